From an optimization exercise on the open Yosys and OpenROAD flow, aimed at small area, a short achievable clock period and few clock cycles per item; shortcuts taken in it are not production practice.
RTL that was checked went through simulation tests only; none was proved equivalent to the original.
Order is by start time. A run may have started before the one above it ended, and the first run may already hold edits.
Not every run is shown, and edits may drop behaviour that the tests do not exercise.
For runs 8, 9, 20 to 22, 24, 25 and 30 to 37, only the layout was checked, not whether the RTL still works.
No activity file was given, so power comes from the tool's default toggle rates.

==> flow/design.v <==
module pe8_feeder #(
  parameter int N      = 32,
  parameter int Q      = 19,
  parameter int E8     = 10,
  parameter int PE_LAT = 3
) (
  input  logic            clk,
  input  logic            rst_n,
  input  logic            i_start,
  input  logic [E8-1:0]   i_cfg_en,
  output logic            o_busy,
  input  logic            i_s_valid,
  output logic            o_s_ready,
  input  logic [N-1:0]    i_s_data,
  input  logic [N-1:0]    i_s_weight,
  output logic [14*N-1:0] o_pe_in,
  output logic [14*N-1:0] o_pe_w,
  output logic [E8-1:0]   o_pe_en,
  input  logic [7*N-1:0]  i_pe_res,
  output logic            o_m_valid,
  input  logic            i_m_ready,
  output logic [N-1:0]    o_m_data,
  output logic            o_m_last,
  output logic            o_done
);
  localparam int CW = (PE_LAT > 1) ? $clog2(PE_LAT) : 1;
  localparam logic [CW-1:0] WCNT_LAST = CW'(PE_LAT - 1);
  if (Q >= N || PE_LAT < 1) begin : g_param_check
    $error("pe8_feeder: parameters need Q < N and PE_LAT >= 1");
  end
  typedef enum logic [2:0] {S_IDLE, S_LOAD, S_FIRE, S_WAIT, S_DRAIN} state_t;
  state_t        r_state, w_state_nxt;
  logic [E8-1:0] r_cfg;
  logic [N-1:0]  r_sd [14];
  logic [N-1:0]  r_sw [14];
  logic [N-1:0]  r_res [7];
  logic [3:0]    r_idx;
  logic [2:0]    r_ridx, w_ridx_nxt;
  logic [CW-1:0] r_wcnt;
  logic          r_s_ready, r_busy, r_m_valid, r_m_last, r_done;
  logic [E8-1:0] r_pe_en;
  logic [N-1:0]  r_m_data, w_m_data_nxt;
  logic       w_full, w_s_hs, w_m_hs, w_wait_done;
  logic [3:0] w_k_last;
  logic [2:0] w_r_last;
  assign w_full      = r_cfg[E8-1];
  assign w_k_last    = w_full ? 4'd7 : 4'd13;
  assign w_r_last    = w_full ? 3'd0 : 3'd6;
  assign w_s_hs      = i_s_valid & r_s_ready;
  assign w_m_hs      = r_m_valid & i_m_ready;
  assign w_wait_done = (r_wcnt == WCNT_LAST);
  always_comb begin
    w_state_nxt = r_state;
    w_ridx_nxt  = r_ridx;
    case (r_state)
      S_IDLE: begin
        w_ridx_nxt = 3'd0;
        if (i_start) w_state_nxt = S_LOAD;
        else         w_state_nxt = S_IDLE;
      end
      S_LOAD: begin
        if (w_s_hs && (r_idx == w_k_last)) w_state_nxt = S_FIRE;
        else                               w_state_nxt = S_LOAD;
      end
      S_FIRE: w_state_nxt = S_WAIT;
      S_WAIT: begin
        if (w_wait_done) w_state_nxt = S_DRAIN;
        else             w_state_nxt = S_WAIT;
      end
      S_DRAIN: begin
        if (w_m_hs && (r_ridx == w_r_last)) w_state_nxt = S_IDLE;
        else if (w_m_hs)                    w_ridx_nxt  = r_ridx + 3'd1;
        else                                w_ridx_nxt  = r_ridx;
      end
      default: w_state_nxt = S_IDLE;
    endcase
  end
  always_comb begin
    w_m_data_nxt = {N{1'b0}};
    if (w_state_nxt != S_DRAIN)  w_m_data_nxt = {N{1'b0}};
    else if (r_state == S_WAIT)  w_m_data_nxt = i_pe_res[N-1:0];
    else                         w_m_data_nxt = r_res[w_ridx_nxt];
  end
  always_ff @(posedge clk or negedge rst_n) begin
    if (!rst_n) r_state <= S_IDLE;
    else        r_state <= w_state_nxt;
  end
  always_ff @(posedge clk or negedge rst_n) begin
    if (!rst_n) begin
      r_cfg  <= {E8{1'b0}};
      r_idx  <= 4'd0;
      r_ridx <= 3'd0;
      r_wcnt <= {CW{1'b0}};
      for (int k = 0; k < 14; k++) begin
        r_sd[k] <= {N{1'b0}};
        r_sw[k] <= {N{1'b0}};
      end
      for (int k = 0; k < 7; k++) r_res[k] <= {N{1'b0}};
    end else begin
      r_ridx <= w_ridx_nxt;
      case (r_state)
        S_IDLE: begin
          if (i_start) begin
            r_cfg <= i_cfg_en;
            r_idx <= 4'd0;
            for (int k = 0; k < 14; k++) begin
              r_sd[k] <= {N{1'b0}};
              r_sw[k] <= {N{1'b0}};
            end
          end
        end
        S_LOAD: begin
          if (w_s_hs) begin
            r_sd[r_idx] <= i_s_data;
            r_sw[r_idx] <= i_s_weight;
            r_idx       <= r_idx + 4'd1;
          end
        end
        S_FIRE: r_wcnt <= {CW{1'b0}};
        S_WAIT: begin
          r_wcnt <= r_wcnt + {{(CW-1){1'b0}}, 1'b1};
          if (w_wait_done) begin
            for (int k = 0; k < 7; k++) r_res[k] <= i_pe_res[k*N +: N];
          end
        end
        default: ;
      endcase
    end
  end
  always_ff @(posedge clk or negedge rst_n) begin
    if (!rst_n) begin
      r_s_ready <= 1'b0;
      r_busy    <= 1'b0;
      r_pe_en   <= {E8{1'b0}};
      r_m_valid <= 1'b0;
      r_m_data  <= {N{1'b0}};
      r_m_last  <= 1'b0;
      r_done    <= 1'b0;
    end else begin
      r_s_ready <= (w_state_nxt == S_LOAD);
      r_busy    <= (w_state_nxt != S_IDLE);
      r_pe_en   <= ((w_state_nxt == S_FIRE) || (w_state_nxt == S_WAIT)) ? r_cfg : {E8{1'b0}};
      r_m_valid <= (w_state_nxt == S_DRAIN);
      r_m_data  <= w_m_data_nxt;
      r_m_last  <= (w_state_nxt == S_DRAIN) && (w_ridx_nxt == w_r_last);
      r_done    <= (r_state == S_DRAIN) && w_m_hs && (r_ridx == w_r_last);
    end
  end
  for (genvar k = 0; k < 14; k++) begin : g_slot
    assign o_pe_in[k*N +: N] = r_sd[k];
    assign o_pe_w[k*N +: N]  = r_sw[k];
  end
  assign o_busy    = r_busy;
  assign o_s_ready = r_s_ready;
  assign o_pe_en   = r_pe_en;
  assign o_m_valid = r_m_valid;
  assign o_m_data  = r_m_data;
  assign o_m_last  = r_m_last;
  assign o_done    = r_done;
endmodule
==> flow/run.sh <==
#!/bin/bash
# synth_recipe.tcl (not shown) runs the flow's synth.tcl, then flattens the netlist and writes it again
# the make line also repeats each setting of config.mk as NAME=value (left out here)
make -C /OpenROAD-flow-scripts/flow DESIGN_CONFIG=/design/flow/config.mk WORK_HOME=/design/flow/orfs CLKGATE_MAP_FILE= SYNTH_SCRIPT=/design/flow/synth_recipe.tcl finish
==> flow/config.mk <==
export PLATFORM = sky130hd
export DESIGN_NAME = pe8_feeder
export DESIGN_NICKNAME = pe8_feeder
export VERILOG_FILES = /design/flow/design.v
export SDC_FILE = /design/flow/constraint.sdc
export NUM_CORES = 4
export LEC_CHECK = 0
export CAP_MARGIN = 20
export CORE_MARGIN = 2
export CORE_UTILIZATION = 30
export SLEW_MARGIN = 20
==> flow/constraint.sdc <==
create_clock -name core_clock -period 4.0 [get_ports {clk}]
set_input_delay 0.8000 -clock core_clock [delete_from_list [all_inputs] [get_ports {clk}]]
set_output_delay 0.8000 -clock core_clock [all_outputs]
set_load 0.01 [all_outputs]
==> impl_metrics.tcl, run 1 <==
set metrics [dict create \
    clock_power_share_pct 26.2 \
    fin_tns_setup_ns 0 \
    place_ws_ns 0.152 \
    postLayoutSetupSlackWorst_ns 0.564 \
    max_freq_ghz 0.291 \
    number_of_distinct_library_cells_after_synthesis 60 \
    drive_above_1_share_pct 12.2 \
    cell_area_after_technology_mapping_sq_mm 0.0463 \
    synth_enable_flop_cells 0 \
    post-cts-setup-buffers 0 \
    internal-power_mw 30.0 \
    finalClockSkew_ns 0.0343 \
    numPlacedInstances 7229 \
    layout_min_cycle_time_ns 3.44 \
    core_area_sq_mm 0.154 \
    rsz0062_at_grt "false" \
    post_drt_via_cell_ratio 5.23 \
    switching_pwr_mw 17.5 \
    via_count 39139 \
    totalPowerFinal_mw 47.5 \
    p_seq_share_pct 37.2 \
    design.die.area_sq_mm 0.158 \
    worstSetupStartpointType "flop" \
    synth_ff_type "sky130_fd_sc_hd__dfrtp_1" \
    yosys_warnings 4 \
    place_hpwl_mm 149 \
    required_time_at_the_worst_slack_endpoint_ns 4.66 \
    detail_route.first_pass.iterations 5 \
    cpMaxStageDelayCell "sky130_fd_sc_hd__nor3_2" \
    irDropWorstVdd_mv 0.403 \
    io_pins 1246 \
    synth_fp_nets 4551 \
    total_routing_resource_utilization_after_global_routing_pct 25.8 \
    largest_net_degree_at_the_start_of_global_routing 152 \
    max_cap_viol_count 0 \
    cts.sink_count 1189 \
    headroom_to_the_max_slew_limit_pct 20.7 \
    clock_tree.htree_level_count 4 \
    syn-instance-count 4242 \
    ant_nets 0 \
    finalNonFillerCells 7490 \
    numCtsBuffers 133 \
    seq_area_frac_synth_pct 64.3 \
    cts_resized 0 \
    floorplan.die.height_microns 397 \
    globalRoute.totalOverflow 0 \
    part_of_the_total_power_dissipated_in_combinational_logic_pct 36.6 \
    drc_violations_left 0 \
    syn2layout_area_growth_pct 42.3 \
    postCtsHoldBufs 1 \
    synth_async_sr_flop_share_pct 100 \
    multi_input_comb_area_sq_mm 0.0150 \
    final-seq-area_sq_mm 0.0298 \
    placementRows 144 \
    final.period_utilization_pct 85.9 \
    tritoncts "built" \
    clock_latency_ns 0.75 \
    finalNetCount 5631 \
    fill_cells 14518 \
    max-clock-path-buffers 3 \
    report.final.hold_viol_count 0 \
    power.leakage_nw 28.3 \
    first_global_vias 37551 \
    postSynthRegisterBits 1189 \
    worst_slew_pin_tran_ns 1.19 \
    hold_path_class "reg2reg" \
    worstSetupEndpointType "flop" \
    wire_length_of_the_first_global_routing_pass_mm 291 \
    power_per_cell_area_mw_per_mm2 721 \
    outcome "finished clean" \
    clock_pin_slew_on_the_worst_setup_and_hold_paths_ns 0.06 \
    slew_viol_final 0 \
    cts_root_buf "sky130_fd_sc_hd__clkbuf_16" \
    cp_cell_sequence "nor3_1 -> a211oi_1 -> nor2_4 -> inv_1 -> nor3_2 -> buf_4 -> o21ai_0 -> a31oi_1" \
    initial_utilization_pct 30.1 \
    antenna_violations_before_repair 55 \
    finalSetupViolations 0 \
    portBuffers 1245 \
    synthesized_area_per_cell_sq_um 10.9 \
    critical_path.max_stage_delay_ns 0.67 \
    peak_fanout_along_the_critical_path 22 \
    gpl.final_weighted_congestion 0.885 \
    route.final.wire_length_mm 210 \
    first_iter_violations 3114 \
    sw_frac_of_total_pct 36.9 \
    critPathKind "reg2reg" \
    die-width_microns 397 \
    critPathArrivalTime_ns 4.10 \
    routed_wire_length_per_instance_microns 28.0 \
]
[metal layers]
layer	share of wire, %	vias to the layer above	track usage (%)
met1	36	19574	29.9
met3	9.1	472	7.60
met2	50	1816	44.2
met4	4.8	38	11.1
met5	0.12	-	0
li1	-	17239	-
[through the flow]
stage	hold slack, ns	area, sq um	util [%]
final	0.469	65900	42.9
after global routing	0.488	65900	42.9
after CTS	0.469	65800	42.8
after detailed placement	0.455	61400	39.9
after global placement	0.451	61400	39.9
after floorplan	0.437	46300	-
[cells by family after synthesis]
group	count (synthesis)	synth area share, %
multiplexers	238	5.78
buffers and inverters	456	3.85
flip-flops	1189	64.3
AO/OA/AOI/OAI	1186	13.6
adder cells (fa/ha/maj)	6	0.162
AND/OR/NAND/NOR	1164	12.3
XOR/XNOR	3	0.0568
[registers in the layout, summed over array words and instances, names as in the netlist, 2 cells and up]
register / flops
r_cfg: 10
r_idx: 4
r_m_data: 32
r_pe_en: 10
r_res: 224
r_ridx: 3
r_sd: 448
r_state: 3
r_sw: 448
r_wcnt: 2
[cell usage in the layout, fill, tap and decap left out, types with 34 or more instances in the layout]
cell type / n
sky130_fd_sc_hd__o21ai_0: 996
sky130_fd_sc_hd__buf_12: 34
sky130_fd_sc_hd__a31oi_1: 39
sky130_fd_sc_hd__mux2_2: 233
sky130_fd_sc_hd__dfrtp_1: 1189
sky130_fd_sc_hd__nand2_1: 200
sky130_fd_sc_hd__nand3_1: 861
sky130_fd_sc_hd__clkdlybuf4s50_1: 1244
sky130_fd_sc_hd__buf_4: 110
sky130_fd_sc_hd__a21oi_1: 57
sky130_fd_sc_hd__clkbuf_16: 134
[critical path, delay by kind of cell (launching register included)]
kind | cells | cell delay (ns)
and+or+nand+nor | 3 | 1.67
DFF | 1 | 0.58
AOI/OAI and AO/OA | 3 | 0.50
buffers and inverters | 2 | 0.58
[final timing paths]
| kind | endpoint | start | cells after the start | slack [ns] |
|---|---|---|---|---|
| hold / removal | r_cfg[7] | r_cfg[7] | 2 | 0.47 |
| max in group asynchronous | r_sd[1][23] | rst_n | 3 | 2.09 |
| hold reg to reg | r_cfg[7] | r_cfg[7] | 2 | 0.47 |
| setup / recovery | r_m_data[15] | r_state[2] | 8 | 0.56 |
| setup reg to reg | r_m_data[15] | r_state[2] | 8 | 0.56 |
| min in group asynchronous | r_sd[12][29] | rst_n | 2 | 0.62 |
[synthesized netlist by cell type, types with 3 or more instances]
master | n | share of area, %
sky130_fd_sc_hd__buf_1 | 128 | 1.0
sky130_fd_sc_hd__nand2_1 | 211 | 1.7
sky130_fd_sc_hd__a41oi_1 | 6 | 0.11
sky130_fd_sc_hd__buf_2 | 34 | 0.37
sky130_fd_sc_hd__a31oi_1 | 49 | 0.66
sky130_fd_sc_hd__dfrtp_1 | 1189 | 64
sky130_fd_sc_hd__nor2b_1 | 4 | 0.054
sky130_fd_sc_hd__nand4_1 | 4 | 0.054
sky130_fd_sc_hd__o2bb2ai_1 | 5 | 0.095
sky130_fd_sc_hd__nor3_2 | 4 | 0.086
sky130_fd_sc_hd__mux2i_1 | 3 | 0.065
sky130_fd_sc_hd__and2_1 | 14 | 0.19
sky130_fd_sc_hd__a32oi_1 | 3 | 0.057
sky130_fd_sc_hd__inv_1 | 8 | 0.065
sky130_fd_sc_hd__nor2_1 | 15 | 0.12
sky130_fd_sc_hd__o32ai_1 | 5 | 0.095
sky130_fd_sc_hd__a21oi_1 | 57 | 0.62
sky130_fd_sc_hd__a221o_1 | 4 | 0.086
sky130_fd_sc_hd__mux2_2 | 233 | 5.7
sky130_fd_sc_hd__nor3b_1 | 4 | 0.065
sky130_fd_sc_hd__and3_1 | 13 | 0.18
sky130_fd_sc_hd__o21ai_1 | 3 | 0.032
sky130_fd_sc_hd__o22ai_1 | 7 | 0.095
sky130_fd_sc_hd__nand3_1 | 873 | 9.4
sky130_fd_sc_hd__a31o_2 | 26 | 0.49
sky130_fd_sc_hd__o21ai_0 | 996 | 11
sky130_fd_sc_hd__a221oi_1 | 5 | 0.095
sky130_fd_sc_hd__clkbuf_1 | 280 | 2.3
sky130_fd_sc_hd__ha_1 | 6 | 0.16
sky130_fd_sc_hd__a21o_1 | 4 | 0.065
sky130_fd_sc_hd__a32o_1 | 4 | 0.086
[cell type report]
cell class / count / share of cell area, %
inverter: 9 / 0.0551
tap: 2044 / 3.88
multi-input combinational: 2597 / 22.8
timing repair buffer: 1392 / 21.3
antenna: 22 / 0.0836
sequential: 1189 / 45.2
clock buffer: 192 / 5.80
clock inverter: 45 / 0.913
[power groups by stage]
| stage | logic [mW] | registers (mW) | clock network, mW |
|---|---|---|---|
| 2_1_floorplan | 5.23 | 18.7 | 0 |
| 3_3_place_gp | 17.4 | 17.7 | 0 |
| 3_5_place_dp | 17.6 | 17.8 | 0 |
| 4_1_cts | 17.6 | 17.7 | 12.7 |
| 5_1_grt | 18.5 | 18.1 | 13.1 |
| 6_report | 17.4 | 17.7 | 12.4 |
Testbench counts, summed over its fixed seeds: cycles 6,004, jobs 320.
==> run 2: changes to the inputs <==
==> flow/design.v (replaced) <==
module pe8_feeder #(
  parameter int N      = 32,
  parameter int Q      = 19,
  parameter int E8     = 10,
  parameter int PE_LAT = 3
) (
  input  logic            clk,
  input  logic            rst_n,
  input  logic            i_start,
  input  logic [E8-1:0]   i_cfg_en,
  output logic            o_busy,
  input  logic            i_s_valid,
  output logic            o_s_ready,
  input  logic [N-1:0]    i_s_data,
  input  logic [N-1:0]    i_s_weight,
  output logic [14*N-1:0] o_pe_in,
  output logic [14*N-1:0] o_pe_w,
  output logic [E8-1:0]   o_pe_en,
  input  logic [7*N-1:0]  i_pe_res,
  output logic            o_m_valid,
  input  logic            i_m_ready,
  output logic [N-1:0]    o_m_data,
  output logic            o_m_last,
  output logic            o_done
);
  if (Q >= N || PE_LAT < 1) begin : g_param_check
    $error("pe8_feeder: parameters need Q < N and PE_LAT >= 1");
  end
  logic          r_p_v;             
  logic [E8-1:0] r_p_cfg;
  logic          r_l_v;             
  logic [E8-1:0] r_l_cfg;
  logic [3:0]    r_idx;             
  logic          r_s_ready;
  logic          r_b_v;             
  logic [E8-1:0] r_b_cfg;
  logic          r_pe_on;           
  logic [1:0]    r_bc;              
  logic [E8-1:0] r_pe_en;
  logic          r_done;
  logic [N-1:0]  r_sd [14];
  logic [N-1:0]  r_sw [14];
  logic [N-1:0]  r_bd [3];
  logic [N-1:0]  r_bw [3];
  logic [N-1:0]  r_res [7];
  logic [6:0]    r_rv;              
  logic [6:0]    r_rl;              
  logic w_l_full, w_s_hs, w_last_hs, w_start, w_l_take;
  logic w_b_end, w_b_now, w_b_start, w_b_v_nxt, w_pe_on_nxt, w_l_v_nxt;
  logic [3:0] w_idx_nxt;
  logic w_m_hs, w_cap, w_cap_full, w_res_empty_nxt;
  logic [6:0] w_t, w_rv_sh;
  assign w_l_full  = r_l_cfg[E8-1];
  assign w_s_hs    = i_s_valid & r_s_ready;
  assign w_last_hs = w_s_hs & (r_idx == (w_l_full ? 4'd7 : 4'd13));
  assign w_start   = i_start & ~r_p_v;
  assign w_l_take  = (~r_l_v | w_last_hs) & (r_p_v | w_start);
  assign w_l_v_nxt = w_l_take | (r_l_v & ~w_last_hs);
  assign w_idx_nxt = w_l_take ? 4'd0 : (w_s_hs ? r_idx + 4'd1 : r_idx);
  assign w_b_end   = r_pe_on & (r_bc == 2'd3);
  assign w_b_now   = w_last_hs & ~r_pe_on &
                     (w_l_full ? (w_rv_sh[6:3] == 4'd0) : (w_rv_sh == 7'd0));
  assign w_b_start = r_b_v & ~r_pe_on &
                     (r_b_cfg[E8-1] ? (r_rv[6:3] == 4'd0) : (r_rv == 7'd0));
  assign w_pe_on_nxt = w_b_now | w_b_start | (r_pe_on & ~w_b_end);
  assign w_b_v_nxt   = w_last_hs | (r_b_v & ~w_b_end);
  always_ff @(posedge clk or negedge rst_n) begin
    if (!rst_n) begin
      r_p_v     <= 1'b0;
      r_l_v     <= 1'b0;
      r_s_ready <= 1'b0;
      r_b_v     <= 1'b0;
      r_pe_on   <= 1'b0;
      r_pe_en   <= {E8{1'b0}};
      r_rv      <= 7'd0;
      r_done    <= 1'b0;
    end else begin
      r_p_v     <= r_p_v ? ~w_l_take : (w_start & ~w_l_take);
      r_l_v     <= w_l_v_nxt;
      r_s_ready <= w_l_v_nxt & ((w_idx_nxt < 4'd3) | ~w_b_v_nxt | (w_pe_on_nxt & r_pe_on & (r_bc == 2'd2)));
      r_b_v     <= w_b_v_nxt;
      r_pe_on   <= w_pe_on_nxt;
      r_pe_en   <= w_b_now ? r_l_cfg : (w_pe_on_nxt ? r_b_cfg : {E8{1'b0}});
      r_rv      <= w_cap ? (w_cap_full ? (w_res_empty_nxt ? 7'b0000001 : w_rv_sh | 7'b0001000)
                                       : 7'b1111111)
                         : w_rv_sh;
      r_done    <= w_m_hs & r_rl[0];
    end
  end
  always_ff @(posedge clk) begin
    r_idx <= w_idx_nxt;
    r_bc  <= r_pe_on ? r_bc + 2'd1 : 2'd0;
    if (w_start & ~r_p_v & ~w_l_take) r_p_cfg <= i_cfg_en;
    if (w_l_take) r_l_cfg <= r_p_v ? r_p_cfg : i_cfg_en;
    if (w_last_hs) r_b_cfg <= r_l_cfg;
  end
  logic w_commit;
  logic [N-1:0] w_zd, w_zw;
  assign w_commit = r_s_ready & (r_idx == 4'd3);
  assign w_zd = r_idx[3] ? i_s_data   : {N{1'b0}};
  assign w_zw = r_idx[3] ? i_s_weight : {N{1'b0}};
  always_ff @(posedge clk) begin
    for (int k = 0; k < 3; k++) begin
      if (r_l_v & (r_idx == 4'(k))) begin
        r_bd[k] <= i_s_data;
        r_bw[k] <= i_s_weight;
      end
      if (w_commit) begin
        r_sd[k] <= r_bd[k];
        r_sw[k] <= r_bw[k];
      end
    end
    for (int k = 3; k < 8; k++) begin
      if (r_s_ready & (r_idx == 4'(k))) begin
        r_sd[k] <= i_s_data;
        r_sw[k] <= i_s_weight;
      end
    end
    for (int k = 8; k < 14; k++) begin
      if (r_s_ready & ((r_idx == 4'(k)) | ((r_idx == 4'd3) & w_l_full))) begin
        r_sd[k] <= w_zd;
        r_sw[k] <= w_zw;
      end
    end
  end
  assign w_m_hs = r_rv[0] & i_m_ready;
  always_comb begin
    w_t[0] = w_m_hs | ~r_rv[0];
    for (int k = 1; k < 7; k++) w_t[k] = w_t[k-1] | ~r_rv[k];
  end
  assign w_rv_sh    = ({1'b0, r_rv[6:1]} & w_t) | (r_rv & ~w_t);
  assign w_cap      = r_pe_on & (r_bc == 2'd3);
  assign w_cap_full = r_b_cfg[E8-1];
  assign w_res_empty_nxt = (r_rv[6:1] == 6'd0) & (~r_rv[0] | i_m_ready);
  always_ff @(posedge clk) begin
    for (int k = 0; k < 7; k++) begin
      if (w_cap & ~w_cap_full) begin
        r_res[k] <= i_pe_res[k*N +: N];
        r_rl[k]  <= (k == 6);
      end else if (w_cap & w_cap_full & (k == 0) & w_res_empty_nxt) begin
        r_res[k] <= i_pe_res[N-1:0];
        r_rl[k]  <= 1'b1;
      end else if (w_cap & w_cap_full & (k == 3) & ~w_res_empty_nxt) begin
        r_res[k] <= i_pe_res[N-1:0];
        r_rl[k]  <= 1'b1;
      end else if (w_t[k] & (k < 6)) begin
        r_res[k] <= r_res[(k < 6) ? k + 1 : k];
        r_rl[k]  <= r_rl[(k < 6) ? k + 1 : k];
      end
    end
  end
  for (genvar k = 0; k < 14; k++) begin : g_slot
    assign o_pe_in[k*N +: N] = r_sd[k];
    assign o_pe_w[k*N +: N]  = r_sw[k];
  end
  assign o_busy    = r_p_v;
  assign o_s_ready = r_s_ready;
  assign o_pe_en   = r_pe_en;
  assign o_m_valid = r_rv[0];
  assign o_m_data  = r_res[0];
  assign o_m_last  = r_rl[0];
  assign o_done    = r_done;
endmodule
==> impl_metrics.tcl, run 2 <==
set metrics [dict create \
    cts_root_buf "sky130_fd_sc_hd__clkbuf_16" \
    irDropWorstVdd_mv 0.463 \
    post_drt_via_cell_ratio 4.52 \
    adder_cell_share_of_the_synthesized_area_pct 0.166 \
    slew_viol_final 0 \
    synth-compound-area-share_pct 1.47 \
    postCtsHoldBufs 0 \
    clock_latency_ns 0.78 \
    portBuffers 1245 \
    crit_cells 1 \
    syn-instance-count 2189 \
    total_routing_resource_utilization_after_global_routing_pct 20.8 \
    synthesized_area_per_cell_sq_um 20.6 \
    via_count 25977 \
    clock_pin_slew_on_the_worst_setup_and_hold_paths_ns 0.06 \
    required_time_at_the_worst_slack_endpoint_ns 3.20 \
    reg_top3 "r_sd (448), r_sw (448), r_res (224)" \
    synth_fp_nets 2498 \
    cpMaxStageDelayCell "sky130_fd_sc_hd__clkdlybuf4s50_1" \
    finalClockSkew_ns 0.0404 \
    detail_route.first_pass.iterations 6 \
    critical_path.max_stage_delay_ns 0.96 \
    number_of_distinct_library_cells_after_synthesis 48 \
    cts.sink_count 1377 \
    wire_length_of_the_first_global_routing_pass_mm 217 \
    place_hpwl_mm 120 \
    worst_slew_pin_tran_ns 1.07 \
    ant_nets 0 \
    seq_area_frac_synth_pct 91.0 \
    headroom_to_the_max_slew_limit_pct 29.0 \
    cp_cell_sequence "clkdlybuf4s50_1" \
    numCtsBuffers 146 \
    die-width_microns 392 \
    core_area_sq_mm 0.150 \
    max_cap_viol_count 0 \
    synth_ff_type "sky130_fd_sc_hd__edfxtp_1" \
    drive_above_1_share_pct 9.38 \
    finalSetupViolations 0 \
    drc_violations_left 0 \
    first_global_vias 25442 \
    final_cell_mix "sky130_fd_sc_hd__edfxtp_1, sky130_fd_sc_hd__clkdlybuf4s50_1, sky130_fd_sc_hd__nand2_1" \
    final_common_cell "sky130_fd_sc_hd__edfxtp_1" \
    synth_async_sr_flop_share_pct 1.67 \
    outcome "finished clean" \
    gpl.final_weighted_congestion 0.879 \
    power_per_cell_area_mw_per_mm2 659 \
    yosys_warnings 6 \
    design.die.area_sq_mm 0.154 \
    syn2layout_area_growth_pct 45.1 \
    rsz0062_at_grt "false" \
    power.leakage_nw 22.7 \
    cts_resized 0 \
    max_freq_ghz 0.346 \
    first_iter_violations 2413 \
    globalRoute.totalOverflow 0 \
    finalNetCount 3907 \
    yosysMostFrequentCell "sky130_fd_sc_hd__edfxtp_1" \
    post-synth-top-area-fraction_pct 89.2 \
    synth_simple_gate_area_share_pct 5.28 \
    tritoncts "built" \
    worstSetupStartpointType "flop" \
    layout_min_cycle_time_ns 2.89 \
    worstSetupEndpointType "output port" \
    floorplan.die.height_microns 392 \
    postSynthRegisterBits 1377 \
    hold_path_class "in2async" \
    synth_enable_flop_cells 1342 \
    synth_top_area_cell "sky130_fd_sc_hd__edfxtp_1" \
    cell_area_after_technology_mapping_sq_mm 0.0452 \
    clock_tree.htree_level_count 4 \
    route.final.wire_length_mm 166 \
    routed_wire_length_per_instance_microns 28.9 \
    synth_comb_area_leader "simple AND/OR/NAND/NOR gates" \
    reg2regPathDepth 7 \
    antenna_violations_before_repair 29 \
    report.final.hold_viol_count 0 \
    initial_utilization_pct 30.2 \
    placementRows 142 \
    place_ws_ns 0.618 \
    post-cts-setup-buffers 0 \
    timing.critical_path.buf_inv 1 \
    critical-path-top-delay-family "buffers and inverters" \
    largest_net_degree_at_the_start_of_global_routing 130 \
    peak_fanout_along_the_critical_path 1 \
    critPathArrivalTime_ns 2.09 \
    io_pins 1246 \
    finalHoldWorstSlack_ns 0.0571 \
    critPathKind "reg2out" \
    max-clock-path-buffers 3 \
    post_synth_most_frequent_cells "sky130_fd_sc_hd__edfxtp_1, sky130_fd_sc_hd__nand2_1, sky130_fd_sc_hd__and2_1, sky130_fd_sc_hd__clkbuf_1, sky130_fd_sc_hd__o21ai_0" \
    yosys.area_share.xor_xnor_pct 0.0775 \
    synth.area.mux_share_pct 1.31 \
    postLayoutSetupSlackWorst_ns 1.11 \
    netlist_top_cells_area "sky130_fd_sc_hd__edfxtp_1, sky130_fd_sc_hd__nand2_1, sky130_fd_sc_hd__dfrtp_1" \
    final.period_utilization_pct 72.3 \
]
## run 2: cells by family after synthesis
logic type,after synthesis
AO/OA/AOI/OAI,104
XOR/XNOR,4
adder cells (fa/ha/maj),6
buffers and inverters,82
flip-flops,1377
multiplexers,54
AND/OR/NAND/NOR,562
## run 2: stage by stage
stage	cells	util [%]	total power, mW	setup TNS, ns	instance area [sq um]
floorplan	2189	-	24.0	-1041.97	45300
global placement	5465	40.6	30.5	0	60900
detailed placement	5465	40.6	30.6	0	60900
CTS	5726	43.7	43.7	0	65500
global route	5735	43.8	44.8	0	65500
finish	5744	43.8	43.2	0	65600
## run 2: final timing paths
check	from	end	slack [ns]
min in group core_clock	r_bw[0][18]	r_sw[0][18]	0.41
worst max register to register	r_bc[0]	r_res[3][26]	1.29
worst min-delay path	rst_n	r_done	0.06
worst min register to register	r_bw[0][18]	r_sw[0][18]	0.41
worst max-delay path	r_sw[9][4]	o_pe_w[292]	1.11
max in group asynchronous	rst_n	r_s_ready	3.48
## run 2: layout make-up
cell class,instances,area (sq um)
Clock buffer,178,3870
Timing Repair Buffer,1325,13300
Multi-Input combinational cell,730,3900
Sequential cell,1377,41100
Antenna cell,17,42.5
Inverter,18,72.6
Tap cell,2016,2520
Fill cell,13150,84200
Clock inverter,83,762
## run 2: per-layer routing
metal  track usage [%]  vias up  wire (microns)  part of all wire, %
li1                  -    11118               -                    -
met1              23.9    13356           59400                   36
met2              36.0     1324           84800                   51
met3              7.43      177           17200                   10
met4              6.25        2            4220                  2.5
met5                 0        -               8               0.0048
## run 2: power by group
group          total [mW]  switching [mW]  internal (mW)  leakage [nW]
Clock                13.1            5.67           7.39          2.24
Combinational        9.44            5.64           3.80          7.49
Sequential           20.7           0.926           19.8          13.0
Total                43.2            12.2           31.0          22.7
Testbench counts for the RTL of run 2, summed over its fixed seeds: cycles 3,394, jobs 320.
==> run 3: changes to the inputs <==
--- a/flow/config.mk
+++ b/flow/config.mk
@@ -7,5 +7,6 @@
 export LEC_CHECK = 0
 export CAP_MARGIN = 20
 export CORE_MARGIN = 2
-export CORE_UTILIZATION = 30
+export CORE_UTILIZATION = 50
+export SETUP_SLACK_MARGIN = 2.3
 export SLEW_MARGIN = 20
==> impl_metrics.tcl, run 3 <==
set metrics [dict create \
    last-stage-reached "I/O pin placement" \
    post-synth-top-area-fraction_pct 89.2 \
    number_of_distinct_library_cells_after_synthesis 48 \
    yosys_warnings 6 \
    syn-instance-count 2189 \
    floorplan.die.height_microns 305 \
    yosysMostFrequentCell "sky130_fd_sc_hd__edfxtp_1" \
    synth_top_area_cell "sky130_fd_sc_hd__edfxtp_1" \
    synthesized_area_per_cell_sq_um 20.6 \
    flow.first_error "[ERROR PPL-0024] Number of IO pins (1246) exceeds maximum number of available positions (1098). Increase the die perimeter from 1218.58um to 1694.56um." \
    cell_area_after_technology_mapping_sq_mm 0.0452 \
    die-width_microns 305 \
    synth_ff_type "sky130_fd_sc_hd__edfxtp_1" \
    synth_fp_nets 2498 \
    netlist_top_cells_area "sky130_fd_sc_hd__edfxtp_1, sky130_fd_sc_hd__nand2_1, sky130_fd_sc_hd__dfrtp_1" \
    synth_async_sr_flop_share_pct 1.67 \
    postSynthRegisterBits 1377 \
    placementRows 110 \
    post_synth_most_frequent_cells "sky130_fd_sc_hd__edfxtp_1, sky130_fd_sc_hd__nand2_1, sky130_fd_sc_hd__and2_1, sky130_fd_sc_hd__clkbuf_1, sky130_fd_sc_hd__o21ai_0" \
    seq_area_frac_synth_pct 91.0 \
    initial_utilization_pct 50.4 \
    synth_enable_flop_cells 1342 \
    outcome "did not finish" \
]
-- run 3: cell counts after synthesis --
No cell type changed its count.
-- run 3: logic make-up after synthesis --
kind of cell | synth area share, %
AOI/OAI and AO/OA | 1.47
xor gates and xnor gates | 0.0775
adders and majority gates | 0.166
buffers and inverters | 0.725
DFF | 91.0
muxes | 1.31
and+or+nand+nor | 5.28
==> run 4: changes to the inputs <==
--- a/flow/config.mk
+++ b/flow/config.mk
@@ -7,6 +7,5 @@
 export LEC_CHECK = 0
 export CAP_MARGIN = 20
 export CORE_MARGIN = 2
-export CORE_UTILIZATION = 50
-export SETUP_SLACK_MARGIN = 2.3
+export CORE_UTILIZATION = 60
 export SLEW_MARGIN = 20
==> impl_metrics.tcl, run 4 <==
set metrics [dict create \
    outcome "did not finish" \
    last-stage-reached "I/O pin placement" \
    flow.first_error "[ERROR PPL-0024] Number of IO pins (1246) exceeds maximum number of available positions (1004). Increase the die perimeter from 1113.80um to 1694.56um." \
    yosysMostFrequentCell "sky130_fd_sc_hd__edfxtp_1" \
    synth_top_area_cell "sky130_fd_sc_hd__edfxtp_1" \
    synth_enable_flop_cells 1342 \
    post-synth-top-area-fraction_pct 89.2 \
    synthesized_area_per_cell_sq_um 20.6 \
    synth_fp_nets 2498 \
    postSynthRegisterBits 1377 \
    seq_area_frac_synth_pct 91.0 \
    netlist_top_cells_area "sky130_fd_sc_hd__edfxtp_1, sky130_fd_sc_hd__nand2_1, sky130_fd_sc_hd__dfrtp_1" \
    placementRows 100 \
    synth_async_sr_flop_share_pct 1.67 \
    synth_ff_type "sky130_fd_sc_hd__edfxtp_1" \
    die-width_microns 278 \
    yosys_warnings 6 \
    cell_area_after_technology_mapping_sq_mm 0.0452 \
    floorplan.die.height_microns 278 \
    initial_utilization_pct 60.7 \
    syn-instance-count 2189 \
    post_synth_most_frequent_cells "sky130_fd_sc_hd__edfxtp_1, sky130_fd_sc_hd__nand2_1, sky130_fd_sc_hd__and2_1, sky130_fd_sc_hd__clkbuf_1, sky130_fd_sc_hd__o21ai_0" \
    number_of_distinct_library_cells_after_synthesis 48 \
]
==> run 4: cell counts after synthesis <==
Identical to the previous run, type by type.
==> run 4: cells by family after synthesis <==
family | synth area share, %
adder cells (fa/ha/maj) | 0.166
AND/OR/NAND/NOR | 5.28
flip-flops | 91.0
AO/OA/AOI/OAI | 1.47
multiplexers | 1.31
XOR/XNOR | 0.0775
buffers and inverters | 0.725
==> run 5: changes to the inputs <==
--- a/flow/config.mk
+++ b/flow/config.mk
@@ -7,5 +7,8 @@
 export LEC_CHECK = 0
 export CAP_MARGIN = 20
 export CORE_MARGIN = 2
-export CORE_UTILIZATION = 60
+export CORE_UTILIZATION = 30
+export CTS_BUF_LIST = sky130_fd_sc_hd__clkbuf_8
+export CTS_CLUSTER_SIZE = 40
+export SETUP_SLACK_MARGIN = 2.3
 export SLEW_MARGIN = 20
==> impl_metrics.tcl, run 5 <==
set metrics [dict create \
    worstSetupEndpointType "output port" \
    cpMaxStageDelayCell "sky130_fd_sc_hd__edfxtp_1" \
    die-width_microns 392 \
    portBuffers 1245 \
    finalClockSkew_ns 0.0801 \
    route.final.wire_length_mm 211 \
    rsz0062_at_grt "true" \
    outcome "finished clean" \
    place_hpwl_mm 118 \
    first_global_vias 27739 \
    final_common_cell "sky130_fd_sc_hd__edfxtp_1" \
    post-route-util_pct 46.9 \
    drc_violations_left 0 \
    detailroute.wirelength.met3_mm 23.5 \
    reg2reg_slack_ns 1.65 \
    cell_area_after_technology_mapping_sq_mm 0.0452 \
    finalSetupViolations 0 \
    post_drt_via_cell_ratio 4.77 \
    total_routing_resource_utilization_after_global_routing_pct 24.4 \
    netlist_top_cells_area "sky130_fd_sc_hd__edfxtp_1, sky130_fd_sc_hd__nand2_1, sky130_fd_sc_hd__dfrtp_1" \
    critPathArrivalTime_ns 1.67 \
    postSynthRegisterBits 1377 \
    synth_fp_nets 2498 \
    critical-path-top-delay-family "flip-flops" \
    cts_root_buf "sky130_fd_sc_hd__clkbuf_8" \
    worstSetupStartpointType "flop" \
    routed-wl-met2_mm 103 \
    slew_viol_final 0 \
    layout_min_cycle_time_ns 2.47 \
    highest_layer "met5" \
    power_per_cell_area_mw_per_mm2 663 \
    report.final.hold_viol_count 0 \
    gpl.final_weighted_congestion 0.879 \
    irDropWorstVdd_mv 0.363 \
    worst_slew_pin_tran_ns 0.905 \
    final_cell_mix "sky130_fd_sc_hd__edfxtp_1, sky130_fd_sc_hd__buf_2, sky130_fd_sc_hd__nand2_1" \
    design.die.area_sq_mm 0.154 \
    globalRoute.totalOverflow 0 \
    crit_cells 1 \
    numCtsBuffers 216 \
    final.period_utilization_pct 61.8 \
    antenna_violations_before_repair 42 \
    clock_pin_slew_on_the_worst_setup_and_hold_paths_ns 0.06 \
    required_time_at_the_worst_slack_endpoint_ns 3.20 \
    detail_route.first_pass.iterations 8 \
    via_count 29991 \
    syn-instance-count 2189 \
    reg2regPathDepth 11 \
    worst_r2r_start "r_rv[0]" \
    max-clock-path-buffers 3 \
    place_ws_ns 0.836 \
    yosysMostFrequentCell "sky130_fd_sc_hd__edfxtp_1" \
    initial_utilization_pct 30.2 \
    syn2layout_area_growth_pct 55.4 \
    peak_fanout_along_the_critical_path 1 \
    cts.sink_count 1377 \
    max_cap_viol_count 0 \
    finalHoldWorstSlack_ns 0.334 \
    clock_tree.htree_level_count 4 \
    core_area_sq_mm 0.150 \
    floorplan.die.height_microns 392 \
    crit-reg2reg-capture "r_res[0][18]" \
    placementRows 142 \
    cp_cell_sequence "buf_6" \
    critical_path.max_stage_delay_ns 0.52 \
    first_iter_violations 3273 \
    endpoint "o_m_data[2]" \
    reg_top3 "r_sd (448), r_sw (448), r_res (224)" \
    power.leakage_nw 27.1 \
    synth_ff_type "sky130_fd_sc_hd__edfxtp_1" \
    crit_start "r_res[0][2]" \
    synth_enable_flop_cells 1342 \
    seq_area_frac_synth_pct 91.0 \
    yosys_warnings 6 \
    largest_net_degree_at_the_start_of_global_routing 57 \
    clock_latency_ns 1.02 \
    postLayoutSetupSlackWorst_ns 1.53 \
    finalNetCount 4380 \
    totalPowerFinal_mw 46.6 \
    synthesized_area_per_cell_sq_um 20.6 \
    post_synth_most_frequent_cells "sky130_fd_sc_hd__edfxtp_1, sky130_fd_sc_hd__nand2_1, sky130_fd_sc_hd__and2_1, sky130_fd_sc_hd__clkbuf_1, sky130_fd_sc_hd__o21ai_0" \
    synth_top_area_cell "sky130_fd_sc_hd__edfxtp_1" \
    drive_above_1_share_pct 45.8 \
    io_pins 1246 \
    wire_length_of_the_first_global_routing_pass_mm 250 \
    timing.critical_path.buf_inv 1 \
    post-synth-top-area-fraction_pct 89.2 \
    max_freq_ghz 0.404 \
    headroom_to_the_max_slew_limit_pct 39.5 \
    hold_path_class "in2async" \
    critPathKind "reg2out" \
    routed_wire_length_per_instance_microns 33.6 \
    tritoncts "built" \
    number_of_distinct_library_cells_after_synthesis 48 \
    ant_nets 0 \
    route.layer.met1.wl_mm 77.7 \
    synth_async_sr_flop_share_pct 1.67 \
]
-- run 5: metrics by stage --
stage,setup TNS (ns),std cells,area [sq um]
floorplan,-1111.75,2189,45300
global placement,0,5459,60800
detailed placement,0,5459,60800
CTS,0,6101,66400
global route,0,6277,70200
finish,0,6284,70200
-- run 5: cells by family (layout without fill, tap and decap cells) --
family | count (synthesis) | in the layout | synth area share, %
and+or+nand+nor | 562 | 566 | 5.28
xor gates and xnor gates | 4 | 4 | 0.0775
buffers and inverters | 82 | 2126 | 0.725
AOI/OAI and AO/OA | 104 | 105 | 1.47
other | 0 | 30 | 0
DFF | 1377 | 1377 | 91.0
adders and majority gates | 6 | 6 | 0.166
muxes | 54 | 54 | 1.31
-- run 5: worst min path at each step --
stage                             start      endpoint  slack [ns]
after floorplan              r_bd[0][0]    r_sd[0][0]        0.40
after global placement      r_bd[0][14]   r_sd[0][14]        0.40
after detailed placement    r_bd[0][31]   r_sd[0][31]        0.40
after CTS                 i_pe_res[193]   r_res[6][1]        0.28
after global routing      i_pe_res[218]  r_res[6][26]        0.33
final                             rst_n        r_done        0.33
-- run 5: cell type report --
type / instances / area [sq um]
Tap cell: 2016 / 2520
Clock inverter: 164 / 1000
Timing Repair Buffer: 1717 / 17400
Antenna cell: 30 / 75.1
Sequential cell: 1377 / 41100
Fill cell: 12754 / 79500
Multi-Input combinational cell: 735 / 4910
Inverter: 18 / 104
Clock buffer: 221 / 3040
Timing Repair inverter: 6 / 86.3
-- run 5: report_power, final --
part	total [mW]	switching, mW	internal, mW
clock network	11.4	5.87	5.53
registers	20.7	0.952	19.8
logic	14.5	8.08	6.39
total	46.6	14.9	31.7
-- run 5: repair_timing --
action,CTS,global route
endpoints found under the setup margin,2794,2336
setup buffers,163,61
hold buffers,0,1
gates cloned,94,91
hold endpoints to repair,0,20
pin swaps,43,94
resized for setup,4531,339
-- run 5: metal layers --
metal,track usage [%],vias up
li1,-,12221
met1,29.6,15239
met2,41.0,2091
met3,7.91,428
met4,7.96,12
met5,0,-
==> run 6: changes to the inputs <==
--- a/flow/config.mk
+++ b/flow/config.mk
@@ -8,7 +8,5 @@
 export CAP_MARGIN = 20
 export CORE_MARGIN = 2
 export CORE_UTILIZATION = 30
-export CTS_BUF_LIST = sky130_fd_sc_hd__clkbuf_8
-export CTS_CLUSTER_SIZE = 40
-export SETUP_SLACK_MARGIN = 2.3
+export SETUP_SLACK_MARGIN = 1.65
 export SLEW_MARGIN = 20
==> impl_metrics.tcl, run 6 <==
set metrics [dict create \
    crit-reg2reg-capture "r_sd[12][1]" \
    critical_path.max_stage_delay_ns 0.38 \
    crit_cells 1 \
    critPathArrivalTime_ns 1.51 \
    max_cap_viol_count 0 \
    finalHoldWorstSlack_ns 0.393 \
    numPlacedInstances 5456 \
    irDropWorstVdd_mv 0.456 \
    syn-instance-count 2189 \
    max-clock-path-buffers 3 \
    fin_tns_setup_ns 0 \
    core_area_sq_mm 0.150 \
    critical-path-top-delay-family "flip-flops" \
    first_iter_violations 2352 \
    worst_r2r_start "r_idx[3]" \
    number_of_distinct_library_cells_after_synthesis 48 \
    report.final.hold_viol_count 0 \
    synth_fp_nets 2498 \
    post-synth-top-area-fraction_pct 89.2 \
    yosysMostFrequentCell "sky130_fd_sc_hd__edfxtp_1" \
    cts.sink_count 1377 \
    finalNonFillerCells 5746 \
    place_hpwl_mm 116 \
    yosys.area_share.xor_xnor_pct 0.0775 \
    die-width_microns 392 \
    final_cell_mix "sky130_fd_sc_hd__edfxtp_1, sky130_fd_sc_hd__dlygate4sd2_1, sky130_fd_sc_hd__nand2_1" \
    power_per_cell_area_mw_per_mm2 655 \
    netlist_top_cells_area "sky130_fd_sc_hd__edfxtp_1, sky130_fd_sc_hd__nand2_1, sky130_fd_sc_hd__dfrtp_1" \
    headroom_to_the_max_slew_limit_pct 33.2 \
    placementRows 142 \
    totalPowerFinal_mw 42.5 \
    power.leakage_nw 24.1 \
    min_to "r_sd[0][14]" \
    ant_nets 0 \
    max_freq_ghz 0.433 \
    syn2layout_area_growth_pct 43.6 \
    total_routing_resource_utilization_after_global_routing_pct 20.6 \
    detail_route.first_pass.iterations 5 \
    globalRoute.totalOverflow 0 \
    final_common_cell "sky130_fd_sc_hd__edfxtp_1" \
    seq_area_frac_synth_pct 91.0 \
    postSynthRegisterBits 1377 \
    synth_async_sr_flop_share_pct 1.67 \
    layout_min_cycle_time_ns 2.31 \
    post_drt_via_cell_ratio 4.57 \
    design.die.area_sq_mm 0.154 \
    drive_above_1_share_pct 11.2 \
    reg2regPathDepth 4 \
    floorplan.die.height_microns 392 \
    required_time_at_the_worst_slack_endpoint_ns 3.20 \
    finalNetCount 3917 \
    io_pins 1246 \
    synth_comb_area_leader "simple AND/OR/NAND/NOR gates" \
    worstSetupEndpointType "output port" \
    via_count 26252 \
    cpMaxStageDelayCell "sky130_fd_sc_hd__edfxtp_1" \
    gpl.final_weighted_congestion 0.878 \
    post-route-util_pct 43.3 \
    finalClockSkew_ns 0.0432 \
    outcome "finished clean" \
    worst_slew_pin_tran_ns 0.998 \
    adder_cell_share_of_the_synthesized_area_pct 0.166 \
    portBuffers 1245 \
    cell_area_after_technology_mapping_sq_mm 0.0452 \
    hold_path_class "reg2reg" \
    synth-compound-area-share_pct 1.47 \
    synth_ff_type "sky130_fd_sc_hd__edfxtp_1" \
    wire_length_of_the_first_global_routing_pass_mm 215 \
    synth.area.mux_share_pct 1.31 \
    hold_path.startpoint "r_bd[0][14]" \
    reg2reg_slack_ns 1.74 \
    clock_pin_slew_on_the_worst_setup_and_hold_paths_ns 0.06 \
    slew_viol_final 0 \
    drc_violations_left 0 \
    worstSetupStartpointType "flop" \
    fill_cells 13414 \
    synth_top_area_cell "sky130_fd_sc_hd__edfxtp_1" \
    largest_net_degree_at_the_start_of_global_routing 120 \
    synthesized_area_per_cell_sq_um 20.6 \
    yosys_warnings 6 \
    synth_simple_gate_area_share_pct 5.28 \
    critPathKind "reg2out" \
    worstHoldPathCells 0 \
    rsz0062_at_grt "true" \
    reg_top3 "r_sd (448), r_sw (448), r_res (224)" \
    first_global_vias 25494 \
    timing.critical_path.buf_inv 1 \
    finalSetupViolations 0 \
    final.period_utilization_pct 57.7 \
    synth_enable_flop_cells 1342 \
    routed_wire_length_per_instance_microns 28.7 \
    cts_root_buf "sky130_fd_sc_hd__clkbuf_16" \
    post_synth_most_frequent_cells "sky130_fd_sc_hd__edfxtp_1, sky130_fd_sc_hd__nand2_1, sky130_fd_sc_hd__and2_1, sky130_fd_sc_hd__clkbuf_1, sky130_fd_sc_hd__o21ai_0" \
    peak_fanout_along_the_critical_path 1 \
    route.final.wire_length_mm 165 \
    clock_tree.htree_level_count 4 \
    numCtsBuffers 144 \
    initial_utilization_pct 30.2 \
    clock_latency_ns 0.78 \
    antenna_violations_before_repair 22 \
    tritoncts "built" \
    cp_cell_sequence "clkdlybuf4s15_1" \
]
-- run 6: cell counts after synthesis --
Identical to the previous run, type by type.
-- run 6: report_power, final --
part	internal (mW)	leakage (nW)	total [mW]	switching, mW
Sequential	19.8	13.0	20.6	0.856
Combinational	2.81	8.88	8.49	5.67
Clock	7.61	2.30	13.4	5.81
Total	30.2	24.1	42.5	12.3
-- run 6: worst max-delay path by stage --
stage,slack (ns),start,to
floorplan,-3.14,r_idx[1],r_sd[0][0]
global placement,0.86,i_m_ready,r_res[1][27]
detailed placement,0.82,i_m_ready,r_res[1][18]
CTS,1.46,r_p_v,o_busy
global route,1.61,r_l_cfg[9],r_p_cfg[0]
finish,1.69,r_sw[5][30],o_pe_w[190]
-- run 6: routing by layer --
layer / track usage (%) / up-vias / wire [microns]
met4: 6.85 / 6 / 5110
li1: - / 11133 / -
met2: 34.6 / 1359 / 81900
met5: 0 / - / 40
met1: 24.9 / 13506 / 61600
met3: 6.47 / 248 / 16100
-- run 6: timing repair --
item / 4_1_cts / 5_1_grt
setup buffers: 13 / 4
gates resized for setup: 1054 / 25
pin swaps: 7 / 2
gates cloned: 3 / 2
endpoints found under the setup margin: 1531 / 323
hold buffers: 0 / 0
-- run 6: final cells by class --
cell class | count | area, sq um | share of cell area [%]
inverters | 18 | 87.6 | 0.135
clock inverters | 86 | 1020 | 1.58
flip-flops and latches | 1377 | 41100 | 63.4
multi-input cells | 733 | 3980 | 6.13
repair buffers | 1334 | 12400 | 19.1
diodes | 12 | 30.0 | 0.0463
well taps | 2016 | 2520 | 3.89
clock buffers | 170 | 3720 | 5.74
-- run 6: logic make-up (layout without fill, tap and decap cells) --
| group | Yosys count | after routing |
|---|---|---|
| simple gates | 562 | 565 |
| other cells | 0 | 12 |
| fa+ha+maj | 6 | 6 |
| compound gates | 104 | 104 |
| flops | 1377 | 1377 |
| buf+inv | 82 | 1608 |
| mux | 54 | 54 |
| xor+xnor | 4 | 4 |
-- run 6: through the flow --
step	worst slack [ns]	area (sq um)
6_report	1.69	64900
5_1_grt	1.61	64900
4_1_cts	1.46	64800
3_5_place_dp	0.819	60800
3_3_place_gp	0.863	60800
2_1_floorplan	-3.14	45300
==> run 7: changes to the inputs <==
--- a/flow/config.mk
+++ b/flow/config.mk
@@ -8,5 +8,7 @@
 export CAP_MARGIN = 20
 export CORE_MARGIN = 2
 export CORE_UTILIZATION = 30
+export CTS_CLUSTER_DIAMETER = 100
+export CTS_CLUSTER_SIZE = 30
 export SETUP_SLACK_MARGIN = 1.65
 export SLEW_MARGIN = 20
==> impl_metrics.tcl, run 7 <==
set metrics [dict create \
    outcome "finished clean" \
    clock_latency_ns 0.70 \
    reg2reg_slack_ns 1.70 \
    netlist_top_cells_area "sky130_fd_sc_hd__edfxtp_1, sky130_fd_sc_hd__nand2_1, sky130_fd_sc_hd__dfrtp_1" \
    placementRows 142 \
    core_area_sq_mm 0.150 \
    headroom_to_the_max_slew_limit_pct 33.7 \
    floorplan.die.height_microns 392 \
    reg_top3 "r_sd (448), r_sw (448), r_res (224)" \
    cts.sink_count 1377 \
    max_cap_viol_count 0 \
    post_synth_most_frequent_cells "sky130_fd_sc_hd__edfxtp_1, sky130_fd_sc_hd__nand2_1, sky130_fd_sc_hd__and2_1, sky130_fd_sc_hd__clkbuf_1, sky130_fd_sc_hd__o21ai_0" \
    drive_above_1_share_pct 7.21 \
    design.die.area_sq_mm 0.154 \
    globalRoute.totalOverflow 0 \
    max-clock-path-buffers 3 \
    worst_r2r_start "r_idx[2]" \
    detail_route.first_pass.iterations 5 \
    antenna_violations_before_repair 21 \
    timing.critical_path.buf_inv 1 \
    route.final.wire_length_mm 162 \
    critical_path.max_stage_delay_ns 0.58 \
    number_of_distinct_library_cells_after_synthesis 48 \
    place_hpwl_mm 116 \
    cp_cell_sequence "clkdlybuf4s50_1 -> and4b_1 -> a2111o_1 -> a2111o_2 -> mux2i_1" \
    power_per_cell_area_mw_per_mm2 588 \
    hold_path_class "reg2reg" \
    slew_viol_final 0 \
    ant_nets 0 \
    io_pins 1246 \
    gpl.final_weighted_congestion 0.878 \
    wire_length_of_the_first_global_routing_pass_mm 210 \
    largest_net_degree_at_the_start_of_global_routing 120 \
    multi_input_comb_area_sq_mm 0.00397 \
    max_freq_ghz 0.430 \
    final-seq-area_sq_mm 0.0411 \
    postSynthRegisterBits 1377 \
    first_global_vias 24564 \
    total_routing_resource_utilization_after_global_routing_pct 20.0 \
    finalClockSkew_ns 0.0627 \
    critPathArrivalTime_ns 2.89 \
    power.leakage_nw 22.7 \
    post-synth-top-area-fraction_pct 89.2 \
    final_cell_mix "sky130_fd_sc_hd__edfxtp_1, sky130_fd_sc_hd__dlygate4sd2_1, sky130_fd_sc_hd__nand2_1" \
    drc_violations_left 0 \
    hold_path.startpoint "r_bd[2][5]" \
    via_count 25529 \
    initial_utilization_pct 30.2 \
    layout_min_cycle_time_ns 2.32 \
    cpMaxStageDelayCell "sky130_fd_sc_hd__a2111o_2" \
    synth_top_area_cell "sky130_fd_sc_hd__edfxtp_1" \
    final.period_utilization_pct 58.1 \
    tritoncts "built" \
    cts_root_buf "sky130_fd_sc_hd__clkbuf_16" \
    synth_enable_flop_cells 1342 \
    synth_ff_type "sky130_fd_sc_hd__edfxtp_1" \
    seq_area_frac_synth_pct 91.0 \
    finalSetupViolations 0 \
    clock_pin_slew_on_the_worst_setup_and_hold_paths_ns 0.11 \
    final_common_cell "sky130_fd_sc_hd__edfxtp_1" \
    routed_wire_length_per_instance_microns 29.1 \
    worstSetupEndpointType "flop" \
    cell_area_after_technology_mapping_sq_mm 0.0452 \
    worst_slew_pin_tran_ns 0.992 \
    report.final.hold_viol_count 0 \
    synth_async_sr_flop_share_pct 1.67 \
    critical-path-top-delay-family "compound AO/OA/AOI/OAI gates" \
    peak_fanout_along_the_critical_path 9 \
    portBuffers 1245 \
    finalNetCount 3833 \
    irDropWorstVdd_mv 0.402 \
    synth_fp_nets 2498 \
    placed_cell_area_sq_mm 0.0608 \
    worstHoldPathCells 0 \
    clock_tree.htree_level_count 2 \
    required_time_at_the_worst_slack_endpoint_ns 4.56 \
    yosysMostFrequentCell "sky130_fd_sc_hd__edfxtp_1" \
    reg2regPathDepth 4 \
    post-route-util_pct 41.2 \
    syn2layout_area_growth_pct 36.7 \
    min_to "r_sd[2][5]" \
    critPathKind "in2reg" \
    postCtsHoldBufs 0 \
    design_area_sq_mm 0.0618 \
    yosys_warnings 6 \
    fill_cells 13704 \
    synthesized_area_per_cell_sq_um 20.6 \
    worstSetupStartpointType "primary input" \
    numCtsBuffers 56 \
    post_drt_via_cell_ratio 4.57 \
    syn-instance-count 2189 \
    die-width_microns 392 \
    crit-reg2reg-capture "r_sd[12][24]" \
    rsz0062_at_grt "true" \
    first_iter_violations 2497 \
]
## run 7: logic make-up after synthesis
group / Yosys count / share of synthesized area, %
simple gates: 562 / 5.28
flops: 1377 / 91.0
xor+xnor: 4 / 0.0775
mux: 54 / 1.31
compound gates: 104 / 1.47
buf+inv: 82 / 0.725
fa+ha+maj: 6 / 0.166
## run 7: cell type report
class,instances,share of cell area (%)
timing repair buffer,1338,19.9
tap,2016,4.08
antenna,14,0.0567
clock inverter,12,0.395
sequential,1377,66.6
multi-input combinational,733,6.43
inverter,18,0.136
clock buffer,75,2.38
## run 7: power by group
part           switching [mW]  leakage [nW]  internal [mW]  total (mW)
Sequential              0.845          13.0           19.7        20.6
Clock                    4.43         0.821           2.83        7.26
Combinational            5.70          8.93           2.81        8.51
## run 7: repair_timing
action	in CTS	in global routing
endpoints found under the setup margin	1520	281
setup buffers	17	5
cloned	2	2
pin swaps	6	5
gates resized for setup	977	22
## run 7: worst max-delay path by stage
stage	cells after the start	start	to	slack, ns
finish	5	i_m_ready	r_pe_en[5]	1.68
global route	4	r_idx[2]	r_sd[12][24]	1.57
CTS	4	r_idx[2]	r_sd[6][27]	1.65
detailed placement	3	i_m_ready	r_res[1][18]	0.82
global placement	3	i_m_ready	r_res[1][27]	0.86
floorplan	3	r_idx[1]	r_sd[0][0]	-3.14
## run 7: per-layer routing
metal	share of wire, %	vias to the layer above	track usage, %
met5	0.0080	-	0
met4	2.9	2	5.60
met3	9.7	189	5.64
met2	50	1281	34.5
met1	37	13187	24.4
li1	-	10870	-
## run 7: metrics by stage
step,hold slack [ns],setup TNS [ns],setup slack (ns),instances,total power [mW]
3_3_place_gp,0.401,0,0.863,5456,30.4
4_1_cts,0.400,0,1.65,5562,36.6
5_1_grt,0.405,0,1.57,5576,37.7
3_5_place_dp,0.405,0,0.819,5456,30.6
6_report,0.382,0,1.68,5583,36.3
2_1_floorplan,0.400,-1114.75,-3.14,2189,24.0
==> run 8: changes to the inputs <==
--- a/flow/design.v
+++ b/flow/design.v
@@ -48,7 +48,7 @@
   logic w_l_full, w_s_hs, w_last_hs, w_start, w_l_take;
   logic w_b_end, w_b_now, w_b_start, w_b_v_nxt, w_pe_on_nxt, w_l_v_nxt;
   logic [3:0] w_idx_nxt;
-  logic w_m_hs, w_cap, w_cap_full, w_res_empty_nxt;
+  logic w_m_hs, w_cap, w_cap_full;
   logic [6:0] w_t, w_rv_sh;
   assign w_l_full  = r_l_cfg[E8-1];
   assign w_s_hs    = i_s_valid & r_s_ready;
@@ -59,9 +59,9 @@
   assign w_idx_nxt = w_l_take ? 4'd0 : (w_s_hs ? r_idx + 4'd1 : r_idx);
   assign w_b_end   = r_pe_on & (r_bc == 2'd3);
   assign w_b_now   = w_last_hs & ~r_pe_on &
-                     (w_l_full ? (w_rv_sh[6:3] == 4'd0) : (w_rv_sh == 7'd0));
+                     (w_l_full ? (r_rv[6:4] == 3'd0) : (r_rv == 7'd0));
   assign w_b_start = r_b_v & ~r_pe_on &
-                     (r_b_cfg[E8-1] ? (r_rv[6:3] == 4'd0) : (r_rv == 7'd0));
+                     (r_b_cfg[E8-1] ? (r_rv[6:4] == 3'd0) : (r_rv == 7'd0));
   assign w_pe_on_nxt = w_b_now | w_b_start | (r_pe_on & ~w_b_end);
   assign w_b_v_nxt   = w_last_hs | (r_b_v & ~w_b_end);
   always_ff @(posedge clk or negedge rst_n) begin
@@ -81,7 +81,7 @@
       r_b_v     <= w_b_v_nxt;
       r_pe_on   <= w_pe_on_nxt;
       r_pe_en   <= w_b_now ? r_l_cfg : (w_pe_on_nxt ? r_b_cfg : {E8{1'b0}});
-      r_rv      <= w_cap ? (w_cap_full ? (w_res_empty_nxt ? 7'b0000001 : w_rv_sh | 7'b0001000)
+      r_rv      <= w_cap ? (w_cap_full ? ((r_rv == 7'd0) ? 7'b0000001 : w_rv_sh | 7'b0010000)
                                        : 7'b1111111)
                          : w_rv_sh;
       r_done    <= w_m_hs & r_rl[0];
@@ -131,16 +131,15 @@
   assign w_rv_sh    = ({1'b0, r_rv[6:1]} & w_t) | (r_rv & ~w_t);
   assign w_cap      = r_pe_on & (r_bc == 2'd3);
   assign w_cap_full = r_b_cfg[E8-1];
-  assign w_res_empty_nxt = (r_rv[6:1] == 6'd0) & (~r_rv[0] | i_m_ready);
   always_ff @(posedge clk) begin
     for (int k = 0; k < 7; k++) begin
       if (w_cap & ~w_cap_full) begin
         r_res[k] <= i_pe_res[k*N +: N];
         r_rl[k]  <= (k == 6);
-      end else if (w_cap & w_cap_full & (k == 0) & w_res_empty_nxt) begin
+      end else if (w_cap & w_cap_full & (k == 0) & (r_rv == 7'd0)) begin
         r_res[k] <= i_pe_res[N-1:0];
         r_rl[k]  <= 1'b1;
-      end else if (w_cap & w_cap_full & (k == 3) & ~w_res_empty_nxt) begin
+      end else if (w_cap & w_cap_full & (k == 4) & (r_rv != 7'd0)) begin
         r_res[k] <= i_pe_res[N-1:0];
         r_rl[k]  <= 1'b1;
       end else if (w_t[k] & (k < 6)) begin
==> flow/flow/run.sh (new file) <==
#!/bin/bash
# Standard ORFS layout, with every port buffered by buf_2 instead of the default delay-cell
# buffer, and repair free to resize across cell footprints.
set -euo pipefail
bash standard.sh finish \
  "BUFFER_PORTS_ARGS=-buffer_cell sky130_fd_sc_hd__buf_2" \
  MATCH_CELL_FOOTPRINT=0 > flow_make.log 2>&1
==> flow/standard.sh (new file) <==
#!/bin/bash
# synth_recipe.tcl (not shown) runs the flow's synth.tcl, then flattens the netlist and writes it again
# the make line also repeats each setting of config.mk as NAME=value (left out here)
make -C /OpenROAD-flow-scripts/flow DESIGN_CONFIG=/design/flow/config.mk WORK_HOME=/design/flow/orfs CLKGATE_MAP_FILE= SYNTH_SCRIPT=/design/flow/synth_recipe.tcl "${@:-finish}"
removed: flow/run.sh
==> impl_metrics.tcl, run 8 <==
set metrics [dict create \
    outcome "finished clean" \
    number_of_distinct_library_cells_after_synthesis 49 \
    core_area_sq_mm 0.150 \
    finalClockSkew_ns 0.0404 \
    postLayoutSetupSlackWorst_ns 1.63 \
    internal-power_mw 24.7 \
    postCtsHoldBufs 0 \
    globalRoute.totalOverflow 0 \
    detail_route.first_pass.iterations 5 \
    tritoncts "built" \
    final.period_utilization_pct 59.2 \
    post_synth_most_frequent_cells "sky130_fd_sc_hd__edfxtp_1, sky130_fd_sc_hd__nand2_1, sky130_fd_sc_hd__and2_1, sky130_fd_sc_hd__a22o_1, sky130_fd_sc_hd__clkbuf_1" \
    route.final.wire_length_mm 152 \
    power.leakage_nw 21.5 \
    netlist_top_cells_area "sky130_fd_sc_hd__edfxtp_1, sky130_fd_sc_hd__nand2_1, sky130_fd_sc_hd__dfrtp_1" \
    design.die.area_sq_mm 0.154 \
    worst_slew_pin_tran_ns 0.890 \
    layout_min_cycle_time_ns 2.37 \
    sw_frac_of_total_pct 30.5 \
    max-clock-path-buffers 3 \
    gpl.final_weighted_congestion 0.869 \
    cts_root_buf "sky130_fd_sc_hd__clkbuf_16" \
    synth_fp_nets 2441 \
    switching_pwr_mw 10.9 \
    part_of_the_total_power_dissipated_in_combinational_logic_pct 22.0 \
    via_count 25086 \
    max_freq_ghz 0.422 \
    first_global_vias 23252 \
    p_seq_share_pct 58.1 \
    first_iter_violations 2582 \
    io_pins 1246 \
    crit-reg2reg-capture "r_sw[4][22]" \
    critPathKind "reg2reg" \
    post_drt_via_cell_ratio 4.56 \
    cell_area_after_technology_mapping_sq_mm 0.0452 \
    drive_above_1_share_pct 42.3 \
    yosysMostFrequentCell "sky130_fd_sc_hd__edfxtp_1" \
    yosys_warnings 6 \
    crit_start "r_idx[0]" \
    place_hpwl_mm 112 \
    initial_utilization_pct 30.2 \
    final_common_cell "sky130_fd_sc_hd__edfxtp_1" \
    post-synth-top-area-fraction_pct 89.2 \
    endpoint "r_sw[4][22]" \
    synth_ff_type "sky130_fd_sc_hd__edfxtp_1" \
    cpMaxStageDelayCell "sky130_fd_sc_hd__and2_4" \
    slew_viol_final 0 \
    synth_async_sr_flop_share_pct 1.67 \
    clock_tree.htree_level_count 2 \
    finalHoldWorstSlack_ns 0.105 \
    cp_cell_sequence "inv_1 -> ha_1 -> and2_4 -> buf_12" \
    ant_nets 0 \
    power_per_cell_area_mw_per_mm2 630 \
    clock_power_share_pct 19.9 \
    totalPowerFinal_mw 35.6 \
    portBuffers 1245 \
    place_ws_ns 1.28 \
    required_time_at_the_worst_slack_endpoint_ns 4.37 \
    wire_length_of_the_first_global_routing_pass_mm 194 \
    max_cap_viol_count 0 \
    report.final.hold_viol_count 0 \
    hold_path_class "in2async" \
    critical_path.max_stage_delay_ns 0.68 \
    routed_wire_length_per_instance_microns 27.7 \
    finalNetCount 3761 \
    syn-instance-count 2132 \
    drc_violations_left 0 \
    largest_net_degree_at_the_start_of_global_routing 122 \
    antenna_violations_before_repair 59 \
    reg_top3 "r_sd (448), r_sw (448), r_res (224)" \
    peak_fanout_along_the_critical_path 37 \
    floorplan.die.height_microns 392 \
    worstSetupEndpointType "flop" \
    headroom_to_the_max_slew_limit_pct 40.7 \
    total_routing_resource_utilization_after_global_routing_pct 18.4 \
    synth_enable_flop_cells 1342 \
    final_cell_mix "sky130_fd_sc_hd__edfxtp_1, sky130_fd_sc_hd__buf_2, sky130_fd_sc_hd__nand2_1" \
    seq_area_frac_synth_pct 91.0 \
    synth_top_area_cell "sky130_fd_sc_hd__edfxtp_1" \
    die-width_microns 392 \
    placementRows 142 \
    postSynthRegisterBits 1377 \
    critPathArrivalTime_ns 2.74 \
    numCtsBuffers 56 \
    rsz0062_at_grt "true" \
    worst_r2r_start "r_idx[0]" \
    clock_pin_slew_on_the_worst_setup_and_hold_paths_ns 0.10 \
    syn2layout_area_growth_pct 24.9 \
    finalSetupViolations 0 \
    worstSetupStartpointType "flop" \
    cts.sink_count 1377 \
    reg2reg_slack_ns 1.63 \
    irDropWorstVdd_mv 0.358 \
    synthesized_area_per_cell_sq_um 21.2 \
    reg2regPathDepth 4 \
    clock_latency_ns 0.70 \
]
[run 8: how the worst min path moves through the flow]
stage	start	end	slack, ns	depth (start not counted)
5_1_grt	rst_n	async pin	0.09	1
6_report	rst_n	r_pe_en[8]	0.10	1
4_1_cts	rst_n	async pin	0.06	1
3_5_place_dp	r_bd[0][12]	r_sd[0][12]	0.40	0
3_3_place_gp	r_bw[1][0]	r_sw[1][0]	0.40	0
2_1_floorplan	r_bd[0][0]	r_sd[0][0]	0.40	0
[run 8: logic make-up after synthesis]
kind of cell	Yosys count	share of synthesized area, %
flops	1377	91.0
simple gates	535	5.07
compound gates	104	1.82
buf+inv	65	0.623
mux	44	1.32
fa+ha+maj	6	0.166
xor+xnor	1	0.0194
[run 8: through the flow]
| stage | area (sq um) | TNS [ns] | cells | utilization [%] |
|---|---|---|---|---|
| finish | 56500 | 0 | 5504 | 37.7 |
| global route | 56400 | 0 | 5494 | 37.7 |
| CTS | 56300 | 0 | 5480 | 37.6 |
| detailed placement | 54600 | 0 | 5400 | 36.4 |
| global placement | 54500 | 0 | 5397 | 36.4 |
| floorplan | 45200 | -1103.46 | 2132 | - |
[run 8: critical path, delay by kind of cell, from the launching register on]
| kind | cells | cell delay (ns) |
|---|---|---|
| adders and majority gates | 1 | 0.43 |
| DFF | 1 | 0.38 |
| buffers and inverters | 2 | 0.46 |
| and+or+nand+nor | 1 | 0.68 |
[run 8: cell type report]
cell class                      instances  area, sq um
Fill cell                           13930        93300
Sequential cell                      1377        41100
Timing Repair Buffer                 1314         7060
Multi-Input combinational cell        692         3990
Tap cell                             2016         2520
Clock buffer                           62         1450
Clock inverter                         13          206
Inverter                               11         53.8
Antenna cell                           19         47.5
[run 8: what timing repair did]
action,in CTS,in global routing
setup buffers,5,3
pin swaps,2,4
gates cloned,0,2
endpoints found under the setup margin,285,256
gates resized for setup,11,7
[run 8: power groups by stage]
stage	Clock [mW]	Sequential, mW	Combinational (mW)
final	7.08	20.7	7.81
after floorplan	0	21.9	2.26
after global placement	0	21.0	7.69
after CTS	7.27	20.7	7.87
after global routing	7.72	20.9	8.24
after detailed placement	0	21.0	7.81
[run 8: per-layer routing]
metal	global-route usage [%]	vias up	part of all wire, %
met5	0	-	0.14
met4	7.39	38	4.2
met3	4.71	242	8.9
met2	31.6	1321	51
met1	22.1	12794	36
li1	-	10691	-
==> run 9: changes to the inputs <==
==> flow/run.sh (new file) <==
#!/bin/bash
# synth_recipe.tcl (not shown) runs the flow's synth.tcl, then flattens the netlist and writes it again
# the make line also repeats each setting of config.mk as NAME=value (left out here)
make -C /OpenROAD-flow-scripts/flow DESIGN_CONFIG=/design/flow/config.mk WORK_HOME=/design/flow/orfs CLKGATE_MAP_FILE= SYNTH_SCRIPT=/design/flow/synth_recipe.tcl finish
removed: flow/flow/run.sh
removed: flow/standard.sh
==> impl_metrics.tcl, run 9 <==
set metrics [dict create \
    outcome "finished clean" \
    placementRows 142 \
    max-clock-path-buffers 3 \
    slew_viol_final 0 \
    irDropWorstVdd_mv 0.427 \
    detail_route.first_pass.iterations 5 \
    reg2reg_slack_ns 1.66 \
    synth_fp_nets 2441 \
    io_pins 1246 \
    yosysMostFrequentCell "sky130_fd_sc_hd__edfxtp_1" \
    reg_top3 "r_sd (448), r_sw (448), r_res (224)" \
    cts.sink_count 1377 \
    drc_violations_left 0 \
    syn-instance-count 2132 \
    timing.critical_path.buf_inv 1 \
    worstSetupEndpointType "flop" \
    postLayoutSetupSlackWorst_ns 1.66 \
    netlist_top_cells_area "sky130_fd_sc_hd__edfxtp_1, sky130_fd_sc_hd__nand2_1, sky130_fd_sc_hd__dfrtp_1" \
    max_cap_viol_count 0 \
    worst_slew_pin_tran_ns 1.03 \
    post_drt_via_cell_ratio 4.48 \
    number_of_distinct_library_cells_after_synthesis 49 \
    place_ws_ns 0.934 \
    finalClockSkew_ns 0.0401 \
    synthesized_area_per_cell_sq_um 21.2 \
    die-width_microns 392 \
    post-synth-top-area-fraction_pct 89.2 \
    cp_cell_sequence "nand2_1 -> nor2_1 -> and2_4 -> buf_4" \
    ant_nets 0 \
    floorplan.die.height_microns 392 \
    adder_cell_share_of_the_synthesized_area_pct 0.166 \
    place_hpwl_mm 113 \
    wire_length_of_the_first_global_routing_pass_mm 200 \
    final.period_utilization_pct 58.5 \
    synth_top_area_cell "sky130_fd_sc_hd__edfxtp_1" \
    final_common_cell "sky130_fd_sc_hd__edfxtp_1" \
    post_synth_most_frequent_cells "sky130_fd_sc_hd__edfxtp_1, sky130_fd_sc_hd__nand2_1, sky130_fd_sc_hd__and2_1, sky130_fd_sc_hd__a22o_1, sky130_fd_sc_hd__clkbuf_1" \
    cts_root_buf "sky130_fd_sc_hd__clkbuf_16" \
    design_area_sq_mm 0.0616 \
    first_iter_violations 2443 \
    clock_tree.htree_level_count 2 \
    synth_ff_type "sky130_fd_sc_hd__edfxtp_1" \
    critPathArrivalTime_ns 2.73 \
    synth_comb_area_leader "simple AND/OR/NAND/NOR gates" \
    postSynthRegisterBits 1377 \
    seq_area_frac_synth_pct 91.0 \
    synth.area.mux_share_pct 1.32 \
    routed_wire_length_per_instance_microns 28.1 \
    finalSetupViolations 0 \
    clock_latency_ns 0.70 \
    fin_tns_setup_ns 0 \
    synth_async_sr_flop_share_pct 1.67 \
    route.final.wire_length_mm 155 \
    portBuffers 1245 \
    required_time_at_the_worst_slack_endpoint_ns 4.39 \
    report.final.hold_viol_count 0 \
    yosys.area_share.xor_xnor_pct 0.0194 \
    antenna_violations_before_repair 26 \
    yosys_warnings 6 \
    placed_cell_area_sq_mm 0.0607 \
    total_routing_resource_utilization_after_global_routing_pct 18.9 \
    max_freq_ghz 0.428 \
    critical-path-top-delay-family "simple AND/OR/NAND/NOR gates" \
    hold_path_class "in2async" \
    power_per_cell_area_mw_per_mm2 590 \
    largest_net_degree_at_the_start_of_global_routing 98 \
    worstSetupStartpointType "flop" \
    globalRoute.totalOverflow 0 \
    numCtsBuffers 58 \
    totalPowerFinal_mw 36.3 \
    drive_above_1_share_pct 7.31 \
    synth_simple_gate_area_share_pct 5.07 \
    critPathKind "reg2reg" \
    synth_enable_flop_cells 1342 \
    rsz0062_at_grt "true" \
    via_count 24658 \
    tritoncts "built" \
    layout_min_cycle_time_ns 2.34 \
    core_area_sq_mm 0.150 \
    first_global_vias 23464 \
    syn2layout_area_growth_pct 36.2 \
    finalNetCount 3765 \
    power.leakage_nw 22.8 \
    headroom_to_the_max_slew_limit_pct 31.6 \
    cpMaxStageDelayCell "sky130_fd_sc_hd__and2_4" \
    numPlacedInstances 5403 \
    synth-compound-area-share_pct 1.82 \
    cell_area_after_technology_mapping_sq_mm 0.0452 \
    critical_path.max_stage_delay_ns 0.69 \
    final_cell_mix "sky130_fd_sc_hd__edfxtp_1, sky130_fd_sc_hd__dlygate4sd2_1, sky130_fd_sc_hd__nand2_1" \
    finalNonFillerCells 5504 \
    gpl.final_weighted_congestion 0.845 \
    peak_fanout_along_the_critical_path 39 \
    clock_pin_slew_on_the_worst_setup_and_hold_paths_ns 0.11 \
    initial_utilization_pct 30.2 \
    design.die.area_sq_mm 0.154 \
]
run 9: power by group:
| part | internal [mW] | leakage, nW | switching [mW] |
|---|---|---|---|
| Clock | 2.89 | 0.861 | 4.50 |
| Sequential | 19.7 | 13.0 | 0.872 |
| Combinational | 2.74 | 8.98 | 5.57 |
| Total | 25.4 | 22.8 | 10.9 |
run 9: cell type report:
| class | instances | area, sq um |
|---|---|---|
| Antenna cell | 12 | 30.0 |
| Inverter | 11 | 46.3 |
| Fill cell | 13661 | 88200 |
| Multi-Input combinational cell | 693 | 4030 |
| Clock buffer | 65 | 1500 |
| Tap cell | 2016 | 2520 |
| Timing Repair Buffer | 1315 | 12000 |
| Clock inverter | 15 | 303 |
| Sequential cell | 1377 | 41100 |
run 9: repair_timing:
action,4_1_cts,5_1_grt
pin swaps,0,4
hold endpoints to repair,0,0
resized for setup,1019,12
setup endpoints to repair,1264,255
cloned,2,2
setup buffers,3,2
hold buffers,0,0
run 9: final timing paths:
check                            from     endpoint  depth (start not counted)
hold reg to reg            r_bd[1][1]   r_sd[1][1]                          0
setup / recovery             r_idx[2]  r_sd[5][29]                          4
min in group core_clock    r_bd[1][1]   r_sd[1][1]                          0
hold / removal                  rst_n   r_pe_en[2]                          1
setup reg to reg             r_idx[2]  r_sd[5][29]                          4
max in group asynchronous       rst_n      r_rv[0]                          1
run 9: per-layer routing:
layer | GRT usage (%) | vias up | share of wire [%]
met4 | 5.92 | 14 | 3.3
met2 | 34.3 | 1147 | 53
met3 | 4.21 | 193 | 7.7
li1 | - | 10670 | -
met1 | 22.1 | 12634 | 36
met5 | 0 | - | 0.059
run 9: through the flow:
step	hold slack, ns	utilization (%)
floorplan	0.400	-
global placement	0.400	40.5
detailed placement	0.405	40.5
CTS	0.397	41.1
global route	0.0803	41.1
finish	0.0834	41.1
run 9: cells by family after synthesis:
group / Yosys count
adders and majority gates: 6
muxes: 44
xor gates and xnor gates: 1
and+or+nand+nor: 535
DFF: 1377
buffers and inverters: 65
AOI/OAI and AO/OA: 104
run 9: worst reg2reg max path, delay by kind of cell, from the launching register on:
kind                   cells  cell delay (ns)
flip-flops                 1             0.66
buffers and inverters      1             0.41
AND/OR/NAND/NOR            3             0.97
==> run 10: changes to the inputs <==
--- a/flow/design.v
+++ b/flow/design.v
@@ -64,6 +64,8 @@
                      (r_b_cfg[E8-1] ? (r_rv[6:4] == 3'd0) : (r_rv == 7'd0));
   assign w_pe_on_nxt = w_b_now | w_b_start | (r_pe_on & ~w_b_end);
   assign w_b_v_nxt   = w_last_hs | (r_b_v & ~w_b_end);
+  assign w_s_ready_nxt = w_l_v_nxt & ((w_idx_nxt < 4'd3) | ~w_b_v_nxt |
+                                      (w_pe_on_nxt & r_pe_on & (r_bc == 2'd2)));
   always_ff @(posedge clk or negedge rst_n) begin
     if (!rst_n) begin
       r_p_v     <= 1'b0;
@@ -77,7 +79,7 @@
     end else begin
       r_p_v     <= r_p_v ? ~w_l_take : (w_start & ~w_l_take);
       r_l_v     <= w_l_v_nxt;
-      r_s_ready <= w_l_v_nxt & ((w_idx_nxt < 4'd3) | ~w_b_v_nxt | (w_pe_on_nxt & r_pe_on & (r_bc == 2'd2)));
+      r_s_ready <= w_s_ready_nxt;
       r_b_v     <= w_b_v_nxt;
       r_pe_on   <= w_pe_on_nxt;
       r_pe_en   <= w_b_now ? r_l_cfg : (w_pe_on_nxt ? r_b_cfg : {E8{1'b0}});
@@ -94,30 +96,41 @@
     if (w_l_take) r_l_cfg <= r_p_v ? r_p_cfg : i_cfg_en;
     if (w_last_hs) r_b_cfg <= r_l_cfg;
   end
-  logic w_commit;
-  logic [N-1:0] w_zd, w_zw;
-  assign w_commit = r_s_ready & (r_idx == 4'd3);
-  assign w_zd = r_idx[3] ? i_s_data   : {N{1'b0}};
-  assign w_zw = r_idx[3] ? i_s_weight : {N{1'b0}};
+  logic          w_s_ready_nxt, w_l_full_nxt;
+  logic [2:0]    r_we_b;            
+  logic [13:0]   r_we_s;            
+  logic          r_zero;            
+  logic [N-1:0]  w_zd, w_zw;
+  assign w_l_full_nxt = w_l_take ? (r_p_v ? r_p_cfg[E8-1] : i_cfg_en[E8-1]) : w_l_full;
+  assign w_zd = r_zero ? {N{1'b0}} : i_s_data;
+  assign w_zw = r_zero ? {N{1'b0}} : i_s_weight;
+  always_ff @(posedge clk) begin
+    for (int k = 0; k < 3; k++) r_we_b[k] <= w_l_v_nxt & (w_idx_nxt == 4'(k));
+    for (int k = 0; k < 3; k++) r_we_s[k] <= w_s_ready_nxt & (w_idx_nxt == 4'd3);
+    for (int k = 3; k < 8; k++) r_we_s[k] <= w_s_ready_nxt & (w_idx_nxt == 4'(k));
+    for (int k = 8; k < 14; k++)
+      r_we_s[k] <= w_s_ready_nxt & ((w_idx_nxt == 4'(k)) | ((w_idx_nxt == 4'd3) & w_l_full_nxt));
+    r_zero <= (w_idx_nxt == 4'd3);
+  end
   always_ff @(posedge clk) begin
     for (int k = 0; k < 3; k++) begin
-      if (r_l_v & (r_idx == 4'(k))) begin
+      if (r_we_b[k]) begin
         r_bd[k] <= i_s_data;
         r_bw[k] <= i_s_weight;
       end
-      if (w_commit) begin
+      if (r_we_s[k]) begin
         r_sd[k] <= r_bd[k];
         r_sw[k] <= r_bw[k];
       end
     end
     for (int k = 3; k < 8; k++) begin
-      if (r_s_ready & (r_idx == 4'(k))) begin
+      if (r_we_s[k]) begin
         r_sd[k] <= i_s_data;
         r_sw[k] <= i_s_weight;
       end
     end
     for (int k = 8; k < 14; k++) begin
-      if (r_s_ready & ((r_idx == 4'(k)) | ((r_idx == 4'd3) & w_l_full))) begin
+      if (r_we_s[k]) begin
         r_sd[k] <= w_zd;
         r_sw[k] <= w_zw;
       end
==> flow/flow/run.sh (new file) <==
#!/bin/bash
# Standard ORFS layout, with every port buffered by buf_2 instead of the default delay-cell
# buffer, and repair free to resize across cell footprints.
set -euo pipefail
bash standard.sh finish \
  "BUFFER_PORTS_ARGS=-buffer_cell sky130_fd_sc_hd__buf_2" \
  MATCH_CELL_FOOTPRINT=0 > flow_make.log 2>&1
==> flow/standard.sh (new file) <==
#!/bin/bash
# synth_recipe.tcl (not shown) runs the flow's synth.tcl, then flattens the netlist and writes it again
# the make line also repeats each setting of config.mk as NAME=value (left out here)
make -C /OpenROAD-flow-scripts/flow DESIGN_CONFIG=/design/flow/config.mk WORK_HOME=/design/flow/orfs CLKGATE_MAP_FILE= SYNTH_SCRIPT=/design/flow/synth_recipe.tcl "${@:-finish}"
--- a/flow/config.mk
+++ b/flow/config.mk
@@ -10,5 +10,5 @@
 export CORE_UTILIZATION = 30
 export CTS_CLUSTER_DIAMETER = 100
 export CTS_CLUSTER_SIZE = 30
-export SETUP_SLACK_MARGIN = 1.65
+export SETUP_SLACK_MARGIN = 1.95
 export SLEW_MARGIN = 20
removed: flow/run.sh
==> impl_metrics.tcl, run 10 <==
set metrics [dict create \
    critical-path-top-delay-family "flip-flops" \
    cp_cell_sequence "buf_2" \
    cpMaxStageDelayCell "sky130_fd_sc_hd__edfxtp_1" \
    timing.critical_path.buf_inv 1 \
    yosys_warnings 6 \
    synth_top_area_cell "sky130_fd_sc_hd__edfxtp_1" \
    max-clock-path-buffers 3 \
    synth_fp_nets 2510 \
    layout_min_cycle_time_ns 2.21 \
    syn-instance-count 2204 \
    postSynthRegisterBits 1392 \
    p_seq_share_pct 59.6 \
    synth_async_sr_flop_share_pct 1.65 \
    die-width_microns 394 \
    routed_wire_length_per_instance_microns 27.3 \
    io_pins 1246 \
    peak_fanout_along_the_critical_path 1 \
    critPathKind "reg2out" \
    cts_root_buf "sky130_fd_sc_hd__clkbuf_16" \
    floorplan.die.height_microns 394 \
    rsz0062_at_grt "true" \
    worst_slew_pin_tran_ns 1.03 \
    route.final.wire_length_mm 153 \
    report.final.hold_viol_count 0 \
    first_global_vias 25058 \
    number_of_distinct_library_cells_after_synthesis 64 \
    drive_above_1_share_pct 43.1 \
    reg_top3 "r_sd (448), r_sw (448), r_res (224)" \
    placed_cell_area_sq_mm 0.0547 \
    clock_pin_slew_on_the_worst_setup_and_hold_paths_ns 0.11 \
    cell_area_after_technology_mapping_sq_mm 0.0456 \
    netlist_top_cells_area "sky130_fd_sc_hd__edfxtp_1, sky130_fd_sc_hd__nand2_1, sky130_fd_sc_hd__dfrtp_1" \
    core_area_sq_mm 0.151 \
    largest_net_degree_at_the_start_of_global_routing 82 \
    finalHoldWorstSlack_ns 0.0960 \
    grt_use_met1_pct 21.8 \
    post-synth-top-area-fraction_pct 88.4 \
    finalClockSkew_ns 0.0410 \
    globalRoute.totalOverflow 0 \
    gpl.final_weighted_congestion 0.874 \
    seq_area_frac_synth_pct 90.9 \
    max_cap_viol_count 0 \
    via_count 25645 \
    wire_length_of_the_first_global_routing_pass_mm 203 \
    synth_enable_flop_cells 1342 \
    required_time_at_the_worst_slack_endpoint_ns 3.20 \
    design.die.area_sq_mm 0.155 \
    cts.sink_count 1392 \
    critPathArrivalTime_ns 1.41 \
    final_cell_mix "sky130_fd_sc_hd__edfxtp_1, sky130_fd_sc_hd__buf_2, sky130_fd_sc_hd__nand2_1" \
    place_hpwl_mm 104 \
    grt_util_met3_pct 4.15 \
    syn2layout_area_growth_pct 27.6 \
    grt.busiest_layer "met2" \
    synthesized_area_per_cell_sq_um 20.7 \
    finalSetupViolations 0 \
    switching_pwr_mw 11.7 \
    slew_viol_final 0 \
    hold_path_class "in2async" \
    design_area_sq_mm 0.0582 \
    clock_tree.htree_level_count 2 \
    postCtsHoldBufs 0 \
    power_per_cell_area_mw_per_mm2 646 \
    post_drt_via_cell_ratio 4.57 \
    place_ws_ns 1.25 \
    initial_utilization_pct 30.1 \
    clock_power_share_pct 19.5 \
    antenna_violations_before_repair 26 \
    headroom_to_the_max_slew_limit_pct 31.5 \
    finalNetCount 3855 \
    first_iter_violations 2468 \
    tritoncts "built" \
    critical_path.max_stage_delay_ns 0.51 \
    outcome "finished clean" \
    internal-power_mw 25.9 \
    clock_latency_ns 0.72 \
    synth_ff_type "sky130_fd_sc_hd__edfxtp_1" \
    worstSetupEndpointType "output port" \
    fill_cells 14025 \
    final.period_utilization_pct 55.2 \
    worstSetupStartpointType "flop" \
    sw_frac_of_total_pct 31.2 \
    detail_route.first_pass.iterations 5 \
    part_of_the_total_power_dissipated_in_combinational_logic_pct 20.9 \
    portBuffers 1245 \
    placementRows 143 \
    total_routing_resource_utilization_after_global_routing_pct 18.7 \
    yosysMostFrequentCell "sky130_fd_sc_hd__edfxtp_1" \
    final_common_cell "sky130_fd_sc_hd__edfxtp_1" \
    irDropWorstVdd_mv 0.526 \
    met2_usage_pct 34.2 \
    max_freq_ghz 0.453 \
    power.leakage_nw 21.8 \
    postLayoutSetupSlackWorst_ns 1.79 \
    drc_violations_left 0 \
    post_synth_most_frequent_cells "sky130_fd_sc_hd__edfxtp_1, sky130_fd_sc_hd__nand2_1, sky130_fd_sc_hd__nor2b_1, sky130_fd_sc_hd__mux2_2, sky130_fd_sc_hd__a22oi_1" \
    numCtsBuffers 58 \
    fin_tns_setup_ns 0 \
    ant_nets 0 \
]
run 10: cell count changes after synthesis, moves of 4 or more:
cell | previous run | this run
sky130_fd_sc_hd__nand2_1 | 410 | 489
sky130_fd_sc_hd__a21o_1 | 32 | 2
sky130_fd_sc_hd__mux2_2 | 14 | 41
sky130_fd_sc_hd__o21ai_0 | 3 | 10
sky130_fd_sc_hd__nor2b_1 | 1 | 69
sky130_fd_sc_hd__clkbuf_1 | 40 | 26
sky130_fd_sc_hd__a22o_1 | 41 | 0
sky130_fd_sc_hd__buf_2 | 6 | 20
sky130_fd_sc_hd__mux2_4 | 28 | 0
sky130_fd_sc_hd__a22oi_1 | 1 | 34
sky130_fd_sc_hd__dfxtp_1 | 12 | 27
sky130_fd_sc_hd__and2_1 | 68 | 2
sky130_fd_sc_hd__nand2b_1 | 5 | 1
run 10: final cells by class:
class / instances / area (sq um) / area share [%]
Multi-Input combinational cell: 750 / 4200 / 7.23
Tap cell: 2030 / 2540 / 4.37
Sequential cell: 1392 / 41500 / 71.3
Timing Repair inverter: 2 / 22.5 / 0.0387
Clock buffer: 68 / 1510 / 2.60
Antenna cell: 11 / 27.5 / 0.0473
Timing Repair Buffer: 1336 / 8060 / 13.9
Inverter: 9 / 60.1 / 0.103
Clock inverter: 12 / 251 / 0.432
run 10: what timing repair did:
action                                  4_1_cts  5_1_grt
gates resized for setup                     220       98
cloned                                       11        6
endpoints found under the setup margin     1393     1188
setup buffers                                26       12
pin swaps                                    13        6
run 10: path summary, 6_finish.rpt:
kind,startpoint,endpoint,slack (ns),depth (start not counted)
max,r_sw[3][0],o_pe_w[96],1.79,1
min reg2reg,r_bw[2][12],r_sw[2][12],0.39,0
max reg2reg,r_rv[0],r_res[0][5],1.90,7
min in group core_clock,i_pe_res[207],r_res[6][15],0.27,1
max in group asynchronous,rst_n,r_s_ready,3.49,1
min,rst_n,r_pe_en[4],0.1,1
run 10: stage by stage:
stage	utilization (%)	std cells	total power, mW
final	38.4	5610	37.6
after global routing	38.4	5602	38.9
after CTS	38.0	5581	37.6
after detailed placement	36.2	5464	29.9
after global placement	36.2	5464	29.8
after floorplan	-	2204	24.9
run 10: cell families after synthesis:
kind of cell               after synthesis  synth area share, %
AOI/OAI and AO/OA                       78                 1.39
xor gates and xnor gates                 4               0.0934
adders and majority gates                3               0.0824
buffers and inverters                   68                0.733
DFF                                   1392                 90.9
muxes                                   46                 1.13
and+or+nand+nor                        613                 5.69
run 10: per-layer routing:
metal / part of all wire [%] / wire length (microns)
met1: 36 / 55000
met2: 53 / 80900
met3: 8.1 / 12500
met4: 3.1 / 4690
met5: 0.067 / 103
run 10: power groups by stage:
stage	clock network, mW	logic (mW)	registers, mW
6_report	7.32	7.86	22.4
5_1_grt	7.90	8.31	22.7
4_1_cts	7.46	7.69	22.4
3_5_place_dp	0	7.16	22.8
3_3_place_gp	0	7.10	22.7
2_1_floorplan	0	1.55	23.4
Testbench counts for the RTL of run 10, summed over its fixed seeds: cycles 3,394, jobs 320.
==> run 11: changes to the inputs <==
--- a/flow/config.mk
+++ b/flow/config.mk
@@ -10,5 +10,5 @@
 export CORE_UTILIZATION = 30
 export CTS_CLUSTER_DIAMETER = 100
 export CTS_CLUSTER_SIZE = 30
-export SETUP_SLACK_MARGIN = 1.95
+export SETUP_SLACK_MARGIN = 1.65
 export SLEW_MARGIN = 20
==> impl_metrics.tcl, run 11 <==
set metrics [dict create \
    finalClockSkew_ns 0.0314 \
    synth_ff_type "sky130_fd_sc_hd__edfxtp_1" \
    endpoint "o_m_valid" \
    floorplan.die.height_microns 394 \
    highest_layer "met5" \
    rsz0062_at_grt "false" \
    routed-wl-met2_mm 77.9 \
    max_cap_viol_count 0 \
    synth_enable_flop_cells 1342 \
    power_per_cell_area_mw_per_mm2 647 \
    total_routing_resource_utilization_after_global_routing_pct 18.6 \
    post_synth_most_frequent_cells "sky130_fd_sc_hd__edfxtp_1, sky130_fd_sc_hd__nand2_1, sky130_fd_sc_hd__nor2b_1, sky130_fd_sc_hd__mux2_2, sky130_fd_sc_hd__a22oi_1" \
    cpMaxStageDelayCell "sky130_fd_sc_hd__dfrtp_1" \
    crit_cells 1 \
    design.die.area_sq_mm 0.155 \
    portBuffers 1245 \
    antenna_violations_before_repair 40 \
    worst_slew_pin_tran_ns 1.28 \
    initial_utilization_pct 30.1 \
    place_ws_ns 1.14 \
    fin_tns_setup_ns 0 \
    reg_top3 "r_sd (448), r_sw (448), r_res (224)" \
    synth_top_area_cell "sky130_fd_sc_hd__edfxtp_1" \
    finalNetCount 3808 \
    final_cell_mix "sky130_fd_sc_hd__edfxtp_1, sky130_fd_sc_hd__buf_2, sky130_fd_sc_hd__nand2_1" \
    fill_cells 14114 \
    report.final.hold_viol_count 0 \
    clock_power_share_pct 19.6 \
    cts_root_buf "sky130_fd_sc_hd__clkbuf_16" \
    first_global_vias 24486 \
    part_of_the_total_power_dissipated_in_combinational_logic_pct 19.5 \
    critPathKind "reg2out" \
    peak_fanout_along_the_critical_path 4 \
    critical_path.max_stage_delay_ns 0.48 \
    max_freq_ghz 0.445 \
    drive_above_1_share_pct 41.4 \
    drc_violations_left 0 \
    power.leakage_nw 21.2 \
    die-width_microns 394 \
    syn-instance-count 2204 \
    route.layer.met1.wl_mm 55.4 \
    worst_r2r_start "r_idx[3]" \
    final-seq-area_sq_mm 0.0415 \
    required_time_at_the_worst_slack_endpoint_ns 3.20 \
    timing.critical_path.buf_inv 1 \
    p_seq_share_pct 60.9 \
    largest_net_degree_at_the_start_of_global_routing 202 \
    post-synth-top-area-fraction_pct 88.4 \
    post-route-util_pct 37.3 \
    yosysMostFrequentCell "sky130_fd_sc_hd__edfxtp_1" \
    headroom_to_the_max_slew_limit_pct 14.8 \
    postSynthRegisterBits 1392 \
    irDropWorstVdd_mv 0.481 \
    route.final.wire_length_mm 151 \
    clock_tree.htree_level_count 2 \
    cts.sink_count 1392 \
    core_area_sq_mm 0.151 \
    via_count 25222 \
    critPathArrivalTime_ns 1.45 \
    clock_pin_slew_on_the_worst_setup_and_hold_paths_ns 0.12 \
    crit-reg2reg-capture "r_p_cfg[6]" \
    reg2reg_slack_ns 1.77 \
    cp_cell_sequence "buf_2" \
    final.period_utilization_pct 56.2 \
    placementRows 143 \
    crit_start "r_rv[0]" \
    post_drt_via_cell_ratio 4.54 \
    numCtsBuffers 56 \
    syn2layout_area_growth_pct 24.1 \
    worstSetupEndpointType "output port" \
    cell_area_after_technology_mapping_sq_mm 0.0456 \
    ant_nets 0 \
    place_hpwl_mm 108 \
    internal-power_mw 25.3 \
    netlist_top_cells_area "sky130_fd_sc_hd__edfxtp_1, sky130_fd_sc_hd__nand2_1, sky130_fd_sc_hd__dfrtp_1" \
    detail_route.first_pass.iterations 7 \
    io_pins 1246 \
    synth_fp_nets 2510 \
    tritoncts "built" \
    gpl.final_weighted_congestion 0.875 \
    critical-path-top-delay-family "flip-flops" \
    yosys_warnings 6 \
    postLayoutSetupSlackWorst_ns 1.75 \
    clock_latency_ns 0.71 \
    multi_input_comb_area_sq_mm 0.00392 \
    final_common_cell "sky130_fd_sc_hd__edfxtp_1" \
    outcome "finished clean" \
    max-clock-path-buffers 3 \
    routed_wire_length_per_instance_microns 27.1 \
    layout_min_cycle_time_ns 2.25 \
    finalSetupViolations 0 \
    synth_async_sr_flop_share_pct 1.65 \
    reg2regPathDepth 4 \
    globalRoute.totalOverflow 0 \
    switching_pwr_mw 11.3 \
    number_of_distinct_library_cells_after_synthesis 64 \
    wire_length_of_the_first_global_routing_pass_mm 201 \
    synthesized_area_per_cell_sq_um 20.7 \
    hold_path_class "in2async" \
    detailroute.wirelength.met3_mm 12.6 \
    slew_viol_final 0 \
    sw_frac_of_total_pct 30.8 \
    first_iter_violations 2300 \
    worstSetupStartpointType "flop" \
    seq_area_frac_synth_pct 90.9 \
]
run 11: per-stage QoR:
step	instances	hold WS, ns	power (mW)	area (sq um)
final	5560	0.0929	36.6	56500
after global routing	5553	0.0800	38.0	56500
after CTS	5551	0.0359	37.0	56400
after detailed placement	5466	0.405	29.9	54700
after global placement	5466	0.400	29.7	54600
after floorplan	2204	0.400	25.0	45600
run 11: how the worst min path moves through the flow:
stage	from	end	slack [ns]	cells after the start
finish	rst_n	r_pe_en[5]	0.09	1
global route	rst_n	r_pe_en[5]	0.08	1
CTS	rst_n	r_pe_en[5]	0.04	1
detailed placement	r_bd[0][20]	r_sd[0][20]	0.40	0
global placement	r_bw[0][14]	r_sw[0][14]	0.40	0
floorplan	r_bd[0][0]	r_sd[0][0]	0.40	0
run 11: power groups by stage:
stage	Sequential, mW	Combinational [mW]	Clock (mW)
6_report	22.3	7.15	7.17
5_1_grt	22.6	7.59	7.79
3_3_place_gp	22.6	7.14	0
2_1_floorplan	23.4	1.54	0
4_1_cts	22.4	7.26	7.36
3_5_place_dp	22.7	7.20	0
run 11: area by class of cell:
| cell class | count | area share [%] |
|---|---|---|
| diodes | 8 | 0.0354 |
| clock buffers | 66 | 2.58 |
| clock inverters | 12 | 0.398 |
| inverters | 9 | 0.0753 |
| multi-input cells | 744 | 6.93 |
| flip-flops and latches | 1392 | 73.4 |
| well taps | 2030 | 4.49 |
| repair buffers | 1299 | 12.1 |
run 11: cell families (layout without fill, tap and decap cells):
logic type | after synthesis | after routing | share of synthesized area [%]
flip-flops | 1392 | 1392 | 90.9
AND/OR/NAND/NOR | 613 | 613 | 5.69
AO/OA/AOI/OAI | 78 | 78 | 1.39
buffers and inverters | 68 | 1386 | 0.733
multiplexers | 46 | 46 | 1.13
XOR/XNOR | 4 | 4 | 0.0934
adder cells (fa/ha/maj) | 3 | 3 | 0.0824
other | 0 | 8 | 0
run 11: what timing repair did:
| item | in CTS | in global routing |
|---|---|---|
| setup buffers | 7 | 0 |
| cloned | 0 | 1 |
| hold buffers | 0 | 0 |
| pin swaps | 2 | 1 |
| endpoints found under the setup margin | 226 | 237 |
| hold endpoints to repair | 0 | 0 |
| resized for setup | 13 | 11 |
run 11: layer usage:
metal	vias up	global-route usage, %
met5	-	0
met1	12919	21.9
li1	10799	-
met4	24	5.50
met3	186	4.60
met2	1294	33.4
==> run 12: changes to the inputs <==
==> flow/flow/run.sh (replaced) <==
#!/bin/bash
# Standard ORFS layout, with every port buffered by buf_1 instead of the default delay-cell
# buffer, and repair free to resize across cell footprints.
set -euo pipefail
bash standard.sh finish \
  "BUFFER_PORTS_ARGS=-buffer_cell sky130_fd_sc_hd__buf_1" \
  MATCH_CELL_FOOTPRINT=0 > flow_make.log 2>&1
--- a/flow/config.mk
+++ b/flow/config.mk
@@ -9,6 +9,6 @@
 export CORE_MARGIN = 2
 export CORE_UTILIZATION = 30
 export CTS_CLUSTER_DIAMETER = 100
-export CTS_CLUSTER_SIZE = 30
-export SETUP_SLACK_MARGIN = 1.65
+export CTS_CLUSTER_SIZE = 25
+export SETUP_SLACK_MARGIN = 1.95
 export SLEW_MARGIN = 20
==> impl_metrics.tcl, run 12 <==
set metrics [dict create \
    synth_fp_nets 2510 \
    cts.sink_count 1392 \
    fin_tns_setup_ns 0 \
    cts_root_buf "sky130_fd_sc_hd__clkbuf_16" \
    core_area_sq_mm 0.151 \
    design_area_sq_mm 0.0581 \
    cp_cell_sequence "buf_1" \
    worstSetupEndpointType "output port" \
    critical_path.max_stage_delay_ns 0.54 \
    cell_area_after_technology_mapping_sq_mm 0.0456 \
    critPathKind "reg2out" \
    critical-path-top-delay-family "flip-flops" \
    post-synth-top-area-fraction_pct 88.4 \
    finalSetupViolations 0 \
    finalClockSkew_ns 0.0535 \
    max_cap_viol_count 0 \
    route.final.wire_length_mm 151 \
    place_hpwl_mm 102 \
    initial_utilization_pct 30.1 \
    synth_ff_type "sky130_fd_sc_hd__edfxtp_1" \
    worstSetupStartpointType "flop" \
    gpl.final_weighted_congestion 0.884 \
    syn2layout_area_growth_pct 27.5 \
    largest_net_degree_at_the_start_of_global_routing 69 \
    final_cell_mix "sky130_fd_sc_hd__edfxtp_1, sky130_fd_sc_hd__clkbuf_2, sky130_fd_sc_hd__nand2_1" \
    netlist_top_cells_area "sky130_fd_sc_hd__edfxtp_1, sky130_fd_sc_hd__nand2_1, sky130_fd_sc_hd__dfrtp_1" \
    portBuffers 1245 \
    postSynthRegisterBits 1392 \
    tritoncts "built" \
    io_pins 1246 \
    clock_tree.htree_level_count 3 \
    power_per_cell_area_mw_per_mm2 656 \
    headroom_to_the_max_slew_limit_pct 22.6 \
    finalNetCount 3904 \
    synth_enable_flop_cells 1342 \
    report.final.hold_viol_count 0 \
    reg2regPathDepth 5 \
    globalRoute.totalOverflow 0 \
    syn-instance-count 2204 \
    fill_cells 13984 \
    seq_area_frac_synth_pct 90.9 \
    post_synth_most_frequent_cells "sky130_fd_sc_hd__edfxtp_1, sky130_fd_sc_hd__nand2_1, sky130_fd_sc_hd__nor2b_1, sky130_fd_sc_hd__mux2_2, sky130_fd_sc_hd__a22oi_1" \
    number_of_distinct_library_cells_after_synthesis 64 \
    antenna_violations_before_repair 19 \
    multi_input_comb_area_sq_mm 0.00416 \
    first_global_vias 25206 \
    die-width_microns 394 \
    routed_wire_length_per_instance_microns 26.8 \
    critPathArrivalTime_ns 1.42 \
    peak_fanout_along_the_critical_path 1 \
    irDropWorstVdd_mv 0.419 \
    final-seq-area_sq_mm 0.0415 \
    outcome "finished clean" \
    numCtsBuffers 70 \
    design.die.area_sq_mm 0.155 \
    synth_top_area_cell "sky130_fd_sc_hd__edfxtp_1" \
    place_ws_ns 1.34 \
    final_common_cell "sky130_fd_sc_hd__edfxtp_1" \
    cpMaxStageDelayCell "sky130_fd_sc_hd__edfxtp_1" \
    slew_viol_final 0 \
    post_drt_via_cell_ratio 4.59 \
    rsz0062_at_grt "true" \
    required_time_at_the_worst_slack_endpoint_ns 3.20 \
    max-clock-path-buffers 3 \
    final.period_utilization_pct 55.5 \
    drc_violations_left 0 \
    timing.critical_path.buf_inv 1 \
    placementRows 143 \
    via_count 25952 \
    drive_above_1_share_pct 33.7 \
    yosysMostFrequentCell "sky130_fd_sc_hd__edfxtp_1" \
    postCtsHoldBufs 0 \
    synthesized_area_per_cell_sq_um 20.7 \
    total_routing_resource_utilization_after_global_routing_pct 18.5 \
    hold_path_class "in2async" \
    ant_nets 0 \
    first_iter_violations 2484 \
    layout_min_cycle_time_ns 2.22 \
    synth_async_sr_flop_share_pct 1.65 \
    crit_cells 1 \
    postLayoutSetupSlackWorst_ns 1.78 \
    reg_top3 "r_sd (448), r_sw (448), r_res (224)" \
    yosys_warnings 6 \
    worst_slew_pin_tran_ns 1.16 \
    detail_route.first_pass.iterations 8 \
    clock_latency_ns 0.71 \
    placed_cell_area_sq_mm 0.0533 \
    floorplan.die.height_microns 394 \
    post-route-util_pct 38.4 \
    power.leakage_nw 21.3 \
    clock_pin_slew_on_the_worst_setup_and_hold_paths_ns 0.10 \
    max_freq_ghz 0.451 \
    wire_length_of_the_first_global_routing_pass_mm 200 \
]
run 12: cell count changes in the layout (fill, tap and decap cells not counted), moves of 4 or more:
cell and change:
sky130_fd_sc_hd__buf_4 +55, sky130_fd_sc_hd__clkbuf_16 +21, sky130_fd_sc_hd__buf_12 +6, sky130_fd_sc_hd__clkinv_16 +4, sky130_fd_sc_hd__buf_1 +356, sky130_fd_sc_hd__clkbuf_2 +679, sky130_fd_sc_hd__buf_6 +78, sky130_fd_sc_hd__nand2_8 +7
sky130_fd_sc_hd__buf_2 -1111
run 12: metrics by stage:
step / hold slack, ns / power, mW / std cells
6_report: 0.104 / 38.1 / 5656
5_1_grt: 0.0721 / 39.5 / 5649
4_1_cts: 0.0377 / 38.2 / 5619
3_5_place_dp: 0.405 / 29.3 / 5494
3_3_place_gp: 0.400 / 29.2 / 5493
2_1_floorplan: 0.400 / 24.9 / 2204
run 12: area by class of cell:
| cell class | count | area share (%) |
|---|---|---|
| sequential | 1392 | 71.4 |
| timing repair inverter | 1 | 0.0194 |
| antenna | 8 | 0.0345 |
| multi-input combinational | 753 | 7.16 |
| tap | 2030 | 4.37 |
| inverter | 9 | 0.110 |
| clock buffer | 77 | 3.10 |
| clock inverter | 15 | 0.616 |
| timing repair buffer | 1371 | 13.2 |
run 12: repair_timing:
action,in CTS,in global routing
pin swaps,13,5
setup buffers,23,19
setup endpoints to repair,1372,1122
cloned,10,10
resized for setup,1070,262
run 12: worst paths after layout:
check / end / start / slack (ns)
max: o_pe_w[286] / r_sw[8][30] / 1.78
min: r_done / rst_n / 0.10
max reg2reg: r_res[0][9] / r_b_cfg[9] / 1.96
min reg2reg: r_sd[2][25] / r_bd[2][25] / 0.39
max in group asynchronous: r_p_v / rst_n / 3.59
min in group core_clock: r_res[6][18] / i_pe_res[210] / 0.27
run 12: power by group:
group / internal, mW / leakage (nW) / switching [mW]
clock: 3.50 / 1.03 / 4.66
sequential: 20.3 / 13.0 / 1.91
combinational: 2.51 / 7.24 / 5.20
run 12: logic make-up after synthesis:
| family | share of synthesized area (%) |
|---|---|
| xor gates and xnor gates | 0.0934 |
| muxes | 1.13 |
| DFF | 90.9 |
| AOI/OAI and AO/OA | 1.39 |
| adders and majority gates | 0.0824 |
| and+or+nand+nor | 5.69 |
| buffers and inverters | 0.733 |
run 12: metal layers:
metal	vias to the layer above	wire length [microns]	GRT usage, %
met1	13205	53900	21.8
met2	1498	79200	33.0
met5	-	57	0
met4	8	5150	6.44
li1	11023	-	-
met3	218	13100	4.24
==> run 13: changes to the inputs <==
==> flow/flow/run.sh (replaced) <==
#!/bin/bash
# Standard ORFS layout, with every port buffered by buf_2 instead of the default delay-cell
# buffer, and repair free to resize across cell footprints.
set -euo pipefail
bash standard.sh finish \
  "BUFFER_PORTS_ARGS=-buffer_cell sky130_fd_sc_hd__buf_2" \
  MATCH_CELL_FOOTPRINT=0 > flow_make.log 2>&1
--- a/flow/config.mk
+++ b/flow/config.mk
@@ -10,5 +10,6 @@
 export CORE_UTILIZATION = 30
 export CTS_CLUSTER_DIAMETER = 100
 export CTS_CLUSTER_SIZE = 25
+export PLACE_DENSITY = 0.35
 export SETUP_SLACK_MARGIN = 1.95
 export SLEW_MARGIN = 20
==> impl_metrics.tcl, run 13 <==
set metrics [dict create \
    place_ws_ns 1.16 \
    peak_fanout_along_the_critical_path 1 \
    cp_cell_sequence "buf_6" \
    max-clock-path-buffers 3 \
    yosysMostFrequentCell "sky130_fd_sc_hd__edfxtp_1" \
    numCtsBuffers 67 \
    portBuffers 1245 \
    postLayoutSetupSlackWorst_ns 1.78 \
    design_area_sq_mm 0.0593 \
    postCtsHoldBufs 0 \
    reg_top3 "r_sd (448), r_sw (448), r_res (224)" \
    syn-instance-count 2204 \
    headroom_to_the_max_slew_limit_pct 16.4 \
    syn2layout_area_growth_pct 30.2 \
    drive_above_1_share_pct 42.8 \
    report.final.hold_viol_count 0 \
    part_of_the_total_power_dissipated_in_combinational_logic_pct 22.0 \
    synth_fp_nets 2510 \
    synth.area.mux_share_pct 1.13 \
    placementRows 143 \
    core_area_sq_mm 0.151 \
    placed_cell_area_sq_mm 0.0546 \
    first_global_vias 25940 \
    critical-path-top-delay-family "flip-flops" \
    first_iter_violations 2414 \
    routed_wire_length_per_instance_microns 33.7 \
    power_per_cell_area_mw_per_mm2 658 \
    synth_comb_area_leader "simple AND/OR/NAND/NOR gates" \
    synth_async_sr_flop_share_pct 1.65 \
    detail_route.first_pass.iterations 5 \
    initial_utilization_pct 30.1 \
    worstSetupEndpointType "output port" \
    drc_violations_left 0 \
    max_freq_ghz 0.451 \
    finalNetCount 3851 \
    fill_cells 14172 \
    clock_tree.htree_level_count 3 \
    place_hpwl_mm 137 \
    hold_path_class "in2async" \
    number_of_distinct_library_cells_after_synthesis 64 \
    synth_ff_type "sky130_fd_sc_hd__edfxtp_1" \
    critPathKind "reg2out" \
    design.die.area_sq_mm 0.155 \
    tritoncts "built" \
    antenna_violations_before_repair 77 \
    critical_path.max_stage_delay_ns 0.54 \
    slew_viol_final 0 \
    internal-power_mw 26.7 \
    floorplan.die.height_microns 394 \
    ant_nets 0 \
    yosys.area_share.xor_xnor_pct 0.0934 \
    yosys_warnings 6 \
    synth-compound-area-share_pct 1.39 \
    gpl.final_weighted_congestion 0.858 \
    post_drt_via_cell_ratio 4.64 \
    io_pins 1246 \
    die-width_microns 394 \
    final_cell_mix "sky130_fd_sc_hd__edfxtp_1, sky130_fd_sc_hd__buf_2, sky130_fd_sc_hd__nand2_1" \
    seq_area_frac_synth_pct 90.9 \
    power.leakage_nw 22.2 \
    via_count 26037 \
    fin_tns_setup_ns 0 \
    synth_top_area_cell "sky130_fd_sc_hd__edfxtp_1" \
    final.period_utilization_pct 55.5 \
    clock_power_share_pct 20.4 \
    worst_slew_pin_tran_ns 1.25 \
    critPathArrivalTime_ns 1.42 \
    cts.sink_count 1392 \
    finalSetupViolations 0 \
    rsz0062_at_grt "true" \
    synth_simple_gate_area_share_pct 5.69 \
    synthesized_area_per_cell_sq_um 20.7 \
    clock_latency_ns 0.69 \
    timing.critical_path.buf_inv 1 \
    synth_enable_flop_cells 1342 \
    globalRoute.totalOverflow 0 \
    switching_pwr_mw 12.3 \
    max_cap_viol_count 0 \
    total_routing_resource_utilization_after_global_routing_pct 23.6 \
    post_synth_most_frequent_cells "sky130_fd_sc_hd__edfxtp_1, sky130_fd_sc_hd__nand2_1, sky130_fd_sc_hd__nor2b_1, sky130_fd_sc_hd__mux2_2, sky130_fd_sc_hd__a22oi_1" \
    sw_frac_of_total_pct 31.6 \
    adder_cell_share_of_the_synthesized_area_pct 0.0824 \
    postSynthRegisterBits 1392 \
    route.final.wire_length_mm 189 \
    worstSetupStartpointType "flop" \
    outcome "finished clean" \
    clock_pin_slew_on_the_worst_setup_and_hold_paths_ns 0.11 \
    cell_area_after_technology_mapping_sq_mm 0.0456 \
    final_common_cell "sky130_fd_sc_hd__edfxtp_1" \
    p_seq_share_pct 57.6 \
    cts_root_buf "sky130_fd_sc_hd__clkbuf_16" \
    netlist_top_cells_area "sky130_fd_sc_hd__edfxtp_1, sky130_fd_sc_hd__nand2_1, sky130_fd_sc_hd__dfrtp_1" \
    wire_length_of_the_first_global_routing_pass_mm 248 \
    reg2reg_slack_ns 1.99 \
    post-synth-top-area-fraction_pct 88.4 \
    irDropWorstVdd_mv 0.316 \
    cpMaxStageDelayCell "sky130_fd_sc_hd__edfxtp_1" \
    finalClockSkew_ns 0.0304 \
    layout_min_cycle_time_ns 2.22 \
    required_time_at_the_worst_slack_endpoint_ns 3.20 \
    largest_net_degree_at_the_start_of_global_routing 89 \
]
==> run 13: changes by cell type in the layout (fill, tap and decap cells not counted), moves of 5 or more <==
cell	delta
sky130_fd_sc_hd__a22oi_1	-5
sky130_fd_sc_hd__a22oi_2	+5
sky130_fd_sc_hd__buf_1	-356
sky130_fd_sc_hd__buf_12	-6
sky130_fd_sc_hd__buf_2	+784
sky130_fd_sc_hd__buf_4	-33
sky130_fd_sc_hd__buf_6	+249
sky130_fd_sc_hd__clkbuf_16	-6
sky130_fd_sc_hd__clkbuf_2	-679
sky130_fd_sc_hd__clkinv_16	-7
sky130_fd_sc_hd__diode_2	+7
sky130_fd_sc_hd__inv_6	+5
sky130_fd_sc_hd__nand2_8	-5
==> run 13: power groups by stage <==
stage | clock network [mW] | registers [mW] | logic (mW)
6_report | 7.96 | 22.5 | 8.59
5_1_grt | 8.67 | 22.9 | 9.05
4_1_cts | 8.26 | 22.6 | 8.56
3_5_place_dp | 0 | 22.9 | 7.59
3_3_place_gp | 0 | 22.9 | 7.44
2_1_floorplan | 0 | 23.4 | 1.55
==> run 13: layout make-up <==
class	instances	area, sq um	share of cell area [%]
Clock inverter	14	150	0.253
Timing Repair Buffer	1327	9220	15.5
Sequential cell	1392	41500	69.9
Antenna cell	15	37.5	0.0633
Multi-Input combinational cell	748	4110	6.93
Clock buffer	76	1750	2.95
Inverter	9	41.3	0.0696
Tap cell	2030	2540	4.28
==> run 13: worst reg2reg max path, delay by kind of cell (launching register included) <==
kind | cells | cell delay, ns
DFF | 1 | 0.53
buffers and inverters | 1 | 0.38
and+or+nand+nor | 1 | 0.79
==> run 13: cells by family after synthesis <==
kind of cell               count (synthesis)
muxes                                     46
AOI/OAI and AO/OA                         78
DFF                                     1392
and+or+nand+nor                          613
buffers and inverters                     68
adders and majority gates                  3
xor gates and xnor gates                   4
==> run 13: stage by stage <==
step | power (mW) | utilization (%) | hold WS (ns) | std cells
3_5_place_dp | 30.5 | 36.1 | 0.405 | 5462
5_1_grt | 40.6 | 39.2 | 0.111 | 5600
3_3_place_gp | 30.4 | 36.0 | 0.402 | 5461
4_1_cts | 39.4 | 38.7 | 0.0695 | 5572
6_report | 39.0 | 39.2 | 0.120 | 5611
2_1_floorplan | 24.9 | - | 0.400 | 2204
==> run 13: what timing repair did <==
item                                    4_1_cts  5_1_grt
endpoints found under the setup margin     1402     1032
resized for setup                           778      122
cloned                                        5        5
pin swaps                                     6       11
setup buffers                                15       19
==> run 13: final timing paths <==
path	cells past startpoint	start	endpoint
setup reg to reg	2	r_zero	r_sw[12][27]
max in group asynchronous	1	rst_n	r_p_v
min in group core_clock	1	i_pe_res[207]	r_res[6][15]
hold / removal	1	rst_n	r_pe_en[6]
hold reg to reg	0	r_bd[2][29]	r_sd[2][29]
setup / recovery	1	r_sw[3][0]	o_pe_w[96]
==> run 13: layer usage <==
metal / vias up / share of wire (%) / global-route usage, %
met5: - / 0.16 / 0
met4: 50 / 2.3 / 5.52
met3: 226 / 6.8 / 5.73
met2: 1076 / 52 / 42.3
met1: 13760 / 39 / 28.6
li1: 10925 / - / -
==> run 14: changes to the inputs <==
--- a/flow/config.mk
+++ b/flow/config.mk
@@ -10,6 +10,5 @@
 export CORE_UTILIZATION = 30
 export CTS_CLUSTER_DIAMETER = 100
 export CTS_CLUSTER_SIZE = 25
-export PLACE_DENSITY = 0.35
 export SETUP_SLACK_MARGIN = 1.95
 export SLEW_MARGIN = 20
==> impl_metrics.tcl, run 14 <==
set metrics [dict create \
    syn-instance-count 2204 \
    reg2regPathDepth 7 \
    cts_root_buf "sky130_fd_sc_hd__clkbuf_16" \
    finalSetupViolations 0 \
    globalRoute.totalOverflow 0 \
    grt.busiest_layer "met2" \
    io_pins 1246 \
    antenna_violations_before_repair 22 \
    floorplan.die.height_microns 394 \
    first_global_vias 25191 \
    totalPowerFinal_mw 38.2 \
    cts.sink_count 1392 \
    post_drt_via_cell_ratio 4.63 \
    largest_net_degree_at_the_start_of_global_routing 82 \
    total_routing_resource_utilization_after_global_routing_pct 18.9 \
    synthesized_area_per_cell_sq_um 20.7 \
    gpl.final_weighted_congestion 0.874 \
    drc_violations_left 0 \
    design.die.area_sq_mm 0.155 \
    clock_pin_slew_on_the_worst_setup_and_hold_paths_ns 0.10 \
    clock_latency_ns 0.69 \
    adder_cell_share_of_the_synthesized_area_pct 0.0824 \
    peak_fanout_along_the_critical_path 1 \
    outcome "finished clean" \
    reg_top3 "r_sd (448), r_sw (448), r_res (224)" \
    syn2layout_area_growth_pct 28.4 \
    cpMaxStageDelayCell "sky130_fd_sc_hd__edfxtp_1" \
    post-synth-top-area-fraction_pct 88.4 \
    layout_min_cycle_time_ns 2.19 \
    critPathKind "reg2out" \
    initial_utilization_pct 30.1 \
    worstSetupStartpointType "flop" \
    rsz0062_at_grt "true" \
    synth_ff_type "sky130_fd_sc_hd__edfxtp_1" \
    slew_viol_final 0 \
    synth_top_area_cell "sky130_fd_sc_hd__edfxtp_1" \
    met2_usage_pct 34.5 \
    number_of_distinct_library_cells_after_synthesis 64 \
    final_cell_mix "sky130_fd_sc_hd__edfxtp_1, sky130_fd_sc_hd__buf_2, sky130_fd_sc_hd__nand2_1" \
    portBuffers 1245 \
    final.period_utilization_pct 54.8 \
    wire_length_of_the_first_global_routing_pass_mm 204 \
    worst_slew_pin_tran_ns 1.00 \
    critical-path-top-delay-family "flip-flops" \
    postCtsHoldBufs 0 \
    ant_nets 0 \
    finalNetCount 3870 \
    die-width_microns 394 \
    max_cap_viol_count 0 \
    detail_route.first_pass.iterations 7 \
    report.final.hold_viol_count 0 \
    seq_area_frac_synth_pct 90.9 \
    synth_simple_gate_area_share_pct 5.69 \
    first_iter_violations 2352 \
    drive_above_1_share_pct 42.9 \
    crit-reg2reg-capture "r_res[0][31]" \
    fin_tns_setup_ns 0 \
    yosysMostFrequentCell "sky130_fd_sc_hd__edfxtp_1" \
    routed_wire_length_per_instance_microns 27.7 \
    core_area_sq_mm 0.151 \
    worstSetupEndpointType "output port" \
    hold_path_class "in2async" \
    synth_comb_area_leader "simple AND/OR/NAND/NOR gates" \
    grt_use_met1_pct 21.9 \
    power_per_cell_area_mw_per_mm2 654 \
    finalClockSkew_ns 0.0436 \
    grt_util_met3_pct 4.32 \
    cell_area_after_technology_mapping_sq_mm 0.0456 \
    power.leakage_nw 22.0 \
    critical_path.max_stage_delay_ns 0.50 \
    cp_cell_sequence "buf_2" \
    via_count 26003 \
    synth.area.mux_share_pct 1.13 \
    clock_tree.htree_level_count 3 \
    synth_fp_nets 2510 \
    synth_enable_flop_cells 1342 \
    final_common_cell "sky130_fd_sc_hd__edfxtp_1" \
    yosys_warnings 6 \
    synth_async_sr_flop_share_pct 1.65 \
    required_time_at_the_worst_slack_endpoint_ns 3.20 \
    reg2reg_slack_ns 1.94 \
    synth-compound-area-share_pct 1.39 \
    place_hpwl_mm 104 \
    netlist_top_cells_area "sky130_fd_sc_hd__edfxtp_1, sky130_fd_sc_hd__nand2_1, sky130_fd_sc_hd__dfrtp_1" \
    placementRows 143 \
    route.final.wire_length_mm 156 \
    max_freq_ghz 0.456 \
    headroom_to_the_max_slew_limit_pct 33.2 \
    critPathArrivalTime_ns 1.39 \
    numCtsBuffers 70 \
    post_synth_most_frequent_cells "sky130_fd_sc_hd__edfxtp_1, sky130_fd_sc_hd__nand2_1, sky130_fd_sc_hd__nor2b_1, sky130_fd_sc_hd__mux2_2, sky130_fd_sc_hd__a22oi_1" \
    tritoncts "built" \
    yosys.area_share.xor_xnor_pct 0.0934 \
    worst_r2r_start "r_rv[0]" \
    max-clock-path-buffers 3 \
    irDropWorstVdd_mv 0.422 \
    timing.critical_path.buf_inv 1 \
    postSynthRegisterBits 1392 \
]
==> run 14: cell count changes in the layout (fill, tap and decap cells not counted), sizes merged <==
| cell | previous run | this run |
|---|---|---|
| diode | 15 | 7 |
| inv | 13 | 15 |
| clkbuf | 80 | 83 |
| nor2 | 19 | 18 |
| bufinv | 2 | 0 |
| nand2 | 489 | 494 |
| buf | 1323 | 1328 |
| clkinv | 8 | 11 |
==> run 14: through the flow <==
step	worst slack, ns	std cells	hold WS (ns)	cell area [sq um]	util [%]
global placement	1.25	5464	0.400	54700	36.2
detailed placement	1.25	5464	0.405	54700	36.2
floorplan	1.57	2204	0.400	45700	-
global route	1.74	5615	0.0978	58500	38.6
CTS	1.71	5587	0.0431	57800	38.2
finish	1.81	5618	0.0827	58500	38.6
==> run 14: kinds of logic (layout without fill, tap and decap cells) <==
family                   count (synthesis)  in the layout
flip-flops                            1392           1392
XOR/XNOR                                 4              4
AND/OR/NAND/NOR                        613            621
buffers and inverters                   68           1437
other                                    0              7
adder cells (fa/ha/maj)                  3              3
AO/OA/AOI/OAI                           78             78
multiplexers                            46             46
==> run 14: layer usage <==
layer | routed length (microns) | vias to the layer above | part of all wire [%]
li1 | - | 10952 | -
met1 | 55700 | 13311 | 36
met2 | 82300 | 1518 | 53
met3 | 12900 | 208 | 8.3
met4 | 4420 | 14 | 2.8
met5 | 77 | - | 0.050
==> run 14: layout make-up <==
| class | instances | area [sq um] |
|---|---|---|
| Fill cell | 13980 | 92900 |
| Sequential cell | 1392 | 41500 |
| Timing Repair Buffer | 1337 | 8190 |
| Multi-Input combinational cell | 752 | 4140 |
| Tap cell | 2030 | 2540 |
| Clock buffer | 74 | 1770 |
| Clock inverter | 15 | 272 |
| Inverter | 9 | 60.1 |
| Timing Repair inverter | 2 | 22.5 |
| Antenna cell | 7 | 17.5 |
==> run 14: repair_timing <==
action	in CTS	in global routing
endpoints found under the setup margin	1358	1122
pin swaps	13	8
resized for setup	215	81
hold endpoints to repair	0	0
cloned	10	12
setup buffers	24	12
==> run 14: worst reg2reg max path, cell delays in order, from the launching register on <==
cell and delay [ns]:
sky130_fd_sc_hd__dfrtp_1 0.43, sky130_fd_sc_hd__buf_6 0.14, sky130_fd_sc_hd__nor4_4 0.29, sky130_fd_sc_hd__and2_4 0.23
sky130_fd_sc_hd__o21ai_4 0.07, sky130_fd_sc_hd__buf_12 0.16, sky130_fd_sc_hd__clkbuf_16 0.20, sky130_fd_sc_hd__mux2_2 0.28
==> run 14: how the worst max path moves through the flow <==
stage | startpoint | to | slack, ns | cells past startpoint
after floorplan | r_we_s[3] | r_sd[0][0] | 1.57 | 0
after global placement | i_m_ready | r_res[5][23] | 1.25 | 6
after detailed placement | i_m_ready | r_res[5][28] | 1.25 | 6
after CTS | r_sw[6][1] | o_pe_w[193] | 1.71 | 1
after global routing | r_sw[3][0] | o_pe_w[96] | 1.74 | 1
final | r_sw[3][0] | o_pe_w[96] | 1.81 | 1
==> run 14: where the power goes <==
part           internal, mW  leakage (nW)  switching (mW)
sequential             20.3          13.0            2.05
combinational          2.72          8.02            5.16
clock                  3.31         0.984            4.66
total                  26.4          22.0            11.9
==> run 15: changes to the inputs <==
--- a/flow/design.v
+++ b/flow/design.v
@@ -83,7 +83,7 @@
       r_b_v     <= w_b_v_nxt;
       r_pe_on   <= w_pe_on_nxt;
       r_pe_en   <= w_b_now ? r_l_cfg : (w_pe_on_nxt ? r_b_cfg : {E8{1'b0}});
-      r_rv      <= w_cap ? (w_cap_full ? ((r_rv == 7'd0) ? 7'b0000001 : w_rv_sh | 7'b0010000)
+      r_rv      <= w_cap ? (w_cap_full ? (r_cap_lo ? 7'b0000001 : w_rv_sh | 7'b0010000)
                                        : 7'b1111111)
                          : w_rv_sh;
       r_done    <= w_m_hs & r_rl[0];
@@ -136,29 +136,49 @@
       end
     end
   end
+  logic r_cap;                      
+  logic r_cap_lo;                   
+  logic [N-1:0] w_res4;
   assign w_m_hs = r_rv[0] & i_m_ready;
   always_comb begin
     w_t[0] = w_m_hs | ~r_rv[0];
     for (int k = 1; k < 7; k++) w_t[k] = w_t[k-1] | ~r_rv[k];
   end
   assign w_rv_sh    = ({1'b0, r_rv[6:1]} & w_t) | (r_rv & ~w_t);
-  assign w_cap      = r_pe_on & (r_bc == 2'd3);
+  assign w_cap      = r_cap;
   assign w_cap_full = r_b_cfg[E8-1];
+  assign w_res4     = w_cap_full ? i_pe_res[N-1:0] : i_pe_res[4*N +: N];
+  always_ff @(posedge clk or negedge rst_n) begin
+    if (!rst_n) begin
+      r_cap    <= 1'b0;
+      r_cap_lo <= 1'b0;
+    end else begin
+      r_cap    <= r_pe_on & (r_bc == 2'd2);
+      r_cap_lo <= r_pe_on & (r_bc == 2'd2) & (~r_b_cfg[E8-1] | (w_rv_sh == 7'd0));
+    end
+  end
   always_ff @(posedge clk) begin
-    for (int k = 0; k < 7; k++) begin
-      if (w_cap & ~w_cap_full) begin
+    for (int k = 0; k < 4; k++) begin
+      if (r_cap_lo) begin
         r_res[k] <= i_pe_res[k*N +: N];
-        r_rl[k]  <= (k == 6);
-      end else if (w_cap & w_cap_full & (k == 0) & (r_rv == 7'd0)) begin
-        r_res[k] <= i_pe_res[N-1:0];
-        r_rl[k]  <= 1'b1;
-      end else if (w_cap & w_cap_full & (k == 4) & (r_rv != 7'd0)) begin
-        r_res[k] <= i_pe_res[N-1:0];
-        r_rl[k]  <= 1'b1;
-      end else if (w_t[k] & (k < 6)) begin
-        r_res[k] <= r_res[(k < 6) ? k + 1 : k];
-        r_rl[k]  <= r_rl[(k < 6) ? k + 1 : k];
+        r_rl[k]  <= (k == 0) & w_cap_full;
+      end else if (w_t[k]) begin
+        r_res[k] <= r_res[k+1];
+        r_rl[k]  <= r_rl[k+1];
       end
+    end
+    for (int k = 4; k < 6; k++) begin
+      if (r_cap) begin
+        r_res[k] <= (k == 4) ? w_res4 : i_pe_res[k*N +: N];
+        r_rl[k]  <= (k == 4) & w_cap_full;
+      end else if (w_t[k]) begin
+        r_res[k] <= r_res[k+1];
+        r_rl[k]  <= r_rl[k+1];
+      end
+    end
+    if (r_cap) begin
+      r_res[6] <= i_pe_res[6*N +: N];
+      r_rl[6]  <= 1'b1;
     end
   end
   for (genvar k = 0; k < 14; k++) begin : g_slot
==> impl_metrics.tcl, run 15 <==
set metrics [dict create \
    numCtsBuffers 69 \
    cpMaxStageDelayCell "sky130_fd_sc_hd__edfxtp_1" \
    max_freq_ghz 0.428 \
    post-route-util_pct 38.3 \
    critical-path-top-delay-family "flip-flops" \
    layout_min_cycle_time_ns 2.34 \
    routed_wire_length_per_instance_microns 28.9 \
    finalSetupViolations 0 \
    initial_utilization_pct 30.1 \
    clock_pin_slew_on_the_worst_setup_and_hold_paths_ns 0.10 \
    report.final.hold_viol_count 0 \
    rsz0062_at_grt "true" \
    power_per_cell_area_mw_per_mm2 682 \
    cts_root_buf "sky130_fd_sc_hd__clkbuf_16" \
    final_cell_mix "sky130_fd_sc_hd__edfxtp_1, sky130_fd_sc_hd__buf_2, sky130_fd_sc_hd__mux2_2" \
    finalClockSkew_ns 0.0542 \
    core_area_sq_mm 0.151 \
    synth_top_area_cell "sky130_fd_sc_hd__edfxtp_1" \
    yosys_warnings 6 \
    synth_enable_flop_cells 1344 \
    netlist_top_cells_area "sky130_fd_sc_hd__edfxtp_1, sky130_fd_sc_hd__mux2_2, sky130_fd_sc_hd__dfrtp_1" \
    timing.critical_path.buf_inv 1 \
    drc_violations_left 0 \
    detail_route.first_pass.iterations 7 \
    globalRoute.totalOverflow 0 \
    io_pins 1246 \
    largest_net_degree_at_the_start_of_global_routing 129 \
    hold_path_class "in2async" \
    synth_simple_gate_area_share_pct 2.42 \
    critPathArrivalTime_ns 1.54 \
    irDropWorstVdd_mv 0.399 \
    tritoncts "built" \
    first_global_vias 23016 \
    synth_ff_type "sky130_fd_sc_hd__edfxtp_1" \
    required_time_at_the_worst_slack_endpoint_ns 3.20 \
    postSynthRegisterBits 1394 \
    wire_length_of_the_first_global_routing_pass_mm 202 \
    portBuffers 1245 \
    synth_async_sr_flop_share_pct 1.79 \
    critPathKind "reg2out" \
    design.die.area_sq_mm 0.155 \
    synth-compound-area-share_pct 0.961 \
    via_count 24404 \
    post_drt_via_cell_ratio 4.57 \
    first_iter_violations 2718 \
    max_cap_viol_count 0 \
    die-width_microns 394 \
    worst_slew_pin_tran_ns 1.12 \
    final_common_cell "sky130_fd_sc_hd__edfxtp_1" \
    adder_cell_share_of_the_synthesized_area_pct 0.0824 \
    max-clock-path-buffers 3 \
    syn-instance-count 1941 \
    synth_comb_area_leader "multiplexers" \
    outcome "finished clean" \
    design_area_sq_mm 0.0579 \
    postCtsHoldBufs 0 \
    place_hpwl_mm 113 \
    synthesized_area_per_cell_sq_um 23.5 \
    headroom_to_the_max_slew_limit_pct 25.3 \
    post-synth-top-area-fraction_pct 88.6 \
    cts.sink_count 1394 \
    worstSetupStartpointType "flop" \
    synth_fp_nets 2247 \
    total_routing_resource_utilization_after_global_routing_pct 19.0 \
    synth.area.mux_share_pct 4.98 \
    drive_above_1_share_pct 48.9 \
    antenna_violations_before_repair 47 \
    floorplan.die.height_microns 394 \
    power.leakage_nw 21.1 \
    syn2layout_area_growth_pct 27.1 \
    yosys.area_share.xor_xnor_pct 0.0577 \
    final.period_utilization_pct 58.5 \
    gpl.final_weighted_congestion 0.907 \
    route.final.wire_length_mm 154 \
    cp_cell_sequence "buf_2" \
    reg_top3 "r_sd (448), r_sw (448), r_res (224)" \
    finalNetCount 3575 \
    seq_area_frac_synth_pct 91.0 \
    worstSetupEndpointType "output port" \
    critical_path.max_stage_delay_ns 0.62 \
    peak_fanout_along_the_critical_path 1 \
    slew_viol_final 0 \
    number_of_distinct_library_cells_after_synthesis 50 \
    fin_tns_setup_ns 0 \
    yosysMostFrequentCell "sky130_fd_sc_hd__edfxtp_1" \
    clock_latency_ns 0.70 \
    post_synth_most_frequent_cells "sky130_fd_sc_hd__edfxtp_1, sky130_fd_sc_hd__mux2_2, sky130_fd_sc_hd__nor2b_1, sky130_fd_sc_hd__nor2_1, sky130_fd_sc_hd__a21oi_1" \
    ant_nets 0 \
    cell_area_after_technology_mapping_sq_mm 0.0456 \
    placed_cell_area_sq_mm 0.0546 \
    placementRows 143 \
    clock_tree.htree_level_count 3 \
]
==> run 15: cell type report <==
cell class | count | area, sq um
Multi-Input combinational cell | 495 | 3990
Sequential cell | 1394 | 41600
Timing Repair Buffer | 1301 | 7700
Tap cell | 2030 | 2540
Fill cell | 13900 | 93400
Clock inverter | 14 | 275
Inverter | 8 | 30.0
Antenna cell | 15 | 37.5
Clock buffer | 78 | 1780
==> run 15: path summary, 6_finish.rpt <==
check                               from           end  slack (ns)  cells after the start
hold / removal                     rst_n    r_pe_en[7]        0.11                      1
setup / recovery              r_sw[3][1]    o_pe_w[97]        1.66                      1
min in group core_clock    i_pe_res[205]  r_res[6][13]        0.27                      1
hold reg to reg              r_bw[0][25]   r_sw[0][25]        0.40                      0
setup reg to reg                  r_zero   r_sw[12][6]        1.92                      1
max in group asynchronous          rst_n      r_cap_lo        3.37                      1
==> run 15: cell families after synthesis <==
| kind of cell | after synthesis |
|---|---|
| xor gates and xnor gates | 3 |
| AOI/OAI and AO/OA | 76 |
| adders and majority gates | 3 |
| DFF | 1394 |
| and+or+nand+nor | 207 |
| buffers and inverters | 53 |
| muxes | 205 |
==> run 15: repair_timing <==
action / CTS / global route
setup buffers: 8 / 8
resized for setup: 332 / 50
gates cloned: 1 / 0
setup endpoints to repair: 971 / 988
pin swaps: 2 / 4
==> run 15: layer usage <==
layer | vias up | wire length, microns | track usage, %
met5 | - | 216 | 0
li1 | 10230 | - | -
met3 | 185 | 12700 | 4.41
met4 | 36 | 4080 | 5.27
met1 | 12681 | 55800 | 22.7
met2 | 1272 | 81100 | 34.2
==> run 15: stage by stage <==
| step | setup slack [ns] | hold slack, ns | power [mW] | std cells |
|---|---|---|---|---|
| after CTS | 1.60 | 0.0650 | 39.8 | 5312 |
| final | 1.66 | 0.107 | 39.5 | 5335 |
| after detailed placement | 1.37 | 0.405 | 31.4 | 5211 |
| after floorplan | 1.35 | 0.400 | 25.9 | 1941 |
| after global routing | 1.65 | 0.119 | 40.9 | 5327 |
| after global placement | 1.35 | 0.400 | 31.3 | 5211 |
==> run 15: power by group <==
part	total [mW]	leakage [nW]	internal, mW	switching (mW)
sequential	23.3	13.0	20.9	2.39
combinational	8.27	7.09	3.12	5.15
clock	7.98	0.991	3.33	4.66
total	39.5	21.1	27.3	12.2
Testbench counts for the RTL of run 15, summed over its fixed seeds: cycles 3,394, jobs 320.
==> run 16: changes to the inputs <==
==> flow/flow/run.sh (replaced) <==
#!/bin/bash
# Standard ORFS layout with three changes: the pins of each data bit share a stretch of the die
# edge (flow/io.tcl, run just before pin placement), every port is buffered by buf_2 instead of
# the default delay-cell buffer, and repair may resize across cell footprints.
set -euo pipefail
bash standard.sh finish \
  "PRE_IO_PLACEMENT_TCL=$PWD/flow/io.tcl" \
  "BUFFER_PORTS_ARGS=-buffer_cell sky130_fd_sc_hd__buf_2" \
  MATCH_CELL_FOOTPRINT=0 > flow_make.log 2>&1
==> flow/flow/io.tcl (new file) <==
# Pin regions: the pins of each data bit b (i_s_data/i_s_weight[b], o_pe_in/o_pe_w[32*s+b],
# i_pe_res[32*w+b], o_m_data[b]) share one stretch of the die edge, so the registers of that
# bit sit next to their pins. The control pins get a stretch of their own.
set block [ord::get_db_block]
set dbu [[ord::get_db_tech] getDbUnitsPerMicron]
set die [$block getDieArea]
set W [expr {([$die xMax] - [$die xMin]) / double($dbu)}]
set H [expr {([$die yMax] - [$die yMin]) / double($dbu)}]

proc esc {name idx} { return "$name\[$idx\]" }

set groups {}
for {set b 0} {$b < 32} {incr b} {
  set pins {}
  lappend pins [esc i_s_data $b] [esc i_s_weight $b] [esc o_m_data $b]
  for {set s 0} {$s < 14} {incr s} {
    lappend pins [esc o_pe_in [expr {32 * $s + $b}]] [esc o_pe_w [expr {32 * $s + $b}]]
  }
  for {set w 0} {$w < 7} {incr w} { lappend pins [esc i_pe_res [expr {32 * $w + $b}]] }
  lappend groups $pins
}
set ctl {clk rst_n i_start o_busy i_s_valid o_s_ready o_m_valid i_m_ready o_m_last o_done}
for {set i 0} {$i < 10} {incr i} { lappend ctl [esc i_cfg_en $i] [esc o_pe_en $i] }
# control pins in the middle of the sequence, so they sit mid-way along an edge
set order [concat [lrange $groups 0 15] [list $ctl] [lrange $groups 16 31]]

# walk the edges: bottom (left to right), right (bottom to top), top (right to left), left (top to
# bottom); the vertical-layer pins of the bottom and top edges pack closer, so those edges take more
set counts {10 6 10 7}
set margin 4.0
set i 0
for {set side 0} {$side < 4} {incr side} {
  set cnt [lindex $counts $side]
  if {$side == 0 || $side == 2} { set len $W } else { set len $H }
  set step [expr {($len - 2 * $margin) / $cnt}]
  for {set k 0} {$k < $cnt} {incr k} {
    set pins [lindex $order $i]
    set a [expr {$margin + $k * $step}]
    set e [expr {$a + $step}]
    switch $side {
      0 { set reg "bottom:[format %.2f $a]-[format %.2f $e]" }
      1 { set reg "right:[format %.2f $a]-[format %.2f $e]" }
      2 { set reg "top:[format %.2f [expr {$len - $e}]]-[format %.2f [expr {$len - $a}]]" }
      3 { set reg "left:[format %.2f [expr {$len - $e}]]-[format %.2f [expr {$len - $a}]]" }
    }
    set_io_pin_constraint -region $reg -pin_names $pins
    incr i
  }
}
==> impl_metrics.tcl, run 16 <==
set metrics [dict create \
    worstSetupEndpointType "output port" \
    via_count 23525 \
    synthesized_area_per_cell_sq_um 23.5 \
    rsz0062_at_grt "true" \
    syn-instance-count 1941 \
    peak_fanout_along_the_critical_path 1 \
    part_of_the_total_power_dissipated_in_combinational_logic_pct 19.3 \
    layout_min_cycle_time_ns 2.09 \
    timing.critical_path.buf_inv 1 \
    required_time_at_the_worst_slack_endpoint_ns 3.20 \
    worstSetupStartpointType "flop" \
    post_synth_most_frequent_cells "sky130_fd_sc_hd__edfxtp_1, sky130_fd_sc_hd__mux2_2, sky130_fd_sc_hd__nor2b_1, sky130_fd_sc_hd__nor2_1, sky130_fd_sc_hd__a21oi_1" \
    highest_layer "met5" \
    routed-wl-met2_mm 65.8 \
    headroom_to_the_max_slew_limit_pct 17.7 \
    synth_top_area_cell "sky130_fd_sc_hd__edfxtp_1" \
    clock_pin_slew_on_the_worst_setup_and_hold_paths_ns 0.10 \
    critical_path.max_stage_delay_ns 0.46 \
    place_hpwl_mm 86.1 \
    reg2regPathDepth 1 \
    initial_utilization_pct 30.1 \
    synth_fp_nets 2247 \
    finalNetCount 3575 \
    netlist_top_cells_area "sky130_fd_sc_hd__edfxtp_1, sky130_fd_sc_hd__mux2_2, sky130_fd_sc_hd__dfrtp_1" \
    critPathArrivalTime_ns 1.29 \
    first_global_vias 23083 \
    multi_input_comb_area_sq_mm 0.00401 \
    final-seq-area_sq_mm 0.0416 \
    report.final.hold_viol_count 0 \
    internal-power_mw 27.0 \
    routed_wire_length_per_instance_microns 23.9 \
    post-synth-top-area-fraction_pct 88.6 \
    fill_cells 13975 \
    total_routing_resource_utilization_after_global_routing_pct 15.6 \
    worst_slew_pin_tran_ns 1.23 \
    max_cap_viol_count 0 \
    p_seq_share_pct 60.6 \
    crit-reg2reg-capture "r_sd[9][4]" \
    yosys_warnings 6 \
    ant_nets 0 \
    cp_cell_sequence "buf_2" \
    route.layer.met1.wl_mm 48.6 \
    postSynthRegisterBits 1394 \
    cpMaxStageDelayCell "sky130_fd_sc_hd__dfrtp_1" \
    synth_async_sr_flop_share_pct 1.79 \
    hold_path_class "in2async" \
    endpoint "o_done" \
    detail_route.first_pass.iterations 5 \
    max_freq_ghz 0.478 \
    switching_pwr_mw 11.2 \
    outcome "finished clean" \
    crit_cells 1 \
    final.period_utilization_pct 52.3 \
    cts_root_buf "sky130_fd_sc_hd__clkbuf_16" \
    fin_tns_setup_ns 0 \
    io_pins 1246 \
    synth_ff_type "sky130_fd_sc_hd__edfxtp_1" \
    power.leakage_nw 20.9 \
    placementRows 143 \
    clock_latency_ns 0.68 \
    critical-path-top-delay-family "flip-flops" \
    finalSetupViolations 0 \
    antenna_violations_before_repair 54 \
    syn2layout_area_growth_pct 25.8 \
    die-width_microns 394 \
    cts.sink_count 1394 \
    first_iter_violations 1862 \
    floorplan.die.height_microns 394 \
    route.final.wire_length_mm 128 \
    portBuffers 1245 \
    tritoncts "built" \
    core_area_sq_mm 0.151 \
    drive_above_1_share_pct 48.7 \
    yosysMostFrequentCell "sky130_fd_sc_hd__edfxtp_1" \
    numCtsBuffers 67 \
    sw_frac_of_total_pct 29.2 \
    reg2reg_slack_ns 1.92 \
    largest_net_degree_at_the_start_of_global_routing 137 \
    globalRoute.totalOverflow 0 \
    critPathKind "reg2out" \
    reg_top3 "r_sd (448), r_sw (448), r_res (224)" \
    final_cell_mix "sky130_fd_sc_hd__edfxtp_1, sky130_fd_sc_hd__buf_2, sky130_fd_sc_hd__mux2_2" \
    wire_length_of_the_first_global_routing_pass_mm 173 \
    synth_enable_flop_cells 1344 \
    drc_violations_left 0 \
    number_of_distinct_library_cells_after_synthesis 50 \
    final_common_cell "sky130_fd_sc_hd__edfxtp_1" \
    worst_r2r_start "r_we_s[9]" \
    clock_power_share_pct 20.1 \
    power_per_cell_area_mw_per_mm2 666 \
    post_drt_via_cell_ratio 4.39 \
    crit_start "r_done" \
    max-clock-path-buffers 3 \
    clock_tree.htree_level_count 3 \
    finalClockSkew_ns 0.0399 \
    postCtsHoldBufs 0 \
    cell_area_after_technology_mapping_sq_mm 0.0456 \
    post-route-util_pct 37.9 \
    totalPowerFinal_mw 38.2 \
    slew_viol_final 0 \
    irDropWorstVdd_mv 0.504 \
    detailroute.wirelength.met3_mm 10.5 \
    design.die.area_sq_mm 0.155 \
    seq_area_frac_synth_pct 91.0 \
    gpl.final_weighted_congestion 0.799 \
]
## run 16: cell type report
| type | instances | share of cell area, % |
|---|---|---|
| well taps | 2030 | 4.43 |
| clock buffers | 82 | 3.10 |
| flip-flops and latches | 1394 | 72.5 |
| multi-input cells | 498 | 7.00 |
| inverters | 8 | 0.0524 |
| clock inverters | 9 | 0.260 |
| diodes | 32 | 0.140 |
| repair buffers | 1300 | 12.5 |
## run 16: layer usage
metal  vias up  track usage (%)
met5         -                0
met2      1045             26.8
met3       162             4.91
met1     12025             18.3
met4        26             5.88
li1      10267                -
## run 16: cell families after synthesis
group	after synthesis	share of synthesized area, %
fa+ha+maj	3	0.0824
flops	1394	91.0
simple gates	207	2.42
mux	205	4.98
xor+xnor	3	0.0577
compound gates	76	0.961
buf+inv	53	0.464
## run 16: power by group through the flow
stage,clock [mW],sequential (mW),combinational [mW]
after floorplan,0,24.0,1.92
after global placement,0,23.5,6.87
after detailed placement,0,23.6,6.95
after CTS,7.92,23.3,7.10
after global routing,8.34,23.5,7.88
final,7.67,23.2,7.37
## run 16: per-stage QoR
stage                     cells  area [sq um]  setup slack (ns)  hold slack [ns]
after floorplan            1941         45600              1.35            0.400
after global placement     5208         54600              1.38            0.400
after detailed placement   5208         54600              1.34            0.405
after CTS                  5305         56700              1.83           0.0849
after global routing       5346         57300              1.83            0.148
final                      5353         57300              1.91            0.154
## run 16: worst min-delay path by stage
stage | start | end | slack [ns]
2_1_floorplan | r_bd[0][0] | r_sd[0][0] | 0.40
3_3_place_gp | r_bw[1][5] | r_sw[1][5] | 0.40
3_5_place_dp | r_bd[0][31] | r_sd[0][31] | 0.40
4_1_cts | rst_n | r_pe_en[6] | 0.08
5_1_grt | rst_n | r_pe_en[0] | 0.15
6_report | rst_n | r_pe_en[6] | 0.15
## run 16: repair_timing
action,CTS,global route
setup buffers,4,13
endpoints found under the setup margin,962,1010
gates cloned,2,2
resized for setup,65,93
pin swaps,1,4
==> run 17: changes to the inputs <==
--- a/flow/flow/run.sh
+++ b/flow/flow/run.sh
@@ -6,4 +6,5 @@
 bash standard.sh finish \
   "PRE_IO_PLACEMENT_TCL=$PWD/flow/io.tcl" \
   "BUFFER_PORTS_ARGS=-buffer_cell sky130_fd_sc_hd__buf_2" \
+  "PLACE_PINS_ARGS=-min_distance 1 -min_distance_in_tracks" \
   MATCH_CELL_FOOTPRINT=0 > flow_make.log 2>&1
--- a/flow/config.mk
+++ b/flow/config.mk
@@ -6,9 +6,10 @@
 export NUM_CORES = 4
 export LEC_CHECK = 0
 export CAP_MARGIN = 20
-export CORE_MARGIN = 2
-export CORE_UTILIZATION = 30
+export CORE_AREA = 5 5 315 315
 export CTS_CLUSTER_DIAMETER = 100
 export CTS_CLUSTER_SIZE = 25
+export DIE_AREA = 0 0 320 320
+export PLACE_DENSITY = 0.65
 export SETUP_SLACK_MARGIN = 1.95
 export SLEW_MARGIN = 20
==> impl_metrics.tcl, run 17 <==
set metrics [dict create \
    reg2reg_slack_ns 2.00 \
    reg_top3 "r_sd (448), r_sw (448), r_res (224)" \
    gpl.final_weighted_congestion 0.907 \
    yosysMostFrequentCell "sky130_fd_sc_hd__edfxtp_1" \
    post-synth-top-area-fraction_pct 88.6 \
    timing.critical_path.buf_inv 1 \
    worstSetupStartpointType "flop" \
    route.final.wire_length_mm 135 \
    synth_top_area_cell "sky130_fd_sc_hd__edfxtp_1" \
    portBuffers 1245 \
    worst_slew_pin_tran_ns 1.13 \
    critical_path.max_stage_delay_ns 0.48 \
    post-route-util_pct 59.3 \
    netlist_top_cells_area "sky130_fd_sc_hd__edfxtp_1, sky130_fd_sc_hd__mux2_2, sky130_fd_sc_hd__dfrtp_1" \
    postCtsHoldBufs 0 \
    max-clock-path-buffers 3 \
    final-seq-area_sq_mm 0.0416 \
    place_hpwl_mm 97.8 \
    tritoncts "built" \
    globalRoute.totalOverflow 0 \
    cts_root_buf "sky130_fd_sc_hd__clkbuf_16" \
    rsz0062_at_grt "true" \
    numCtsBuffers 66 \
    detail_route.first_pass.iterations 5 \
    finalClockSkew_ns 0.0337 \
    final_common_cell "sky130_fd_sc_hd__edfxtp_1" \
    first_global_vias 25122 \
    report.final.hold_viol_count 0 \
    irDropWorstVdd_mv 0.463 \
    io_pins 1246 \
    drive_above_1_share_pct 48.4 \
    headroom_to_the_max_slew_limit_pct 24.6 \
    power.leakage_nw 20.8 \
    synth_enable_flop_cells 1344 \
    worst_r2r_start "r_l_cfg[9]" \
    final.period_utilization_pct 53.4 \
    final_cell_mix "sky130_fd_sc_hd__edfxtp_1, sky130_fd_sc_hd__buf_2, sky130_fd_sc_hd__mux2_2" \
    finalHoldWorstSlack_ns 0.148 \
    synth_async_sr_flop_share_pct 1.79 \
    critical-path-top-delay-family "flip-flops" \
    outcome "finished clean" \
    fill_cells 6912 \
    fin_tns_setup_ns 0 \
    postSynthRegisterBits 1394 \
    placementRows 113 \
    floorplan.die.height_microns 320 \
    design.die.area_sq_mm 0.102 \
    antenna_violations_before_repair 88 \
    cpMaxStageDelayCell "sky130_fd_sc_hd__edfxtp_1" \
    syn2layout_area_growth_pct 23.9 \
    die-width_microns 320 \
    largest_net_degree_at_the_start_of_global_routing 67 \
    cell_area_after_technology_mapping_sq_mm 0.0456 \
    ant_nets 0 \
    total_routing_resource_utilization_after_global_routing_pct 25.2 \
    initial_utilization_pct 47.9 \
    synthesized_area_per_cell_sq_um 23.5 \
    finalSetupViolations 0 \
    seq_area_frac_synth_pct 91.0 \
    drc_violations_left 0 \
    clock_tree.htree_level_count 3 \
    critPathKind "reg2out" \
    post_drt_via_cell_ratio 5.41 \
    critPathArrivalTime_ns 1.34 \
    routed_wire_length_per_instance_microns 29.3 \
    number_of_distinct_library_cells_after_synthesis 50 \
    first_iter_violations 2476 \
    clock_latency_ns 0.67 \
    layout_min_cycle_time_ns 2.14 \
    max_freq_ghz 0.468 \
    multi_input_comb_area_sq_mm 0.00399 \
    yosys_warnings 6 \
    synth_ff_type "sky130_fd_sc_hd__edfxtp_1" \
    post_synth_most_frequent_cells "sky130_fd_sc_hd__edfxtp_1, sky130_fd_sc_hd__mux2_2, sky130_fd_sc_hd__nor2b_1, sky130_fd_sc_hd__nor2_1, sky130_fd_sc_hd__a21oi_1" \
    synth_fp_nets 2247 \
    clock_pin_slew_on_the_worst_setup_and_hold_paths_ns 0.10 \
    via_count 24947 \
    cp_cell_sequence "buf_6" \
    worstSetupEndpointType "output port" \
    wire_length_of_the_first_global_routing_pass_mm 186 \
    peak_fanout_along_the_critical_path 2 \
    slew_viol_final 0 \
    syn-instance-count 1941 \
    hold_path_class "in2async" \
    max_cap_viol_count 0 \
    finalNetCount 3560 \
    crit_start "o_m_last" \
    core_area_sq_mm 0.0952 \
    power_per_cell_area_mw_per_mm2 678 \
    required_time_at_the_worst_slack_endpoint_ns 3.20 \
    cts.sink_count 1394 \
]
==> run 17: where the power goes <==
| part | switching, mW | internal [mW] | leakage (nW) |
|---|---|---|---|
| Combinational | 4.74 | 2.93 | 6.91 |
| Clock | 4.31 | 3.22 | 0.908 |
| Sequential | 2.21 | 20.9 | 13.0 |
| Total | 11.3 | 27.0 | 20.8 |
==> run 17: area by class of cell <==
class | count | share of cell area, %
flip-flops and latches | 1394 | 73.6
repair buffers | 1289 | 12.9
multi-input cells | 495 | 7.07
clock buffers | 80 | 3.09
well taps | 1265 | 2.80
diodes | 69 | 0.306
clock inverters | 9 | 0.226
inverters | 8 | 0.0532
==> run 17: logic make-up (layout without fill, tap and decap cells) <==
family	after synthesis	in the layout	synth area share (%)
DFF	1394	1394	91.0
buffers and inverters	53	1386	0.464
xor gates and xnor gates	3	3	0.0577
AOI/OAI and AO/OA	76	77	0.961
other	0	69	0
and+or+nand+nor	207	207	2.42
muxes	205	205	4.98
adders and majority gates	3	3	0.0824
==> run 17: routing by layer <==
metal	vias up	part of all wire, %	global-route usage (%)
met5	-	0.15	0
met4	28	4.8	12.3
met3	370	9.1	7.79
met2	1554	51	42.7
met1	12721	35	29.5
li1	10274	-	-
==> run 17: final timing paths <==
| path | endpoint | depth (start not counted) |
|---|---|---|
| max | o_m_last | 1 |
| min | r_pe_en[2] | 1 |
| max reg2reg | r_we_s[10] | 5 |
| min reg2reg | r_sw[0][0] | 0 |
| max in group asynchronous | r_cap_lo | 1 |
| min in group core_clock | r_res[6][3] | 1 |
==> run 17: through the flow <==
step           power [mW]  std cells  instance area (sq um)  setup WS [ns]
3_5_place_dp         30.6       4435                  53500           1.36
6_report             38.3       4609                  56500           1.86
3_3_place_gp         30.2       4435                  53500           1.38
4_1_cts              38.2       4529                  55900           1.69
2_1_floorplan        25.9       1941                  45600           1.35
5_1_grt              39.7       4585                  56400           1.82
==> run 17: what timing repair did <==
action,in CTS,in global routing
cloned,1,0
gates resized for setup,140,91
endpoints found under the setup margin,371,483
setup buffers,4,11
pin swaps,1,4
==> run 17: worst reg2reg max path, cell delays in order, from the launching register on <==
cell and delay (ns):
sky130_fd_sc_hd__edfxtp_1 0.47, sky130_fd_sc_hd__nor3b_1 0.42, sky130_fd_sc_hd__o21ai_4 0.16, sky130_fd_sc_hd__a21oi_4 0.36, sky130_fd_sc_hd__o21ai_1 0.26, sky130_fd_sc_hd__a22oi_1 0.26
==> run 18: changes to the inputs <==
--- a/flow/flow/run.sh
+++ b/flow/flow/run.sh
@@ -6,5 +6,4 @@
 bash standard.sh finish \
   "PRE_IO_PLACEMENT_TCL=$PWD/flow/io.tcl" \
   "BUFFER_PORTS_ARGS=-buffer_cell sky130_fd_sc_hd__buf_2" \
-  "PLACE_PINS_ARGS=-min_distance 1 -min_distance_in_tracks" \
   MATCH_CELL_FOOTPRINT=0 > flow_make.log 2>&1
--- a/flow/config.mk
+++ b/flow/config.mk
@@ -6,10 +6,10 @@
 export NUM_CORES = 4
 export LEC_CHECK = 0
 export CAP_MARGIN = 20
-export CORE_AREA = 5 5 315 315
+export CORE_MARGIN = 2
+export CORE_UTILIZATION = 30
+export CTS_BUF_LIST = sky130_fd_sc_hd__clkbuf_8 sky130_fd_sc_hd__clkbuf_16
 export CTS_CLUSTER_DIAMETER = 100
 export CTS_CLUSTER_SIZE = 25
-export DIE_AREA = 0 0 320 320
-export PLACE_DENSITY = 0.65
 export SETUP_SLACK_MARGIN = 1.95
 export SLEW_MARGIN = 20
==> impl_metrics.tcl, run 18 <==
set metrics [dict create \
    detail_route.first_pass.iterations 5 \
    synthesized_area_per_cell_sq_um 23.5 \
    clock_pin_slew_on_the_worst_setup_and_hold_paths_ns 0.10 \
    synth_enable_flop_cells 1344 \
    globalRoute.totalOverflow 0 \
    syn2layout_area_growth_pct 25.8 \
    worstSetupEndpointType "output port" \
    rsz0062_at_grt "true" \
    finalClockSkew_ns 0.0412 \
    worstSetupStartpointType "flop" \
    floorplan.die.height_microns 394 \
    finalNetCount 3575 \
    ant_nets 0 \
    antenna_violations_before_repair 54 \
    clock_latency_ns 0.69 \
    max_freq_ghz 0.479 \
    layout_min_cycle_time_ns 2.09 \
    power.leakage_nw 20.9 \
    crit-reg2reg-capture "r_sd[9][4]" \
    required_time_at_the_worst_slack_endpoint_ns 3.20 \
    gpl.final_weighted_congestion 0.799 \
    design.die.area_sq_mm 0.155 \
    design_area_sq_mm 0.0573 \
    first_global_vias 23075 \
    outcome "finished clean" \
    final_cell_mix "sky130_fd_sc_hd__edfxtp_1, sky130_fd_sc_hd__buf_2, sky130_fd_sc_hd__mux2_2" \
    reg2regPathDepth 1 \
    largest_net_degree_at_the_start_of_global_routing 137 \
    synth_async_sr_flop_share_pct 1.79 \
    wire_length_of_the_first_global_routing_pass_mm 173 \
    reg_top3 "r_sd (448), r_sw (448), r_res (224)" \
    tritoncts "built" \
    drive_above_1_share_pct 48.7 \
    via_count 23448 \
    netlist_top_cells_area "sky130_fd_sc_hd__edfxtp_1, sky130_fd_sc_hd__mux2_2, sky130_fd_sc_hd__dfrtp_1" \
    post_synth_most_frequent_cells "sky130_fd_sc_hd__edfxtp_1, sky130_fd_sc_hd__mux2_2, sky130_fd_sc_hd__nor2b_1, sky130_fd_sc_hd__nor2_1, sky130_fd_sc_hd__a21oi_1" \
    clock_tree.htree_level_count 3 \
    power_per_cell_area_mw_per_mm2 665 \
    final.period_utilization_pct 52.2 \
    core_area_sq_mm 0.151 \
    critPathArrivalTime_ns 1.29 \
    placementRows 143 \
    placed_cell_area_sq_mm 0.0546 \
    portBuffers 1245 \
    slew_viol_final 0 \
    drc_violations_left 0 \
    irDropWorstVdd_mv 0.504 \
    reg2reg_slack_ns 1.94 \
    synth_ff_type "sky130_fd_sc_hd__edfxtp_1" \
    first_iter_violations 1886 \
    peak_fanout_along_the_critical_path 1 \
    yosys_warnings 6 \
    cp_cell_sequence "buf_2" \
    cell_area_after_technology_mapping_sq_mm 0.0456 \
    max_cap_viol_count 0 \
    worst_r2r_start "r_we_s[9]" \
    critical_path.max_stage_delay_ns 0.45 \
    die-width_microns 394 \
    io_pins 1246 \
    synth_fp_nets 2247 \
    seq_area_frac_synth_pct 91.0 \
    report.final.hold_viol_count 0 \
    syn-instance-count 1941 \
    timing.critical_path.buf_inv 1 \
    initial_utilization_pct 30.1 \
    numCtsBuffers 67 \
    cts.sink_count 1394 \
    number_of_distinct_library_cells_after_synthesis 50 \
    post_drt_via_cell_ratio 4.38 \
    fin_tns_setup_ns 0 \
    critical-path-top-delay-family "flip-flops" \
    cts_root_buf "sky130_fd_sc_hd__clkbuf_16" \
    hold_path_class "in2async" \
    synth_top_area_cell "sky130_fd_sc_hd__edfxtp_1" \
    post-synth-top-area-fraction_pct 88.6 \
    yosysMostFrequentCell "sky130_fd_sc_hd__edfxtp_1" \
    postSynthRegisterBits 1394 \
    route.final.wire_length_mm 128 \
    cpMaxStageDelayCell "sky130_fd_sc_hd__dfrtp_1" \
    postCtsHoldBufs 0 \
    finalSetupViolations 0 \
    max-clock-path-buffers 3 \
    total_routing_resource_utilization_after_global_routing_pct 15.6 \
    final_common_cell "sky130_fd_sc_hd__edfxtp_1" \
    routed_wire_length_per_instance_microns 23.9 \
    critPathKind "reg2out" \
    headroom_to_the_max_slew_limit_pct 20.5 \
    place_hpwl_mm 86.1 \
    worst_slew_pin_tran_ns 1.19 \
]
-- run 18: cell types whose count changed in the layout (fill, tap and decap cells not counted), sizes merged --
| cell | change |
|---|---|
| inv | +15 |
| clkinv | -1 |
| nand2b | +1 |
| clkbuf | -11 |
| or2 | +2 |
| diode | -38 |
| buf | +11 |
| clkinvlp | -1 |
-- run 18: timing repair --
| item | CTS | global route |
|---|---|---|
| setup buffers | 4 | 13 |
| endpoints found under the setup margin | 963 | 1011 |
| resized for setup | 65 | 93 |
| cloned | 2 | 2 |
| pin swaps | 1 | 4 |
-- run 18: worst max-delay path by stage --
stage	slack (ns)	startpoint	to	depth (start not counted)
2_1_floorplan	1.35	i_m_ready	r_res[5][0]	4
3_3_place_gp	1.38	i_m_ready	r_res[4][0]	4
3_5_place_dp	1.34	i_m_ready	r_res[4][1]	4
4_1_cts	1.83	r_pe_en[9]	o_pe_en[9]	1
5_1_grt	1.83	o_m_last	o_m_last	1
6_report	1.91	r_done	o_done	1
-- run 18: metal layers --
metal  part of all wire [%]  global-route usage (%)
met5                   0.14                       0
met4                    2.5                    5.88
met3                    8.3                    4.91
met2                     51                    26.8
met1                     38                    18.3
-- run 18: metrics by stage --
step           hold WS (ns)  util, %  std cells  total power [mW]  setup WS [ns]
2_1_floorplan         0.400        -       1941              25.9           1.35
3_3_place_gp          0.400     36.1       5208              30.3           1.38
3_5_place_dp          0.405     36.1       5208              30.5           1.34
4_1_cts              0.0849     37.5       5305              38.3           1.83
5_1_grt               0.148     37.9       5346              39.7           1.83
6_report              0.150     37.9       5352              38.2           1.91
-- run 18: cell type report --
type | instances | area, sq um
fill | 13974 | 94000
tap | 2030 | 2540
multi-input combinational | 498 | 4010
antenna | 31 | 77.6
clock buffer | 69 | 1730
inverter | 8 | 30.0
clock inverter | 22 | 198
sequential | 1394 | 41600
timing repair buffer | 1300 | 7190
-- run 18: kinds of logic after synthesis --
| group | after synthesis | share of synthesized area [%] |
|---|---|---|
| AOI/OAI and AO/OA | 76 | 0.961 |
| muxes | 205 | 4.98 |
| DFF | 1394 | 91.0 |
| and+or+nand+nor | 207 | 2.42 |
| buffers and inverters | 53 | 0.464 |
| adders and majority gates | 3 | 0.0824 |
| xor gates and xnor gates | 3 | 0.0577 |
-- run 18: power by group --
group / switching (mW) / internal [mW] / total [mW]
clock network: 4.38 / 3.25 / 7.63
logic: 4.46 / 2.91 / 7.36
registers: 2.30 / 20.9 / 23.2
total: 11.1 / 27.0 / 38.2
==> run 19: changes to the inputs <==
--- a/flow/config.mk
+++ b/flow/config.mk
@@ -8,8 +8,7 @@
 export CAP_MARGIN = 20
 export CORE_MARGIN = 2
 export CORE_UTILIZATION = 30
-export CTS_BUF_LIST = sky130_fd_sc_hd__clkbuf_8 sky130_fd_sc_hd__clkbuf_16
 export CTS_CLUSTER_DIAMETER = 100
 export CTS_CLUSTER_SIZE = 25
 export SETUP_SLACK_MARGIN = 1.95
-export SLEW_MARGIN = 20
+export SLEW_MARGIN = 50
==> impl_metrics.tcl, run 19 <==
set metrics [dict create \
    report.final.hold_viol_count 0 \
    seq_area_frac_synth_pct 91.0 \
    placementRows 143 \
    clock_latency_ns 0.70 \
    required_time_at_the_worst_slack_endpoint_ns 3.20 \
    postCtsHoldBufs 0 \
    post_drt_via_cell_ratio 4.39 \
    reg_top3 "r_sd (448), r_sw (448), r_res (224)" \
    worst_slew_pin_tran_ns 0.655 \
    gpl.final_weighted_congestion 0.799 \
    post_synth_most_frequent_cells "sky130_fd_sc_hd__edfxtp_1, sky130_fd_sc_hd__mux2_2, sky130_fd_sc_hd__nor2b_1, sky130_fd_sc_hd__nor2_1, sky130_fd_sc_hd__a21oi_1" \
    floorplan.die.height_microns 394 \
    total_routing_resource_utilization_after_global_routing_pct 15.6 \
    finalNonFillerCells 5372 \
    outcome "finished clean" \
    largest_net_degree_at_the_start_of_global_routing 73 \
    critPathKind "reg2out" \
    wire_length_of_the_first_global_routing_pass_mm 174 \
    routed_wire_length_per_instance_microns 23.7 \
    post-synth-top-area-fraction_pct 88.6 \
    yosys_warnings 6 \
    cpMaxStageDelayCell "sky130_fd_sc_hd__edfxtp_1" \
    detail_route.first_pass.iterations 5 \
    final.period_utilization_pct 52.7 \
    finalHoldWorstSlack_ns 0.0346 \
    globalRoute.totalOverflow 0 \
    reg2regPathDepth 6 \
    first_global_vias 23272 \
    design_area_sq_mm 0.0580 \
    critPathArrivalTime_ns 1.31 \
    clock_pin_slew_on_the_worst_setup_and_hold_paths_ns 0.10 \
    hold_path_class "in2async" \
    synth_top_area_cell "sky130_fd_sc_hd__edfxtp_1" \
    syn-instance-count 1941 \
    placed_cell_area_sq_mm 0.0554 \
    synthesized_area_per_cell_sq_um 23.5 \
    numPlacedInstances 5245 \
    antenna_violations_before_repair 35 \
    reg2reg_slack_ns 2.02 \
    slew_viol_final 0 \
    syn2layout_area_growth_pct 27.3 \
    max_cap_viol_count 0 \
    tritoncts "built" \
    multi_input_comb_area_sq_mm 0.00398 \
    place_ws_ns 1.48 \
    headroom_to_the_max_slew_limit_pct 56.3 \
    finalClockSkew_ns 0.0471 \
    crit-reg2reg-capture "r_we_s[9]" \
    cp_cell_sequence "buf_6" \
    critical-path-top-delay-family "flip-flops" \
    drive_above_1_share_pct 49.2 \
    synth_ff_type "sky130_fd_sc_hd__edfxtp_1" \
    synth_enable_flop_cells 1344 \
    final_common_cell "sky130_fd_sc_hd__edfxtp_1" \
    worstSetupStartpointType "flop" \
    power_per_cell_area_mw_per_mm2 667 \
    core_area_sq_mm 0.151 \
    power.leakage_nw 21.2 \
    design.die.area_sq_mm 0.155 \
    number_of_distinct_library_cells_after_synthesis 50 \
    postLayoutSetupSlackWorst_ns 1.89 \
    peak_fanout_along_the_critical_path 2 \
    first_iter_violations 1516 \
    timing.critical_path.buf_inv 1 \
    numCtsBuffers 67 \
    critical_path.max_stage_delay_ns 0.47 \
    io_pins 1246 \
    layout_min_cycle_time_ns 2.11 \
    postSynthRegisterBits 1394 \
    max-clock-path-buffers 3 \
    die-width_microns 394 \
    cts.sink_count 1394 \
    via_count 23574 \
    cts_root_buf "sky130_fd_sc_hd__clkbuf_16" \
    clock_tree.htree_level_count 3 \
    finalSetupViolations 0 \
    netlist_top_cells_area "sky130_fd_sc_hd__edfxtp_1, sky130_fd_sc_hd__mux2_2, sky130_fd_sc_hd__dfrtp_1" \
    worstSetupEndpointType "output port" \
    rsz0062_at_grt "true" \
    drc_violations_left 0 \
    worst_r2r_start "r_p_v" \
    fill_cells 13895 \
    yosysMostFrequentCell "sky130_fd_sc_hd__edfxtp_1" \
    route.final.wire_length_mm 127 \
    ant_nets 0 \
    place_hpwl_mm 95.6 \
    initial_utilization_pct 30.1 \
    irDropWorstVdd_mv 0.457 \
    cell_area_after_technology_mapping_sq_mm 0.0456 \
    final-seq-area_sq_mm 0.0416 \
    synth_fp_nets 2247 \
    portBuffers 1245 \
    fin_tns_setup_ns 0 \
    final_cell_mix "sky130_fd_sc_hd__edfxtp_1, sky130_fd_sc_hd__buf_2, sky130_fd_sc_hd__mux2_2" \
    max_freq_ghz 0.475 \
    finalNetCount 3608 \
    synth_async_sr_flop_share_pct 1.79 \
]
==> run 19: cell counts after synthesis <==
Identical to the previous run, type by type.
==> run 19: timing repair <==
item                       CTS  global route
gates resized for setup     72            80
setup buffers                3            13
setup endpoints to repair  971           963
pin swaps                    1             4
gates cloned                 1             1
hold endpoints to repair     0             0
==> run 19: worst max path at each step <==
stage	startpoint	endpoint	slack, ns	cells after the start
2_1_floorplan	i_m_ready	r_res[5][0]	1.35	4
3_3_place_gp	i_m_ready	r_res[4][0]	1.38	4
3_5_place_dp	i_m_ready	r_res[4][31]	1.48	5
4_1_cts	o_m_last	o_m_last	1.82	1
5_1_grt	o_m_last	o_m_last	1.82	1
6_report	o_m_last	o_m_last	1.89	1
==> run 19: layer usage <==
metal	share of wire, %	up-vias	track usage [%]
met5	0.13	-	0
met4	1.9	24	4.09
met3	7.1	146	4.09
met2	52	915	27.7
met1	39	12182	18.8
li1	-	10307	-
==> run 19: power by group <==
part / internal (mW) / leakage (nW) / switching [mW]
clock network: 3.22 / 0.926 / 4.42
logic: 3.35 / 7.26 / 5.58
registers: 20.8 / 13.0 / 1.30
total: 27.4 / 21.2 / 11.3
==> run 19: cell type report <==
cell class,instances,share of cell area [%]
multi-input combinational,495,6.86
inverter,8,0.0518
tap,2030,4.38
timing repair buffer,1336,13.7
sequential,1394,71.6
clock inverter,9,0.213
clock buffer,82,3.06
antenna,18,0.0776
==> run 19: cell families (layout without fill, tap and decap cells) <==
kind of cell / after synthesis / after routing / share of synthesized area [%]
flip-flops: 1394 / 1394 / 91.0
AND/OR/NAND/NOR: 207 / 207 / 2.42
multiplexers: 205 / 205 / 4.98
AO/OA/AOI/OAI: 76 / 77 / 0.961
buffers and inverters: 53 / 1435 / 0.464
adder cells (fa/ha/maj): 3 / 3 / 0.0824
XOR/XNOR: 3 / 3 / 0.0577
other: 0 / 18 / 0
==> run 19: stage by stage <==
step           util (%)  power (mW)
2_1_floorplan         -        25.9
3_3_place_gp       36.1        30.3
3_5_place_dp       36.6        31.1
4_1_cts            38.0        38.8
5_1_grt            38.3        40.2
6_report           38.3        38.7
==> run 20: changes to the inputs <==
--- a/flow/design.v
+++ b/flow/design.v
@@ -73,20 +73,25 @@
       r_s_ready <= 1'b0;
       r_b_v     <= 1'b0;
       r_pe_on   <= 1'b0;
-      r_pe_en   <= {E8{1'b0}};
       r_rv      <= 7'd0;
-      r_done    <= 1'b0;
     end else begin
       r_p_v     <= r_p_v ? ~w_l_take : (w_start & ~w_l_take);
       r_l_v     <= w_l_v_nxt;
       r_s_ready <= w_s_ready_nxt;
       r_b_v     <= w_b_v_nxt;
       r_pe_on   <= w_pe_on_nxt;
-      r_pe_en   <= w_b_now ? r_l_cfg : (w_pe_on_nxt ? r_b_cfg : {E8{1'b0}});
       r_rv      <= w_cap ? (w_cap_full ? (r_cap_lo ? 7'b0000001 : w_rv_sh | 7'b0010000)
                                        : 7'b1111111)
                          : w_rv_sh;
-      r_done    <= w_m_hs & r_rl[0];
+    end
+  end
+  always_ff @(posedge clk) begin
+    if (!rst_n) begin
+      r_pe_en <= {E8{1'b0}};
+      r_done  <= 1'b0;
+    end else begin
+      r_pe_en <= w_b_now ? r_l_cfg : (w_pe_on_nxt ? r_b_cfg : {E8{1'b0}});
+      r_done  <= w_m_hs & r_rl[0];
     end
   end
   always_ff @(posedge clk) begin
--- a/flow/config.mk
+++ b/flow/config.mk
@@ -8,6 +8,7 @@
 export CAP_MARGIN = 20
 export CORE_MARGIN = 2
 export CORE_UTILIZATION = 30
+export CTS_BUF_LIST = sky130_fd_sc_hd__clkbuf_8 sky130_fd_sc_hd__clkbuf_16
 export CTS_CLUSTER_DIAMETER = 100
 export CTS_CLUSTER_SIZE = 25
 export SETUP_SLACK_MARGIN = 1.95
==> impl_metrics.tcl, run 20 <==
set metrics [dict create \
    detail_route.first_pass.iterations 5 \
    critical_path.max_stage_delay_ns 0.53 \
    max_cap_viol_count 0 \
    p_seq_share_pct 56.8 \
    routed_wire_length_per_instance_microns 24.1 \
    die-width_microns 393 \
    critPathArrivalTime_ns 1.41 \
    core_area_sq_mm 0.150 \
    totalPowerFinal_mw 39.0 \
    initial_utilization_pct 30.3 \
    route.final.wire_length_mm 130 \
    cpMaxStageDelayCell "sky130_fd_sc_hd__edfxtp_1" \
    design.die.area_sq_mm 0.155 \
    critical-path-top-delay-family "flip-flops" \
    part_of_the_total_power_dissipated_in_combinational_logic_pct 23.0 \
    post_synth_most_frequent_cells "sky130_fd_sc_hd__edfxtp_1, sky130_fd_sc_hd__mux2_2, sky130_fd_sc_hd__nor2b_1, sky130_fd_sc_hd__nor2_1, sky130_fd_sc_hd__mux2i_1" \
    critPathKind "reg2out" \
    cell_area_after_technology_mapping_sq_mm 0.0455 \
    irDropWorstVdd_mv 0.407 \
    sw_frac_of_total_pct 29.6 \
    synth_top_area_cell "sky130_fd_sc_hd__edfxtp_1" \
    cts.sink_count 1394 \
    finalClockSkew_ns 0.0615 \
    power_per_cell_area_mw_per_mm2 669 \
    place_hpwl_mm 95.3 \
    finalSetupViolations 0 \
    clock_pin_slew_on_the_worst_setup_and_hold_paths_ns 0.10 \
    final_common_cell "sky130_fd_sc_hd__edfxtp_1" \
    tritoncts "built" \
    cts_root_buf "sky130_fd_sc_hd__clkbuf_16" \
    ant_nets 0 \
    reg_top3 "r_sd (448), r_sw (448), r_res (224)" \
    clock_power_share_pct 20.2 \
    total_routing_resource_utilization_after_global_routing_pct 16.0 \
    worstSetupStartpointType "flop" \
    layout_min_cycle_time_ns 2.21 \
    fin_tns_setup_ns 0 \
    hold_path_class "in2reg" \
    netlist_top_cells_area "sky130_fd_sc_hd__edfxtp_1, sky130_fd_sc_hd__mux2_2, sky130_fd_sc_hd__dfxtp_1" \
    drc_violations_left 0 \
    antenna_violations_before_repair 51 \
    drive_above_1_share_pct 50.1 \
    internal-power_mw 27.5 \
    synth_ff_type "sky130_fd_sc_hd__edfxtp_1" \
    syn-instance-count 1932 \
    yosysMostFrequentCell "sky130_fd_sc_hd__edfxtp_1" \
    clock_tree.htree_level_count 3 \
    required_time_at_the_worst_slack_endpoint_ns 3.20 \
    peak_fanout_along_the_critical_path 2 \
    post_drt_via_cell_ratio 4.40 \
    rsz0062_at_grt "true" \
    globalRoute.totalOverflow 0 \
    post-synth-top-area-fraction_pct 88.7 \
    yosys_warnings 6 \
    synth_enable_flop_cells 1344 \
    worst_slew_pin_tran_ns 0.587 \
    numCtsBuffers 69 \
    io_pins 1246 \
    syn2layout_area_growth_pct 28.1 \
    first_global_vias 23356 \
    timing.critical_path.buf_inv 1 \
    headroom_to_the_max_slew_limit_pct 60.9 \
    first_iter_violations 1837 \
    gpl.final_weighted_congestion 0.788 \
    synthesized_area_per_cell_sq_um 23.6 \
    finalNetCount 3613 \
    place_ws_ns 1.16 \
    postLayoutSetupSlackWorst_ns 1.79 \
    portBuffers 1245 \
    via_count 23633 \
    fill_cells 13684 \
    report.final.hold_viol_count 0 \
    seq_area_frac_synth_pct 91.1 \
    synth_async_sr_flop_share_pct 1.00 \
    final.period_utilization_pct 55.2 \
    wire_length_of_the_first_global_routing_pass_mm 177 \
    worstSetupEndpointType "output port" \
    outcome "finished clean" \
    synth_fp_nets 2238 \
    clock_latency_ns 0.71 \
    max_freq_ghz 0.453 \
    largest_net_degree_at_the_start_of_global_routing 71 \
    switching_pwr_mw 11.5 \
    number_of_distinct_library_cells_after_synthesis 46 \
    slew_viol_final 0 \
    max-clock-path-buffers 3 \
    cp_cell_sequence "buf_2" \
    final_cell_mix "sky130_fd_sc_hd__edfxtp_1, sky130_fd_sc_hd__buf_2, sky130_fd_sc_hd__mux2_2" \
    power.leakage_nw 21.3 \
    floorplan.die.height_microns 393 \
    postSynthRegisterBits 1394 \
    placementRows 142 \
]
-- run 20: cell count changes after synthesis, sizes merged, moves of 3 or more --
cell,change
nor2b,-4
nand2b,-3
dfrtp,-11
dfxtp,+11
nand2,-17
nor2,+13
buf,-3
inv,+4
o21ai,-9
mux2i,+9
or2,-3
-- run 20: logic make-up after synthesis --
group / synth area share, %
buf+inv: 0.467
compound gates: 0.847
xor+xnor: 0.0578
flops: 91.1
simple gates: 2.28
fa+ha+maj: 0.0825
mux: 5.21
-- run 20: repair_timing --
item / in CTS / in global routing
cloned: 1 / 0
pin swaps: 3 / 3
setup endpoints to repair: 1073 / 988
gates resized for setup: 102 / 68
hold buffers: 1 / 0
hold endpoints to repair: 2 / 0
setup buffers: 14 / 11
-- run 20: worst paths after layout --
| check | start | to | depth (start not counted) | slack (ns) |
|---|---|---|---|---|
| max | o_m_last | o_m_last | 1 | 1.79 |
| max in group asynchronous | rst_n | r_cap_lo | 2 | 2.98 |
| max reg2reg | r_rv[0] | r_res[5][7] | 7 | 1.99 |
| min reg2reg | r_bw[2][16] | r_sw[2][16] | 0 | 0.41 |
| min | i_pe_res[196] | r_res[6][4] | 1 | 0.26 |
| min in group asynchronous | rst_n | r_rv[6] | 2 | 0.61 |
-- run 20: power groups by stage --
| stage | Combinational (mW) | Clock (mW) | Sequential (mW) |
|---|---|---|---|
| finish | 8.95 | 7.88 | 22.1 |
| global route | 9.47 | 8.58 | 22.5 |
| CTS | 8.84 | 8.11 | 22.2 |
| detailed placement | 8.59 | 0 | 22.5 |
| global placement | 6.85 | 0 | 23.6 |
| floorplan | 1.83 | 0 | 24.1 |
-- run 20: per-layer routing --
layer | wire [microns] | global-route usage [%] | part of all wire [%] | vias up
met4 | 3310 | 6.22 | 2.6 | 32
met2 | 67200 | 27.8 | 52 | 958
li1 | - | - | - | 10353
met5 | 195 | 0 | 0.15 | -
met3 | 9940 | 4.86 | 7.7 | 182
met1 | 49100 | 18.4 | 38 | 12108
-- run 20: area by class of cell --
type | count | area (sq um) | area share, %
timing repair buffer | 1346 | 8020 | 13.8
clock buffer | 71 | 1780 | 3.05
clock inverter | 24 | 263 | 0.451
inverter | 12 | 65.1 | 0.112
antenna | 30 | 75.1 | 0.129
tap | 2016 | 2520 | 4.33
sequential | 1394 | 41500 | 71.2
multi-input combinational | 484 | 4040 | 6.93
-- run 20: stage by stage --
stage               cell area (sq um)  std cells  utilization, %  hold WS, ns
floorplan                       45600       1932               -        0.400
global placement                54600       5193            36.4        0.400
detailed placement              55300       5224            36.8        0.405
CTS                             57800       5335            38.5        0.173
global route                    58300       5371            38.8        0.204
finish                          58300       5377            38.8        0.262
==> run 21: changes to the inputs <==
--- a/flow/config.mk
+++ b/flow/config.mk
@@ -8,7 +8,6 @@
 export CAP_MARGIN = 20
 export CORE_MARGIN = 2
 export CORE_UTILIZATION = 30
-export CTS_BUF_LIST = sky130_fd_sc_hd__clkbuf_8 sky130_fd_sc_hd__clkbuf_16
 export CTS_CLUSTER_DIAMETER = 100
 export CTS_CLUSTER_SIZE = 25
 export SETUP_SLACK_MARGIN = 1.95
==> impl_metrics.tcl, run 21 <==
set metrics [dict create \
    outcome "finished clean" \
    tritoncts "built" \
    fin_tns_setup_ns 0 \
    max_freq_ghz 0.453 \
    syn2layout_area_growth_pct 28.1 \
    critPathKind "reg2out" \
    cts.sink_count 1394 \
    critPathArrivalTime_ns 1.41 \
    largest_net_degree_at_the_start_of_global_routing 71 \
    final_common_cell "sky130_fd_sc_hd__edfxtp_1" \
    floorplan.die.height_microns 393 \
    postLayoutSetupSlackWorst_ns 1.79 \
    finalNetCount 3613 \
    cpMaxStageDelayCell "sky130_fd_sc_hd__edfxtp_1" \
    globalRoute.totalOverflow 0 \
    headroom_to_the_max_slew_limit_pct 60.6 \
    post-route-util_pct 38.8 \
    slew_viol_final 0 \
    post_synth_most_frequent_cells "sky130_fd_sc_hd__edfxtp_1, sky130_fd_sc_hd__mux2_2, sky130_fd_sc_hd__nor2b_1, sky130_fd_sc_hd__nor2_1, sky130_fd_sc_hd__mux2i_1" \
    hold_path_class "in2reg" \
    cts_root_buf "sky130_fd_sc_hd__clkbuf_16" \
    yosysMostFrequentCell "sky130_fd_sc_hd__edfxtp_1" \
    drive_above_1_share_pct 50.1 \
    die-width_microns 393 \
    core_area_sq_mm 0.150 \
    place_hpwl_mm 95.3 \
    number_of_distinct_library_cells_after_synthesis 46 \
    route.final.wire_length_mm 130 \
    reg_top3 "r_sd (448), r_sw (448), r_res (224)" \
    synth_enable_flop_cells 1344 \
    max_cap_viol_count 0 \
    critical_path.max_stage_delay_ns 0.53 \
    final.period_utilization_pct 55.2 \
    portBuffers 1245 \
    yosys_warnings 6 \
    worstSetupEndpointType "output port" \
    finalClockSkew_ns 0.0624 \
    design.die.area_sq_mm 0.155 \
    synth_fp_nets 2238 \
    power_per_cell_area_mw_per_mm2 669 \
    cell_area_after_technology_mapping_sq_mm 0.0455 \
    worst_slew_pin_tran_ns 0.590 \
    placementRows 142 \
    totalPowerFinal_mw 39.0 \
    postSynthRegisterBits 1394 \
    peak_fanout_along_the_critical_path 2 \
    rsz0062_at_grt "true" \
    synth_top_area_cell "sky130_fd_sc_hd__edfxtp_1" \
    layout_min_cycle_time_ns 2.21 \
    seq_area_frac_synth_pct 91.1 \
    clock_pin_slew_on_the_worst_setup_and_hold_paths_ns 0.10 \
    wire_length_of_the_first_global_routing_pass_mm 177 \
    clock_latency_ns 0.71 \
    initial_utilization_pct 30.3 \
    power.leakage_nw 21.2 \
    post_drt_via_cell_ratio 4.38 \
    clock_tree.htree_level_count 3 \
    post-synth-top-area-fraction_pct 88.7 \
    timing.critical_path.buf_inv 1 \
    numCtsBuffers 69 \
    report.final.hold_viol_count 0 \
    netlist_top_cells_area "sky130_fd_sc_hd__edfxtp_1, sky130_fd_sc_hd__mux2_2, sky130_fd_sc_hd__dfxtp_1" \
    required_time_at_the_worst_slack_endpoint_ns 3.20 \
    first_iter_violations 1862 \
    critical-path-top-delay-family "flip-flops" \
    finalNonFillerCells 5378 \
    antenna_violations_before_repair 51 \
    gpl.final_weighted_congestion 0.788 \
    routed_wire_length_per_instance_microns 24.1 \
    worstSetupStartpointType "flop" \
    max-clock-path-buffers 3 \
    final_cell_mix "sky130_fd_sc_hd__edfxtp_1, sky130_fd_sc_hd__buf_2, sky130_fd_sc_hd__mux2_2" \
    total_routing_resource_utilization_after_global_routing_pct 16.0 \
    via_count 23547 \
    place_ws_ns 1.16 \
    irDropWorstVdd_mv 0.408 \
    synth_async_sr_flop_share_pct 1.00 \
    ant_nets 0 \
    detail_route.first_pass.iterations 5 \
    drc_violations_left 0 \
    synthesized_area_per_cell_sq_um 23.6 \
    numPlacedInstances 5224 \
    first_global_vias 23356 \
    cp_cell_sequence "buf_2" \
    io_pins 1246 \
    syn-instance-count 1932 \
    finalSetupViolations 0 \
    synth_ff_type "sky130_fd_sc_hd__edfxtp_1" \
]
==> run 21: changes by cell type in the layout (fill, tap and decap cells not counted) <==
cell	before	now
sky130_fd_sc_hd__diode_2	30	31
sky130_fd_sc_hd__clkbuf_1	0	12
sky130_fd_sc_hd__inv_1	21	9
==> run 21: cell type report <==
type | count | area (sq um)
inverters | 12 | 65.1
multi-input cells | 484 | 4040
diodes | 31 | 77.6
fillers | 13685 | 91800
flip-flops and latches | 1394 | 41500
repair buffers | 1346 | 8020
clock inverters | 12 | 218
well taps | 2016 | 2520
clock buffers | 83 | 1820
==> run 21: power by group <==
group          leakage (nW)  switching, mW  internal [mW]
clock network         0.987           4.55           3.36
registers              13.0           1.32           20.8
logic                  7.28           5.65           3.30
==> run 21: cells by family (layout without fill, tap and decap cells) <==
family / Yosys count / after routing / synth area share [%]
DFF: 1394 / 1394 / 91.1
muxes: 215 / 215 / 5.21
buffers and inverters: 55 / 1453 / 0.467
AOI/OAI and AO/OA: 67 / 67 / 0.847
xor gates and xnor gates: 3 / 3 / 0.0578
and+or+nand+nor: 195 / 196 / 2.28
adders and majority gates: 3 / 3 / 0.0825
other: 0 / 31 / 0
==> run 21: final timing paths <==
kind	slack, ns	start	endpoint	cells past startpoint
worst min-delay path	0.26	i_pe_res[196]	r_res[6][4]	1
worst min register to register	0.40	r_bw[2][16]	r_sw[2][16]	0
worst max register to register	1.99	r_rv[0]	r_res[5][7]	7
worst max-delay path	1.79	o_m_last	o_m_last	1
max in group asynchronous	2.98	rst_n	r_cap_lo	2
min in group asynchronous	0.62	rst_n	r_rv[6]	2
==> run 21: what timing repair did <==
action,CTS,global route
setup endpoints to repair,1073,988
cloned,1,0
setup buffers,14,11
hold endpoints to repair,2,0
resized for setup,102,68
pin swaps,3,3
hold buffers,1,0
==> run 21: stage by stage <==
stage | instance area, sq um | hold slack [ns]
after detailed placement | 55300 | 0.405
after floorplan | 45600 | 0.400
after CTS | 57800 | 0.173
after global placement | 54600 | 0.400
final | 58300 | 0.260
after global routing | 58300 | 0.204
==> run 21: per-layer routing <==
| metal | global-route usage, % | share of wire, % | vias to the layer above |
|---|---|---|---|
| met5 | 0 | 0.15 | - |
| li1 | - | - | 10346 |
| met2 | 27.8 | 52 | 911 |
| met3 | 4.86 | 7.7 | 180 |
| met1 | 18.4 | 38 | 12078 |
| met4 | 6.22 | 2.5 | 32 |
==> run 22: changes to the inputs <==
--- a/flow/config.mk
+++ b/flow/config.mk
@@ -10,5 +10,5 @@
 export CORE_UTILIZATION = 30
 export CTS_CLUSTER_DIAMETER = 100
 export CTS_CLUSTER_SIZE = 25
-export SETUP_SLACK_MARGIN = 1.95
+export SETUP_SLACK_MARGIN = 1.9
 export SLEW_MARGIN = 50
==> impl_metrics.tcl, run 22 <==
set metrics [dict create \
    worstSetupEndpointType "output port" \
    netlist_top_cells_area "sky130_fd_sc_hd__edfxtp_1, sky130_fd_sc_hd__mux2_2, sky130_fd_sc_hd__dfxtp_1" \
    design.die.area_sq_mm 0.155 \
    cp_cell_sequence "buf_2" \
    first_global_vias 23393 \
    cts_root_buf "sky130_fd_sc_hd__clkbuf_16" \
    slew_viol_final 0 \
    worstHoldPathCells 1 \
    die-width_microns 393 \
    cell_area_after_technology_mapping_sq_mm 0.0455 \
    first_iter_violations 1769 \
    routed_wire_length_per_instance_microns 24.0 \
    rsz0062_at_grt "true" \
    critical-path-top-delay-family "flip-flops" \
    max-clock-path-buffers 3 \
    worst_r2r_start "r_l_cfg[9]" \
    synth_top_area_cell "sky130_fd_sc_hd__edfxtp_1" \
    outcome "finished clean" \
    final_cell_mix "sky130_fd_sc_hd__edfxtp_1, sky130_fd_sc_hd__buf_2, sky130_fd_sc_hd__mux2_2" \
    critPathArrivalTime_ns 1.40 \
    max_cap_viol_count 0 \
    post-synth-top-area-fraction_pct 88.7 \
    finalNetCount 3592 \
    number_of_distinct_library_cells_after_synthesis 46 \
    postLayoutSetupSlackWorst_ns 1.80 \
    synthesized_area_per_cell_sq_um 23.6 \
    final.period_utilization_pct 55.1 \
    largest_net_degree_at_the_start_of_global_routing 93 \
    max_freq_ghz 0.454 \
    postSynthRegisterBits 1394 \
    wire_length_of_the_first_global_routing_pass_mm 176 \
    report.final.hold_viol_count 0 \
    seq_area_frac_synth_pct 91.1 \
    clock_latency_ns 0.68 \
    required_time_at_the_worst_slack_endpoint_ns 3.20 \
    drc_violations_left 0 \
    place_hpwl_mm 94.5 \
    fin_tns_setup_ns 0 \
    ant_nets 0 \
    timing.critical_path.buf_inv 1 \
    reg2regPathDepth 5 \
    headroom_to_the_max_slew_limit_pct 55.9 \
    min_to "r_res[6][24]" \
    finalClockSkew_ns 0.0424 \
    placementRows 142 \
    portBuffers 1245 \
    power.leakage_nw 21.0 \
    finalHoldWorstSlack_ns 0.293 \
    cts.sink_count 1394 \
    tritoncts "built" \
    syn2layout_area_growth_pct 26.5 \
    power_per_cell_area_mw_per_mm2 668 \
    placed_cell_area_sq_mm 0.0551 \
    synth_ff_type "sky130_fd_sc_hd__edfxtp_1" \
    worst_slew_pin_tran_ns 0.662 \
    worstSetupStartpointType "flop" \
    final_common_cell "sky130_fd_sc_hd__edfxtp_1" \
    synth_fp_nets 2238 \
    clock_pin_slew_on_the_worst_setup_and_hold_paths_ns 0.10 \
    total_routing_resource_utilization_after_global_routing_pct 15.8 \
    hold_path_class "in2reg" \
    peak_fanout_along_the_critical_path 2 \
    reg2reg_slack_ns 2.00 \
    drive_above_1_share_pct 49.4 \
    syn-instance-count 1932 \
    yosysMostFrequentCell "sky130_fd_sc_hd__edfxtp_1" \
    place_ws_ns 1.41 \
    layout_min_cycle_time_ns 2.20 \
    crit-reg2reg-capture "r_we_s[9]" \
    floorplan.die.height_microns 393 \
    critPathKind "reg2out" \
    design_area_sq_mm 0.0576 \
    route.final.wire_length_mm 128 \
    post_synth_most_frequent_cells "sky130_fd_sc_hd__edfxtp_1, sky130_fd_sc_hd__mux2_2, sky130_fd_sc_hd__nor2b_1, sky130_fd_sc_hd__nor2_1, sky130_fd_sc_hd__mux2i_1" \
    critical_path.max_stage_delay_ns 0.54 \
    core_area_sq_mm 0.150 \
    initial_utilization_pct 30.3 \
    irDropWorstVdd_mv 0.479 \
    cpMaxStageDelayCell "sky130_fd_sc_hd__edfxtp_1" \
    synth_enable_flop_cells 1344 \
    hold_path.startpoint "i_pe_res[216]" \
    detail_route.first_pass.iterations 6 \
    clock_tree.htree_level_count 3 \
    via_count 23469 \
    numCtsBuffers 68 \
    reg_top3 "r_sd (448), r_sw (448), r_res (224)" \
    gpl.final_weighted_congestion 0.791 \
    antenna_violations_before_repair 24 \
    finalSetupViolations 0 \
    synth_async_sr_flop_share_pct 1.00 \
    globalRoute.totalOverflow 0 \
    io_pins 1246 \
    yosys_warnings 6 \
    post_drt_via_cell_ratio 4.40 \
]
[run 22: cell counts after synthesis]
Identical to the previous run, type by type.
[run 22: stage by stage]
| step | total power, mW | std cells | utilization, % |
|---|---|---|---|
| after global routing | 40.0 | 5333 | 38.3 |
| after detailed placement | 31.0 | 5215 | 36.7 |
| final | 38.5 | 5339 | 38.3 |
| after floorplan | 26.0 | 1932 | - |
| after CTS | 38.8 | 5313 | 38.2 |
| after global placement | 30.4 | 5189 | 36.3 |
[run 22: worst max-delay path by stage]
stage / startpoint / endpoint / slack, ns / depth (start not counted)
after CTS: o_m_last / o_m_last / 1.72 / 1
after floorplan: i_m_ready / r_res[1][0] / 0.99 / 4
after global placement: i_m_ready / r_res[5][1] / 1.23 / 6
final: o_m_last / o_m_last / 1.80 / 1
after global routing: o_m_last / o_m_last / 1.72 / 1
after detailed placement: i_m_ready / r_res[5][0] / 1.41 / 6
[run 22: cell type report]
cell class / count / area [sq um]
Timing Repair Buffer: 1326 / 7480
Clock buffer: 81 / 1770
Fill cell: 13752 / 92600
Tap cell: 2016 / 2520
Multi-Input combinational cell: 484 / 4020
Inverter: 12 / 65.1
Sequential cell: 1394 / 41500
Clock inverter: 11 / 156
Antenna cell: 15 / 37.5
[run 22: cells by family after synthesis]
group                    synth area share, %
AO/OA/AOI/OAI                          0.847
XOR/XNOR                              0.0578
adder cells (fa/ha/maj)               0.0825
buffers and inverters                  0.467
flip-flops                              91.1
multiplexers                            5.21
AND/OR/NAND/NOR                         2.28
[run 22: where the power goes]
| part | switching, mW | leakage (nW) | internal, mW |
|---|---|---|---|
| Sequential | 1.36 | 13.0 | 20.8 |
| Combinational | 5.55 | 7.04 | 3.05 |
| Clock | 4.43 | 0.939 | 3.24 |
| Total | 11.3 | 21.0 | 27.1 |
[run 22: what timing repair did]
action / 4_1_cts / 5_1_grt
endpoints found under the setup margin: 175 / 146
cloned: 0 / 1
setup buffers: 5 / 9
hold buffers: 1 / 0
hold endpoints to repair: 10 / 0
resized for setup: 60 / 23
pin swaps: 1 / 5
[run 22: layer usage]
metal	up-vias	GRT usage, %	routed length, microns
met5	-	0	115
met4	18	4.16	2180
met3	127	3.92	8610
met2	906	28.1	66800
met1	12148	18.9	50400
li1	10270	-	-
==> run 23: changes to the inputs <==
--- a/flow/design.v
+++ b/flow/design.v
@@ -73,25 +73,20 @@
       r_s_ready <= 1'b0;
       r_b_v     <= 1'b0;
       r_pe_on   <= 1'b0;
+      r_pe_en   <= {E8{1'b0}};
       r_rv      <= 7'd0;
+      r_done    <= 1'b0;
     end else begin
       r_p_v     <= r_p_v ? ~w_l_take : (w_start & ~w_l_take);
       r_l_v     <= w_l_v_nxt;
       r_s_ready <= w_s_ready_nxt;
       r_b_v     <= w_b_v_nxt;
       r_pe_on   <= w_pe_on_nxt;
+      r_pe_en   <= w_b_now ? r_l_cfg : (w_pe_on_nxt ? r_b_cfg : {E8{1'b0}});
       r_rv      <= w_cap ? (w_cap_full ? (r_cap_lo ? 7'b0000001 : w_rv_sh | 7'b0010000)
                                        : 7'b1111111)
                          : w_rv_sh;
-    end
-  end
-  always_ff @(posedge clk) begin
-    if (!rst_n) begin
-      r_pe_en <= {E8{1'b0}};
-      r_done  <= 1'b0;
-    end else begin
-      r_pe_en <= w_b_now ? r_l_cfg : (w_pe_on_nxt ? r_b_cfg : {E8{1'b0}});
-      r_done  <= w_m_hs & r_rl[0];
+      r_done    <= w_m_hs & r_rl[0];
     end
   end
   always_ff @(posedge clk) begin
==> impl_metrics.tcl, run 23 <==
set metrics [dict create \
    headroom_to_the_max_slew_limit_pct 58.3 \
    reg_top3 "r_sd (448), r_sw (448), r_res (224)" \
    power_per_cell_area_mw_per_mm2 669 \
    worstSetupEndpointType "output port" \
    cp_cell_sequence "buf_2" \
    portBuffers 1245 \
    yosysMostFrequentCell "sky130_fd_sc_hd__edfxtp_1" \
    synth_enable_flop_cells 1344 \
    irDropWorstVdd_mv 0.452 \
    syn2layout_area_growth_pct 26.8 \
    synth_top_area_cell "sky130_fd_sc_hd__edfxtp_1" \
    gpl.final_weighted_congestion 0.798 \
    post-synth-top-area-fraction_pct 88.6 \
    postSynthRegisterBits 1394 \
    ant_nets 0 \
    numPlacedInstances 5244 \
    placementRows 143 \
    cts_root_buf "sky130_fd_sc_hd__clkbuf_16" \
    post_drt_via_cell_ratio 4.45 \
    rsz0062_at_grt "true" \
    finalNetCount 3603 \
    first_global_vias 23225 \
    critical-path-top-delay-family "flip-flops" \
    cell_area_after_technology_mapping_sq_mm 0.0456 \
    outcome "finished clean" \
    clock_tree.htree_level_count 3 \
    syn-instance-count 1941 \
    post_synth_most_frequent_cells "sky130_fd_sc_hd__edfxtp_1, sky130_fd_sc_hd__mux2_2, sky130_fd_sc_hd__nor2b_1, sky130_fd_sc_hd__nor2_1, sky130_fd_sc_hd__a21oi_1" \
    max_cap_viol_count 0 \
    final_cell_mix "sky130_fd_sc_hd__edfxtp_1, sky130_fd_sc_hd__buf_2, sky130_fd_sc_hd__mux2_2" \
    routed_wire_length_per_instance_microns 23.7 \
    core_area_sq_mm 0.151 \
    crit_start "o_m_last" \
    via_count 23809 \
    tritoncts "built" \
    die-width_microns 394 \
    netlist_top_cells_area "sky130_fd_sc_hd__edfxtp_1, sky130_fd_sc_hd__mux2_2, sky130_fd_sc_hd__dfrtp_1" \
    final.period_utilization_pct 54.6 \
    critical_path.max_stage_delay_ns 0.50 \
    cts.sink_count 1394 \
    finalNonFillerCells 5356 \
    wire_length_of_the_first_global_routing_pass_mm 175 \
    worst_slew_pin_tran_ns 0.625 \
    numCtsBuffers 68 \
    design.die.area_sq_mm 0.155 \
    io_pins 1246 \
    postLayoutSetupSlackWorst_ns 1.82 \
    drive_above_1_share_pct 49.1 \
    number_of_distinct_library_cells_after_synthesis 50 \
    peak_fanout_along_the_critical_path 2 \
    clock_latency_ns 0.69 \
    placed_cell_area_sq_mm 0.0554 \
    antenna_violations_before_repair 25 \
    clock_pin_slew_on_the_worst_setup_and_hold_paths_ns 0.10 \
    finalHoldWorstSlack_ns 0.115 \
    first_iter_violations 1700 \
    max_freq_ghz 0.458 \
    timing.critical_path.buf_inv 1 \
    layout_min_cycle_time_ns 2.18 \
    yosys_warnings 6 \
    drc_violations_left 0 \
    synth_ff_type "sky130_fd_sc_hd__edfxtp_1" \
    synth_fp_nets 2247 \
    total_routing_resource_utilization_after_global_routing_pct 15.6 \
    worst_r2r_start "r_idx[0]" \
    hold_path_class "in2async" \
    power.leakage_nw 21.1 \
    design_area_sq_mm 0.0578 \
    fin_tns_setup_ns 0 \
    critPathArrivalTime_ns 1.38 \
    floorplan.die.height_microns 394 \
    initial_utilization_pct 30.1 \
    report.final.hold_viol_count 0 \
    totalPowerFinal_mw 38.6 \
    synthesized_area_per_cell_sq_um 23.5 \
    place_hpwl_mm 95.3 \
    final_common_cell "sky130_fd_sc_hd__edfxtp_1" \
    finalSetupViolations 0 \
    slew_viol_final 0 \
    place_ws_ns 1.42 \
    detail_route.first_pass.iterations 5 \
    finalClockSkew_ns 0.0408 \
    required_time_at_the_worst_slack_endpoint_ns 3.20 \
    worstSetupStartpointType "flop" \
    seq_area_frac_synth_pct 91.0 \
    globalRoute.totalOverflow 0 \
    largest_net_degree_at_the_start_of_global_routing 73 \
    cpMaxStageDelayCell "sky130_fd_sc_hd__edfxtp_1" \
    synth_async_sr_flop_share_pct 1.79 \
    critPathKind "reg2out" \
    post-route-util_pct 38.2 \
    max-clock-path-buffers 3 \
    route.final.wire_length_mm 127 \
]
run 23: cell count changes in the layout (fill, tap and decap cells not counted), moves of 6 or more:
cell / change
sky130_fd_sc_hd__dfrtp_1: +11
sky130_fd_sc_hd__o21ai_0: +10
sky130_fd_sc_hd__nor2_1: -10
sky130_fd_sc_hd__dfxtp_1: -6
sky130_fd_sc_hd__diode_2: -8
sky130_fd_sc_hd__nand2_1: +21
sky130_fd_sc_hd__mux2i_1: -9
run 23: layout make-up:
class                   count  area, sq um
multi-input cells         495         3980
repair buffers           1330         7640
clock inverters            11          204
clock buffers              81         1790
fillers                 13899        93600
flip-flops and latches   1394        41600
well taps                2030         2540
inverters                   8         30.0
diodes                      7         17.5
run 23: metal layers:
metal  vias up  GRT usage [%]  routed length, microns  share of wire [%]
met5         -              0                     146               0.12
met4        22           3.92                    2360                1.9
met3       151           4.01                    9070                7.1
met2       967           27.7                   66300                 52
met1     12393           18.7                   49000                 39
li1      10276              -                       -                  -
run 23: final timing paths:
check | cells past startpoint | slack (ns) | endpoint
max | 1 | 1.82 | o_m_last
max reg2reg | 6 | 1.99 | r_we_s[12]
min reg2reg | 0 | 0.41 | r_sd[1][22]
min | 1 | 0.12 | r_pe_en[0]
min in group core_clock | 1 | 0.28 | r_res[6][21]
max in group asynchronous | 1 | 3.37 | r_cap_lo
run 23: power by group:
group          leakage, nW  switching [mW]  internal (mW)
logic                 7.13            5.48           3.20
clock network        0.963            4.48           3.29
registers             13.0            1.36           20.8
run 23: cell families after synthesis:
group	synth area share, %
flip-flops	91.0
AND/OR/NAND/NOR	2.42
multiplexers	4.98
AO/OA/AOI/OAI	0.961
buffers and inverters	0.464
XOR/XNOR	0.0577
adder cells (fa/ha/maj)	0.0824
run 23: timing repair:
action,in CTS,in global routing
hold buffers,0,0
pin swaps,1,5
setup endpoints to repair,230,110
setup buffers,5,6
hold endpoints to repair,0,0
resized for setup,61,20
gates cloned,1,0
Testbench counts for the RTL of run 23, summed over its fixed seeds: cycles 3,394, jobs 320.
==> run 24: changes to the inputs <==
--- a/flow/design.v
+++ b/flow/design.v
@@ -73,20 +73,25 @@
       r_s_ready <= 1'b0;
       r_b_v     <= 1'b0;
       r_pe_on   <= 1'b0;
-      r_pe_en   <= {E8{1'b0}};
       r_rv      <= 7'd0;
-      r_done    <= 1'b0;
     end else begin
       r_p_v     <= r_p_v ? ~w_l_take : (w_start & ~w_l_take);
       r_l_v     <= w_l_v_nxt;
       r_s_ready <= w_s_ready_nxt;
       r_b_v     <= w_b_v_nxt;
       r_pe_on   <= w_pe_on_nxt;
-      r_pe_en   <= w_b_now ? r_l_cfg : (w_pe_on_nxt ? r_b_cfg : {E8{1'b0}});
       r_rv      <= w_cap ? (w_cap_full ? (r_cap_lo ? 7'b0000001 : w_rv_sh | 7'b0010000)
                                        : 7'b1111111)
                          : w_rv_sh;
-      r_done    <= w_m_hs & r_rl[0];
+    end
+  end
+  always_ff @(posedge clk) begin
+    if (!rst_n) begin
+      r_pe_en <= {E8{1'b0}};
+      r_done  <= 1'b0;
+    end else begin
+      r_pe_en <= w_b_now ? r_l_cfg : (w_pe_on_nxt ? r_b_cfg : {E8{1'b0}});
+      r_done  <= w_m_hs & r_rl[0];
     end
   end
   always_ff @(posedge clk) begin
--- a/flow/config.mk
+++ b/flow/config.mk
@@ -10,5 +10,6 @@
 export CORE_UTILIZATION = 30
 export CTS_CLUSTER_DIAMETER = 100
 export CTS_CLUSTER_SIZE = 25
-export SETUP_SLACK_MARGIN = 1.9
+export SETUP_SLACK_MARGIN = 2.05
 export SLEW_MARGIN = 50
+export TNS_END_PERCENT = 5
==> impl_metrics.tcl, run 24 <==
set metrics [dict create \
    outcome "finished clean" \
    syn2layout_area_growth_pct 26.7 \
    initial_utilization_pct 30.3 \
    cpMaxStageDelayCell "sky130_fd_sc_hd__edfxtp_1" \
    yosysMostFrequentCell "sky130_fd_sc_hd__edfxtp_1" \
    finalNetCount 3603 \
    final.period_utilization_pct 52.7 \
    wire_length_of_the_first_global_routing_pass_mm 177 \
    slew_viol_final 0 \
    post_synth_most_frequent_cells "sky130_fd_sc_hd__edfxtp_1, sky130_fd_sc_hd__mux2_2, sky130_fd_sc_hd__nor2b_1, sky130_fd_sc_hd__nor2_1, sky130_fd_sc_hd__mux2i_1" \
    critical-path-top-delay-family "flip-flops" \
    floorplan.die.height_microns 393 \
    hold_path_class "in2reg" \
    cp_cell_sequence "buf_2" \
    post_drt_via_cell_ratio 4.44 \
    synthesized_area_per_cell_sq_um 23.6 \
    layout_min_cycle_time_ns 2.11 \
    clock_pin_slew_on_the_worst_setup_and_hold_paths_ns 0.10 \
    ant_nets 0 \
    globalRoute.totalOverflow 0 \
    seq_area_frac_synth_pct 91.1 \
    headroom_to_the_max_slew_limit_pct 55.3 \
    final_common_cell "sky130_fd_sc_hd__edfxtp_1" \
    irDropWorstVdd_mv 0.423 \
    cell_area_after_technology_mapping_sq_mm 0.0455 \
    max_freq_ghz 0.474 \
    synth_async_sr_flop_share_pct 1.00 \
    numCtsBuffers 67 \
    power_per_cell_area_mw_per_mm2 669 \
    via_count 23749 \
    synth.area.mux_share_pct 5.21 \
    place_hpwl_mm 95.8 \
    rsz0062_at_grt "true" \
    worstSetupStartpointType "flop" \
    critPathArrivalTime_ns 1.31 \
    detail_route.first_pass.iterations 8 \
    synth_comb_area_leader "multiplexers" \
    post-synth-top-area-fraction_pct 88.7 \
    finalHoldWorstSlack_ns 0.285 \
    antenna_violations_before_repair 28 \
    clock_tree.htree_level_count 3 \
    critical_path.max_stage_delay_ns 0.45 \
    largest_net_degree_at_the_start_of_global_routing 81 \
    fill_cells 13661 \
    tritoncts "built" \
    critPathKind "reg2out" \
    max-clock-path-buffers 3 \
    core_area_sq_mm 0.150 \
    routed_wire_length_per_instance_microns 24.3 \
    drc_violations_left 0 \
    yosys_warnings 6 \
    postSynthRegisterBits 1394 \
    total_routing_resource_utilization_after_global_routing_pct 15.8 \
    required_time_at_the_worst_slack_endpoint_ns 3.20 \
    design.die.area_sq_mm 0.155 \
    synth_fp_nets 2238 \
    final-seq-area_sq_mm 0.0415 \
    report.final.hold_viol_count 0 \
    max_cap_viol_count 0 \
    yosys.area_share.xor_xnor_pct 0.0577 \
    fin_tns_setup_ns 0 \
    cts_root_buf "sky130_fd_sc_hd__clkbuf_16" \
    synth_ff_type "sky130_fd_sc_hd__edfxtp_1" \
    multi_input_comb_area_sq_mm 0.00404 \
    reg_top3 "r_sd (448), r_sw (448), r_res (224)" \
    synth_enable_flop_cells 1344 \
    clock_latency_ns 0.69 \
    power.leakage_nw 21.0 \
    number_of_distinct_library_cells_after_synthesis 46 \
    first_global_vias 23293 \
    synth_simple_gate_area_share_pct 2.28 \
    finalClockSkew_ns 0.0431 \
    totalPowerFinal_mw 38.6 \
    route.final.wire_length_mm 130 \
    portBuffers 1245 \
    worst_slew_pin_tran_ns 0.670 \
    die-width_microns 393 \
    synth-compound-area-share_pct 0.847 \
    first_iter_violations 1754 \
    adder_cell_share_of_the_synthesized_area_pct 0.0825 \
    final_cell_mix "sky130_fd_sc_hd__edfxtp_1, sky130_fd_sc_hd__buf_2, sky130_fd_sc_hd__mux2_2" \
    cts.sink_count 1394 \
    finalSetupViolations 0 \
    drive_above_1_share_pct 49.5 \
    io_pins 1246 \
    placementRows 142 \
    syn-instance-count 1932 \
    synth_top_area_cell "sky130_fd_sc_hd__edfxtp_1" \
    netlist_top_cells_area "sky130_fd_sc_hd__edfxtp_1, sky130_fd_sc_hd__mux2_2, sky130_fd_sc_hd__dfxtp_1" \
    worstSetupEndpointType "output port" \
    gpl.final_weighted_congestion 0.786 \
    peak_fanout_along_the_critical_path 2 \
    timing.critical_path.buf_inv 1 \
]
-- run 24: changes by cell type in the layout (fill, tap and decap cells not counted), moves of 4 or more --
cell	before	now
sky130_fd_sc_hd__buf_2	1213	1229
sky130_fd_sc_hd__buf_4	42	52
sky130_fd_sc_hd__buf_6	34	17
sky130_fd_sc_hd__dfrtp_1	22	8
sky130_fd_sc_hd__dfxtp_1	8	18
sky130_fd_sc_hd__diode_2	7	12
sky130_fd_sc_hd__mux2i_1	33	42
sky130_fd_sc_hd__nand2_1	40	20
sky130_fd_sc_hd__nor2_1	51	60
sky130_fd_sc_hd__nor2b_1	68	64
sky130_fd_sc_hd__o21ai_0	19	9
-- run 24: cells by family (layout without fill, tap and decap cells) --
| family | count (synthesis) | count (layout) |
|---|---|---|
| fa+ha+maj | 3 | 3 |
| other cells | 0 | 12 |
| flops | 1394 | 1394 |
| buf+inv | 55 | 1441 |
| simple gates | 195 | 196 |
| compound gates | 67 | 68 |
| xor+xnor | 3 | 3 |
| mux | 215 | 215 |
-- run 24: worst paths after layout --
kind / from / end / slack (ns) / cells past startpoint
min in group asynchronous: rst_n / r_pe_on / 0.66 / 2
worst max register to register: r_rv[1] / r_res[5][0] / 1.99 / 6
worst min register to register: r_bw[2][10] / r_sw[2][10] / 0.41 / 0
worst max-delay path: o_m_last / o_m_last / 1.89 / 1
max in group asynchronous: rst_n / r_cap / 2.98 / 2
worst min-delay path: i_pe_res[194] / r_res[6][2] / 0.28 / 1
-- run 24: what timing repair did --
action                      CTS  global route
hold buffers                  1             0
setup buffers                 6            12
pin swaps                     1             5
cloned                        0             2
setup endpoints to repair  1180          1176
resized for setup            17            51
hold endpoints to repair     14             0
-- run 24: per-layer routing --
layer	vias up	global-route usage [%]	part of all wire, %
li1	10299	-	-
met1	12346	18.8	39
met2	927	28.5	53
met3	155	4.20	6.9
met4	22	3.52	1.6
met5	-	0	0.11
-- run 24: where the power goes --
group / switching [mW] / leakage (nW) / internal (mW)
Clock: 4.45 / 0.929 / 3.20
Sequential: 1.30 / 13.0 / 20.8
Combinational: 5.69 / 7.12 / 3.11
-- run 24: through the flow --
stage | cell area, sq um | utilization (%) | setup slack [ns] | std cells
5_1_grt | 57600 | 38.4 | 1.83 | 5343
6_report | 57600 | 38.4 | 1.89 | 5348
2_1_floorplan | 45500 | - | 0.989 | 1932
3_5_place_dp | 55200 | 36.8 | 0.726 | 5223
3_3_place_gp | 54600 | 36.4 | 0.875 | 5194
4_1_cts | 57300 | 38.2 | 1.77 | 5322
-- run 24: cell type report --
class                           instances  share of cell area (%)
Antenna cell                           12                  0.0521
Clock buffer                           80                    3.03
Clock inverter                         12                   0.315
Inverter                               12                   0.119
Multi-Input combinational cell        485                    7.00
Sequential cell                      1394                    72.0
Tap cell                             2016                    4.38
Timing Repair Buffer                 1337                    13.1
==> run 25: changes to the inputs <==
--- a/flow/config.mk
+++ b/flow/config.mk
@@ -10,6 +10,6 @@
 export CORE_UTILIZATION = 30
 export CTS_CLUSTER_DIAMETER = 100
 export CTS_CLUSTER_SIZE = 25
-export SETUP_SLACK_MARGIN = 2.05
+export SETUP_SLACK_MARGIN = 1.95
 export SLEW_MARGIN = 50
 export TNS_END_PERCENT = 5
==> impl_metrics.tcl, run 25 <==
set metrics [dict create \
    initial_utilization_pct 30.3 \
    yosys_warnings 6 \
    number_of_distinct_library_cells_after_synthesis 46 \
    post_drt_via_cell_ratio 4.44 \
    cts_root_buf "sky130_fd_sc_hd__clkbuf_16" \
    design_area_sq_mm 0.0576 \
    yosys.area_share.xor_xnor_pct 0.0577 \
    postLayoutSetupSlackWorst_ns 1.89 \
    rsz0062_at_grt "true" \
    max-clock-path-buffers 3 \
    cpMaxStageDelayCell "sky130_fd_sc_hd__edfxtp_1" \
    outcome "finished clean" \
    clock_latency_ns 0.69 \
    adder_cell_share_of_the_synthesized_area_pct 0.0825 \
    antenna_violations_before_repair 29 \
    finalHoldWorstSlack_ns 0.284 \
    critical_path.max_stage_delay_ns 0.45 \
    synthesized_area_per_cell_sq_um 23.6 \
    floorplan.die.height_microns 393 \
    reg_top3 "r_sd (448), r_sw (448), r_res (224)" \
    globalRoute.totalOverflow 0 \
    clock_pin_slew_on_the_worst_setup_and_hold_paths_ns 0.10 \
    drc_violations_left 0 \
    post-synth-top-area-fraction_pct 88.7 \
    finalNetCount 3602 \
    final_common_cell "sky130_fd_sc_hd__edfxtp_1" \
    numCtsBuffers 67 \
    report.final.hold_viol_count 0 \
    worstSetupStartpointType "flop" \
    finalSetupViolations 0 \
    power.leakage_nw 21.0 \
    synth.area.mux_share_pct 5.21 \
    placed_cell_area_sq_mm 0.0552 \
    worstSetupEndpointType "output port" \
    headroom_to_the_max_slew_limit_pct 54.9 \
    route.final.wire_length_mm 130 \
    ant_nets 0 \
    clock_tree.htree_level_count 3 \
    drive_above_1_share_pct 49.5 \
    first_global_vias 23293 \
    synth_top_area_cell "sky130_fd_sc_hd__edfxtp_1" \
    via_count 23755 \
    max_freq_ghz 0.475 \
    gpl.final_weighted_congestion 0.786 \
    cell_area_after_technology_mapping_sq_mm 0.0455 \
    power_per_cell_area_mw_per_mm2 669 \
    synth_simple_gate_area_share_pct 2.28 \
    place_hpwl_mm 95.8 \
    place_ws_ns 0.726 \
    max_cap_viol_count 0 \
    die-width_microns 393 \
    synth_comb_area_leader "multiplexers" \
    placementRows 142 \
    postSynthRegisterBits 1394 \
    synth_enable_flop_cells 1344 \
    synth_fp_nets 2238 \
    final.period_utilization_pct 52.6 \
    core_area_sq_mm 0.150 \
    hold_path.startpoint "i_pe_res[195]" \
    total_routing_resource_utilization_after_global_routing_pct 15.8 \
    seq_area_frac_synth_pct 91.1 \
    layout_min_cycle_time_ns 2.11 \
    post_synth_most_frequent_cells "sky130_fd_sc_hd__edfxtp_1, sky130_fd_sc_hd__mux2_2, sky130_fd_sc_hd__nor2b_1, sky130_fd_sc_hd__nor2_1, sky130_fd_sc_hd__mux2i_1" \
    first_iter_violations 1724 \
    netlist_top_cells_area "sky130_fd_sc_hd__edfxtp_1, sky130_fd_sc_hd__mux2_2, sky130_fd_sc_hd__dfxtp_1" \
    cts.sink_count 1394 \
    fin_tns_setup_ns 0 \
    hold_path_class "in2reg" \
    critical-path-top-delay-family "flip-flops" \
    irDropWorstVdd_mv 0.421 \
    critPathKind "reg2out" \
    slew_viol_final 0 \
    critPathArrivalTime_ns 1.31 \
    final_cell_mix "sky130_fd_sc_hd__edfxtp_1, sky130_fd_sc_hd__buf_2, sky130_fd_sc_hd__mux2_2" \
    synth_ff_type "sky130_fd_sc_hd__edfxtp_1" \
    design.die.area_sq_mm 0.155 \
    worst_slew_pin_tran_ns 0.676 \
    worst_r2r_start "r_l_cfg[9]" \
    portBuffers 1245 \
    syn2layout_area_growth_pct 26.5 \
    peak_fanout_along_the_critical_path 2 \
    wire_length_of_the_first_global_routing_pass_mm 177 \
    timing.critical_path.buf_inv 1 \
    largest_net_degree_at_the_start_of_global_routing 81 \
    routed_wire_length_per_instance_microns 24.4 \
    cp_cell_sequence "buf_2" \
    syn-instance-count 1932 \
    detail_route.first_pass.iterations 5 \
    io_pins 1246 \
    required_time_at_the_worst_slack_endpoint_ns 3.20 \
    synth-compound-area-share_pct 0.847 \
    yosysMostFrequentCell "sky130_fd_sc_hd__edfxtp_1" \
    tritoncts "built" \
    finalClockSkew_ns 0.0462 \
    synth_async_sr_flop_share_pct 1.00 \
    crit_start "o_m_last" \
]
==> run 25: cell counts after synthesis <==
No cell type changed its count.
==> run 25: cell type report <==
cell class | count | area, sq um
clock inverter | 12 | 181
tap | 2016 | 2520
sequential | 1394 | 41500
fill | 13678 | 92600
timing repair buffer | 1336 | 7460
clock buffer | 80 | 1750
multi-input combinational | 485 | 4060
inverter | 12 | 66.3
antenna | 12 | 30.0
==> run 25: per-stage QoR <==
step,util (%),power (mW),instances
2_1_floorplan,-,26.0,1932
3_3_place_gp,36.4,30.5,5194
3_5_place_dp,36.8,31.1,5223
4_1_cts,38.1,38.8,5322
5_1_grt,38.3,40.0,5342
6_report,38.3,38.5,5347
==> run 25: worst paths after layout <==
| path | slack, ns | to | cells past startpoint |
|---|---|---|---|
| worst max-delay path | 1.89 | o_m_last | 1 |
| worst min-delay path | 0.28 | r_res[6][3] | 1 |
| worst max register to register | 2.01 | r_we_s[12] | 5 |
| worst min register to register | 0.41 | r_sw[2][10] | 0 |
| max in group asynchronous | 2.98 | r_cap | 2 |
| min in group asynchronous | 0.66 | r_pe_on | 2 |
==> run 25: power by group <==
| part | switching [mW] | internal [mW] | total [mW] |
|---|---|---|---|
| sequential | 1.28 | 20.8 | 22.1 |
| clock | 4.45 | 3.20 | 7.65 |
| combinational | 5.70 | 3.08 | 8.78 |
==> run 25: logic make-up (layout without fill, tap and decap cells) <==
group,after synthesis,after routing
compound gates,67,67
xor+xnor,3,3
fa+ha+maj,3,3
buf+inv,55,1440
flops,1394,1394
mux,215,215
other cells,0,12
simple gates,195,197
==> run 25: repair_timing <==
action / CTS / global route
setup endpoints to repair: 1050 / 1097
hold buffers: 1 / 0
hold endpoints to repair: 14 / 0
pin swaps: 1 / 5
cloned: 0 / 2
gates resized for setup: 15 / 35
setup buffers: 6 / 11
==> run 25: layer usage <==
metal | vias to the layer above | GRT usage, % | wire (microns) | share of wire, %
met5 | - | 0 | 151 | 0.12
met4 | 22 | 3.52 | 2010 | 1.5
met3 | 148 | 4.20 | 9180 | 7.0
met2 | 959 | 28.5 | 68600 | 53
met1 | 12339 | 18.8 | 50300 | 39
li1 | 10287 | - | - | -
==> run 26: changes to the inputs <==
--- a/flow/design.v
+++ b/flow/design.v
@@ -73,25 +73,20 @@
       r_s_ready <= 1'b0;
       r_b_v     <= 1'b0;
       r_pe_on   <= 1'b0;
+      r_pe_en   <= {E8{1'b0}};
       r_rv      <= 7'd0;
+      r_done    <= 1'b0;
     end else begin
       r_p_v     <= r_p_v ? ~w_l_take : (w_start & ~w_l_take);
       r_l_v     <= w_l_v_nxt;
       r_s_ready <= w_s_ready_nxt;
       r_b_v     <= w_b_v_nxt;
       r_pe_on   <= w_pe_on_nxt;
+      r_pe_en   <= w_b_now ? r_l_cfg : (w_pe_on_nxt ? r_b_cfg : {E8{1'b0}});
       r_rv      <= w_cap ? (w_cap_full ? (r_cap_lo ? 7'b0000001 : w_rv_sh | 7'b0010000)
                                        : 7'b1111111)
                          : w_rv_sh;
-    end
-  end
-  always_ff @(posedge clk) begin
-    if (!rst_n) begin
-      r_pe_en <= {E8{1'b0}};
-      r_done  <= 1'b0;
-    end else begin
-      r_pe_en <= w_b_now ? r_l_cfg : (w_pe_on_nxt ? r_b_cfg : {E8{1'b0}});
-      r_done  <= w_m_hs & r_rl[0];
+      r_done    <= w_m_hs & r_rl[0];
     end
   end
   always_ff @(posedge clk) begin
==> impl_metrics.tcl, run 26 <==
set metrics [dict create \
    post-synth-top-area-fraction_pct 88.6 \
    clock_latency_ns 0.69 \
    route.final.wire_length_mm 127 \
    fill_cells 13970 \
    worstSetupStartpointType "flop" \
    layout_min_cycle_time_ns 2.18 \
    peak_fanout_along_the_critical_path 2 \
    number_of_distinct_library_cells_after_synthesis 50 \
    placementRows 143 \
    finalSetupViolations 0 \
    gpl.final_weighted_congestion 0.797 \
    cts_root_buf "sky130_fd_sc_hd__clkbuf_16" \
    numCtsBuffers 69 \
    wire_length_of_the_first_global_routing_pass_mm 177 \
    drive_above_1_share_pct 49.2 \
    io_pins 1246 \
    antenna_violations_before_repair 31 \
    cell_area_after_technology_mapping_sq_mm 0.0456 \
    postSynthRegisterBits 1394 \
    cts.sink_count 1394 \
    internal-power_mw 27.2 \
    slew_viol_final 0 \
    synth_enable_flop_cells 1344 \
    switching_pwr_mw 11.3 \
    post_synth_most_frequent_cells "sky130_fd_sc_hd__edfxtp_1, sky130_fd_sc_hd__mux2_2, sky130_fd_sc_hd__nor2b_1, sky130_fd_sc_hd__nor2_1, sky130_fd_sc_hd__a21oi_1" \
    portBuffers 1245 \
    core_area_sq_mm 0.151 \
    tritoncts "built" \
    max-clock-path-buffers 3 \
    finalHoldWorstSlack_ns 0.280 \
    irDropWorstVdd_mv 0.506 \
    final_cell_mix "sky130_fd_sc_hd__edfxtp_1, sky130_fd_sc_hd__buf_2, sky130_fd_sc_hd__mux2_2" \
    routed_wire_length_per_instance_microns 23.7 \
    netlist_top_cells_area "sky130_fd_sc_hd__edfxtp_1, sky130_fd_sc_hd__mux2_2, sky130_fd_sc_hd__dfrtp_1" \
    fin_tns_setup_ns 0 \
    yosys_warnings 6 \
    floorplan.die.height_microns 394 \
    synth_fp_nets 2247 \
    final_common_cell "sky130_fd_sc_hd__edfxtp_1" \
    first_global_vias 23585 \
    synth_ff_type "sky130_fd_sc_hd__edfxtp_1" \
    crit_cells 1 \
    reg_top3 "r_sd (448), r_sw (448), r_res (224)" \
    clock_power_share_pct 20.1 \
    design.die.area_sq_mm 0.155 \
    finalClockSkew_ns 0.0363 \
    largest_net_degree_at_the_start_of_global_routing 73 \
    reg2regPathDepth 2 \
    initial_utilization_pct 30.1 \
    max_cap_viol_count 0 \
    critPathKind "reg2out" \
    place_hpwl_mm 94.5 \
    finalNetCount 3603 \
    design_area_sq_mm 0.0576 \
    cp_cell_sequence "buf_2" \
    timing.critical_path.buf_inv 1 \
    critical_path.max_stage_delay_ns 0.51 \
    synth_async_sr_flop_share_pct 1.79 \
    die-width_microns 394 \
    totalPowerFinal_mw 38.5 \
    detail_route.first_pass.iterations 5 \
    power.leakage_nw 21.0 \
    rsz0062_at_grt "true" \
    total_routing_resource_utilization_after_global_routing_pct 15.7 \
    sw_frac_of_total_pct 29.4 \
    syn-instance-count 1941 \
    final.period_utilization_pct 54.6 \
    globalRoute.totalOverflow 0 \
    synth_top_area_cell "sky130_fd_sc_hd__edfxtp_1" \
    outcome "finished clean" \
    clock_tree.htree_level_count 3 \
    worst_slew_pin_tran_ns 0.729 \
    first_iter_violations 1641 \
    max_freq_ghz 0.458 \
    worstHoldPathCells 1 \
    yosysMostFrequentCell "sky130_fd_sc_hd__edfxtp_1" \
    required_time_at_the_worst_slack_endpoint_ns 3.20 \
    p_seq_share_pct 57.4 \
    finalNonFillerCells 5358 \
    seq_area_frac_synth_pct 91.0 \
    worstSetupEndpointType "output port" \
    critical-path-top-delay-family "flip-flops" \
    route.layer.met1.wl_mm 50.3 \
    cpMaxStageDelayCell "sky130_fd_sc_hd__edfxtp_1" \
    clock_pin_slew_on_the_worst_setup_and_hold_paths_ns 0.10 \
    power_per_cell_area_mw_per_mm2 668 \
    post_drt_via_cell_ratio 4.40 \
    headroom_to_the_max_slew_limit_pct 51.4 \
    via_count 23557 \
    numPlacedInstances 5239 \
    drc_violations_left 0 \
    routed-wl-met2_mm 65.5 \
    part_of_the_total_power_dissipated_in_combinational_logic_pct 22.5 \
    syn2layout_area_growth_pct 26.5 \
    critPathArrivalTime_ns 1.38 \
    report.final.hold_viol_count 0 \
    highest_layer "met5" \
    hold_path_class "in2reg" \
    synthesized_area_per_cell_sq_um 23.5 \
    ant_nets 0 \
    placed_cell_area_sq_mm 0.0553 \
    detailroute.wirelength.met3_mm 8.83 \
]
-- run 26: cell count changes in the layout (fill, tap and decap cells not counted), sizes merged, moves of 4 or more --
cell	before	now
dfxtp	36	25
dfrtp	14	25
mux2i	42	33
nor2b	64	68
o21ai	12	21
nand2	26	41
buf	1335	1328
nor2	66	53
-- run 26: final cells by class --
class | count | area [sq um] | share of cell area [%]
clock inverter | 12 | 191 | 0.332
sequential | 1394 | 41600 | 72.1
multi-input combinational | 495 | 3990 | 6.93
timing repair buffer | 1329 | 7530 | 13.1
antenna | 9 | 22.5 | 0.0391
inverter | 8 | 30.0 | 0.0521
tap | 2030 | 2540 | 4.41
clock buffer | 81 | 1770 | 3.07
-- run 26: kinds of logic (layout without fill, tap and decap cells) --
logic type | after synthesis | count (layout) | synth area share (%)
compound gates | 76 | 77 | 0.961
xor+xnor | 3 | 3 | 0.0577
flops | 1394 | 1394 | 91.0
buf+inv | 53 | 1430 | 0.464
simple gates | 207 | 207 | 2.42
other cells | 0 | 9 | 0
fa+ha+maj | 3 | 3 | 0.0824
mux | 205 | 205 | 4.98
-- run 26: metrics by stage --
stage	worst slack (ns)	util, %
floorplan	1.35	-
global placement	1.38	36.0
detailed placement	1.50	36.5
CTS	1.73	37.9
global route	1.73	38.1
finish	1.82	38.1
-- run 26: path summary, 6_finish.rpt --
kind	startpoint	to	slack, ns
setup / recovery	o_m_last	o_m_last	1.82
setup reg to reg	r_cap_lo	r_res[1][3]	1.98
max in group asynchronous	rst_n	r_cap_lo	3.06
min in group asynchronous	rst_n	r_pe_en[8]	0.62
hold reg to reg	r_bd[1][25]	r_sd[1][25]	0.41
hold / removal	i_pe_res[221]	r_res[6][29]	0.28
-- run 26: power by group through the flow --
| stage | clock, mW | sequential [mW] | combinational, mW |
|---|---|---|---|
| after floorplan | 0 | 24.1 | 1.92 |
| after global placement | 0 | 23.5 | 6.85 |
| after detailed placement | 0 | 22.4 | 8.55 |
| after CTS | 7.98 | 22.1 | 8.71 |
| after global routing | 8.41 | 22.5 | 9.21 |
| final | 7.74 | 22.1 | 8.67 |
-- run 26: timing repair --
action,4_1_cts,5_1_grt
gates cloned,1,0
hold buffers,0,1
endpoints found under the setup margin,916,1051
resized for setup,46,27
endpoints found under the hold margin,0,25
pin swaps,1,3
setup buffers,8,7
-- run 26: routing by layer --
layer | vias up | global-route usage, %
met5 | - | 0
met4 | 34 | 3.70
met3 | 163 | 4.31
met2 | 896 | 27.8
met1 | 12186 | 19.1
li1 | 10278 | -
Testbench counts for the RTL of run 26, summed over its fixed seeds: cycles 3,394, jobs 320.
==> run 27: changes to the inputs <==
--- a/flow/flow/io.tcl
+++ b/flow/flow/io.tcl
@@ -21,8 +21,8 @@
 }
 set ctl {clk rst_n i_start o_busy i_s_valid o_s_ready o_m_valid i_m_ready o_m_last o_done}
 for {set i 0} {$i < 10} {incr i} { lappend ctl [esc i_cfg_en $i] [esc o_pe_en $i] }
-# control pins in the middle of the sequence, so they sit mid-way along an edge
-set order [concat [lrange $groups 0 15] [list $ctl] [lrange $groups 16 31]]
+# control pins in the middle of the top edge
+set order [concat [lrange $groups 0 20] [list $ctl] [lrange $groups 21 31]]
 
 # walk the edges: bottom (left to right), right (bottom to top), top (right to left), left (top to
 # bottom); the vertical-layer pins of the bottom and top edges pack closer, so those edges take more
==> impl_metrics.tcl, run 27 <==
set metrics [dict create \
    outcome "finished clean" \
    first_iter_violations 1639 \
    drive_above_1_share_pct 49.2 \
    routed_wire_length_per_instance_microns 23.8 \
    cpMaxStageDelayCell "sky130_fd_sc_hd__edfxtp_1" \
    portBuffers 1245 \
    postSynthRegisterBits 1394 \
    finalNetCount 3598 \
    final.period_utilization_pct 53.5 \
    worst_slew_pin_tran_ns 0.634 \
    cts_root_buf "sky130_fd_sc_hd__clkbuf_16" \
    post-synth-top-area-fraction_pct 88.6 \
    synth-compound-area-share_pct 0.961 \
    critPathKind "reg2out" \
    slew_viol_final 0 \
    ant_nets 0 \
    crit-reg2reg-capture "r_res[1][3]" \
    totalPowerFinal_mw 38.7 \
    power_per_cell_area_mw_per_mm2 669 \
    clock_tree.htree_level_count 3 \
    timing.critical_path.buf_inv 1 \
    initial_utilization_pct 30.1 \
    worstSetupEndpointType "output port" \
    design.die.area_sq_mm 0.155 \
    layout_min_cycle_time_ns 2.14 \
    max_cap_viol_count 0 \
    headroom_to_the_max_slew_limit_pct 57.8 \
    synth_comb_area_leader "multiplexers" \
    max_freq_ghz 0.468 \
    synth_enable_flop_cells 1344 \
    placed_cell_area_sq_mm 0.0553 \
    gpl.final_weighted_congestion 0.781 \
    irDropWorstVdd_mv 0.535 \
    clock_pin_slew_on_the_worst_setup_and_hold_paths_ns 0.10 \
    clock_latency_ns 0.69 \
    postCtsHoldBufs 0 \
    globalRoute.totalOverflow 0 \
    io_pins 1246 \
    synth_ff_type "sky130_fd_sc_hd__edfxtp_1" \
    final_cell_mix "sky130_fd_sc_hd__edfxtp_1, sky130_fd_sc_hd__buf_2, sky130_fd_sc_hd__mux2_2" \
    switching_pwr_mw 11.4 \
    report.final.hold_viol_count 0 \
    total_routing_resource_utilization_after_global_routing_pct 15.6 \
    die-width_microns 394 \
    place_hpwl_mm 93.8 \
    rsz0062_at_grt "true" \
    post_synth_most_frequent_cells "sky130_fd_sc_hd__edfxtp_1, sky130_fd_sc_hd__mux2_2, sky130_fd_sc_hd__nor2b_1, sky130_fd_sc_hd__nor2_1, sky130_fd_sc_hd__a21oi_1" \
    part_of_the_total_power_dissipated_in_combinational_logic_pct 22.3 \
    yosys_warnings 6 \
    fin_tns_setup_ns 0 \
    finalClockSkew_ns 0.0395 \
    max-clock-path-buffers 3 \
    reg2reg_slack_ns 1.96 \
    p_seq_share_pct 57.2 \
    worst_r2r_start "r_rv[0]" \
    yosysMostFrequentCell "sky130_fd_sc_hd__edfxtp_1" \
    design_area_sq_mm 0.0578 \
    post_drt_via_cell_ratio 4.42 \
    synth_top_area_cell "sky130_fd_sc_hd__edfxtp_1" \
    number_of_distinct_library_cells_after_synthesis 50 \
    internal-power_mw 27.3 \
    largest_net_degree_at_the_start_of_global_routing 83 \
    sw_frac_of_total_pct 29.4 \
    reg_top3 "r_sd (448), r_sw (448), r_res (224)" \
    wire_length_of_the_first_global_routing_pass_mm 176 \
    clock_power_share_pct 20.5 \
    critical_path.max_stage_delay_ns 0.49 \
    antenna_violations_before_repair 27 \
    worstSetupStartpointType "flop" \
    adder_cell_share_of_the_synthesized_area_pct 0.0824 \
    synth_fp_nets 2247 \
    placementRows 143 \
    post-route-util_pct 38.2 \
    reg2regPathDepth 5 \
    yosys.area_share.xor_xnor_pct 0.0577 \
    required_time_at_the_worst_slack_endpoint_ns 3.20 \
    route.final.wire_length_mm 127 \
    netlist_top_cells_area "sky130_fd_sc_hd__edfxtp_1, sky130_fd_sc_hd__mux2_2, sky130_fd_sc_hd__dfrtp_1" \
    power.leakage_nw 21.1 \
    first_global_vias 23592 \
    peak_fanout_along_the_critical_path 2 \
    finalSetupViolations 0 \
    synth_simple_gate_area_share_pct 2.42 \
    tritoncts "built" \
    synth.area.mux_share_pct 4.98 \
    seq_area_frac_synth_pct 91.0 \
    cts.sink_count 1394 \
    syn2layout_area_growth_pct 26.8 \
    cell_area_after_technology_mapping_sq_mm 0.0456 \
    synthesized_area_per_cell_sq_um 23.5 \
    floorplan.die.height_microns 394 \
    critPathArrivalTime_ns 1.34 \
    cp_cell_sequence "buf_2" \
    hold_path_class "in2async" \
    core_area_sq_mm 0.151 \
    critical-path-top-delay-family "flip-flops" \
    numCtsBuffers 69 \
    final_common_cell "sky130_fd_sc_hd__edfxtp_1" \
    drc_violations_left 0 \
    detail_route.first_pass.iterations 4 \
    synth_async_sr_flop_share_pct 1.79 \
    syn-instance-count 1941 \
    via_count 23670 \
]
[run 27: cell types whose count changed in the layout (fill, tap and decap cells not counted), moves of 2 or more]
| cell | delta |
|---|---|
| sky130_fd_sc_hd__inv_6 | -2 |
| sky130_fd_sc_hd__buf_2 | -2 |
| sky130_fd_sc_hd__buf_12 | -2 |
| sky130_fd_sc_hd__diode_2 | +6 |
| sky130_fd_sc_hd__buf_4 | -5 |
| sky130_fd_sc_hd__clkbuf_1 | -2 |
| sky130_fd_sc_hd__inv_16 | +2 |
| sky130_fd_sc_hd__clkbuf_16 | +2 |
| sky130_fd_sc_hd__buf_16 | +4 |
[run 27: how the worst max path moves through the flow]
stage | to | slack (ns) | startpoint | cells after the start
2_1_floorplan | r_res[5][0] | 1.35 | i_m_ready | 4
3_3_place_gp | r_res[5][4] | 1.39 | i_m_ready | 5
3_5_place_dp | r_we_s[10] | 1.48 | i_s_valid | 6
4_1_cts | o_m_last | 1.79 | o_m_last | 1
5_1_grt | o_m_last | 1.78 | o_m_last | 1
6_report | o_m_last | 1.86 | o_m_last | 1
[run 27: worst register-to-register path: cells and delay by family (launching register included)]
kind / cells / cell delay, ns
AND/OR/NAND/NOR: 3 / 0.96
flip-flops: 1 / 0.39
buffers and inverters: 2 / 0.36
[run 27: power groups by stage]
stage	Clock [mW]	Combinational [mW]	Sequential [mW]
after floorplan	0	1.92	24.1
after global placement	0	6.85	23.5
after detailed placement	0	8.54	22.5
after CTS	8.18	8.67	22.2
after global routing	8.63	9.13	22.5
final	7.94	8.62	22.1
[run 27: layout make-up]
cell class,instances,area (sq um)
fillers,13909,93600
flip-flops and latches,1394,41600
repair buffers,1324,7550
multi-input cells,495,3990
well taps,2030,2540
clock buffers,82,1830
clock inverters,13,228
diodes,15,37.5
inverters,8,30.0
[run 27: logic make-up (layout without fill, tap and decap cells)]
kind of cell             count (synthesis)  after routing
AO/OA/AOI/OAI                           76             77
XOR/XNOR                                 3              3
adder cells (fa/ha/maj)                  3              3
buffers and inverters                   53           1427
flip-flops                            1394           1394
multiplexers                           205            205
other                                    0             15
AND/OR/NAND/NOR                        207            207
[run 27: metrics by stage]
stage | setup WS (ns) | instances | hold slack, ns
final | 1.86 | 5361 | 0.121
after global routing | 1.78 | 5352 | 0.0865
after CTS | 1.79 | 5339 | 0.0543
after detailed placement | 1.48 | 5237 | 0.405
after global placement | 1.39 | 5204 | 0.400
after floorplan | 1.35 | 1941 | 0.400
[run 27: layer usage]
metal  track usage (%)  share of wire (%)  vias up
li1                  -                  -    10282
met1              17.8                 37    12320
met2              29.1                 54      887
met3              4.10                6.9      147
met4              3.51                1.8       34
met5                 0               0.16        -
[run 27: what timing repair did]
item,4_1_cts,5_1_grt
cloned,1,0
setup endpoints to repair,874,1026
gates resized for setup,48,29
setup buffers,6,7
pin swaps,1,4
==> run 28: changes to the inputs <==
--- a/flow/design.v
+++ b/flow/design.v
@@ -45,11 +45,13 @@
   logic [N-1:0]  r_res [7];
   logic [6:0]    r_rv;              
   logic [6:0]    r_rl;              
+  logic          r_lastv;           
   logic w_l_full, w_s_hs, w_last_hs, w_start, w_l_take;
   logic w_b_end, w_b_now, w_b_start, w_b_v_nxt, w_pe_on_nxt, w_l_v_nxt;
   logic [3:0] w_idx_nxt;
   logic w_m_hs, w_cap, w_cap_full;
-  logic [6:0] w_t, w_rv_sh;
+  logic [6:0] w_t, w_rv_sh, w_rv_nxt;
+  logic w_rl0_nxt;
   assign w_l_full  = r_l_cfg[E8-1];
   assign w_s_hs    = i_s_valid & r_s_ready;
   assign w_last_hs = w_s_hs & (r_idx == (w_l_full ? 4'd7 : 4'd13));
@@ -73,20 +75,25 @@
       r_s_ready <= 1'b0;
       r_b_v     <= 1'b0;
       r_pe_on   <= 1'b0;
-      r_pe_en   <= {E8{1'b0}};
       r_rv      <= 7'd0;
-      r_done    <= 1'b0;
+      r_lastv   <= 1'b0;
     end else begin
       r_p_v     <= r_p_v ? ~w_l_take : (w_start & ~w_l_take);
       r_l_v     <= w_l_v_nxt;
       r_s_ready <= w_s_ready_nxt;
       r_b_v     <= w_b_v_nxt;
       r_pe_on   <= w_pe_on_nxt;
-      r_pe_en   <= w_b_now ? r_l_cfg : (w_pe_on_nxt ? r_b_cfg : {E8{1'b0}});
-      r_rv      <= w_cap ? (w_cap_full ? (r_cap_lo ? 7'b0000001 : w_rv_sh | 7'b0010000)
-                                       : 7'b1111111)
-                         : w_rv_sh;
-      r_done    <= w_m_hs & r_rl[0];
+      r_rv      <= w_rv_nxt;
+      r_lastv   <= w_rv_nxt[0] & w_rl0_nxt;
+    end
+  end
+  always_ff @(posedge clk) begin
+    if (!rst_n) begin
+      r_pe_en <= {E8{1'b0}};
+      r_done  <= 1'b0;
+    end else begin
+      r_pe_en <= w_b_now ? r_l_cfg : (w_pe_on_nxt ? r_b_cfg : {E8{1'b0}});
+      r_done  <= i_m_ready & r_lastv;
     end
   end
   always_ff @(posedge clk) begin
@@ -148,6 +155,10 @@
   assign w_cap      = r_cap;
   assign w_cap_full = r_b_cfg[E8-1];
   assign w_res4     = w_cap_full ? i_pe_res[N-1:0] : i_pe_res[4*N +: N];
+  assign w_rv_nxt   = w_cap ? (w_cap_full ? (r_cap_lo ? 7'b0000001 : w_rv_sh | 7'b0010000)
+                                          : 7'b1111111)
+                            : w_rv_sh;
+  assign w_rl0_nxt  = r_cap_lo ? w_cap_full : (w_t[0] ? r_rl[1] : r_rl[0]);
   always_ff @(posedge clk or negedge rst_n) begin
     if (!rst_n) begin
       r_cap    <= 1'b0;
--- a/flow/flow/io.tcl
+++ b/flow/flow/io.tcl
@@ -21,8 +21,8 @@
 }
 set ctl {clk rst_n i_start o_busy i_s_valid o_s_ready o_m_valid i_m_ready o_m_last o_done}
 for {set i 0} {$i < 10} {incr i} { lappend ctl [esc i_cfg_en $i] [esc o_pe_en $i] }
-# control pins in the middle of the top edge
-set order [concat [lrange $groups 0 20] [list $ctl] [lrange $groups 21 31]]
+# control pins in the middle of the sequence, so they sit mid-way along an edge
+set order [concat [lrange $groups 0 15] [list $ctl] [lrange $groups 16 31]]
 
 # walk the edges: bottom (left to right), right (bottom to top), top (right to left), left (top to
 # bottom); the vertical-layer pins of the bottom and top edges pack closer, so those edges take more
==> impl_metrics.tcl, run 28 <==
set metrics [dict create \
    power.leakage_nw 20.9 \
    synthesized_area_per_cell_sq_um 23.4 \
    design_area_sq_mm 0.0575 \
    max_cap_viol_count 0 \
    synth_fp_nets 2251 \
    routed_wire_length_per_instance_microns 24.0 \
    ant_nets 0 \
    cts_root_buf "sky130_fd_sc_hd__clkbuf_16" \
    finalNonFillerCells 5344 \
    worst_slew_pin_tran_ns 0.625 \
    clock_pin_slew_on_the_worst_setup_and_hold_paths_ns 0.10 \
    critical-path-top-delay-family "flip-flops" \
    first_global_vias 23281 \
    critical_path.max_stage_delay_ns 0.47 \
    worst_r2r_start "r_cap_lo" \
    seq_area_frac_synth_pct 91.1 \
    fill_cells 13805 \
    layout_min_cycle_time_ns 2.08 \
    cp_cell_sequence "buf_6" \
    critPathArrivalTime_ns 1.28 \
    multi_input_comb_area_sq_mm 0.00398 \
    number_of_distinct_library_cells_after_synthesis 48 \
    reg2reg_slack_ns 1.94 \
    reg_top3 "r_sd (448), r_sw (448), r_res (224)" \
    drive_above_1_share_pct 49.4 \
    final_common_cell "sky130_fd_sc_hd__edfxtp_1" \
    post-synth-top-area-fraction_pct 88.6 \
    first_iter_violations 1890 \
    numCtsBuffers 67 \
    outcome "finished clean" \
    globalRoute.totalOverflow 0 \
    cell_area_after_technology_mapping_sq_mm 0.0455 \
    report.final.hold_viol_count 0 \
    timing.critical_path.buf_inv 1 \
    syn-instance-count 1945 \
    netlist_top_cells_area "sky130_fd_sc_hd__edfxtp_1, sky130_fd_sc_hd__mux2_2, sky130_fd_sc_hd__dfxtp_1" \
    gpl.final_weighted_congestion 0.796 \
    via_count 23605 \
    yosysMostFrequentCell "sky130_fd_sc_hd__edfxtp_1" \
    portBuffers 1245 \
    hold_path.startpoint "i_pe_res[195]" \
    largest_net_degree_at_the_start_of_global_routing 127 \
    syn2layout_area_growth_pct 26.4 \
    power_per_cell_area_mw_per_mm2 676 \
    slew_viol_final 0 \
    final_cell_mix "sky130_fd_sc_hd__edfxtp_1, sky130_fd_sc_hd__buf_2, sky130_fd_sc_hd__mux2_2" \
    synth_async_sr_flop_share_pct 1.08 \
    post-route-util_pct 38.3 \
    worstSetupStartpointType "flop" \
    cts.sink_count 1395 \
    required_time_at_the_worst_slack_endpoint_ns 3.20 \
    finalSetupViolations 0 \
    yosys_warnings 6 \
    design.die.area_sq_mm 0.155 \
    floorplan.die.height_microns 394 \
    post_synth_most_frequent_cells "sky130_fd_sc_hd__edfxtp_1, sky130_fd_sc_hd__mux2_2, sky130_fd_sc_hd__nor2b_1, sky130_fd_sc_hd__a21oi_1, sky130_fd_sc_hd__nor2_1" \
    finalClockSkew_ns 0.0485 \
    rsz0062_at_grt "true" \
    detail_route.first_pass.iterations 5 \
    synth_top_area_cell "sky130_fd_sc_hd__edfxtp_1" \
    final.period_utilization_pct 52.1 \
    max_freq_ghz 0.480 \
    route.final.wire_length_mm 128 \
    worstHoldPathCells 1 \
    hold_path_class "in2reg" \
    antenna_violations_before_repair 27 \
    post_drt_via_cell_ratio 4.42 \
    irDropWorstVdd_mv 0.476 \
    placed_cell_area_sq_mm 0.0552 \
    max-clock-path-buffers 3 \
    placementRows 142 \
    reg2regPathDepth 2 \
    headroom_to_the_max_slew_limit_pct 58.3 \
    min_to "r_res[6][3]" \
    place_hpwl_mm 96.5 \
    synth_enable_flop_cells 1343 \
    cpMaxStageDelayCell "sky130_fd_sc_hd__dfrtp_2" \
    initial_utilization_pct 30.3 \
    drc_violations_left 0 \
    tritoncts "built" \
    clock_tree.htree_level_count 3 \
    synth_ff_type "sky130_fd_sc_hd__edfxtp_1" \
    peak_fanout_along_the_critical_path 4 \
    fin_tns_setup_ns 0 \
    crit-reg2reg-capture "r_res[1][1]" \
    wire_length_of_the_first_global_routing_pass_mm 176 \
    final-seq-area_sq_mm 0.0415 \
    postSynthRegisterBits 1395 \
    io_pins 1246 \
    critPathKind "reg2out" \
    die-width_microns 394 \
    core_area_sq_mm 0.150 \
    numPlacedInstances 5232 \
    clock_latency_ns 0.69 \
    total_routing_resource_utilization_after_global_routing_pct 15.8 \
    finalHoldWorstSlack_ns 0.289 \
    worstSetupEndpointType "output port" \
    finalNetCount 3601 \
]
==> run 28: changes by cell type in the layout (fill, tap and decap cells not counted), sizes merged, moves of 4 or more <==
| cell | delta |
|---|---|
| nand3 | +4 |
| dfxtp | +12 |
| a22oi | -6 |
| a21oi | +14 |
| nor2 | -5 |
| diode | -5 |
| dfrtp | -10 |
| nand2 | -12 |
==> run 28: power breakdown <==
group | internal (mW) | switching (mW) | leakage, nW | total, mW
Sequential | 21.1 | 1.39 | 13.0 | 22.5
Clock | 3.22 | 4.42 | 0.936 | 7.64
Combinational | 3.07 | 5.69 | 7.02 | 8.76
==> run 28: logic make-up (layout without fill, tap and decap cells) <==
| kind of cell | count (synthesis) | in the layout | synth area share (%) |
|---|---|---|---|
| DFF | 1395 | 1395 | 91.1 |
| muxes | 207 | 207 | 5.02 |
| and+or+nand+nor | 187 | 187 | 2.17 |
| AOI/OAI and AO/OA | 94 | 94 | 1.14 |
| buffers and inverters | 57 | 1430 | 0.498 |
| adders and majority gates | 3 | 3 | 0.0825 |
| xor gates and xnor gates | 2 | 2 | 0.0385 |
| other | 0 | 10 | 0 |
==> run 28: worst max path at each step <==
stage / start / endpoint / slack (ns) / cells past startpoint
after floorplan: i_m_ready / r_res[5][0] / 1.35 / 4
after global placement: i_m_ready / r_res[5][31] / 0.77 / 5
after detailed placement: i_s_valid / r_we_s[12] / 1.36 / 7
after CTS: r_p_v / o_busy / 1.83 / 1
after global routing: r_p_v / o_busy / 1.84 / 1
final: r_p_v / o_busy / 1.92 / 1
==> run 28: layout make-up <==
type                       count  area share, %
tap                         2016           4.38
clock buffer                  81           3.06
antenna                       10         0.0435
clock inverter                11          0.304
inverter                      10         0.0761
timing repair buffer        1328           13.0
sequential                  1395           72.2
multi-input combinational    493           6.92
==> run 28: what timing repair did <==
item | CTS | global route
pin swaps | 0 | 1
hold buffers | 1 | 0
gates resized for setup | 44 | 25
hold endpoints to repair | 1 | 0
endpoints found under the setup margin | 966 | 1021
setup buffers | 6 | 2
==> run 28: metal layers <==
layer | global-route usage, % | vias to the layer above | routed length [microns]
li1 | - | 10289 | -
met1 | 18.7 | 12220 | 49400
met2 | 28.5 | 926 | 67300
met3 | 4.06 | 148 | 8880
met4 | 4.18 | 22 | 2460
met5 | 0 | - | 156
==> run 28: stage by stage <==
step                setup WS (ns)  power (mW)
global route                 1.84        40.4
CTS                          1.83        39.2
detailed placement           1.36        31.5
global placement            0.772        30.8
finish                       1.92        38.9
floorplan                    1.35        26.3
Testbench counts for the RTL of run 28, summed over its fixed seeds: cycles 3,394, jobs 320.
==> run 29: changes to the inputs <==
--- a/flow/config.mk
+++ b/flow/config.mk
@@ -11,5 +11,4 @@
 export CTS_CLUSTER_DIAMETER = 100
 export CTS_CLUSTER_SIZE = 25
 export SETUP_SLACK_MARGIN = 1.95
-export SLEW_MARGIN = 50
-export TNS_END_PERCENT = 5
+export SLEW_MARGIN = 20
==> impl_metrics.tcl, run 29 <==
set metrics [dict create \
    initial_utilization_pct 30.3 \
    irDropWorstVdd_mv 0.488 \
    worstSetupStartpointType "flop" \
    number_of_distinct_library_cells_after_synthesis 48 \
    layout_min_cycle_time_ns 2.07 \
    seq_area_frac_synth_pct 91.1 \
    placementRows 142 \
    postSynthRegisterBits 1395 \
    design.die.area_sq_mm 0.155 \
    reg2regPathDepth 8 \
    fill_cells 13813 \
    hold_path_class "in2async" \
    cpMaxStageDelayCell "sky130_fd_sc_hd__dfrtp_2" \
    totalPowerFinal_mw 38.8 \
    post_drt_via_cell_ratio 4.43 \
    finalNonFillerCells 5314 \
    die-width_microns 394 \
    core_area_sq_mm 0.150 \
    rsz0062_at_grt "true" \
    postLayoutSetupSlackWorst_ns 1.93 \
    crit_cells 1 \
    power.leakage_nw 20.8 \
    netlist_top_cells_area "sky130_fd_sc_hd__edfxtp_1, sky130_fd_sc_hd__mux2_2, sky130_fd_sc_hd__dfxtp_1" \
    critPathKind "reg2out" \
    final_common_cell "sky130_fd_sc_hd__edfxtp_1" \
    reg_top3 "r_sd (448), r_sw (448), r_res (224)" \
    largest_net_degree_at_the_start_of_global_routing 86 \
    antenna_violations_before_repair 25 \
    syn2layout_area_growth_pct 26.0 \
    route.layer.met1.wl_mm 48.9 \
    yosysMostFrequentCell "sky130_fd_sc_hd__edfxtp_1" \
    post-route-util_pct 38.1 \
    post_synth_most_frequent_cells "sky130_fd_sc_hd__edfxtp_1, sky130_fd_sc_hd__mux2_2, sky130_fd_sc_hd__nor2b_1, sky130_fd_sc_hd__a21oi_1, sky130_fd_sc_hd__nor2_1" \
    gpl.final_weighted_congestion 0.793 \
    place_hpwl_mm 88.0 \
    cts.sink_count 1395 \
    worst_slew_pin_tran_ns 1.21 \
    finalClockSkew_ns 0.0380 \
    io_pins 1246 \
    synth_top_area_cell "sky130_fd_sc_hd__edfxtp_1" \
    finalHoldWorstSlack_ns 0.0859 \
    final-seq-area_sq_mm 0.0415 \
    required_time_at_the_worst_slack_endpoint_ns 3.20 \
    detail_route.first_pass.iterations 5 \
    portBuffers 1245 \
    critPathArrivalTime_ns 1.27 \
    globalRoute.totalOverflow 0 \
    cp_cell_sequence "buf_6" \
    detailroute.wirelength.met3_mm 9.75 \
    max_freq_ghz 0.483 \
    clock_pin_slew_on_the_worst_setup_and_hold_paths_ns 0.10 \
    wire_length_of_the_first_global_routing_pass_mm 177 \
    first_global_vias 23183 \
    worstSetupEndpointType "output port" \
    placed_cell_area_sq_mm 0.0545 \
    floorplan.die.height_microns 394 \
    design_area_sq_mm 0.0573 \
    synth_ff_type "sky130_fd_sc_hd__edfxtp_1" \
    tritoncts "built" \
    critical_path.max_stage_delay_ns 0.46 \
    finalSetupViolations 0 \
    report.final.hold_viol_count 0 \
    timing.critical_path.buf_inv 1 \
    synth_enable_flop_cells 1343 \
    max_cap_viol_count 0 \
    cell_area_after_technology_mapping_sq_mm 0.0455 \
    total_routing_resource_utilization_after_global_routing_pct 15.9 \
    routed-wl-met2_mm 68.9 \
    drc_violations_left 0 \
    slew_viol_final 0 \
    syn-instance-count 1945 \
    synthesized_area_per_cell_sq_um 23.4 \
    numCtsBuffers 67 \
    finalNetCount 3574 \
    headroom_to_the_max_slew_limit_pct 19.0 \
    clock_tree.htree_level_count 3 \
    post-synth-top-area-fraction_pct 88.6 \
    power_per_cell_area_mw_per_mm2 676 \
    outcome "finished clean" \
    cts_root_buf "sky130_fd_sc_hd__clkbuf_16" \
    multi_input_comb_area_sq_mm 0.00402 \
    critical-path-top-delay-family "flip-flops" \
    synth_async_sr_flop_share_pct 1.08 \
    max-clock-path-buffers 3 \
    highest_layer "met5" \
    routed_wire_length_per_instance_microns 24.5 \
    via_count 23556 \
    fin_tns_setup_ns 0 \
    numPlacedInstances 5193 \
    yosys_warnings 6 \
    route.final.wire_length_mm 130 \
    first_iter_violations 2084 \
    ant_nets 0 \
    drive_above_1_share_pct 49.3 \
    final_cell_mix "sky130_fd_sc_hd__edfxtp_1, sky130_fd_sc_hd__buf_2, sky130_fd_sc_hd__mux2_2" \
    peak_fanout_along_the_critical_path 3 \
    place_ws_ns 0.808 \
    final.period_utilization_pct 51.8 \
    synth_fp_nets 2251 \
    clock_latency_ns 0.69 \
]
run 29: kinds of logic after synthesis:
logic type | share of synthesized area (%)
mux | 5.02
buf+inv | 0.498
flops | 91.1
simple gates | 2.17
fa+ha+maj | 0.0825
compound gates | 1.14
xor+xnor | 0.0385
run 29: power by group:
| part | total [mW] | internal (mW) | switching [mW] |
|---|---|---|---|
| registers | 23.5 | 21.1 | 2.40 |
| logic | 7.52 | 2.86 | 4.66 |
| clock network | 7.71 | 3.31 | 4.40 |
run 29: per-layer routing:
metal  global-route usage (%)  vias up
li1                         -    10243
met4                     3.81       18
met5                        0        -
met2                     29.1      940
met1                     18.3    12217
met3                     4.27      138
run 29: area by class of cell:
cell class | count | area share, %
repair inverters | 1 | 0.0109
well taps | 2016 | 4.40
clock buffers | 81 | 3.13
flip-flops and latches | 1395 | 72.4
clock inverters | 9 | 0.253
inverters | 10 | 0.0851
diodes | 9 | 0.0393
multi-input cells | 494 | 7.00
repair buffers | 1299 | 12.6
run 29: path summary, 6_finish.rpt:
| check | start | slack [ns] | endpoint |
|---|---|---|---|
| worst max-delay path | r_p_v | 1.93 | o_busy |
| worst min-delay path | rst_n | 0.09 | r_p_v |
| worst max register to register | r_p_v | 1.98 | r_we_s[12] |
| worst min register to register | r_bw[0][24] | 0.41 | r_sw[0][24] |
| max in group asynchronous | rst_n | 3.50 | r_cap |
| min in group core_clock | i_pe_res[196] | 0.28 | r_res[6][4] |
run 29: what timing repair did:
action                                  CTS  global route
hold buffers                              0             0
pin swaps                                 1             4
setup buffers                             9             8
gates resized for setup                 115            63
endpoints found under the setup margin  953           979
gates cloned                              1             1
==> run 30: changes to the inputs <==
==> flow/design.v (replaced) <==
module pe8_feeder #(
  parameter int N      = 32,
  parameter int Q      = 19,
  parameter int E8     = 10,
  parameter int PE_LAT = 3
) (
  input  logic            clk,
  input  logic            rst_n,
  input  logic            i_start,
  input  logic [E8-1:0]   i_cfg_en,
  output logic            o_busy,
  input  logic            i_s_valid,
  output logic            o_s_ready,
  input  logic [N-1:0]    i_s_data,
  input  logic [N-1:0]    i_s_weight,
  output logic [14*N-1:0] o_pe_in,
  output logic [14*N-1:0] o_pe_w,
  output logic [E8-1:0]   o_pe_en,
  input  logic [7*N-1:0]  i_pe_res,
  output logic            o_m_valid,
  input  logic            i_m_ready,
  output logic [N-1:0]    o_m_data,
  output logic            o_m_last,
  output logic            o_done
);
  if (Q >= N || PE_LAT < 1) begin : g_param_check
    $error("pe8_feeder: parameters need Q < N and PE_LAT >= 1");
  end
  logic          r_p_v;             
  logic [E8-1:0] r_p_cfg;
  logic          r_l_v;             
  logic [E8-1:0] r_l_cfg;
  logic [3:0]    r_idx;             
  logic          r_s_ready;
  logic          r_b_v;             
  logic [E8-1:0] r_b_cfg;
  logic          r_pe_on;           
  logic [1:0]    r_bc;              
  logic [E8-1:0] r_pe_en;
  logic          r_done;
  logic [N-1:0]  r_sd [14];
  logic [N-1:0]  r_sw [14];
  logic [N-1:0]  r_bd [3];
  logic [N-1:0]  r_bw [3];
  logic [N-1:0]  r_res0;            
  logic [N-1:0]  r_res5, r_res6;    
  logic          r_v0;              
  logic          r_l0;              
  logic [2:0]    r_seq;             
  logic          r_f13;             
  logic          r_zp;              
  logic          r_lastv;           
  logic w_l_full, w_s_hs, w_last_hs, w_start, w_l_take;
  logic w_b_end, w_b_now, w_b_start, w_b_v_nxt, w_pe_on_nxt, w_l_v_nxt;
  logic [3:0] w_idx_nxt;
  logic w_m_hs, w_cap_full, w_qempty, w_zero_now, w_busy12_nxt, w_busy13_nxt;
  logic          w_s_ready_nxt, w_l_full_nxt;
  logic [2:0]    r_we_b;            
  logic [13:0]   r_we_s;            
  logic          r_zero;            
  logic [N-1:0]  w_zd, w_zw;
  logic r_cap;                      
  logic r_cap_r0;                   
  logic w_hs_adv, w_src, w_load, w_pcap, w_fcap13;
  logic w_v0_nxt, w_l0_nxt, w_f13_nxt, w_qempty_nxt;
  logic [2:0] w_seq_nxt;
  logic [N-1:0] w_src_data;
  assign w_l_full  = r_l_cfg[E8-1];
  assign w_s_hs    = i_s_valid & r_s_ready;
  assign w_last_hs = w_s_hs & (r_idx == (w_l_full ? 4'd7 : 4'd13));
  assign w_start   = i_start & ~r_p_v;
  assign w_l_take  = (~r_l_v | w_last_hs) & (r_p_v | w_start);
  assign w_l_v_nxt = w_l_take | (r_l_v & ~w_last_hs);
  assign w_idx_nxt = w_l_take ? 4'd0 : (w_s_hs ? r_idx + 4'd1 : r_idx);
  assign w_b_end   = r_pe_on & (r_bc == 2'd3);
  assign w_b_now   = w_last_hs & ~r_pe_on &
                     (w_l_full ? (~r_zp | w_zero_now) : w_qempty);
  assign w_b_start = r_b_v & ~r_pe_on &
                     (r_b_cfg[E8-1] ? (~r_zp | w_zero_now) : w_qempty);
  assign w_pe_on_nxt = w_b_now | w_b_start | (r_pe_on & ~w_b_end);
  assign w_b_v_nxt   = w_last_hs | (r_b_v & ~w_b_end);
  assign w_s_ready_nxt = w_l_v_nxt & ((w_idx_nxt < 4'd3) | ~w_b_v_nxt |
                                      (w_pe_on_nxt & r_pe_on & (r_bc == 2'd2))) &
                         ~((w_idx_nxt == 4'd12) & w_busy12_nxt) &
                         ~((w_idx_nxt == 4'd13) & w_busy13_nxt);
  always_ff @(posedge clk or negedge rst_n) begin
    if (!rst_n) begin
      r_p_v     <= 1'b0;
      r_l_v     <= 1'b0;
      r_s_ready <= 1'b0;
      r_b_v     <= 1'b0;
      r_pe_on   <= 1'b0;
      r_v0      <= 1'b0;
      r_seq     <= 3'd0;
      r_f13     <= 1'b0;
      r_zp      <= 1'b0;
      r_lastv   <= 1'b0;
    end else begin
      r_p_v     <= r_p_v ? ~w_l_take : (w_start & ~w_l_take);
      r_l_v     <= w_l_v_nxt;
      r_s_ready <= w_s_ready_nxt;
      r_b_v     <= w_b_v_nxt;
      r_pe_on   <= w_pe_on_nxt;
      r_v0      <= w_v0_nxt;
      r_seq     <= w_seq_nxt;
      r_f13     <= w_f13_nxt;
      r_zp      <= (r_we_s[3] & w_l_full) | (r_zp & ~w_zero_now);
      r_lastv   <= w_v0_nxt & w_l0_nxt;
    end
  end
  always_ff @(posedge clk) begin
    if (!rst_n) begin
      r_pe_en <= {E8{1'b0}};
      r_done  <= 1'b0;
    end else begin
      r_pe_en <= w_b_now ? r_l_cfg : (w_pe_on_nxt ? r_b_cfg : {E8{1'b0}});
      r_done  <= i_m_ready & r_lastv;
    end
  end
  always_ff @(posedge clk) begin
    r_idx <= w_idx_nxt;
    r_bc  <= r_pe_on ? r_bc + 2'd1 : 2'd0;
    if (w_start & ~r_p_v & ~w_l_take) r_p_cfg <= i_cfg_en;
    if (w_l_take) r_l_cfg <= r_p_v ? r_p_cfg : i_cfg_en;
    if (w_last_hs) r_b_cfg <= r_l_cfg;
  end
  assign w_l_full_nxt = w_l_take ? (r_p_v ? r_p_cfg[E8-1] : i_cfg_en[E8-1]) : w_l_full;
  assign w_zd = r_zero ? {N{1'b0}} : i_s_data;
  assign w_zw = r_zero ? {N{1'b0}} : i_s_weight;
  always_ff @(posedge clk) begin
    for (int k = 0; k < 3; k++) r_we_b[k] <= w_l_v_nxt & (w_idx_nxt == 4'(k));
    for (int k = 0; k < 3; k++) r_we_s[k] <= w_s_ready_nxt & (w_idx_nxt == 4'd3);
    for (int k = 3; k < 8; k++) r_we_s[k] <= w_s_ready_nxt & (w_idx_nxt == 4'(k));
    for (int k = 8; k < 12; k++)
      r_we_s[k] <= w_s_ready_nxt & ((w_idx_nxt == 4'(k)) | ((w_idx_nxt == 4'd3) & w_l_full_nxt));
    for (int k = 12; k < 14; k++) r_we_s[k] <= w_s_ready_nxt & (w_idx_nxt == 4'(k));
    r_zero <= (w_idx_nxt == 4'd3);
  end
  always_ff @(posedge clk) begin
    for (int k = 0; k < 3; k++) begin
      if (r_we_b[k]) begin
        r_bd[k] <= i_s_data;
        r_bw[k] <= i_s_weight;
      end
      if (r_we_s[k]) begin
        r_sd[k] <= r_bd[k];
        r_sw[k] <= r_bw[k];
      end
    end
    for (int k = 3; k < 8; k++) begin
      if (r_we_s[k]) begin
        r_sd[k] <= i_s_data;
        r_sw[k] <= i_s_weight;
      end
    end
    for (int k = 8; k < 12; k++) begin
      if (r_we_s[k]) begin
        r_sd[k] <= w_zd;
        r_sw[k] <= w_zw;
      end
    end
    if (w_pcap) begin
      r_sd[12] <= i_pe_res[1*N +: N];
      r_sw[12] <= i_pe_res[2*N +: N];
      r_sd[13] <= i_pe_res[3*N +: N];
      r_sw[13] <= i_pe_res[4*N +: N];
    end else if (w_fcap13) begin
      r_sd[13] <= i_pe_res[N-1:0];
    end else if (w_zero_now) begin
      r_sd[12] <= {N{1'b0}};
      r_sw[12] <= {N{1'b0}};
      r_sd[13] <= {N{1'b0}};
      r_sw[13] <= {N{1'b0}};
    end else begin
      for (int k = 12; k < 14; k++) begin
        if (r_we_s[k]) begin
          r_sd[k] <= i_s_data;
          r_sw[k] <= i_s_weight;
        end
      end
    end
  end
  assign w_cap_full = r_b_cfg[E8-1];
  assign w_m_hs     = r_v0 & i_m_ready;
  assign w_hs_adv   = w_m_hs | ~r_v0;
  assign w_src      = (r_seq != 3'd0) | r_f13;
  assign w_load     = w_hs_adv & w_src;
  assign w_pcap     = r_cap & ~w_cap_full;
  assign w_fcap13   = r_cap & w_cap_full & ~r_cap_r0;
  assign w_qempty   = ~r_v0 & (r_seq == 3'd0) & ~r_f13;
  assign w_seq_nxt  = w_pcap ? 3'd1 :
                      ((w_load & (r_seq != 3'd0)) ? ((r_seq == 3'd6) ? 3'd0 : r_seq + 3'd1) : r_seq);
  assign w_f13_nxt  = w_fcap13 | (r_f13 & ~(w_load & (r_seq == 3'd0)));
  assign w_v0_nxt   = r_cap_r0 | w_load | (r_v0 & ~w_m_hs);
  assign w_l0_nxt   = r_cap_r0 ? w_cap_full :
                      (w_load ? ((r_seq == 3'd6) | (r_seq == 3'd0)) : r_l0);
  assign w_qempty_nxt = ~w_v0_nxt & (w_seq_nxt == 3'd0) & ~w_f13_nxt;
  assign w_busy12_nxt = (w_seq_nxt == 3'd1) | (w_seq_nxt == 3'd2);
  assign w_busy13_nxt = ((w_seq_nxt != 3'd0) & (w_seq_nxt <= 3'd4)) | w_f13_nxt;
  assign w_zero_now   = r_zp & ~w_busy12_nxt & ~w_busy13_nxt;
  always_comb begin
    case (r_seq)
      3'd1:    w_src_data = r_sd[12];
      3'd2:    w_src_data = r_sw[12];
      3'd3:    w_src_data = r_sd[13];
      3'd4:    w_src_data = r_sw[13];
      3'd5:    w_src_data = r_res5;
      3'd6:    w_src_data = r_res6;
      default: w_src_data = r_sd[13];
    endcase
  end
  always_ff @(posedge clk or negedge rst_n) begin
    if (!rst_n) begin
      r_cap    <= 1'b0;
      r_cap_r0 <= 1'b0;
    end else begin
      r_cap    <= r_pe_on & (r_bc == 2'd2);
      r_cap_r0 <= r_pe_on & (r_bc == 2'd2) & (~r_b_cfg[E8-1] | w_qempty_nxt);
    end
  end
  always_ff @(posedge clk) begin
    if (r_cap_r0) r_res0 <= i_pe_res[N-1:0];
    else if (w_load) r_res0 <= w_src_data;
    r_l0 <= w_l0_nxt;
    if (w_pcap) begin
      r_res5 <= i_pe_res[5*N +: N];
      r_res6 <= i_pe_res[6*N +: N];
    end
  end
  for (genvar k = 0; k < 14; k++) begin : g_slot
    assign o_pe_in[k*N +: N] = r_sd[k];
    assign o_pe_w[k*N +: N]  = r_sw[k];
  end
  assign o_busy    = r_p_v;
  assign o_s_ready = r_s_ready;
  assign o_pe_en   = r_pe_en;
  assign o_m_valid = r_v0;
  assign o_m_data  = r_res0;
  assign o_m_last  = r_l0;
  assign o_done    = r_done;
endmodule
==> impl_metrics.tcl, run 30 <==
set metrics [dict create \
    yosysMostFrequentCell "sky130_fd_sc_hd__edfxtp_1" \
    hold_path_class "in2reg" \
    yosys_warnings 5 \
    final_cell_mix "sky130_fd_sc_hd__edfxtp_1, sky130_fd_sc_hd__buf_2, sky130_fd_sc_hd__nand2_1" \
    drive_above_1_share_pct 47.4 \
    synth_async_sr_flop_share_pct 1.11 \
    total_routing_resource_utilization_after_global_routing_pct 20.2 \
    portBuffers 1245 \
    antenna_violations_before_repair 22 \
    max_cap_viol_count 0 \
    layout_min_cycle_time_ns 3.11 \
    clock_pin_slew_on_the_worst_setup_and_hold_paths_ns 0.10 \
    numPlacedInstances 5334 \
    die-width_microns 382 \
    initial_utilization_pct 30.3 \
    via_count 27239 \
    post-synth-top-area-fraction_pct 84.9 \
    core_area_sq_mm 0.142 \
    worstSetupEndpointType "flop" \
    post_synth_most_frequent_cells "sky130_fd_sc_hd__edfxtp_1, sky130_fd_sc_hd__nand2_1, sky130_fd_sc_hd__a21oi_1, sky130_fd_sc_hd__o21ai_0, sky130_fd_sc_hd__nand3_1" \
    syn2layout_area_growth_pct 33.8 \
    hold_path.startpoint "i_pe_res[179]" \
    finalClockSkew_ns 0.0414 \
    postSynthRegisterBits 1261 \
    clock_tree.htree_level_count 2 \
    rsz0062_at_grt "true" \
    tritoncts "built" \
    critPathArrivalTime_ns 3.55 \
    design.die.area_sq_mm 0.146 \
    synth_top_area_cell "sky130_fd_sc_hd__edfxtp_1" \
    max-clock-path-buffers 3 \
    reg_top3 "r_sd (448), r_sw (448)" \
    clock_latency_ns 0.70 \
    synth_ff_type "sky130_fd_sc_hd__edfxtp_1" \
    synthesized_area_per_cell_sq_um 19.2 \
    final_common_cell "sky130_fd_sc_hd__edfxtp_1" \
    cell_area_after_technology_mapping_sq_mm 0.0429 \
    netlist_top_cells_area "sky130_fd_sc_hd__edfxtp_1, sky130_fd_sc_hd__nand2_1, sky130_fd_sc_hd__dfxtp_1" \
    postLayoutSetupSlackWorst_ns 0.891 \
    critPathKind "reg2reg" \
    finalSetupViolations 0 \
    placed_cell_area_sq_mm 0.0522 \
    worstSetupStartpointType "flop" \
    report.final.hold_viol_count 0 \
    route.final.wire_length_mm 161 \
    number_of_distinct_library_cells_after_synthesis 66 \
    fin_tns_setup_ns 0 \
    largest_net_degree_at_the_start_of_global_routing 80 \
    outcome "finished clean" \
    syn-instance-count 2236 \
    min_to "r_res5[19]" \
    globalRoute.totalOverflow 0 \
    first_global_vias 25832 \
    floorplan.die.height_microns 382 \
    crit-reg2reg-capture "r_sw[13][1]" \
    cts.sink_count 1261 \
    synth_enable_flop_cells 1214 \
    finalNetCount 3960 \
    worstHoldPathCells 1 \
    design_area_sq_mm 0.0574 \
    cts_root_buf "sky130_fd_sc_hd__clkbuf_16" \
    placementRows 138 \
    first_iter_violations 2707 \
    wire_length_of_the_first_global_routing_pass_mm 208 \
    max_freq_ghz 0.322 \
    required_time_at_the_worst_slack_endpoint_ns 4.44 \
    io_pins 1246 \
    numCtsBuffers 59 \
    irDropWorstVdd_mv 0.628 \
    finalNonFillerCells 5577 \
    peak_fanout_along_the_critical_path 64 \
    place_ws_ns 0.327 \
    post_drt_via_cell_ratio 4.88 \
    power.leakage_nw 21.2 \
    power_per_cell_area_mw_per_mm2 702 \
    worst_r2r_start "r_v0" \
    gpl.final_weighted_congestion 0.818 \
    drc_violations_left 0 \
    detail_route.first_pass.iterations 5 \
    seq_area_frac_synth_pct 87.3 \
    ant_nets 0 \
    worst_slew_pin_tran_ns 1.18 \
    final.period_utilization_pct 77.7 \
    slew_viol_final 0 \
    headroom_to_the_max_slew_limit_pct 21.1 \
    place_hpwl_mm 104 \
    reg2regPathDepth 13 \
    reg2reg_slack_ns 0.89 \
    routed_wire_length_per_instance_microns 28.9 \
    synth_fp_nets 2543 \
]
## run 30: cell types whose count changed after synthesis, moves of 35 or more
cell                       previous run  this run
sky130_fd_sc_hd__nand2_1             29       185
sky130_fd_sc_hd__mux2_2             172        21
sky130_fd_sc_hd__edfxtp_1          1343      1214
sky130_fd_sc_hd__a22o_1               0        64
sky130_fd_sc_hd__nand3_1              9        73
sky130_fd_sc_hd__o21ai_0             22        82
sky130_fd_sc_hd__a21oi_1             58       109
sky130_fd_sc_hd__clkbuf_1            35        70
## run 30: timing repair
action / 4_1_cts / 5_1_grt
cloned: 9 / 10
setup buffers: 86 / 41
endpoints found under the hold margin: 10 / 0
pin swaps: 27 / 20
hold buffers: 1 / 0
resized for setup: 349 / 183
endpoints found under the setup margin: 1306 / 1225
## run 30: power by group
part	total, mW	switching (mW)	internal, mW
clock	6.86	4.07	2.80
combinational	13.0	8.12	4.88
sequential	20.5	1.94	18.5
## run 30: metrics by stage
step / hold slack (ns) / power (mW) / util, %
2_1_floorplan: 0.400 / 24.6 / -
3_3_place_gp: 0.400 / 30.7 / 36.8
3_5_place_dp: 0.405 / 30.9 / 36.8
4_1_cts: 0.201 / 39.4 / 39.5
5_1_grt: 0.228 / 41.7 / 40.5
6_report: 0.269 / 40.3 / 40.5
## run 30: cell type report
class                      instances  area [sq um]
fill                           12852         84400
clock buffer                      72          1550
multi-input combinational        861          5980
sequential                      1261         37600
antenna                           15          37.5
timing repair buffer            1452          9700
tap                             1890          2360
clock inverter                     8           135
inverter                          18          80.1
## run 30: layer usage
layer / GRT usage [%] / up-vias / wire length, microns
met5: 0 / - / 19
met4: 6.25 / 4 / 5010
met3: 4.44 / 207 / 13600
met2: 35.4 / 1414 / 81700
met1: 24.9 / 14103 / 60600
li1: - / 11511 / -
## run 30: kinds of logic (layout without fill, tap and decap cells)
group / Yosys count / count (layout) / share of synthesized area, %
fa+ha+maj: 4 / 4 / 0.117
other cells: 0 / 15 / 0
buf+inv: 116 / 1550 / 1.09
mux: 37 / 37 / 0.924
compound gates: 378 / 379 / 5.68
xor+xnor: 2 / 2 / 0.0408
flops: 1261 / 1261 / 87.3
simple gates: 438 / 439 / 4.85
## run 30: critical path, cell delays in order, from the launching register on
cell and delay [ns]:
sky130_fd_sc_hd__dfrtp_2 0.41, sky130_fd_sc_hd__nor2b_4 0.13, sky130_fd_sc_hd__buf_6 0.13, sky130_fd_sc_hd__o21ai_4 0.14, sky130_fd_sc_hd__nand2_2 0.08, sky130_fd_sc_hd__a21oi_4 0.15, sky130_fd_sc_hd__ha_4 0.22, sky130_fd_sc_hd__a2111o_1 0.36
sky130_fd_sc_hd__buf_6 0.15, sky130_fd_sc_hd__nor4_4 0.21, sky130_fd_sc_hd__buf_4 0.16, sky130_fd_sc_hd__nor2_4 0.05, sky130_fd_sc_hd__clkbuf_16 0.26, sky130_fd_sc_hd__a22o_1 0.30
## run 30: worst max-delay path by stage
stage / to / start / slack [ns] / depth (start not counted)
after floorplan: r_sd[12][0] / i_m_ready / -0.22 / 12
after global placement: r_sw[12][31] / i_m_ready / 0.34 / 12
after detailed placement: r_sw[12][31] / i_m_ready / 0.33 / 12
after CTS: r_sw[12][2] / r_v0 / 0.94 / 13
after global routing: r_sd[12][13] / r_b_cfg[9] / 0.85 / 14
final: r_sw[13][1] / r_v0 / 0.89 / 13
==> run 31: changes to the inputs <==
--- a/flow/config.mk
+++ b/flow/config.mk
@@ -11,4 +11,5 @@
 export CTS_CLUSTER_DIAMETER = 100
 export CTS_CLUSTER_SIZE = 25
 export SETUP_SLACK_MARGIN = 1.95
-export SLEW_MARGIN = 20
+export SLEW_MARGIN = 50
+export TNS_END_PERCENT = 5
==> impl_metrics.tcl, run 31 <==
set metrics [dict create \
    syn2layout_area_growth_pct 27.1 \
    synth_fp_nets 2543 \
    placementRows 138 \
    finalSetupViolations 0 \
    post_synth_most_frequent_cells "sky130_fd_sc_hd__edfxtp_1, sky130_fd_sc_hd__nand2_1, sky130_fd_sc_hd__a21oi_1, sky130_fd_sc_hd__o21ai_0, sky130_fd_sc_hd__nand3_1" \
    totalPowerFinal_mw 38.2 \
    synth_enable_flop_cells 1214 \
    design_area_sq_mm 0.0546 \
    critPathArrivalTime_ns 3.49 \
    postSynthRegisterBits 1261 \
    reg2reg_slack_ns 0.90 \
    slew_viol_final 0 \
    clock_pin_slew_on_the_worst_setup_and_hold_paths_ns 0.10 \
    seq_area_frac_synth_pct 87.3 \
    drive_above_1_share_pct 41.9 \
    ant_nets 0 \
    gpl.final_weighted_congestion 0.827 \
    via_count 26767 \
    synth_async_sr_flop_share_pct 1.11 \
    max-clock-path-buffers 3 \
    largest_net_degree_at_the_start_of_global_routing 81 \
    number_of_distinct_library_cells_after_synthesis 66 \
    first_global_vias 25359 \
    clock_tree.htree_level_count 2 \
    portBuffers 1245 \
    layout_min_cycle_time_ns 3.10 \
    yosysMostFrequentCell "sky130_fd_sc_hd__edfxtp_1" \
    synthesized_area_per_cell_sq_um 19.2 \
    finalClockSkew_ns 0.0332 \
    synth_top_area_cell "sky130_fd_sc_hd__edfxtp_1" \
    core_area_sq_mm 0.142 \
    worstSetupEndpointType "flop" \
    worst_r2r_start "r_v0" \
    final_common_cell "sky130_fd_sc_hd__buf_2" \
    final_cell_mix "sky130_fd_sc_hd__buf_2, sky130_fd_sc_hd__edfxtp_1, sky130_fd_sc_hd__nand2_1" \
    cell_area_after_technology_mapping_sq_mm 0.0429 \
    initial_utilization_pct 30.3 \
    required_time_at_the_worst_slack_endpoint_ns 4.39 \
    worst_slew_pin_tran_ns 0.785 \
    design.die.area_sq_mm 0.146 \
    fin_tns_setup_ns 0 \
    hold_path_class "in2async" \
    tritoncts "built" \
    fill_cells 13144 \
    power.leakage_nw 20.0 \
    yosys_warnings 5 \
    max_cap_viol_count 0 \
    syn-instance-count 2236 \
    worstSetupStartpointType "flop" \
    drc_violations_left 0 \
    reg2regPathDepth 13 \
    first_iter_violations 2822 \
    routed_wire_length_per_instance_microns 28.2 \
    route.final.wire_length_mm 155 \
    floorplan.die.height_microns 382 \
    postCtsHoldBufs 0 \
    netlist_top_cells_area "sky130_fd_sc_hd__edfxtp_1, sky130_fd_sc_hd__nand2_1, sky130_fd_sc_hd__dfxtp_1" \
    antenna_violations_before_repair 18 \
    max_freq_ghz 0.322 \
    globalRoute.totalOverflow 0 \
    total_routing_resource_utilization_after_global_routing_pct 20.1 \
    cts.sink_count 1261 \
    reg_top3 "r_sd (448), r_sw (448)" \
    numPlacedInstances 5360 \
    place_hpwl_mm 109 \
    die-width_microns 382 \
    cp_cell_sequence "nor2b_1 -> buf_4 -> o21ai_4 -> nand2_2 -> a21oi_4 -> ha_4 -> a2111o_1 -> nor4_4 -> buf_4 -> nor2_4 -> a21oi_4 -> buf_12 -> clkbuf_16" \
    power_per_cell_area_mw_per_mm2 701 \
    report.final.hold_viol_count 0 \
    wire_length_of_the_first_global_routing_pass_mm 207 \
    cts_root_buf "sky130_fd_sc_hd__clkbuf_16" \
    irDropWorstVdd_mv 0.503 \
    critPathKind "reg2reg" \
    rsz0062_at_grt "true" \
    post_drt_via_cell_ratio 4.89 \
    synth_ff_type "sky130_fd_sc_hd__edfxtp_1" \
    post-synth-top-area-fraction_pct 84.9 \
    clock_latency_ns 0.69 \
    headroom_to_the_max_slew_limit_pct 47.7 \
    critical_path.max_stage_delay_ns 0.41 \
    outcome "finished clean" \
    numCtsBuffers 59 \
    detail_route.first_pass.iterations 6 \
    cpMaxStageDelayCell "sky130_fd_sc_hd__dfrtp_2" \
    placed_cell_area_sq_mm 0.0524 \
    post-route-util_pct 38.5 \
    finalNonFillerCells 5475 \
    finalNetCount 3865 \
    final.period_utilization_pct 77.5 \
    io_pins 1246 \
    peak_fanout_along_the_critical_path 8 \
    crit-reg2reg-capture "r_sw[12][9]" \
]
-- run 31: cell counts after synthesis --
No cell type changed its count.
-- run 31: kinds of logic (layout without fill, tap and decap cells) --
kind of cell,Yosys count,count (layout),share of synthesized area [%]
flip-flops,1261,1261,87.3
AND/OR/NAND/NOR,438,438,4.85
AO/OA/AOI/OAI,378,378,5.68
buffers and inverters,116,1456,1.09
multiplexers,37,37,0.924
adder cells (fa/ha/maj),4,4,0.117
XOR/XNOR,2,2,0.0408
other,0,9,0
-- run 31: worst max-delay path by stage --
stage                              end  slack [ns]       from
after detailed placement  r_sw[13][31]        0.26  i_m_ready
after global routing       r_sw[12][9]        0.78       r_v0
after global placement    r_sw[13][31]        0.32  i_m_ready
after floorplan            r_sd[12][0]       -0.23  i_m_ready
final                      r_sw[12][9]        0.90       r_v0
after CTS                 r_sw[12][22]        0.88       r_v0
-- run 31: stage by stage --
step | setup WS [ns] | hold slack [ns]
2_1_floorplan | -0.232 | 0.400
3_3_place_gp | 0.324 | 0.400
3_5_place_dp | 0.262 | 0.405
4_1_cts | 0.882 | 0.00682
5_1_grt | 0.780 | 0.0268
6_report | 0.899 | 0.0647
-- run 31: what timing repair did --
| item | in CTS | in global routing |
|---|---|---|
| setup buffers | 14 | 2 |
| pin swaps | 6 | 1 |
| gates cloned | 11 | 0 |
| resized for setup | 20 | 4 |
| setup endpoints to repair | 1211 | 1274 |
-- run 31: area by class of cell --
class | count | area (sq um) | area share [%]
Inverter | 18 | 77.6 | 0.142
Tap cell | 1890 | 2360 | 4.33
Sequential cell | 1261 | 37500 | 68.8
Timing Repair Buffer | 1359 | 7750 | 14.2
Antenna cell | 9 | 22.5 | 0.0413
Multi-Input combinational cell | 859 | 5130 | 9.41
Clock buffer | 71 | 1540 | 2.83
Clock inverter | 8 | 131 | 0.241
-- run 31: worst max-delay path, delay by kind of cell (launching register included) --
family / cells / cell delay (ns)
simple gates: 4 / 0.55
flops: 1 / 0.41
fa+ha+maj: 1 / 0.22
compound gates: 4 / 0.88
buf+inv: 4 / 0.73
-- run 31: per-layer routing --
layer | vias to the layer above | global-route usage, % | share of wire (%)
met3 | 197 | 4.85 | 9.1
li1 | 11297 | - | -
met1 | 13824 | 24.5 | 37
met2 | 1437 | 35.7 | 51
met5 | - | 0 | 0.047
met4 | 12 | 4.72 | 2.4
-- run 31: report_power, final --
part           switching [mW]  internal [mW]
Combinational            7.92           3.65
Clock                    4.03           2.79
Sequential               1.37           18.5
==> run 32: changes to the inputs <==
--- a/flow/design.v
+++ b/flow/design.v
@@ -194,10 +194,13 @@
   assign w_v0_nxt   = r_cap_r0 | w_load | (r_v0 & ~w_m_hs);
   assign w_l0_nxt   = r_cap_r0 ? w_cap_full :
                       (w_load ? ((r_seq == 3'd6) | (r_seq == 3'd0)) : r_l0);
-  assign w_qempty_nxt = ~w_v0_nxt & (w_seq_nxt == 3'd0) & ~w_f13_nxt;
-  assign w_busy12_nxt = (w_seq_nxt == 3'd1) | (w_seq_nxt == 3'd2);
-  assign w_busy13_nxt = ((w_seq_nxt != 3'd0) & (w_seq_nxt <= 3'd4)) | w_f13_nxt;
-  assign w_zero_now   = r_zp & ~w_busy12_nxt & ~w_busy13_nxt;
+  assign w_qempty_nxt = (r_seq == 3'd0) & ~r_f13 & (~r_v0 | i_m_ready);
+  assign w_busy12_nxt = w_pcap | (r_seq == 3'd1) | ((r_seq == 3'd2) & ~w_hs_adv);
+  assign w_busy13_nxt = w_pcap | w_fcap13 | (r_seq == 3'd1) | (r_seq == 3'd2) | (r_seq == 3'd3) |
+                        (((r_seq == 3'd4) | ((r_seq == 3'd0) & r_f13)) & ~w_hs_adv) |
+                        (r_f13 & (r_seq != 3'd0));
+  assign w_zero_now   = r_zp & (((r_seq == 3'd0) | (r_seq == 3'd5) | (r_seq == 3'd6)) & ~r_f13 |
+                                (((r_seq == 3'd4) & ~r_f13) | ((r_seq == 3'd0) & r_f13)) & w_hs_adv);
   always_comb begin
     case (r_seq)
       3'd1:    w_src_data = r_sd[12];
==> impl_metrics.tcl, run 32 <==
set metrics [dict create \
    post_synth_most_frequent_cells "sky130_fd_sc_hd__edfxtp_1, sky130_fd_sc_hd__nand2_1, sky130_fd_sc_hd__a22o_1, sky130_fd_sc_hd__o21ai_0, sky130_fd_sc_hd__nor2b_1" \
    synth_top_area_cell "sky130_fd_sc_hd__edfxtp_1" \
    irDropWorstVdd_mv 0.449 \
    hold_path_class "in2reg" \
    final_common_cell "sky130_fd_sc_hd__buf_2" \
    final_cell_mix "sky130_fd_sc_hd__buf_2, sky130_fd_sc_hd__edfxtp_1, sky130_fd_sc_hd__nand2_1" \
    cell_area_after_technology_mapping_sq_mm 0.0429 \
    cts_root_buf "sky130_fd_sc_hd__clkbuf_16" \
    max-clock-path-buffers 3 \
    multi_input_comb_area_sq_mm 0.00537 \
    netlist_top_cells_area "sky130_fd_sc_hd__edfxtp_1, sky130_fd_sc_hd__a22o_1, sky130_fd_sc_hd__dfxtp_1" \
    detail_route.first_pass.iterations 5 \
    cts.sink_count 1261 \
    antenna_violations_before_repair 29 \
    synthesized_area_per_cell_sq_um 20.4 \
    largest_net_degree_at_the_start_of_global_routing 98 \
    post-route-util_pct 39.2 \
    numCtsBuffers 60 \
    placementRows 138 \
    total_routing_resource_utilization_after_global_routing_pct 20.3 \
    worstHoldPathCells 1 \
    portBuffers 1245 \
    worst_slew_pin_tran_ns 0.749 \
    fin_tns_setup_ns 0 \
    reg2regPathDepth 5 \
    clock_tree.htree_level_count 2 \
    place_hpwl_mm 111 \
    finalClockSkew_ns 0.0358 \
    critPathArrivalTime_ns 2.88 \
    power_per_cell_area_mw_per_mm2 733 \
    routed_wire_length_per_instance_microns 29.2 \
    syn-instance-count 2107 \
    max_freq_ghz 0.440 \
    fill_cells 12997 \
    slew_viol_final 0 \
    design.die.area_sq_mm 0.146 \
    critPathKind "reg2reg" \
    report.final.hold_viol_count 0 \
    yosysMostFrequentCell "sky130_fd_sc_hd__edfxtp_1" \
    synth_enable_flop_cells 1214 \
    max_cap_viol_count 0 \
    tritoncts "built" \
    postSynthRegisterBits 1261 \
    rsz0062_at_grt "true" \
    drive_above_1_share_pct 45.6 \
    synth_ff_type "sky130_fd_sc_hd__edfxtp_1" \
    ant_nets 0 \
    via_count 26196 \
    peak_fanout_along_the_critical_path 6 \
    worstSetupEndpointType "flop" \
    reg_top3 "r_sd (448), r_sw (448)" \
    yosys_warnings 5 \
    synth_async_sr_flop_share_pct 1.11 \
    hold_path.startpoint "i_pe_res[222]" \
    synth_fp_nets 2414 \
    headroom_to_the_max_slew_limit_pct 50.1 \
    core_area_sq_mm 0.142 \
    layout_min_cycle_time_ns 2.27 \
    wire_length_of_the_first_global_routing_pass_mm 207 \
    final-seq-area_sq_mm 0.0375 \
    drc_violations_left 0 \
    post-synth-top-area-fraction_pct 84.9 \
    io_pins 1246 \
    finalSetupViolations 0 \
    first_iter_violations 2443 \
    clock_latency_ns 0.70 \
    floorplan.die.height_microns 382 \
    globalRoute.totalOverflow 0 \
    power.leakage_nw 20.5 \
    outcome "finished clean" \
    syn2layout_area_growth_pct 29.4 \
    post_drt_via_cell_ratio 4.84 \
    crit_start "r_seq[0]" \
    seq_area_frac_synth_pct 87.2 \
    route.final.wire_length_mm 158 \
    die-width_microns 382 \
    required_time_at_the_worst_slack_endpoint_ns 4.61 \
    worst_r2r_start "r_seq[0]" \
    finalNetCount 3796 \
    number_of_distinct_library_cells_after_synthesis 63 \
    final.period_utilization_pct 56.8 \
    initial_utilization_pct 30.3 \
    clock_pin_slew_on_the_worst_setup_and_hold_paths_ns 0.10 \
    worstSetupStartpointType "flop" \
    gpl.final_weighted_congestion 0.799 \
    first_global_vias 25148 \
]
## run 32: cell count changes after synthesis, moves of 16 or more
cell / before / now
sky130_fd_sc_hd__o21a_1: 4 / 25
sky130_fd_sc_hd__a21o_1: 1 / 18
sky130_fd_sc_hd__nand3_1: 73 / 16
sky130_fd_sc_hd__nand2_1: 185 / 108
sky130_fd_sc_hd__o21ai_1: 17 / 1
sky130_fd_sc_hd__a22o_1: 64 / 103
sky130_fd_sc_hd__a21oi_1: 109 / 22
sky130_fd_sc_hd__mux2i_1: 16 / 40
## run 32: repair_timing
item	CTS	global route
setup buffers	47	22
setup endpoints to repair	1272	1191
pin swaps	13	6
hold buffers	1	0
cloned	7	3
endpoints found under the hold margin	3	0
gates resized for setup	75	51
## run 32: metrics by stage
stage	setup slack (ns)	area [sq um]	hold WS, ns	instances	power, mW
after floorplan	1.02	43000	0.400	2107	25.5
after global placement	0.908	51800	0.400	5209	31.9
after detailed placement	0.920	52400	0.405	5236	32.6
after CTS	1.76	55100	0.194	5374	40.5
after global routing	1.67	55500	0.209	5408	42.1
final	1.73	55600	0.266	5416	40.7
## run 32: layout make-up
| cell class | count | area share (%) |
|---|---|---|
| Multi-Input combinational cell | 748 | 9.67 |
| Clock buffer | 73 | 2.87 |
| Clock inverter | 10 | 0.315 |
| Timing Repair inverter | 1 | 0.0203 |
| Inverter | 13 | 0.223 |
| Antenna cell | 16 | 0.0721 |
| Timing Repair Buffer | 1404 | 15.0 |
| Sequential cell | 1261 | 67.6 |
| Tap cell | 1890 | 4.26 |
## run 32: power breakdown
group          internal [mW]  total [mW]  switching (mW)
clock                   2.95        7.07            4.13
combinational           4.46        13.3            8.83
sequential              19.0        20.4            1.39
## run 32: worst max-delay path, cell delays in order, from the launching register on
cell                      delay, ns
sky130_fd_sc_hd__dfrtp_4       0.52
sky130_fd_sc_hd__or4_1         0.67
sky130_fd_sc_hd__o221a_1       0.29
sky130_fd_sc_hd__a31oi_2       0.33
sky130_fd_sc_hd__a21oi_4       0.10
sky130_fd_sc_hd__nor4_1        0.28
## run 32: per-layer routing
metal	global-route usage, %	vias to the layer above	share of wire (%)
met5	0	-	0.063
met4	5.29	16	2.3
met2	35.4	1350	51
li1	-	11040	-
met3	5.22	199	8.8
met1	24.9	13591	38
## run 32: kinds of logic after synthesis
kind of cell / after synthesis / share of synthesized area [%]
adders and majority gates: 4 / 0.117
muxes: 76 / 2.03
xor gates and xnor gates: 4 / 0.0816
buffers and inverters: 100 / 1.03
and+or+nand+nor: 316 / 3.67
AOI/OAI and AO/OA: 346 / 5.82
DFF: 1261 / 87.2
## run 32: path summary, 6_finish.rpt
kind | to | slack, ns
setup / recovery | r_pe_en[9] | 1.73
hold / removal | r_res6[30] | 0.27
setup reg to reg | r_pe_en[9] | 1.73
hold reg to reg | r_sw[1][27] | 0.41
max in group asynchronous | r_seq[2] | 3.00
min in group asynchronous | r_pe_on | 0.60
==> run 33: changes to the inputs <==
--- a/flow/config.mk
+++ b/flow/config.mk
@@ -11,5 +11,4 @@
 export CTS_CLUSTER_DIAMETER = 100
 export CTS_CLUSTER_SIZE = 25
 export SETUP_SLACK_MARGIN = 1.95
-export SLEW_MARGIN = 50
-export TNS_END_PERCENT = 5
+export SLEW_MARGIN = 20
==> impl_metrics.tcl, run 33 <==
set metrics [dict create \
    post-synth-top-area-fraction_pct 84.9 \
    max_cap_viol_count 0 \
    io_pins 1246 \
    worst_r2r_start "r_seq[0]" \
    final_cell_mix "sky130_fd_sc_hd__edfxtp_1, sky130_fd_sc_hd__buf_2, sky130_fd_sc_hd__buf_4" \
    critPathArrivalTime_ns 2.74 \
    sw_frac_of_total_pct 35.4 \
    routed_wire_length_per_instance_microns 30.2 \
    via_count 26807 \
    irDropWorstVdd_mv 0.615 \
    post_synth_most_frequent_cells "sky130_fd_sc_hd__edfxtp_1, sky130_fd_sc_hd__nand2_1, sky130_fd_sc_hd__a22o_1, sky130_fd_sc_hd__o21ai_0, sky130_fd_sc_hd__nor2b_1" \
    drc_violations_left 0 \
    worstSetupEndpointType "flop" \
    wire_length_of_the_first_global_routing_pass_mm 215 \
    post_drt_via_cell_ratio 4.83 \
    finalClockSkew_ns 0.0435 \
    switching_pwr_mw 15.3 \
    cts_root_buf "sky130_fd_sc_hd__clkbuf_16" \
    place_hpwl_mm 104 \
    critPathKind "reg2reg" \
    synth_top_area_cell "sky130_fd_sc_hd__edfxtp_1" \
    reg2regPathDepth 10 \
    postCtsHoldBufs 0 \
    cell_area_after_technology_mapping_sq_mm 0.0429 \
    crit_cells 10 \
    post-route-util_pct 41.0 \
    report.final.hold_viol_count 0 \
    ant_nets 0 \
    fin_tns_setup_ns 0 \
    clock_pin_slew_on_the_worst_setup_and_hold_paths_ns 0.10 \
    internal-power_mw 27.9 \
    cts.sink_count 1261 \
    initial_utilization_pct 30.3 \
    max-clock-path-buffers 3 \
    slew_viol_final 0 \
    rsz0062_at_grt "true" \
    critical-path-top-delay-family "buffers and inverters" \
    numCtsBuffers 60 \
    clock_power_share_pct 16.4 \
    syn-instance-count 2107 \
    detail_route.first_pass.iterations 5 \
    antenna_violations_before_repair 33 \
    first_global_vias 25510 \
    globalRoute.totalOverflow 0 \
    hold_path_class "in2async" \
    part_of_the_total_power_dissipated_in_combinational_logic_pct 34.1 \
    synth_async_sr_flop_share_pct 1.11 \
    numPlacedInstances 5202 \
    design.die.area_sq_mm 0.146 \
    drive_above_1_share_pct 49.3 \
    core_area_sq_mm 0.142 \
    clock_latency_ns 0.70 \
    critical-path-top-cell-by-count "sky130_fd_sc_hd__buf_12" \
    power.leakage_nw 21.7 \
    finalNetCount 3936 \
    layout_min_cycle_time_ns 2.30 \
    crit_start "r_seq[0]" \
    crit-reg2reg-capture "r_sd[13][30]" \
    worst_slew_pin_tran_ns 1.17 \
    cpMaxStageDelayCell "sky130_fd_sc_hd__dfrtp_4" \
    finalSetupViolations 0 \
    placed_cell_area_sq_mm 0.0518 \
    peak_fanout_along_the_critical_path 7 \
    largest_net_degree_at_the_start_of_global_routing 87 \
    power_per_cell_area_mw_per_mm2 744 \
    p_seq_share_pct 49.5 \
    syn2layout_area_growth_pct 35.3 \
    required_time_at_the_worst_slack_endpoint_ns 4.44 \
    die-width_microns 382 \
    design_area_sq_mm 0.0581 \
    outcome "finished clean" \
    synth_fp_nets 2414 \
    first_iter_violations 2604 \
    reg_top3 "r_sd (448), r_sw (448)" \
    fill_cells 12817 \
    yosys_warnings 5 \
    portBuffers 1245 \
    clock_tree.htree_level_count 2 \
    synthesized_area_per_cell_sq_um 20.4 \
    tritoncts "built" \
    placementRows 138 \
    netlist_top_cells_area "sky130_fd_sc_hd__edfxtp_1, sky130_fd_sc_hd__a22o_1, sky130_fd_sc_hd__dfxtp_1" \
    timing.critical_path.buf_inv 5 \
    synth_ff_type "sky130_fd_sc_hd__edfxtp_1" \
    route.final.wire_length_mm 167 \
    yosysMostFrequentCell "sky130_fd_sc_hd__edfxtp_1" \
    reg2reg_slack_ns 1.70 \
    finalNonFillerCells 5548 \
    floorplan.die.height_microns 382 \
    gpl.final_weighted_congestion 0.803 \
    final.period_utilization_pct 57.5 \
    cp_cell_sequence "buf_6 -> nor2_4 -> nand3b_1 -> a21boi_4 -> buf_12 -> buf_12 -> buf_12 -> buf_16 -> nand2b_4 -> a32oi_1" \
    headroom_to_the_max_slew_limit_pct 22.0 \
    worstSetupStartpointType "flop" \
    total_routing_resource_utilization_after_global_routing_pct 21.3 \
    number_of_distinct_library_cells_after_synthesis 63 \
    critical_path.max_stage_delay_ns 0.55 \
    postSynthRegisterBits 1261 \
    seq_area_frac_synth_pct 87.2 \
    synth_enable_flop_cells 1214 \
    endpoint "r_sd[13][30]" \
    max_freq_ghz 0.435 \
    final_common_cell "sky130_fd_sc_hd__edfxtp_1" \
]
-- run 33: cell counts after synthesis --
No cell type changed its count.
-- run 33: metal layers --
layer  vias up  routed length [microns]  part of all wire (%)  global-route usage [%]
li1      11307                        -                     -                       -
met1     13849                    64400                    38                    26.1
met2      1433                    85200                    51                    37.9
met3       198                    14000                   8.4                    5.12
met4        20                     3630                   2.2                    4.46
met5         -                      115                 0.069                       0
-- run 33: per-stage QoR --
step                      power [mW]  worst slack, ns  hold slack (ns)
after CTS                       41.9             1.77           0.0127
after global routing            44.7             1.63           0.0458
after floorplan                 25.6             1.02            0.400
after detailed placement        32.2            0.898            0.405
after global placement          32.0            0.936            0.401
final                           43.2             1.70           0.0784
-- run 33: cell families after synthesis --
group | synth area share [%]
DFF | 87.2
AOI/OAI and AO/OA | 5.82
and+or+nand+nor | 3.67
buffers and inverters | 1.03
muxes | 2.03
xor gates and xnor gates | 0.0816
adders and majority gates | 0.117
-- run 33: what timing repair did --
item                                    4_1_cts  5_1_grt
endpoints found under the setup margin     1267     1108
setup buffers                               143       85
pin swaps                                    15       54
cloned                                       18        9
resized for setup                           355      225
-- run 33: power by group through the flow --
| stage | Combinational, mW | Sequential (mW) | Clock (mW) |
|---|---|---|---|
| finish | 14.8 | 21.4 | 7.07 |
| CTS | 13.4 | 21.3 | 7.20 |
| global placement | 10.4 | 21.6 | 0 |
| floorplan | 3.16 | 22.4 | 0 |
| global route | 15.5 | 21.7 | 7.58 |
| detailed placement | 10.5 | 21.6 | 0 |
-- run 33: how the worst min path moves through the flow --
stage / startpoint / endpoint / slack, ns / cells after the start
after floorplan: r_bd[0][0] / r_sd[0][0] / 0.40 / 0
after global placement: r_bd[1][0] / r_sd[1][0] / 0.40 / 0
after detailed placement: r_bd[0][12] / r_sd[0][12] / 0.40 / 0
after CTS: rst_n / r_p_v / 0.01 / 1
after global routing: rst_n / r_pe_on / 0.05 / 1
final: rst_n / r_pe_on / 0.08 / 1
-- run 33: area by class of cell --
class                           count  area, sq um  share of cell area (%)
Multi-Input combinational cell    750         5680                    9.77
Clock buffer                       73         1590                    2.74
Timing Repair inverter              3         27.5                  0.0474
Timing Repair Buffer             1540        10500                    18.1
Sequential cell                  1261        37600                    64.7
Tap cell                         1890         2360                    4.07
Inverter                           13          131                   0.226
Antenna cell                        8         20.0                  0.0345
Clock inverter                     10          183                   0.314
==> run 34: changes to the inputs <==
--- a/flow/design.v
+++ b/flow/design.v
@@ -59,8 +59,11 @@
   logic [13:0]   r_we_s;            
   logic          r_zero;            
   logic [N-1:0]  w_zd, w_zw;
-  logic r_cap;                      
+  logic r_pcap;                     
+  logic r_fcap13;                   
   logic r_cap_r0;                   
+  logic r_za, r_zb;                 
+  logic w_zp_nxt;
   logic w_hs_adv, w_src, w_load, w_pcap, w_fcap13;
   logic w_v0_nxt, w_l0_nxt, w_f13_nxt, w_qempty_nxt;
   logic [2:0] w_seq_nxt;
@@ -94,6 +97,8 @@
       r_seq     <= 3'd0;
       r_f13     <= 1'b0;
       r_zp      <= 1'b0;
+      r_za      <= 1'b0;
+      r_zb      <= 1'b0;
       r_lastv   <= 1'b0;
     end else begin
       r_p_v     <= r_p_v ? ~w_l_take : (w_start & ~w_l_take);
@@ -104,7 +109,10 @@
       r_v0      <= w_v0_nxt;
       r_seq     <= w_seq_nxt;
       r_f13     <= w_f13_nxt;
-      r_zp      <= (r_we_s[3] & w_l_full) | (r_zp & ~w_zero_now);
+      r_zp      <= w_zp_nxt;
+      r_za      <= w_zp_nxt & ((w_seq_nxt == 3'd0) | (w_seq_nxt == 3'd5) | (w_seq_nxt == 3'd6)) &
+                   ~w_f13_nxt;
+      r_zb      <= w_zp_nxt & (((w_seq_nxt == 3'd4) & ~w_f13_nxt) | ((w_seq_nxt == 3'd0) & w_f13_nxt));
       r_lastv   <= w_v0_nxt & w_l0_nxt;
     end
   end
@@ -185,8 +193,8 @@
   assign w_hs_adv   = w_m_hs | ~r_v0;
   assign w_src      = (r_seq != 3'd0) | r_f13;
   assign w_load     = w_hs_adv & w_src;
-  assign w_pcap     = r_cap & ~w_cap_full;
-  assign w_fcap13   = r_cap & w_cap_full & ~r_cap_r0;
+  assign w_pcap     = r_pcap;
+  assign w_fcap13   = r_fcap13;
   assign w_qempty   = ~r_v0 & (r_seq == 3'd0) & ~r_f13;
   assign w_seq_nxt  = w_pcap ? 3'd1 :
                       ((w_load & (r_seq != 3'd0)) ? ((r_seq == 3'd6) ? 3'd0 : r_seq + 3'd1) : r_seq);
@@ -199,8 +207,8 @@
   assign w_busy13_nxt = w_pcap | w_fcap13 | (r_seq == 3'd1) | (r_seq == 3'd2) | (r_seq == 3'd3) |
                         (((r_seq == 3'd4) | ((r_seq == 3'd0) & r_f13)) & ~w_hs_adv) |
                         (r_f13 & (r_seq != 3'd0));
-  assign w_zero_now   = r_zp & (((r_seq == 3'd0) | (r_seq == 3'd5) | (r_seq == 3'd6)) & ~r_f13 |
-                                (((r_seq == 3'd4) & ~r_f13) | ((r_seq == 3'd0) & r_f13)) & w_hs_adv);
+  assign w_zero_now   = r_za | (r_zb & w_hs_adv);
+  assign w_zp_nxt     = (r_we_s[3] & w_l_full) | (r_zp & ~w_zero_now);
   always_comb begin
     case (r_seq)
       3'd1:    w_src_data = r_sd[12];
@@ -214,10 +222,12 @@
   end
   always_ff @(posedge clk or negedge rst_n) begin
     if (!rst_n) begin
-      r_cap    <= 1'b0;
+      r_pcap   <= 1'b0;
+      r_fcap13 <= 1'b0;
       r_cap_r0 <= 1'b0;
     end else begin
-      r_cap    <= r_pe_on & (r_bc == 2'd2);
+      r_pcap   <= r_pe_on & (r_bc == 2'd2) & ~r_b_cfg[E8-1];
+      r_fcap13 <= r_pe_on & (r_bc == 2'd2) & r_b_cfg[E8-1] & ~w_qempty_nxt;
       r_cap_r0 <= r_pe_on & (r_bc == 2'd2) & (~r_b_cfg[E8-1] | w_qempty_nxt);
     end
   end
==> impl_metrics.tcl, run 34 <==
set metrics [dict create \
    portBuffers 1245 \
    headroom_to_the_max_slew_limit_pct 21.4 \
    route.final.wire_length_mm 144 \
    post_drt_via_cell_ratio 4.77 \
    multi_input_comb_area_sq_mm 0.00500 \
    finalNonFillerCells 5383 \
    synth_top_area_cell "sky130_fd_sc_hd__edfxtp_1" \
    synth_fp_nets 2359 \
    numCtsBuffers 57 \
    die-width_microns 381 \
    clock_pin_slew_on_the_worst_setup_and_hold_paths_ns 0.10 \
    final_common_cell "sky130_fd_sc_hd__edfxtp_1" \
    io_pins 1246 \
    crit_start "r_p_v" \
    postSynthRegisterBits 1264 \
    core_area_sq_mm 0.141 \
    placementRows 138 \
    syn-instance-count 2052 \
    report.final.hold_viol_count 0 \
    yosysMostFrequentCell "sky130_fd_sc_hd__edfxtp_1" \
    netlist_top_cells_area "sky130_fd_sc_hd__edfxtp_1, sky130_fd_sc_hd__dfxtp_1, sky130_fd_sc_hd__a22o_1" \
    place_ws_ns 1.17 \
    cell_area_after_technology_mapping_sq_mm 0.0426 \
    layout_min_cycle_time_ns 2.16 \
    floorplan.die.height_microns 381 \
    power.leakage_nw 20.6 \
    reg2regPathDepth 8 \
    clock_tree.htree_level_count 2 \
    irDropWorstVdd_mv 0.452 \
    required_time_at_the_worst_slack_endpoint_ns 3.20 \
    max_freq_ghz 0.462 \
    p_seq_share_pct 53.5 \
    cts.sink_count 1264 \
    post-synth-top-area-fraction_pct 85.6 \
    outcome "finished clean" \
    crit-reg2reg-capture "r_pe_en[2]" \
    final_cell_mix "sky130_fd_sc_hd__edfxtp_1, sky130_fd_sc_hd__buf_2, sky130_fd_sc_hd__buf_4" \
    globalRoute.totalOverflow 0 \
    fill_cells 12956 \
    finalHoldWorstSlack_ns 0.0603 \
    synth_enable_flop_cells 1214 \
    switching_pwr_mw 14.3 \
    place_hpwl_mm 96.1 \
    power_per_cell_area_mw_per_mm2 742 \
    clock_power_share_pct 16.2 \
    final.period_utilization_pct 54.1 \
    fin_tns_setup_ns 0 \
    internal-power_mw 27.1 \
    max_cap_viol_count 0 \
    first_iter_violations 2885 \
    tritoncts "built" \
    synth_async_sr_flop_share_pct 1.34 \
    gpl.final_weighted_congestion 0.796 \
    ant_nets 0 \
    worstSetupEndpointType "output port" \
    synthesized_area_per_cell_sq_um 20.8 \
    rsz0062_at_grt "true" \
    finalNetCount 3771 \
    critPathArrivalTime_ns 1.36 \
    drive_above_1_share_pct 47.7 \
    total_routing_resource_utilization_after_global_routing_pct 18.7 \
    finalSetupViolations 0 \
    antenna_violations_before_repair 22 \
    worst_slew_pin_tran_ns 1.18 \
    cts_root_buf "sky130_fd_sc_hd__clkbuf_16" \
    peak_fanout_along_the_critical_path 2 \
    detail_route.first_pass.iterations 6 \
    max-clock-path-buffers 3 \
    drc_violations_left 0 \
    sw_frac_of_total_pct 34.5 \
    design.die.area_sq_mm 0.145 \
    first_global_vias 24478 \
    synth_ff_type "sky130_fd_sc_hd__edfxtp_1" \
    number_of_distinct_library_cells_after_synthesis 74 \
    worstSetupStartpointType "flop" \
    slew_viol_final 0 \
    reg_top3 "r_sd (448), r_sw (448)" \
    critPathKind "reg2out" \
    finalClockSkew_ns 0.0371 \
    largest_net_degree_at_the_start_of_global_routing 81 \
    endpoint "o_busy" \
    syn2layout_area_growth_pct 30.8 \
    routed_wire_length_per_instance_microns 26.8 \
    post_synth_most_frequent_cells "sky130_fd_sc_hd__edfxtp_1, sky130_fd_sc_hd__nand2_1, sky130_fd_sc_hd__o21ai_0, sky130_fd_sc_hd__a22o_1, sky130_fd_sc_hd__nor2b_1" \
    hold_path_class "in2async" \
    postLayoutSetupSlackWorst_ns 1.84 \
    via_count 25652 \
    numPlacedInstances 5158 \
    part_of_the_total_power_dissipated_in_combinational_logic_pct 30.3 \
    reg2reg_slack_ns 1.88 \
    wire_length_of_the_first_global_routing_pass_mm 193 \
    worst_r2r_start "r_l_cfg[9]" \
    initial_utilization_pct 30.2 \
    seq_area_frac_synth_pct 88.1 \
    final-seq-area_sq_mm 0.0376 \
    totalPowerFinal_mw 41.4 \
    clock_latency_ns 0.69 \
    yosys_warnings 5 \
]
-- run 34: cell types whose count changed after synthesis, moves of 24 or more --
| cell | change |
|---|---|
| sky130_fd_sc_hd__a22oi_1 | +42 |
| sky130_fd_sc_hd__a22o_1 | -36 |
| sky130_fd_sc_hd__mux2i_1 | -27 |
| sky130_fd_sc_hd__o21a_1 | -25 |
| sky130_fd_sc_hd__a221oi_1 | +24 |
| sky130_fd_sc_hd__inv_1 | +24 |
-- run 34: cell families (layout without fill, tap and decap cells) --
family / count (synthesis) / count (layout) / share of synthesized area [%]
flops: 1264 / 1264 / 88.1
compound gates: 326 / 326 / 5.77
simple gates: 275 / 275 / 3.25
buf+inv: 119 / 1548 / 1.14
mux: 58 / 58 / 1.49
xor+xnor: 6 / 6 / 0.123
fa+ha+maj: 4 / 4 / 0.117
other cells: 0 / 12 / 0
-- run 34: layer usage --
metal	global-route usage (%)	vias up	routed length, microns
met5	0	-	58
met4	6.16	8	4590
met3	4.82	189	12900
met2	32.6	1382	73500
met1	22.6	13167	52900
li1	-	10906	-
-- run 34: power by group through the flow --
stage | clock network [mW] | logic [mW] | registers, mW
2_1_floorplan | 0 | 2.87 | 23.1
3_3_place_gp | 0 | 10.2 | 22.4
3_5_place_dp | 0 | 10.4 | 22.4
4_1_cts | 6.84 | 11.8 | 22.0
5_1_grt | 7.22 | 13.2 | 22.5
6_report | 6.70 | 12.5 | 22.1
-- run 34: worst min path at each step --
stage | startpoint | endpoint | slack [ns] | depth (start not counted)
3_3_place_gp | r_bw[1][28] | r_sw[1][28] | 0.40 | 0
6_report | rst_n | r_fcap13 | 0.06 | 1
3_5_place_dp | r_bd[0][27] | r_sd[0][27] | 0.40 | 0
5_1_grt | rst_n | r_lastv | 0.05 | 1
4_1_cts | rst_n | r_lastv | 0.01 | 1
2_1_floorplan | r_bd[0][0] | r_sd[0][0] | 0.40 | 0
-- run 34: cell type report --
class                   instances  area share [%]
diodes                         12          0.0539
clock buffers                  71            2.73
clock inverters                 5           0.139
inverters                      38           0.301
multi-input cells             669            8.98
flip-flops and latches       1264            67.5
well taps                    1890            4.24
repair buffers               1434            16.0
-- run 34: stage by stage --
stage	area [sq um]	utilization, %
floorplan	42800	-
global placement	51500	36.5
detailed placement	51600	36.5
CTS	54600	38.7
global route	55700	39.4
finish	55700	39.5
-- run 34: critical path, cell delays in order (launching register included) --
cell and delay [ns]:
sky130_fd_sc_hd__dfrtp_1 0.42, sky130_fd_sc_hd__buf_12 0.14, sky130_fd_sc_hd__buf_6 0.12
-- run 34: timing repair --
| action | in CTS | in global routing |
|---|---|---|
| setup buffers | 86 | 49 |
| pin swaps | 7 | 13 |
| hold buffers | 0 | 0 |
| gates resized for setup | 228 | 147 |
| gates cloned | 0 | 2 |
| setup endpoints to repair | 972 | 921 |
==> run 35: changes to the inputs <==
--- a/flow/config.mk
+++ b/flow/config.mk
@@ -11,4 +11,5 @@
 export CTS_CLUSTER_DIAMETER = 100
 export CTS_CLUSTER_SIZE = 25
 export SETUP_SLACK_MARGIN = 1.95
-export SLEW_MARGIN = 20
+export SLEW_MARGIN = 50
+export TNS_END_PERCENT = 5
==> impl_metrics.tcl, run 35 <==
set metrics [dict create \
    outcome "finished clean" \
    required_time_at_the_worst_slack_endpoint_ns 4.44 \
    drc_violations_left 0 \
    post_drt_via_cell_ratio 4.78 \
    reg2reg_slack_ns 1.79 \
    tritoncts "built" \
    numCtsBuffers 58 \
    gpl.final_weighted_congestion 0.799 \
    critical_path.max_stage_delay_ns 0.86 \
    crit_cells 2 \
    die-width_microns 381 \
    place_ws_ns 1.10 \
    place_hpwl_mm 100 \
    detail_route.first_pass.iterations 5 \
    antenna_violations_before_repair 17 \
    max_cap_viol_count 0 \
    synthesized_area_per_cell_sq_um 20.8 \
    max-clock-path-buffers 3 \
    max_freq_ghz 0.453 \
    slew_viol_final 0 \
    cp_cell_sequence "buf_12 -> mux2_2" \
    synth_async_sr_flop_share_pct 1.34 \
    yosysMostFrequentCell "sky130_fd_sc_hd__edfxtp_1" \
    route.final.wire_length_mm 143 \
    io_pins 1246 \
    internal-power_mw 26.2 \
    p_seq_share_pct 52.3 \
    design.die.area_sq_mm 0.145 \
    floorplan.die.height_microns 381 \
    finalSetupViolations 0 \
    syn-instance-count 2052 \
    headroom_to_the_max_slew_limit_pct 51.5 \
    ant_nets 0 \
    layout_min_cycle_time_ns 2.21 \
    worstSetupStartpointType "flop" \
    via_count 25394 \
    cell_area_after_technology_mapping_sq_mm 0.0426 \
    grt_util_met3_pct 4.87 \
    crit-reg2reg-capture "r_sd[13][31]" \
    synth_enable_flop_cells 1214 \
    synth_top_area_cell "sky130_fd_sc_hd__edfxtp_1" \
    totalPowerFinal_mw 40.3 \
    postSynthRegisterBits 1264 \
    postCtsHoldBufs 0 \
    netlist_top_cells_area "sky130_fd_sc_hd__edfxtp_1, sky130_fd_sc_hd__dfxtp_1, sky130_fd_sc_hd__a22o_1" \
    number_of_distinct_library_cells_after_synthesis 74 \
    postLayoutSetupSlackWorst_ns 1.79 \
    fill_cells 13123 \
    final_cell_mix "sky130_fd_sc_hd__buf_2, sky130_fd_sc_hd__edfxtp_1, sky130_fd_sc_hd__nand2_1" \
    clock_latency_ns 0.70 \
    finalClockSkew_ns 0.0459 \
    grt_use_met1_pct 22.5 \
    final.period_utilization_pct 55.2 \
    syn2layout_area_growth_pct 27.5 \
    final-seq-area_sq_mm 0.0376 \
    clock_tree.htree_level_count 2 \
    wire_length_of_the_first_global_routing_pass_mm 192 \
    reg2regPathDepth 2 \
    worstSetupEndpointType "flop" \
    hold_path_class "in2async" \
    cts_root_buf "sky130_fd_sc_hd__clkbuf_16" \
    worst_slew_pin_tran_ns 0.727 \
    grt.busiest_layer "met2" \
    met2_usage_pct 32.7 \
    drive_above_1_share_pct 45.4 \
    first_iter_violations 2614 \
    cpMaxStageDelayCell "sky130_fd_sc_hd__dfrtp_4" \
    peak_fanout_along_the_critical_path 103 \
    post-synth-top-area-fraction_pct 85.6 \
    first_global_vias 24492 \
    synth_fp_nets 2359 \
    power.leakage_nw 20.0 \
    switching_pwr_mw 14.1 \
    routed_wire_length_per_instance_microns 26.9 \
    multi_input_comb_area_sq_mm 0.00481 \
    seq_area_frac_synth_pct 88.1 \
    sw_frac_of_total_pct 34.9 \
    critPathKind "reg2reg" \
    irDropWorstVdd_mv 0.483 \
    power_per_cell_area_mw_per_mm2 741 \
    initial_utilization_pct 30.2 \
    part_of_the_total_power_dissipated_in_combinational_logic_pct 30.9 \
    reg_top3 "r_sd (448), r_sw (448)" \
    finalNetCount 3697 \
    cts.sink_count 1264 \
    synth_ff_type "sky130_fd_sc_hd__edfxtp_1" \
    total_routing_resource_utilization_after_global_routing_pct 18.7 \
    post_synth_most_frequent_cells "sky130_fd_sc_hd__edfxtp_1, sky130_fd_sc_hd__nand2_1, sky130_fd_sc_hd__o21ai_0, sky130_fd_sc_hd__a22o_1, sky130_fd_sc_hd__nor2b_1" \
    clock_power_share_pct 16.8 \
    placementRows 138 \
    worst_r2r_start "r_pcap" \
    timing.critical_path.buf_inv 1 \
    critical-path-top-delay-family "flip-flops" \
    largest_net_degree_at_the_start_of_global_routing 104 \
    core_area_sq_mm 0.141 \
    report.final.hold_viol_count 0 \
    critPathArrivalTime_ns 2.64 \
    globalRoute.totalOverflow 0 \
    rsz0062_at_grt "true" \
    finalNonFillerCells 5309 \
    clock_pin_slew_on_the_worst_setup_and_hold_paths_ns 0.11 \
    yosys_warnings 5 \
    final_common_cell "sky130_fd_sc_hd__buf_2" \
    numPlacedInstances 5178 \
    fin_tns_setup_ns 0 \
    portBuffers 1245 \
]
run 35: changes by cell type in the layout (fill, tap and decap cells not counted), sizes merged:
cell	change
inv	+2
diode	-2
clkinv	+3
buf	-77
run 35: power groups by stage:
stage               Sequential [mW]  Clock [mW]  Combinational (mW)
floorplan                      23.2           0                2.79
global placement               22.3           0                10.4
detailed placement             21.4           0                11.9
CTS                            21.1        6.91                12.6
global route                   21.4        7.27                13.1
finish                         21.1        6.76                12.5
run 35: how the worst max path moves through the flow:
stage	startpoint	to	slack (ns)
after floorplan	r_we_s[3]	r_za	1.35
after global placement	i_m_ready	r_sw[13][29]	1.02
after detailed placement	r_seq[2]	r_res0[30]	1.10
after CTS	r_p_v	o_busy	1.76
after global routing	r_p_v	o_busy	1.76
final	r_pcap	r_sd[13][31]	1.79
run 35: worst reg2reg max path: cells and delay by family (launching register included):
family	cells	cell delay [ns]
mux	1	0.67
buf+inv	1	0.41
flops	1	0.86
run 35: routing by layer:
metal	vias up	part of all wire [%]
met2	1340	51
met1	13090	37
li1	10758	-
met3	200	8.9
met4	6	3.2
met5	-	0.027
run 35: cell type report:
type / count / area share [%]
clock buffer: 69 / 2.75
tap: 1890 / 4.35
multi-input combinational: 669 / 8.85
clock inverter: 10 / 0.246
timing repair buffer: 1359 / 14.2
antenna: 10 / 0.0460
sequential: 1264 / 69.2
inverter: 38 / 0.299
run 35: metrics by stage:
step | util, % | cell area, sq um | hold WS (ns)
6_report | 38.5 | 54300 | 0.0693
3_5_place_dp | 36.8 | 52000 | 0.405
3_3_place_gp | 36.4 | 51500 | 0.400
5_1_grt | 38.5 | 54300 | 0.0313
2_1_floorplan | - | 42700 | 0.400
4_1_cts | 38.4 | 54300 | 0.00335
run 35: kinds of logic after synthesis:
group	count (synthesis)	share of synthesized area [%]
adder cells (fa/ha/maj)	4	0.117
buffers and inverters	119	1.14
multiplexers	58	1.49
XOR/XNOR	6	0.123
flip-flops	1264	88.1
AND/OR/NAND/NOR	275	3.25
AO/OA/AOI/OAI	326	5.77
run 35: what timing repair did:
item | in CTS | in global routing
pin swaps | 11 | 0
gates cloned | 4 | 0
endpoints found under the setup margin | 1030 | 1110
resized for setup | 72 | 6
setup buffers | 37 | 1
==> run 36: changes to the inputs <==
--- a/flow/design.v
+++ b/flow/design.v
@@ -59,6 +59,7 @@
   logic [13:0]   r_we_s;            
   logic          r_zero;            
   logic [N-1:0]  w_zd, w_zw;
+  logic r_cap;                      
   logic r_pcap;                     
   logic r_fcap13;                   
   logic r_cap_r0;                   
@@ -167,13 +168,11 @@
         r_sw[k] <= w_zw;
       end
     end
-    if (w_pcap) begin
+    if (r_cap) begin
       r_sd[12] <= i_pe_res[1*N +: N];
       r_sw[12] <= i_pe_res[2*N +: N];
-      r_sd[13] <= i_pe_res[3*N +: N];
+      r_sd[13] <= w_cap_full ? i_pe_res[N-1:0] : i_pe_res[3*N +: N];
       r_sw[13] <= i_pe_res[4*N +: N];
-    end else if (w_fcap13) begin
-      r_sd[13] <= i_pe_res[N-1:0];
     end else if (w_zero_now) begin
       r_sd[12] <= {N{1'b0}};
       r_sw[12] <= {N{1'b0}};
@@ -222,10 +221,12 @@
   end
   always_ff @(posedge clk or negedge rst_n) begin
     if (!rst_n) begin
+      r_cap    <= 1'b0;
       r_pcap   <= 1'b0;
       r_fcap13 <= 1'b0;
       r_cap_r0 <= 1'b0;
     end else begin
+      r_cap    <= r_pe_on & (r_bc == 2'd2);
       r_pcap   <= r_pe_on & (r_bc == 2'd2) & ~r_b_cfg[E8-1];
       r_fcap13 <= r_pe_on & (r_bc == 2'd2) & r_b_cfg[E8-1] & ~w_qempty_nxt;
       r_cap_r0 <= r_pe_on & (r_bc == 2'd2) & (~r_b_cfg[E8-1] | w_qempty_nxt);
@@ -235,7 +236,7 @@
     if (r_cap_r0) r_res0 <= i_pe_res[N-1:0];
     else if (w_load) r_res0 <= w_src_data;
     r_l0 <= w_l0_nxt;
-    if (w_pcap) begin
+    if (r_cap_r0) begin
       r_res5 <= i_pe_res[5*N +: N];
       r_res6 <= i_pe_res[6*N +: N];
     end
--- a/flow/config.mk
+++ b/flow/config.mk
@@ -11,5 +11,4 @@
 export CTS_CLUSTER_DIAMETER = 100
 export CTS_CLUSTER_SIZE = 25
 export SETUP_SLACK_MARGIN = 1.95
-export SLEW_MARGIN = 50
-export TNS_END_PERCENT = 5
+export SLEW_MARGIN = 20
==> impl_metrics.tcl, run 36 <==
set metrics [dict create \
    outcome "finished clean" \
    floorplan.die.height_microns 382 \
    worstSetupEndpointType "flop" \
    gpl.final_weighted_congestion 0.809 \
    design.die.area_sq_mm 0.146 \
    core_area_sq_mm 0.142 \
    finalClockSkew_ns 0.0464 \
    netlist_top_cells_area "sky130_fd_sc_hd__edfxtp_1, sky130_fd_sc_hd__a22o_1, sky130_fd_sc_hd__mux2i_1" \
    placed_cell_area_sq_mm 0.0518 \
    route.final.wire_length_mm 145 \
    detail_route.first_pass.iterations 5 \
    tritoncts "built" \
    place_ws_ns 1.08 \
    totalPowerFinal_mw 39.0 \
    syn-instance-count 2000 \
    final.period_utilization_pct 53.9 \
    place_hpwl_mm 93.7 \
    synth_top_area_cell "sky130_fd_sc_hd__edfxtp_1" \
    postLayoutSetupSlackWorst_ns 1.84 \
    post_drt_via_cell_ratio 4.71 \
    critical_path.max_stage_delay_ns 0.60 \
    io_pins 1246 \
    yosysMostFrequentCell "sky130_fd_sc_hd__edfxtp_1" \
    antenna_violations_before_repair 21 \
    power.leakage_nw 20.9 \
    total_routing_resource_utilization_after_global_routing_pct 18.3 \
    critPathKind "reg2reg" \
    cp_cell_sequence "or4_4 -> nor3_4 -> a21oi_2 -> or3_4 -> clkbuf_16 -> mux2i_2 -> nor2_1" \
    yosys_warnings 5 \
    max-clock-path-buffers 3 \
    placementRows 138 \
    critical-path-top-delay-family "simple AND/OR/NAND/NOR gates" \
    reg_top3 "r_sd (448), r_sw (448)" \
    slew_viol_final 0 \
    critPathArrivalTime_ns 2.75 \
    headroom_to_the_max_slew_limit_pct 21.6 \
    die-width_microns 382 \
    worst_slew_pin_tran_ns 1.18 \
    hold_path_class "in2async" \
    postSynthRegisterBits 1265 \
    clock_pin_slew_on_the_worst_setup_and_hold_paths_ns 0.10 \
    post_synth_most_frequent_cells "sky130_fd_sc_hd__edfxtp_1, sky130_fd_sc_hd__a22o_1, sky130_fd_sc_hd__nand2_1, sky130_fd_sc_hd__mux2i_1, sky130_fd_sc_hd__nor2b_1" \
    design_area_sq_mm 0.0564 \
    fin_tns_setup_ns 0 \
    drive_above_1_share_pct 48.6 \
    post-synth-top-area-fraction_pct 84.9 \
    seq_area_frac_synth_pct 87.5 \
    routed_wire_length_per_instance_microns 27.1 \
    clock_latency_ns 0.70 \
    wire_length_of_the_first_global_routing_pass_mm 190 \
    final_common_cell "sky130_fd_sc_hd__edfxtp_1" \
    required_time_at_the_worst_slack_endpoint_ns 4.59 \
    initial_utilization_pct 30.3 \
    synth_ff_type "sky130_fd_sc_hd__edfxtp_1" \
    rsz0062_at_grt "true" \
    numCtsBuffers 58 \
    layout_min_cycle_time_ns 2.16 \
    via_count 25234 \
    worstSetupStartpointType "flop" \
    drc_violations_left 0 \
    cts.sink_count 1265 \
    first_iter_violations 2193 \
    syn2layout_area_growth_pct 31.5 \
    report.final.hold_viol_count 0 \
    ant_nets 0 \
    max_freq_ghz 0.464 \
    largest_net_degree_at_the_start_of_global_routing 74 \
    synth_enable_flop_cells 1214 \
    cts_root_buf "sky130_fd_sc_hd__clkbuf_16" \
    finalSetupViolations 0 \
    max_cap_viol_count 0 \
    cell_area_after_technology_mapping_sq_mm 0.0429 \
    power_per_cell_area_mw_per_mm2 691 \
    synth_fp_nets 2307 \
    irDropWorstVdd_mv 0.537 \
    peak_fanout_along_the_critical_path 5 \
    portBuffers 1245 \
    number_of_distinct_library_cells_after_synthesis 58 \
    timing.critical_path.buf_inv 1 \
    finalHoldWorstSlack_ns 0.0825 \
    clock_tree.htree_level_count 2 \
    cpMaxStageDelayCell "sky130_fd_sc_hd__or4_4" \
    synth_async_sr_flop_share_pct 1.42 \
    finalNetCount 3744 \
    globalRoute.totalOverflow 0 \
    first_global_vias 24344 \
    final_cell_mix "sky130_fd_sc_hd__edfxtp_1, sky130_fd_sc_hd__buf_2, sky130_fd_sc_hd__buf_6" \
    synthesized_area_per_cell_sq_um 21.5 \
]
run 36: cell types whose count changed in the layout (fill, tap and decap cells not counted), moves of 19 or more:
cell and delta:
sky130_fd_sc_hd__inv_1 -22, sky130_fd_sc_hd__a22oi_1 -48, sky130_fd_sc_hd__a22o_1 +61, sky130_fd_sc_hd__buf_2 -164, sky130_fd_sc_hd__buf_12 -19, sky130_fd_sc_hd__mux2i_1 +61
sky130_fd_sc_hd__a221oi_1 -22, sky130_fd_sc_hd__buf_4 +104, sky130_fd_sc_hd__mux4_2 +28, sky130_fd_sc_hd__a32oi_1 -24, sky130_fd_sc_hd__o21ai_0 -41, sky130_fd_sc_hd__buf_6 +162
sky130_fd_sc_hd__nand2_1 -40, sky130_fd_sc_hd__o21ai_1 +24
run 36: where the power goes:
group,internal [mW],total (mW),switching (mW),leakage (nW)
registers,18.2,19.9,1.79,11.6
logic,5.23,12.4,7.12,8.61
clock network,2.69,6.70,4.01,0.779
total,26.1,39.0,12.9,20.9
run 36: worst paths after layout:
check	start	endpoint	slack, ns	cells past startpoint
worst max-delay path	r_seq[2]	r_pe_en[9]	1.84	7
worst min-delay path	rst_n	r_p_v	0.08	1
worst max register to register	r_seq[2]	r_pe_en[9]	1.84	7
worst min register to register	r_bw[1][5]	r_sw[1][5]	0.40	0
max in group asynchronous	rst_n	r_s_ready	3.50	1
min in group core_clock	i_pe_res[161]	r_res5[1]	0.27	1
run 36: routing by layer:
layer  track usage [%]  routed length, microns
met3              4.37                   12300
met2              32.1                   73700
met4              4.42                    3210
met1              22.7                   55700
met5                 0                      37
run 36: through the flow:
step           util [%]  cells
2_1_floorplan         -   2000
3_3_place_gp       36.5   5095
3_5_place_dp       36.5   5096
4_1_cts            39.0   5288
5_1_grt            39.8   5348
6_report           39.8   5354
run 36: cells by family after synthesis:
logic type / share of synthesized area (%)
buffers and inverters: 0.895
XOR/XNOR: 0.122
multiplexers: 4.45
adder cells (fa/ha/maj): 0.117
flip-flops: 87.5
AND/OR/NAND/NOR: 2.63
AO/OA/AOI/OAI: 4.29
run 36: what timing repair did:
item / 4_1_cts / 5_1_grt
cloned: 9 / 6
setup buffers: 106 / 50
hold buffers: 0 / 0
pin swaps: 8 / 15
endpoints found under the setup margin: 1095 / 968
resized for setup: 272 / 150
run 36: cell type report:
cell class                 count  area, sq um
inverter                      17         78.8
clock inverter                 8          109
antenna                       10         25.0
sequential                  1265        37700
timing repair buffer        1449         9360
clock buffer                  69         1490
tap                         1890         2360
multi-input combinational    646         5330
fill                       12873        85300
==> run 37: changes to the inputs <==
--- a/flow/config.mk
+++ b/flow/config.mk
@@ -11,4 +11,5 @@
 export CTS_CLUSTER_DIAMETER = 100
 export CTS_CLUSTER_SIZE = 25
 export SETUP_SLACK_MARGIN = 1.95
-export SLEW_MARGIN = 20
+export SLEW_MARGIN = 50
+export TNS_END_PERCENT = 5
==> impl_metrics.tcl, run 37 <==
set metrics [dict create \
    slew_viol_final 0 \
    antenna_violations_before_repair 10 \
    route.final.wire_length_mm 137 \
    finalSetupViolations 0 \
    required_time_at_the_worst_slack_endpoint_ns 4.61 \
    detail_route.first_pass.iterations 5 \
    yosysMostFrequentCell "sky130_fd_sc_hd__edfxtp_1" \
    cp_cell_sequence "or4_4 -> nor3_2 -> a21oi_1 -> or3b_4 -> a31o_4 -> nor2_1" \
    reg_top3 "r_sd (448), r_sw (448)" \
    syn2layout_area_growth_pct 26.6 \
    post_drt_via_cell_ratio 4.71 \
    finalClockSkew_ns 0.0354 \
    portBuffers 1245 \
    headroom_to_the_max_slew_limit_pct 52.1 \
    cell_area_after_technology_mapping_sq_mm 0.0429 \
    first_iter_violations 1981 \
    placementRows 138 \
    finalHoldWorstSlack_ns 0.0752 \
    place_ws_ns 0.971 \
    placed_cell_area_sq_mm 0.0522 \
    floorplan.die.height_microns 382 \
    clock_tree.htree_level_count 2 \
    outcome "finished clean" \
    yosys_warnings 5 \
    routed_wire_length_per_instance_microns 26.1 \
    postLayoutSetupSlackWorst_ns 1.77 \
    postSynthRegisterBits 1265 \
    finalNetCount 3627 \
    rsz0062_at_grt "true" \
    tritoncts "built" \
    postCtsHoldBufs 0 \
    reg2reg_slack_ns 1.77 \
    largest_net_degree_at_the_start_of_global_routing 129 \
    fill_cells 13075 \
    crit-reg2reg-capture "r_pe_en[6]" \
    synth_ff_type "sky130_fd_sc_hd__edfxtp_1" \
    clock_latency_ns 0.67 \
    max_cap_viol_count 0 \
    report.final.hold_viol_count 0 \
    place_hpwl_mm 98.4 \
    reg2regPathDepth 6 \
    worstSetupStartpointType "flop" \
    post-synth-top-area-fraction_pct 84.9 \
    layout_min_cycle_time_ns 2.23 \
    globalRoute.totalOverflow 0 \
    final.period_utilization_pct 55.7 \
    post_synth_most_frequent_cells "sky130_fd_sc_hd__edfxtp_1, sky130_fd_sc_hd__a22o_1, sky130_fd_sc_hd__nand2_1, sky130_fd_sc_hd__mux2i_1, sky130_fd_sc_hd__nor2b_1" \
    numCtsBuffers 58 \
    max_freq_ghz 0.448 \
    cts.sink_count 1265 \
    synth_async_sr_flop_share_pct 1.42 \
    wire_length_of_the_first_global_routing_pass_mm 184 \
    cpMaxStageDelayCell "sky130_fd_sc_hd__or4_4" \
    irDropWorstVdd_mv 0.461 \
    first_global_vias 24030 \
    max-clock-path-buffers 3 \
    power_per_cell_area_mw_per_mm2 678 \
    netlist_top_cells_area "sky130_fd_sc_hd__edfxtp_1, sky130_fd_sc_hd__a22o_1, sky130_fd_sc_hd__mux2i_1" \
    total_routing_resource_utilization_after_global_routing_pct 17.5 \
    gpl.final_weighted_congestion 0.837 \
    number_of_distinct_library_cells_after_synthesis 58 \
    worst_slew_pin_tran_ns 0.718 \
    synth_fp_nets 2307 \
    final_common_cell "sky130_fd_sc_hd__buf_2" \
    initial_utilization_pct 30.3 \
    fin_tns_setup_ns 0 \
    final_cell_mix "sky130_fd_sc_hd__buf_2, sky130_fd_sc_hd__edfxtp_1, sky130_fd_sc_hd__a22o_1" \
    critPathKind "reg2reg" \
    clock_pin_slew_on_the_worst_setup_and_hold_paths_ns 0.10 \
    syn-instance-count 2000 \
    synth_top_area_cell "sky130_fd_sc_hd__edfxtp_1" \
    synth_enable_flop_cells 1214 \
    post-route-util_pct 38.3 \
    worstSetupEndpointType "flop" \
    cts_root_buf "sky130_fd_sc_hd__clkbuf_16" \
    design.die.area_sq_mm 0.146 \
    hold_path_class "in2async" \
    via_count 24620 \
    core_area_sq_mm 0.142 \
    drive_above_1_share_pct 45.7 \
    design_area_sq_mm 0.0544 \
    peak_fanout_along_the_critical_path 5 \
    io_pins 1246 \
    critPathArrivalTime_ns 2.84 \
    drc_violations_left 0 \
    synthesized_area_per_cell_sq_um 21.5 \
    worst_r2r_start "r_seq[1]" \
    critical_path.max_stage_delay_ns 0.60 \
    die-width_microns 382 \
    seq_area_frac_synth_pct 87.5 \
    ant_nets 0 \
    power.leakage_nw 20.0 \
]
==> run 37: cell counts after synthesis <==
No cell type changed its count.
==> run 37: critical path: cells and delay by family (launching register included) <==
family / cells / cell delay [ns]
and+or+nand+nor: 4 / 1.30
DFF: 1 / 0.53
AOI/OAI and AO/OA: 2 / 0.33
==> run 37: worst max path at each step <==
stage                          from    endpoint  cells after the start
after CTS                  r_seq[0]  r_pe_en[6]                      7
final                      r_seq[1]  r_pe_en[6]                      6
after detailed placement  i_m_ready  r_pe_en[9]                      7
after floorplan           r_we_s[3]        r_za                      2
after global placement    i_m_ready  r_pe_en[3]                      7
after global routing       r_seq[1]  r_pe_en[6]                      7
==> run 37: area by class of cell <==
cell class	instances	area, sq um	area share, %
Sequential cell	1265	37600	69.2
Timing Repair Buffer	1335	7520	13.8
Multi-Input combinational cell	643	5140	9.46
Tap cell	1890	2360	4.35
Clock buffer	71	1530	2.82
Clock inverter	5	82.6	0.152
Inverter	17	66.3	0.122
Antenna cell	4	10.0	0.0184
==> run 37: per-layer routing <==
layer  part of all wire [%]  global-route usage, %  up-vias
met4                    2.3                   4.28        0
li1                       -                      -    10501
met1                     38                   21.2    12828
met2                     52                   31.2     1129
met5                      0                      0        -
met3                    7.6                   4.20      162
==> run 37: cells by family after synthesis <==
| group | Yosys count | synth area share (%) |
|---|---|---|
| AOI/OAI and AO/OA | 253 | 4.29 |
| xor gates and xnor gates | 6 | 0.122 |
| adders and majority gates | 4 | 0.117 |
| buffers and inverters | 94 | 0.895 |
| DFF | 1265 | 87.5 |
| muxes | 150 | 4.45 |
| and+or+nand+nor | 228 | 2.63 |
==> run 37: through the flow <==
stage | power (mW) | instances
global route | 38.3 | 5229
CTS | 36.8 | 5216
finish | 36.9 | 5230
floorplan | 24.3 | 2000
detailed placement | 29.9 | 5121
global placement | 29.4 | 5095
==> run 37: repair_timing <==
item / in CTS / in global routing
gates resized for setup: 29 / 13
cloned: 2 / 3
setup buffers: 17 / 5
pin swaps: 5 / 2
endpoints found under the setup margin: 1005 / 952
==> run 37: power breakdown <==
part	internal, mW	switching [mW]
clock	2.74	3.98
sequential	18.1	1.26
combinational	3.80	6.97
==> run 38: changes to the inputs <==
--- a/flow/design.v
+++ b/flow/design.v
@@ -50,6 +50,7 @@
   logic          r_f13;             
   logic          r_zp;              
   logic          r_lastv;           
+  logic          r_qne;             
   logic w_l_full, w_s_hs, w_last_hs, w_start, w_l_take;
   logic w_b_end, w_b_now, w_b_start, w_b_v_nxt, w_pe_on_nxt, w_l_v_nxt;
   logic [3:0] w_idx_nxt;
@@ -101,6 +102,7 @@
       r_za      <= 1'b0;
       r_zb      <= 1'b0;
       r_lastv   <= 1'b0;
+      r_qne     <= 1'b0;
     end else begin
       r_p_v     <= r_p_v ? ~w_l_take : (w_start & ~w_l_take);
       r_l_v     <= w_l_v_nxt;
@@ -115,6 +117,7 @@
                    ~w_f13_nxt;
       r_zb      <= w_zp_nxt & (((w_seq_nxt == 3'd4) & ~w_f13_nxt) | ((w_seq_nxt == 3'd0) & w_f13_nxt));
       r_lastv   <= w_v0_nxt & w_l0_nxt;
+      r_qne     <= w_v0_nxt | (w_seq_nxt != 3'd0) | w_f13_nxt;
     end
   end
   always_ff @(posedge clk) begin
@@ -194,7 +197,7 @@
   assign w_load     = w_hs_adv & w_src;
   assign w_pcap     = r_pcap;
   assign w_fcap13   = r_fcap13;
-  assign w_qempty   = ~r_v0 & (r_seq == 3'd0) & ~r_f13;
+  assign w_qempty   = ~r_qne;
   assign w_seq_nxt  = w_pcap ? 3'd1 :
                       ((w_load & (r_seq != 3'd0)) ? ((r_seq == 3'd6) ? 3'd0 : r_seq + 3'd1) : r_seq);
   assign w_f13_nxt  = w_fcap13 | (r_f13 & ~(w_load & (r_seq == 3'd0)));
--- a/flow/config.mk
+++ b/flow/config.mk
@@ -11,5 +11,4 @@
 export CTS_CLUSTER_DIAMETER = 100
 export CTS_CLUSTER_SIZE = 25
 export SETUP_SLACK_MARGIN = 1.95
-export SLEW_MARGIN = 50
-export TNS_END_PERCENT = 5
+export SLEW_MARGIN = 20
==> impl_metrics.tcl, run 38 <==
set metrics [dict create \
    outcome "finished clean" \
    rsz0062_at_grt "true" \
    worst_slew_pin_tran_ns 1.10 \
    finalNetCount 3794 \
    critical-path-top-delay-family "flip-flops" \
    finalSetupViolations 0 \
    post-route-util_pct 40.6 \
    netlist_top_cells_area "sky130_fd_sc_hd__edfxtp_1, sky130_fd_sc_hd__a22o_1, sky130_fd_sc_hd__dfxtp_1" \
    gpl.final_weighted_congestion 0.826 \
    peak_fanout_along_the_critical_path 2 \
    final_common_cell "sky130_fd_sc_hd__edfxtp_1" \
    via_count 25693 \
    numCtsBuffers 59 \
    required_time_at_the_worst_slack_endpoint_ns 3.20 \
    portBuffers 1245 \
    cpMaxStageDelayCell "sky130_fd_sc_hd__dfrtp_1" \
    syn2layout_area_growth_pct 33.9 \
    cts_root_buf "sky130_fd_sc_hd__clkbuf_16" \
    clock_latency_ns 0.70 \
    post_synth_most_frequent_cells "sky130_fd_sc_hd__edfxtp_1, sky130_fd_sc_hd__a22o_1, sky130_fd_sc_hd__nor2b_1, sky130_fd_sc_hd__clkbuf_1, sky130_fd_sc_hd__mux2_2" \
    reg_top3 "r_sd (448), r_sw (448)" \
    detail_route.first_pass.iterations 8 \
    syn-instance-count 1962 \
    slew_viol_final 0 \
    multi_input_comb_area_sq_mm 0.00488 \
    drc_violations_left 0 \
    fill_cells 12718 \
    final_cell_mix "sky130_fd_sc_hd__edfxtp_1, sky130_fd_sc_hd__buf_2, sky130_fd_sc_hd__buf_4" \
    placementRows 137 \
    antenna_violations_before_repair 24 \
    tritoncts "built" \
    totalPowerFinal_mw 43.8 \
    postCtsHoldBufs 0 \
    wire_length_of_the_first_global_routing_pass_mm 201 \
    final-seq-area_sq_mm 0.0377 \
    max-clock-path-buffers 3 \
    irDropWorstVdd_mv 0.717 \
    fin_tns_setup_ns 0 \
    largest_net_degree_at_the_start_of_global_routing 129 \
    synth_fp_nets 2269 \
    design.die.area_sq_mm 0.144 \
    cts.sink_count 1266 \
    layout_min_cycle_time_ns 2.15 \
    yosys_warnings 5 \
    synthesized_area_per_cell_sq_um 21.6 \
    synth_top_area_cell "sky130_fd_sc_hd__edfxtp_1" \
    floorplan.die.height_microns 380 \
    final.period_utilization_pct 53.8 \
    timing.critical_path.buf_inv 2 \
    initial_utilization_pct 30.3 \
    critPathKind "reg2out" \
    finalHoldWorstSlack_ns 0.0734 \
    die-width_microns 380 \
    total_routing_resource_utilization_after_global_routing_pct 19.6 \
    critPathArrivalTime_ns 1.35 \
    report.final.hold_viol_count 0 \
    yosysMostFrequentCell "sky130_fd_sc_hd__edfxtp_1" \
    finalClockSkew_ns 0.0411 \
    hold_path_class "in2async" \
    synth_async_sr_flop_share_pct 1.50 \
    first_global_vias 25048 \
    headroom_to_the_max_slew_limit_pct 27.0 \
    core_area_sq_mm 0.140 \
    place_ws_ns 0.961 \
    globalRoute.totalOverflow 0 \
    cell_area_after_technology_mapping_sq_mm 0.0424 \
    critical-path-top-cell-by-count "sky130_fd_sc_hd__buf_6" \
    worstSetupStartpointType "flop" \
    post-synth-top-area-fraction_pct 86.0 \
    max_cap_viol_count 0 \
    seq_area_frac_synth_pct 88.7 \
    first_iter_violations 2265 \
    number_of_distinct_library_cells_after_synthesis 61 \
    postLayoutSetupSlackWorst_ns 1.85 \
    power.leakage_nw 21.2 \
    worstSetupEndpointType "output port" \
    drive_above_1_share_pct 50.4 \
    place_hpwl_mm 101 \
    postSynthRegisterBits 1266 \
    clock_tree.htree_level_count 2 \
    critical_path.max_stage_delay_ns 0.40 \
    ant_nets 0 \
    io_pins 1246 \
    synth_enable_flop_cells 1214 \
    post_drt_via_cell_ratio 4.76 \
    max_freq_ghz 0.465 \
    routed_wire_length_per_instance_microns 27.7 \
    clock_pin_slew_on_the_worst_setup_and_hold_paths_ns 0.10 \
    synth_ff_type "sky130_fd_sc_hd__edfxtp_1" \
    route.final.wire_length_mm 149 \
    power_per_cell_area_mw_per_mm2 771 \
    cp_cell_sequence "buf_6 -> buf_6" \
]
## run 38: cell type report
type                            count  area share, %
Inverter                           33          0.293
Antenna cell                       10         0.0441
Sequential cell                  1266           66.4
Tap cell                         1876           4.13
Clock inverter                     10          0.260
Multi-Input combinational cell    586           8.60
Clock buffer                       71           2.72
Timing Repair Buffer             1541           17.6
## run 38: stage by stage
step | cells | instance area, sq um
2_1_floorplan | 1962 | 42500
3_3_place_gp | 5057 | 51300
3_5_place_dp | 5059 | 51300
4_1_cts | 5296 | 55300
5_1_grt | 5388 | 56800
6_report | 5393 | 56800
## run 38: final timing paths
check	from	to	slack, ns	cells after the start
min in group core_clock	i_pe_res[210]	r_res6[18]	0.27	1
setup reg to reg	r_v0	r_pe_en[4]	1.89	9
setup / recovery	r_p_v	o_busy	1.85	2
hold reg to reg	r_bw[1][19]	r_sw[1][19]	0.42	0
max in group asynchronous	rst_n	r_cap	3.47	1
hold / removal	rst_n	r_p_v	0.07	1
## run 38: worst reg2reg max path, stage by stage (launching register included)
cell	delay (ns)
sky130_fd_sc_hd__dfrtp_1	0.38
sky130_fd_sc_hd__buf_4	0.14
sky130_fd_sc_hd__nand2b_4	0.09
sky130_fd_sc_hd__a211oi_4	0.35
sky130_fd_sc_hd__a2111oi_4	0.13
sky130_fd_sc_hd__buf_6	0.16
sky130_fd_sc_hd__buf_6	0.12
sky130_fd_sc_hd__o31ai_4	0.38
sky130_fd_sc_hd__clkbuf_16	0.23
sky130_fd_sc_hd__nor2_1	0.04
## run 38: power by group
group | leakage, nW | internal, mW | switching (mW)
logic | 8.80 | 6.09 | 8.92
registers | 11.6 | 19.6 | 2.29
clock network | 0.818 | 2.85 | 4.05
## run 38: cell families (layout without fill, tap and decap cells)
group	Yosys count	after routing	synth area share [%]
compound gates	316	316	5.89
xor+xnor	5	5	0.103
fa+ha+maj	4	4	0.118
buf+inv	111	1655	1.03
flops	1266	1266	88.7
mux	64	64	1.67
other cells	0	10	0
simple gates	196	197	2.51
## run 38: repair_timing
action / 4_1_cts / 5_1_grt
setup buffers: 153 / 82
setup endpoints to repair: 1056 / 922
resized for setup: 286 / 156
pin swaps: 17 / 27
gates cloned: 3 / 2
endpoints found under the hold margin: 0 / 0
## run 38: metal layers
layer | GRT usage (%) | wire (microns)
met3 | 4.57 | 11500
met4 | 4.30 | 3080
met1 | 23.8 | 56600
met5 | 0 | 70
met2 | 35.3 | 78000
Testbench counts for the RTL of run 38, summed over its fixed seeds: cycles 3,394, jobs 320.
==> run 39: changes to the inputs <==
--- a/flow/config.mk
+++ b/flow/config.mk
@@ -11,4 +11,5 @@
 export CTS_CLUSTER_DIAMETER = 100
 export CTS_CLUSTER_SIZE = 25
 export SETUP_SLACK_MARGIN = 1.95
-export SLEW_MARGIN = 20
+export SLEW_MARGIN = 50
+export TNS_END_PERCENT = 5
==> impl_metrics.tcl, run 39 <==
set metrics [dict create \
    outcome "finished clean" \
    finalNetCount 3637 \
    finalClockSkew_ns 0.0289 \
    reg2reg_slack_ns 1.89 \
    yosys_warnings 5 \
    max_freq_ghz 0.466 \
    cts.sink_count 1266 \
    reg_top3 "r_sd (448), r_sw (448)" \
    worstSetupStartpointType "flop" \
    rsz0062_at_grt "true" \
    postSynthRegisterBits 1266 \
    internal-power_mw 26.7 \
    die-width_microns 380 \
    netlist_top_cells_area "sky130_fd_sc_hd__edfxtp_1, sky130_fd_sc_hd__a22o_1, sky130_fd_sc_hd__dfxtp_1" \
    seq_area_frac_synth_pct 88.7 \
    fill_cells 12894 \
    number_of_distinct_library_cells_after_synthesis 61 \
    total_routing_resource_utilization_after_global_routing_pct 19.3 \
    critPathKind "reg2out" \
    numCtsBuffers 58 \
    via_count 25076 \
    part_of_the_total_power_dissipated_in_combinational_logic_pct 32.9 \
    synth_async_sr_flop_share_pct 1.50 \
    post_drt_via_cell_ratio 4.79 \
    globalRoute.totalOverflow 0 \
    route.final.wire_length_mm 148 \
    cts_root_buf "sky130_fd_sc_hd__clkbuf_16" \
    worst_slew_pin_tran_ns 0.714 \
    drive_above_1_share_pct 47.1 \
    critPathArrivalTime_ns 1.35 \
    layout_min_cycle_time_ns 2.15 \
    post-route-util_pct 38.9 \
    routed_wire_length_per_instance_microns 28.2 \
    critical_path.max_stage_delay_ns 0.46 \
    worst_r2r_start "r_seq[2]" \
    syn-instance-count 1962 \
    tritoncts "built" \
    clock_latency_ns 0.70 \
    switching_pwr_mw 14.8 \
    finalNonFillerCells 5232 \
    cp_cell_sequence "buf_2" \
    place_hpwl_mm 104 \
    final.period_utilization_pct 53.7 \
    portBuffers 1245 \
    first_global_vias 24414 \
    synth_fp_nets 2269 \
    yosysMostFrequentCell "sky130_fd_sc_hd__edfxtp_1" \
    synth_ff_type "sky130_fd_sc_hd__edfxtp_1" \
    power.leakage_nw 20.0 \
    sw_frac_of_total_pct 35.7 \
    hold_path_class "in2async" \
    cpMaxStageDelayCell "sky130_fd_sc_hd__edfxtp_1" \
    design_area_sq_mm 0.0544 \
    synthesized_area_per_cell_sq_um 21.6 \
    antenna_violations_before_repair 17 \
    max-clock-path-buffers 3 \
    detail_route.first_pass.iterations 5 \
    timing.critical_path.buf_inv 1 \
    numPlacedInstances 5081 \
    required_time_at_the_worst_slack_endpoint_ns 3.20 \
    power_per_cell_area_mw_per_mm2 764 \
    floorplan.die.height_microns 380 \
    placementRows 137 \
    wire_length_of_the_first_global_routing_pass_mm 198 \
    slew_viol_final 0 \
    clock_pin_slew_on_the_worst_setup_and_hold_paths_ns 0.10 \
    irDropWorstVdd_mv 0.657 \
    crit_start "r_sw[12][14]" \
    io_pins 1246 \
    ant_nets 0 \
    first_iter_violations 2393 \
    initial_utilization_pct 30.3 \
    headroom_to_the_max_slew_limit_pct 52.1 \
    post_synth_most_frequent_cells "sky130_fd_sc_hd__edfxtp_1, sky130_fd_sc_hd__a22o_1, sky130_fd_sc_hd__nor2b_1, sky130_fd_sc_hd__clkbuf_1, sky130_fd_sc_hd__mux2_2" \
    synth_enable_flop_cells 1214 \
    synth_top_area_cell "sky130_fd_sc_hd__edfxtp_1" \
    postCtsHoldBufs 0 \
    max_cap_viol_count 0 \
    totalPowerFinal_mw 41.5 \
    final_cell_mix "sky130_fd_sc_hd__buf_2, sky130_fd_sc_hd__edfxtp_1, sky130_fd_sc_hd__a22o_1" \
    post-synth-top-area-fraction_pct 86.0 \
    placed_cell_area_sq_mm 0.0518 \
    cell_area_after_technology_mapping_sq_mm 0.0424 \
    drc_violations_left 0 \
    design.die.area_sq_mm 0.144 \
    fin_tns_setup_ns 0 \
    report.final.hold_viol_count 0 \
    peak_fanout_along_the_critical_path 2 \
    gpl.final_weighted_congestion 0.809 \
    largest_net_degree_at_the_start_of_global_routing 129 \
    worstSetupEndpointType "output port" \
    finalSetupViolations 0 \
    p_seq_share_pct 50.9 \
    final_common_cell "sky130_fd_sc_hd__buf_2" \
    syn2layout_area_growth_pct 28.3 \
    clock_tree.htree_level_count 2 \
    core_area_sq_mm 0.140 \
    clock_power_share_pct 16.2 \
    critical-path-top-delay-family "flip-flops" \
]
==> run 39: changes by cell type in the layout (fill, tap and decap cells not counted), moves of 9 or more <==
cell	previous run	this run
sky130_fd_sc_hd__buf_2	1097	1242
sky130_fd_sc_hd__a221oi_2	9	0
sky130_fd_sc_hd__buf_4	237	79
sky130_fd_sc_hd__a221oi_1	12	23
sky130_fd_sc_hd__buf_12	23	38
sky130_fd_sc_hd__buf_6	169	16
==> run 39: layout make-up <==
class | instances | area, sq um | share of cell area, %
Antenna cell | 8 | 20.0 | 0.0368
Clock buffer | 69 | 1490 | 2.75
Clock inverter | 9 | 104 | 0.191
Inverter | 33 | 140 | 0.258
Multi-Input combinational cell | 587 | 4640 | 8.54
Sequential cell | 1266 | 37700 | 69.3
Tap cell | 1876 | 2350 | 4.32
Timing Repair Buffer | 1384 | 7960 | 14.6
==> run 39: path summary, 6_finish.rpt <==
check,endpoint,cells past startpoint
setup / recovery,o_pe_w[398],1
hold / removal,r_l_v,1
setup reg to reg,r_res0[6],8
hold reg to reg,r_sw[0][27],0
max in group asynchronous,r_cap_r0,1
min in group core_clock,r_res5[17],1
==> run 39: power by group through the flow <==
stage	clock (mW)	sequential [mW]	combinational, mW
after detailed placement	0	21.6	12.5
final	6.72	21.1	13.7
after floorplan	0	23.2	3.21
after global routing	7.23	21.5	14.4
after global placement	0	22.5	10.9
after CTS	6.85	21.2	13.5
==> run 39: metal layers <==
layer / up-vias / track usage, % / routed length (microns)
li1: 10592 / - / -
met5: - / 0 / 39
met3: 172 / 4.26 / 11100
met1: 13067 / 23.7 / 56900
met2: 1239 / 34.3 / 76300
met4: 6 / 4.81 / 3380
==> run 39: logic make-up after synthesis <==
family	Yosys count	share of synthesized area, %
mux	64	1.67
simple gates	196	2.51
flops	1266	88.7
compound gates	316	5.89
fa+ha+maj	4	0.118
buf+inv	111	1.03
xor+xnor	5	0.103
==> run 39: timing repair <==
item                                   4_1_cts  5_1_grt
setup buffers                               47       10
setup endpoints to repair                 1110     1119
resized for setup                           59       24
pin swaps                                   10        5
endpoints found under the hold margin        0        0
cloned                                       3        3
==> run 39: through the flow <==
step / setup WS [ns] / hold slack (ns)
CTS: 1.79 / 0.0133
detailed placement: 1.04 / 0.405
global placement: 1.10 / 0.400
global route: 1.78 / 0.0942
finish: 1.85 / 0.0972
floorplan: 1.27 / 0.400
==> run 40: changes to the inputs <==
--- a/flow/config.mk
+++ b/flow/config.mk
@@ -10,6 +10,6 @@
 export CORE_UTILIZATION = 30
 export CTS_CLUSTER_DIAMETER = 100
 export CTS_CLUSTER_SIZE = 25
-export SETUP_SLACK_MARGIN = 1.95
+export SETUP_SLACK_MARGIN = 1.9
 export SLEW_MARGIN = 50
 export TNS_END_PERCENT = 5
==> impl_metrics.tcl, run 40 <==
set metrics [dict create \
    detail_route.first_pass.iterations 5 \
    first_global_vias 24300 \
    synth_top_area_cell "sky130_fd_sc_hd__edfxtp_1" \
    antenna_violations_before_repair 15 \
    reg2regPathDepth 6 \
    post_drt_via_cell_ratio 4.78 \
    routed_wire_length_per_instance_microns 27.9 \
    place_hpwl_mm 104 \
    synthesized_area_per_cell_sq_um 21.6 \
    crit_cells 1 \
    part_of_the_total_power_dissipated_in_combinational_logic_pct 32.3 \
    finalNetCount 3621 \
    yosysMostFrequentCell "sky130_fd_sc_hd__edfxtp_1" \
    die-width_microns 380 \
    slew_viol_final 0 \
    final_common_cell "sky130_fd_sc_hd__buf_2" \
    worstSetupEndpointType "output port" \
    max-clock-path-buffers 3 \
    finalHoldWorstSlack_ns 0.0826 \
    p_seq_share_pct 51.4 \
    postSynthRegisterBits 1266 \
    tritoncts "built" \
    syn-instance-count 1962 \
    final.period_utilization_pct 54.3 \
    netlist_top_cells_area "sky130_fd_sc_hd__edfxtp_1, sky130_fd_sc_hd__a22o_1, sky130_fd_sc_hd__dfxtp_1" \
    yosys_warnings 5 \
    report.final.hold_viol_count 0 \
    cp_cell_sequence "buf_2" \
    clock_power_share_pct 16.3 \
    gpl.final_weighted_congestion 0.809 \
    cts.sink_count 1266 \
    post-synth-top-area-fraction_pct 86.0 \
    postCtsHoldBufs 0 \
    finalSetupViolations 0 \
    placementRows 137 \
    worst_slew_pin_tran_ns 0.722 \
    required_time_at_the_worst_slack_endpoint_ns 3.20 \
    synth_async_sr_flop_share_pct 1.50 \
    drive_above_1_share_pct 46.6 \
    clock_pin_slew_on_the_worst_setup_and_hold_paths_ns 0.11 \
    peak_fanout_along_the_critical_path 4 \
    via_count 24920 \
    critPathKind "reg2out" \
    clock_latency_ns 0.70 \
    route.final.wire_length_mm 146 \
    worstSetupStartpointType "flop" \
    finalClockSkew_ns 0.0320 \
    floorplan.die.height_microns 380 \
    reg_top3 "r_sd (448), r_sw (448)" \
    synth_ff_type "sky130_fd_sc_hd__edfxtp_1" \
    fill_cells 12901 \
    cell_area_after_technology_mapping_sq_mm 0.0424 \
    irDropWorstVdd_mv 0.662 \
    syn2layout_area_growth_pct 27.7 \
    clock_tree.htree_level_count 2 \
    critical_path.max_stage_delay_ns 0.44 \
    max_freq_ghz 0.460 \
    fin_tns_setup_ns 0 \
    timing.critical_path.buf_inv 1 \
    switching_pwr_mw 14.7 \
    outcome "finished clean" \
    cpMaxStageDelayCell "sky130_fd_sc_hd__dfrtp_1" \
    initial_utilization_pct 30.3 \
    power_per_cell_area_mw_per_mm2 761 \
    critical-path-top-delay-family "flip-flops" \
    largest_net_degree_at_the_start_of_global_routing 129 \
    max_cap_viol_count 0 \
    globalRoute.totalOverflow 0 \
    core_area_sq_mm 0.140 \
    post_synth_most_frequent_cells "sky130_fd_sc_hd__edfxtp_1, sky130_fd_sc_hd__a22o_1, sky130_fd_sc_hd__nor2b_1, sky130_fd_sc_hd__clkbuf_1, sky130_fd_sc_hd__mux2_2" \
    cts_root_buf "sky130_fd_sc_hd__clkbuf_16" \
    numCtsBuffers 58 \
    final_cell_mix "sky130_fd_sc_hd__buf_2, sky130_fd_sc_hd__edfxtp_1, sky130_fd_sc_hd__a22o_1" \
    hold_path_class "in2async" \
    portBuffers 1245 \
    seq_area_frac_synth_pct 88.7 \
    headroom_to_the_max_slew_limit_pct 51.5 \
    power.leakage_nw 19.9 \
    total_routing_resource_utilization_after_global_routing_pct 19.0 \
    io_pins 1246 \
    internal-power_mw 26.5 \
    sw_frac_of_total_pct 35.6 \
    layout_min_cycle_time_ns 2.17 \
    wire_length_of_the_first_global_routing_pass_mm 196 \
    critPathArrivalTime_ns 1.37 \
    drc_violations_left 0 \
    synth_fp_nets 2269 \
    design.die.area_sq_mm 0.144 \
    number_of_distinct_library_cells_after_synthesis 61 \
    first_iter_violations 2304 \
    rsz0062_at_grt "true" \
    synth_enable_flop_cells 1214 \
    ant_nets 0 \
]
## run 40: cell counts after synthesis
No cell type changed its count.
## run 40: repair_timing
item                                   CTS  global route
pin swaps                                8             5
setup endpoints to repair              389           436
gates cloned                             1             2
gates resized for setup                 33            27
endpoints found under the hold margin    0             0
setup buffers                           37             7
## run 40: logic make-up after synthesis
logic type | Yosys count | share of synthesized area (%)
muxes | 64 | 1.67
DFF | 1266 | 88.7
xor gates and xnor gates | 5 | 0.103
adders and majority gates | 4 | 0.118
AOI/OAI and AO/OA | 316 | 5.89
and+or+nand+nor | 196 | 2.51
buffers and inverters | 111 | 1.03
## run 40: power by group through the flow
stage	Sequential [mW]	Combinational, mW	Clock [mW]
after CTS	21.2	13.2	6.85
after detailed placement	21.6	12.5	0
after floorplan	23.2	3.21	0
after global routing	21.5	14.0	7.23
final	21.2	13.3	6.70
after global placement	22.5	10.9	0
## run 40: cell type report
class | instances | area (sq um) | area share [%]
Tap cell | 1876 | 2350 | 4.34
Inverter | 33 | 138 | 0.254
Timing Repair Buffer | 1369 | 7770 | 14.4
Sequential cell | 1266 | 37700 | 69.6
Antenna cell | 8 | 20.0 | 0.0370
Clock inverter | 9 | 104 | 0.192
Multi-Input combinational cell | 586 | 4580 | 8.46
Clock buffer | 69 | 1490 | 2.76
## run 40: worst paths after layout
check / start / end / slack (ns)
max: r_v0 / o_m_valid / 1.83
min: rst_n / r_l_v / 0.08
max reg2reg: r_l_cfg[9] / r_pe_en[9] / 1.88
min reg2reg: r_bd[1][20] / r_sd[1][20] / 0.42
max in group asynchronous: rst_n / r_cap_r0 / 3.45
min in group core_clock: i_pe_res[213] / r_res6[21] / 0.27
## run 40: metrics by stage
step,util (%),power [mW],worst slack [ns],instance area [sq um],std cells
global placement,36.6,33.4,1.10,51300,5055
global route,38.7,42.8,1.72,54100,5212
finish,38.7,41.2,1.83,54100,5216
CTS,38.5,41.2,1.78,53900,5197
detailed placement,37.0,34.1,1.04,51800,5081
floorplan,-,26.4,1.27,42400,1962
## run 40: layer usage
layer	part of all wire, %	wire, microns	GRT usage [%]	vias to the layer above
met5	0.027	39	0	-
met4	2.2	3230	4.73	6
met3	7.5	10900	4.03	161
met2	52	75600	34.0	1255
met1	38	56000	23.4	12938
li1	-	-	-	10560
==> run 41: changes to the inputs <==
--- a/flow/config.mk
+++ b/flow/config.mk
@@ -10,6 +10,6 @@
 export CORE_UTILIZATION = 30
 export CTS_CLUSTER_DIAMETER = 100
 export CTS_CLUSTER_SIZE = 25
-export SETUP_SLACK_MARGIN = 1.9
+export SETUP_SLACK_MARGIN = 1.95
 export SLEW_MARGIN = 50
-export TNS_END_PERCENT = 5
+export TNS_END_PERCENT = 1
==> impl_metrics.tcl, run 41 <==
set metrics [dict create \
    outcome "finished clean" \
    synth_enable_flop_cells 1214 \
    worstSetupStartpointType "flop" \
    reg2reg_slack_ns 1.84 \
    slew_viol_final 0 \
    postLayoutSetupSlackWorst_ns 1.84 \
    highest_layer "met5" \
    clock_latency_ns 0.70 \
    finalHoldWorstSlack_ns 0.0819 \
    synth_ff_type "sky130_fd_sc_hd__edfxtp_1" \
    first_global_vias 24372 \
    io_pins 1246 \
    postCtsHoldBufs 0 \
    floorplan.die.height_microns 380 \
    report.final.hold_viol_count 0 \
    seq_area_frac_synth_pct 88.7 \
    synth.area.mux_share_pct 1.67 \
    part_of_the_total_power_dissipated_in_combinational_logic_pct 32.5 \
    number_of_distinct_library_cells_after_synthesis 61 \
    layout_min_cycle_time_ns 2.16 \
    netlist_top_cells_area "sky130_fd_sc_hd__edfxtp_1, sky130_fd_sc_hd__a22o_1, sky130_fd_sc_hd__dfxtp_1" \
    via_count 25017 \
    synth_fp_nets 2269 \
    largest_net_degree_at_the_start_of_global_routing 129 \
    first_iter_violations 2381 \
    synth_simple_gate_area_share_pct 2.51 \
    finalSetupViolations 0 \
    irDropWorstVdd_mv 0.708 \
    initial_utilization_pct 30.3 \
    tritoncts "built" \
    final_cell_mix "sky130_fd_sc_hd__buf_2, sky130_fd_sc_hd__edfxtp_1, sky130_fd_sc_hd__a22o_1" \
    peak_fanout_along_the_critical_path 5 \
    die-width_microns 380 \
    power_per_cell_area_mw_per_mm2 761 \
    cpMaxStageDelayCell "sky130_fd_sc_hd__dfrtp_4" \
    finalNonFillerCells 5223 \
    design.die.area_sq_mm 0.144 \
    post_synth_most_frequent_cells "sky130_fd_sc_hd__edfxtp_1, sky130_fd_sc_hd__a22o_1, sky130_fd_sc_hd__nor2b_1, sky130_fd_sc_hd__clkbuf_1, sky130_fd_sc_hd__mux2_2" \
    postSynthRegisterBits 1266 \
    routed_wire_length_per_instance_microns 28.0 \
    power.leakage_nw 20.0 \
    synth-compound-area-share_pct 5.89 \
    synthesized_area_per_cell_sq_um 21.6 \
    place_hpwl_mm 104 \
    detailroute.wirelength.met3_mm 11.1 \
    yosys_warnings 5 \
    final_common_cell "sky130_fd_sc_hd__buf_2" \
    max_cap_viol_count 0 \
    drc_violations_left 0 \
    headroom_to_the_max_slew_limit_pct 51.8 \
    critPathKind "reg2reg" \
    cp_cell_sequence "clkbuf_2 -> buf_4 -> mux2_2 -> o21ai_0 -> nand3_1 -> o21ai_1 -> o21ai_1" \
    worstSetupEndpointType "flop" \
    total_routing_resource_utilization_after_global_routing_pct 19.1 \
    numCtsBuffers 58 \
    post_drt_via_cell_ratio 4.79 \
    synth_top_area_cell "sky130_fd_sc_hd__edfxtp_1" \
    portBuffers 1245 \
    max_freq_ghz 0.464 \
    yosysMostFrequentCell "sky130_fd_sc_hd__edfxtp_1" \
    globalRoute.totalOverflow 0 \
    rsz0062_at_grt "true" \
    worst_slew_pin_tran_ns 0.718 \
    clock_power_share_pct 16.2 \
    post-synth-top-area-fraction_pct 86.0 \
    totalPowerFinal_mw 41.3 \
    required_time_at_the_worst_slack_endpoint_ns 4.41 \
    p_seq_share_pct 51.2 \
    max-clock-path-buffers 3 \
    synth_async_sr_flop_share_pct 1.50 \
    placementRows 137 \
    core_area_sq_mm 0.140 \
    finalClockSkew_ns 0.0290 \
    syn-instance-count 1962 \
    fin_tns_setup_ns 0 \
    reg2regPathDepth 7 \
    gpl.final_weighted_congestion 0.809 \
    wire_length_of_the_first_global_routing_pass_mm 196 \
    finalNetCount 3628 \
    place_ws_ns 1.04 \
    antenna_violations_before_repair 16 \
    reg_top3 "r_sd (448), r_sw (448)" \
    clock_tree.htree_level_count 2 \
    ant_nets 0 \
    switching_pwr_mw 14.7 \
    syn2layout_area_growth_pct 27.9 \
    route.final.wire_length_mm 146 \
    sw_frac_of_total_pct 35.6 \
    internal-power_mw 26.6 \
    route.layer.met1.wl_mm 56.2 \
    routed-wl-met2_mm 75.7 \
    cts.sink_count 1266 \
    cell_area_after_technology_mapping_sq_mm 0.0424 \
    final.period_utilization_pct 53.9 \
    critical_path.max_stage_delay_ns 0.50 \
    synth_comb_area_leader "compound AO/OA/AOI/OAI gates" \
    clock_pin_slew_on_the_worst_setup_and_hold_paths_ns 0.10 \
    critPathArrivalTime_ns 2.57 \
    critical-path-top-cell-by-count "sky130_fd_sc_hd__o21ai_1" \
    numPlacedInstances 5081 \
    adder_cell_share_of_the_synthesized_area_pct 0.118 \
    cts_root_buf "sky130_fd_sc_hd__clkbuf_16" \
    detail_route.first_pass.iterations 5 \
    drive_above_1_share_pct 46.8 \
    hold_path_class "in2async" \
    yosys.area_share.xor_xnor_pct 0.103 \
]
-- run 41: cell types whose count changed in the layout (fill, tap and decap cells not counted), sizes merged --
cell    previous run  this run
clkbuf            70        72
clkinv             3         4
buf             1368      1373
inv               38        37
-- run 41: power groups by stage --
stage | Combinational (mW) | Sequential [mW] | Clock [mW]
after floorplan | 3.21 | 23.2 | 0
after global placement | 10.9 | 22.5 | 0
after detailed placement | 12.5 | 21.6 | 0
after CTS | 13.3 | 21.2 | 6.85
after global routing | 14.2 | 21.5 | 7.23
final | 13.4 | 21.2 | 6.70
-- run 41: cell families (layout without fill, tap and decap cells) --
family          Yosys count  after routing
mux                      64             64
simple gates            196            197
other cells               0              8
buf+inv                 111           1487
fa+ha+maj                 4              4
xor+xnor                  5              5
compound gates          316            316
flops                  1266           1266
-- run 41: path summary, 6_finish.rpt --
| check | end | startpoint |
|---|---|---|
| setup / recovery | r_res0[15] | r_seq[2] |
| hold / removal | r_l_v | rst_n |
| setup reg to reg | r_res0[15] | r_seq[2] |
| hold reg to reg | r_sd[1][20] | r_bd[1][20] |
| max in group asynchronous | r_cap_r0 | rst_n |
| min in group core_clock | r_res5[17] | i_pe_res[177] |
-- run 41: layer usage --
metal	GRT usage [%]	vias up
li1	-	10569
met1	23.4	13032
met2	34.1	1245
met3	4.13	165
met4	4.73	6
met5	0	-
-- run 41: final cells by class --
class / instances / area (sq um)
diodes: 8 / 20.0
clock buffers: 69 / 1490
clock inverters: 9 / 104
repair buffers: 1376 / 7860
well taps: 1876 / 2350
flip-flops and latches: 1266 / 37700
fillers: 12906 / 85700
inverters: 33 / 140
multi-input cells: 586 / 4590
-- run 41: worst max-delay path: cells and delay by family, from the launching register on --
| family | cells | cell delay (ns) |
|---|---|---|
| compound gates | 3 | 0.64 |
| simple gates | 1 | 0.14 |
| flops | 1 | 0.50 |
| buf+inv | 2 | 0.35 |
| mux | 1 | 0.26 |
-- run 41: metrics by stage --
stage	instance area, sq um	utilization (%)
after floorplan	42400	-
after global placement	51300	36.6
after detailed placement	51800	37.0
after CTS	54000	38.6
after global routing	54200	38.8
final	54200	38.8
-- run 41: what timing repair did --
action,4_1_cts,5_1_grt
cloned,1,2
resized for setup,44,24
pin swaps,8,2
setup buffers,43,8
endpoints found under the setup margin,1110,1136
==> run 42: changes to the inputs <==
--- a/flow/flow/io.tcl
+++ b/flow/flow/io.tcl
@@ -21,8 +21,8 @@
 }
 set ctl {clk rst_n i_start o_busy i_s_valid o_s_ready o_m_valid i_m_ready o_m_last o_done}
 for {set i 0} {$i < 10} {incr i} { lappend ctl [esc i_cfg_en $i] [esc o_pe_en $i] }
-# control pins in the middle of the sequence, so they sit mid-way along an edge
-set order [concat [lrange $groups 0 15] [list $ctl] [lrange $groups 16 31]]
+# control pins in the middle of the top edge
+set order [concat [lrange $groups 0 20] [list $ctl] [lrange $groups 21 31]]
 
 # walk the edges: bottom (left to right), right (bottom to top), top (right to left), left (top to
 # bottom); the vertical-layer pins of the bottom and top edges pack closer, so those edges take more
--- a/flow/config.mk
+++ b/flow/config.mk
@@ -12,4 +12,4 @@
 export CTS_CLUSTER_SIZE = 25
 export SETUP_SLACK_MARGIN = 1.95
 export SLEW_MARGIN = 50
-export TNS_END_PERCENT = 1
+export TNS_END_PERCENT = 5
==> impl_metrics.tcl, run 42 <==
set metrics [dict create \
    synth_fp_nets 2269 \
    final_cell_mix "sky130_fd_sc_hd__buf_2, sky130_fd_sc_hd__edfxtp_1, sky130_fd_sc_hd__a22o_1" \
    numPlacedInstances 5084 \
    cell_area_after_technology_mapping_sq_mm 0.0424 \
    clock_power_share_pct 16.9 \
    via_count 24861 \
    drive_above_1_share_pct 47.0 \
    irDropWorstVdd_mv 0.572 \
    yosys.area_share.xor_xnor_pct 0.103 \
    syn2layout_area_growth_pct 29.1 \
    synth.area.mux_share_pct 1.67 \
    cts.sink_count 1266 \
    postSynthRegisterBits 1266 \
    first_global_vias 24301 \
    post-synth-top-area-fraction_pct 86.0 \
    finalSetupViolations 0 \
    critPathKind "reg2out" \
    yosysMostFrequentCell "sky130_fd_sc_hd__edfxtp_1" \
    core_area_sq_mm 0.140 \
    placementRows 137 \
    worstSetupStartpointType "flop" \
    cp_cell_sequence "buf_8 -> buf_6" \
    hold_path_class "in2async" \
    synthesized_area_per_cell_sq_um 21.6 \
    switching_pwr_mw 14.6 \
    post_synth_most_frequent_cells "sky130_fd_sc_hd__edfxtp_1, sky130_fd_sc_hd__a22o_1, sky130_fd_sc_hd__nor2b_1, sky130_fd_sc_hd__clkbuf_1, sky130_fd_sc_hd__mux2_2" \
    drc_violations_left 0 \
    cpMaxStageDelayCell "sky130_fd_sc_hd__dfrtp_1" \
    critical-path-top-delay-family "flip-flops" \
    io_pins 1246 \
    portBuffers 1245 \
    fin_tns_setup_ns 0 \
    worst_r2r_start "r_idx[0]" \
    globalRoute.totalOverflow 0 \
    max-clock-path-buffers 3 \
    peak_fanout_along_the_critical_path 6 \
    finalHoldWorstSlack_ns 0.0807 \
    synth-compound-area-share_pct 5.89 \
    post_drt_via_cell_ratio 4.73 \
    final.period_utilization_pct 53.7 \
    layout_min_cycle_time_ns 2.15 \
    report.final.hold_viol_count 0 \
    ant_nets 0 \
    largest_net_degree_at_the_start_of_global_routing 92 \
    tritoncts "built" \
    finalNonFillerCells 5252 \
    totalPowerFinal_mw 41.7 \
    headroom_to_the_max_slew_limit_pct 49.6 \
    gpl.final_weighted_congestion 0.800 \
    numCtsBuffers 60 \
    adder_cell_share_of_the_synthesized_area_pct 0.118 \
    worstSetupEndpointType "output port" \
    synth_top_area_cell "sky130_fd_sc_hd__edfxtp_1" \
    placed_cell_area_sq_mm 0.0518 \
    critPathArrivalTime_ns 1.35 \
    first_iter_violations 2161 \
    required_time_at_the_worst_slack_endpoint_ns 3.20 \
    part_of_the_total_power_dissipated_in_combinational_logic_pct 32.3 \
    clock_latency_ns 0.68 \
    finalClockSkew_ns 0.0386 \
    final_common_cell "sky130_fd_sc_hd__buf_2" \
    floorplan.die.height_microns 380 \
    total_routing_resource_utilization_after_global_routing_pct 18.7 \
    clock_pin_slew_on_the_worst_setup_and_hold_paths_ns 0.11 \
    max_freq_ghz 0.465 \
    route.final.wire_length_mm 143 \
    power.leakage_nw 20.2 \
    netlist_top_cells_area "sky130_fd_sc_hd__edfxtp_1, sky130_fd_sc_hd__a22o_1, sky130_fd_sc_hd__dfxtp_1" \
    synth_enable_flop_cells 1214 \
    worst_slew_pin_tran_ns 0.756 \
    rsz0062_at_grt "true" \
    slew_viol_final 0 \
    fill_cells 12856 \
    sw_frac_of_total_pct 35.0 \
    synth_ff_type "sky130_fd_sc_hd__edfxtp_1" \
    timing.critical_path.buf_inv 2 \
    seq_area_frac_synth_pct 88.7 \
    number_of_distinct_library_cells_after_synthesis 61 \
    clock_tree.htree_level_count 2 \
    synth_simple_gate_area_share_pct 2.51 \
    critical_path.max_stage_delay_ns 0.42 \
    reg_top3 "r_sd (448), r_sw (448)" \
    yosys_warnings 5 \
    detail_route.first_pass.iterations 5 \
    place_hpwl_mm 102 \
    finalNetCount 3646 \
    synth_async_sr_flop_share_pct 1.50 \
    antenna_violations_before_repair 10 \
    max_cap_viol_count 0 \
    routed_wire_length_per_instance_microns 27.2 \
    synth_comb_area_leader "compound AO/OA/AOI/OAI gates" \
    crit_start "r_p_v" \
    cts_root_buf "sky130_fd_sc_hd__clkbuf_16" \
    internal-power_mw 27.1 \
    design.die.area_sq_mm 0.144 \
    initial_utilization_pct 30.3 \
    wire_length_of_the_first_global_routing_pass_mm 194 \
    power_per_cell_area_mw_per_mm2 761 \
    p_seq_share_pct 50.8 \
    die-width_microns 380 \
    syn-instance-count 1962 \
    outcome "finished clean" \
    design_area_sq_mm 0.0547 \
]
[run 42: cell count changes in the layout (fill, tap and decap cells not counted), sizes merged]
cell    change
bufinv      +1
buf        +14
clkbuf     +18
diode       -3
nand2b      +1
inv         -2
[run 42: power groups by stage]
| stage | combinational (mW) | clock [mW] | sequential, mW |
|---|---|---|---|
| 6_report | 13.5 | 7.03 | 21.2 |
| 5_1_grt | 14.2 | 7.59 | 21.5 |
| 4_1_cts | 13.1 | 7.19 | 21.2 |
| 3_5_place_dp | 12.5 | 0 | 21.5 |
| 3_3_place_gp | 10.9 | 0 | 22.4 |
| 2_1_floorplan | 3.21 | 0 | 23.2 |
[run 42: stage by stage]
stage                     setup slack [ns]  util, %
after global routing                  1.78     39.1
after floorplan                       1.27        -
after detailed placement              1.12     37.0
after CTS                             1.76     38.6
final                                 1.85     39.1
after global placement                1.12     36.6
[run 42: worst paths after layout]
kind,to,slack [ns],depth (start not counted)
setup / recovery,o_busy,1.85,2
hold / removal,r_l_v,0.08,1
setup reg to reg,r_we_s[7],1.88,8
hold reg to reg,r_sw[2][13],0.41,0
max in group asynchronous,r_cap,3.51,1
min in group core_clock,r_res5[18],0.28,1
[run 42: timing repair]
action	4_1_cts	5_1_grt
gates resized for setup	52	75
gates cloned	3	2
hold buffers	0	0
pin swaps	5	5
setup buffers	22	42
setup endpoints to repair	990	945
[run 42: area by class of cell]
| type | instances | area, sq um | share of cell area, % |
|---|---|---|---|
| sequential | 1266 | 37700 | 68.8 |
| timing repair buffer | 1391 | 8160 | 14.9 |
| multi-input combinational | 587 | 4640 | 8.47 |
| tap | 1876 | 2350 | 4.29 |
| clock buffer | 86 | 1620 | 2.96 |
| clock inverter | 8 | 163 | 0.297 |
| inverter | 33 | 138 | 0.251 |
| antenna | 5 | 12.5 | 0.0229 |
[run 42: cells by family after synthesis]
group	count (synthesis)
adder cells (fa/ha/maj)	4
multiplexers	64
AND/OR/NAND/NOR	196
XOR/XNOR	5
AO/OA/AOI/OAI	316
buffers and inverters	111
flip-flops	1266
[run 42: per-layer routing]
metal | GRT usage, % | wire, microns | up-vias
met2 | 35.1 | 77200 | 1143
met1 | 21.9 | 52700 | 12968
met3 | 3.63 | 9710 | 154
li1 | - | - | 10594
met5 | 0 | 11 | -
met4 | 4.12 | 3000 | 2
==> run 43: changes to the inputs <==
--- a/flow/flow/io.tcl
+++ b/flow/flow/io.tcl
@@ -21,8 +21,8 @@
 }
 set ctl {clk rst_n i_start o_busy i_s_valid o_s_ready o_m_valid i_m_ready o_m_last o_done}
 for {set i 0} {$i < 10} {incr i} { lappend ctl [esc i_cfg_en $i] [esc o_pe_en $i] }
-# control pins in the middle of the top edge
-set order [concat [lrange $groups 0 20] [list $ctl] [lrange $groups 21 31]]
+# control pins in the middle of the sequence, so they sit mid-way along an edge
+set order [concat [lrange $groups 0 15] [list $ctl] [lrange $groups 16 31]]
 
 # walk the edges: bottom (left to right), right (bottom to top), top (right to left), left (top to
 # bottom); the vertical-layer pins of the bottom and top edges pack closer, so those edges take more
--- a/flow/config.mk
+++ b/flow/config.mk
@@ -11,5 +11,5 @@
 export CTS_CLUSTER_DIAMETER = 100
 export CTS_CLUSTER_SIZE = 25
 export SETUP_SLACK_MARGIN = 1.95
-export SLEW_MARGIN = 50
+export SLEW_MARGIN = 30
 export TNS_END_PERCENT = 5
==> impl_metrics.tcl, run 43 <==
set metrics [dict create \
    post_synth_most_frequent_cells "sky130_fd_sc_hd__edfxtp_1, sky130_fd_sc_hd__a22o_1, sky130_fd_sc_hd__nor2b_1, sky130_fd_sc_hd__clkbuf_1, sky130_fd_sc_hd__mux2_2" \
    synth_top_area_cell "sky130_fd_sc_hd__edfxtp_1" \
    report.final.hold_viol_count 0 \
    cell_area_after_technology_mapping_sq_mm 0.0424 \
    wire_length_of_the_first_global_routing_pass_mm 199 \
    crit_cells 2 \
    drive_above_1_share_pct 46.4 \
    netlist_top_cells_area "sky130_fd_sc_hd__edfxtp_1, sky130_fd_sc_hd__a22o_1, sky130_fd_sc_hd__dfxtp_1" \
    detail_route.first_pass.iterations 6 \
    routed_wire_length_per_instance_microns 28.3 \
    fill_cells 12873 \
    finalNonFillerCells 5220 \
    outcome "finished clean" \
    max_cap_viol_count 0 \
    power.leakage_nw 19.9 \
    ant_nets 0 \
    portBuffers 1245 \
    yosys_warnings 5 \
    worstSetupStartpointType "flop" \
    first_global_vias 24462 \
    io_pins 1246 \
    max-clock-path-buffers 3 \
    die-width_microns 380 \
    largest_net_degree_at_the_start_of_global_routing 129 \
    synth_fp_nets 2269 \
    worst_r2r_start "r_seq[2]" \
    post-synth-top-area-fraction_pct 86.0 \
    placementRows 137 \
    tritoncts "built" \
    total_routing_resource_utilization_after_global_routing_pct 19.5 \
    fin_tns_setup_ns 0 \
    first_iter_violations 2417 \
    final_cell_mix "sky130_fd_sc_hd__buf_2, sky130_fd_sc_hd__edfxtp_1, sky130_fd_sc_hd__a22o_1" \
    timing.critical_path.buf_inv 2 \
    design.die.area_sq_mm 0.144 \
    initial_utilization_pct 30.3 \
    clock_pin_slew_on_the_worst_setup_and_hold_paths_ns 0.10 \
    required_time_at_the_worst_slack_endpoint_ns 3.20 \
    cts_root_buf "sky130_fd_sc_hd__clkbuf_16" \
    critical-path-top-delay-family "flip-flops" \
    drc_violations_left 0 \
    synth_async_sr_flop_share_pct 1.50 \
    route.final.wire_length_mm 148 \
    final_common_cell "sky130_fd_sc_hd__buf_2" \
    max_freq_ghz 0.462 \
    floorplan.die.height_microns 380 \
    rsz0062_at_grt "true" \
    clock_tree.htree_level_count 2 \
    critical_path.max_stage_delay_ns 0.42 \
    globalRoute.totalOverflow 0 \
    finalNetCount 3619 \
    yosysMostFrequentCell "sky130_fd_sc_hd__edfxtp_1" \
    synthesized_area_per_cell_sq_um 21.6 \
    power_per_cell_area_mw_per_mm2 763 \
    antenna_violations_before_repair 22 \
    final-seq-area_sq_mm 0.0377 \
    syn2layout_area_growth_pct 27.4 \
    crit-reg2reg-capture "r_zb" \
    via_count 25094 \
    multi_input_comb_area_sq_mm 0.00456 \
    numPlacedInstances 5064 \
    syn-instance-count 1962 \
    synth_ff_type "sky130_fd_sc_hd__edfxtp_1" \
    cpMaxStageDelayCell "sky130_fd_sc_hd__dfrtp_1" \
    critical-path-top-cell-by-count "sky130_fd_sc_hd__buf_6" \
    cp_cell_sequence "buf_6 -> buf_6" \
    critPathArrivalTime_ns 1.36 \
    numCtsBuffers 58 \
    gpl.final_weighted_congestion 0.809 \
    postCtsHoldBufs 0 \
    irDropWorstVdd_mv 0.643 \
    worstSetupEndpointType "output port" \
    reg_top3 "r_sd (448), r_sw (448)" \
    finalSetupViolations 0 \
    core_area_sq_mm 0.140 \
    clock_latency_ns 0.69 \
    headroom_to_the_max_slew_limit_pct 29.3 \
    number_of_distinct_library_cells_after_synthesis 61 \
    seq_area_frac_synth_pct 88.7 \
    slew_viol_final 0 \
    cts.sink_count 1266 \
    reg2reg_slack_ns 1.85 \
    hold_path_class "in2async" \
    layout_min_cycle_time_ns 2.16 \
    post_drt_via_cell_ratio 4.81 \
    place_hpwl_mm 102 \
    reg2regPathDepth 8 \
    critPathKind "reg2out" \
    synth_enable_flop_cells 1214 \
    finalClockSkew_ns 0.0278 \
    peak_fanout_along_the_critical_path 2 \
    final.period_utilization_pct 54.1 \
    postSynthRegisterBits 1266 \
    worst_slew_pin_tran_ns 1.06 \
]
==> run 43: cell counts after synthesis <==
Identical to the previous run, type by type.
==> run 43: worst register-to-register path: stages (launching register included) <==
cell and delay [ns]:
sky130_fd_sc_hd__dfrtp_4 0.49, sky130_fd_sc_hd__buf_2 0.18, sky130_fd_sc_hd__buf_4 0.17, sky130_fd_sc_hd__and3b_4 0.19
sky130_fd_sc_hd__buf_12 0.15, sky130_fd_sc_hd__nor3_1 0.38, sky130_fd_sc_hd__a2bb2oi_2 0.13, sky130_fd_sc_hd__xor2_1 0.18
sky130_fd_sc_hd__and3_1 0.19
==> run 43: repair_timing <==
item / in CTS / in global routing
gates resized for setup: 49 / 12
gates cloned: 4 / 3
setup buffers: 45 / 9
pin swaps: 9 / 2
setup endpoints to repair: 1012 / 1183
==> run 43: routing by layer <==
metal  vias to the layer above  wire length, microns  global-route usage (%)
met5                         -                    57                       0
met4                        10                  3080                    4.67
met3                       168                 11600                    4.40
met2                      1301                 76700                    34.6
met1                     13061                 56400                    23.9
li1                      10554                     -                       -
==> run 43: cell families (layout without fill, tap and decap cells) <==
group / after synthesis / in the layout / share of synthesized area [%]
flip-flops: 1266 / 1266 / 88.7
AO/OA/AOI/OAI: 316 / 316 / 5.89
AND/OR/NAND/NOR: 196 / 198 / 2.51
buffers and inverters: 111 / 1478 / 1.03
multiplexers: 64 / 64 / 1.67
XOR/XNOR: 5 / 5 / 0.103
adder cells (fa/ha/maj): 4 / 4 / 0.118
other: 0 / 13 / 0
==> run 43: cell type report <==
| type | instances | area share (%) |
|---|---|---|
| timing repair buffer | 1366 | 14.2 |
| multi-input combinational | 587 | 8.44 |
| antenna | 13 | 0.0602 |
| inverter | 33 | 0.250 |
| clock buffer | 71 | 2.80 |
| clock inverter | 8 | 0.195 |
| tap | 1876 | 4.35 |
| sequential | 1266 | 69.7 |
==> run 43: how the worst max path moves through the flow <==
stage / start / end
after CTS: r_sw[12][16] / o_pe_w[400]
after detailed placement: r_seq[0] / r_res0[6]
after floorplan: r_we_s[3] / r_za
after global routing: r_v0 / o_m_valid
after global placement: i_m_ready / r_pe_en[7]
final: r_p_v / o_busy
==> run 43: through the flow <==
step | worst slack, ns | power [mW] | hold slack (ns) | utilization [%] | area (sq um)
after floorplan | 1.27 | 26.4 | 0.400 | - | 42400
final | 1.84 | 41.2 | 0.0839 | 38.6 | 54000
after global placement | 1.10 | 33.4 | 0.400 | 36.6 | 51300
after global routing | 1.75 | 42.9 | 0.0723 | 38.6 | 54000
after CTS | 1.76 | 41.4 | 0.0315 | 38.4 | 53800
after detailed placement | 1.09 | 33.9 | 0.405 | 36.8 | 51500
==> run 43: where the power goes <==
part | switching (mW) | internal, mW | total [mW]
Sequential | 1.96 | 19.6 | 21.5
Clock | 3.99 | 2.71 | 6.70
Combinational | 8.76 | 4.22 | 13.0

## re-timing with driven ports
In the flow no input, the clock included, has a driving cell. The finished layouts below were timed again as built, in two steps.
Step 1, drivers: a clkbuf_16 drives clk and a buf_2 each remaining input, both assumed.
Step 2, shift: input delay + t, output delay - t, t = (earliest + latest rising clock arrival at the registers) / 2. This alone moves slack from input paths to output paths.
Slacks: ideal / step 1 / step 2; pairs: ideal / step 1.
run | shift t [ns] | slack for setup (ns) | worst hold slack (ns) | worst data-port slew with drivers (ns) | pins driven straight from the clock port
run 1 | 0.817 | 0.564 / 0.564 / -0.008 | 0.469 / 0.469 / 0.469 | 0.17 | 1
run 2 | 0.837 | 1.109 / 1.032 / 0.556 | 0.057 / 0.009 / 0.406 | 0.12 | 1
run 5 | 1.034 | 1.528 / 1.454 / 0.859 | 0.334 / 0.296 / 0.355 | 0.17 | 1
run 6 | 0.824 | 1.693 / 1.621 / 0.906 | 0.393 / 0.393 / 0.393 | 0.20 | 1
run 7 | 0.744 | 1.676 / 1.638 / 0.962 | 0.382 / 0.382 / 0.382 | 0.21 | 1
run 8 | 0.746 | 1.633 / 1.633 / 1.445 | 0.105 / 0.093 / 0.407 | 0.17 | 1
run 9 | 0.746 | 1.661 / 1.654 / 1.131 | 0.083 / 0.079 / 0.395 | 0.18 | 1
run 10 | 0.762 | 1.794 / 1.722 / 1.662 | 0.096 / 0.098 / 0.390 | 0.16 | 1
run 11 | 0.760 | 1.750 / 1.679 / 1.314 | 0.093 / 0.059 / 0.396 | 0.16 | 1
run 12 | 0.754 | 1.782 / 1.708 / 1.533 | 0.104 / 0.088 / 0.394 | 0.13 | 1
run 13 | 0.754 | 1.780 / 1.698 / 1.435 | 0.120 / 0.096 / 0.421 | 0.15 | 1
run 14 | 0.756 | 1.809 / 1.728 / 1.672 | 0.083 / 0.077 / 0.402 | 0.14 | 1
run 15 | 0.738 | 1.661 / 1.601 / 1.542 | 0.107 / 0.097 / 0.403 | 0.16 | 1
run 16 | 0.747 | 1.908 / 1.825 / 1.418 | 0.154 / 0.099 / 0.409 | 0.15 | 1
run 17 | 0.723 | 1.864 / 1.793 / 1.492 | 0.148 / 0.164 / 0.417 | 0.18 | 1
run 18 | 0.748 | 1.912 / 1.829 / 1.426 | 0.150 / 0.093 / 0.410 | 0.15 | 1
run 19 | 0.756 | 1.894 / 1.809 / 1.513 | 0.035 / -0.016 / 0.405 | 0.13 | 1
run 20 | 0.762 | 1.791 / 1.705 / 1.391 | 0.262 / 0.236 / 0.405 | 0.16 | 1
run 21 | 0.763 | 1.790 / 1.704 / 1.391 | 0.260 / 0.231 / 0.404 | 0.15 | 1
run 22 | 0.744 | 1.797 / 1.715 / 1.427 | 0.293 / 0.255 / 0.398 | 0.12 | 1
run 23 | 0.750 | 1.815 / 1.733 / 1.434 | 0.115 / 0.063 / 0.409 | 0.14 | 1
run 24 | 0.744 | 1.890 / 1.812 / 1.356 | 0.285 / 0.247 / 0.413 | 0.13 | 1
run 25 | 0.744 | 1.894 / 1.816 / 1.405 | 0.284 / 0.249 / 0.413 | 0.13 | 1
run 26 | 0.752 | 1.817 / 1.736 / 1.531 | 0.280 / 0.239 / 0.412 | 0.13 | 1
run 27 | 0.722 | 1.861 / 1.805 / 1.544 | 0.121 / 0.090 / 0.415 | 0.13 | 1
run 28 | 0.748 | 1.916 / 1.833 / 1.399 | 0.289 / 0.257 / 0.415 | 0.13 | 1
run 29 | 0.748 | 1.930 / 1.849 / 1.389 | 0.086 / 0.036 / 0.406 | 0.12 | 1
run 30 | 0.758 | 0.891 / 0.891 / 0.350 | 0.269 / 0.231 / 0.406 | 0.14 | 1
run 31 | 0.750 | 0.899 / 0.899 / 0.375 | 0.065 / 0.007 / 0.413 | 0.13 | 1
run 32 | 0.764 | 1.730 / 1.724 / 1.245 | 0.266 / 0.237 / 0.410 | 0.13 | 1
run 33 | 0.766 | 1.699 / 1.699 / 1.249 | 0.078 / 0.018 / 0.422 | 0.13 | 1
run 34 | 0.752 | 1.838 / 1.754 / 1.291 | 0.060 / 0.118 / 0.418 | 0.13 | 1
run 35 | 0.762 | 1.793 / 1.748 / 1.363 | 0.069 / 0.093 / 0.387 | 0.11 | 1
run 36 | 0.760 | 1.843 / 1.764 / 1.499 | 0.082 / 0.077 / 0.400 | 0.13 | 1
run 37 | 0.738 | 1.770 / 1.769 / 1.269 | 0.075 / 0.099 / 0.407 | 0.12 | 1
run 38 | 0.758 | 1.850 / 1.770 / 1.280 | 0.073 / 0.081 / 0.416 | 0.12 | 1
run 39 | 0.765 | 1.853 / 1.772 / 1.214 | 0.097 / 0.103 / 0.419 | 0.12 | 1
run 40 | 0.764 | 1.827 / 1.746 / 1.230 | 0.083 / 0.088 / 0.419 | 0.12 | 1
run 41 | 0.762 | 1.844 / 1.769 / 1.256 | 0.082 / 0.090 / 0.419 | 0.13 | 1
run 42 | 0.724 | 1.852 / 1.795 / 1.278 | 0.081 / 0.081 / 0.412 | 0.16 | 1
run 43 | 0.758 | 1.836 / 1.757 / 1.259 | 0.084 / 0.096 / 0.412 | 0.14 | 1
With both steps, setup timing fails in run 1, where it was met with ideal ports. The setup slack of run 6, which loses most, moves by -0.072 ns with the drivers and by -0.787 ns with both steps.
